What follows belongs to an exercise in optimizing a design on an open flow for small area, a short achievable clock period and few clock cycles per item; a production flow would make more cautious choices. RTL that was checked went through simulation tests only; none was proved equivalent to the original. Order is by start time. A run may have started before the one above it ended, and the first run may already hold edits. The series may have gaps, and a smaller design here may also do less where the tests do not look. Function not checked in runs 5 to 7, 12, 14, 15 and 19 to 23: the RTL went through the layout flow alone. Power is estimated from default activity; no workload was simulated.

## flow/design.v

```verilog
`timescale 1ns/1ps
module qkv_ctrl (
	input  logic clk,
	input  logic reset_n,
	input  logic dut_valid,
	output logic dut_ready,
	output logic load_dims,    
	output logic issue,        
	output logic acc_en,       
	output logic write_last,   
	input  logic k_last,       
	input  logic all_last      
);
	localparam logic [2:0] ST_IDLE   = 3'd0;
	localparam logic [2:0] ST_HEADER = 3'd1;    
	localparam logic [2:0] ST_LOAD   = 3'd2;    
	localparam logic [2:0] ST_RUN    = 3'd3;    
	localparam logic [2:0] ST_DRAIN  = 3'd4;    
	logic [2:0] state;
	logic [2:0] state_next;
	logic       drain_cnt;
	always_comb begin
		state_next = state;
		case (state)
			ST_IDLE: begin
				if (dut_valid && dut_ready)
					state_next = ST_HEADER;
			end
			ST_HEADER: begin
				state_next = ST_LOAD;
			end
			ST_LOAD: begin
				state_next = ST_RUN;
			end
			ST_RUN: begin
				if (all_last)
					state_next = ST_DRAIN;
			end
			ST_DRAIN: begin
				if (drain_cnt)
					state_next = ST_IDLE;
			end
			default: begin
				state_next = ST_IDLE;
			end
		endcase
	end
	always_ff @(posedge clk) begin
		if (!reset_n) begin
			state     <= ST_IDLE;
			drain_cnt <= 1'b0;
			dut_ready <= 1'b0;
		end else begin
			state     <= state_next;
			dut_ready <= (state_next == ST_IDLE);    
			if (state == ST_DRAIN)
				drain_cnt <= ~drain_cnt;
			else
				drain_cnt <= 1'b0;
		end
	end
	assign load_dims = (state == ST_LOAD);
	assign issue     = (state == ST_RUN);
	always_ff @(posedge clk) begin
		if (!reset_n) begin
			acc_en     <= 1'b0;
			write_last <= 1'b0;
		end else begin
			acc_en     <= issue;
			write_last <= issue & k_last;    
		end
	end
endmodule
`timescale 1ns/1ps
module operand_fetch #(
	parameter int num_proj = 3
) (
	input  logic        clk,
	input  logic        reset_n,
	input  logic [31:0] input_read_data,
	input  logic [31:0] weight_read_data,
	output logic [15:0] input_read_address,
	output logic [15:0] weight_read_address,
	input  logic        load_dims,
	input  logic        issue,
	output logic        k_last,
	output logic        all_last
);
	logic [15:0] rows_i, cols_i, cols_w;
	logic [15:0] p, i, j, k;
	logic [15:0] row_base;    
	logic [15:0] col_base;    
	logic [15:0] mat_base;    
	logic        k_end, j_end, i_end, p_end;
	always_ff @(posedge clk) begin
		if (load_dims) begin
			rows_i <= input_read_data[31:16];
			cols_i <= input_read_data[15:0];
			cols_w <= weight_read_data[15:0];
		end
	end
	assign k_end = (k == cols_i - 16'd1);
	assign j_end = (j == cols_w - 16'd1);
	assign i_end = (i == rows_i - 16'd1);
	assign p_end = (p == 16'(num_proj - 1));
	assign k_last   = k_end;
	assign all_last = k_end & j_end & i_end & p_end;
	always_ff @(posedge clk) begin
		if (!reset_n) begin
			{p, i, j, k} <= '0;
			input_read_address  <= '0;
			weight_read_address <= '0;
			row_base <= '0;
			col_base <= '0;
			mat_base <= '0;
		end else if (load_dims) begin
			{p, i, j, k} <= '0;
			input_read_address  <= 16'd1;    
			weight_read_address <= 16'd1;
			row_base <= 16'd1;
			col_base <= 16'd1;
			mat_base <= 16'd1;
		end else if (issue) begin
			if (!k_end) begin
				k <= k + 16'd1;
				input_read_address  <= input_read_address + 16'd1;
				weight_read_address <= weight_read_address + cols_w;    
			end else begin
				k <= '0;
				if (!j_end) begin
					j <= j + 16'd1;
					input_read_address  <= row_base;
					weight_read_address <= col_base + 16'd1;
					col_base <= col_base + 16'd1;
				end else begin
					j <= '0;
					if (!i_end) begin
						i <= i + 16'd1;
						input_read_address  <= row_base + cols_i;
						row_base            <= row_base + cols_i;
						weight_read_address <= mat_base;
						col_base            <= mat_base;
					end else begin
						i <= '0;
						if (!p_end) begin
							p <= p + 16'd1;
							input_read_address  <= 16'd1;
							row_base            <= 16'd1;
							weight_read_address <= weight_read_address + 16'd1;
							col_base            <= weight_read_address + 16'd1;
							mat_base            <= weight_read_address + 16'd1;
						end else begin
							p <= '0;
							input_read_address  <= '0;    
							weight_read_address <= '0;
						end
					end
				end
			end
		end
	end
endmodule
`timescale 1ns/1ps
module mac_unit (
	input  logic        clk,
	input  logic        reset_n,
	input  logic [31:0] input_read_data,
	input  logic [31:0] weight_read_data,
	output logic [31:0] mac_sum,
	input  logic        acc_en,
	input  logic        write_last
);
	logic [31:0] acc;
	assign mac_sum = input_read_data * weight_read_data + acc;
	always_ff @(posedge clk) begin
		if (!reset_n) begin
			acc <= '0;
		end else if (acc_en) begin
			if (write_last)
				acc <= '0;    
			else
				acc <= mac_sum;
		end
	end
endmodule
`timescale 1ns/1ps
module result_writer (
	input  logic        clk,
	input  logic        reset_n,
	input  logic [31:0] mac_sum,
	output logic        result_write_enable,
	output logic [15:0] result_write_address,
	output logic [31:0] result_write_data,
	input  logic        load_dims,
	input  logic        acc_en,
	input  logic        write_last
);
	logic [15:0] wr_ptr;     
	logic        wr_fire;
	assign wr_fire = acc_en & write_last;
	always_ff @(posedge clk) begin
		if (!reset_n) begin
			wr_ptr               <= '0;
			result_write_enable  <= 1'b0;
			result_write_address <= '0;
			result_write_data    <= '0;
		end else begin
			result_write_enable <= wr_fire;
			if (load_dims)
				wr_ptr <= '0;    
			else if (wr_fire)
				wr_ptr <= wr_ptr + 16'd1;
			if (wr_fire) begin
				result_write_address <= wr_ptr;
				result_write_data    <= mac_sum;
			end
		end
	end
endmodule
`timescale 1ns/1ps
module qkv_top #(
	parameter int num_proj = 3
) (
	input  logic        clk,
	input  logic        reset_n,
	input  logic        dut_valid,
	output logic        dut_ready,
	output logic [15:0] input_read_address,
	input  logic [31:0] input_read_data,
	output logic [15:0] weight_read_address,
	input  logic [31:0] weight_read_data,
	output logic        result_write_enable,
	output logic [15:0] result_write_address,
	output logic [31:0] result_write_data
);
	logic [31:0] mac_sum;
	logic load_dims;
	logic issue;
	logic acc_en;
	logic write_last;
	logic k_last;
	logic all_last;
	qkv_ctrl u_qkv_ctrl (
		.clk        (clk),
		.reset_n    (reset_n),
		.dut_valid  (dut_valid),
		.dut_ready  (dut_ready),
		.load_dims  (load_dims),
		.issue      (issue),
		.acc_en     (acc_en),
		.write_last (write_last),
		.k_last     (k_last),
		.all_last   (all_last)
	);
	operand_fetch #(
		.num_proj (num_proj)
	) u_operand_fetch (
		.clk                 (clk),
		.reset_n             (reset_n),
		.input_read_data     (input_read_data),
		.weight_read_data    (weight_read_data),
		.input_read_address  (input_read_address),
		.weight_read_address (weight_read_address),
		.load_dims           (load_dims),
		.issue               (issue),
		.k_last              (k_last),
		.all_last            (all_last)
	);
	mac_unit u_mac_unit (
		.clk              (clk),
		.reset_n          (reset_n),
		.input_read_data  (input_read_data),
		.weight_read_data (weight_read_data),
		.mac_sum          (mac_sum),
		.acc_en           (acc_en),
		.write_last       (write_last)
	);
	result_writer u_result_writer (
		.clk                  (clk),
		.reset_n              (reset_n),
		.mac_sum              (mac_sum),
		.result_write_enable  (result_write_enable),
		.result_write_address (result_write_address),
		.result_write_data    (result_write_data),
		.load_dims            (load_dims),
		.acc_en               (acc_en),
		.write_last           (write_last)
	);
endmodule
```

## flow/run.sh

```bash
#!/bin/bash
# synth_recipe.tcl (not shown) runs the flow's synth.tcl, then flattens the netlist and writes it again
# the make line also repeats each setting of config.mk as NAME=value (left out here)
make -C /OpenROAD-flow-scripts/flow DESIGN_CONFIG=/design/flow/config.mk WORK_HOME=/design/flow/orfs CLKGATE_MAP_FILE= SYNTH_SCRIPT=/design/flow/synth_recipe.tcl finish
```

## flow/config.mk

```make
export PLATFORM = sky130hd
export DESIGN_NAME = qkv_top
export DESIGN_NICKNAME = qkv_top
export VERILOG_FILES = /design/flow/design.v
export SDC_FILE = /design/flow/constraint.sdc
export NUM_CORES = 4
export LEC_CHECK = 0
export CAP_MARGIN = 20
export CORE_MARGIN = 2
export CORE_UTILIZATION = 40
export SLEW_MARGIN = 20
```

## flow/constraint.sdc

```tcl
create_clock -name core_clock -period 9.0 [get_ports {clk}]
set_input_delay 1.8000 -clock core_clock [delete_from_list [all_inputs] [get_ports {clk}]]
set_output_delay 1.8000 -clock core_clock [all_outputs]
set_load 0.01 [all_outputs]
```

==> qor.txt, run 1 <==
CTS Buf Count - 37
Reg2Reg Depth - 26
Initial antenna violation count - 5
Reg2Reg Launch Point - u_mac_unit.acc[21]$_SDFFE_PN0P_
Crit path DAT - 9220 ps
Required time worst endpoint - 9460 ps
FF-to-FF End - u_mac_unit.acc[31]$_SDFFE_PN0P_
Ys async rst share - 0%
Placed inst area - 0.0365 sq mm
FF+latch area - 0.00641 sq mm
I/O Pins - 149
Max cap viols - 0
Synth Instances - 3779
Height of the die - 290 um
CP delay by family, top - adder cells
Hold path endpoint - u_result_writer.result_write_data[27]$_SDFFE_PN0P_
Worst hold path class - reg2reg
RSZ-0062 raised after global routing - false
DRC violation count after routing - 0
Most common cell on crit path - fa_1
Clock Skews - 30.0 ps
Final setup fails - 0
Critical Path Source Type - input pin
Die Area - 0.0840 sq mm
Final Critical Period - 8750 ps
Synth top area cells - fa_1 (27%), dfxtp_1 (15%), ha_1 (6.4%)
# hold bufs at CTS - 0
H-Tree Depth - 2
Synth Register Bits - 296
Crit-path slowest cell - fa_1
NumNets Final - 4648
All-layer global routing usage - 22.9%
Final period util - 97.3%
Worst-path clk slew - 60 ps
Slew @ Worst Pin - 1050 ps
Post-DRT Antenna Nets - 0
Area Overhead vs Synth - 15.9%
Via count - 26400
GP Congestion - 0.888
# fillers - 7784
Max-slew violations - 0
Mapped Area - 0.0327 sq mm
CP Class - in2reg
Vias in the first global route - 26400
Hold_ws - 455 ps
Total grt overflow - 0
Stages on the worst setup path - 29
HP Start - u_result_writer.result_write_data[27]$_SDFFE_PN0P_
Synth warnings - 4
Critical path peak fanout - 5
Placement Rows - 104
Vias/cell - 5.21
Starting Density - 40.5%
Share of cells above drive strength 1 - 7.79%
CP max stage delay - 540 ps
Worst Hold Depth - 2
IO Port Bufs - 148
Slew margin rel. - 29.7%
Most used DFF post-synth - dfxtp_1
# clock sinks - 296
Worst Setup End Kind - register
Post-synth EDFFs - 48
Fmax - 114 MHz
Register-to-register path setup slack - 1840 ps
Post-synth top area share - 27.0%
Post-DP HPWL - 74400 um
Skew-Pair Late Insertion Delay - 580 ps
Area of the multi-input gates - 0.0235 sq mm
First-pass GRT wire length - 150000 um
Library cells used by synthesis - 81
Buffers & Inverters on Critical Path - 9
WL final - 94400 um
Yosys top cell by area - fa_1
CTS tree - done
Routed length per instance - 18.6 um
Fin area - 0.0379 sq mm
Largest net degree at the start of global routing - 73
Pre-antenna DRT Iters - 6
Sequential area share after synthesis - 19.6%
Root Buffer - clkbuf_16
Post-Syn Area per Cell - 8.64 sq um
Die X - 290 um
Commonest non-fill, non-tap cell in the layout - inv_1
Most frequent cells in the layout - inv_1 (538), fa_1 (440), nand2_1 (434), and2_1 (309), dfxtp_1 (248)
Fin. Hold Viols - 0
Outcome - no timing/DRC/antenna violations
TNS Setup - 0 ps
CORE AREA - 0.0807 sq mm
Clk buf depth - 3
DRT iter0 DRCs - 1954
[Yosys cell counts, types with 10 or more instances]
| master | number |
|---|---|
| nor4_1 | 27 |
| nand3_1 | 83 |
| nor3_1 | 71 |
| or3_1 | 33 |
| o21ai_0 | 106 |
| o211ai_1 | 15 |
| nand4_1 | 26 |
| and3_1 | 38 |
| buf_1 | 15 |
| nand2_1 | 436 |
| xor2_1 | 100 |
| a21o_1 | 20 |
| nand3b_1 | 11 |
| nand2b_1 | 17 |
| nor2b_1 | 25 |
| xnor2_1 | 148 |
| and2_1 | 311 |
| fa_1 | 440 |
| a31oi_1 | 18 |
| dfxtp_1 | 248 |
| a21oi_1 | 179 |
| o21a_1 | 17 |
| mux2_2 | 13 |
| ha_1 | 166 |
| o31ai_1 | 12 |
| mux2i_1 | 39 |
| inv_1 | 539 |
| nand4b_1 | 12 |
| clkbuf_1 | 160 |
| a211oi_1 | 16 |
| nor2_1 | 231 |
| edfxtp_1 | 48 |
| o31a_1 | 10 |
[per-stage QoR]
| stage | cells | setup slack (ps) | utilization (%) |
|---|---|---|---|
| after floorplan | 3779 | 184 | - |
| after global placement | 4996 | -416 | 45.3 |
| after detailed placement | 4996 | -379 | 45.3 |
| after CTS | 5064 | 203 | 46.9 |
| after global routing | 5064 | 27.8 | 46.9 |
| final | 5066 | 246 | 46.9 |
[worst register-to-register path: stages, from the launching register on]
cell	delay (ps)
dfxtp_1	340
inv_1	90
fa_1	510
fa_1	540
inv_1	50
fa_1	490
inv_1	60
fa_1	530
inv_1	50
fa_1	490
fa_1	470
fa_1	520
inv_1	50
fa_1	490
inv_1	40
ha_1	280
a21o_1	200
a21oi_1	150
o21bai_1	110
a221o_1	310
a31o_2	250
a2111oi_2	310
buf_4	180
o31ai_1	80
xnor2_1	190
nor3b_1	70
o21a_1	190
[cell families (layout without fill, tap and decap cells)]
logic type	Yosys count	in the layout	synth area share (%)
compound gates	480	480	9.12
xor+xnor	249	249	6.72
fa+ha+maj	606	606	33.3
buf+inv	728	953	8.48
flops	296	296	19.6
mux	53	53	1.68
other cells	0	2	0
simple gates	1367	1367	21.1
[how the worst max path moves through the flow]
stage                                                         end  slack (ps)           startpoint
2_1_floorplan                     u_mac_unit.acc[31]$_SDFFE_PN0P_         180  weight_read_data[2]
3_3_place_gp                      u_mac_unit.acc[31]$_SDFFE_PN0P_        -420  input_read_data[21]
3_5_place_dp                      u_mac_unit.acc[31]$_SDFFE_PN0P_        -380  input_read_data[20]
4_1_cts                           u_mac_unit.acc[31]$_SDFFE_PN0P_         200  input_read_data[20]
6_report                          u_mac_unit.acc[31]$_SDFFE_PN0P_         250  weight_read_data[2]
5_1_grt        u_result_writer.result_write_data[31]$_SDFFE_PN0P_          30  input_read_data[19]
[state kept, by name (all words and copies together), names as in the netlist, 16 cells and up]
register	cells
u_mac_unit.acc	32
u_operand_fetch.col_base	16
u_operand_fetch.cols_i	16
u_operand_fetch.cols_w	16
u_operand_fetch.i	16
u_operand_fetch.input_read_address	16
u_operand_fetch.j	16
u_operand_fetch.k	16
u_operand_fetch.mat_base	16
u_operand_fetch.p	16
u_operand_fetch.row_base	16
u_operand_fetch.rows_i	16
u_operand_fetch.weight_read_address	16
u_result_writer.result_write_address	16
u_result_writer.result_write_data	32
u_result_writer.wr_ptr	16
[per-layer routing]
metal  global-route usage, %  up-vias  share of wire (%)  routed length, um
met3                    2.33      136                4.8               4500
met2                    38.5      672                 48              45400
met1                    31.2    13100                 44              41900
li1                        -    12500                  -                  -
met5                       0        -              0.050                 47
met4                    6.69        8                2.7               2580
[cell type report]
| cell class | count | share of cell area (%) |
|---|---|---|
| Antenna cell | 2 | 0.0132 |
| Tap cell | 1060 | 3.50 |
| Multi-Input combinational cell | 2755 | 62.1 |
| Clock inverter | 26 | 0.833 |
| Sequential cell | 296 | 16.9 |
| Timing Repair Buffer | 345 | 8.65 |
| Inverter | 540 | 5.35 |
| Clock buffer | 42 | 2.60 |
[what timing repair did]
| item | in CTS | in global routing |
|---|---|---|
| setup buffers | 0 | 0 |
| endpoints found under the setup margin | 0 | 6 |
| gates resized for setup | 0 | 4 |
Testbench counts, summed over its fixed seeds: cycles 54,027, macs 53,547.
Power of run 1 is left out: the tool's default activity adds up to more than one toggle a clock period on the data nets, which glitch-free logic cannot reach.
==> run 2: too many edits to list; what changed since run 1 <==
flow/design.v: 289 -> 2285 lines; modules unchanged: 0
  qkv_ctrl: edited, 72 -> 41 lines
  operand_fetch: edited, 88 -> 88 lines, not shown
  mac_unit: edited, 22 -> 2067 lines, shown in part
  result_writer: edited, 33 -> 24 lines
  qkv_top: edited, 69 -> 60 lines
==> module qkv_ctrl as of run 2 <==
module qkv_ctrl (
	input  logic clk,
	input  logic reset_n,
	input  logic dut_valid,
	output logic dut_ready,
	output logic hdr2,        
	output logic run,         
	input  logic k_last,      
	input  logic all_last,    
	output logic first_s3,    
	output logic wr_next      
);
	logic hdr1;
	logic first_s0, first_s1, first_s2;
	logic [4:1] last_p;       
	logic [5:1] done_p;       
	always_ff @(posedge clk) begin
		if (!reset_n) begin
			dut_ready <= 1'b1;
			hdr1      <= 1'b0;
			hdr2      <= 1'b0;
			run       <= 1'b0;
			last_p    <= '0;
			done_p    <= '0;
		end else begin
			dut_ready <= (dut_ready & ~dut_valid) | done_p[5];
			hdr1      <= dut_ready & dut_valid;
			hdr2      <= hdr1;
			run       <= hdr2 | (run & ~all_last);
			last_p    <= {last_p[3:1], run & k_last};
			done_p    <= {done_p[4:1], run & all_last};
		end
	end
	always_ff @(posedge clk) begin
		first_s0 <= hdr2 | k_last;
		first_s1 <= first_s0;
		first_s2 <= first_s1;
		first_s3 <= first_s2;
	end
	assign wr_next = last_p[4];
endmodule
==> module mac_unit, changes in run 2, first 90 of 2084 lines <==
@@ -1,22 +1,2067 @@
 module mac_unit (
 	input  logic        clk,
-	input  logic        reset_n,
-	input  logic [31:0] input_read_data,
-	input  logic [31:0] weight_read_data,
-	output logic [31:0] mac_sum,
-	input  logic        acc_en,
-	input  logic        write_last
+	input  logic [31:0] a_in,        
+	input  logic [31:0] b_in,        
+	input  logic        first,       
+	output logic [31:0] acc_sum
 );
-	logic [31:0] acc;
-	assign mac_sum = input_read_data * weight_read_data + acc;
-	always_ff @(posedge clk) begin
-		if (!reset_n) begin
-			acc <= '0;
-		end else if (acc_en) begin
-			if (write_last)
-				acc <= '0;    
-			else
-				acc <= mac_sum;
+	logic [31:0] a_r;
+	logic [15:0] b_neg, b_one, b_two;
+	logic [15:0] e_neg, e_one, e_two;
+	logic [31:0] acc_s, acc_c, acc_g_s, acc_g_c;
+	logic [31:0] nxt_s, nxt_c;
+	logic pp0_0;
+	logic pp0_1;
+	logic pp0_2;
+	logic pp0_3;
+	logic pp0_4;
+	logic pp0_5;
+	logic pp0_6;
+	logic pp0_7;
+	logic pp0_8;
+	logic pp0_9;
+	logic pp0_10;
+	logic pp0_11;
+	logic pp0_12;
+	logic pp0_13;
+	logic pp0_14;
+	logic pp0_15;
+	logic pp0_16;
+	logic pp0_17;
+	logic pp0_18;
+	logic pp0_19;
+	logic pp0_20;
+	logic pp0_21;
+	logic pp0_22;
+	logic pp0_23;
+	logic pp0_24;
+	logic pp0_25;
+	logic pp0_26;
+	logic pp0_27;
+	logic pp0_28;
+	logic pp0_29;
+	logic pp0_30;
+	logic pp0_31;
+	logic pp1_2;
+	logic pp1_3;
+	logic pp1_4;
+	logic pp1_5;
+	logic pp1_6;
+	logic pp1_7;
+	logic pp1_8;
+	logic pp1_9;
+	logic pp1_10;
+	logic pp1_11;
+	logic pp1_12;
+	logic pp1_13;
+	logic pp1_14;
+	logic pp1_15;
+	logic pp1_16;
+	logic pp1_17;
+	logic pp1_18;
+	logic pp1_19;
+	logic pp1_20;
+	logic pp1_21;
+	logic pp1_22;
+	logic pp1_23;
+	logic pp1_24;
+	logic pp1_25;
+	logic pp1_26;
+	logic pp1_27;
+	logic pp1_28;
+	logic pp1_29;
+	logic pp1_30;
==> module result_writer as of run 2 <==
module result_writer (
	input  logic        clk,
	input  logic        reset_n,
	input  logic [31:0] acc_sum,
	input  logic        hdr2,
	input  logic        wr_next,
	output logic        result_write_enable,
	output logic [15:0] result_write_address,
	output logic [31:0] result_write_data
);
	always_ff @(posedge clk) begin
		if (!reset_n)
			result_write_enable <= 1'b0;
		else
			result_write_enable <= wr_next;
	end
	always_ff @(posedge clk) begin
		result_write_data <= acc_sum;
		if (hdr2)
			result_write_address <= '0;    
		else if (result_write_enable)
			result_write_address <= result_write_address + 16'd1;
	end
endmodule
==> module qkv_top as of run 2 <==
module qkv_top #(
	parameter int num_proj = 3
) (
	input  logic        clk,
	input  logic        reset_n,
	input  logic        dut_valid,
	output logic        dut_ready,
	output logic [15:0] input_read_address,
	input  logic [31:0] input_read_data,
	output logic [15:0] weight_read_address,
	input  logic [31:0] weight_read_data,
	output logic        result_write_enable,
	output logic [15:0] result_write_address,
	output logic [31:0] result_write_data
);
	logic [31:0] acc_sum;
	logic hdr2, run, k_last, all_last, first_s3, wr_next;
	qkv_ctrl u_qkv_ctrl (
		.clk       (clk),
		.reset_n   (reset_n),
		.dut_valid (dut_valid),
		.dut_ready (dut_ready),
		.hdr2      (hdr2),
		.run       (run),
		.k_last    (k_last),
		.all_last  (all_last),
		.first_s3  (first_s3),
		.wr_next   (wr_next)
	);
	operand_fetch #(
		.num_proj (num_proj)
	) u_operand_fetch (
		.clk                 (clk),
		.input_read_data     (input_read_data),
		.weight_read_data    (weight_read_data),
		.input_read_address  (input_read_address),
		.weight_read_address (weight_read_address),
		.hdr2                (hdr2),
		.run                 (run),
		.k_last              (k_last),
		.all_last            (all_last)
	);
	mac_unit u_mac_unit (
		.clk     (clk),
		.a_in    (input_read_data),
		.b_in    (weight_read_data),
		.first   (first_s3),
		.acc_sum (acc_sum)
	);
	result_writer u_result_writer (
		.clk                  (clk),
		.reset_n              (reset_n),
		.acc_sum              (acc_sum),
		.hdr2                 (hdr2),
		.wr_next              (wr_next),
		.result_write_enable  (result_write_enable),
		.result_write_address (result_write_address),
		.result_write_data    (result_write_data)
	);
endmodule
==> run 2 against run 1 <==
Critical path depth shrank 20; design area decreased by 10%; core utilization is 0.55 points lower; largest cell class unchanged; global-route usage down 2.9 points; clock skew rose by 15 ps; register-to-register slack better by 3300 ps; sequential cell count up 210; synthesized area down 9.1%; sequential share of layout area increased by 16 points.
==> qor.txt, run 2 <==
Outcome - no timing/DRC/antenna violations
Setup crit end - u_operand_fetch.input_read_address[0]$_SDFF_PP1_
Synth Register Bits - 506 (+71%)
Biggest regs - u_mac_unit.a_r x32, u_mac_unit.acc_s x32, u_result_writer.result_write_data x32
First-pass GRT wire length - 122000 um (-19%)
I/O Pins - 149 (unchanged)
RSZ-0062 raised after global routing - false
Share of cells above drive strength 1 - 5.16% (-2.6 points)
Skew-Pair Late Insertion Delay - 660 ps (+80 ps)
Peak VDD IR - 0.000168 V
Max cap viols - 0 (unchanged)
Most used DFF post-synth - dfxtp_1
WL final - 76400 um (-19%)
Synth top area cells - dfxtp_1 (28%), fa_1 (17%), edfxtp_1 (9.7%)
CTS Buf Count - 57 (+54%)
Slew @ Worst Pin - 1080 ps (+31.8 ps)
Vias/cell - 5.30 (+1.7%)
Height of the die - 276 um (-4.6%)
Reg2Reg Launch Point - u_operand_fetch.jc[6]$_DFFE_PP_
Pwr Density - 311 mW/mm^2
Buffers & Inverters on Critical Path - 1 (-8)
All-layer global routing usage - 20.0% (-2.9 points)
GP Congestion - 0.857 (-3.5%)
DRC violation count after routing - 0 (unchanged)
CP delay by family, top - simple AND/OR/NAND/NOR gates
Worst-path clk slew - 60 ps (about the same)
Via count - 21000 (-20%)
Post-DP HPWL - 55600 um (-25%)
Post-Syn Area per Cell - 10.2 sq um (+18%)
FF-to-FF End - u_operand_fetch.input_read_address[0]$_SDFF_PP1_
Crit path DAT - 4380 ps (-4840 ps)
Ys async rst share - 0% (unchanged)
Post-DRT Antenna Nets - 0 (unchanged)
Worst Setup End Kind - register
CORE AREA - 0.0732 sq mm (-9.3%)
Root Buffer - clkbuf_16
Pre-antenna DRT Iters - 7 (+1)
Register-to-register path setup slack - 5160 ps (+3320 ps)
Area Overhead vs Synth - 14.4%
Commonest non-fill, non-tap cell in the layout - dfxtp_1
Post-synth top area share - 27.7% (+0.69 points)
Reg2Reg Depth - 9 (-65%)
Max-slew violations - 0 (unchanged)
Placed cells - 3856 (-23%)
LEAKAGE - 13.1 nW
NumNets Final - 3362 (-28%)
Final setup fails - 0 (unchanged)
Total grt overflow - 0 (unchanged)
Fmax - 260 MHz (+130%)
IO Port Bufs - 148 (unchanged)
Most common cell in the netlist - dfxtp_1
# clock sinks - 506 (+71%)
Mapped Area - 0.0297 sq mm (-9.1%)
Clk buf depth - 3 (unchanged)
CTS resizes - 0 (unchanged)
Synth warnings - 4 (unchanged)
Vias in the first global route - 21700 (-18%)
Critical path peak fanout - 32 (+27)
Worst hold path class - reg2reg
# hold bufs at CTS - 0 (unchanged)
Clock Skews - 44.9 ps (+14.9 ps)
Hold_ws - 292 ps (-162 ps)
Synth Instances - 2914 (-23%)
Largest net degree at the start of global routing - 107 (+47%)
Sequential area share after synthesis - 37.4% (+18 points)
Yosys top cell by area - dfxtp_1
Post-synth EDFFs - 96 (+100%)
# fillers - 6792 (-13%)
Placement Rows - 99 (-4.8%)
CTS tree - done
Critical Path Source Type - register
Stages on the worst setup path - 9 (-69%)
TNS Setup - 0 ps (unchanged)
H-Tree Depth - 2 (unchanged)
Final period util - 42.7% (-55 points)
Initial antenna violation count - 2 (-3)
Library cells used by synthesis - 68 (-16%)
Final Critical Period - 3840 ps (-4910 ps)
Crit-path slowest cell - nand2_1
Setup bufs post-CTS - 0 (unchanged)
Fin cells - 3967 (-22%)
CP Class - reg2reg
Worst-path cell chain - or4_1, nor4_2, and2b_1, and3_1, buf_4, nand2_1, nand2_1, a211oi_1, or2_2
DRT iter0 DRCs - 1621 (-17%)
Die X - 276 um (-4.6%)
CP max stage delay - 740 ps (+200 ps)
Slew margin rel. - 27.7% (-2.0 points)
Most common cell on crit path - nand2_1
Fin. Hold Viols - 0 (unchanged)
Tot Pwr - 10.6 mW
Top cells by count, synth - dfxtp_1 (410), xnor2_1 (267), nand2_1 (264), a22oi_1 (257), fa_1 (250)
Most frequent cells in the layout - dfxtp_1 (405), xnor2_1 (267), nand2_1 (264), a22oi_1 (257), fa_1 (250)
Routed length per instance - 19.3 um (+3.3%)
Required time worst endpoint - 9540 ps (+80 ps)
Starting Density - 40.5% (+0.058 points)
HP Start - u_qkv_ctrl.first_s2$_DFF_P_
Die Area - 0.0764 sq mm (-9.0%)
Critical path startpoint - u_operand_fetch.jc[6]$_DFFE_PP_
-- run 2: changes by cell type in the layout (fill, tap and decap cells not counted), sizes merged, moves of 78 or more --
cell | previous run | this run
a22oi | 8 | 257
inv | 543 | 170
and2 | 311 | 17
ha | 166 | 88
fa | 440 | 250
dfxtp | 248 | 410
buf | 197 | 32
nor2 | 232 | 90
nand2 | 436 | 266
xnor2 | 148 | 267
-- run 2: area by class of cell --
| cell class | count | area (sq um) | area share, % |
|---|---|---|---|
| diodes | 2 | 5.00 | 0.0147 |
| flip-flops and latches | 506 | 11100 | 32.7 |
| well taps | 959 | 1200 | 3.53 |
| clock inverters | 35 | 529 | 1.56 |
| repair buffers | 180 | 1720 | 5.07 |
| inverters | 166 | 623 | 1.84 |
| multi-input cells | 2046 | 17200 | 50.7 |
| clock buffers | 73 | 1570 | 4.62 |
-- run 2: per-layer routing --
layer | track usage [%] | routed length, um | vias to the layer above
li1 | - | - | 9924
met1 | 26.8 | 33600 | 10400
met2 | 33.2 | 36500 | 617
met3 | 2.89 | 4160 | 123
met4 | 6.68 | 2170 | 0
met5 | 0 | 0 | -
-- run 2: cell families after synthesis --
family / count (synthesis) / share of synthesized area [%]
buf+inv: 362 / 4.69
simple gates: 650 / 10.8
compound gates: 604 / 13.1
xor+xnor: 442 / 13.0
mux: 12 / 0.426
fa+ha+maj: 338 / 20.6
flops: 506 / 37.4
-- run 2: worst min path at each step --
| stage | end | slack (ps) | depth (start not counted) |
|---|---|---|---|
| finish | u_qkv_ctrl.first_s3$_DFF_P_ | 290 | 0 |
| global route | u_qkv_ctrl.first_s3$_DFF_P_ | 300 | 0 |
| CTS | u_qkv_ctrl.first_s3$_DFF_P_ | 300 | 0 |
| detailed placement | u_qkv_ctrl.first_s2$_DFF_P_ | 320 | 0 |
| global placement | u_qkv_ctrl.first_s3$_DFF_P_ | 310 | 0 |
| floorplan | u_qkv_ctrl.first_s1$_DFF_P_ | 310 | 0 |
-- run 2: report_power, final --
part	internal [mW]	leakage [nW]	switching, mW	total, mW
registers	2.95	4.29	0.320	3.27
clock network	1.54	1.01	1.01	2.55
logic	2.24	7.78	2.49	4.73
total	6.73	13.1	3.82	10.6
-- run 2: through the flow --
step / area (sq um) / util, % / worst slack, ps
after detailed placement: 31800 / 43.5 / 5210
after global placement: 31800 / 43.5 / 5310
final: 34000 / 46.4 / 5160
after floorplan: 29700 / - / 5260
after CTS: 33900 / 46.4 / 5200
after global routing: 34000 / 46.4 / 4850
-- run 2: worst reg2reg max path: stages (launching register included) --
cell and delay (ps):
edfxtp_1 460, or4_1 630, nor4_2 200, and2b_1 240, and3_1 550, buf_4 340
nand2_1 80, nand2_1 740, a211oi_1 170, or2_2 310
Testbench counts for the RTL of run 2, summed over its fixed seeds: cycles 54,315, macs 53,547.
==> inputs of run 3 (changes only) <==
--- a/flow/config.mk
+++ b/flow/config.mk
@@ -8,4 +8,5 @@
 export CAP_MARGIN = 20
 export CORE_MARGIN = 2
 export CORE_UTILIZATION = 40
+export SETUP_SLACK_MARGIN = 5
 export SLEW_MARGIN = 20
==> run 3 against run 2 <==
Synthesized cell count did not move; combinational power barely moved; largest cell class unchanged; sequential power barely moved; synthesized area did not move; critical path type unchanged; cell count did not move; critical endpoint is now u_operand_fetch.ic[6]$_DFFE_PP_.
==> qor.txt, run 3 <==
Outcome - no timing/DRC/antenna violations
Fin. Hold Viols - 0 (unchanged)
Mapped Area - 0.0297 sq mm (unchanged)
Met2 Track Usage GR - 33.2% (unchanged)
Biggest regs - u_mac_unit.a_r x32, u_mac_unit.acc_s x32, u_result_writer.result_write_data x32
Final period util - 41.5% (-1.2 points)
# fillers - 6790 (-0.029%)
Library cells used by synthesis - 68 (unchanged)
Placed inst area - 0.0318 sq mm (unchanged)
Post-synth top area share - 27.7% (unchanged)
Required time worst endpoint - 9250 ps (-290 ps)
Most used DFF post-synth - dfxtp_1
Switching power total - 3.82 mW (about the same)
Die Area - 0.0764 sq mm (unchanged)
Sequential area share after synthesis - 37.4% (unchanged)
GRT met1 Usage - 26.8% (unchanged)
Total grt overflow - 0 (unchanged)
TNS Setup - 0 ps (unchanged)
Max cap viols - 0 (unchanged)
I/O Pins - 149 (unchanged)
Clk buf depth - 3 (unchanged)
Pre-antenna DRT Iters - 7 (unchanged)
Largest net degree at the start of global routing - 107 (unchanged)
Initial antenna violation count - 2 (unchanged)
H-Tree Depth - 2 (unchanged)
Post-DRT Antenna Nets - 0 (unchanged)
Pwr Density - 311 mW/mm^2 (about the same)
Vias/cell - 5.30 (about the same)
Placement Rows - 99 (unchanged)
Fin worst setup slack - 5260 ps (+104 ps)
CTS resizes - 0 (unchanged)
Placed cells - 3856 (unchanged)
Worst Setup End Kind - register
Synth top area cells - dfxtp_1 (28%), fa_1 (17%), edfxtp_1 (9.7%)
Skew-Pair Late Insertion Delay - 660 ps (about the same)
CTS tree - done
Post-Syn Area per Cell - 10.2 sq um (unchanged)
Via count - 21000 (-0.0048%)
# hold bufs at CTS - 0 (unchanged)
Starting Density - 40.5% (unchanged)
CP Class - reg2reg
Top cells by count, synth - dfxtp_1 (410), xnor2_1 (267), nand2_1 (264), a22oi_1 (257), fa_1 (250)
Synth Instances - 2914 (unchanged)
CP max stage delay - 690 ps (-50 ps)
Fin area - 0.0340 sq mm (about the same)
Met3 Resource Use GR - 2.89% (unchanged)
Net Sw Frac - 36.2% (about the same)
Critical path startpoint - u_operand_fetch.jc[6]$_DFFE_PP_
Area Overhead vs Synth - 14.4% (about the same)
Util after Layout - 46.4% (about the same)
NumNets Final - 3362 (unchanged)
Crit-path slowest cell - nand2_1
Die X - 276 um (unchanged)
Register share of total power - 31.0% (about the same)
Clk network pwr share - 24.1% (about the same)
Most frequent cells in the layout - dfxtp_1 (405), xnor2_1 (267), nand2_1 (263), a22oi_1 (257), fa_1 (250)
Ys async rst share - 0% (unchanged)
Fmax - 268 MHz (+2.8%)
Slew @ Worst Pin - 1080 ps (-8.03 ps)
Comb power frac - 44.8% (about the same)
Final setup fails - 0 (unchanged)
DP Worst Slack - 5210 ps (unchanged)
CTS Buf Count - 57 (unchanged)
HP Start - u_qkv_ctrl.first_s2$_DFF_P_
Max-slew violations - 0 (unchanged)
Critical Path Source Type - register
Worst Hold Depth - 0 (unchanged)
Worst-path cell chain - or4_1, nor4_2, and2b_1, and3_1, buf_4, nand2_4, nand2_1
Height of the die - 276 um (unchanged)
Crit path DAT - 3990 ps (-390 ps)
Critical path peak fanout - 19 (-41%)
Post-DP HPWL - 55600 um (unchanged)
Vias in the first global route - 21700 (unchanged)
Reg2Reg Launch Point - u_operand_fetch.jc[6]$_DFFE_PP_
Root Buffer - clkbuf_16
Synth warnings - 4 (unchanged)
Fin cells - 3967 (unchanged)
Routed length per instance - 19.3 um (about the same)
GP Congestion - 0.857 (unchanged)
Reg2Reg Depth - 7 (-2)
First-pass GRT wire length - 122000 um (unchanged)
Synth Register Bits - 506 (unchanged)
Peak VDD IR - 0.000168 V (about the same)
LEAKAGE - 13.1 nW (about the same)
Final Critical Period - 3740 ps (-104 ps)
Clock Skews - 45.3 ps (+0.356 ps)
Share of cells above drive strength 1 - 5.19% (+0.033 points)
Post-synth EDFFs - 96 (unchanged)
Worst-path clk slew - 60 ps (about the same)
Setup bufs post-CTS - 0 (unchanged)
Worst hold path class - reg2reg
DRT iter0 DRCs - 1623 (+0.12%)
RSZ-0062 raised after global routing - false
Yosys top cell by area - dfxtp_1
Commonest non-fill, non-tap cell in the layout - dfxtp_1
Most common cell in the netlist - dfxtp_1
Cell-internal power - 6.73 mW (about the same)
# clock sinks - 506 (unchanged)
CORE AREA - 0.0732 sq mm (unchanged)
Slew margin rel. - 28.2% (+0.54 points)
GR peak layer - met2
All-layer global routing usage - 20.0% (unchanged)
IO Port Bufs - 148 (unchanged)
DRC violation count after routing - 0 (unchanged)
WL final - 76400 um (about the same)
## run 3: cell families (layout without fill, tap and decap cells)
kind of cell / Yosys count / in the layout / synth area share, %
and+or+nand+nor: 650 / 650 / 10.8
AOI/OAI and AO/OA: 604 / 604 / 13.1
DFF: 506 / 506 / 37.4
xor gates and xnor gates: 442 / 442 / 13.0
buffers and inverters: 362 / 454 / 4.69
adders and majority gates: 338 / 338 / 20.6
muxes: 12 / 12 / 0.426
other: 0 / 2 / 0
## run 3: stage by stage
step	total power, mW	hold WS [ps]
after floorplan	6.77	310
after global placement	8.00	311
after detailed placement	8.17	315
after CTS	10.8	301
after global routing	11.6	303
final	10.6	292
## run 3: critical path, delay by kind of cell (launching register included)
kind	cells	cell delay, ps
buffers and inverters	1	340
and+or+nand+nor	6	2510
DFF	1	460
## run 3: cell type report
cell class / instances / area, sq um / share of cell area, %
Multi-Input combinational cell: 2046 / 17200 / 50.7
Tap cell: 959 / 1200 / 3.53
Antenna cell: 2 / 5.00 / 0.0147
Clock inverter: 35 / 529 / 1.56
Clock buffer: 73 / 1570 / 4.62
Inverter: 166 / 623 / 1.84
Sequential cell: 506 / 11100 / 32.7
Timing Repair Buffer: 180 / 1720 / 5.07
## run 3: power by group through the flow
stage	clock, mW	sequential, mW	combinational, mW
after floorplan	0	3.23	3.54
after global placement	0	3.31	4.69
after detailed placement	0	3.33	4.84
after CTS	2.61	3.28	4.88
after global routing	2.72	3.33	5.57
final	2.55	3.27	4.73
## run 3: final timing paths
kind | slack [ps] | end
setup / recovery | 5260 | u_operand_fetch.ic[6]$_DFFE_PP_
hold / removal | 290 | u_qkv_ctrl.first_s3$_DFF_P_
setup reg to reg | 5260 | u_operand_fetch.ic[6]$_DFFE_PP_
hold reg to reg | 290 | u_qkv_ctrl.first_s3$_DFF_P_
## run 3: routing by layer
layer,wire [um],vias to the layer above
li1,-,9923
met1,33600,10400
met2,36500,626
met3,4160,121
met4,2160,0
met5,0,-
==> inputs of run 4 (changes only) <==
==> flow/flow/run.sh (new file) <==
#!/bin/bash
set -e
cp standard.sh standard_copy.txt
cat config.mk > config_before.txt
MARGIN=$(cat flow/margin.txt)
echo "export SETUP_SLACK_MARGIN = $MARGIN" >> config.mk
bash standard.sh > standard.log 2>&1
==> flow/flow/margin.txt (new file) <==
6
==> flow/standard.sh (new file) <==
#!/bin/bash
# synth_recipe.tcl (not shown) runs the flow's synth.tcl, then flattens the netlist and writes it again
# the make line also repeats each setting of config.mk as NAME=value (left out here)
make -C /OpenROAD-flow-scripts/flow DESIGN_CONFIG=/design/flow/config.mk WORK_HOME=/design/flow/orfs CLKGATE_MAP_FILE= SYNTH_SCRIPT=/design/flow/synth_recipe.tcl "${@:-finish}"
--- a/flow/config.mk
+++ b/flow/config.mk
@@ -8,5 +8,5 @@
 export CAP_MARGIN = 20
 export CORE_MARGIN = 2
 export CORE_UTILIZATION = 40
-export SETUP_SLACK_MARGIN = 5
 export SLEW_MARGIN = 20
+export SETUP_SLACK_MARGIN = 6
removed: flow/run.sh
==> run 4 against run 3 <==
Register-to-register slack better by 620 ps; synthesized cell count unchanged; design area is 4.4% higher; combinational power rose by 4%; still clean on timing, DRC and antenna; critical endpoint is now u_mac_unit.mid_26_0$_DFF_P_.
==> qor.txt, run 4 <==
IO Port Bufs - 148 (unchanged)
Reg2Reg Depth - 9 (+2)
H-Tree Depth - 2 (unchanged)
All-layer global routing usage - 20.9% (+0.89 points)
Ys async rst share - 0% (unchanged)
Clock Skews - 77.8 ps (+32.6 ps)
Mapped Area - 0.0297 sq mm (unchanged)
Commonest non-fill, non-tap cell in the layout - dfxtp_1
Most used DFF post-synth - dfxtp_1
Synth top area cells - dfxtp_1 (28%), fa_1 (17%), edfxtp_1 (9.7%)
Routed length per instance - 19.9 um (+3.4%)
Max cap viols - 0 (unchanged)
CORE AREA - 0.0732 sq mm (unchanged)
Yosys top cell by area - dfxtp_1
TNS Setup - 0 ps (unchanged)
Met3 Resource Use GR - 3.43% (+0.54 points)
Worst-path clk slew - 70 ps (about the same)
Fmax - 321 MHz (+20%)
Register-to-register path setup slack - 5880 ps (+620 ps)
Top cells by count, synth - dfxtp_1 (410), xnor2_1 (267), nand2_1 (264), a22oi_1 (257), fa_1 (250)
Share of cells above drive strength 1 - 15.5% (+10 points)
Worst Setup End Kind - register
NumNets Final - 3448 (+2.6%)
Post-synth top area share - 27.7% (unchanged)
Post-DRT Antenna Nets - 0 (unchanged)
Skew-Pair Late Insertion Delay - 660 ps (about the same)
Initial antenna violation count - 2 (unchanged)
Critical path peak fanout - 15 (-4)
# fillers - 6544 (-3.6%)
Ant diodes - 0 (-2)
Final Critical Period - 3120 ps (-621 ps)
DP Worst Slack - 5180 ps (-38.6 ps)
Peak VDD IR - 0.000215 V (+28%)
Pre-antenna DRT Iters - 6 (-1)
Synth warnings - 4 (unchanged)
Vias in the first global route - 22600 (+3.9%)
LEAKAGE - 14.0 nW (+6.8%)
Worst Hold Depth - 0 (unchanged)
Critical Path Source Type - register
DRC violation count after routing - 0 (unchanged)
I/O Pins - 149 (unchanged)
Reg2Reg Launch Point - u_mac_unit.b_one[1]$_DFF_P_
Sequential area share after synthesis - 37.4% (unchanged)
Comb power frac - 46.1% (+1.3 points)
Total grt overflow - 0 (unchanged)
Via count - 21700 (+3.1%)
# clock sinks - 506 (unchanged)
Fin worst setup slack - 5880 ps (+621 ps)
Post-Syn Area per Cell - 10.2 sq um (unchanged)
Hold path endpoint - u_qkv_ctrl.first_s2$_DFF_P_
Pwr Density - 301 mW/mm^2 (-3.3%)
GRT met1 Usage - 27.8% (+1.0 points)
Worst hold path class - reg2reg
Most common cell in the netlist - dfxtp_1
Switching power total - 3.91 mW (+2.4%)
Max-slew violations - 0 (unchanged)
CTS Buf Count - 57 (unchanged)
First-pass GRT wire length - 127000 um (+3.9%)
DRT iter0 DRCs - 1721 (+6.0%)
Register share of total power - 30.5% (-0.5 points)
Synth Register Bits - 506 (unchanged)
Clk buf depth - 3 (unchanged)
Most frequent cells in the layout - dfxtp_1 (313), nand2_1 (260), xnor2_1 (256), fa_1 (238), a22oi_1 (226)
CTS tree - done
Net Sw Frac - 36.7% (+0.49 points)
Final setup fails - 0 (unchanged)
Area Overhead vs Synth - 19.5%
Synth Instances - 2914 (unchanged)
Required time worst endpoint - 9500 ps (+250 ps)
GR peak layer - met2
Largest net degree at the start of global routing - 107 (unchanged)
Vias/cell - 5.35 (+0.94%)
Placement Rows - 99 (unchanged)
FF-to-FF End - u_mac_unit.mid_26_0$_DFF_P_
WL final - 80700 um (+5.6%)
Slew @ Worst Pin - 1070 ps (-5.07 ps)
Outcome - no timing/DRC/antenna violations
Library cells used by synthesis - 68 (unchanged)
Slew margin rel. - 28.6% (+0.34 points)
Final period util - 34.6% (-6.9 points)
Die Area - 0.0764 sq mm (unchanged)
Crit path DAT - 3610 ps (-380 ps)
Clk network pwr share - 23.4% (-0.7 points)
GP Congestion - 0.868 (+1.2%)
Root Buffer - clkbuf_16
Post-DP HPWL - 54600 um (-1.8%)
Fin. Hold Viols - 0 (unchanged)
# hold bufs at CTS - 0 (unchanged)
Met2 Track Usage GR - 34.5% (+1.2 points)
CP Class - reg2reg
Starting Density - 40.5% (unchanged)
Biggest regs - u_mac_unit.a_r x32, u_mac_unit.acc_s x32, u_result_writer.result_write_data x32
Cell-internal power - 6.75 mW (+0.24%)
Height of the die - 276 um (unchanged)
RSZ-0062 raised after global routing - true
HP Start - u_qkv_ctrl.first_s1$_DFF_P_
Die X - 276 um (unchanged)
Post-synth EDFFs - 96 (unchanged)
run 4: cell counts after synthesis:
No cell type changed its count.
run 4: stage by stage:
stage	std cells	hold slack, ps	instance area, sq um	total power [mW]	util [%]
floorplan	2914	310	29900	6.78	-
global placement	3864	313	31900	8.04	43.6
detailed placement	3865	315	32000	8.21	43.6
CTS	4037	314	35200	10.8	48.0
global route	4051	334	35500	11.7	48.4
finish	4051	319	35500	10.7	48.4
run 4: critical path: stages (launching register included):
cell,delay [ps]
dfxtp_4,360
buf_12,150
a22oi_2,160
xnor2_1,110
fa_2,560
inv_2,50
fa_2,550
inv_2,40
fa_2,530
fa_2,420
run 4: area by class of cell:
class	count	area, sq um	area share, %
Clock inverter	24	350	0.988
Clock buffer	84	1730	4.88
Inverter	166	623	1.76
Timing Repair Buffer	264	2560	7.23
Multi-Input combinational cell	2048	17600	49.8
Sequential cell	506	11300	32.0
Tap cell	959	1200	3.38
run 4: power by group through the flow:
stage / registers (mW) / logic, mW / clock network [mW]
floorplan: 3.23 / 3.55 / 0
global placement: 3.29 / 4.75 / 0
detailed placement: 3.30 / 4.92 / 0
CTS: 3.25 / 4.98 / 2.56
global route: 3.31 / 5.71 / 2.64
finish: 3.25 / 4.92 / 2.50
run 4: cell families (layout without fill, tap and decap cells):
| logic type | Yosys count | count (layout) | synth area share, % |
|---|---|---|---|
| XOR/XNOR | 442 | 442 | 13.0 |
| AND/OR/NAND/NOR | 650 | 652 | 10.8 |
| adder cells (fa/ha/maj) | 338 | 338 | 20.6 |
| multiplexers | 12 | 12 | 0.426 |
| AO/OA/AOI/OAI | 604 | 604 | 13.1 |
| buffers and inverters | 362 | 538 | 4.69 |
| flip-flops | 506 | 506 | 37.4 |
run 4: how the worst max path moves through the flow:
stage,to,slack (ps),startpoint,cells after the start
after floorplan,u_mac_unit.mid_27_0$_DFF_P_,5980,u_mac_unit.b_two[2]$_DFF_P_,10
after global placement,u_operand_fetch.input_read_address[1]$_SDFF_PP0_,4840,u_operand_fetch.ic[6]$_DFFE_PP_,8
after detailed placement,u_operand_fetch.input_read_address[0]$_SDFF_PP1_,5180,u_operand_fetch.ic[6]$_DFFE_PP_,9
after CTS,u_mac_unit.mid_30_0$_DFF_P_,5830,u_mac_unit.b_two[0]$_DFF_P_,9
after global routing,u_mac_unit.mid_27_0$_DFF_P_,5820,u_mac_unit.b_one[1]$_DFF_P_,9
final,u_mac_unit.mid_26_0$_DFF_P_,5880,u_mac_unit.b_one[1]$_DFF_P_,9
run 4: timing repair:
action	CTS	global route
cloned	11	2
pin swaps	61	50
setup buffers	53	12
resized for setup	489	60
endpoints found under the hold margin	0	0
endpoints found under the setup margin	243	107
run 4: metal layers:
| layer | routed length, um | part of all wire (%) | up-vias |
|---|---|---|---|
| met5 | 27 | 0.033 | - |
| met4 | 2220 | 2.7 | 4 |
| met2 | 38000 | 47 | 760 |
| li1 | - | - | 10100 |
| met3 | 5350 | 6.6 | 126 |
| met1 | 35100 | 44 | 10700 |
==> inputs of run 5 (changes only) <==
--- a/flow/design.v
+++ b/flow/design.v
@@ -62,9 +62,6 @@
 	logic [15:0] mat_base;    
 	logic        k_end, j_end, i_end, p_end;
 	logic [15:0] in_next, w_next;
-	assign k_end = (kc == 16'd1);
-	assign j_end = (jc == 16'd1);
-	assign i_end = (ic == 16'd1);
 	assign p_end = (p == 2'(num_proj - 1));
 	assign k_last   = k_end;
 	assign all_last = k_end & j_end & i_end & p_end;
@@ -92,13 +89,19 @@
 			kc <= input_read_data[15:0];
 			jc <= weight_read_data[15:0];
 			ic <= input_read_data[31:16];
+			k_end <= (input_read_data[15:0] == 16'd1);
+			j_end <= (weight_read_data[15:0] == 16'd1);
+			i_end <= (input_read_data[31:16] == 16'd1);
 			p  <= '0;
 		end else if (run) begin
-			kc <= k_end ? cols_i : kc - 16'd1;
+			kc    <= k_end ? cols_i : kc - 16'd1;
+			k_end <= k_end ? (cols_i == 16'd1) : (kc == 16'd2);
 			if (k_end) begin
-				jc <= j_end ? cols_w : jc - 16'd1;
+				jc    <= j_end ? cols_w : jc - 16'd1;
+				j_end <= j_end ? (cols_w == 16'd1) : (jc == 16'd2);
 				if (j_end) begin
-					ic <= i_end ? rows_i : ic - 16'd1;
+					ic    <= i_end ? rows_i : ic - 16'd1;
+					i_end <= i_end ? (rows_i == 16'd1) : (ic == 16'd2);
 					if (i_end)
 						p <= p + 2'd1;
 				end
@@ -667,104 +670,104 @@
 	logic s2_fs107;
 	logic s2_fs108;
 	logic s2_fs109;
-	logic s2_hs22;
-	logic s2_hc22;
-	logic s2_hs23;
-	logic s2_hc23;
-	logic s2_fs110;
-	logic s2_fc110;
-	logic s2_hs24;
-	logic s2_hc24;
-	logic s2_fs111;
-	logic s2_fc111;
-	logic s2_hs25;
-	logic s2_hc25;
-	logic s2_fs112;
-	logic s2_fc112;
-	logic s2_fs113;
-	logic s2_fc113;
-	logic s2_fs114;
-	logic s2_fc114;
-	logic s2_fs115;
-	logic s2_fc115;
-	logic s2_fs116;
-	logic s2_fc116;
-	logic s2_fs117;
-	logic s2_fc117;
-	logic s2_fs118;
-	logic s2_fc118;
-	logic s2_fs119;
-	logic s2_fc119;
-	logic s2_fs120;
-	logic s2_fc120;
-	logic s2_fs121;
-	logic s2_fc121;
-	logic s2_fs122;
-	logic s2_fc122;
-	logic s2_fs123;
-	logic s2_fc123;
-	logic s2_fs124;
-	logic s2_fc124;
-	logic s2_fs125;
-	logic s2_fc125;
-	logic s2_fs126;
-	logic s2_fc126;
-	logic s2_fs127;
-	logic s2_fc127;
-	logic s2_fs128;
-	logic s2_fc128;
-	logic s2_fs129;
-	logic s2_fc129;
-	logic s2_fs130;
-	logic s2_fc130;
-	logic s2_fs131;
-	logic s2_fc131;
-	logic s2_fs132;
-	logic s2_fc132;
-	logic s2_fs133;
-	logic s2_fc133;
-	logic s2_fs134;
-	logic s2_fc134;
-	logic s2_fs135;
-	logic s2_fc135;
-	logic s2_fs136;
-	logic s2_fc136;
-	logic s2_fs137;
-	logic s2_fc137;
-	logic s2_fs138;
-	logic s2_fc138;
-	logic s2_fs139;
-	logic s2_fc139;
-	logic s2_fs140;
-	logic s2_fc140;
-	logic s2_fs141;
-	logic s2_fc141;
-	logic s2_fs142;
-	logic s2_fc142;
-	logic s2_fs143;
-	logic s2_fc143;
-	logic s2_fs144;
-	logic s2_fc144;
-	logic s2_fs145;
-	logic s2_fc145;
-	logic s2_fs146;
-	logic s2_fc146;
-	logic s2_fs147;
-	logic s2_fc147;
-	logic s2_fs148;
-	logic s2_fc148;
-	logic s2_fs149;
-	logic s2_fc149;
-	logic s2_fs150;
-	logic s2_fc150;
-	logic s2_fs151;
-	logic s2_fc151;
-	logic s2_fs152;
-	logic s2_fc152;
-	logic s2_fs153;
-	logic s2_fc153;
-	logic s2_fs154;
-	logic s2_fs155;
+	logic s3_hs22;
+	logic s3_hc22;
+	logic s3_hs23;
+	logic s3_hc23;
+	logic s3_fs110;
+	logic s3_fc110;
+	logic s3_hs24;
+	logic s3_hc24;
+	logic s3_fs111;
+	logic s3_fc111;
+	logic s3_hs25;
+	logic s3_hc25;
+	logic s3_fs112;
+	logic s3_fc112;
+	logic s3_fs113;
+	logic s3_fc113;
+	logic s3_fs114;
+	logic s3_fc114;
+	logic s3_fs115;
+	logic s3_fc115;
+	logic s3_fs116;
+	logic s3_fc116;
+	logic s3_fs117;
+	logic s3_fc117;
+	logic s3_fs118;
+	logic s3_fc118;
+	logic s3_fs119;
+	logic s3_fc119;
+	logic s3_fs120;
+	logic s3_fc120;
+	logic s3_fs121;
+	logic s3_fc121;
+	logic s3_fs122;
+	logic s3_fc122;
+	logic s3_fs123;
+	logic s3_fc123;
+	logic s3_fs124;
+	logic s3_fc124;
+	logic s3_fs125;
+	logic s3_fc125;
+	logic s3_fs126;
+	logic s3_fc126;
+	logic s3_fs127;
+	logic s3_fc127;
+	logic s3_fs128;
+	logic s3_fc128;
+	logic s3_fs129;
+	logic s3_fc129;
+	logic s3_fs130;
+	logic s3_fc130;
+	logic s3_fs131;
+	logic s3_fc131;
+	logic s3_fs132;
+	logic s3_fc132;
+	logic s3_fs133;
+	logic s3_fc133;
+	logic s3_fs134;
+	logic s3_fc134;
+	logic s3_fs135;
+	logic s3_fc135;
+	logic s3_fs136;
+	logic s3_fc136;
+	logic s3_fs137;
+	logic s3_fc137;
+	logic s3_fs138;
+	logic s3_fc138;
+	logic s3_fs139;
+	logic s3_fc139;
+	logic s3_fs140;
+	logic s3_fc140;
+	logic s3_fs141;
+	logic s3_fc141;
+	logic s3_fs142;
+	logic s3_fc142;
+	logic s3_fs143;
+	logic s3_fc143;
+	logic s3_fs144;
+	logic s3_fc144;
+	logic s3_fs145;
+	logic s3_fc145;
+	logic s3_fs146;
+	logic s3_fc146;
+	logic s3_fs147;
+	logic s3_fc147;
+	logic s3_fs148;
+	logic s3_fc148;
+	logic s3_fs149;
+	logic s3_fc149;
+	logic s3_fs150;
+	logic s3_fc150;
+	logic s3_fs151;
+	logic s3_fc151;
+	logic s3_fs152;
+	logic s3_fc152;
+	logic s3_fs153;
+	logic s3_fc153;
+	logic s3_fs154;
+	logic s3_fs155;
 	logic s3_hs26;
 	logic s3_hc26;
 	logic s3_hs27;
@@ -1024,6 +1027,7 @@
 	logic mid_6_1;
 	logic mid_6_2;
 	logic mid_6_3;
+	logic mid_6_4;
 	logic mid_7_0;
 	logic mid_7_1;
 	logic mid_7_2;
@@ -1032,98 +1036,145 @@
 	logic mid_8_1;
 	logic mid_8_2;
 	logic mid_8_3;
+	logic mid_8_4;
+	logic mid_8_5;
 	logic mid_9_0;
 	logic mid_9_1;
 	logic mid_9_2;
 	logic mid_9_3;
+	logic mid_9_4;
 	logic mid_10_0;
 	logic mid_10_1;
 	logic mid_10_2;
 	logic mid_10_3;
+	logic mid_10_4;
+	logic mid_10_5;
 	logic mid_11_0;
 	logic mid_11_1;
 	logic mid_11_2;
 	logic mid_11_3;
+	logic mid_11_4;
+	logic mid_11_5;
 	logic mid_12_0;
 	logic mid_12_1;
 	logic mid_12_2;
 	logic mid_12_3;
+	logic mid_12_4;
+	logic mid_12_5;
 	logic mid_13_0;
 	logic mid_13_1;
 	logic mid_13_2;
 	logic mid_13_3;
+	logic mid_13_4;
+	logic mid_13_5;
 	logic mid_14_0;
 	logic mid_14_1;
 	logic mid_14_2;
 	logic mid_14_3;
+	logic mid_14_4;
+	logic mid_14_5;
 	logic mid_15_0;
 	logic mid_15_1;
 	logic mid_15_2;
 	logic mid_15_3;
+	logic mid_15_4;
+	logic mid_15_5;
 	logic mid_16_0;
 	logic mid_16_1;
 	logic mid_16_2;
 	logic mid_16_3;
+	logic mid_16_4;
+	logic mid_16_5;
 	logic mid_17_0;
 	logic mid_17_1;
 	logic mid_17_2;
 	logic mid_17_3;
+	logic mid_17_4;
+	logic mid_17_5;
 	logic mid_18_0;
 	logic mid_18_1;
 	logic mid_18_2;
 	logic mid_18_3;
+	logic mid_18_4;
+	logic mid_18_5;
 	logic mid_19_0;
 	logic mid_19_1;
 	logic mid_19_2;
 	logic mid_19_3;
+	logic mid_19_4;
+	logic mid_19_5;
 	logic mid_20_0;
 	logic mid_20_1;
 	logic mid_20_2;
 	logic mid_20_3;
+	logic mid_20_4;
+	logic mid_20_5;
 	logic mid_21_0;
 	logic mid_21_1;
 	logic mid_21_2;
 	logic mid_21_3;
+	logic mid_21_4;
+	logic mid_21_5;
 	logic mid_22_0;
 	logic mid_22_1;
 	logic mid_22_2;
 	logic mid_22_3;
+	logic mid_22_4;
+	logic mid_22_5;
 	logic mid_23_0;
 	logic mid_23_1;
 	logic mid_23_2;
 	logic mid_23_3;
+	logic mid_23_4;
+	logic mid_23_5;
 	logic mid_24_0;
 	logic mid_24_1;
 	logic mid_24_2;
 	logic mid_24_3;
+	logic mid_24_4;
+	logic mid_24_5;
 	logic mid_25_0;
 	logic mid_25_1;
 	logic mid_25_2;
 	logic mid_25_3;
+	logic mid_25_4;
+	logic mid_25_5;
 	logic mid_26_0;
 	logic mid_26_1;
 	logic mid_26_2;
 	logic mid_26_3;
+	logic mid_26_4;
+	logic mid_26_5;
 	logic mid_27_0;
 	logic mid_27_1;
 	logic mid_27_2;
 	logic mid_27_3;
+	logic mid_27_4;
+	logic mid_27_5;
 	logic mid_28_0;
 	logic mid_28_1;
 	logic mid_28_2;
 	logic mid_28_3;
+	logic mid_28_4;
+	logic mid_28_5;
 	logic mid_29_0;
 	logic mid_29_1;
 	logic mid_29_2;
 	logic mid_29_3;
+	logic mid_29_4;
+	logic mid_29_5;
 	logic mid_30_0;
 	logic mid_30_1;
 	logic mid_30_2;
 	logic mid_30_3;
+	logic mid_30_4;
+	logic mid_30_5;
 	logic mid_31_0;
 	logic mid_31_1;
 	logic mid_31_2;
 	logic mid_31_3;
+	logic mid_31_4;
+	logic mid_31_5;
 	always_comb begin
 		for (int i = 0; i < 16; i++) begin
 			logic hi, md, lo;
@@ -1668,104 +1719,104 @@
 	assign s2_fs107 = s2_fs52 ^ s2_fs53 ^ s2_fs54;
 	assign s2_fs108 = s2_fs55 ^ s2_hc6 ^ s2_fc48;
 	assign s2_fs109 = s2_fc49 ^ s2_fc50 ^ s2_fc51;
-	assign s2_hs22 = pp0_6 ^ pp1_6;
-	assign s2_hc22 = pp0_6 & pp1_6;
-	assign s2_hs23 = pp0_7 ^ pp1_7;
-	assign s2_hc23 = pp0_7 & pp1_7;
-	assign s2_fs110 = pp0_8 ^ pp1_8 ^ pp2_8;
-	assign s2_fc110 = (pp0_8 & pp1_8) | (pp0_8 & pp2_8) | (pp1_8 & pp2_8);
-	assign s2_hs24 = pp3_8 ^ pp4_8;
-	assign s2_hc24 = pp3_8 & pp4_8;
-	assign s2_fs111 = pp0_9 ^ pp1_9 ^ pp2_9;
-	assign s2_fc111 = (pp0_9 & pp1_9) | (pp0_9 & pp2_9) | (pp1_9 & pp2_9);
-	assign s2_hs25 = pp3_9 ^ pp4_9;
-	assign s2_hc25 = pp3_9 & pp4_9;
-	assign s2_fs112 = s2_hs16 ^ pp2_10 ^ pp3_10;
-	assign s2_fc112 = (s2_hs16 & pp2_10) | (s2_hs16 & pp3_10) | (pp2_10 & pp3_10);
-	assign s2_fs113 = pp4_10 ^ pp5_10 ^ b_neg[5];
-	assign s2_fc113 = (pp4_10 & pp5_10) | (pp4_10 & b_neg[5]) | (pp5_10 & b_neg[5]);
-	assign s2_fs114 = s2_hs17 ^ pp2_11 ^ pp3_11;
-	assign s2_fc114 = (s2_hs17 & pp2_11) | (s2_hs17 & pp3_11) | (pp2_11 & pp3_11);
-	assign s2_fs115 = pp4_11 ^ pp5_11 ^ s2_hc16;
-	assign s2_fc115 = (pp4_11 & pp5_11) | (pp4_11 & s2_hc16) | (pp5_11 & s2_hc16);
-	assign s2_fs116 = s2_fs56 ^ s2_hs18 ^ pp5_12;
-	assign s2_fc116 = (s2_fs56 & s2_hs18) | (s2_fs56 & pp5_12) | (s2_hs18 & pp5_12);
-	assign s2_fs117 = pp6_12 ^ b_neg[6] ^ s2_hc17;
-	assign s2_fc117 = (pp6_12 & b_neg[6]) | (pp6_12 & s2_hc17) | (b_neg[6] & s2_hc17);
-	assign s2_fs118 = s2_fs57 ^ s2_hs19 ^ pp5_13;
-	assign s2_fc118 = (s2_fs57 & s2_hs19) | (s2_fs57 & pp5_13) | (s2_hs19 & pp5_13);
-	assign s2_fs119 = pp6_13 ^ s2_fc56 ^ s2_hc18;
-	assign s2_fc119 = (pp6_13 & s2_fc56) | (pp6_13 & s2_hc18) | (s2_fc56 & s2_hc18);
-	assign s2_fs120 = s2_fs58 ^ s2_fs59 ^ s2_hs20;
-	assign s2_fc120 = (s2_fs58 & s2_fs59) | (s2_fs58 & s2_hs20) | (s2_fs59 & s2_hs20);
-	assign s2_fs121 = b_neg[7] ^ s2_fc57 ^ s2_hc19;
-	assign s2_fc121 = (b_neg[7] & s2_fc57) | (b_neg[7] & s2_hc19) | (s2_fc57 & s2_hc19);
-	assign s2_fs122 = s2_fs60 ^ s2_fs61 ^ s2_hs21;
-	assign s2_fc122 = (s2_fs60 & s2_fs61) | (s2_fs60 & s2_hs21) | (s2_fs61 & s2_hs21);
-	assign s2_fs123 = s2_fc58 ^ s2_fc59 ^ s2_hc20;
-	assign s2_fc123 = (s2_fc58 & s2_fc59) | (s2_fc58 & s2_hc20) | (s2_fc59 & s2_hc20);
-	assign s2_fs124 = s2_fs62 ^ s2_fs63 ^ s2_fs64;
-	assign s2_fc124 = (s2_fs62 & s2_fs63) | (s2_fs62 & s2_fs64) | (s2_fs63 & s2_fs64);
-	assign s2_fs125 = s2_fc60 ^ s2_fc61 ^ s2_hc21;
-	assign s2_fc125 = (s2_fc60 & s2_fc61) | (s2_fc60 & s2_hc21) | (s2_fc61 & s2_hc21);
-	assign s2_fs126 = s2_fs65 ^ s2_fs66 ^ s2_fs67;
-	assign s2_fc126 = (s2_fs65 & s2_fs66) | (s2_fs65 & s2_fs67) | (s2_fs66 & s2_fs67);
-	assign s2_fs127 = s2_fc62 ^ s2_fc63 ^ s2_fc64;
-	assign s2_fc127 = (s2_fc62 & s2_fc63) | (s2_fc62 & s2_fc64) | (s2_fc63 & s2_fc64);
-	assign s2_fs128 = s2_fs68 ^ s2_fs69 ^ s2_fs70;
-	assign s2_fc128 = (s2_fs68 & s2_fs69) | (s2_fs68 & s2_fs70) | (s2_fs69 & s2_fs70);
-	assign s2_fs129 = s2_fc65 ^ s2_fc66 ^ s2_fc67;
-	assign s2_fc129 = (s2_fc65 & s2_fc66) | (s2_fc65 & s2_fc67) | (s2_fc66 & s2_fc67);
-	assign s2_fs130 = s2_fs71 ^ s2_fs72 ^ s2_fs73;
-	assign s2_fc130 = (s2_fs71 & s2_fs72) | (s2_fs71 & s2_fs73) | (s2_fs72 & s2_fs73);
-	assign s2_fs131 = s2_fc68 ^ s2_fc69 ^ s2_fc70;
-	assign s2_fc131 = (s2_fc68 & s2_fc69) | (s2_fc68 & s2_fc70) | (s2_fc69 & s2_fc70);
-	assign s2_fs132 = s2_fs74 ^ s2_fs75 ^ s2_fs76;
-	assign s2_fc132 = (s2_fs74 & s2_fs75) | (s2_fs74 & s2_fs76) | (s2_fs75 & s2_fs76);
-	assign s2_fs133 = s2_fc71 ^ s2_fc72 ^ s2_fc73;
-	assign s2_fc133 = (s2_fc71 & s2_fc72) | (s2_fc71 & s2_fc73) | (s2_fc72 & s2_fc73);
-	assign s2_fs134 = s2_fs77 ^ s2_fs78 ^ s2_fs79;
-	assign s2_fc134 = (s2_fs77 & s2_fs78) | (s2_fs77 & s2_fs79) | (s2_fs78 & s2_fs79);
-	assign s2_fs135 = s2_fc74 ^ s2_fc75 ^ s2_fc76;
-	assign s2_fc135 = (s2_fc74 & s2_fc75) | (s2_fc74 & s2_fc76) | (s2_fc75 & s2_fc76);
-	assign s2_fs136 = s2_fs80 ^ s2_fs81 ^ s2_fs82;
-	assign s2_fc136 = (s2_fs80 & s2_fs81) | (s2_fs80 & s2_fs82) | (s2_fs81 & s2_fs82);
-	assign s2_fs137 = s2_fc77 ^ s2_fc78 ^ s2_fc79;
-	assign s2_fc137 = (s2_fc77 & s2_fc78) | (s2_fc77 & s2_fc79) | (s2_fc78 & s2_fc79);
-	assign s2_fs138 = s2_fs83 ^ s2_fs84 ^ s2_fs85;
-	assign s2_fc138 = (s2_fs83 & s2_fs84) | (s2_fs83 & s2_fs85) | (s2_fs84 & s2_fs85);
-	assign s2_fs139 = s2_fc80 ^ s2_fc81 ^ s2_fc82;
-	assign s2_fc139 = (s2_fc80 & s2_fc81) | (s2_fc80 & s2_fc82) | (s2_fc81 & s2_fc82);
-	assign s2_fs140 = s2_fs86 ^ s2_fs87 ^ s2_fs88;
-	assign s2_fc140 = (s2_fs86 & s2_fs87) | (s2_fs86 & s2_fs88) | (s2_fs87 & s2_fs88);
-	assign s2_fs141 = s2_fc83 ^ s2_fc84 ^ s2_fc85;
-	assign s2_fc141 = (s2_fc83 & s2_fc84) | (s2_fc83 & s2_fc85) | (s2_fc84 & s2_fc85);
-	assign s2_fs142 = s2_fs89 ^ s2_fs90 ^ s2_fs91;
-	assign s2_fc142 = (s2_fs89 & s2_fs90) | (s2_fs89 & s2_fs91) | (s2_fs90 & s2_fs91);
-	assign s2_fs143 = s2_fc86 ^ s2_fc87 ^ s2_fc88;
-	assign s2_fc143 = (s2_fc86 & s2_fc87) | (s2_fc86 & s2_fc88) | (s2_fc87 & s2_fc88);
-	assign s2_fs144 = s2_fs92 ^ s2_fs93 ^ s2_fs94;
-	assign s2_fc144 = (s2_fs92 & s2_fs93) | (s2_fs92 & s2_fs94) | (s2_fs93 & s2_fs94);
-	assign s2_fs145 = s2_fc89 ^ s2_fc90 ^ s2_fc91;
-	assign s2_fc145 = (s2_fc89 & s2_fc90) | (s2_fc89 & s2_fc91) | (s2_fc90 & s2_fc91);
-	assign s2_fs146 = s2_fs95 ^ s2_fs96 ^ s2_fs97;
-	assign s2_fc146 = (s2_fs95 & s2_fs96) | (s2_fs95 & s2_fs97) | (s2_fs96 & s2_fs97);
-	assign s2_fs147 = s2_fc92 ^ s2_fc93 ^ s2_fc94;
-	assign s2_fc147 = (s2_fc92 & s2_fc93) | (s2_fc92 & s2_fc94) | (s2_fc93 & s2_fc94);
-	assign s2_fs148 = s2_fs98 ^ s2_fs99 ^ s2_fs100;
-	assign s2_fc148 = (s2_fs98 & s2_fs99) | (s2_fs98 & s2_fs100) | (s2_fs99 & s2_fs100);
-	assign s2_fs149 = s2_fc95 ^ s2_fc96 ^ s2_fc97;
-	assign s2_fc149 = (s2_fc95 & s2_fc96) | (s2_fc95 & s2_fc97) | (s2_fc96 & s2_fc97);
-	assign s2_fs150 = s2_fs101 ^ s2_fs102 ^ s2_fs103;
-	assign s2_fc150 = (s2_fs101 & s2_fs102) | (s2_fs101 & s2_fs103) | (s2_fs102 & s2_fs103);
-	assign s2_fs151 = s2_fc98 ^ s2_fc99 ^ s2_fc100;
-	assign s2_fc151 = (s2_fc98 & s2_fc99) | (s2_fc98 & s2_fc100) | (s2_fc99 & s2_fc100);
-	assign s2_fs152 = s2_fs104 ^ s2_fs105 ^ s2_fs106;
-	assign s2_fc152 = (s2_fs104 & s2_fs105) | (s2_fs104 & s2_fs106) | (s2_fs105 & s2_fs106);
-	assign s2_fs153 = s2_fc101 ^ s2_fc102 ^ s2_fc103;
-	assign s2_fc153 = (s2_fc101 & s2_fc102) | (s2_fc101 & s2_fc103) | (s2_fc102 & s2_fc103);
-	assign s2_fs154 = s2_fs107 ^ s2_fs108 ^ s2_fs109;
-	assign s2_fs155 = s2_fc104 ^ s2_fc105 ^ s2_fc106;
+	assign s3_hs22 = mid_6_0 ^ mid_6_1;
+	assign s3_hc22 = mid_6_0 & mid_6_1;
+	assign s3_hs23 = mid_7_0 ^ mid_7_1;
+	assign s3_hc23 = mid_7_0 & mid_7_1;
+	assign s3_fs110 = mid_8_0 ^ mid_8_1 ^ mid_8_2;
+	assign s3_fc110 = (mid_8_0 & mid_8_1) | (mid_8_0 & mid_8_2) | (mid_8_1 & mid_8_2);
+	assign s3_hs24 = mid_8_3 ^ mid_8_4;
+	assign s3_hc24 = mid_8_3 & mid_8_4;
+	assign s3_fs111 = mid_9_0 ^ mid_9_1 ^ mid_9_2;
+	assign s3_fc111 = (mid_9_0 & mid_9_1) | (mid_9_0 & mid_9_2) | (mid_9_1 & mid_9_2);
+	assign s3_hs25 = mid_9_3 ^ mid_9_4;
+	assign s3_hc25 = mid_9_3 & mid_9_4;
+	assign s3_fs112 = mid_10_0 ^ mid_10_1 ^ mid_10_2;
+	assign s3_fc112 = (mid_10_0 & mid_10_1) | (mid_10_0 & mid_10_2) | (mid_10_1 & mid_10_2);
+	assign s3_fs113 = mid_10_3 ^ mid_10_4 ^ mid_10_5;
+	assign s3_fc113 = (mid_10_3 & mid_10_4) | (mid_10_3 & mid_10_5) | (mid_10_4 & mid_10_5);
+	assign s3_fs114 = mid_11_0 ^ mid_11_1 ^ mid_11_2;
+	assign s3_fc114 = (mid_11_0 & mid_11_1) | (mid_11_0 & mid_11_2) | (mid_11_1 & mid_11_2);
+	assign s3_fs115 = mid_11_3 ^ mid_11_4 ^ mid_11_5;
+	assign s3_fc115 = (mid_11_3 & mid_11_4) | (mid_11_3 & mid_11_5) | (mid_11_4 & mid_11_5);
+	assign s3_fs116 = mid_12_0 ^ mid_12_1 ^ mid_12_2;
+	assign s3_fc116 = (mid_12_0 & mid_12_1) | (mid_12_0 & mid_12_2) | (mid_12_1 & mid_12_2);
+	assign s3_fs117 = mid_12_3 ^ mid_12_4 ^ mid_12_5;
+	assign s3_fc117 = (mid_12_3 & mid_12_4) | (mid_12_3 & mid_12_5) | (mid_12_4 & mid_12_5);
+	assign s3_fs118 = mid_13_0 ^ mid_13_1 ^ mid_13_2;
+	assign s3_fc118 = (mid_13_0 & mid_13_1) | (mid_13_0 & mid_13_2) | (mid_13_1 & mid_13_2);
+	assign s3_fs119 = mid_13_3 ^ mid_13_4 ^ mid_13_5;
+	assign s3_fc119 = (mid_13_3 & mid_13_4) | (mid_13_3 & mid_13_5) | (mid_13_4 & mid_13_5);
+	assign s3_fs120 = mid_14_0 ^ mid_14_1 ^ mid_14_2;
+	assign s3_fc120 = (mid_14_0 & mid_14_1) | (mid_14_0 & mid_14_2) | (mid_14_1 & mid_14_2);
+	assign s3_fs121 = mid_14_3 ^ mid_14_4 ^ mid_14_5;
+	assign s3_fc121 = (mid_14_3 & mid_14_4) | (mid_14_3 & mid_14_5) | (mid_14_4 & mid_14_5);
+	assign s3_fs122 = mid_15_0 ^ mid_15_1 ^ mid_15_2;
+	assign s3_fc122 = (mid_15_0 & mid_15_1) | (mid_15_0 & mid_15_2) | (mid_15_1 & mid_15_2);
+	assign s3_fs123 = mid_15_3 ^ mid_15_4 ^ mid_15_5;
+	assign s3_fc123 = (mid_15_3 & mid_15_4) | (mid_15_3 & mid_15_5) | (mid_15_4 & mid_15_5);
+	assign s3_fs124 = mid_16_0 ^ mid_16_1 ^ mid_16_2;
+	assign s3_fc124 = (mid_16_0 & mid_16_1) | (mid_16_0 & mid_16_2) | (mid_16_1 & mid_16_2);
+	assign s3_fs125 = mid_16_3 ^ mid_16_4 ^ mid_16_5;
+	assign s3_fc125 = (mid_16_3 & mid_16_4) | (mid_16_3 & mid_16_5) | (mid_16_4 & mid_16_5);
+	assign s3_fs126 = mid_17_0 ^ mid_17_1 ^ mid_17_2;
+	assign s3_fc126 = (mid_17_0 & mid_17_1) | (mid_17_0 & mid_17_2) | (mid_17_1 & mid_17_2);
+	assign s3_fs127 = mid_17_3 ^ mid_17_4 ^ mid_17_5;
+	assign s3_fc127 = (mid_17_3 & mid_17_4) | (mid_17_3 & mid_17_5) | (mid_17_4 & mid_17_5);
+	assign s3_fs128 = mid_18_0 ^ mid_18_1 ^ mid_18_2;
+	assign s3_fc128 = (mid_18_0 & mid_18_1) | (mid_18_0 & mid_18_2) | (mid_18_1 & mid_18_2);
+	assign s3_fs129 = mid_18_3 ^ mid_18_4 ^ mid_18_5;
+	assign s3_fc129 = (mid_18_3 & mid_18_4) | (mid_18_3 & mid_18_5) | (mid_18_4 & mid_18_5);
+	assign s3_fs130 = mid_19_0 ^ mid_19_1 ^ mid_19_2;
+	assign s3_fc130 = (mid_19_0 & mid_19_1) | (mid_19_0 & mid_19_2) | (mid_19_1 & mid_19_2);
+	assign s3_fs131 = mid_19_3 ^ mid_19_4 ^ mid_19_5;
+	assign s3_fc131 = (mid_19_3 & mid_19_4) | (mid_19_3 & mid_19_5) | (mid_19_4 & mid_19_5);
+	assign s3_fs132 = mid_20_0 ^ mid_20_1 ^ mid_20_2;
+	assign s3_fc132 = (mid_20_0 & mid_20_1) | (mid_20_0 & mid_20_2) | (mid_20_1 & mid_20_2);
+	assign s3_fs133 = mid_20_3 ^ mid_20_4 ^ mid_20_5;
+	assign s3_fc133 = (mid_20_3 & mid_20_4) | (mid_20_3 & mid_20_5) | (mid_20_4 & mid_20_5);
+	assign s3_fs134 = mid_21_0 ^ mid_21_1 ^ mid_21_2;
+	assign s3_fc134 = (mid_21_0 & mid_21_1) | (mid_21_0 & mid_21_2) | (mid_21_1 & mid_21_2);
+	assign s3_fs135 = mid_21_3 ^ mid_21_4 ^ mid_21_5;
+	assign s3_fc135 = (mid_21_3 & mid_21_4) | (mid_21_3 & mid_21_5) | (mid_21_4 & mid_21_5);
+	assign s3_fs136 = mid_22_0 ^ mid_22_1 ^ mid_22_2;
+	assign s3_fc136 = (mid_22_0 & mid_22_1) | (mid_22_0 & mid_22_2) | (mid_22_1 & mid_22_2);
+	assign s3_fs137 = mid_22_3 ^ mid_22_4 ^ mid_22_5;
+	assign s3_fc137 = (mid_22_3 & mid_22_4) | (mid_22_3 & mid_22_5) | (mid_22_4 & mid_22_5);
+	assign s3_fs138 = mid_23_0 ^ mid_23_1 ^ mid_23_2;
+	assign s3_fc138 = (mid_23_0 & mid_23_1) | (mid_23_0 & mid_23_2) | (mid_23_1 & mid_23_2);
+	assign s3_fs139 = mid_23_3 ^ mid_23_4 ^ mid_23_5;
+	assign s3_fc139 = (mid_23_3 & mid_23_4) | (mid_23_3 & mid_23_5) | (mid_23_4 & mid_23_5);
+	assign s3_fs140 = mid_24_0 ^ mid_24_1 ^ mid_24_2;
+	assign s3_fc140 = (mid_24_0 & mid_24_1) | (mid_24_0 & mid_24_2) | (mid_24_1 & mid_24_2);
+	assign s3_fs141 = mid_24_3 ^ mid_24_4 ^ mid_24_5;
+	assign s3_fc141 = (mid_24_3 & mid_24_4) | (mid_24_3 & mid_24_5) | (mid_24_4 & mid_24_5);
+	assign s3_fs142 = mid_25_0 ^ mid_25_1 ^ mid_25_2;
+	assign s3_fc142 = (mid_25_0 & mid_25_1) | (mid_25_0 & mid_25_2) | (mid_25_1 & mid_25_2);
+	assign s3_fs143 = mid_25_3 ^ mid_25_4 ^ mid_25_5;
+	assign s3_fc143 = (mid_25_3 & mid_25_4) | (mid_25_3 & mid_25_5) | (mid_25_4 & mid_25_5);
+	assign s3_fs144 = mid_26_0 ^ mid_26_1 ^ mid_26_2;
+	assign s3_fc144 = (mid_26_0 & mid_26_1) | (mid_26_0 & mid_26_2) | (mid_26_1 & mid_26_2);
+	assign s3_fs145 = mid_26_3 ^ mid_26_4 ^ mid_26_5;
+	assign s3_fc145 = (mid_26_3 & mid_26_4) | (mid_26_3 & mid_26_5) | (mid_26_4 & mid_26_5);
+	assign s3_fs146 = mid_27_0 ^ mid_27_1 ^ mid_27_2;
+	assign s3_fc146 = (mid_27_0 & mid_27_1) | (mid_27_0 & mid_27_2) | (mid_27_1 & mid_27_2);
+	assign s3_fs147 = mid_27_3 ^ mid_27_4 ^ mid_27_5;
+	assign s3_fc147 = (mid_27_3 & mid_27_4) | (mid_27_3 & mid_27_5) | (mid_27_4 & mid_27_5);
+	assign s3_fs148 = mid_28_0 ^ mid_28_1 ^ mid_28_2;
+	assign s3_fc148 = (mid_28_0 & mid_28_1) | (mid_28_0 & mid_28_2) | (mid_28_1 & mid_28_2);
+	assign s3_fs149 = mid_28_3 ^ mid_28_4 ^ mid_28_5;
+	assign s3_fc149 = (mid_28_3 & mid_28_4) | (mid_28_3 & mid_28_5) | (mid_28_4 & mid_28_5);
+	assign s3_fs150 = mid_29_0 ^ mid_29_1 ^ mid_29_2;
+	assign s3_fc150 = (mid_29_0 & mid_29_1) | (mid_29_0 & mid_29_2) | (mid_29_1 & mid_29_2);
+	assign s3_fs151 = mid_29_3 ^ mid_29_4 ^ mid_29_5;
+	assign s3_fc151 = (mid_29_3 & mid_29_4) | (mid_29_3 & mid_29_5) | (mid_29_4 & mid_29_5);
+	assign s3_fs152 = mid_30_0 ^ mid_30_1 ^ mid_30_2;
+	assign s3_fc152 = (mid_30_0 & mid_30_1) | (mid_30_0 & mid_30_2) | (mid_30_1 & mid_30_2);
+	assign s3_fs153 = mid_30_3 ^ mid_30_4 ^ mid_30_5;
+	assign s3_fc153 = (mid_30_3 & mid_30_4) | (mid_30_3 & mid_30_5) | (mid_30_4 & mid_30_5);
+	assign s3_fs154 = mid_31_0 ^ mid_31_1 ^ mid_31_2;
+	assign s3_fs155 = mid_31_3 ^ mid_31_4 ^ mid_31_5;
 	assign s3_hs26 = mid_2_0 ^ mid_2_1;
 	assign s3_hc26 = mid_2_0 & mid_2_1;
 	assign s3_hs27 = mid_3_0 ^ mid_3_1;
@@ -1778,108 +1829,108 @@
 	assign s3_fc157 = (mid_5_0 & mid_5_1) | (mid_5_0 & mid_5_2) | (mid_5_1 & mid_5_2);
 	assign s3_hs29 = acc_g_s[5] ^ acc_g_c[5];
 	assign s3_hc29 = acc_g_s[5] & acc_g_c[5];
-	assign s3_fs158 = mid_6_0 ^ mid_6_1 ^ mid_6_2;
-	assign s3_fc158 = (mid_6_0 & mid_6_1) | (mid_6_0 & mid_6_2) | (mid_6_1 & mid_6_2);
-	assign s3_fs159 = mid_6_3 ^ acc_g_s[6] ^ acc_g_c[6];
-	assign s3_fc159 = (mid_6_3 & acc_g_s[6]) | (mid_6_3 & acc_g_c[6]) | (acc_g_s[6] & acc_g_c[6]);
-	assign s3_fs160 = mid_7_0 ^ mid_7_1 ^ mid_7_2;
-	assign s3_fc160 = (mid_7_0 & mid_7_1) | (mid_7_0 & mid_7_2) | (mid_7_1 & mid_7_2);
-	assign s3_fs161 = mid_7_3 ^ acc_g_s[7] ^ acc_g_c[7];
-	assign s3_fc161 = (mid_7_3 & acc_g_s[7]) | (mid_7_3 & acc_g_c[7]) | (acc_g_s[7] & acc_g_c[7]);
-	assign s3_fs162 = mid_8_0 ^ mid_8_1 ^ mid_8_2;
-	assign s3_fc162 = (mid_8_0 & mid_8_1) | (mid_8_0 & mid_8_2) | (mid_8_1 & mid_8_2);
-	assign s3_fs163 = mid_8_3 ^ acc_g_s[8] ^ acc_g_c[8];
-	assign s3_fc163 = (mid_8_3 & acc_g_s[8]) | (mid_8_3 & acc_g_c[8]) | (acc_g_s[8] & acc_g_c[8]);
-	assign s3_fs164 = mid_9_0 ^ mid_9_1 ^ mid_9_2;
-	assign s3_fc164 = (mid_9_0 & mid_9_1) | (mid_9_0 & mid_9_2) | (mid_9_1 & mid_9_2);
-	assign s3_fs165 = mid_9_3 ^ acc_g_s[9] ^ acc_g_c[9];
-	assign s3_fc165 = (mid_9_3 & acc_g_s[9]) | (mid_9_3 & acc_g_c[9]) | (acc_g_s[9] & acc_g_c[9]);
-	assign s3_fs166 = mid_10_0 ^ mid_10_1 ^ mid_10_2;
-	assign s3_fc166 = (mid_10_0 & mid_10_1) | (mid_10_0 & mid_10_2) | (mid_10_1 & mid_10_2);
-	assign s3_fs167 = mid_10_3 ^ acc_g_s[10] ^ acc_g_c[10];
-	assign s3_fc167 = (mid_10_3 & acc_g_s[10]) | (mid_10_3 & acc_g_c[10]) | (acc_g_s[10] & acc_g_c[10]);
-	assign s3_fs168 = mid_11_0 ^ mid_11_1 ^ mid_11_2;
-	assign s3_fc168 = (mid_11_0 & mid_11_1) | (mid_11_0 & mid_11_2) | (mid_11_1 & mid_11_2);
-	assign s3_fs169 = mid_11_3 ^ acc_g_s[11] ^ acc_g_c[11];
-	assign s3_fc169 = (mid_11_3 & acc_g_s[11]) | (mid_11_3 & acc_g_c[11]) | (acc_g_s[11] & acc_g_c[11]);
-	assign s3_fs170 = mid_12_0 ^ mid_12_1 ^ mid_12_2;
-	assign s3_fc170 = (mid_12_0 & mid_12_1) | (mid_12_0 & mid_12_2) | (mid_12_1 & mid_12_2);
-	assign s3_fs171 = mid_12_3 ^ acc_g_s[12] ^ acc_g_c[12];
-	assign s3_fc171 = (mid_12_3 & acc_g_s[12]) | (mid_12_3 & acc_g_c[12]) | (acc_g_s[12] & acc_g_c[12]);
-	assign s3_fs172 = mid_13_0 ^ mid_13_1 ^ mid_13_2;
-	assign s3_fc172 = (mid_13_0 & mid_13_1) | (mid_13_0 & mid_13_2) | (mid_13_1 & mid_13_2);
-	assign s3_fs173 = mid_13_3 ^ acc_g_s[13] ^ acc_g_c[13];
-	assign s3_fc173 = (mid_13_3 & acc_g_s[13]) | (mid_13_3 & acc_g_c[13]) | (acc_g_s[13] & acc_g_c[13]);
-	assign s3_fs174 = mid_14_0 ^ mid_14_1 ^ mid_14_2;
-	assign s3_fc174 = (mid_14_0 & mid_14_1) | (mid_14_0 & mid_14_2) | (mid_14_1 & mid_14_2);
-	assign s3_fs175 = mid_14_3 ^ acc_g_s[14] ^ acc_g_c[14];
-	assign s3_fc175 = (mid_14_3 & acc_g_s[14]) | (mid_14_3 & acc_g_c[14]) | (acc_g_s[14] & acc_g_c[14]);
-	assign s3_fs176 = mid_15_0 ^ mid_15_1 ^ mid_15_2;
-	assign s3_fc176 = (mid_15_0 & mid_15_1) | (mid_15_0 & mid_15_2) | (mid_15_1 & mid_15_2);
-	assign s3_fs177 = mid_15_3 ^ acc_g_s[15] ^ acc_g_c[15];
-	assign s3_fc177 = (mid_15_3 & acc_g_s[15]) | (mid_15_3 & acc_g_c[15]) | (acc_g_s[15] & acc_g_c[15]);
-	assign s3_fs178 = mid_16_0 ^ mid_16_1 ^ mid_16_2;
-	assign s3_fc178 = (mid_16_0 & mid_16_1) | (mid_16_0 & mid_16_2) | (mid_16_1 & mid_16_2);
-	assign s3_fs179 = mid_16_3 ^ acc_g_s[16] ^ acc_g_c[16];
-	assign s3_fc179 = (mid_16_3 & acc_g_s[16]) | (mid_16_3 & acc_g_c[16]) | (acc_g_s[16] & acc_g_c[16]);
-	assign s3_fs180 = mid_17_0 ^ mid_17_1 ^ mid_17_2;
-	assign s3_fc180 = (mid_17_0 & mid_17_1) | (mid_17_0 & mid_17_2) | (mid_17_1 & mid_17_2);
-	assign s3_fs181 = mid_17_3 ^ acc_g_s[17] ^ acc_g_c[17];
-	assign s3_fc181 = (mid_17_3 & acc_g_s[17]) | (mid_17_3 & acc_g_c[17]) | (acc_g_s[17] & acc_g_c[17]);
-	assign s3_fs182 = mid_18_0 ^ mid_18_1 ^ mid_18_2;
-	assign s3_fc182 = (mid_18_0 & mid_18_1) | (mid_18_0 & mid_18_2) | (mid_18_1 & mid_18_2);
-	assign s3_fs183 = mid_18_3 ^ acc_g_s[18] ^ acc_g_c[18];
-	assign s3_fc183 = (mid_18_3 & acc_g_s[18]) | (mid_18_3 & acc_g_c[18]) | (acc_g_s[18] & acc_g_c[18]);
-	assign s3_fs184 = mid_19_0 ^ mid_19_1 ^ mid_19_2;
-	assign s3_fc184 = (mid_19_0 & mid_19_1) | (mid_19_0 & mid_19_2) | (mid_19_1 & mid_19_2);
-	assign s3_fs185 = mid_19_3 ^ acc_g_s[19] ^ acc_g_c[19];
-	assign s3_fc185 = (mid_19_3 & acc_g_s[19]) | (mid_19_3 & acc_g_c[19]) | (acc_g_s[19] & acc_g_c[19]);
-	assign s3_fs186 = mid_20_0 ^ mid_20_1 ^ mid_20_2;
-	assign s3_fc186 = (mid_20_0 & mid_20_1) | (mid_20_0 & mid_20_2) | (mid_20_1 & mid_20_2);
-	assign s3_fs187 = mid_20_3 ^ acc_g_s[20] ^ acc_g_c[20];
-	assign s3_fc187 = (mid_20_3 & acc_g_s[20]) | (mid_20_3 & acc_g_c[20]) | (acc_g_s[20] & acc_g_c[20]);
-	assign s3_fs188 = mid_21_0 ^ mid_21_1 ^ mid_21_2;
-	assign s3_fc188 = (mid_21_0 & mid_21_1) | (mid_21_0 & mid_21_2) | (mid_21_1 & mid_21_2);
-	assign s3_fs189 = mid_21_3 ^ acc_g_s[21] ^ acc_g_c[21];
-	assign s3_fc189 = (mid_21_3 & acc_g_s[21]) | (mid_21_3 & acc_g_c[21]) | (acc_g_s[21] & acc_g_c[21]);
-	assign s3_fs190 = mid_22_0 ^ mid_22_1 ^ mid_22_2;
-	assign s3_fc190 = (mid_22_0 & mid_22_1) | (mid_22_0 & mid_22_2) | (mid_22_1 & mid_22_2);
-	assign s3_fs191 = mid_22_3 ^ acc_g_s[22] ^ acc_g_c[22];
-	assign s3_fc191 = (mid_22_3 & acc_g_s[22]) | (mid_22_3 & acc_g_c[22]) | (acc_g_s[22] & acc_g_c[22]);
-	assign s3_fs192 = mid_23_0 ^ mid_23_1 ^ mid_23_2;
-	assign s3_fc192 = (mid_23_0 & mid_23_1) | (mid_23_0 & mid_23_2) | (mid_23_1 & mid_23_2);
-	assign s3_fs193 = mid_23_3 ^ acc_g_s[23] ^ acc_g_c[23];
-	assign s3_fc193 = (mid_23_3 & acc_g_s[23]) | (mid_23_3 & acc_g_c[23]) | (acc_g_s[23] & acc_g_c[23]);
-	assign s3_fs194 = mid_24_0 ^ mid_24_1 ^ mid_24_2;
-	assign s3_fc194 = (mid_24_0 & mid_24_1) | (mid_24_0 & mid_24_2) | (mid_24_1 & mid_24_2);
-	assign s3_fs195 = mid_24_3 ^ acc_g_s[24] ^ acc_g_c[24];
-	assign s3_fc195 = (mid_24_3 & acc_g_s[24]) | (mid_24_3 & acc_g_c[24]) | (acc_g_s[24] & acc_g_c[24]);
-	assign s3_fs196 = mid_25_0 ^ mid_25_1 ^ mid_25_2;
-	assign s3_fc196 = (mid_25_0 & mid_25_1) | (mid_25_0 & mid_25_2) | (mid_25_1 & mid_25_2);
-	assign s3_fs197 = mid_25_3 ^ acc_g_s[25] ^ acc_g_c[25];
-	assign s3_fc197 = (mid_25_3 & acc_g_s[25]) | (mid_25_3 & acc_g_c[25]) | (acc_g_s[25] & acc_g_c[25]);
-	assign s3_fs198 = mid_26_0 ^ mid_26_1 ^ mid_26_2;
-	assign s3_fc198 = (mid_26_0 & mid_26_1) | (mid_26_0 & mid_26_2) | (mid_26_1 & mid_26_2);
-	assign s3_fs199 = mid_26_3 ^ acc_g_s[26] ^ acc_g_c[26];
-	assign s3_fc199 = (mid_26_3 & acc_g_s[26]) | (mid_26_3 & acc_g_c[26]) | (acc_g_s[26] & acc_g_c[26]);
-	assign s3_fs200 = mid_27_0 ^ mid_27_1 ^ mid_27_2;
-	assign s3_fc200 = (mid_27_0 & mid_27_1) | (mid_27_0 & mid_27_2) | (mid_27_1 & mid_27_2);
-	assign s3_fs201 = mid_27_3 ^ acc_g_s[27] ^ acc_g_c[27];
-	assign s3_fc201 = (mid_27_3 & acc_g_s[27]) | (mid_27_3 & acc_g_c[27]) | (acc_g_s[27] & acc_g_c[27]);
-	assign s3_fs202 = mid_28_0 ^ mid_28_1 ^ mid_28_2;
-	assign s3_fc202 = (mid_28_0 & mid_28_1) | (mid_28_0 & mid_28_2) | (mid_28_1 & mid_28_2);
-	assign s3_fs203 = mid_28_3 ^ acc_g_s[28] ^ acc_g_c[28];
-	assign s3_fc203 = (mid_28_3 & acc_g_s[28]) | (mid_28_3 & acc_g_c[28]) | (acc_g_s[28] & acc_g_c[28]);
-	assign s3_fs204 = mid_29_0 ^ mid_29_1 ^ mid_29_2;
-	assign s3_fc204 = (mid_29_0 & mid_29_1) | (mid_29_0 & mid_29_2) | (mid_29_1 & mid_29_2);
-	assign s3_fs205 = mid_29_3 ^ acc_g_s[29] ^ acc_g_c[29];
-	assign s3_fc205 = (mid_29_3 & acc_g_s[29]) | (mid_29_3 & acc_g_c[29]) | (acc_g_s[29] & acc_g_c[29]);
-	assign s3_fs206 = mid_30_0 ^ mid_30_1 ^ mid_30_2;
-	assign s3_fc206 = (mid_30_0 & mid_30_1) | (mid_30_0 & mid_30_2) | (mid_30_1 & mid_30_2);
-	assign s3_fs207 = mid_30_3 ^ acc_g_s[30] ^ acc_g_c[30];
-	assign s3_fc207 = (mid_30_3 & acc_g_s[30]) | (mid_30_3 & acc_g_c[30]) | (acc_g_s[30] & acc_g_c[30]);
-	assign s3_fs208 = mid_31_0 ^ mid_31_1 ^ mid_31_2;
-	assign s3_fs209 = mid_31_3 ^ acc_g_s[31] ^ acc_g_c[31];
+	assign s3_fs158 = s3_hs22 ^ mid_6_2 ^ mid_6_3;
+	assign s3_fc158 = (s3_hs22 & mid_6_2) | (s3_hs22 & mid_6_3) | (mid_6_2 & mid_6_3);
+	assign s3_fs159 = mid_6_4 ^ acc_g_s[6] ^ acc_g_c[6];
+	assign s3_fc159 = (mid_6_4 & acc_g_s[6]) | (mid_6_4 & acc_g_c[6]) | (acc_g_s[6] & acc_g_c[6]);
+	assign s3_fs160 = s3_hs23 ^ mid_7_2 ^ mid_7_3;
+	assign s3_fc160 = (s3_hs23 & mid_7_2) | (s3_hs23 & mid_7_3) | (mid_7_2 & mid_7_3);
+	assign s3_fs161 = acc_g_s[7] ^ acc_g_c[7] ^ s3_hc22;
+	assign s3_fc161 = (acc_g_s[7] & acc_g_c[7]) | (acc_g_s[7] & s3_hc22) | (acc_g_c[7] & s3_hc22);
+	assign s3_fs162 = s3_fs110 ^ s3_hs24 ^ mid_8_5;
+	assign s3_fc162 = (s3_fs110 & s3_hs24) | (s3_fs110 & mid_8_5) | (s3_hs24 & mid_8_5);
+	assign s3_fs163 = acc_g_s[8] ^ acc_g_c[8] ^ s3_hc23;
+	assign s3_fc163 = (acc_g_s[8] & acc_g_c[8]) | (acc_g_s[8] & s3_hc23) | (acc_g_c[8] & s3_hc23);
+	assign s3_fs164 = s3_fs111 ^ s3_hs25 ^ acc_g_s[9];
+	assign s3_fc164 = (s3_fs111 & s3_hs25) | (s3_fs111 & acc_g_s[9]) | (s3_hs25 & acc_g_s[9]);
+	assign s3_fs165 = acc_g_c[9] ^ s3_fc110 ^ s3_hc24;
+	assign s3_fc165 = (acc_g_c[9] & s3_fc110) | (acc_g_c[9] & s3_hc24) | (s3_fc110 & s3_hc24);
+	assign s3_fs166 = s3_fs112 ^ s3_fs113 ^ acc_g_s[10];
+	assign s3_fc166 = (s3_fs112 & s3_fs113) | (s3_fs112 & acc_g_s[10]) | (s3_fs113 & acc_g_s[10]);
+	assign s3_fs167 = acc_g_c[10] ^ s3_fc111 ^ s3_hc25;
+	assign s3_fc167 = (acc_g_c[10] & s3_fc111) | (acc_g_c[10] & s3_hc25) | (s3_fc111 & s3_hc25);
+	assign s3_fs168 = s3_fs114 ^ s3_fs115 ^ acc_g_s[11];
+	assign s3_fc168 = (s3_fs114 & s3_fs115) | (s3_fs114 & acc_g_s[11]) | (s3_fs115 & acc_g_s[11]);
+	assign s3_fs169 = acc_g_c[11] ^ s3_fc112 ^ s3_fc113;
+	assign s3_fc169 = (acc_g_c[11] & s3_fc112) | (acc_g_c[11] & s3_fc113) | (s3_fc112 & s3_fc113);
+	assign s3_fs170 = s3_fs116 ^ s3_fs117 ^ acc_g_s[12];
+	assign s3_fc170 = (s3_fs116 & s3_fs117) | (s3_fs116 & acc_g_s[12]) | (s3_fs117 & acc_g_s[12]);
+	assign s3_fs171 = acc_g_c[12] ^ s3_fc114 ^ s3_fc115;
+	assign s3_fc171 = (acc_g_c[12] & s3_fc114) | (acc_g_c[12] & s3_fc115) | (s3_fc114 & s3_fc115);
+	assign s3_fs172 = s3_fs118 ^ s3_fs119 ^ acc_g_s[13];
+	assign s3_fc172 = (s3_fs118 & s3_fs119) | (s3_fs118 & acc_g_s[13]) | (s3_fs119 & acc_g_s[13]);
+	assign s3_fs173 = acc_g_c[13] ^ s3_fc116 ^ s3_fc117;
+	assign s3_fc173 = (acc_g_c[13] & s3_fc116) | (acc_g_c[13] & s3_fc117) | (s3_fc116 & s3_fc117);
+	assign s3_fs174 = s3_fs120 ^ s3_fs121 ^ acc_g_s[14];
+	assign s3_fc174 = (s3_fs120 & s3_fs121) | (s3_fs120 & acc_g_s[14]) | (s3_fs121 & acc_g_s[14]);
+	assign s3_fs175 = acc_g_c[14] ^ s3_fc118 ^ s3_fc119;
+	assign s3_fc175 = (acc_g_c[14] & s3_fc118) | (acc_g_c[14] & s3_fc119) | (s3_fc118 & s3_fc119);
+	assign s3_fs176 = s3_fs122 ^ s3_fs123 ^ acc_g_s[15];
+	assign s3_fc176 = (s3_fs122 & s3_fs123) | (s3_fs122 & acc_g_s[15]) | (s3_fs123 & acc_g_s[15]);
+	assign s3_fs177 = acc_g_c[15] ^ s3_fc120 ^ s3_fc121;
+	assign s3_fc177 = (acc_g_c[15] & s3_fc120) | (acc_g_c[15] & s3_fc121) | (s3_fc120 & s3_fc121);
+	assign s3_fs178 = s3_fs124 ^ s3_fs125 ^ acc_g_s[16];
+	assign s3_fc178 = (s3_fs124 & s3_fs125) | (s3_fs124 & acc_g_s[16]) | (s3_fs125 & acc_g_s[16]);
+	assign s3_fs179 = acc_g_c[16] ^ s3_fc122 ^ s3_fc123;
+	assign s3_fc179 = (acc_g_c[16] & s3_fc122) | (acc_g_c[16] & s3_fc123) | (s3_fc122 & s3_fc123);
+	assign s3_fs180 = s3_fs126 ^ s3_fs127 ^ acc_g_s[17];
+	assign s3_fc180 = (s3_fs126 & s3_fs127) | (s3_fs126 & acc_g_s[17]) | (s3_fs127 & acc_g_s[17]);
+	assign s3_fs181 = acc_g_c[17] ^ s3_fc124 ^ s3_fc125;
+	assign s3_fc181 = (acc_g_c[17] & s3_fc124) | (acc_g_c[17] & s3_fc125) | (s3_fc124 & s3_fc125);
+	assign s3_fs182 = s3_fs128 ^ s3_fs129 ^ acc_g_s[18];
+	assign s3_fc182 = (s3_fs128 & s3_fs129) | (s3_fs128 & acc_g_s[18]) | (s3_fs129 & acc_g_s[18]);
+	assign s3_fs183 = acc_g_c[18] ^ s3_fc126 ^ s3_fc127;
+	assign s3_fc183 = (acc_g_c[18] & s3_fc126) | (acc_g_c[18] & s3_fc127) | (s3_fc126 & s3_fc127);
+	assign s3_fs184 = s3_fs130 ^ s3_fs131 ^ acc_g_s[19];
+	assign s3_fc184 = (s3_fs130 & s3_fs131) | (s3_fs130 & acc_g_s[19]) | (s3_fs131 & acc_g_s[19]);
+	assign s3_fs185 = acc_g_c[19] ^ s3_fc128 ^ s3_fc129;
+	assign s3_fc185 = (acc_g_c[19] & s3_fc128) | (acc_g_c[19] & s3_fc129) | (s3_fc128 & s3_fc129);
+	assign s3_fs186 = s3_fs132 ^ s3_fs133 ^ acc_g_s[20];
+	assign s3_fc186 = (s3_fs132 & s3_fs133) | (s3_fs132 & acc_g_s[20]) | (s3_fs133 & acc_g_s[20]);
+	assign s3_fs187 = acc_g_c[20] ^ s3_fc130 ^ s3_fc131;
+	assign s3_fc187 = (acc_g_c[20] & s3_fc130) | (acc_g_c[20] & s3_fc131) | (s3_fc130 & s3_fc131);
+	assign s3_fs188 = s3_fs134 ^ s3_fs135 ^ acc_g_s[21];
+	assign s3_fc188 = (s3_fs134 & s3_fs135) | (s3_fs134 & acc_g_s[21]) | (s3_fs135 & acc_g_s[21]);
+	assign s3_fs189 = acc_g_c[21] ^ s3_fc132 ^ s3_fc133;
+	assign s3_fc189 = (acc_g_c[21] & s3_fc132) | (acc_g_c[21] & s3_fc133) | (s3_fc132 & s3_fc133);
+	assign s3_fs190 = s3_fs136 ^ s3_fs137 ^ acc_g_s[22];
+	assign s3_fc190 = (s3_fs136 & s3_fs137) | (s3_fs136 & acc_g_s[22]) | (s3_fs137 & acc_g_s[22]);
+	assign s3_fs191 = acc_g_c[22] ^ s3_fc134 ^ s3_fc135;
+	assign s3_fc191 = (acc_g_c[22] & s3_fc134) | (acc_g_c[22] & s3_fc135) | (s3_fc134 & s3_fc135);
+	assign s3_fs192 = s3_fs138 ^ s3_fs139 ^ acc_g_s[23];
+	assign s3_fc192 = (s3_fs138 & s3_fs139) | (s3_fs138 & acc_g_s[23]) | (s3_fs139 & acc_g_s[23]);
+	assign s3_fs193 = acc_g_c[23] ^ s3_fc136 ^ s3_fc137;
+	assign s3_fc193 = (acc_g_c[23] & s3_fc136) | (acc_g_c[23] & s3_fc137) | (s3_fc136 & s3_fc137);
+	assign s3_fs194 = s3_fs140 ^ s3_fs141 ^ acc_g_s[24];
+	assign s3_fc194 = (s3_fs140 & s3_fs141) | (s3_fs140 & acc_g_s[24]) | (s3_fs141 & acc_g_s[24]);
+	assign s3_fs195 = acc_g_c[24] ^ s3_fc138 ^ s3_fc139;
+	assign s3_fc195 = (acc_g_c[24] & s3_fc138) | (acc_g_c[24] & s3_fc139) | (s3_fc138 & s3_fc139);
+	assign s3_fs196 = s3_fs142 ^ s3_fs143 ^ acc_g_s[25];
+	assign s3_fc196 = (s3_fs142 & s3_fs143) | (s3_fs142 & acc_g_s[25]) | (s3_fs143 & acc_g_s[25]);
+	assign s3_fs197 = acc_g_c[25] ^ s3_fc140 ^ s3_fc141;
+	assign s3_fc197 = (acc_g_c[25] & s3_fc140) | (acc_g_c[25] & s3_fc141) | (s3_fc140 & s3_fc141);
+	assign s3_fs198 = s3_fs144 ^ s3_fs145 ^ acc_g_s[26];
+	assign s3_fc198 = (s3_fs144 & s3_fs145) | (s3_fs144 & acc_g_s[26]) | (s3_fs145 & acc_g_s[26]);
+	assign s3_fs199 = acc_g_c[26] ^ s3_fc142 ^ s3_fc143;
+	assign s3_fc199 = (acc_g_c[26] & s3_fc142) | (acc_g_c[26] & s3_fc143) | (s3_fc142 & s3_fc143);
+	assign s3_fs200 = s3_fs146 ^ s3_fs147 ^ acc_g_s[27];
+	assign s3_fc200 = (s3_fs146 & s3_fs147) | (s3_fs146 & acc_g_s[27]) | (s3_fs147 & acc_g_s[27]);
+	assign s3_fs201 = acc_g_c[27] ^ s3_fc144 ^ s3_fc145;
+	assign s3_fc201 = (acc_g_c[27] & s3_fc144) | (acc_g_c[27] & s3_fc145) | (s3_fc144 & s3_fc145);
+	assign s3_fs202 = s3_fs148 ^ s3_fs149 ^ acc_g_s[28];
+	assign s3_fc202 = (s3_fs148 & s3_fs149) | (s3_fs148 & acc_g_s[28]) | (s3_fs149 & acc_g_s[28]);
+	assign s3_fs203 = acc_g_c[28] ^ s3_fc146 ^ s3_fc147;
+	assign s3_fc203 = (acc_g_c[28] & s3_fc146) | (acc_g_c[28] & s3_fc147) | (s3_fc146 & s3_fc147);
+	assign s3_fs204 = s3_fs150 ^ s3_fs151 ^ acc_g_s[29];
+	assign s3_fc204 = (s3_fs150 & s3_fs151) | (s3_fs150 & acc_g_s[29]) | (s3_fs151 & acc_g_s[29]);
+	assign s3_fs205 = acc_g_c[29] ^ s3_fc148 ^ s3_fc149;
+	assign s3_fc205 = (acc_g_c[29] & s3_fc148) | (acc_g_c[29] & s3_fc149) | (s3_fc148 & s3_fc149);
+	assign s3_fs206 = s3_fs152 ^ s3_fs153 ^ acc_g_s[30];
+	assign s3_fc206 = (s3_fs152 & s3_fs153) | (s3_fs152 & acc_g_s[30]) | (s3_fs153 & acc_g_s[30]);
+	assign s3_fs207 = acc_g_c[30] ^ s3_fc150 ^ s3_fc151;
+	assign s3_fc207 = (acc_g_c[30] & s3_fc150) | (acc_g_c[30] & s3_fc151) | (s3_fc150 & s3_fc151);
+	assign s3_fs208 = s3_fs154 ^ s3_fs155 ^ acc_g_s[31];
+	assign s3_fs209 = acc_g_c[31] ^ s3_fc152 ^ s3_fc153;
 	assign s3_hs30 = mid_0_0 ^ mid_0_1;
 	assign s3_hc30 = mid_0_0 & mid_0_1;
 	assign s3_hs31 = mid_1_0 ^ acc_g_s[1];
@@ -2022,110 +2073,158 @@
 		mid_5_0 <= pp0_5;
 		mid_5_1 <= pp1_5;
 		mid_5_2 <= pp2_5;
-		mid_6_0 <= s2_hs22;
-		mid_6_1 <= pp2_6;
-		mid_6_2 <= pp3_6;
-		mid_6_3 <= b_neg[3];
-		mid_7_0 <= s2_hs23;
-		mid_7_1 <= pp2_7;
-		mid_7_2 <= pp3_7;
-		mid_7_3 <= s2_hc22;
-		mid_8_0 <= s2_fs110;
-		mid_8_1 <= s2_hs24;
-		mid_8_2 <= b_neg[4];
-		mid_8_3 <= s2_hc23;
-		mid_9_0 <= s2_fs111;
-		mid_9_1 <= s2_hs25;
-		mid_9_2 <= s2_fc110;
-		mid_9_3 <= s2_hc24;
-		mid_10_0 <= s2_fs112;
-		mid_10_1 <= s2_fs113;
-		mid_10_2 <= s2_fc111;
-		mid_10_3 <= s2_hc25;
-		mid_11_0 <= s2_fs114;
-		mid_11_1 <= s2_fs115;
-		mid_11_2 <= s2_fc112;
-		mid_11_3 <= s2_fc113;
-		mid_12_0 <= s2_fs116;
-		mid_12_1 <= s2_fs117;
-		mid_12_2 <= s2_fc114;
-		mid_12_3 <= s2_fc115;
-		mid_13_0 <= s2_fs118;
-		mid_13_1 <= s2_fs119;
-		mid_13_2 <= s2_fc116;
-		mid_13_3 <= s2_fc117;
-		mid_14_0 <= s2_fs120;
-		mid_14_1 <= s2_fs121;
-		mid_14_2 <= s2_fc118;
-		mid_14_3 <= s2_fc119;
-		mid_15_0 <= s2_fs122;
-		mid_15_1 <= s2_fs123;
-		mid_15_2 <= s2_fc120;
-		mid_15_3 <= s2_fc121;
-		mid_16_0 <= s2_fs124;
-		mid_16_1 <= s2_fs125;
-		mid_16_2 <= s2_fc122;
-		mid_16_3 <= s2_fc123;
-		mid_17_0 <= s2_fs126;
-		mid_17_1 <= s2_fs127;
-		mid_17_2 <= s2_fc124;
-		mid_17_3 <= s2_fc125;
-		mid_18_0 <= s2_fs128;
-		mid_18_1 <= s2_fs129;
-		mid_18_2 <= s2_fc126;
-		mid_18_3 <= s2_fc127;
-		mid_19_0 <= s2_fs130;
-		mid_19_1 <= s2_fs131;
-		mid_19_2 <= s2_fc128;
-		mid_19_3 <= s2_fc129;
-		mid_20_0 <= s2_fs132;
-		mid_20_1 <= s2_fs133;
-		mid_20_2 <= s2_fc130;
-		mid_20_3 <= s2_fc131;
-		mid_21_0 <= s2_fs134;
-		mid_21_1 <= s2_fs135;
-		mid_21_2 <= s2_fc132;
-		mid_21_3 <= s2_fc133;
-		mid_22_0 <= s2_fs136;
-		mid_22_1 <= s2_fs137;
-		mid_22_2 <= s2_fc134;
-		mid_22_3 <= s2_fc135;
-		mid_23_0 <= s2_fs138;
-		mid_23_1 <= s2_fs139;
-		mid_23_2 <= s2_fc136;
-		mid_23_3 <= s2_fc137;
-		mid_24_0 <= s2_fs140;
-		mid_24_1 <= s2_fs141;
-		mid_24_2 <= s2_fc138;
-		mid_24_3 <= s2_fc139;
-		mid_25_0 <= s2_fs142;
-		mid_25_1 <= s2_fs143;
-		mid_25_2 <= s2_fc140;
-		mid_25_3 <= s2_fc141;
-		mid_26_0 <= s2_fs144;
-		mid_26_1 <= s2_fs145;
-		mid_26_2 <= s2_fc142;
-		mid_26_3 <= s2_fc143;
-		mid_27_0 <= s2_fs146;
-		mid_27_1 <= s2_fs147;
-		mid_27_2 <= s2_fc144;
-		mid_27_3 <= s2_fc145;
-		mid_28_0 <= s2_fs148;
-		mid_28_1 <= s2_fs149;
-		mid_28_2 <= s2_fc146;
-		mid_28_3 <= s2_fc147;
-		mid_29_0 <= s2_fs150;
-		mid_29_1 <= s2_fs151;
-		mid_29_2 <= s2_fc148;
-		mid_29_3 <= s2_fc149;
-		mid_30_0 <= s2_fs152;
-		mid_30_1 <= s2_fs153;
-		mid_30_2 <= s2_fc150;
-		mid_30_3 <= s2_fc151;
-		mid_31_0 <= s2_fs154;
-		mid_31_1 <= s2_fs155;
-		mid_31_2 <= s2_fc152;
-		mid_31_3 <= s2_fc153;
+		mid_6_0 <= pp0_6;
+		mid_6_1 <= pp1_6;
+		mid_6_2 <= pp2_6;
+		mid_6_3 <= pp3_6;
+		mid_6_4 <= b_neg[3];
+		mid_7_0 <= pp0_7;
+		mid_7_1 <= pp1_7;
+		mid_7_2 <= pp2_7;
+		mid_7_3 <= pp3_7;
+		mid_8_0 <= pp0_8;
+		mid_8_1 <= pp1_8;
+		mid_8_2 <= pp2_8;
+		mid_8_3 <= pp3_8;
+		mid_8_4 <= pp4_8;
+		mid_8_5 <= b_neg[4];
+		mid_9_0 <= pp0_9;
+		mid_9_1 <= pp1_9;
+		mid_9_2 <= pp2_9;
+		mid_9_3 <= pp3_9;
+		mid_9_4 <= pp4_9;
+		mid_10_0 <= s2_hs16;
+		mid_10_1 <= pp2_10;
+		mid_10_2 <= pp3_10;
+		mid_10_3 <= pp4_10;
+		mid_10_4 <= pp5_10;
+		mid_10_5 <= b_neg[5];
+		mid_11_0 <= s2_hs17;
+		mid_11_1 <= pp2_11;
+		mid_11_2 <= pp3_11;
+		mid_11_3 <= pp4_11;
+		mid_11_4 <= pp5_11;
+		mid_11_5 <= s2_hc16;
+		mid_12_0 <= s2_fs56;
+		mid_12_1 <= s2_hs18;
+		mid_12_2 <= pp5_12;
+		mid_12_3 <= pp6_12;
+		mid_12_4 <= b_neg[6];
+		mid_12_5 <= s2_hc17;
+		mid_13_0 <= s2_fs57;
+		mid_13_1 <= s2_hs19;
+		mid_13_2 <= pp5_13;
+		mid_13_3 <= pp6_13;
+		mid_13_4 <= s2_fc56;
+		mid_13_5 <= s2_hc18;
+		mid_14_0 <= s2_fs58;
+		mid_14_1 <= s2_fs59;
+		mid_14_2 <= s2_hs20;
+		mid_14_3 <= b_neg[7];
+		mid_14_4 <= s2_fc57;
+		mid_14_5 <= s2_hc19;
+		mid_15_0 <= s2_fs60;
+		mid_15_1 <= s2_fs61;
+		mid_15_2 <= s2_hs21;
+		mid_15_3 <= s2_fc58;
+		mid_15_4 <= s2_fc59;
+		mid_15_5 <= s2_hc20;
+		mid_16_0 <= s2_fs62;
+		mid_16_1 <= s2_fs63;
+		mid_16_2 <= s2_fs64;
+		mid_16_3 <= s2_fc60;
+		mid_16_4 <= s2_fc61;
+		mid_16_5 <= s2_hc21;
+		mid_17_0 <= s2_fs65;
+		mid_17_1 <= s2_fs66;
+		mid_17_2 <= s2_fs67;
+		mid_17_3 <= s2_fc62;
+		mid_17_4 <= s2_fc63;
+		mid_17_5 <= s2_fc64;
+		mid_18_0 <= s2_fs68;
+		mid_18_1 <= s2_fs69;
+		mid_18_2 <= s2_fs70;
+		mid_18_3 <= s2_fc65;
+		mid_18_4 <= s2_fc66;
+		mid_18_5 <= s2_fc67;
+		mid_19_0 <= s2_fs71;
+		mid_19_1 <= s2_fs72;
+		mid_19_2 <= s2_fs73;
+		mid_19_3 <= s2_fc68;
+		mid_19_4 <= s2_fc69;
+		mid_19_5 <= s2_fc70;
+		mid_20_0 <= s2_fs74;
+		mid_20_1 <= s2_fs75;
+		mid_20_2 <= s2_fs76;
+		mid_20_3 <= s2_fc71;
+		mid_20_4 <= s2_fc72;
+		mid_20_5 <= s2_fc73;
+		mid_21_0 <= s2_fs77;
+		mid_21_1 <= s2_fs78;
+		mid_21_2 <= s2_fs79;
+		mid_21_3 <= s2_fc74;
+		mid_21_4 <= s2_fc75;
+		mid_21_5 <= s2_fc76;
+		mid_22_0 <= s2_fs80;
+		mid_22_1 <= s2_fs81;
+		mid_22_2 <= s2_fs82;
+		mid_22_3 <= s2_fc77;
+		mid_22_4 <= s2_fc78;
+		mid_22_5 <= s2_fc79;
+		mid_23_0 <= s2_fs83;
+		mid_23_1 <= s2_fs84;
+		mid_23_2 <= s2_fs85;
+		mid_23_3 <= s2_fc80;
+		mid_23_4 <= s2_fc81;
+		mid_23_5 <= s2_fc82;
+		mid_24_0 <= s2_fs86;
+		mid_24_1 <= s2_fs87;
+		mid_24_2 <= s2_fs88;
+		mid_24_3 <= s2_fc83;
+		mid_24_4 <= s2_fc84;
+		mid_24_5 <= s2_fc85;
+		mid_25_0 <= s2_fs89;
+		mid_25_1 <= s2_fs90;
+		mid_25_2 <= s2_fs91;
+		mid_25_3 <= s2_fc86;
+		mid_25_4 <= s2_fc87;
+		mid_25_5 <= s2_fc88;
+		mid_26_0 <= s2_fs92;
+		mid_26_1 <= s2_fs93;
+		mid_26_2 <= s2_fs94;
+		mid_26_3 <= s2_fc89;
+		mid_26_4 <= s2_fc90;
+		mid_26_5 <= s2_fc91;
+		mid_27_0 <= s2_fs95;
+		mid_27_1 <= s2_fs96;
+		mid_27_2 <= s2_fs97;
+		mid_27_3 <= s2_fc92;
+		mid_27_4 <= s2_fc93;
+		mid_27_5 <= s2_fc94;
+		mid_28_0 <= s2_fs98;
+		mid_28_1 <= s2_fs99;
+		mid_28_2 <= s2_fs100;
+		mid_28_3 <= s2_fc95;
+		mid_28_4 <= s2_fc96;
+		mid_28_5 <= s2_fc97;
+		mid_29_0 <= s2_fs101;
+		mid_29_1 <= s2_fs102;
+		mid_29_2 <= s2_fs103;
+		mid_29_3 <= s2_fc98;
+		mid_29_4 <= s2_fc99;
+		mid_29_5 <= s2_fc100;
+		mid_30_0 <= s2_fs104;
+		mid_30_1 <= s2_fs105;
+		mid_30_2 <= s2_fs106;
+		mid_30_3 <= s2_fc101;
+		mid_30_4 <= s2_fc102;
+		mid_30_5 <= s2_fc103;
+		mid_31_0 <= s2_fs107;
+		mid_31_1 <= s2_fs108;
+		mid_31_2 <= s2_fs109;
+		mid_31_3 <= s2_fc104;
+		mid_31_4 <= s2_fc105;
+		mid_31_5 <= s2_fc106;
 	end
 	assign nxt_s[0] = s3_hs32;
 	assign nxt_c[0] = acc_g_c[0];
==> flow/flow/run.sh (replaced) <==
#!/bin/bash
set -e
MARGIN=6
echo "export SETUP_SLACK_MARGIN = $MARGIN" >> config.mk
bash standard.sh > standard.log 2>&1
removed: flow/flow/margin.txt
==> run 5 against run 4 <==
Largest cell class unchanged; core utilization down 2.1 points; still clean; synthesized area is 7.0% higher; synthesized cell count rose by 7.7%; sequential cell count increased by 51; highest routed layer unchanged; cell count grew 6.8%.
==> qor.txt, run 5 <==
RSZ-0062 raised after global routing - true
Sequential area share after synthesis - 38.2% (+0.87 points)
Area Overhead vs Synth - 14.9%
Max-slew violations - 0 (unchanged)
CP max stage delay - 340 ps (-220 ps)
Die Area - 0.0817 sq mm (+6.9%)
Initial antenna violation count - 3 (+1)
Starting Density - 40.3% (-0.21 points)
Synth top area cells - dfxtp_1 (29%), fa_1 (16%), edfxtp_1 (9.4%)
Required time worst endpoint - 7200 ps (-2300 ps)
DRC violation count after routing - 0 (unchanged)
Crit path DAT - 1160 ps (-2450 ps)
Final period util - 32.9% (-1.7 points)
Outcome - no timing/DRC/antenna violations
Clk buf depth - 3 (unchanged)
Height of the die - 286 um (+3.4%)
Via count - 22300 (+3.0%)
# clock sinks - 557 (+10%)
NumNets Final - 3633 (+5.4%)
Crit-path slowest cell - dfxtp_4
Pre-antenna DRT Iters - 6 (unchanged)
Post-DP HPWL - 58600 um (+7.4%)
# hold bufs at CTS - 0 (unchanged)
Die X - 286 um (+3.4%)
Register-to-register path setup slack - 6070 ps (+190 ps)
# fillers - 7392 (+13%)
Vias/cell - 5.16 (-3.5%)
Share of cells above drive strength 1 - 10.0% (-5.5 points)
Critical Path Source Type - register
Routed length per instance - 19.0 um (-4.8%)
Largest net degree at the start of global routing - 86 (-20%)
Root Buffer - clkbuf_16
Post-Syn Area per Cell - 10.1 sq um (-0.64%)
Skew-Pair Late Insertion Delay - 620 ps (-40 ps)
Commonest non-fill, non-tap cell in the layout - dfxtp_1
Most frequent cells in the layout - dfxtp_1 (393), inv_1 (341), xnor2_1 (282), a22oi_1 (266), fa_1 (251)
Peak VDD IR - 0.000172 V (-20%)
Yosys top cell by area - dfxtp_1
Synth Instances - 3138 (+7.7%)
CP Class - reg2out
Post-DRT Antenna Nets - 0 (unchanged)
Worst-path clk slew - 60 ps (about the same)
Max cap viols - 0 (unchanged)
HP Start - u_qkv_ctrl.first_s2$_DFF_P_
Worst Setup End Kind - primary output
Pwr Density - 316 mW/mm^2 (+5.0%)
Fin worst setup slack - 6040 ps (+153 ps)
Most used DFF post-synth - dfxtp_1
Most common cell in the netlist - dfxtp_1
Buffers & Inverters on Critical Path - 1 (-2)
CP delay by family, top - flip-flops
Biggest regs - u_mac_unit.a_r x32, u_mac_unit.acc_s x32, u_result_writer.result_write_data x32
Critical path peak fanout - 2 (-13)
Mapped Area - 0.0318 sq mm (+7.0%)
Post-synth top area share - 28.9% (+1.2 points)
Vias in the first global route - 22900 (+1.3%)
Ant diodes - 0 (unchanged)
IO Port Bufs - 148 (unchanged)
Synth Register Bits - 557 (+10%)
Top cells by count, synth - dfxtp_1 (458), inv_1 (341), xnor2_1 (282), a22oi_1 (266), fa_1 (252)
CORE AREA - 0.0787 sq mm (+7.6%)
GP Congestion - 0.827 (-4.7%)
Library cells used by synthesis - 73 (+7.4%)
Final Critical Period - 2960 ps (-153 ps)
Reg2Reg Launch Point - u_mac_unit.b_two[7]$_DFF_P_
CTS tree - done
DP Worst Slack - 5580 ps (+405 ps)
Clock Skews - 26.1 ps (-51.7 ps)
Placement Rows - 103 (+4.0%)
DRT iter0 DRCs - 1518 (-12%)
I/O Pins - 149 (unchanged)
WL final - 82100 um (+1.7%)
Total grt overflow - 0 (unchanged)
LEAKAGE - 14.9 nW (+6.6%)
CTS Buf Count - 67 (+18%)
Synth warnings - 4 (unchanged)
TNS Setup - 0 ps (unchanged)
H-Tree Depth - 3 (+1)
Fin. Hold Viols - 0 (unchanged)
Fmax - 337 MHz (+5.1%)
Final setup fails - 0 (unchanged)
Worst hold path class - reg2reg
Critical path startpoint - u_operand_fetch.weight_read_address[0]$_SDFF_PP1_
Slew @ Worst Pin - 1090 ps (+23.0 ps)
Slew margin rel. - 26.9% (-1.6 points)
Worst-path cell chain - clkdlybuf4s15_2
Ys async rst share - 0% (unchanged)
Post-synth EDFFs - 99 (+3.1%)
First-pass GRT wire length - 131000 um (+2.6%)
All-layer global routing usage - 20.3% (-0.55 points)
==> run 5: cell types whose count changed in the layout (fill, tap and decap cells not counted), sizes merged, moves of 17 or more <==
cell / previous run / this run
xor2: 175 / 154
dfxtp: 410 / 458
nand2: 267 / 154
a211oi: 19 / 37
o21ai: 135 / 110
mux2i: 7 / 27
inv: 168 / 344
nor2b: 65 / 41
nand3: 60 / 32
nor4: 13 / 30
buf: 156 / 111
nand2b: 28 / 56
nor2: 90 / 157
a21oi: 132 / 110
==> run 5: final cells by class <==
cell class / instances / area (sq um) / share of cell area (%)
Multi-Input combinational cell: 2039 / 17600 / 48.2
Sequential cell: 557 / 12300 / 33.7
Clock buffer: 94 / 1910 / 5.24
Timing Repair Buffer: 218 / 1800 / 4.94
Tap cell: 1050 / 1310 / 3.60
Inverter: 343 / 1290 / 3.54
Clock inverter: 26 / 268 / 0.734
==> run 5: cell families after synthesis <==
group | count (synthesis) | synth area share, %
simple gates | 607 | 9.59
flops | 557 | 38.2
fa+ha+maj | 340 | 19.4
mux | 34 | 1.10
buf+inv | 542 | 6.43
xor+xnor | 437 | 12.1
compound gates | 621 | 13.2
==> run 5: power breakdown <==
part,internal (mW),switching (mW)
sequential,3.23,0.318
clock,1.58,1.09
combinational,2.39,2.91
total,7.20,4.32
==> run 5: repair_timing <==
item	in CTS	in global routing
hold endpoints to repair	0	0
endpoints found under the setup margin	88	39
setup buffers	26	2
resized for setup	325	38
pin swaps	1	3
==> run 5: through the flow <==
stage | hold WS (ps) | util, % | instances | cell area, sq um | total power, mW
floorplan | 310 | - | 3138 | 31800 | 7.52
global placement | 318 | 43.3 | 4179 | 34100 | 8.89
detailed placement | 312 | 43.3 | 4179 | 34100 | 9.05
finish | 323 | 46.3 | 4327 | 36500 | 11.5
global route | 328 | 46.3 | 4327 | 36500 | 12.7
CTS | 327 | 46.3 | 4325 | 36500 | 11.7
==> run 5: metal layers <==
| layer | part of all wire, % | vias up | GRT usage, % |
|---|---|---|---|
| li1 | - | 10700 | - |
| met1 | 45 | 10900 | 26.9 |
| met2 | 48 | 571 | 34.0 |
| met3 | 4.7 | 144 | 3.13 |
| met4 | 2.9 | 4 | 6.77 |
| met5 | 0.030 | - | 0 |
==> run 5: worst paths after layout <==
check,cells past startpoint,end
worst max-delay path,1,weight_read_address[0]
worst min-delay path,0,u_qkv_ctrl.first_s3$_DFF_P_
worst min register to register,0,u_qkv_ctrl.first_s3$_DFF_P_
worst max register to register,6,u_mac_unit.mid_30_0$_DFF_P_
==> inputs of run 6 (changes only) <==
--- a/flow/design.v
+++ b/flow/design.v
@@ -670,104 +670,104 @@
 	logic s2_fs107;
 	logic s2_fs108;
 	logic s2_fs109;
-	logic s3_hs22;
-	logic s3_hc22;
-	logic s3_hs23;
-	logic s3_hc23;
-	logic s3_fs110;
-	logic s3_fc110;
-	logic s3_hs24;
-	logic s3_hc24;
-	logic s3_fs111;
-	logic s3_fc111;
-	logic s3_hs25;
-	logic s3_hc25;
-	logic s3_fs112;
-	logic s3_fc112;
-	logic s3_fs113;
-	logic s3_fc113;
-	logic s3_fs114;
-	logic s3_fc114;
-	logic s3_fs115;
-	logic s3_fc115;
-	logic s3_fs116;
-	logic s3_fc116;
-	logic s3_fs117;
-	logic s3_fc117;
-	logic s3_fs118;
-	logic s3_fc118;
-	logic s3_fs119;
-	logic s3_fc119;
-	logic s3_fs120;
-	logic s3_fc120;
-	logic s3_fs121;
-	logic s3_fc121;
-	logic s3_fs122;
-	logic s3_fc122;
-	logic s3_fs123;
-	logic s3_fc123;
-	logic s3_fs124;
-	logic s3_fc124;
-	logic s3_fs125;
-	logic s3_fc125;
-	logic s3_fs126;
-	logic s3_fc126;
-	logic s3_fs127;
-	logic s3_fc127;
-	logic s3_fs128;
-	logic s3_fc128;
-	logic s3_fs129;
-	logic s3_fc129;
-	logic s3_fs130;
-	logic s3_fc130;
-	logic s3_fs131;
-	logic s3_fc131;
-	logic s3_fs132;
-	logic s3_fc132;
-	logic s3_fs133;
-	logic s3_fc133;
-	logic s3_fs134;
-	logic s3_fc134;
-	logic s3_fs135;
-	logic s3_fc135;
-	logic s3_fs136;
-	logic s3_fc136;
-	logic s3_fs137;
-	logic s3_fc137;
-	logic s3_fs138;
-	logic s3_fc138;
-	logic s3_fs139;
-	logic s3_fc139;
-	logic s3_fs140;
-	logic s3_fc140;
-	logic s3_fs141;
-	logic s3_fc141;
-	logic s3_fs142;
-	logic s3_fc142;
-	logic s3_fs143;
-	logic s3_fc143;
-	logic s3_fs144;
-	logic s3_fc144;
-	logic s3_fs145;
-	logic s3_fc145;
-	logic s3_fs146;
-	logic s3_fc146;
-	logic s3_fs147;
-	logic s3_fc147;
-	logic s3_fs148;
-	logic s3_fc148;
-	logic s3_fs149;
-	logic s3_fc149;
-	logic s3_fs150;
-	logic s3_fc150;
-	logic s3_fs151;
-	logic s3_fc151;
-	logic s3_fs152;
-	logic s3_fc152;
-	logic s3_fs153;
-	logic s3_fc153;
-	logic s3_fs154;
-	logic s3_fs155;
+	logic s2_hs22;
+	logic s2_hc22;
+	logic s2_hs23;
+	logic s2_hc23;
+	logic s2_fs110;
+	logic s2_fc110;
+	logic s2_hs24;
+	logic s2_hc24;
+	logic s2_fs111;
+	logic s2_fc111;
+	logic s2_hs25;
+	logic s2_hc25;
+	logic s2_fs112;
+	logic s2_fc112;
+	logic s2_fs113;
+	logic s2_fc113;
+	logic s2_fs114;
+	logic s2_fc114;
+	logic s2_fs115;
+	logic s2_fc115;
+	logic s2_fs116;
+	logic s2_fc116;
+	logic s2_fs117;
+	logic s2_fc117;
+	logic s2_fs118;
+	logic s2_fc118;
+	logic s2_fs119;
+	logic s2_fc119;
+	logic s2_fs120;
+	logic s2_fc120;
+	logic s2_fs121;
+	logic s2_fc121;
+	logic s2_fs122;
+	logic s2_fc122;
+	logic s2_fs123;
+	logic s2_fc123;
+	logic s2_fs124;
+	logic s2_fc124;
+	logic s2_fs125;
+	logic s2_fc125;
+	logic s2_fs126;
+	logic s2_fc126;
+	logic s2_fs127;
+	logic s2_fc127;
+	logic s2_fs128;
+	logic s2_fc128;
+	logic s2_fs129;
+	logic s2_fc129;
+	logic s2_fs130;
+	logic s2_fc130;
+	logic s2_fs131;
+	logic s2_fc131;
+	logic s2_fs132;
+	logic s2_fc132;
+	logic s2_fs133;
+	logic s2_fc133;
+	logic s2_fs134;
+	logic s2_fc134;
+	logic s2_fs135;
+	logic s2_fc135;
+	logic s2_fs136;
+	logic s2_fc136;
+	logic s2_fs137;
+	logic s2_fc137;
+	logic s2_fs138;
+	logic s2_fc138;
+	logic s2_fs139;
+	logic s2_fc139;
+	logic s2_fs140;
+	logic s2_fc140;
+	logic s2_fs141;
+	logic s2_fc141;
+	logic s2_fs142;
+	logic s2_fc142;
+	logic s2_fs143;
+	logic s2_fc143;
+	logic s2_fs144;
+	logic s2_fc144;
+	logic s2_fs145;
+	logic s2_fc145;
+	logic s2_fs146;
+	logic s2_fc146;
+	logic s2_fs147;
+	logic s2_fc147;
+	logic s2_fs148;
+	logic s2_fc148;
+	logic s2_fs149;
+	logic s2_fc149;
+	logic s2_fs150;
+	logic s2_fc150;
+	logic s2_fs151;
+	logic s2_fc151;
+	logic s2_fs152;
+	logic s2_fc152;
+	logic s2_fs153;
+	logic s2_fc153;
+	logic s2_fs154;
+	logic s2_fs155;
 	logic s3_hs26;
 	logic s3_hc26;
 	logic s3_hs27;
@@ -1027,7 +1027,6 @@
 	logic mid_6_1;
 	logic mid_6_2;
 	logic mid_6_3;
-	logic mid_6_4;
 	logic mid_7_0;
 	logic mid_7_1;
 	logic mid_7_2;
@@ -1036,145 +1035,98 @@
 	logic mid_8_1;
 	logic mid_8_2;
 	logic mid_8_3;
-	logic mid_8_4;
-	logic mid_8_5;
 	logic mid_9_0;
 	logic mid_9_1;
 	logic mid_9_2;
 	logic mid_9_3;
-	logic mid_9_4;
 	logic mid_10_0;
 	logic mid_10_1;
 	logic mid_10_2;
 	logic mid_10_3;
-	logic mid_10_4;
-	logic mid_10_5;
 	logic mid_11_0;
 	logic mid_11_1;
 	logic mid_11_2;
 	logic mid_11_3;
-	logic mid_11_4;
-	logic mid_11_5;
 	logic mid_12_0;
 	logic mid_12_1;
 	logic mid_12_2;
 	logic mid_12_3;
-	logic mid_12_4;
-	logic mid_12_5;
 	logic mid_13_0;
 	logic mid_13_1;
 	logic mid_13_2;
 	logic mid_13_3;
-	logic mid_13_4;
-	logic mid_13_5;
 	logic mid_14_0;
 	logic mid_14_1;
 	logic mid_14_2;
 	logic mid_14_3;
-	logic mid_14_4;
-	logic mid_14_5;
 	logic mid_15_0;
 	logic mid_15_1;
 	logic mid_15_2;
 	logic mid_15_3;
-	logic mid_15_4;
-	logic mid_15_5;
 	logic mid_16_0;
 	logic mid_16_1;
 	logic mid_16_2;
 	logic mid_16_3;
-	logic mid_16_4;
-	logic mid_16_5;
 	logic mid_17_0;
 	logic mid_17_1;
 	logic mid_17_2;
 	logic mid_17_3;
-	logic mid_17_4;
-	logic mid_17_5;
 	logic mid_18_0;
 	logic mid_18_1;
 	logic mid_18_2;
 	logic mid_18_3;
-	logic mid_18_4;
-	logic mid_18_5;
 	logic mid_19_0;
 	logic mid_19_1;
 	logic mid_19_2;
 	logic mid_19_3;
-	logic mid_19_4;
-	logic mid_19_5;
 	logic mid_20_0;
 	logic mid_20_1;
 	logic mid_20_2;
 	logic mid_20_3;
-	logic mid_20_4;
-	logic mid_20_5;
 	logic mid_21_0;
 	logic mid_21_1;
 	logic mid_21_2;
 	logic mid_21_3;
-	logic mid_21_4;
-	logic mid_21_5;
 	logic mid_22_0;
 	logic mid_22_1;
 	logic mid_22_2;
 	logic mid_22_3;
-	logic mid_22_4;
-	logic mid_22_5;
 	logic mid_23_0;
 	logic mid_23_1;
 	logic mid_23_2;
 	logic mid_23_3;
-	logic mid_23_4;
-	logic mid_23_5;
 	logic mid_24_0;
 	logic mid_24_1;
 	logic mid_24_2;
 	logic mid_24_3;
-	logic mid_24_4;
-	logic mid_24_5;
 	logic mid_25_0;
 	logic mid_25_1;
 	logic mid_25_2;
 	logic mid_25_3;
-	logic mid_25_4;
-	logic mid_25_5;
 	logic mid_26_0;
 	logic mid_26_1;
 	logic mid_26_2;
 	logic mid_26_3;
-	logic mid_26_4;
-	logic mid_26_5;
 	logic mid_27_0;
 	logic mid_27_1;
 	logic mid_27_2;
 	logic mid_27_3;
-	logic mid_27_4;
-	logic mid_27_5;
 	logic mid_28_0;
 	logic mid_28_1;
 	logic mid_28_2;
 	logic mid_28_3;
-	logic mid_28_4;
-	logic mid_28_5;
 	logic mid_29_0;
 	logic mid_29_1;
 	logic mid_29_2;
 	logic mid_29_3;
-	logic mid_29_4;
-	logic mid_29_5;
 	logic mid_30_0;
 	logic mid_30_1;
 	logic mid_30_2;
 	logic mid_30_3;
-	logic mid_30_4;
-	logic mid_30_5;
 	logic mid_31_0;
 	logic mid_31_1;
 	logic mid_31_2;
 	logic mid_31_3;
-	logic mid_31_4;
-	logic mid_31_5;
 	always_comb begin
 		for (int i = 0; i < 16; i++) begin
 			logic hi, md, lo;
@@ -1719,104 +1671,104 @@
 	assign s2_fs107 = s2_fs52 ^ s2_fs53 ^ s2_fs54;
 	assign s2_fs108 = s2_fs55 ^ s2_hc6 ^ s2_fc48;
 	assign s2_fs109 = s2_fc49 ^ s2_fc50 ^ s2_fc51;
-	assign s3_hs22 = mid_6_0 ^ mid_6_1;
-	assign s3_hc22 = mid_6_0 & mid_6_1;
-	assign s3_hs23 = mid_7_0 ^ mid_7_1;
-	assign s3_hc23 = mid_7_0 & mid_7_1;
-	assign s3_fs110 = mid_8_0 ^ mid_8_1 ^ mid_8_2;
-	assign s3_fc110 = (mid_8_0 & mid_8_1) | (mid_8_0 & mid_8_2) | (mid_8_1 & mid_8_2);
-	assign s3_hs24 = mid_8_3 ^ mid_8_4;
-	assign s3_hc24 = mid_8_3 & mid_8_4;
-	assign s3_fs111 = mid_9_0 ^ mid_9_1 ^ mid_9_2;
-	assign s3_fc111 = (mid_9_0 & mid_9_1) | (mid_9_0 & mid_9_2) | (mid_9_1 & mid_9_2);
-	assign s3_hs25 = mid_9_3 ^ mid_9_4;
-	assign s3_hc25 = mid_9_3 & mid_9_4;
-	assign s3_fs112 = mid_10_0 ^ mid_10_1 ^ mid_10_2;
-	assign s3_fc112 = (mid_10_0 & mid_10_1) | (mid_10_0 & mid_10_2) | (mid_10_1 & mid_10_2);
-	assign s3_fs113 = mid_10_3 ^ mid_10_4 ^ mid_10_5;
-	assign s3_fc113 = (mid_10_3 & mid_10_4) | (mid_10_3 & mid_10_5) | (mid_10_4 & mid_10_5);
-	assign s3_fs114 = mid_11_0 ^ mid_11_1 ^ mid_11_2;
-	assign s3_fc114 = (mid_11_0 & mid_11_1) | (mid_11_0 & mid_11_2) | (mid_11_1 & mid_11_2);
-	assign s3_fs115 = mid_11_3 ^ mid_11_4 ^ mid_11_5;
-	assign s3_fc115 = (mid_11_3 & mid_11_4) | (mid_11_3 & mid_11_5) | (mid_11_4 & mid_11_5);
-	assign s3_fs116 = mid_12_0 ^ mid_12_1 ^ mid_12_2;
-	assign s3_fc116 = (mid_12_0 & mid_12_1) | (mid_12_0 & mid_12_2) | (mid_12_1 & mid_12_2);
-	assign s3_fs117 = mid_12_3 ^ mid_12_4 ^ mid_12_5;
-	assign s3_fc117 = (mid_12_3 & mid_12_4) | (mid_12_3 & mid_12_5) | (mid_12_4 & mid_12_5);
-	assign s3_fs118 = mid_13_0 ^ mid_13_1 ^ mid_13_2;
-	assign s3_fc118 = (mid_13_0 & mid_13_1) | (mid_13_0 & mid_13_2) | (mid_13_1 & mid_13_2);
-	assign s3_fs119 = mid_13_3 ^ mid_13_4 ^ mid_13_5;
-	assign s3_fc119 = (mid_13_3 & mid_13_4) | (mid_13_3 & mid_13_5) | (mid_13_4 & mid_13_5);
-	assign s3_fs120 = mid_14_0 ^ mid_14_1 ^ mid_14_2;
-	assign s3_fc120 = (mid_14_0 & mid_14_1) | (mid_14_0 & mid_14_2) | (mid_14_1 & mid_14_2);
-	assign s3_fs121 = mid_14_3 ^ mid_14_4 ^ mid_14_5;
-	assign s3_fc121 = (mid_14_3 & mid_14_4) | (mid_14_3 & mid_14_5) | (mid_14_4 & mid_14_5);
-	assign s3_fs122 = mid_15_0 ^ mid_15_1 ^ mid_15_2;
-	assign s3_fc122 = (mid_15_0 & mid_15_1) | (mid_15_0 & mid_15_2) | (mid_15_1 & mid_15_2);
-	assign s3_fs123 = mid_15_3 ^ mid_15_4 ^ mid_15_5;
-	assign s3_fc123 = (mid_15_3 & mid_15_4) | (mid_15_3 & mid_15_5) | (mid_15_4 & mid_15_5);
-	assign s3_fs124 = mid_16_0 ^ mid_16_1 ^ mid_16_2;
-	assign s3_fc124 = (mid_16_0 & mid_16_1) | (mid_16_0 & mid_16_2) | (mid_16_1 & mid_16_2);
-	assign s3_fs125 = mid_16_3 ^ mid_16_4 ^ mid_16_5;
-	assign s3_fc125 = (mid_16_3 & mid_16_4) | (mid_16_3 & mid_16_5) | (mid_16_4 & mid_16_5);
-	assign s3_fs126 = mid_17_0 ^ mid_17_1 ^ mid_17_2;
-	assign s3_fc126 = (mid_17_0 & mid_17_1) | (mid_17_0 & mid_17_2) | (mid_17_1 & mid_17_2);
-	assign s3_fs127 = mid_17_3 ^ mid_17_4 ^ mid_17_5;
-	assign s3_fc127 = (mid_17_3 & mid_17_4) | (mid_17_3 & mid_17_5) | (mid_17_4 & mid_17_5);
-	assign s3_fs128 = mid_18_0 ^ mid_18_1 ^ mid_18_2;
-	assign s3_fc128 = (mid_18_0 & mid_18_1) | (mid_18_0 & mid_18_2) | (mid_18_1 & mid_18_2);
-	assign s3_fs129 = mid_18_3 ^ mid_18_4 ^ mid_18_5;
-	assign s3_fc129 = (mid_18_3 & mid_18_4) | (mid_18_3 & mid_18_5) | (mid_18_4 & mid_18_5);
-	assign s3_fs130 = mid_19_0 ^ mid_19_1 ^ mid_19_2;
-	assign s3_fc130 = (mid_19_0 & mid_19_1) | (mid_19_0 & mid_19_2) | (mid_19_1 & mid_19_2);
-	assign s3_fs131 = mid_19_3 ^ mid_19_4 ^ mid_19_5;
-	assign s3_fc131 = (mid_19_3 & mid_19_4) | (mid_19_3 & mid_19_5) | (mid_19_4 & mid_19_5);
-	assign s3_fs132 = mid_20_0 ^ mid_20_1 ^ mid_20_2;
-	assign s3_fc132 = (mid_20_0 & mid_20_1) | (mid_20_0 & mid_20_2) | (mid_20_1 & mid_20_2);
-	assign s3_fs133 = mid_20_3 ^ mid_20_4 ^ mid_20_5;
-	assign s3_fc133 = (mid_20_3 & mid_20_4) | (mid_20_3 & mid_20_5) | (mid_20_4 & mid_20_5);
-	assign s3_fs134 = mid_21_0 ^ mid_21_1 ^ mid_21_2;
-	assign s3_fc134 = (mid_21_0 & mid_21_1) | (mid_21_0 & mid_21_2) | (mid_21_1 & mid_21_2);
-	assign s3_fs135 = mid_21_3 ^ mid_21_4 ^ mid_21_5;
-	assign s3_fc135 = (mid_21_3 & mid_21_4) | (mid_21_3 & mid_21_5) | (mid_21_4 & mid_21_5);
-	assign s3_fs136 = mid_22_0 ^ mid_22_1 ^ mid_22_2;
-	assign s3_fc136 = (mid_22_0 & mid_22_1) | (mid_22_0 & mid_22_2) | (mid_22_1 & mid_22_2);
-	assign s3_fs137 = mid_22_3 ^ mid_22_4 ^ mid_22_5;
-	assign s3_fc137 = (mid_22_3 & mid_22_4) | (mid_22_3 & mid_22_5) | (mid_22_4 & mid_22_5);
-	assign s3_fs138 = mid_23_0 ^ mid_23_1 ^ mid_23_2;
-	assign s3_fc138 = (mid_23_0 & mid_23_1) | (mid_23_0 & mid_23_2) | (mid_23_1 & mid_23_2);
-	assign s3_fs139 = mid_23_3 ^ mid_23_4 ^ mid_23_5;
-	assign s3_fc139 = (mid_23_3 & mid_23_4) | (mid_23_3 & mid_23_5) | (mid_23_4 & mid_23_5);
-	assign s3_fs140 = mid_24_0 ^ mid_24_1 ^ mid_24_2;
-	assign s3_fc140 = (mid_24_0 & mid_24_1) | (mid_24_0 & mid_24_2) | (mid_24_1 & mid_24_2);
-	assign s3_fs141 = mid_24_3 ^ mid_24_4 ^ mid_24_5;
-	assign s3_fc141 = (mid_24_3 & mid_24_4) | (mid_24_3 & mid_24_5) | (mid_24_4 & mid_24_5);
-	assign s3_fs142 = mid_25_0 ^ mid_25_1 ^ mid_25_2;
-	assign s3_fc142 = (mid_25_0 & mid_25_1) | (mid_25_0 & mid_25_2) | (mid_25_1 & mid_25_2);
-	assign s3_fs143 = mid_25_3 ^ mid_25_4 ^ mid_25_5;
-	assign s3_fc143 = (mid_25_3 & mid_25_4) | (mid_25_3 & mid_25_5) | (mid_25_4 & mid_25_5);
-	assign s3_fs144 = mid_26_0 ^ mid_26_1 ^ mid_26_2;
-	assign s3_fc144 = (mid_26_0 & mid_26_1) | (mid_26_0 & mid_26_2) | (mid_26_1 & mid_26_2);
-	assign s3_fs145 = mid_26_3 ^ mid_26_4 ^ mid_26_5;
-	assign s3_fc145 = (mid_26_3 & mid_26_4) | (mid_26_3 & mid_26_5) | (mid_26_4 & mid_26_5);
-	assign s3_fs146 = mid_27_0 ^ mid_27_1 ^ mid_27_2;
-	assign s3_fc146 = (mid_27_0 & mid_27_1) | (mid_27_0 & mid_27_2) | (mid_27_1 & mid_27_2);
-	assign s3_fs147 = mid_27_3 ^ mid_27_4 ^ mid_27_5;
-	assign s3_fc147 = (mid_27_3 & mid_27_4) | (mid_27_3 & mid_27_5) | (mid_27_4 & mid_27_5);
-	assign s3_fs148 = mid_28_0 ^ mid_28_1 ^ mid_28_2;
-	assign s3_fc148 = (mid_28_0 & mid_28_1) | (mid_28_0 & mid_28_2) | (mid_28_1 & mid_28_2);
-	assign s3_fs149 = mid_28_3 ^ mid_28_4 ^ mid_28_5;
-	assign s3_fc149 = (mid_28_3 & mid_28_4) | (mid_28_3 & mid_28_5) | (mid_28_4 & mid_28_5);
-	assign s3_fs150 = mid_29_0 ^ mid_29_1 ^ mid_29_2;
-	assign s3_fc150 = (mid_29_0 & mid_29_1) | (mid_29_0 & mid_29_2) | (mid_29_1 & mid_29_2);
-	assign s3_fs151 = mid_29_3 ^ mid_29_4 ^ mid_29_5;
-	assign s3_fc151 = (mid_29_3 & mid_29_4) | (mid_29_3 & mid_29_5) | (mid_29_4 & mid_29_5);
-	assign s3_fs152 = mid_30_0 ^ mid_30_1 ^ mid_30_2;
-	assign s3_fc152 = (mid_30_0 & mid_30_1) | (mid_30_0 & mid_30_2) | (mid_30_1 & mid_30_2);
-	assign s3_fs153 = mid_30_3 ^ mid_30_4 ^ mid_30_5;
-	assign s3_fc153 = (mid_30_3 & mid_30_4) | (mid_30_3 & mid_30_5) | (mid_30_4 & mid_30_5);
-	assign s3_fs154 = mid_31_0 ^ mid_31_1 ^ mid_31_2;
-	assign s3_fs155 = mid_31_3 ^ mid_31_4 ^ mid_31_5;
+	assign s2_hs22 = pp0_6 ^ pp1_6;
+	assign s2_hc22 = pp0_6 & pp1_6;
+	assign s2_hs23 = pp0_7 ^ pp1_7;
+	assign s2_hc23 = pp0_7 & pp1_7;
+	assign s2_fs110 = pp0_8 ^ pp1_8 ^ pp2_8;
+	assign s2_fc110 = (pp0_8 & pp1_8) | (pp0_8 & pp2_8) | (pp1_8 & pp2_8);
+	assign s2_hs24 = pp3_8 ^ pp4_8;
+	assign s2_hc24 = pp3_8 & pp4_8;
+	assign s2_fs111 = pp0_9 ^ pp1_9 ^ pp2_9;
+	assign s2_fc111 = (pp0_9 & pp1_9) | (pp0_9 & pp2_9) | (pp1_9 & pp2_9);
+	assign s2_hs25 = pp3_9 ^ pp4_9;
+	assign s2_hc25 = pp3_9 & pp4_9;
+	assign s2_fs112 = s2_hs16 ^ pp2_10 ^ pp3_10;
+	assign s2_fc112 = (s2_hs16 & pp2_10) | (s2_hs16 & pp3_10) | (pp2_10 & pp3_10);
+	assign s2_fs113 = pp4_10 ^ pp5_10 ^ b_neg[5];
+	assign s2_fc113 = (pp4_10 & pp5_10) | (pp4_10 & b_neg[5]) | (pp5_10 & b_neg[5]);
+	assign s2_fs114 = s2_hs17 ^ pp2_11 ^ pp3_11;
+	assign s2_fc114 = (s2_hs17 & pp2_11) | (s2_hs17 & pp3_11) | (pp2_11 & pp3_11);
+	assign s2_fs115 = pp4_11 ^ pp5_11 ^ s2_hc16;
+	assign s2_fc115 = (pp4_11 & pp5_11) | (pp4_11 & s2_hc16) | (pp5_11 & s2_hc16);
+	assign s2_fs116 = s2_fs56 ^ s2_hs18 ^ pp5_12;
+	assign s2_fc116 = (s2_fs56 & s2_hs18) | (s2_fs56 & pp5_12) | (s2_hs18 & pp5_12);
+	assign s2_fs117 = pp6_12 ^ b_neg[6] ^ s2_hc17;
+	assign s2_fc117 = (pp6_12 & b_neg[6]) | (pp6_12 & s2_hc17) | (b_neg[6] & s2_hc17);
+	assign s2_fs118 = s2_fs57 ^ s2_hs19 ^ pp5_13;
+	assign s2_fc118 = (s2_fs57 & s2_hs19) | (s2_fs57 & pp5_13) | (s2_hs19 & pp5_13);
+	assign s2_fs119 = pp6_13 ^ s2_fc56 ^ s2_hc18;
+	assign s2_fc119 = (pp6_13 & s2_fc56) | (pp6_13 & s2_hc18) | (s2_fc56 & s2_hc18);
+	assign s2_fs120 = s2_fs58 ^ s2_fs59 ^ s2_hs20;
+	assign s2_fc120 = (s2_fs58 & s2_fs59) | (s2_fs58 & s2_hs20) | (s2_fs59 & s2_hs20);
+	assign s2_fs121 = b_neg[7] ^ s2_fc57 ^ s2_hc19;
+	assign s2_fc121 = (b_neg[7] & s2_fc57) | (b_neg[7] & s2_hc19) | (s2_fc57 & s2_hc19);
+	assign s2_fs122 = s2_fs60 ^ s2_fs61 ^ s2_hs21;
+	assign s2_fc122 = (s2_fs60 & s2_fs61) | (s2_fs60 & s2_hs21) | (s2_fs61 & s2_hs21);
+	assign s2_fs123 = s2_fc58 ^ s2_fc59 ^ s2_hc20;
+	assign s2_fc123 = (s2_fc58 & s2_fc59) | (s2_fc58 & s2_hc20) | (s2_fc59 & s2_hc20);
+	assign s2_fs124 = s2_fs62 ^ s2_fs63 ^ s2_fs64;
+	assign s2_fc124 = (s2_fs62 & s2_fs63) | (s2_fs62 & s2_fs64) | (s2_fs63 & s2_fs64);
+	assign s2_fs125 = s2_fc60 ^ s2_fc61 ^ s2_hc21;
+	assign s2_fc125 = (s2_fc60 & s2_fc61) | (s2_fc60 & s2_hc21) | (s2_fc61 & s2_hc21);
+	assign s2_fs126 = s2_fs65 ^ s2_fs66 ^ s2_fs67;
+	assign s2_fc126 = (s2_fs65 & s2_fs66) | (s2_fs65 & s2_fs67) | (s2_fs66 & s2_fs67);
+	assign s2_fs127 = s2_fc62 ^ s2_fc63 ^ s2_fc64;
+	assign s2_fc127 = (s2_fc62 & s2_fc63) | (s2_fc62 & s2_fc64) | (s2_fc63 & s2_fc64);
+	assign s2_fs128 = s2_fs68 ^ s2_fs69 ^ s2_fs70;
+	assign s2_fc128 = (s2_fs68 & s2_fs69) | (s2_fs68 & s2_fs70) | (s2_fs69 & s2_fs70);
+	assign s2_fs129 = s2_fc65 ^ s2_fc66 ^ s2_fc67;
+	assign s2_fc129 = (s2_fc65 & s2_fc66) | (s2_fc65 & s2_fc67) | (s2_fc66 & s2_fc67);
+	assign s2_fs130 = s2_fs71 ^ s2_fs72 ^ s2_fs73;
+	assign s2_fc130 = (s2_fs71 & s2_fs72) | (s2_fs71 & s2_fs73) | (s2_fs72 & s2_fs73);
+	assign s2_fs131 = s2_fc68 ^ s2_fc69 ^ s2_fc70;
+	assign s2_fc131 = (s2_fc68 & s2_fc69) | (s2_fc68 & s2_fc70) | (s2_fc69 & s2_fc70);
+	assign s2_fs132 = s2_fs74 ^ s2_fs75 ^ s2_fs76;
+	assign s2_fc132 = (s2_fs74 & s2_fs75) | (s2_fs74 & s2_fs76) | (s2_fs75 & s2_fs76);
+	assign s2_fs133 = s2_fc71 ^ s2_fc72 ^ s2_fc73;
+	assign s2_fc133 = (s2_fc71 & s2_fc72) | (s2_fc71 & s2_fc73) | (s2_fc72 & s2_fc73);
+	assign s2_fs134 = s2_fs77 ^ s2_fs78 ^ s2_fs79;
+	assign s2_fc134 = (s2_fs77 & s2_fs78) | (s2_fs77 & s2_fs79) | (s2_fs78 & s2_fs79);
+	assign s2_fs135 = s2_fc74 ^ s2_fc75 ^ s2_fc76;
+	assign s2_fc135 = (s2_fc74 & s2_fc75) | (s2_fc74 & s2_fc76) | (s2_fc75 & s2_fc76);
+	assign s2_fs136 = s2_fs80 ^ s2_fs81 ^ s2_fs82;
+	assign s2_fc136 = (s2_fs80 & s2_fs81) | (s2_fs80 & s2_fs82) | (s2_fs81 & s2_fs82);
+	assign s2_fs137 = s2_fc77 ^ s2_fc78 ^ s2_fc79;
+	assign s2_fc137 = (s2_fc77 & s2_fc78) | (s2_fc77 & s2_fc79) | (s2_fc78 & s2_fc79);
+	assign s2_fs138 = s2_fs83 ^ s2_fs84 ^ s2_fs85;
+	assign s2_fc138 = (s2_fs83 & s2_fs84) | (s2_fs83 & s2_fs85) | (s2_fs84 & s2_fs85);
+	assign s2_fs139 = s2_fc80 ^ s2_fc81 ^ s2_fc82;
+	assign s2_fc139 = (s2_fc80 & s2_fc81) | (s2_fc80 & s2_fc82) | (s2_fc81 & s2_fc82);
+	assign s2_fs140 = s2_fs86 ^ s2_fs87 ^ s2_fs88;
+	assign s2_fc140 = (s2_fs86 & s2_fs87) | (s2_fs86 & s2_fs88) | (s2_fs87 & s2_fs88);
+	assign s2_fs141 = s2_fc83 ^ s2_fc84 ^ s2_fc85;
+	assign s2_fc141 = (s2_fc83 & s2_fc84) | (s2_fc83 & s2_fc85) | (s2_fc84 & s2_fc85);
+	assign s2_fs142 = s2_fs89 ^ s2_fs90 ^ s2_fs91;
+	assign s2_fc142 = (s2_fs89 & s2_fs90) | (s2_fs89 & s2_fs91) | (s2_fs90 & s2_fs91);
+	assign s2_fs143 = s2_fc86 ^ s2_fc87 ^ s2_fc88;
+	assign s2_fc143 = (s2_fc86 & s2_fc87) | (s2_fc86 & s2_fc88) | (s2_fc87 & s2_fc88);
+	assign s2_fs144 = s2_fs92 ^ s2_fs93 ^ s2_fs94;
+	assign s2_fc144 = (s2_fs92 & s2_fs93) | (s2_fs92 & s2_fs94) | (s2_fs93 & s2_fs94);
+	assign s2_fs145 = s2_fc89 ^ s2_fc90 ^ s2_fc91;
+	assign s2_fc145 = (s2_fc89 & s2_fc90) | (s2_fc89 & s2_fc91) | (s2_fc90 & s2_fc91);
+	assign s2_fs146 = s2_fs95 ^ s2_fs96 ^ s2_fs97;
+	assign s2_fc146 = (s2_fs95 & s2_fs96) | (s2_fs95 & s2_fs97) | (s2_fs96 & s2_fs97);
+	assign s2_fs147 = s2_fc92 ^ s2_fc93 ^ s2_fc94;
+	assign s2_fc147 = (s2_fc92 & s2_fc93) | (s2_fc92 & s2_fc94) | (s2_fc93 & s2_fc94);
+	assign s2_fs148 = s2_fs98 ^ s2_fs99 ^ s2_fs100;
+	assign s2_fc148 = (s2_fs98 & s2_fs99) | (s2_fs98 & s2_fs100) | (s2_fs99 & s2_fs100);
+	assign s2_fs149 = s2_fc95 ^ s2_fc96 ^ s2_fc97;
+	assign s2_fc149 = (s2_fc95 & s2_fc96) | (s2_fc95 & s2_fc97) | (s2_fc96 & s2_fc97);
+	assign s2_fs150 = s2_fs101 ^ s2_fs102 ^ s2_fs103;
+	assign s2_fc150 = (s2_fs101 & s2_fs102) | (s2_fs101 & s2_fs103) | (s2_fs102 & s2_fs103);
+	assign s2_fs151 = s2_fc98 ^ s2_fc99 ^ s2_fc100;
+	assign s2_fc151 = (s2_fc98 & s2_fc99) | (s2_fc98 & s2_fc100) | (s2_fc99 & s2_fc100);
+	assign s2_fs152 = s2_fs104 ^ s2_fs105 ^ s2_fs106;
+	assign s2_fc152 = (s2_fs104 & s2_fs105) | (s2_fs104 & s2_fs106) | (s2_fs105 & s2_fs106);
+	assign s2_fs153 = s2_fc101 ^ s2_fc102 ^ s2_fc103;
+	assign s2_fc153 = (s2_fc101 & s2_fc102) | (s2_fc101 & s2_fc103) | (s2_fc102 & s2_fc103);
+	assign s2_fs154 = s2_fs107 ^ s2_fs108 ^ s2_fs109;
+	assign s2_fs155 = s2_fc104 ^ s2_fc105 ^ s2_fc106;
 	assign s3_hs26 = mid_2_0 ^ mid_2_1;
 	assign s3_hc26 = mid_2_0 & mid_2_1;
 	assign s3_hs27 = mid_3_0 ^ mid_3_1;
@@ -1829,108 +1781,108 @@
 	assign s3_fc157 = (mid_5_0 & mid_5_1) | (mid_5_0 & mid_5_2) | (mid_5_1 & mid_5_2);
 	assign s3_hs29 = acc_g_s[5] ^ acc_g_c[5];
 	assign s3_hc29 = acc_g_s[5] & acc_g_c[5];
-	assign s3_fs158 = s3_hs22 ^ mid_6_2 ^ mid_6_3;
-	assign s3_fc158 = (s3_hs22 & mid_6_2) | (s3_hs22 & mid_6_3) | (mid_6_2 & mid_6_3);
-	assign s3_fs159 = mid_6_4 ^ acc_g_s[6] ^ acc_g_c[6];
-	assign s3_fc159 = (mid_6_4 & acc_g_s[6]) | (mid_6_4 & acc_g_c[6]) | (acc_g_s[6] & acc_g_c[6]);
-	assign s3_fs160 = s3_hs23 ^ mid_7_2 ^ mid_7_3;
-	assign s3_fc160 = (s3_hs23 & mid_7_2) | (s3_hs23 & mid_7_3) | (mid_7_2 & mid_7_3);
-	assign s3_fs161 = acc_g_s[7] ^ acc_g_c[7] ^ s3_hc22;
-	assign s3_fc161 = (acc_g_s[7] & acc_g_c[7]) | (acc_g_s[7] & s3_hc22) | (acc_g_c[7] & s3_hc22);
-	assign s3_fs162 = s3_fs110 ^ s3_hs24 ^ mid_8_5;
-	assign s3_fc162 = (s3_fs110 & s3_hs24) | (s3_fs110 & mid_8_5) | (s3_hs24 & mid_8_5);
-	assign s3_fs163 = acc_g_s[8] ^ acc_g_c[8] ^ s3_hc23;
-	assign s3_fc163 = (acc_g_s[8] & acc_g_c[8]) | (acc_g_s[8] & s3_hc23) | (acc_g_c[8] & s3_hc23);
-	assign s3_fs164 = s3_fs111 ^ s3_hs25 ^ acc_g_s[9];
-	assign s3_fc164 = (s3_fs111 & s3_hs25) | (s3_fs111 & acc_g_s[9]) | (s3_hs25 & acc_g_s[9]);
-	assign s3_fs165 = acc_g_c[9] ^ s3_fc110 ^ s3_hc24;
-	assign s3_fc165 = (acc_g_c[9] & s3_fc110) | (acc_g_c[9] & s3_hc24) | (s3_fc110 & s3_hc24);
-	assign s3_fs166 = s3_fs112 ^ s3_fs113 ^ acc_g_s[10];
-	assign s3_fc166 = (s3_fs112 & s3_fs113) | (s3_fs112 & acc_g_s[10]) | (s3_fs113 & acc_g_s[10]);
-	assign s3_fs167 = acc_g_c[10] ^ s3_fc111 ^ s3_hc25;
-	assign s3_fc167 = (acc_g_c[10] & s3_fc111) | (acc_g_c[10] & s3_hc25) | (s3_fc111 & s3_hc25);
-	assign s3_fs168 = s3_fs114 ^ s3_fs115 ^ acc_g_s[11];
-	assign s3_fc168 = (s3_fs114 & s3_fs115) | (s3_fs114 & acc_g_s[11]) | (s3_fs115 & acc_g_s[11]);
-	assign s3_fs169 = acc_g_c[11] ^ s3_fc112 ^ s3_fc113;
-	assign s3_fc169 = (acc_g_c[11] & s3_fc112) | (acc_g_c[11] & s3_fc113) | (s3_fc112 & s3_fc113);
-	assign s3_fs170 = s3_fs116 ^ s3_fs117 ^ acc_g_s[12];
-	assign s3_fc170 = (s3_fs116 & s3_fs117) | (s3_fs116 & acc_g_s[12]) | (s3_fs117 & acc_g_s[12]);
-	assign s3_fs171 = acc_g_c[12] ^ s3_fc114 ^ s3_fc115;
-	assign s3_fc171 = (acc_g_c[12] & s3_fc114) | (acc_g_c[12] & s3_fc115) | (s3_fc114 & s3_fc115);
-	assign s3_fs172 = s3_fs118 ^ s3_fs119 ^ acc_g_s[13];
-	assign s3_fc172 = (s3_fs118 & s3_fs119) | (s3_fs118 & acc_g_s[13]) | (s3_fs119 & acc_g_s[13]);
-	assign s3_fs173 = acc_g_c[13] ^ s3_fc116 ^ s3_fc117;
-	assign s3_fc173 = (acc_g_c[13] & s3_fc116) | (acc_g_c[13] & s3_fc117) | (s3_fc116 & s3_fc117);
-	assign s3_fs174 = s3_fs120 ^ s3_fs121 ^ acc_g_s[14];
-	assign s3_fc174 = (s3_fs120 & s3_fs121) | (s3_fs120 & acc_g_s[14]) | (s3_fs121 & acc_g_s[14]);
-	assign s3_fs175 = acc_g_c[14] ^ s3_fc118 ^ s3_fc119;
-	assign s3_fc175 = (acc_g_c[14] & s3_fc118) | (acc_g_c[14] & s3_fc119) | (s3_fc118 & s3_fc119);
-	assign s3_fs176 = s3_fs122 ^ s3_fs123 ^ acc_g_s[15];
-	assign s3_fc176 = (s3_fs122 & s3_fs123) | (s3_fs122 & acc_g_s[15]) | (s3_fs123 & acc_g_s[15]);
-	assign s3_fs177 = acc_g_c[15] ^ s3_fc120 ^ s3_fc121;
-	assign s3_fc177 = (acc_g_c[15] & s3_fc120) | (acc_g_c[15] & s3_fc121) | (s3_fc120 & s3_fc121);
-	assign s3_fs178 = s3_fs124 ^ s3_fs125 ^ acc_g_s[16];
-	assign s3_fc178 = (s3_fs124 & s3_fs125) | (s3_fs124 & acc_g_s[16]) | (s3_fs125 & acc_g_s[16]);
-	assign s3_fs179 = acc_g_c[16] ^ s3_fc122 ^ s3_fc123;
-	assign s3_fc179 = (acc_g_c[16] & s3_fc122) | (acc_g_c[16] & s3_fc123) | (s3_fc122 & s3_fc123);
-	assign s3_fs180 = s3_fs126 ^ s3_fs127 ^ acc_g_s[17];
-	assign s3_fc180 = (s3_fs126 & s3_fs127) | (s3_fs126 & acc_g_s[17]) | (s3_fs127 & acc_g_s[17]);
-	assign s3_fs181 = acc_g_c[17] ^ s3_fc124 ^ s3_fc125;
-	assign s3_fc181 = (acc_g_c[17] & s3_fc124) | (acc_g_c[17] & s3_fc125) | (s3_fc124 & s3_fc125);
-	assign s3_fs182 = s3_fs128 ^ s3_fs129 ^ acc_g_s[18];
-	assign s3_fc182 = (s3_fs128 & s3_fs129) | (s3_fs128 & acc_g_s[18]) | (s3_fs129 & acc_g_s[18]);
-	assign s3_fs183 = acc_g_c[18] ^ s3_fc126 ^ s3_fc127;
-	assign s3_fc183 = (acc_g_c[18] & s3_fc126) | (acc_g_c[18] & s3_fc127) | (s3_fc126 & s3_fc127);
-	assign s3_fs184 = s3_fs130 ^ s3_fs131 ^ acc_g_s[19];
-	assign s3_fc184 = (s3_fs130 & s3_fs131) | (s3_fs130 & acc_g_s[19]) | (s3_fs131 & acc_g_s[19]);
-	assign s3_fs185 = acc_g_c[19] ^ s3_fc128 ^ s3_fc129;
-	assign s3_fc185 = (acc_g_c[19] & s3_fc128) | (acc_g_c[19] & s3_fc129) | (s3_fc128 & s3_fc129);
-	assign s3_fs186 = s3_fs132 ^ s3_fs133 ^ acc_g_s[20];
-	assign s3_fc186 = (s3_fs132 & s3_fs133) | (s3_fs132 & acc_g_s[20]) | (s3_fs133 & acc_g_s[20]);
-	assign s3_fs187 = acc_g_c[20] ^ s3_fc130 ^ s3_fc131;
-	assign s3_fc187 = (acc_g_c[20] & s3_fc130) | (acc_g_c[20] & s3_fc131) | (s3_fc130 & s3_fc131);
-	assign s3_fs188 = s3_fs134 ^ s3_fs135 ^ acc_g_s[21];
-	assign s3_fc188 = (s3_fs134 & s3_fs135) | (s3_fs134 & acc_g_s[21]) | (s3_fs135 & acc_g_s[21]);
-	assign s3_fs189 = acc_g_c[21] ^ s3_fc132 ^ s3_fc133;
-	assign s3_fc189 = (acc_g_c[21] & s3_fc132) | (acc_g_c[21] & s3_fc133) | (s3_fc132 & s3_fc133);
-	assign s3_fs190 = s3_fs136 ^ s3_fs137 ^ acc_g_s[22];
-	assign s3_fc190 = (s3_fs136 & s3_fs137) | (s3_fs136 & acc_g_s[22]) | (s3_fs137 & acc_g_s[22]);
-	assign s3_fs191 = acc_g_c[22] ^ s3_fc134 ^ s3_fc135;
-	assign s3_fc191 = (acc_g_c[22] & s3_fc134) | (acc_g_c[22] & s3_fc135) | (s3_fc134 & s3_fc135);
-	assign s3_fs192 = s3_fs138 ^ s3_fs139 ^ acc_g_s[23];
-	assign s3_fc192 = (s3_fs138 & s3_fs139) | (s3_fs138 & acc_g_s[23]) | (s3_fs139 & acc_g_s[23]);
-	assign s3_fs193 = acc_g_c[23] ^ s3_fc136 ^ s3_fc137;
-	assign s3_fc193 = (acc_g_c[23] & s3_fc136) | (acc_g_c[23] & s3_fc137) | (s3_fc136 & s3_fc137);
-	assign s3_fs194 = s3_fs140 ^ s3_fs141 ^ acc_g_s[24];
-	assign s3_fc194 = (s3_fs140 & s3_fs141) | (s3_fs140 & acc_g_s[24]) | (s3_fs141 & acc_g_s[24]);
-	assign s3_fs195 = acc_g_c[24] ^ s3_fc138 ^ s3_fc139;
-	assign s3_fc195 = (acc_g_c[24] & s3_fc138) | (acc_g_c[24] & s3_fc139) | (s3_fc138 & s3_fc139);
-	assign s3_fs196 = s3_fs142 ^ s3_fs143 ^ acc_g_s[25];
-	assign s3_fc196 = (s3_fs142 & s3_fs143) | (s3_fs142 & acc_g_s[25]) | (s3_fs143 & acc_g_s[25]);
-	assign s3_fs197 = acc_g_c[25] ^ s3_fc140 ^ s3_fc141;
-	assign s3_fc197 = (acc_g_c[25] & s3_fc140) | (acc_g_c[25] & s3_fc141) | (s3_fc140 & s3_fc141);
-	assign s3_fs198 = s3_fs144 ^ s3_fs145 ^ acc_g_s[26];
-	assign s3_fc198 = (s3_fs144 & s3_fs145) | (s3_fs144 & acc_g_s[26]) | (s3_fs145 & acc_g_s[26]);
-	assign s3_fs199 = acc_g_c[26] ^ s3_fc142 ^ s3_fc143;
-	assign s3_fc199 = (acc_g_c[26] & s3_fc142) | (acc_g_c[26] & s3_fc143) | (s3_fc142 & s3_fc143);
-	assign s3_fs200 = s3_fs146 ^ s3_fs147 ^ acc_g_s[27];
-	assign s3_fc200 = (s3_fs146 & s3_fs147) | (s3_fs146 & acc_g_s[27]) | (s3_fs147 & acc_g_s[27]);
-	assign s3_fs201 = acc_g_c[27] ^ s3_fc144 ^ s3_fc145;
-	assign s3_fc201 = (acc_g_c[27] & s3_fc144) | (acc_g_c[27] & s3_fc145) | (s3_fc144 & s3_fc145);
-	assign s3_fs202 = s3_fs148 ^ s3_fs149 ^ acc_g_s[28];
-	assign s3_fc202 = (s3_fs148 & s3_fs149) | (s3_fs148 & acc_g_s[28]) | (s3_fs149 & acc_g_s[28]);
-	assign s3_fs203 = acc_g_c[28] ^ s3_fc146 ^ s3_fc147;
-	assign s3_fc203 = (acc_g_c[28] & s3_fc146) | (acc_g_c[28] & s3_fc147) | (s3_fc146 & s3_fc147);
-	assign s3_fs204 = s3_fs150 ^ s3_fs151 ^ acc_g_s[29];
-	assign s3_fc204 = (s3_fs150 & s3_fs151) | (s3_fs150 & acc_g_s[29]) | (s3_fs151 & acc_g_s[29]);
-	assign s3_fs205 = acc_g_c[29] ^ s3_fc148 ^ s3_fc149;
-	assign s3_fc205 = (acc_g_c[29] & s3_fc148) | (acc_g_c[29] & s3_fc149) | (s3_fc148 & s3_fc149);
-	assign s3_fs206 = s3_fs152 ^ s3_fs153 ^ acc_g_s[30];
-	assign s3_fc206 = (s3_fs152 & s3_fs153) | (s3_fs152 & acc_g_s[30]) | (s3_fs153 & acc_g_s[30]);
-	assign s3_fs207 = acc_g_c[30] ^ s3_fc150 ^ s3_fc151;
-	assign s3_fc207 = (acc_g_c[30] & s3_fc150) | (acc_g_c[30] & s3_fc151) | (s3_fc150 & s3_fc151);
-	assign s3_fs208 = s3_fs154 ^ s3_fs155 ^ acc_g_s[31];
-	assign s3_fs209 = acc_g_c[31] ^ s3_fc152 ^ s3_fc153;
+	assign s3_fs158 = mid_6_0 ^ mid_6_1 ^ mid_6_2;
+	assign s3_fc158 = (mid_6_0 & mid_6_1) | (mid_6_0 & mid_6_2) | (mid_6_1 & mid_6_2);
+	assign s3_fs159 = mid_6_3 ^ acc_g_s[6] ^ acc_g_c[6];
+	assign s3_fc159 = (mid_6_3 & acc_g_s[6]) | (mid_6_3 & acc_g_c[6]) | (acc_g_s[6] & acc_g_c[6]);
+	assign s3_fs160 = mid_7_0 ^ mid_7_1 ^ mid_7_2;
+	assign s3_fc160 = (mid_7_0 & mid_7_1) | (mid_7_0 & mid_7_2) | (mid_7_1 & mid_7_2);
+	assign s3_fs161 = mid_7_3 ^ acc_g_s[7] ^ acc_g_c[7];
+	assign s3_fc161 = (mid_7_3 & acc_g_s[7]) | (mid_7_3 & acc_g_c[7]) | (acc_g_s[7] & acc_g_c[7]);
+	assign s3_fs162 = mid_8_0 ^ mid_8_1 ^ mid_8_2;
+	assign s3_fc162 = (mid_8_0 & mid_8_1) | (mid_8_0 & mid_8_2) | (mid_8_1 & mid_8_2);
+	assign s3_fs163 = mid_8_3 ^ acc_g_s[8] ^ acc_g_c[8];
+	assign s3_fc163 = (mid_8_3 & acc_g_s[8]) | (mid_8_3 & acc_g_c[8]) | (acc_g_s[8] & acc_g_c[8]);
+	assign s3_fs164 = mid_9_0 ^ mid_9_1 ^ mid_9_2;
+	assign s3_fc164 = (mid_9_0 & mid_9_1) | (mid_9_0 & mid_9_2) | (mid_9_1 & mid_9_2);
+	assign s3_fs165 = mid_9_3 ^ acc_g_s[9] ^ acc_g_c[9];
+	assign s3_fc165 = (mid_9_3 & acc_g_s[9]) | (mid_9_3 & acc_g_c[9]) | (acc_g_s[9] & acc_g_c[9]);
+	assign s3_fs166 = mid_10_0 ^ mid_10_1 ^ mid_10_2;
+	assign s3_fc166 = (mid_10_0 & mid_10_1) | (mid_10_0 & mid_10_2) | (mid_10_1 & mid_10_2);
+	assign s3_fs167 = mid_10_3 ^ acc_g_s[10] ^ acc_g_c[10];
+	assign s3_fc167 = (mid_10_3 & acc_g_s[10]) | (mid_10_3 & acc_g_c[10]) | (acc_g_s[10] & acc_g_c[10]);
+	assign s3_fs168 = mid_11_0 ^ mid_11_1 ^ mid_11_2;
+	assign s3_fc168 = (mid_11_0 & mid_11_1) | (mid_11_0 & mid_11_2) | (mid_11_1 & mid_11_2);
+	assign s3_fs169 = mid_11_3 ^ acc_g_s[11] ^ acc_g_c[11];
+	assign s3_fc169 = (mid_11_3 & acc_g_s[11]) | (mid_11_3 & acc_g_c[11]) | (acc_g_s[11] & acc_g_c[11]);
+	assign s3_fs170 = mid_12_0 ^ mid_12_1 ^ mid_12_2;
+	assign s3_fc170 = (mid_12_0 & mid_12_1) | (mid_12_0 & mid_12_2) | (mid_12_1 & mid_12_2);
+	assign s3_fs171 = mid_12_3 ^ acc_g_s[12] ^ acc_g_c[12];
+	assign s3_fc171 = (mid_12_3 & acc_g_s[12]) | (mid_12_3 & acc_g_c[12]) | (acc_g_s[12] & acc_g_c[12]);
+	assign s3_fs172 = mid_13_0 ^ mid_13_1 ^ mid_13_2;
+	assign s3_fc172 = (mid_13_0 & mid_13_1) | (mid_13_0 & mid_13_2) | (mid_13_1 & mid_13_2);
+	assign s3_fs173 = mid_13_3 ^ acc_g_s[13] ^ acc_g_c[13];
+	assign s3_fc173 = (mid_13_3 & acc_g_s[13]) | (mid_13_3 & acc_g_c[13]) | (acc_g_s[13] & acc_g_c[13]);
+	assign s3_fs174 = mid_14_0 ^ mid_14_1 ^ mid_14_2;
+	assign s3_fc174 = (mid_14_0 & mid_14_1) | (mid_14_0 & mid_14_2) | (mid_14_1 & mid_14_2);
+	assign s3_fs175 = mid_14_3 ^ acc_g_s[14] ^ acc_g_c[14];
+	assign s3_fc175 = (mid_14_3 & acc_g_s[14]) | (mid_14_3 & acc_g_c[14]) | (acc_g_s[14] & acc_g_c[14]);
+	assign s3_fs176 = mid_15_0 ^ mid_15_1 ^ mid_15_2;
+	assign s3_fc176 = (mid_15_0 & mid_15_1) | (mid_15_0 & mid_15_2) | (mid_15_1 & mid_15_2);
+	assign s3_fs177 = mid_15_3 ^ acc_g_s[15] ^ acc_g_c[15];
+	assign s3_fc177 = (mid_15_3 & acc_g_s[15]) | (mid_15_3 & acc_g_c[15]) | (acc_g_s[15] & acc_g_c[15]);
+	assign s3_fs178 = mid_16_0 ^ mid_16_1 ^ mid_16_2;
+	assign s3_fc178 = (mid_16_0 & mid_16_1) | (mid_16_0 & mid_16_2) | (mid_16_1 & mid_16_2);
+	assign s3_fs179 = mid_16_3 ^ acc_g_s[16] ^ acc_g_c[16];
+	assign s3_fc179 = (mid_16_3 & acc_g_s[16]) | (mid_16_3 & acc_g_c[16]) | (acc_g_s[16] & acc_g_c[16]);
+	assign s3_fs180 = mid_17_0 ^ mid_17_1 ^ mid_17_2;
+	assign s3_fc180 = (mid_17_0 & mid_17_1) | (mid_17_0 & mid_17_2) | (mid_17_1 & mid_17_2);
+	assign s3_fs181 = mid_17_3 ^ acc_g_s[17] ^ acc_g_c[17];
+	assign s3_fc181 = (mid_17_3 & acc_g_s[17]) | (mid_17_3 & acc_g_c[17]) | (acc_g_s[17] & acc_g_c[17]);
+	assign s3_fs182 = mid_18_0 ^ mid_18_1 ^ mid_18_2;
+	assign s3_fc182 = (mid_18_0 & mid_18_1) | (mid_18_0 & mid_18_2) | (mid_18_1 & mid_18_2);
+	assign s3_fs183 = mid_18_3 ^ acc_g_s[18] ^ acc_g_c[18];
+	assign s3_fc183 = (mid_18_3 & acc_g_s[18]) | (mid_18_3 & acc_g_c[18]) | (acc_g_s[18] & acc_g_c[18]);
+	assign s3_fs184 = mid_19_0 ^ mid_19_1 ^ mid_19_2;
+	assign s3_fc184 = (mid_19_0 & mid_19_1) | (mid_19_0 & mid_19_2) | (mid_19_1 & mid_19_2);
+	assign s3_fs185 = mid_19_3 ^ acc_g_s[19] ^ acc_g_c[19];
+	assign s3_fc185 = (mid_19_3 & acc_g_s[19]) | (mid_19_3 & acc_g_c[19]) | (acc_g_s[19] & acc_g_c[19]);
+	assign s3_fs186 = mid_20_0 ^ mid_20_1 ^ mid_20_2;
+	assign s3_fc186 = (mid_20_0 & mid_20_1) | (mid_20_0 & mid_20_2) | (mid_20_1 & mid_20_2);
+	assign s3_fs187 = mid_20_3 ^ acc_g_s[20] ^ acc_g_c[20];
+	assign s3_fc187 = (mid_20_3 & acc_g_s[20]) | (mid_20_3 & acc_g_c[20]) | (acc_g_s[20] & acc_g_c[20]);
+	assign s3_fs188 = mid_21_0 ^ mid_21_1 ^ mid_21_2;
+	assign s3_fc188 = (mid_21_0 & mid_21_1) | (mid_21_0 & mid_21_2) | (mid_21_1 & mid_21_2);
+	assign s3_fs189 = mid_21_3 ^ acc_g_s[21] ^ acc_g_c[21];
+	assign s3_fc189 = (mid_21_3 & acc_g_s[21]) | (mid_21_3 & acc_g_c[21]) | (acc_g_s[21] & acc_g_c[21]);
+	assign s3_fs190 = mid_22_0 ^ mid_22_1 ^ mid_22_2;
+	assign s3_fc190 = (mid_22_0 & mid_22_1) | (mid_22_0 & mid_22_2) | (mid_22_1 & mid_22_2);
+	assign s3_fs191 = mid_22_3 ^ acc_g_s[22] ^ acc_g_c[22];
+	assign s3_fc191 = (mid_22_3 & acc_g_s[22]) | (mid_22_3 & acc_g_c[22]) | (acc_g_s[22] & acc_g_c[22]);
+	assign s3_fs192 = mid_23_0 ^ mid_23_1 ^ mid_23_2;
+	assign s3_fc192 = (mid_23_0 & mid_23_1) | (mid_23_0 & mid_23_2) | (mid_23_1 & mid_23_2);
+	assign s3_fs193 = mid_23_3 ^ acc_g_s[23] ^ acc_g_c[23];
+	assign s3_fc193 = (mid_23_3 & acc_g_s[23]) | (mid_23_3 & acc_g_c[23]) | (acc_g_s[23] & acc_g_c[23]);
+	assign s3_fs194 = mid_24_0 ^ mid_24_1 ^ mid_24_2;
+	assign s3_fc194 = (mid_24_0 & mid_24_1) | (mid_24_0 & mid_24_2) | (mid_24_1 & mid_24_2);
+	assign s3_fs195 = mid_24_3 ^ acc_g_s[24] ^ acc_g_c[24];
+	assign s3_fc195 = (mid_24_3 & acc_g_s[24]) | (mid_24_3 & acc_g_c[24]) | (acc_g_s[24] & acc_g_c[24]);
+	assign s3_fs196 = mid_25_0 ^ mid_25_1 ^ mid_25_2;
+	assign s3_fc196 = (mid_25_0 & mid_25_1) | (mid_25_0 & mid_25_2) | (mid_25_1 & mid_25_2);
+	assign s3_fs197 = mid_25_3 ^ acc_g_s[25] ^ acc_g_c[25];
+	assign s3_fc197 = (mid_25_3 & acc_g_s[25]) | (mid_25_3 & acc_g_c[25]) | (acc_g_s[25] & acc_g_c[25]);
+	assign s3_fs198 = mid_26_0 ^ mid_26_1 ^ mid_26_2;
+	assign s3_fc198 = (mid_26_0 & mid_26_1) | (mid_26_0 & mid_26_2) | (mid_26_1 & mid_26_2);
+	assign s3_fs199 = mid_26_3 ^ acc_g_s[26] ^ acc_g_c[26];
+	assign s3_fc199 = (mid_26_3 & acc_g_s[26]) | (mid_26_3 & acc_g_c[26]) | (acc_g_s[26] & acc_g_c[26]);
+	assign s3_fs200 = mid_27_0 ^ mid_27_1 ^ mid_27_2;
+	assign s3_fc200 = (mid_27_0 & mid_27_1) | (mid_27_0 & mid_27_2) | (mid_27_1 & mid_27_2);
+	assign s3_fs201 = mid_27_3 ^ acc_g_s[27] ^ acc_g_c[27];
+	assign s3_fc201 = (mid_27_3 & acc_g_s[27]) | (mid_27_3 & acc_g_c[27]) | (acc_g_s[27] & acc_g_c[27]);
+	assign s3_fs202 = mid_28_0 ^ mid_28_1 ^ mid_28_2;
+	assign s3_fc202 = (mid_28_0 & mid_28_1) | (mid_28_0 & mid_28_2) | (mid_28_1 & mid_28_2);
+	assign s3_fs203 = mid_28_3 ^ acc_g_s[28] ^ acc_g_c[28];
+	assign s3_fc203 = (mid_28_3 & acc_g_s[28]) | (mid_28_3 & acc_g_c[28]) | (acc_g_s[28] & acc_g_c[28]);
+	assign s3_fs204 = mid_29_0 ^ mid_29_1 ^ mid_29_2;
+	assign s3_fc204 = (mid_29_0 & mid_29_1) | (mid_29_0 & mid_29_2) | (mid_29_1 & mid_29_2);
+	assign s3_fs205 = mid_29_3 ^ acc_g_s[29] ^ acc_g_c[29];
+	assign s3_fc205 = (mid_29_3 & acc_g_s[29]) | (mid_29_3 & acc_g_c[29]) | (acc_g_s[29] & acc_g_c[29]);
+	assign s3_fs206 = mid_30_0 ^ mid_30_1 ^ mid_30_2;
+	assign s3_fc206 = (mid_30_0 & mid_30_1) | (mid_30_0 & mid_30_2) | (mid_30_1 & mid_30_2);
+	assign s3_fs207 = mid_30_3 ^ acc_g_s[30] ^ acc_g_c[30];
+	assign s3_fc207 = (mid_30_3 & acc_g_s[30]) | (mid_30_3 & acc_g_c[30]) | (acc_g_s[30] & acc_g_c[30]);
+	assign s3_fs208 = mid_31_0 ^ mid_31_1 ^ mid_31_2;
+	assign s3_fs209 = mid_31_3 ^ acc_g_s[31] ^ acc_g_c[31];
 	assign s3_hs30 = mid_0_0 ^ mid_0_1;
 	assign s3_hc30 = mid_0_0 & mid_0_1;
 	assign s3_hs31 = mid_1_0 ^ acc_g_s[1];
@@ -2073,158 +2025,110 @@
 		mid_5_0 <= pp0_5;
 		mid_5_1 <= pp1_5;
 		mid_5_2 <= pp2_5;
-		mid_6_0 <= pp0_6;
-		mid_6_1 <= pp1_6;
-		mid_6_2 <= pp2_6;
-		mid_6_3 <= pp3_6;
-		mid_6_4 <= b_neg[3];
-		mid_7_0 <= pp0_7;
-		mid_7_1 <= pp1_7;
-		mid_7_2 <= pp2_7;
-		mid_7_3 <= pp3_7;
-		mid_8_0 <= pp0_8;
-		mid_8_1 <= pp1_8;
-		mid_8_2 <= pp2_8;
-		mid_8_3 <= pp3_8;
-		mid_8_4 <= pp4_8;
-		mid_8_5 <= b_neg[4];
-		mid_9_0 <= pp0_9;
-		mid_9_1 <= pp1_9;
-		mid_9_2 <= pp2_9;
-		mid_9_3 <= pp3_9;
-		mid_9_4 <= pp4_9;
-		mid_10_0 <= s2_hs16;
-		mid_10_1 <= pp2_10;
-		mid_10_2 <= pp3_10;
-		mid_10_3 <= pp4_10;
-		mid_10_4 <= pp5_10;
-		mid_10_5 <= b_neg[5];
-		mid_11_0 <= s2_hs17;
-		mid_11_1 <= pp2_11;
-		mid_11_2 <= pp3_11;
-		mid_11_3 <= pp4_11;
-		mid_11_4 <= pp5_11;
-		mid_11_5 <= s2_hc16;
-		mid_12_0 <= s2_fs56;
-		mid_12_1 <= s2_hs18;
-		mid_12_2 <= pp5_12;
-		mid_12_3 <= pp6_12;
-		mid_12_4 <= b_neg[6];
-		mid_12_5 <= s2_hc17;
-		mid_13_0 <= s2_fs57;
-		mid_13_1 <= s2_hs19;
-		mid_13_2 <= pp5_13;
-		mid_13_3 <= pp6_13;
-		mid_13_4 <= s2_fc56;
-		mid_13_5 <= s2_hc18;
-		mid_14_0 <= s2_fs58;
-		mid_14_1 <= s2_fs59;
-		mid_14_2 <= s2_hs20;
-		mid_14_3 <= b_neg[7];
-		mid_14_4 <= s2_fc57;
-		mid_14_5 <= s2_hc19;
-		mid_15_0 <= s2_fs60;
-		mid_15_1 <= s2_fs61;
-		mid_15_2 <= s2_hs21;
-		mid_15_3 <= s2_fc58;
-		mid_15_4 <= s2_fc59;
-		mid_15_5 <= s2_hc20;
-		mid_16_0 <= s2_fs62;
-		mid_16_1 <= s2_fs63;
-		mid_16_2 <= s2_fs64;
-		mid_16_3 <= s2_fc60;
-		mid_16_4 <= s2_fc61;
-		mid_16_5 <= s2_hc21;
-		mid_17_0 <= s2_fs65;
-		mid_17_1 <= s2_fs66;
-		mid_17_2 <= s2_fs67;
-		mid_17_3 <= s2_fc62;
-		mid_17_4 <= s2_fc63;
-		mid_17_5 <= s2_fc64;
-		mid_18_0 <= s2_fs68;
-		mid_18_1 <= s2_fs69;
-		mid_18_2 <= s2_fs70;
-		mid_18_3 <= s2_fc65;
-		mid_18_4 <= s2_fc66;
-		mid_18_5 <= s2_fc67;
-		mid_19_0 <= s2_fs71;
-		mid_19_1 <= s2_fs72;
-		mid_19_2 <= s2_fs73;
-		mid_19_3 <= s2_fc68;
-		mid_19_4 <= s2_fc69;
-		mid_19_5 <= s2_fc70;
-		mid_20_0 <= s2_fs74;
-		mid_20_1 <= s2_fs75;
-		mid_20_2 <= s2_fs76;
-		mid_20_3 <= s2_fc71;
-		mid_20_4 <= s2_fc72;
-		mid_20_5 <= s2_fc73;
-		mid_21_0 <= s2_fs77;
-		mid_21_1 <= s2_fs78;
-		mid_21_2 <= s2_fs79;
-		mid_21_3 <= s2_fc74;
-		mid_21_4 <= s2_fc75;
-		mid_21_5 <= s2_fc76;
-		mid_22_0 <= s2_fs80;
-		mid_22_1 <= s2_fs81;
-		mid_22_2 <= s2_fs82;
-		mid_22_3 <= s2_fc77;
-		mid_22_4 <= s2_fc78;
-		mid_22_5 <= s2_fc79;
-		mid_23_0 <= s2_fs83;
-		mid_23_1 <= s2_fs84;
-		mid_23_2 <= s2_fs85;
-		mid_23_3 <= s2_fc80;
-		mid_23_4 <= s2_fc81;
-		mid_23_5 <= s2_fc82;
-		mid_24_0 <= s2_fs86;
-		mid_24_1 <= s2_fs87;
-		mid_24_2 <= s2_fs88;
-		mid_24_3 <= s2_fc83;
-		mid_24_4 <= s2_fc84;
-		mid_24_5 <= s2_fc85;
-		mid_25_0 <= s2_fs89;
-		mid_25_1 <= s2_fs90;
-		mid_25_2 <= s2_fs91;
-		mid_25_3 <= s2_fc86;
-		mid_25_4 <= s2_fc87;
-		mid_25_5 <= s2_fc88;
-		mid_26_0 <= s2_fs92;
-		mid_26_1 <= s2_fs93;
-		mid_26_2 <= s2_fs94;
-		mid_26_3 <= s2_fc89;
-		mid_26_4 <= s2_fc90;
-		mid_26_5 <= s2_fc91;
-		mid_27_0 <= s2_fs95;
-		mid_27_1 <= s2_fs96;
-		mid_27_2 <= s2_fs97;
-		mid_27_3 <= s2_fc92;
-		mid_27_4 <= s2_fc93;
-		mid_27_5 <= s2_fc94;
-		mid_28_0 <= s2_fs98;
-		mid_28_1 <= s2_fs99;
-		mid_28_2 <= s2_fs100;
-		mid_28_3 <= s2_fc95;
-		mid_28_4 <= s2_fc96;
-		mid_28_5 <= s2_fc97;
-		mid_29_0 <= s2_fs101;
-		mid_29_1 <= s2_fs102;
-		mid_29_2 <= s2_fs103;
-		mid_29_3 <= s2_fc98;
-		mid_29_4 <= s2_fc99;
-		mid_29_5 <= s2_fc100;
-		mid_30_0 <= s2_fs104;
-		mid_30_1 <= s2_fs105;
-		mid_30_2 <= s2_fs106;
-		mid_30_3 <= s2_fc101;
-		mid_30_4 <= s2_fc102;
-		mid_30_5 <= s2_fc103;
-		mid_31_0 <= s2_fs107;
-		mid_31_1 <= s2_fs108;
-		mid_31_2 <= s2_fs109;
-		mid_31_3 <= s2_fc104;
-		mid_31_4 <= s2_fc105;
-		mid_31_5 <= s2_fc106;
+		mid_6_0 <= s2_hs22;
+		mid_6_1 <= pp2_6;
+		mid_6_2 <= pp3_6;
+		mid_6_3 <= b_neg[3];
+		mid_7_0 <= s2_hs23;
+		mid_7_1 <= pp2_7;
+		mid_7_2 <= pp3_7;
+		mid_7_3 <= s2_hc22;
+		mid_8_0 <= s2_fs110;
+		mid_8_1 <= s2_hs24;
+		mid_8_2 <= b_neg[4];
+		mid_8_3 <= s2_hc23;
+		mid_9_0 <= s2_fs111;
+		mid_9_1 <= s2_hs25;
+		mid_9_2 <= s2_fc110;
+		mid_9_3 <= s2_hc24;
+		mid_10_0 <= s2_fs112;
+		mid_10_1 <= s2_fs113;
+		mid_10_2 <= s2_fc111;
+		mid_10_3 <= s2_hc25;
+		mid_11_0 <= s2_fs114;
+		mid_11_1 <= s2_fs115;
+		mid_11_2 <= s2_fc112;
+		mid_11_3 <= s2_fc113;
+		mid_12_0 <= s2_fs116;
+		mid_12_1 <= s2_fs117;
+		mid_12_2 <= s2_fc114;
+		mid_12_3 <= s2_fc115;
+		mid_13_0 <= s2_fs118;
+		mid_13_1 <= s2_fs119;
+		mid_13_2 <= s2_fc116;
+		mid_13_3 <= s2_fc117;
+		mid_14_0 <= s2_fs120;
+		mid_14_1 <= s2_fs121;
+		mid_14_2 <= s2_fc118;
+		mid_14_3 <= s2_fc119;
+		mid_15_0 <= s2_fs122;
+		mid_15_1 <= s2_fs123;
+		mid_15_2 <= s2_fc120;
+		mid_15_3 <= s2_fc121;
+		mid_16_0 <= s2_fs124;
+		mid_16_1 <= s2_fs125;
+		mid_16_2 <= s2_fc122;
+		mid_16_3 <= s2_fc123;
+		mid_17_0 <= s2_fs126;
+		mid_17_1 <= s2_fs127;
+		mid_17_2 <= s2_fc124;
+		mid_17_3 <= s2_fc125;
+		mid_18_0 <= s2_fs128;
+		mid_18_1 <= s2_fs129;
+		mid_18_2 <= s2_fc126;
+		mid_18_3 <= s2_fc127;
+		mid_19_0 <= s2_fs130;
+		mid_19_1 <= s2_fs131;
+		mid_19_2 <= s2_fc128;
+		mid_19_3 <= s2_fc129;
+		mid_20_0 <= s2_fs132;
+		mid_20_1 <= s2_fs133;
+		mid_20_2 <= s2_fc130;
+		mid_20_3 <= s2_fc131;
+		mid_21_0 <= s2_fs134;
+		mid_21_1 <= s2_fs135;
+		mid_21_2 <= s2_fc132;
+		mid_21_3 <= s2_fc133;
+		mid_22_0 <= s2_fs136;
+		mid_22_1 <= s2_fs137;
+		mid_22_2 <= s2_fc134;
+		mid_22_3 <= s2_fc135;
+		mid_23_0 <= s2_fs138;
+		mid_23_1 <= s2_fs139;
+		mid_23_2 <= s2_fc136;
+		mid_23_3 <= s2_fc137;
+		mid_24_0 <= s2_fs140;
+		mid_24_1 <= s2_fs141;
+		mid_24_2 <= s2_fc138;
+		mid_24_3 <= s2_fc139;
+		mid_25_0 <= s2_fs142;
+		mid_25_1 <= s2_fs143;
+		mid_25_2 <= s2_fc140;
+		mid_25_3 <= s2_fc141;
+		mid_26_0 <= s2_fs144;
+		mid_26_1 <= s2_fs145;
+		mid_26_2 <= s2_fc142;
+		mid_26_3 <= s2_fc143;
+		mid_27_0 <= s2_fs146;
+		mid_27_1 <= s2_fs147;
+		mid_27_2 <= s2_fc144;
+		mid_27_3 <= s2_fc145;
+		mid_28_0 <= s2_fs148;
+		mid_28_1 <= s2_fs149;
+		mid_28_2 <= s2_fc146;
+		mid_28_3 <= s2_fc147;
+		mid_29_0 <= s2_fs150;
+		mid_29_1 <= s2_fs151;
+		mid_29_2 <= s2_fc148;
+		mid_29_3 <= s2_fc149;
+		mid_30_0 <= s2_fs152;
+		mid_30_1 <= s2_fs153;
+		mid_30_2 <= s2_fc150;
+		mid_30_3 <= s2_fc151;
+		mid_31_0 <= s2_fs154;
+		mid_31_1 <= s2_fs155;
+		mid_31_2 <= s2_fc152;
+		mid_31_3 <= s2_fc153;
 	end
 	assign nxt_s[0] = s3_hs32;
 	assign nxt_c[0] = acc_g_c[0];
==> run 6 against run 5 <==
Global-route usage is 0.62 points higher; setup slack worse by 130 ps; hold slack better by 7.2 ps; die area is 5.2% lower; design area is 3.5% lower; highest routed layer unchanged; non-clock buffer count is 24 higher; clock-buffer cell count is 17 lower; sequential cell count is 48 lower; register-to-register slack worse by 160 ps; still clean on timing, DRC and antenna; clock skew is 18 ps higher; largest cell class unchanged.
==> qor.txt, run 6 <==
Outcome - no timing/DRC/antenna violations
# fillers - 6784 (-8.2%)
Commonest non-fill, non-tap cell in the layout - dfxtp_1
Ys async rst share - 0% (unchanged)
Area of the multi-input gates - 0.0177 sq mm (+0.72%)
Post-DP HPWL - 56500 um (-3.7%)
RSZ-0062 raised after global routing - true
Register-to-register path setup slack - 5910 ps (-160 ps)
GP Congestion - 0.865 (+4.5%)
CP Class - reg2reg
Reg2Reg Launch Point - u_mac_unit.b_two[0]$_DFF_P_
DRT iter0 DRCs - 1817 (+20%)
Yosys top cell by area - dfxtp_1
Placement Rows - 100 (-2.9%)
Fin. Hold Viols - 0 (unchanged)
Max cap viols - 0 (unchanged)
Total grt overflow - 0 (unchanged)
Post-Syn Area per Cell - 10.3 sq um (+1.3%)
CORE AREA - 0.0744 sq mm (-5.5%)
Cell-internal power - 6.41 mW (-11%)
Crit path DAT - 3590 ps (+2430 ps)
Slew margin rel. - 43.8% (+17 points)
Sequential area share after synthesis - 37.2% (-1.0 points)
Starting Density - 40.4% (+0.060 points)
Slew @ Worst Pin - 842 ps (-252 ps)
Clock Skews - 44.6 ps (+18.4 ps)
Placed cells - 3873 (-7.3%)
TNS Setup - 0 ps (unchanged)
CTS tree - done
FF+latch area - 0.0115 sq mm (-6.8%)
Most used DFF post-synth - dfxtp_1
DR WL met2 - 40200 um (+2.8%)
Clk network pwr share - 24.3% (+1.1 points)
NumNets Final - 3439 (-5.3%)
IO Port Bufs - 148 (unchanged)
Worst-path clk slew - 60 ps (about the same)
CTS Buf Count - 58 (-13%)
Fin cells - 4054 (-6.3%)
Biggest regs - u_mac_unit.a_r x32, u_mac_unit.acc_s x32, u_result_writer.result_write_data x32
I/O Pins - 149 (unchanged)
Post-DRT Antenna Nets - 0 (unchanged)
Critical path startpoint - u_mac_unit.b_two[0]$_DFF_P_
Critical Path Source Type - register
Area Overhead vs Synth - 17.1%
Initial antenna violation count - 9 (+6)
Mapped Area - 0.0301 sq mm (-5.3%)
WL final - 81200 um (-1.1%)
Switching power total - 3.70 mW (-14%)
Hold_ws - 331 ps (+7.20 ps)
Top cells by count, synth - dfxtp_1 (410), xnor2_1 (263), a22oi_1 (260), fa_1 (250), nand2_1 (178)
Most frequent cells in the layout - dfxtp_1 (306), xnor2_1 (256), fa_1 (243), a22oi_1 (236), nand2_1 (178)
Placed inst area - 0.0322 sq mm (-5.6%)
Final setup fails - 0 (unchanged)
Root Buffer - clkbuf_16
Net Sw Frac - 36.6% (-0.94 points)
Fin area - 0.0352 sq mm (-3.5%)
Post-synth top area share - 27.3% (-1.6 points)
# hold bufs at CTS - 0 (unchanged)
Fin worst setup slack - 5910 ps (-130 ps)
DP Worst Slack - 5230 ps (-354 ps)
Share of cells above drive strength 1 - 15.1% (+5.0 points)
Via count - 22000 (-1.5%)
First-pass GRT wire length - 128000 um (-1.6%)
Synth Register Bits - 509 (-8.6%)
Pre-antenna DRT Iters - 6 (unchanged)
Largest net degree at the start of global routing - 92 (+7.0%)
# clock sinks - 509 (-8.6%)
M1 WL - 34000 um (-7.5%)
Most common cell in the netlist - dfxtp_1
Library cells used by synthesis - 70 (-4.1%)
Peak VDD IR - 0.000151 V (-12%)
Comb power frac - 43.2% (-2.8 points)
Die X - 278 um (-2.7%)
Worst Setup End Kind - register
Register share of total power - 32.5% (+1.7 points)
LEAKAGE - 13.8 nW (-7.6%)
Met3 wire len - 5180 um (+35%)
DR top layer - met5
DRC violation count after routing - 0 (unchanged)
Required time worst endpoint - 9500 ps (+2300 ps)
Synth warnings - 4 (unchanged)
Skew-Pair Late Insertion Delay - 660 ps (+40 ps)
Fmax - 323 MHz (-4.2%)
Critical path peak fanout - 6 (+4)
Vias/cell - 5.42 (+5.1%)
Die Area - 0.0774 sq mm (-5.2%)
Pwr Density - 287 mW/mm^2 (-9.1%)
Synth top area cells - dfxtp_1 (27%), fa_1 (17%), edfxtp_1 (9.9%)
Worst hold path class - reg2reg
Vias in the first global route - 22700 (-0.82%)
Height of the die - 278 um (-2.7%)
Final Critical Period - 3090 ps (+130 ps)
Synth Instances - 2932 (-6.6%)
Max-slew violations - 0 (unchanged)
Clk buf depth - 3 (unchanged)
H-Tree Depth - 2 (-1)
Post-synth EDFFs - 99 (unchanged)
HP Start - u_qkv_ctrl.first_s0$_DFF_P_
All-layer global routing usage - 20.9% (+0.62 points)
Routed length per instance - 20.0 um (+5.5%)
Final period util - 34.4% (+1.4 points)
==> run 6: cells by family after synthesis <==
logic type                 count (synthesis)  synth area share (%)
buffers and inverters                    369                  4.64
AOI/OAI and AO/OA                        627                  13.8
adders and majority gates                338                  20.3
muxes                                     20                 0.691
DFF                                      509                  37.2
and+or+nand+nor                          634                  10.7
xor gates and xnor gates                 435                  12.7
==> run 6: layout make-up <==
class                   count  share of cell area, %
repair buffers            242                   6.07
multi-input cells        2054                   50.3
well taps                 969                   3.44
inverters                 169                   1.84
clock inverters            31                  0.977
diodes                      3                 0.0213
flip-flops and latches    509                   32.5
clock buffers              77                   4.79
==> run 6: power groups by stage <==
stage / clock network [mW] / logic [mW] / registers [mW]
2_1_floorplan: 0 / 3.25 / 3.23
3_3_place_gp: 0 / 4.26 / 3.35
3_5_place_dp: 0 / 4.42 / 3.36
4_1_cts: 2.51 / 4.48 / 3.29
5_1_grt: 2.62 / 5.10 / 3.35
6_report: 2.45 / 4.37 / 3.29
==> run 6: path summary, 6_finish.rpt <==
path / to / depth (start not counted)
setup / recovery: u_mac_unit.mid_27_0$_DFF_P_ / 9
hold / removal: u_qkv_ctrl.first_s1$_DFF_P_ / 0
setup reg to reg: u_mac_unit.mid_27_0$_DFF_P_ / 9
hold reg to reg: u_qkv_ctrl.first_s1$_DFF_P_ / 0
==> run 6: through the flow <==
stage                     power, mW  util (%)
final                          10.1      47.3
after global routing           11.1      47.3
after CTS                      10.3      47.1
after detailed placement       7.78      43.3
after global placement         7.61      43.3
after floorplan                6.48         -
==> run 6: worst max-delay path, cell delays in order (launching register included) <==
cell and delay, ps:
dfxtp_4 350, buf_12 130, a22oi_2 200, xnor2_2 90, fa_1 560, inv_2 70
fa_2 550, inv_2 40, fa_2 530, fa_1 400
==> run 6: metal layers <==
metal	global-route usage, %	vias up
met2	36.2	746
met3	3.72	141
met1	26.7	10900
met5	0	-
met4	6.39	10
li1	-	10200
==> run 6: what timing repair did <==
item | in CTS | in global routing
gates resized for setup | 491 | 58
setup buffers | 52 | 11
setup endpoints to repair | 218 | 87
pin swaps | 33 | 23
cloned | 6 | 1
--- run 7: outline of the changes from run 6 ---
flow/design.v: 2288 -> 2086 lines; modules unchanged: 4
  mac_unit: edited, 2067 -> 1846 lines, shown in part
  csa_fa: new, 10 lines
  csa_ha: new, 9 lines
==> module mac_unit, changes in run 7, first 105 of 1880 lines <==
@@ -315,51 +315,45 @@
 	logic s2_hs6;
 	logic s2_hc6;
 	logic s2_fs9;
+	logic s2_fc9;
 	logic s2_fs10;
+	logic s2_fc10;
 	logic s2_fs11;
+	logic s2_fc11;
 	logic s2_hs7;
-	logic s2_hs8;
-	logic s2_hc8;
-	logic s2_hs9;
-	logic s2_hc9;
+	logic s2_hc7;
 	logic s2_fs12;
 	logic s2_fc12;
-	logic s2_hs10;
-	logic s2_hc10;
 	logic s2_fs13;
 	logic s2_fc13;
-	logic s2_hs11;
-	logic s2_hc11;
 	logic s2_fs14;
 	logic s2_fc14;
 	logic s2_fs15;
 	logic s2_fc15;
-	logic s2_hs12;
-	logic s2_hc12;
+	logic s2_hs8;
+	logic s2_hc8;
 	logic s2_fs16;
 	logic s2_fc16;
 	logic s2_fs17;
 	logic s2_fc17;
-	logic s2_hs13;
-	logic s2_hc13;
 	logic s2_fs18;
 	logic s2_fc18;
 	logic s2_fs19;
 	logic s2_fc19;
+	logic s2_hs9;
+	logic s2_hc9;
 	logic s2_fs20;
 	logic s2_fc20;
-	logic s2_hs14;
-	logic s2_hc14;
 	logic s2_fs21;
 	logic s2_fc21;
 	logic s2_fs22;
 	logic s2_fc22;
 	logic s2_fs23;
 	logic s2_fc23;
-	logic s2_hs15;
-	logic s2_hc15;
 	logic s2_fs24;
 	logic s2_fc24;
+	logic s2_hs10;
+	logic s2_hc10;
 	logic s2_fs25;
 	logic s2_fc25;
 	logic s2_fs26;
@@ -370,6 +364,8 @@
 	logic s2_fc28;
 	logic s2_fs29;
 	logic s2_fc29;
+	logic s2_hs11;
+	logic s2_hc11;
 	logic s2_fs30;
 	logic s2_fc30;
 	logic s2_fs31;
@@ -382,6 +378,8 @@
 	logic s2_fc34;
 	logic s2_fs35;
 	logic s2_fc35;
+	logic s2_hs12;
+	logic s2_hc12;
 	logic s2_fs36;
 	logic s2_fc36;
 	logic s2_fs37;
@@ -394,6 +392,8 @@
 	logic s2_fc40;
 	logic s2_fs41;
 	logic s2_fc41;
+	logic s2_hs13;
+	logic s2_hc13;
 	logic s2_fs42;
 	logic s2_fc42;
 	logic s2_fs43;
@@ -408,6 +408,8 @@
 	logic s2_fc47;
 	logic s2_fs48;
 	logic s2_fc48;
+	logic s2_hs14;
+	logic s2_hc14;
 	logic s2_fs49;
 	logic s2_fc49;
 	logic s2_fs50;
@@ -415,37 +417,33 @@
 	logic s2_fs51;
 	logic s2_fc51;
 	logic s2_fs52;
+	logic s2_fc52;
 	logic s2_fs53;
+	logic s2_fc53;
==> module csa_fa as of run 7 <==
module csa_fa (
	input  logic a,
	input  logic b,
	input  logic c,
	output logic s,
	output logic co
);
	assign s  = a ^ b ^ c;
	assign co = (a & b) | (a & c) | (b & c);
endmodule
==> module csa_ha as of run 7 <==
module csa_ha (
	input  logic a,
	input  logic b,
	output logic s,
	output logic co
);
	assign s  = a ^ b;
	assign co = a & b;
endmodule
--- a/flow/config.mk
+++ b/flow/config.mk
@@ -9,4 +9,6 @@
 export CORE_MARGIN = 2
 export CORE_UTILIZATION = 40
 export SLEW_MARGIN = 20
+export SYNTH_HIERARCHICAL = 1
+export SYNTH_MINIMUM_KEEP_SIZE = 0
 export SETUP_SLACK_MARGIN = 6
==> run 7 against run 6 <==
Still clean on timing, DRC and antenna; sequential power up 8.5%; global-route usage up 0.91 points; clock skew down 20 ps; clock power up 12%; design area up 0.24%; setup slack better by 120 ps; synthesized area up 2.1%; combinational power up 11%; synthesized cell count down 4.8%; register-to-register slack better by 200 ps; first-iteration DRC count down 7.3%; sequential cell count up 49; largest cell class unchanged; largest power group unchanged; highest routed layer unchanged.
==> qor.txt, run 7 <==
Starting Density - 40.4% (+0.044 points)
Routed length per instance - 21.8 um (+8.8%)
Required time worst endpoint - 9470 ps (-30 ps)
Via count - 22100 (+0.40%)
Area Overhead vs Synth - 15.0%
Top cells by count, synth - dfxtp_1 (459), xnor2_1 (361), a22oi_1 (265), fa_1 (257), nand2_1 (175)
Die Area - 0.0790 sq mm (+2.1%)
Final period util - 33.1% (-1.3 points)
# clock sinks - 558 (+9.6%)
Slew @ Worst Pin - 1150 ps (+307 ps)
Max cap viols - 0 (unchanged)
Commonest non-fill, non-tap cell in the layout - dfxtp_1
Yosys top cell by area - dfxtp_1
Critical path startpoint - input_read_data[19]
Final Critical Period - 2980 ps (-119 ps)
TNS Setup - 0 ps (unchanged)
Synth warnings - 10 (+6)
Library cells used by synthesis - 84 (+20%)
Area of the multi-input gates - 0.0177 sq mm (about the same)
CORE AREA - 0.0759 sq mm (+2.0%)
RSZ-0062 raised after global routing - false
FF+latch area - 0.0123 sq mm (+7.5%)
CP max stage delay - 710 ps (+150 ps)
Initial antenna violation count - 6 (-3)
Crit-path slowest cell - nor4b_1
Vias/cell - 5.57 (+2.6%)
Adder-cell share of the synthesized area - 20.0% (-0.33 points)
Compound-Gate Fraction of Synth Area - 13.7% (-0.039 points)
All-layer global routing usage - 21.9% (+0.91 points)
First-pass GRT wire length - 135000 um (+5.0%)
Largest net degree at the start of global routing - 91 (-1.1%)
Post-DRT Antenna Nets - 0 (unchanged)
I/O Pins - 149 (unchanged)
Post-Syn Area per Cell - 11.0 sq um (+7.3%)
Die X - 281 um (+1.0%)
Worst-path cell chain - clkdlybuf4s50_1, nor4b_1, a41oi_1, a31oi_1
Outcome - no timing/DRC/antenna violations
Fin cells - 3966 (-2.2%)
Worst hold path class - reg2reg
Post-synth top area share - 29.9% (+2.6 points)
Crit path DAT - 3440 ps (-150 ps)
DP Worst Slack - 5480 ps (+255 ps)
Max-slew violations - 0 (unchanged)
Root Buffer - clkbuf_16
XOR/XNOR Fraction of Synth Area - 12.5% (-0.12 points)
Synth Register Bits - 558 (+9.6%)
Height of the die - 281 um (+1.0%)
Most frequent cells in the layout - dfxtp_1 (400), xnor2_1 (361), a22oi_1 (265), fa_1 (257), nand2_1 (175)
Skew-Pair Late Insertion Delay - 640 ps (-20 ps)
GP Congestion - 0.875 (+1.2%)
Synth top area cells - dfxtp_1 (30%), fa_1 (17%), xnor2_1 (10%)
Fin worst setup slack - 6020 ps (+119 ps)
Ant diodes - 0 (-3)
CP delay by family, top - simple AND/OR/NAND/NOR gates
Slew margin rel. - 23.2% (-21 points)
Critical path peak fanout - 4 (-2)
CTS Buf Count - 60 (+3.4%)
Fin. Hold Viols - 0 (unchanged)
Worst Setup End Kind - register
Clock Skews - 24.4 ps (-20.2 ps)
Clk buf depth - 3 (unchanged)
Pwr Density - 316 mW/mm^2 (+10%)
Most common cell in the netlist - dfxtp_1
Total grt overflow - 0 (unchanged)
Peak VDD IR - 0.000164 V (+9.1%)
Ys async rst share - 0% (unchanged)
Largest family of logic cells by synthesized area - adder cells
Most used DFF post-synth - dfxtp_1
DRT iter0 DRCs - 1684 (-7.3%)
IO Port Bufs - 148 (unchanged)
# hold bufs at CTS - 0 (unchanged)
DRC violation count after routing - 0 (unchanged)
CTS tree - done
Worst-path clk slew - 60 ps (about the same)
Pre-antenna DRT Iters - 7 (+1)
Synth Instances - 2791 (-4.8%)
Sequential area share after synthesis - 39.6% (+2.4 points)
Critical Path Source Type - input pin
Fmax - 336 MHz (+4.0%)
Post-DP HPWL - 59600 um (+5.5%)
Mapped Area - 0.0307 sq mm (+2.1%)
Mux cell area share after synthesis - 1.35% (+0.66 points)
HP Start - u_qkv_ctrl.first_s2$_DFF_P_
Share of cells above drive strength 1 - 12.6% (-2.4 points)
Placed cells - 3825 (-1.2%)
LEAKAGE - 13.2 nW (-4.1%)
Vias in the first global route - 23100 (+1.7%)
H-Tree Depth - 2 (unchanged)
Post-synthesis simple-gate area fraction - 10.1% (-0.65 points)
Final setup fails - 0 (unchanged)
Placement Rows - 101 (+1.0%)
Post-synth EDFFs - 99 (unchanged)
NumNets Final - 3287 (-4.4%)
Reg2Reg Launch Point - u_mac_unit.b_neg[9]$_DFF_P_
WL final - 86500 um (+6.5%)
# fillers - 6966 (+2.7%)
CP Class - in2reg
Buffers & Inverters on Critical Path - 1 (-2)
==> run 7: logic make-up after synthesis <==
| family | count (synthesis) |
|---|---|
| adder cells (fa/ha/maj) | 336 |
| AO/OA/AOI/OAI | 619 |
| XOR/XNOR | 440 |
| flip-flops | 558 |
| buffers and inverters | 213 |
| multiplexers | 40 |
| AND/OR/NAND/NOR | 585 |
==> run 7: timing repair <==
| item | in CTS | in global routing |
|---|---|---|
| endpoints found under the setup margin | 82 | 43 |
| pin swaps | 0 | 0 |
| setup buffers | 23 | 3 |
| gates resized for setup | 406 | 17 |
==> run 7: where the power goes <==
group | switching [mW] | internal, mW
Sequential | 0.347 | 3.22
Combinational | 2.63 | 2.22
Clock | 1.08 | 1.67
Total | 4.06 | 7.11
==> run 7: per-layer routing <==
layer	part of all wire, %	vias up	global-route usage [%]
met1	42	11000	28.5
met5	0.095	-	0
met2	47	901	36.1
met4	2.9	12	7.27
li1	-	9969	-
met3	7.6	181	4.55
==> run 7: per-module statistics from Yosys, one instance, submodules excluded, a selection <==
module	flops+latches	cells inside	times used
result_writer	49	119	1
qkv_ctrl	17	34	1
mac_unit	311	1370	1
csa_fa	0	1	255
csa_ha	0	1	22
==> run 7: final cells by class <==
class	instances	share of cell area [%]
clock inverter	39	1.47
clock buffer	75	4.83
tap	1030	3.65
timing repair buffer	219	4.63
inverter	25	0.287
multi-input combinational	2020	50.2
sequential	558	34.9
==> run 7: through the flow <==
step / util, % / hold slack (ps) / power (mW) / cell area [sq um]
finish: 46.5 / 331 / 11.2 / 35300
global placement: 43.6 / 310 / 8.42 / 33100
CTS: 46.4 / 331 / 11.3 / 35300
detailed placement: 43.6 / 314 / 8.60 / 33100
floorplan: - / 310 / 7.04 / 30700
global route: 46.5 / 344 / 12.1 / 35300
==> run 7: final timing paths <==
check | to | slack [ps] | cells past startpoint
hold reg to reg | u_qkv_ctrl.first_s3$_DFF_P_ | 330 | 0
setup reg to reg | u_mac_unit.mid_30_4$_DFF_P_ | 6110 | 4
hold / removal | u_qkv_ctrl.first_s3$_DFF_P_ | 330 | 0
setup / recovery | u_operand_fetch.i_end$_DFFE_PP_ | 6020 | 4
--- run 8: outline of the changes from run 7 ---
flow/design.v: 2086 -> 2046 lines; modules unchanged: 6
  mac_unit: edited, 1846 -> 1806 lines, shown in part
==> module mac_unit, changes in run 8, first 100 of 1269 lines <==
@@ -525,60 +525,63 @@
 	logic s2_hs20;
 	logic s2_hc20;
 	logic s2_fs100;
+	logic s2_fc100;
 	logic s2_fs101;
+	logic s2_fc101;
 	logic s2_fs102;
+	logic s2_fc102;
 	logic s2_fs103;
+	logic s2_fc103;
 	logic s2_fs104;
+	logic s2_fc104;
 	logic s2_fs105;
+	logic s2_fc105;
 	logic s2_fs106;
+	logic s2_fc106;
 	logic s2_fs107;
+	logic s2_fc107;
 	logic s2_fs108;
+	logic s2_fc108;
 	logic s2_fs109;
+	logic s2_fc109;
 	logic s2_hs21;
-	logic s3_fs110;
-	logic s3_fc110;
-	logic s3_fs111;
-	logic s3_fc111;
-	logic s3_fs112;
-	logic s3_fc112;
-	logic s3_fs113;
-	logic s3_fc113;
-	logic s3_fs114;
-	logic s3_fc114;
-	logic s3_fs115;
-	logic s3_fc115;
-	logic s3_fs116;
-	logic s3_fc116;
-	logic s3_fs117;
-	logic s3_fc117;
-	logic s3_fs118;
-	logic s3_fc118;
-	logic s3_fs119;
-	logic s3_fc119;
-	logic s3_fs120;
-	logic s3_fc120;
-	logic s3_fs121;
-	logic s3_fc121;
-	logic s3_fs122;
-	logic s3_fc122;
-	logic s3_fs123;
-	logic s3_fc123;
-	logic s3_fs124;
-	logic s3_fc124;
-	logic s3_fs125;
-	logic s3_fc125;
-	logic s3_fs126;
-	logic s3_fc126;
-	logic s3_fs127;
-	logic s3_fc127;
-	logic s3_fs128;
-	logic s3_fc128;
-	logic s3_fs129;
-	logic s3_fc129;
-	logic s3_fs130;
-	logic s3_fc130;
-	logic s3_fs131;
-	logic s3_fc131;
+	logic s2_hc21;
+	logic s2_fs110;
+	logic s2_fc110;
+	logic s2_fs111;
+	logic s2_fc111;
+	logic s2_fs112;
+	logic s2_fc112;
+	logic s2_fs113;
+	logic s2_fc113;
+	logic s2_fs114;
+	logic s2_fc114;
+	logic s2_fs115;
+	logic s2_fc115;
+	logic s2_fs116;
+	logic s2_fc116;
+	logic s2_fs117;
+	logic s2_fc117;
+	logic s2_fs118;
+	logic s2_fc118;
+	logic s2_fs119;
+	logic s2_fc119;
+	logic s2_fs120;
+	logic s2_fc120;
+	logic s2_hs22;
+	logic s2_hc22;
+	logic s2_fs121;
+	logic s2_fs122;
+	logic s2_fs123;
+	logic s2_fs124;
+	logic s2_fs125;
+	logic s2_fs126;
+	logic s2_fs127;
--- a/flow/config.mk
+++ b/flow/config.mk
@@ -8,6 +8,7 @@
 export CAP_MARGIN = 20
 export CORE_MARGIN = 2
 export CORE_UTILIZATION = 40
+export CTS_BUF_LIST = sky130_fd_sc_hd__clkbuf_4
 export SLEW_MARGIN = 20
 export SYNTH_HIERARCHICAL = 1
 export SYNTH_MINIMUM_KEEP_SIZE = 0
==> run 8 against run 7 <==
Critical path depth decreased by 3; synthesized cell count decreased by 0.18%; clock-buffer cell count increased by 130; maximum frequency decreased by 9.8%; clock skew increased by 72 ps; die area decreased by 1.5%; setup slack got worse by 320 ps; critical endpoint is now weight_read_address[6]; via count increased by 1.5%; clock power decreased by 23%.
==> qor.txt, run 8 <==
Outcome - no timing/DRC/antenna violations
CTS Buf Count - 142 (+140%)
DRC violation count after routing - 0 (unchanged)
Fin. Hold Viols - 0 (unchanged)
Total grt overflow - 0 (unchanged)
Post-synth top area share - 28.9% (-1.1 points)
Hold_ws - 334 ps (+3.22 ps)
Synth top area cells - dfxtp_1 (29%), fa_1 (17%), xnor2_1 (11%)
Reg2Reg Launch Point - u_mac_unit.acc_s[14]$_DFF_P_
Max cap viols - 0 (unchanged)
GP Congestion - 0.909 (+3.9%)
DRT iter0 DRCs - 1802 (+7.0%)
Vias in the first global route - 23200 (+0.70%)
Synth Instances - 2786 (-0.18%)
Slew margin rel. - 32.7% (+9.4 points)
Skew-Pair Late Insertion Delay - 1000 ps (+360 ps)
Buffers & Inverters on Critical Path - 1 (unchanged)
Routed length per instance - 21.4 um (-2.0%)
All-layer global routing usage - 22.1% (+0.28 points)
Post-Syn Area per Cell - 10.9 sq um (-1.3%)
FF+latch area - 0.0119 sq mm (-3.1%)
Comb power frac - 45.5% (+2.1 points)
Initial antenna violation count - 6 (unchanged)
Peak VDD IR - 0.000139 V (-15%)
CORE AREA - 0.0747 sq mm (-1.6%)
Sequential area share after synthesis - 38.7% (-0.91 points)
Yosys top cell by area - dfxtp_1
Final Critical Period - 3300 ps (+325 ps)
Post-DP HPWL - 60000 um (+0.79%)
Pwr Density - 290 mW/mm^2 (-8.2%)
# clock sinks - 535 (-4.1%)
Clk network pwr share - 20.7% (-3.9 points)
Net Sw Frac - 37.6% (+1.3 points)
Placement Rows - 100 (-0.99%)
Fmax - 303 MHz (-9.8%)
Pre-antenna DRT Iters - 6 (-1)
Most used DFF post-synth - dfxtp_1
# fillers - 6810 (-2.2%)
Crit path DAT - 1500 ps (-1940 ps)
Commonest non-fill, non-tap cell in the layout - xnor2_1
Clk buf depth - 3 (unchanged)
Critical Path Source Type - register
H-Tree Depth - 4 (+2)
Ys async rst share - 0% (unchanged)
Starting Density - 40.5% (+0.055 points)
DP Worst Slack - 5460 ps (-24.0 ps)
Max-slew violations - 0 (unchanged)
Hold path endpoint - u_qkv_ctrl.first_s3$_DFF_P_
Post-DRT Antenna Nets - 0 (unchanged)
Worst-path clk slew - 60 ps (about the same)
Worst hold path class - reg2reg
CP Class - reg2out
Fin cells - 4051 (+2.1%)
RSZ-0062 raised after global routing - true
Area of the multi-input gates - 0.0177 sq mm (-0.15%)
Synth Register Bits - 535 (-4.1%)
Worst Setup End Kind - primary output
Library cells used by synthesis - 85 (+1.2%)
IO Port Bufs - 148 (unchanged)
Worst Hold Depth - 0 (unchanged)
CTS tree - done
Crit-path slowest cell - dfxtp_4
Final period util - 36.7% (+3.6 points)
HP Start - u_qkv_ctrl.first_s2$_DFF_P_
Required time worst endpoint - 7200 ps (-2270 ps)
Most common cell in the netlist - dfxtp_1
Cell-internal power - 6.38 mW (-10%)
Slew @ Worst Pin - 1010 ps (-142 ps)
Largest net degree at the start of global routing - 88 (-3.3%)
Post-synth EDFFs - 99 (unchanged)
Register share of total power - 33.8% (+1.8 points)
Final setup fails - 0 (unchanged)
Synth warnings - 10 (unchanged)
LEAKAGE - 13.3 nW (+1.1%)
Die Area - 0.0778 sq mm (-1.5%)
Switching power total - 3.85 mW (-5.2%)
Share of cells above drive strength 1 - 17.7% (+5.1 points)
Critical path peak fanout - 5 (+1)
FF-to-FF End - u_result_writer.result_write_data[25]$_DFF_P_
Die X - 279 um (-0.75%)
Worst-path cell chain - buf_6
Via count - 22400 (+1.5%)
Fin worst setup slack - 5700 ps (-325 ps)
I/O Pins - 149 (unchanged)
Clock Skews - 96.2 ps (+71.8 ps)
Vias/cell - 5.53 (-0.58%)
Area Overhead vs Synth - 16.5%
Height of the die - 279 um (-0.75%)
First-pass GRT wire length - 134000 um (-0.92%)
Reg2Reg Depth - 7 (+3)
Placed cells - 3752 (-1.9%)
Root Buffer - clkbuf_4
NumNets Final - 3385 (+3.0%)
Mapped Area - 0.0302 sq mm (-1.5%)
TNS Setup - 0 ps (unchanged)
CP delay by family, top - flip-flops
WL final - 86600 um (+0.13%)
Register-to-register path setup slack - 6090 ps (-20 ps)
Most frequent cells in the layout - xnor2_1 (366), dfxtp_1 (340), a22oi_1 (265), fa_1 (257), clkbuf_4 (205)
CP max stage delay - 400 ps (-310 ps)
Top cells by count, synth - dfxtp_1 (436), xnor2_1 (366), a22oi_1 (265), fa_1 (257), nand2_1 (168)
run 8: per-layer routing:
metal,vias up,GRT usage [%],share of wire (%)
li1,10200,-,-
met1,11000,28.6,42
met2,987,35.9,47
met3,198,5.17,8.1
met4,6,8.73,3.0
met5,-,0,0.043
run 8: cell type report:
type / count / area share, %
Multi-Input combinational cell: 2025 / 50.3
Sequential cell: 535 / 33.9
Timing Repair Buffer: 244 / 6.96
Clock buffer: 205 / 4.37
Tap cell: 969 / 3.44
Clock inverter: 37 / 0.675
Inverter: 32 / 0.352
Antenna cell: 4 / 0.0284
run 8: kinds of logic (layout without fill, tap and decap cells):
kind of cell    count (synthesis)  count (layout)  share of synthesized area (%)
simple gates                  596             596                           10.3
compound gates                607             607                           13.6
fa+ha+maj                     338             338                           20.4
flops                         535             535                           38.7
other cells                     0               4                              0
mux                            38              38                           1.30
xor+xnor                      446             446                           12.9
buf+inv                       226             518                           2.89
run 8: Yosys stat by module (local to each module, per instance), excerpt:
module,area (sq um),times used
csa_ha,12.5,24
result_writer,1410,1
csa_fa,20.0,255
mac_unit,13400,1
qkv_ctrl,465,1
run 8: per-stage QoR:
stage / utilization, % / power (mW) / area (sq um)
after global placement: 43.5 / 8.01 / 32500
after CTS: 46.6 / 10.3 / 34800
after detailed placement: 43.5 / 8.17 / 32500
after floorplan: - / 6.71 / 30200
after global routing: 47.2 / 11.2 / 35200
final: 47.2 / 10.2 / 35200
run 8: timing repair:
| item | 4_1_cts | 5_1_grt |
|---|---|---|
| setup buffers | 45 | 6 |
| hold buffers | 0 | 0 |
| endpoints found under the setup margin | 85 | 108 |
| pin swaps | 0 | 5 |
| resized for setup | 513 | 84 |
| cloned | 0 | 2 |
run 8: power groups by stage:
stage	Combinational, mW	Clock [mW]	Sequential, mW
floorplan	3.29	0	3.41
global route	5.31	2.32	3.52
detailed placement	4.67	0	3.51
finish	4.65	2.12	3.46
CTS	4.66	2.20	3.46
global placement	4.51	0	3.49
run 8: worst max path at each step:
stage | from | endpoint | slack [ps] | depth (start not counted)
detailed placement | weight_read_data[5] | u_operand_fetch.j_end$_DFFE_PP_ | 5460 | 6
floorplan | u_mac_unit.b_neg[0]$_DFF_P_ | u_mac_unit.mid_31_4$_DFF_P_ | 6030 | 9
global placement | weight_read_data[5] | u_operand_fetch.j_end$_DFFE_PP_ | 5420 | 6
finish | u_operand_fetch.weight_read_address[6]$_SDFF_PP0_ | weight_read_address[6] | 5700 | 1
global route | u_operand_fetch.weight_read_address[6]$_SDFF_PP0_ | weight_read_address[6] | 5610 | 1
CTS | u_operand_fetch.weight_read_address[6]$_SDFF_PP0_ | weight_read_address[6] | 5580 | 1
Testbench counts for the RTL of run 8, summed over its fixed seeds: cycles 54,315, macs 53,547.
==> inputs of run 9 (changes only) <==
--- a/flow/config.mk
+++ b/flow/config.mk
@@ -8,7 +8,7 @@
 export CAP_MARGIN = 20
 export CORE_MARGIN = 2
 export CORE_UTILIZATION = 40
-export CTS_BUF_LIST = sky130_fd_sc_hd__clkbuf_4
+export CTS_BUF_LIST = sky130_fd_sc_hd__clkbuf_8
 export SLEW_MARGIN = 20
 export SYNTH_HIERARCHICAL = 1
 export SYNTH_MINIMUM_KEEP_SIZE = 0
==> run 9 against run 8 <==
Design area fell by 0.82%; global-route usage fell by 0.25 points; hold slack got worse by 3.7 ps; largest cell class unchanged; sequential share of layout area rose by 0.13 points; clock power rose by 8%; maximum frequency rose by 8.2%; register-to-register slack got worse by 140 ps; total power rose by 1.1%; still clean; critical endpoint is now u_mac_unit.mid_31_4$_DFF_P_.
==> qor.txt, run 9 <==
Post-DP HPWL - 60000 um (unchanged)
Outcome - no timing/DRC/antenna violations
Register-to-register path setup slack - 5950 ps (-140 ps)
Pre-antenna DRT Iters - 6 (unchanged)
IO Port Bufs - 148 (unchanged)
Cell-internal power - 6.49 mW (+1.8%)
Via count - 22000 (-1.6%)
Fmax - 328 MHz (+8.2%)
Placement Rows - 100 (unchanged)
Slew margin rel. - 34.0% (+1.4 points)
Clk buf depth - 3 (unchanged)
Peak VDD IR - 0.000124 V (-11%)
Required time worst endpoint - 9560 ps (+2360 ps)
Worst-path clk slew - 60 ps (about the same)
Total grt overflow - 0 (unchanged)
Tot Pwr - 10.3 mW (+1.1%)
CORE AREA - 0.0747 sq mm (unchanged)
Hold_ws - 331 ps (-3.67 ps)
Most frequent cells in the layout - xnor2_1 (366), dfxtp_1 (361), a22oi_1 (265), fa_1 (256), nand2_1 (168)
Worst Hold Depth - 0 (unchanged)
Ys async rst share - 0% (unchanged)
Synth warnings - 10 (unchanged)
I/O Pins - 149 (unchanged)
CTS Buf Count - 92 (-35%)
Top cells by count, synth - dfxtp_1 (436), xnor2_1 (366), a22oi_1 (265), fa_1 (257), nand2_1 (168)
Final Critical Period - 3050 ps (-251 ps)
Yosys top cell by area - dfxtp_1
Clk network pwr share - 22.0% (+1.3 points)
Die X - 279 um (unchanged)
First-pass GRT wire length - 133000 um (-0.59%)
Synth top area cells - dfxtp_1 (29%), fa_1 (17%), xnor2_1 (11%)
Met2 Track Usage GR - 35.8% (-0.083 points)
NumNets Final - 3329 (-1.7%)
# clock sinks - 535 (unchanged)
Die Area - 0.0778 sq mm (unchanged)
All-layer global routing usage - 21.9% (-0.25 points)
Critical path peak fanout - 11 (+6)
# hold bufs at CTS - 0 (unchanged)
Max-slew violations - 0 (unchanged)
DRT iter0 DRCs - 1775 (-1.5%)
Vias in the first global route - 22700 (-2.2%)
Final setup fails - 0 (unchanged)
Commonest non-fill, non-tap cell in the layout - xnor2_1
Critical Path Source Type - register
Post-DRT Antenna Nets - 0 (unchanged)
Post-synth top area share - 28.9% (unchanged)
Worst hold path class - reg2reg
Clock Skews - 41.8 ps (-54.5 ps)
Pwr Density - 296 mW/mm^2 (+2.0%)
Reg2Reg Depth - 8 (+1)
Mapped Area - 0.0302 sq mm (unchanged)
Library cells used by synthesis - 85 (unchanged)
Height of the die - 279 um (unchanged)
Fin. Hold Viols - 0 (unchanged)
CP Class - reg2reg
Post-Syn Area per Cell - 10.9 sq um (unchanged)
Synth Register Bits - 535 (unchanged)
TNS Setup - 0 ps (unchanged)
Skew-Pair Late Insertion Delay - 700 ps (-300 ps)
Most used DFF post-synth - dfxtp_1
LEAKAGE - 13.2 nW (-0.83%)
Starting Density - 40.5% (unchanged)
Most common cell in the netlist - dfxtp_1
GR peak layer - met2
Crit path DAT - 3610 ps (+2110 ps)
Worst Setup End Kind - register
Util after Layout - 46.8% (-0.39 points)
Slew @ Worst Pin - 987 ps (-20.4 ps)
DRC violation count after routing - 0 (unchanged)
Synth Instances - 2786 (unchanged)
Largest net degree at the start of global routing - 88 (unchanged)
HP Start - u_qkv_ctrl.first_s1$_DFF_P_
Register share of total power - 33.3% (-0.5 points)
Met3 Resource Use GR - 4.29% (-0.88 points)
Final period util - 33.9% (-2.8 points)
Vias/cell - 5.55 (+0.34%)
Share of cells above drive strength 1 - 14.5% (-3.3 points)
Max cap viols - 0 (unchanged)
FF-to-FF End - u_mac_unit.mid_31_4$_DFF_P_
Area Overhead vs Synth - 15.5%
RSZ-0062 raised after global routing - true
GRT met1 Usage - 29.0% (+0.38 points)
Net Sw Frac - 37.2% (-0.41 points)
WL final - 85700 um (-1.0%)
Post-synth EDFFs - 99 (unchanged)
Hold path endpoint - u_qkv_ctrl.first_s2$_DFF_P_
Reg2Reg Launch Point - u_mac_unit.a_r[21]$_DFF_P_
CTS tree - done
Routed length per instance - 21.6 um (+0.96%)
GP Congestion - 0.909 (unchanged)
Initial antenna violation count - 6 (unchanged)
Sequential area share after synthesis - 38.7% (unchanged)
Comb power frac - 44.7% (-0.8 points)
Root Buffer - clkbuf_8
Switching power total - 3.85 mW (about the same)
H-Tree Depth - 3 (-1)
run 9: changes by cell type in the layout (fill, tap and decap cells not counted), moves of 13 or more:
cell      previous run  this run
clkbuf_4           205         0
buf_6               75        53
clkinv_1            22         9
inv_1               29        55
clkbuf_8             0       107
dfxtp_1            340       361
buf_4               66        85
buf_2               18        34
run 9: worst max path at each step:
stage	from	end	slack, ps	depth (start not counted)
after floorplan	u_mac_unit.b_neg[0]$_DFF_P_	u_mac_unit.mid_31_4$_DFF_P_	6030	9
after global placement	weight_read_data[5]	u_operand_fetch.j_end$_DFFE_PP_	5420	6
after detailed placement	weight_read_data[5]	u_operand_fetch.j_end$_DFFE_PP_	5460	6
after CTS	u_operand_fetch.weight_read_address[6]$_SDFF_PP0_	weight_read_address[6]	5950	1
after global routing	u_mac_unit.a_r[21]$_DFF_P_	u_mac_unit.mid_31_4$_DFF_P_	5830	8
final	u_mac_unit.a_r[21]$_DFF_P_	u_mac_unit.mid_31_4$_DFF_P_	5950	8
run 9: final cells by class:
| cell class | instances | area, sq um |
|---|---|---|
| tap | 969 | 1210 |
| inverter | 32 | 124 |
| timing repair buffer | 238 | 2070 |
| multi-input combinational | 2025 | 17700 |
| antenna | 3 | 7.51 |
| clock inverter | 62 | 445 |
| clock buffer | 107 | 1470 |
| fill | 6815 | 39800 |
| sequential | 535 | 11900 |
run 9: stage by stage:
step / instances / worst slack [ps] / instance area (sq um)
2_1_floorplan: 2786 / 6030 / 30200
3_3_place_gp: 3752 / 5420 / 32500
3_5_place_dp: 3752 / 5460 / 32500
4_1_cts: 3965 / 5950 / 34900
5_1_grt: 3970 / 5830 / 34900
6_report: 3971 / 5950 / 34900
run 9: cell families (layout without fill, tap and decap cells):
kind of cell               Yosys count  in the layout  share of synthesized area (%)
other                                0              3                              0
AOI/OAI and AO/OA                  607            607                           13.6
xor gates and xnor gates           446            446                           12.9
buffers and inverters              226            439                           2.89
muxes                               38             38                           1.30
and+or+nand+nor                    596            596                           10.3
DFF                                535            535                           38.7
adders and majority gates          338            338                           20.4
run 9: per-layer routing:
| layer | vias to the layer above | share of wire [%] |
|---|---|---|
| li1 | 10000 | - |
| met1 | 10900 | 43 |
| met2 | 959 | 47 |
| met3 | 160 | 7.4 |
| met4 | 6 | 2.5 |
| met5 | - | 0.042 |
run 9: worst max-delay path, stage by stage, from the launching register on:
cell and delay, ps:
dfxtp_1 680, a22oi_1 210, xnor2_1 250, fa_1 500
fa_1 450, fa_1 390, xor2_1 160, xnor2_1 190
xnor2_1 100
run 9: per-module statistics from Yosys (local to each module, per instance), a selection:
module | area [sq um] | cells | times used
qkv_ctrl | 465 | 34 | 1
result_writer | 1410 | 118 | 1
csa_ha | 12.5 | 1 | 24
mac_unit | 13400 | 1364 | 1
csa_fa | 20.0 | 1 | 255
run 9: what timing repair did:
action,4_1_cts,5_1_grt
endpoints found under the setup margin,85,50
resized for setup,489,10
cloned,0,0
setup buffers,44,3
pin swaps,0,2
run 9: power by group through the flow:
| stage | Combinational (mW) | Sequential [mW] | Clock, mW |
|---|---|---|---|
| after global routing | 5.27 | 3.51 | 2.45 |
| after global placement | 4.51 | 3.49 | 0 |
| final | 4.62 | 3.44 | 2.28 |
| after floorplan | 3.29 | 3.41 | 0 |
| after detailed placement | 4.67 | 3.51 | 0 |
| after CTS | 4.64 | 3.45 | 2.34 |
==> inputs of run 10 (changes only) <==
--- a/flow/config.mk
+++ b/flow/config.mk
@@ -7,8 +7,8 @@
 export LEC_CHECK = 0
 export CAP_MARGIN = 20
 export CORE_MARGIN = 2
-export CORE_UTILIZATION = 40
-export CTS_BUF_LIST = sky130_fd_sc_hd__clkbuf_8
+export CORE_UTILIZATION = 60
+export PLACE_DENSITY = 0.72
 export SLEW_MARGIN = 20
 export SYNTH_HIERARCHICAL = 1
 export SYNTH_MINIMUM_KEEP_SIZE = 0
==> run 10 against run 9 <==
Critical path depth unchanged; hold slack better by 2.1 ps; core utilization is 22 points higher; global-route usage grew 8.7 points; first-iteration DRC count is 37% higher; critical endpoint unchanged; design area is 1.6% lower; non-clock buffer count down 22; largest cell class unchanged; routed wire length is 6.2% lower; register-to-register slack worse by 40 ps; maximum frequency is 1.4% lower.
==> qor.txt, run 10 <==
Outcome - no timing/DRC/antenna violations
Util after Layout - 68.8% (+22 points)
CP Class - reg2reg
Post-DRT Antenna Nets - 0 (unchanged)
Reg2Reg Launch Point - u_mac_unit.b_two[4]$_DFF_P_
DP Worst Slack - 5500 ps (+46.7 ps)
Required time worst endpoint - 9530 ps (-30 ps)
Synth top area cells - dfxtp_1 (29%), fa_1 (17%), xnor2_1 (11%)
Via count - 22200 (+0.53%)
HP Start - u_qkv_ctrl.first_s1$_DFF_P_
Height of the die - 229 um (-18%)
Final setup fails - 0 (unchanged)
LEAKAGE - 13.0 nW (-2.0%)
Net Sw Frac - 36.4% (-0.81 points)
Pwr Density - 305 mW/mm^2 (+3.1%)
Max-slew violations - 0 (unchanged)
Die X - 229 um (-18%)
Area Overhead vs Synth - 13.7%
Cell-internal power - 6.67 mW (+2.8%)
H-Tree Depth - 2 (-1)
Fin worst setup slack - 5910 ps (-42.5 ps)
Library cells used by synthesis - 85 (unchanged)
First-pass GRT wire length - 126000 um (-5.3%)
Worst Setup End Kind - register
Critical path peak fanout - 23 (+12)
Skew-Pair Late Insertion Delay - 620 ps (-80 ps)
Most frequent cells in the layout - xnor2_1 (366), dfxtp_1 (351), a22oi_1 (265), fa_1 (257), nand2_1 (168)
Crit path DAT - 3620 ps (about the same)
Hold path endpoint - u_qkv_ctrl.first_s2$_DFF_P_
Synth warnings - 10 (unchanged)
DRT iter0 DRCs - 2432 (+37%)
DRC violation count after routing - 0 (unchanged)
FF-to-FF End - u_mac_unit.mid_31_4$_DFF_P_
Yosys top cell by area - dfxtp_1
RSZ-0062 raised after global routing - true
Clock Skews - 23.9 ps (-17.9 ps)
Total grt overflow - 0 (unchanged)
Initial antenna violation count - 6 (unchanged)
Register-to-register path setup slack - 5910 ps (-40 ps)
Final Critical Period - 3090 ps (+42.5 ps)
Largest net degree at the start of global routing - 87 (-1.1%)
Mapped Area - 0.0302 sq mm (unchanged)
Root Buffer - clkbuf_16
Reg2Reg Depth - 8 (unchanged)
Critical Path Source Type - register
IO Port Bufs - 148 (unchanged)
Slew @ Worst Pin - 1110 ps (+126 ps)
Fin. Hold Viols - 0 (unchanged)
CP delay by family, top - adder cells
Most common cell in the netlist - dfxtp_1
Final period util - 34.3% (+0.47 points)
I/O Pins - 149 (unchanged)
Fmax - 324 MHz (-1.4%)
Tot Pwr - 10.5 mW (+1.5%)
Routed length per instance - 22.4 um (+3.9%)
Peak VDD IR - 0.000181 V (+46%)
Crit-path slowest cell - dfxtp_2
Hold_ws - 333 ps (+2.14 ps)
Top cells by count, synth - dfxtp_1 (436), xnor2_1 (366), a22oi_1 (265), fa_1 (257), nand2_1 (168)
# hold bufs at CTS - 0 (unchanged)
CP max stage delay - 670 ps (about the same)
All-layer global routing usage - 30.6% (+8.7 points)
CTS tree - done
Pre-antenna DRT Iters - 10 (+4)
Ys async rst share - 0% (unchanged)
Buffers & Inverters on Critical Path - 0 (unchanged)
Commonest non-fill, non-tap cell in the layout - xnor2_1
Comb power frac - 43.8% (-0.9 points)
Post-synth EDFFs - 99 (unchanged)
Synth Instances - 2786 (unchanged)
Post-DP HPWL - 56000 um (-6.7%)
Worst Hold Depth - 0 (unchanged)
Max cap viols - 0 (unchanged)
GP Congestion - 0.903 (-0.63%)
WL final - 80400 um (-6.2%)
Slew margin rel. - 25.6% (-8.4 points)
TNS Setup - 0 ps (unchanged)
Vias/cell - 6.18 (+11%)
Sequential area share after synthesis - 38.7% (unchanged)
Starting Density - 60.5% (+20 points)
Synth Register Bits - 535 (unchanged)
NumNets Final - 3271 (-1.7%)
Register share of total power - 33.1% (-0.2 points)
# clock sinks - 535 (unchanged)
CORE AREA - 0.0500 sq mm (-33%)
Die Area - 0.0522 sq mm (-33%)
Share of cells above drive strength 1 - 12.3% (-2.2 points)
CTS Buf Count - 56 (-39%)
Post-synth top area share - 28.9% (unchanged)
Worst hold path class - reg2reg
Vias in the first global route - 22700 (-0.018%)
Switching power total - 3.82 mW (-0.74%)
Clk buf depth - 3 (unchanged)
Clk network pwr share - 23.0% (+1.0 points)
Worst-path cell chain - a22oi_1, xnor2_1, fa_1, fa_1, fa_1, xor2_1, xnor2_1, xnor2_1
Placement Rows - 82 (-18%)
Most used DFF post-synth - dfxtp_1
Worst-path clk slew - 60 ps (about the same)
Post-Syn Area per Cell - 10.9 sq um (unchanged)
## run 10: worst max path at each step
stage | startpoint | endpoint | cells after the start
finish | u_mac_unit.b_two[4]$_DFF_P_ | u_mac_unit.mid_31_4$_DFF_P_ | 8
global route | u_mac_unit.a_r[23]$_DFF_P_ | u_mac_unit.mid_31_4$_DFF_P_ | 8
CTS | u_result_writer.result_write_enable$_SDFF_PN0_ | result_write_enable | 1
detailed placement | weight_read_data[5] | u_operand_fetch.j_end$_DFFE_PP_ | 6
global placement | weight_read_data[5] | u_operand_fetch.j_end$_DFFE_PP_ | 6
floorplan | u_mac_unit.b_neg[0]$_DFF_P_ | u_mac_unit.mid_31_4$_DFF_P_ | 9
## run 10: layer usage
| layer | wire length [um] | vias up | GRT usage (%) |
|---|---|---|---|
| met4 | 3000 | 8 | 12.0 |
| met3 | 7260 | 240 | 6.10 |
| met2 | 37100 | 1171 | 48.9 |
| met1 | 33000 | 10800 | 41.1 |
| li1 | - | 9899 | - |
| met5 | 51 | - | 0 |
## run 10: power by group through the flow
stage	logic [mW]	clock network, mW	registers, mW
2_1_floorplan	3.29	0	3.41
3_3_place_gp	4.32	0	3.50
3_5_place_dp	4.56	0	3.53
4_1_cts	4.60	2.45	3.47
5_1_grt	5.21	2.55	3.53
6_report	4.60	2.42	3.48
## run 10: kinds of logic (layout without fill, tap and decap cells)
kind of cell               after synthesis  in the layout  synth area share [%]
and+or+nand+nor                        596            596                  10.3
muxes                                   38             38                  1.30
xor gates and xnor gates               446            446                  12.9
buffers and inverters                  226            352                  2.89
other                                    0              1                     0
AOI/OAI and AO/OA                      607            607                  13.6
DFF                                    535            535                  38.7
adders and majority gates              338            338                  20.4
## run 10: Yosys stat by module (local to each module, per instance), excerpt
module,cells,copies in the design,flip-flops and latches
csa_fa,1,255,0
csa_ha,1,24,0
mac_unit,1364,1,288
qkv_ctrl,34,1,17
result_writer,118,1,49
## run 10: layout make-up
class,instances,area (sq um)
Multi-Input combinational cell,2025,17700
Sequential cell,535,11900
Inverter,32,124
Antenna cell,1,2.50
Clock buffer,72,1600
Tap cell,672,841
Clock inverter,32,354
Timing Repair Buffer,216,1860
Fill cell,3745,15600
## run 10: per-stage QoR
stage / std cells / instance area, sq um
6_report: 3585 / 34400
5_1_grt: 3584 / 34400
4_1_cts: 3581 / 34300
3_5_place_dp: 3446 / 32100
3_3_place_gp: 3446 / 32100
2_1_floorplan: 2786 / 30200
## run 10: what timing repair did
action,4_1_cts,5_1_grt
pin swaps,0,1
setup buffers,31,3
setup endpoints to repair,103,36
gates resized for setup,353,20
endpoints found under the hold margin,0,0
==> inputs of run 11 (changes only) <==
==> flow/flow/run.sh (replaced) <==
#!/bin/bash
set -e
MARGIN=6.25
echo "export SETUP_SLACK_MARGIN = $MARGIN" >> config.mk
bash standard.sh > standard.log 2>&1
--- a/flow/config.mk
+++ b/flow/config.mk
@@ -7,9 +7,8 @@
 export LEC_CHECK = 0
 export CAP_MARGIN = 20
 export CORE_MARGIN = 2
-export CORE_UTILIZATION = 60
-export PLACE_DENSITY = 0.72
+export CORE_UTILIZATION = 40
 export SLEW_MARGIN = 20
 export SYNTH_HIERARCHICAL = 1
 export SYNTH_MINIMUM_KEEP_SIZE = 0
-export SETUP_SLACK_MARGIN = 6
+export SETUP_SLACK_MARGIN = 6.25
==> run 11 against run 10 <==
Critical path depth decreased by 7; core utilization decreased by 20 points; design area increased by 6.0%; synthesized area did not move; clock-buffer cell count up 8; die area up 49%; cell count up 10%; highest routed layer unchanged.
==> qor.txt, run 11 <==
CP Class - reg2out
Fin area - 0.0364 sq mm (+6.0%)
Post-synth EDFFs - 99 (unchanged)
Critical Path Source Type - register
Slew margin rel. - 39.6% (+14 points)
Most used DFF post-synth - dfxtp_1
Synth Instances - 2786 (unchanged)
GP Congestion - 0.897 (-0.66%)
Skew-Pair Late Insertion Delay - 670 ps (+50 ps)
Ys async rst share - 0% (unchanged)
Worst Hold Depth - 0 (unchanged)
DRC violation count after routing - 0 (unchanged)
Yosys top cell by area - dfxtp_1
Fin. Hold Viols - 0 (unchanged)
Worst-path cell chain - buf_6
Synth top area cells - dfxtp_1 (29%), fa_1 (17%), xnor2_1 (11%)
Required time worst endpoint - 7200 ps (-2330 ps)
Max cap viols - 0 (unchanged)
H-Tree Depth - 2 (unchanged)
Initial antenna violation count - 6 (unchanged)
Vias in the first global route - 22800 (+0.37%)
Worst hold path class - reg2reg
Area Overhead vs Synth - 20.5%
Crit-path slowest cell - dfxtp_4
Sequential area share after synthesis - 38.7% (unchanged)
Final Critical Period - 2960 ps (-132 ps)
Reg2Reg Depth - 9 (+1)
Fmax - 338 MHz (+4.5%)
Util after Layout - 48.8% (-20 points)
Most common cell in the netlist - dfxtp_1
CP max stage delay - 370 ps (-300 ps)
Post-DP HPWL - 59400 um (+6.1%)
Max-slew violations - 0 (unchanged)
DRT iter0 DRCs - 1849 (-24%)
Placement Rows - 100 (+22%)
Die Area - 0.0778 sq mm (+49%)
CTS Buf Count - 58 (+3.6%)
Total grt overflow - 0 (unchanged)
Clk network pwr share - 22.9% (about the same)
Post-synth top area share - 28.9% (unchanged)
Library cells used by synthesis - 85 (unchanged)
Most frequent cells in the layout - xnor2_1 (361), dfxtp_1 (324), a22oi_1 (255), fa_1 (247), nand2_1 (165)
WL final - 90200 um (+12%)
Pre-antenna DRT Iters - 8 (-2)
Area of the multi-input gates - 0.0180 sq mm (+1.4%)
Post-Syn Area per Cell - 10.9 sq um (unchanged)
Top cells by count, synth - dfxtp_1 (436), xnor2_1 (366), a22oi_1 (265), fa_1 (257), nand2_1 (168)
Root Buffer - clkbuf_16
Via count - 22400 (+1.2%)
CORE AREA - 0.0747 sq mm (+49%)
Comb power frac - 45.0% (+1.2 points)
# fillers - 6597 (+76%)
Largest net degree at the start of global routing - 88 (+1.1%)
Routed length per instance - 22.9 um (+2.0%)
Synth warnings - 10 (unchanged)
Switching power total - 3.98 mW (+4.1%)
IO Port Bufs - 148 (unchanged)
TNS Setup - 0 ps (unchanged)
Stages on the worst setup path - 1 (-7)
Final period util - 32.9% (-1.5 points)
Final setup fails - 0 (unchanged)
Commonest non-fill, non-tap cell in the layout - xnor2_1
Mapped Area - 0.0302 sq mm (unchanged)
Cell-internal power - 6.84 mW (+2.5%)
LEAKAGE - 13.7 nW (+6.1%)
FF+latch area - 0.0120 sq mm (+0.77%)
All-layer global routing usage - 22.7% (-7.9 points)
Placed inst area - 0.0325 sq mm (+1.3%)
Height of the die - 279 um (+22%)
Die X - 279 um (+22%)
Vias/cell - 5.69 (-8.0%)
Worst Setup End Kind - primary output
Peak VDD IR - 0.000161 V (-11%)
Share of cells above drive strength 1 - 17.2% (+4.9 points)
Register share of total power - 32.0% (-1.1 points)
Net Sw Frac - 36.8% (+0.37 points)
Placed cells - 3750 (+8.8%)
Crit path DAT - 1160 ps (-2460 ps)
Clk buf depth - 3 (unchanged)
Synth Register Bits - 535 (unchanged)
Worst-path clk slew - 60 ps (about the same)
# clock sinks - 535 (unchanged)
Slew @ Worst Pin - 900 ps (-213 ps)
CP delay by family, top - flip-flops
Buffers & Inverters on Critical Path - 1 (+1)
RSZ-0062 raised after global routing - true
Post-DRT Antenna Nets - 0 (unchanged)
Fin cells - 3943 (+10%)
Pwr Density - 297 mW/mm^2 (-2.8%)
CTS tree - done
Outcome - no timing/DRC/antenna violations
Critical path peak fanout - 2 (-91%)
First-pass GRT wire length - 137000 um (+8.8%)
# hold bufs at CTS - 0 (unchanged)
Hold_ws - 325 ps (-7.61 ps)
Starting Density - 40.5% (-20 points)
I/O Pins - 149 (unchanged)
NumNets Final - 3328 (+1.7%)
Clock Skews - 47.1 ps (+23.2 ps)
run 11: cell counts after synthesis:
Identical to the previous run, type by type.
run 11: final cells by class:
cell class                      instances  area share [%]
Sequential cell                       535            32.9
Clock buffer                           80            4.46
Multi-Input combinational cell       2025            49.3
Timing Repair Buffer                  271            8.62
Inverter                               32           0.350
Clock inverter                         29            1.06
Antenna cell                            2          0.0137
Tap cell                              969            3.33
run 11: power groups by stage:
stage                     clock network (mW)  registers (mW)  logic (mW)
after floorplan                            0            3.41        3.30
after global routing                    2.64            3.53        5.53
final                                   2.48            3.47        4.87
after global placement                     0            3.50        4.53
after detailed placement                   0            3.51        4.69
after CTS                               2.54            3.46        4.81
run 11: through the flow:
step / setup slack, ps / power (mW)
finish: 6040 / 10.8
global route: 6000 / 11.7
global placement: 5370 / 8.03
detailed placement: 5480 / 8.20
floorplan: 6250 / 6.71
CTS: 6000 / 10.8
run 11: timing repair:
| item | in CTS | in global routing |
|---|---|---|
| gates cloned | 13 | 3 |
| setup buffers | 51 | 15 |
| gates resized for setup | 623 | 82 |
| hold endpoints to repair | 0 | 0 |
| endpoints found under the setup margin | 200 | 179 |
| pin swaps | 15 | 19 |
run 11: kinds of logic (layout without fill, tap and decap cells):
family          Yosys count  in the layout  synth area share (%)
fa+ha+maj               338            338                  20.4
xor+xnor                446            446                  12.9
other cells               0              2                     0
mux                      38             38                  1.30
buf+inv                 226            412                  2.89
compound gates          607            607                  13.6
simple gates            596            596                  10.3
flops                   535            535                  38.7
run 11: layer usage:
layer / track usage, % / share of wire [%]
met5: 0 / 0.051
met4: 8.12 / 3.5
met3: 4.95 / 8.3
met2: 36.3 / 46
met1: 30.3 / 42
run 11: per-module statistics from Yosys (local to each module, per instance), a selection:
module	cells inside	flops+latches	area (sq um)
csa_ha	1	0	12.5
result_writer	118	49	1410
qkv_ctrl	34	17	465
csa_fa	1	0	20.0
mac_unit	1364	288	13400
run 11: worst paths after layout:
| kind | end | slack, ps | startpoint |
|---|---|---|---|
| min reg2reg | u_qkv_ctrl.first_s3$_DFF_P_ | 330 | u_qkv_ctrl.first_s2$_DFF_P_ |
| max reg2reg | u_mac_unit.mid_31_4$_DFF_P_ | 6260 | u_mac_unit.a_r[10]$_DFF_P_ |
| max | weight_read_address[2] | 6040 | u_operand_fetch.weight_read_address[2]$_SDFF_PP0_ |
| min | u_qkv_ctrl.first_s3$_DFF_P_ | 330 | u_qkv_ctrl.first_s2$_DFF_P_ |
==> inputs of run 12 (changes only) <==
--- a/flow/design.v
+++ b/flow/design.v
@@ -62,6 +62,8 @@
 	logic [15:0] mat_base;    
 	logic        k_end, j_end, i_end, p_end;
 	logic [15:0] in_next, w_next;
+	logic [15:0] w_stride;
+	add16 u_stride (.a(weight_read_address), .b(cols_w), .s(w_stride));
 	assign p_end = (p == 2'(num_proj - 1));
 	assign k_last   = k_end;
 	assign all_last = k_end & j_end & i_end & p_end;
@@ -73,7 +75,7 @@
 		else
 			in_next = 16'd1;                          
 		if (!k_end)
-			w_next = weight_read_address + cols_w;    
+			w_next = w_stride;                        
 		else if (!j_end)
 			w_next = col_base + 16'd1;                
 		else if (!i_end)
@@ -1937,7 +1939,7 @@
 		acc_s <= nxt_s;
 		acc_c <= nxt_c;
 	end
-	assign acc_sum = acc_s + acc_c;
+	cpa32 u_cpa (.a(acc_s), .b(acc_c), .s(acc_sum));
 endmodule
 module csa_fa (
 	input  logic a,
@@ -1958,6 +1960,385 @@
 	assign s  = a ^ b;
 	assign co = a & b;
 endmodule
+module cpa32 (
+	input  logic [31:0] a,
+	input  logic [31:0] b,
+	output logic [31:0] s
+);
+	logic [31:0] g0, p0;
+	genvar n;
+	generate for (n = 0; n < 32; n++) begin : g_pg
+		csa_ha u_pg (.a(a[n]), .b(b[n]), .s(p0[n]), .co(g0[n]));
+	end endgenerate
+	logic g1_1, p1_1;
+	logic g1_3, p1_3;
+	logic g1_5, p1_5;
+	logic g1_7, p1_7;
+	logic g1_9, p1_9;
+	logic g1_11, p1_11;
+	logic g1_13, p1_13;
+	logic g1_15, p1_15;
+	logic g1_17, p1_17;
+	logic g1_19, p1_19;
+	logic g1_21, p1_21;
+	logic g1_23, p1_23;
+	logic g1_25, p1_25;
+	logic g1_27, p1_27;
+	logic g1_29, p1_29;
+	logic g2_2, p2_2;
+	logic g2_3, p2_3;
+	logic g2_6, p2_6;
+	logic g2_7, p2_7;
+	logic g2_10, p2_10;
+	logic g2_11, p2_11;
+	logic g2_14, p2_14;
+	logic g2_15, p2_15;
+	logic g2_18, p2_18;
+	logic g2_19, p2_19;
+	logic g2_22, p2_22;
+	logic g2_23, p2_23;
+	logic g2_26, p2_26;
+	logic g2_27, p2_27;
+	logic g2_30, p2_30;
+	logic g3_4, p3_4;
+	logic g3_5, p3_5;
+	logic g3_6, p3_6;
+	logic g3_7, p3_7;
+	logic g3_12, p3_12;
+	logic g3_13, p3_13;
+	logic g3_14, p3_14;
+	logic g3_15, p3_15;
+	logic g3_20, p3_20;
+	logic g3_21, p3_21;
+	logic g3_22, p3_22;
+	logic g3_23, p3_23;
+	logic g3_28, p3_28;
+	logic g3_29, p3_29;
+	logic g3_30, p3_30;
+	logic g4_8, p4_8;
+	logic g4_9, p4_9;
+	logic g4_10, p4_10;
+	logic g4_11, p4_11;
+	logic g4_12, p4_12;
+	logic g4_13, p4_13;
+	logic g4_14, p4_14;
+	logic g4_15, p4_15;
+	logic g4_24, p4_24;
+	logic g4_25, p4_25;
+	logic g4_26, p4_26;
+	logic g4_27, p4_27;
+	logic g4_28, p4_28;
+	logic g4_29, p4_29;
+	logic g4_30, p4_30;
+	logic g5_16, p5_16;
+	logic g5_17, p5_17;
+	logic g5_18, p5_18;
+	logic g5_19, p5_19;
+	logic g5_20, p5_20;
+	logic g5_21, p5_21;
+	logic g5_22, p5_22;
+	logic g5_23, p5_23;
+	logic g5_24, p5_24;
+	logic g5_25, p5_25;
+	logic g5_26, p5_26;
+	logic g5_27, p5_27;
+	logic g5_28, p5_28;
+	logic g5_29, p5_29;
+	logic g5_30, p5_30;
+	assign g1_1 = g0[1] | (p0[1] & g0[0]);
+	assign p1_1 = p0[1] & p0[0];
+	assign g1_3 = g0[3] | (p0[3] & g0[2]);
+	assign p1_3 = p0[3] & p0[2];
+	assign g1_5 = g0[5] | (p0[5] & g0[4]);
+	assign p1_5 = p0[5] & p0[4];
+	assign g1_7 = g0[7] | (p0[7] & g0[6]);
+	assign p1_7 = p0[7] & p0[6];
+	assign g1_9 = g0[9] | (p0[9] & g0[8]);
+	assign p1_9 = p0[9] & p0[8];
+	assign g1_11 = g0[11] | (p0[11] & g0[10]);
+	assign p1_11 = p0[11] & p0[10];
+	assign g1_13 = g0[13] | (p0[13] & g0[12]);
+	assign p1_13 = p0[13] & p0[12];
+	assign g1_15 = g0[15] | (p0[15] & g0[14]);
+	assign p1_15 = p0[15] & p0[14];
+	assign g1_17 = g0[17] | (p0[17] & g0[16]);
+	assign p1_17 = p0[17] & p0[16];
+	assign g1_19 = g0[19] | (p0[19] & g0[18]);
+	assign p1_19 = p0[19] & p0[18];
+	assign g1_21 = g0[21] | (p0[21] & g0[20]);
+	assign p1_21 = p0[21] & p0[20];
+	assign g1_23 = g0[23] | (p0[23] & g0[22]);
+	assign p1_23 = p0[23] & p0[22];
+	assign g1_25 = g0[25] | (p0[25] & g0[24]);
+	assign p1_25 = p0[25] & p0[24];
+	assign g1_27 = g0[27] | (p0[27] & g0[26]);
+	assign p1_27 = p0[27] & p0[26];
+	assign g1_29 = g0[29] | (p0[29] & g0[28]);
+	assign p1_29 = p0[29] & p0[28];
+	assign g2_2 = g0[2] | (p0[2] & g1_1);
+	assign p2_2 = p0[2] & p1_1;
+	assign g2_3 = g1_3 | (p1_3 & g1_1);
+	assign p2_3 = p1_3 & p1_1;
+	assign g2_6 = g0[6] | (p0[6] & g1_5);
+	assign p2_6 = p0[6] & p1_5;
+	assign g2_7 = g1_7 | (p1_7 & g1_5);
+	assign p2_7 = p1_7 & p1_5;
+	assign g2_10 = g0[10] | (p0[10] & g1_9);
+	assign p2_10 = p0[10] & p1_9;
+	assign g2_11 = g1_11 | (p1_11 & g1_9);
+	assign p2_11 = p1_11 & p1_9;
+	assign g2_14 = g0[14] | (p0[14] & g1_13);
+	assign p2_14 = p0[14] & p1_13;
+	assign g2_15 = g1_15 | (p1_15 & g1_13);
+	assign p2_15 = p1_15 & p1_13;
+	assign g2_18 = g0[18] | (p0[18] & g1_17);
+	assign p2_18 = p0[18] & p1_17;
+	assign g2_19 = g1_19 | (p1_19 & g1_17);
+	assign p2_19 = p1_19 & p1_17;
+	assign g2_22 = g0[22] | (p0[22] & g1_21);
+	assign p2_22 = p0[22] & p1_21;
+	assign g2_23 = g1_23 | (p1_23 & g1_21);
+	assign p2_23 = p1_23 & p1_21;
+	assign g2_26 = g0[26] | (p0[26] & g1_25);
+	assign p2_26 = p0[26] & p1_25;
+	assign g2_27 = g1_27 | (p1_27 & g1_25);
+	assign p2_27 = p1_27 & p1_25;
+	assign g2_30 = g0[30] | (p0[30] & g1_29);
+	assign p2_30 = p0[30] & p1_29;
+	assign g3_4 = g0[4] | (p0[4] & g2_3);
+	assign p3_4 = p0[4] & p2_3;
+	assign g3_5 = g1_5 | (p1_5 & g2_3);
+	assign p3_5 = p1_5 & p2_3;
+	assign g3_6 = g2_6 | (p2_6 & g2_3);
+	assign p3_6 = p2_6 & p2_3;
+	assign g3_7 = g2_7 | (p2_7 & g2_3);
+	assign p3_7 = p2_7 & p2_3;
+	assign g3_12 = g0[12] | (p0[12] & g2_11);
+	assign p3_12 = p0[12] & p2_11;
+	assign g3_13 = g1_13 | (p1_13 & g2_11);
+	assign p3_13 = p1_13 & p2_11;
+	assign g3_14 = g2_14 | (p2_14 & g2_11);
+	assign p3_14 = p2_14 & p2_11;
+	assign g3_15 = g2_15 | (p2_15 & g2_11);
+	assign p3_15 = p2_15 & p2_11;
+	assign g3_20 = g0[20] | (p0[20] & g2_19);
+	assign p3_20 = p0[20] & p2_19;
+	assign g3_21 = g1_21 | (p1_21 & g2_19);
+	assign p3_21 = p1_21 & p2_19;
+	assign g3_22 = g2_22 | (p2_22 & g2_19);
+	assign p3_22 = p2_22 & p2_19;
+	assign g3_23 = g2_23 | (p2_23 & g2_19);
+	assign p3_23 = p2_23 & p2_19;
+	assign g3_28 = g0[28] | (p0[28] & g2_27);
+	assign p3_28 = p0[28] & p2_27;
+	assign g3_29 = g1_29 | (p1_29 & g2_27);
+	assign p3_29 = p1_29 & p2_27;
+	assign g3_30 = g2_30 | (p2_30 & g2_27);
+	assign p3_30 = p2_30 & p2_27;
+	assign g4_8 = g0[8] | (p0[8] & g3_7);
+	assign p4_8 = p0[8] & p3_7;
+	assign g4_9 = g1_9 | (p1_9 & g3_7);
+	assign p4_9 = p1_9 & p3_7;
+	assign g4_10 = g2_10 | (p2_10 & g3_7);
+	assign p4_10 = p2_10 & p3_7;
+	assign g4_11 = g2_11 | (p2_11 & g3_7);
+	assign p4_11 = p2_11 & p3_7;
+	assign g4_12 = g3_12 | (p3_12 & g3_7);
+	assign p4_12 = p3_12 & p3_7;
+	assign g4_13 = g3_13 | (p3_13 & g3_7);
+	assign p4_13 = p3_13 & p3_7;
+	assign g4_14 = g3_14 | (p3_14 & g3_7);
+	assign p4_14 = p3_14 & p3_7;
+	assign g4_15 = g3_15 | (p3_15 & g3_7);
+	assign p4_15 = p3_15 & p3_7;
+	assign g4_24 = g0[24] | (p0[24] & g3_23);
+	assign p4_24 = p0[24] & p3_23;
+	assign g4_25 = g1_25 | (p1_25 & g3_23);
+	assign p4_25 = p1_25 & p3_23;
+	assign g4_26 = g2_26 | (p2_26 & g3_23);
+	assign p4_26 = p2_26 & p3_23;
+	assign g4_27 = g2_27 | (p2_27 & g3_23);
+	assign p4_27 = p2_27 & p3_23;
+	assign g4_28 = g3_28 | (p3_28 & g3_23);
+	assign p4_28 = p3_28 & p3_23;
+	assign g4_29 = g3_29 | (p3_29 & g3_23);
+	assign p4_29 = p3_29 & p3_23;
+	assign g4_30 = g3_30 | (p3_30 & g3_23);
+	assign p4_30 = p3_30 & p3_23;
+	assign g5_16 = g0[16] | (p0[16] & g4_15);
+	assign p5_16 = p0[16] & p4_15;
+	assign g5_17 = g1_17 | (p1_17 & g4_15);
+	assign p5_17 = p1_17 & p4_15;
+	assign g5_18 = g2_18 | (p2_18 & g4_15);
+	assign p5_18 = p2_18 & p4_15;
+	assign g5_19 = g2_19 | (p2_19 & g4_15);
+	assign p5_19 = p2_19 & p4_15;
+	assign g5_20 = g3_20 | (p3_20 & g4_15);
+	assign p5_20 = p3_20 & p4_15;
+	assign g5_21 = g3_21 | (p3_21 & g4_15);
+	assign p5_21 = p3_21 & p4_15;
+	assign g5_22 = g3_22 | (p3_22 & g4_15);
+	assign p5_22 = p3_22 & p4_15;
+	assign g5_23 = g3_23 | (p3_23 & g4_15);
+	assign p5_23 = p3_23 & p4_15;
+	assign g5_24 = g4_24 | (p4_24 & g4_15);
+	assign p5_24 = p4_24 & p4_15;
+	assign g5_25 = g4_25 | (p4_25 & g4_15);
+	assign p5_25 = p4_25 & p4_15;
+	assign g5_26 = g4_26 | (p4_26 & g4_15);
+	assign p5_26 = p4_26 & p4_15;
+	assign g5_27 = g4_27 | (p4_27 & g4_15);
+	assign p5_27 = p4_27 & p4_15;
+	assign g5_28 = g4_28 | (p4_28 & g4_15);
+	assign p5_28 = p4_28 & p4_15;
+	assign g5_29 = g4_29 | (p4_29 & g4_15);
+	assign p5_29 = p4_29 & p4_15;
+	assign g5_30 = g4_30 | (p4_30 & g4_15);
+	assign p5_30 = p4_30 & p4_15;
+	assign s[0] = p0[0];
+	assign s[1] = p0[1] ^ g0[0];
+	assign s[2] = p0[2] ^ g1_1;
+	assign s[3] = p0[3] ^ g2_2;
+	assign s[4] = p0[4] ^ g2_3;
+	assign s[5] = p0[5] ^ g3_4;
+	assign s[6] = p0[6] ^ g3_5;
+	assign s[7] = p0[7] ^ g3_6;
+	assign s[8] = p0[8] ^ g3_7;
+	assign s[9] = p0[9] ^ g4_8;
+	assign s[10] = p0[10] ^ g4_9;
+	assign s[11] = p0[11] ^ g4_10;
+	assign s[12] = p0[12] ^ g4_11;
+	assign s[13] = p0[13] ^ g4_12;
+	assign s[14] = p0[14] ^ g4_13;
+	assign s[15] = p0[15] ^ g4_14;
+	assign s[16] = p0[16] ^ g4_15;
+	assign s[17] = p0[17] ^ g5_16;
+	assign s[18] = p0[18] ^ g5_17;
+	assign s[19] = p0[19] ^ g5_18;
+	assign s[20] = p0[20] ^ g5_19;
+	assign s[21] = p0[21] ^ g5_20;
+	assign s[22] = p0[22] ^ g5_21;
+	assign s[23] = p0[23] ^ g5_22;
+	assign s[24] = p0[24] ^ g5_23;
+	assign s[25] = p0[25] ^ g5_24;
+	assign s[26] = p0[26] ^ g5_25;
+	assign s[27] = p0[27] ^ g5_26;
+	assign s[28] = p0[28] ^ g5_27;
+	assign s[29] = p0[29] ^ g5_28;
+	assign s[30] = p0[30] ^ g5_29;
+	assign s[31] = p0[31] ^ g5_30;
+endmodule
+module add16 (
+	input  logic [15:0] a,
+	input  logic [15:0] b,
+	output logic [15:0] s
+);
+	logic [15:0] g0, p0;
+	genvar n;
+	generate for (n = 0; n < 16; n++) begin : g_pg
+		csa_ha u_pg (.a(a[n]), .b(b[n]), .s(p0[n]), .co(g0[n]));
+	end endgenerate
+	logic g1_1, p1_1;
+	logic g1_3, p1_3;
+	logic g1_5, p1_5;
+	logic g1_7, p1_7;
+	logic g1_9, p1_9;
+	logic g1_11, p1_11;
+	logic g1_13, p1_13;
+	logic g2_2, p2_2;
+	logic g2_3, p2_3;
+	logic g2_6, p2_6;
+	logic g2_7, p2_7;
+	logic g2_10, p2_10;
+	logic g2_11, p2_11;
+	logic g2_14, p2_14;
+	logic g3_4, p3_4;
+	logic g3_5, p3_5;
+	logic g3_6, p3_6;
+	logic g3_7, p3_7;
+	logic g3_12, p3_12;
+	logic g3_13, p3_13;
+	logic g3_14, p3_14;
+	logic g4_8, p4_8;
+	logic g4_9, p4_9;
+	logic g4_10, p4_10;
+	logic g4_11, p4_11;
+	logic g4_12, p4_12;
+	logic g4_13, p4_13;
+	logic g4_14, p4_14;
+	assign g1_1 = g0[1] | (p0[1] & g0[0]);
+	assign p1_1 = p0[1] & p0[0];
+	assign g1_3 = g0[3] | (p0[3] & g0[2]);
+	assign p1_3 = p0[3] & p0[2];
+	assign g1_5 = g0[5] | (p0[5] & g0[4]);
+	assign p1_5 = p0[5] & p0[4];
+	assign g1_7 = g0[7] | (p0[7] & g0[6]);
+	assign p1_7 = p0[7] & p0[6];
+	assign g1_9 = g0[9] | (p0[9] & g0[8]);
+	assign p1_9 = p0[9] & p0[8];
+	assign g1_11 = g0[11] | (p0[11] & g0[10]);
+	assign p1_11 = p0[11] & p0[10];
+	assign g1_13 = g0[13] | (p0[13] & g0[12]);
+	assign p1_13 = p0[13] & p0[12];
+	assign g2_2 = g0[2] | (p0[2] & g1_1);
+	assign p2_2 = p0[2] & p1_1;
+	assign g2_3 = g1_3 | (p1_3 & g1_1);
+	assign p2_3 = p1_3 & p1_1;
+	assign g2_6 = g0[6] | (p0[6] & g1_5);
+	assign p2_6 = p0[6] & p1_5;
+	assign g2_7 = g1_7 | (p1_7 & g1_5);
+	assign p2_7 = p1_7 & p1_5;
+	assign g2_10 = g0[10] | (p0[10] & g1_9);
+	assign p2_10 = p0[10] & p1_9;
+	assign g2_11 = g1_11 | (p1_11 & g1_9);
+	assign p2_11 = p1_11 & p1_9;
+	assign g2_14 = g0[14] | (p0[14] & g1_13);
+	assign p2_14 = p0[14] & p1_13;
+	assign g3_4 = g0[4] | (p0[4] & g2_3);
+	assign p3_4 = p0[4] & p2_3;
+	assign g3_5 = g1_5 | (p1_5 & g2_3);
+	assign p3_5 = p1_5 & p2_3;
+	assign g3_6 = g2_6 | (p2_6 & g2_3);
+	assign p3_6 = p2_6 & p2_3;
+	assign g3_7 = g2_7 | (p2_7 & g2_3);
+	assign p3_7 = p2_7 & p2_3;
+	assign g3_12 = g0[12] | (p0[12] & g2_11);
+	assign p3_12 = p0[12] & p2_11;
+	assign g3_13 = g1_13 | (p1_13 & g2_11);
+	assign p3_13 = p1_13 & p2_11;
+	assign g3_14 = g2_14 | (p2_14 & g2_11);
+	assign p3_14 = p2_14 & p2_11;
+	assign g4_8 = g0[8] | (p0[8] & g3_7);
+	assign p4_8 = p0[8] & p3_7;
+	assign g4_9 = g1_9 | (p1_9 & g3_7);
+	assign p4_9 = p1_9 & p3_7;
+	assign g4_10 = g2_10 | (p2_10 & g3_7);
+	assign p4_10 = p2_10 & p3_7;
+	assign g4_11 = g2_11 | (p2_11 & g3_7);
+	assign p4_11 = p2_11 & p3_7;
+	assign g4_12 = g3_12 | (p3_12 & g3_7);
+	assign p4_12 = p3_12 & p3_7;
+	assign g4_13 = g3_13 | (p3_13 & g3_7);
+	assign p4_13 = p3_13 & p3_7;
+	assign g4_14 = g3_14 | (p3_14 & g3_7);
+	assign p4_14 = p3_14 & p3_7;
+	assign s[0] = p0[0];
+	assign s[1] = p0[1] ^ g0[0];
+	assign s[2] = p0[2] ^ g1_1;
+	assign s[3] = p0[3] ^ g2_2;
+	assign s[4] = p0[4] ^ g2_3;
+	assign s[5] = p0[5] ^ g3_4;
+	assign s[6] = p0[6] ^ g3_5;
+	assign s[7] = p0[7] ^ g3_6;
+	assign s[8] = p0[8] ^ g3_7;
+	assign s[9] = p0[9] ^ g4_8;
+	assign s[10] = p0[10] ^ g4_9;
+	assign s[11] = p0[11] ^ g4_10;
+	assign s[12] = p0[12] ^ g4_11;
+	assign s[13] = p0[13] ^ g4_12;
+	assign s[14] = p0[14] ^ g4_13;
+	assign s[15] = p0[15] ^ g4_14;
+endmodule
 `timescale 1ns/1ps
 module result_writer (
 	input  logic        clk,
==> flow/flow/run.sh (replaced) <==
#!/bin/bash
set -e
MARGIN=6
echo "export SETUP_SLACK_MARGIN = $MARGIN" >> config.mk
bash standard.sh > standard.log 2>&1
--- a/flow/config.mk
+++ b/flow/config.mk
@@ -11,4 +11,4 @@
 export SLEW_MARGIN = 20
 export SYNTH_HIERARCHICAL = 1
 export SYNTH_MINIMUM_KEEP_SIZE = 0
-export SETUP_SLACK_MARGIN = 6.25
+export SETUP_SLACK_MARGIN = 6
==> run 12 against run 11 <==
Highest routed layer unchanged; sequential share of layout area up 1.7 points; sequential power about the same; still clean on timing, DRC and antenna; cell count down 3.3%.
==> qor.txt, run 12 <==
Slew margin rel. - 28.3% (-11 points)
Required time worst endpoint - 7200 ps (about the same)
Fmax - 331 MHz (-2.0%)
Die X - 277 um (-0.57%)
Placement Rows - 100 (unchanged)
Vias in the first global route - 22300 (-2.4%)
Synth top area cells - dfxtp_1 (29%), fa_1 (17%), xnor2_1 (11%)
Comb power frac - 41.0% (-4.0 points)
Vias/cell - 5.54 (-2.6%)
Via count - 21100 (-5.8%)
Synth warnings - 10 (unchanged)
Area Overhead vs Synth - 15.1%
Crit-path slowest cell - dfxtp_4
Most used DFF post-synth - dfxtp_1
Critical path peak fanout - 8 (+6)
GR peak layer - met2
Routed length per instance - 21.2 um (-7.4%)
Clk network pwr share - 25.2% (+2.3 points)
H-Tree Depth - 2 (unchanged)
Sequential area share after synthesis - 39.1% (+0.45 points)
Most frequent cells in the layout - xnor2_1 (365), dfxtp_1 (354), a22oi_1 (260), fa_1 (255), nand2_1 (146)
Height of the die - 277 um (-0.57%)
Ant diodes - 0 (-2)
Library cells used by synthesis - 86 (+1.2%)
Critical Path Source Type - register
Reg2Reg Launch Point - u_mac_unit.a_r[24]$_DFF_P_
# fillers - 6728 (+2.0%)
Post-DP HPWL - 56300 um (-5.2%)
Post-DRT Antenna Nets - 0 (unchanged)
Placed inst area - 0.0321 sq mm (-1.3%)
Worst Setup End Kind - primary output
LEAKAGE - 12.7 nW (-7.4%)
DP Worst Slack - 5330 ps (-145 ps)
Placed cells - 3676 (-2.0%)
Tot Pwr - 10.2 mW (-5.4%)
Max-slew violations - 0 (unchanged)
Switching power total - 3.55 mW (-11%)
Yosys top cell by area - dfxtp_1
Top cells by count, synth - dfxtp_1 (436), xnor2_1 (365), a22oi_1 (260), fa_1 (255), nand2_1 (147)
Worst Hold Depth - 0 (unchanged)
Final setup fails - 0 (unchanged)
Stages on the worst setup path - 1 (unchanged)
Post-synth EDFFs - 99 (unchanged)
Fin worst setup slack - 5980 ps (-59.2 ps)
Fin cells - 3814 (-3.3%)
RSZ-0062 raised after global routing - true
CTS tree - done
Fin. Hold Viols - 0 (unchanged)
Pre-antenna DRT Iters - 6 (-2)
Skew-Pair Late Insertion Delay - 650 ps (-20 ps)
GP Congestion - 0.843 (-6.0%)
NumNets Final - 3211 (-3.5%)
Root Buffer - clkbuf_16
Largest net degree at the start of global routing - 69 (-22%)
Net Sw Frac - 34.7% (-2.1 points)
Final Critical Period - 3020 ps (+59.2 ps)
Final period util - 33.5% (+0.66 points)
Total grt overflow - 0 (unchanged)
Share of cells above drive strength 1 - 13.4% (-3.8 points)
Outcome - no timing/DRC/antenna violations
Commonest non-fill, non-tap cell in the layout - xnor2_1
First-pass GRT wire length - 127000 um (-6.9%)
Register share of total power - 33.8% (+1.8 points)
Die Area - 0.0770 sq mm (-1.1%)
DRC violation count after routing - 0 (unchanged)
CP delay by family, top - flip-flops
Clock Skews - 60.6 ps (+13.5 ps)
Peak VDD IR - 0.000163 V (+1.4%)
Max cap viols - 0 (unchanged)
# clock sinks - 535 (unchanged)
Worst-path clk slew - 60 ps (about the same)
Ys async rst share - 0% (unchanged)
Worst hold path class - reg2reg
Post-synth top area share - 29.2% (+0.34 points)
Worst-path cell chain - clkbuf_2
Met2 Track Usage GR - 35.4% (-0.87 points)
CP max stage delay - 410 ps (+40 ps)
TNS Setup - 0 ps (unchanged)
CORE AREA - 0.0742 sq mm (-0.67%)
Cell-internal power - 6.68 mW (-2.3%)
CTS Buf Count - 58 (unchanged)
Crit path DAT - 1220 ps (+60 ps)
I/O Pins - 149 (unchanged)
HP Start - u_qkv_ctrl.first_s2$_DFF_P_
IO Port Bufs - 148 (unchanged)
Synth Register Bits - 535 (unchanged)
DRT iter0 DRCs - 1722 (-6.9%)
Pwr Density - 297 mW/mm^2 (+0.12%)
Most common cell in the netlist - dfxtp_1
GRT met1 Usage - 27.1% (-3.2 points)
Slew @ Worst Pin - 1070 ps (+174 ps)
Met3 Resource Use GR - 2.58% (-2.4 points)
Fin area - 0.0344 sq mm (-5.5%)
Synth Instances - 2715 (-2.5%)
Buffers & Inverters on Critical Path - 1 (unchanged)
Starting Density - 40.3% (-0.20 points)
All-layer global routing usage - 20.8% (-1.9 points)
Critical path startpoint - u_result_writer.result_write_enable$_SDFF_PN0_
CP Class - reg2out
Reg2Reg Depth - 8 (-1)
Post-Syn Area per Cell - 11.0 sq um (+1.4%)
Clk buf depth - 3 (unchanged)
Initial antenna violation count - 3 (-3)
WL final - 80800 um (-10%)
Mapped Area - 0.0299 sq mm (-1.2%)
[run 12: changes by cell type in the layout (fill, tap and decap cells not counted), moves of 15 or more]
cell             before  now
buf_4                74   56
buf_2                18   52
dfxtp_1             324  354
clkdlybuf4s15_2       0   15
dfxtp_4              61   39
buf_12               21    1
buf_6                69   12
mux2i_1              28   12
a21o_1               24    8
nand2_1             165  146
[run 12: area by class of cell]
cell class	instances	area, sq um	area share [%]
well taps	969	1210	3.52
flip-flops and latches	535	11900	34.6
multi-input cells	1951	17300	50.2
inverters	36	135	0.393
clock inverters	27	448	1.30
repair buffers	215	1780	5.16
clock buffers	81	1660	4.82
[run 12: power by group through the flow]
stage / Sequential [mW] / Combinational [mW] / Clock [mW]
floorplan: 3.41 / 3.05 / 0
global placement: 3.51 / 4.13 / 0
detailed placement: 3.52 / 4.30 / 0
CTS: 3.46 / 4.29 / 2.63
global route: 3.52 / 4.85 / 2.74
finish: 3.45 / 4.19 / 2.58
[run 12: logic make-up after synthesis]
kind of cell               count (synthesis)  synth area share, %
AOI/OAI and AO/OA                        575                 13.2
and+or+nand+nor                          572                 10.0
DFF                                      535                 39.1
xor gates and xnor gates                 435                 12.8
adders and majority gates                347                 20.9
buffers and inverters                    229                 3.12
muxes                                     22                0.778
[run 12: stage by stage]
step	util, %	hold slack (ps)
after floorplan	-	310
final	46.4	326
after global placement	43.2	313
after global routing	46.4	338
after CTS	46.3	328
after detailed placement	43.2	314
[run 12: path summary, 6_finish.rpt]
kind                                  to  slack [ps]
max                  result_write_enable        5980
min          u_qkv_ctrl.first_s3$_DFF_P_         330
max reg2reg  u_mac_unit.mid_31_4$_DFF_P_        6040
min reg2reg  u_qkv_ctrl.first_s3$_DFF_P_         330
[run 12: timing repair]
item / 4_1_cts / 5_1_grt
pin swaps: 0 / 2
endpoints found under the setup margin: 125 / 35
setup buffers: 29 / 1
resized for setup: 377 / 45
hold buffers: 0 / 0
[run 12: routing by layer]
metal | part of all wire, % | wire length, um
met4 | 3.3 | 2690
met5 | 0.047 | 38
met3 | 5.5 | 4420
met2 | 48 | 39100
met1 | 43 | 34500
[run 12: per-module statistics from Yosys, one instance, submodules excluded, excerpt]
module,cells inside,times used,cell area [sq um]
result_writer,114,1,1410
add16,55,1,402
csa_ha,1,72,12.5
mac_unit,1129,1,11800
csa_fa,1,255,20.0
cpa32,117,1,853
qkv_ctrl,34,1,465
==> inputs of run 13 (changes only) <==
==> flow/design.v: back to that of run 8 <==
==> run 13 against run 12 <==
Clock power fell by 3%; clock-buffer cell count fell by 7; total power rose by 3.2%; global-route usage rose by 0.92 points; clock skew fell by 37 ps; critical path depth rose by 8; design area rose by 0.84%; non-clock buffer count rose by 13; sequential power barely moved; routed wire length rose by 5.6%; register-to-register slack got worse by 40 ps; core utilization rose by 0.078 points; critical endpoint is now u_mac_unit.mid_31_4$_DFF_P_; largest cell class unchanged.
==> qor.txt, run 13 <==
WL final - 85300 um (+5.6%)
Total grt overflow - 0 (unchanged)
CTS tree - done
FF+latch area - 0.0119 sq mm (-0.14%)
Fin. Hold Viols - 0 (unchanged)
CP max stage delay - 460 ps (+50 ps)
Final Critical Period - 3000 ps (-15.0 ps)
Vias in the first global route - 22400 (+0.84%)
Reg2Reg Depth - 9 (+1)
Area Overhead vs Synth - 14.8%
Crit-path slowest cell - fa_1
Register share of total power - 32.6% (-1.2 points)
GP Congestion - 0.909 (+7.8%)
CP Class - reg2reg
Crit path DAT - 3500 ps (+2280 ps)
Skew-Pair Late Insertion Delay - 640 ps (about the same)
Comb power frac - 43.8% (+2.8 points)
Top cells by count, synth - dfxtp_1 (436), xnor2_1 (366), a22oi_1 (265), fa_1 (257), nand2_1 (168)
Clock Skews - 23.5 ps (-37.1 ps)
Root Buffer - clkbuf_16
Placed cells - 3752 (+2.1%)
H-Tree Depth - 2 (unchanged)
Fin cells - 3896 (+2.1%)
Worst hold path class - reg2reg
Final period util - 33.4% (-0.17 points)
First-pass GRT wire length - 132000 um (+3.5%)
DRC violation count after routing - 0 (unchanged)
Post-synth EDFFs - 99 (unchanged)
HP Start - u_qkv_ctrl.first_s1$_DFF_P_
Fmax - 333 MHz (+0.50%)
Pwr Density - 304 mW/mm^2 (+2.4%)
Fin worst setup slack - 6000 ps (+15.0 ps)
Routed length per instance - 21.9 um (+3.4%)
All-layer global routing usage - 21.7% (+0.92 points)
Synth Instances - 2786 (+2.6%)
Commonest non-fill, non-tap cell in the layout - xnor2_1
Hold path endpoint - u_qkv_ctrl.first_s2$_DFF_P_
Mapped Area - 0.0302 sq mm (+1.2%)
Hold_ws - 326 ps (-0.116 ps)
Initial antenna violation count - 6 (+3)
Critical path peak fanout - 27 (+19)
NumNets Final - 3283 (+2.2%)
Library cells used by synthesis - 85 (-1.2%)
DP Worst Slack - 5460 ps (+124 ps)
# clock sinks - 535 (unchanged)
Height of the die - 279 um (+0.57%)
Stages on the worst setup path - 9 (+8)
LEAKAGE - 13.0 nW (+2.5%)
Share of cells above drive strength 1 - 13.0% (-0.34 points)
Post-Syn Area per Cell - 10.9 sq um (-1.4%)
Outcome - no timing/DRC/antenna violations
Reg2Reg Launch Point - u_mac_unit.b_two[2]$_DFF_P_
Worst-path cell chain - buf_4, a22oi_1, xnor2_1, fa_1, fa_1, fa_1, xor2_1, xnor2_1, xnor2_1
Vias/cell - 5.60 (+1.1%)
Area of the multi-input gates - 0.0177 sq mm (+2.5%)
Worst Setup End Kind - register
Register-to-register path setup slack - 6000 ps (-40 ps)
Max-slew violations - 0 (unchanged)
Peak VDD IR - 0.000144 V (-12%)
CP delay by family, top - adder cells
Yosys top cell by area - dfxtp_1
Clk buf depth - 3 (unchanged)
# hold bufs at CTS - 0 (unchanged)
Net Sw Frac - 36.5% (+1.8 points)
Post-synth top area share - 28.9% (-0.34 points)
Via count - 21800 (+3.3%)
Most frequent cells in the layout - xnor2_1 (366), dfxtp_1 (363), a22oi_1 (265), fa_1 (256), nand2_1 (168)
CORE AREA - 0.0747 sq mm (+0.67%)
Sequential area share after synthesis - 38.7% (-0.45 points)
Post-DRT Antenna Nets - 0 (unchanged)
Slew @ Worst Pin - 1010 ps (-61.4 ps)
Synth top area cells - dfxtp_1 (29%), fa_1 (17%), xnor2_1 (11%)
Most used DFF post-synth - dfxtp_1
Post-DP HPWL - 60000 um (+6.6%)
Max cap viols - 0 (unchanged)
Worst Hold Depth - 0 (unchanged)
Most common cell in the netlist - dfxtp_1
Cell-internal power - 6.71 mW (+0.39%)
TNS Setup - 0 ps (unchanged)
FF-to-FF End - u_mac_unit.mid_31_4$_DFF_P_
Die Area - 0.0778 sq mm (+1.1%)
Final setup fails - 0 (unchanged)
Largest net degree at the start of global routing - 88 (+28%)
RSZ-0062 raised after global routing - true
Die X - 279 um (+0.57%)
Starting Density - 40.5% (+0.20 points)
I/O Pins - 149 (unchanged)
Critical Path Source Type - register
Pre-antenna DRT Iters - 6 (unchanged)
Synth Register Bits - 535 (unchanged)
Critical path startpoint - u_mac_unit.b_two[2]$_DFF_P_
Synth warnings - 10 (unchanged)
# fillers - 6770 (+0.62%)
Clk network pwr share - 23.6% (-1.6 points)
CTS Buf Count - 56 (-3.4%)
Placement Rows - 100 (unchanged)
Required time worst endpoint - 9500 ps (+2300 ps)
Buffers & Inverters on Critical Path - 1 (unchanged)
Slew margin rel. - 32.3% (+4.0 points)
IO Port Bufs - 148 (unchanged)
DRT iter0 DRCs - 1876 (+8.9%)
Worst-path clk slew - 60 ps (about the same)
Ys async rst share - 0% (unchanged)
Switching power total - 3.85 mW (+8.5%)
[run 13: final cells by class]
class | count | share of cell area, %
inverters | 32 | 0.357
clock buffers | 74 | 4.56
well taps | 969 | 3.49
flip-flops and latches | 535 | 34.2
repair buffers | 228 | 5.06
clock inverters | 32 | 1.23
multi-input cells | 2025 | 51.1
diodes | 1 | 0.00721
[run 13: per-stage QoR]
step	power [mW]	area [sq um]	util, %
after floorplan	6.71	30200	-
after CTS	10.7	34700	46.5
after detailed placement	8.17	32500	43.5
after global placement	8.01	32500	43.5
final	10.6	34700	46.5
after global routing	11.4	34700	46.5
[run 13: timing repair]
item                       4_1_cts  5_1_grt
gates resized for setup        396       33
setup buffers                   33        4
setup endpoints to repair       85       62
cloned                           0        0
pin swaps                        0        2
[run 13: kinds of logic after synthesis]
family	count (synthesis)	synth area share (%)
adders and majority gates	338	20.4
xor gates and xnor gates	446	12.9
and+or+nand+nor	596	10.3
DFF	535	38.7
muxes	38	1.30
AOI/OAI and AO/OA	607	13.6
buffers and inverters	226	2.89
[run 13: modules after synthesis, one instance, submodules excluded, a selection]
module,copies in the design,flip-flops and latches,cells inside
mac_unit,1,288,1364
result_writer,1,49,118
qkv_ctrl,1,17,34
csa_fa,255,0,1
csa_ha,24,0,1
[run 13: layer usage]
layer / vias to the layer above / wire (um) / global-route usage (%) / share of wire (%)
met5: - / 38 / 0 / 0.045
met4: 6 / 2180 / 6.44 / 2.6
met3: 153 / 5910 / 4.01 / 6.9
met2: 843 / 40100 / 35.6 / 47
met1: 10900 / 37100 / 29.1 / 44
li1: 9930 / - / - / -
[run 13: worst max-delay path by stage]
stage	end	slack, ps
after global routing	u_mac_unit.mid_31_4$_DFF_P_	5860
after floorplan	u_mac_unit.mid_31_4$_DFF_P_	6030
after CTS	weight_read_address[2]	5940
after detailed placement	u_operand_fetch.j_end$_DFFE_PP_	5460
final	u_mac_unit.mid_31_4$_DFF_P_	6000
after global placement	u_operand_fetch.j_end$_DFFE_PP_	5420
[run 13: power groups by stage]
stage	Combinational, mW	Clock (mW)	Sequential [mW]
after floorplan	3.29	0	3.41
after global placement	4.51	0	3.49
after detailed placement	4.67	0	3.51
after CTS	4.68	2.55	3.45
after global routing	5.29	2.65	3.51
final	4.62	2.49	3.44
Testbench counts for the RTL of run 13, summed over its fixed seeds: cycles 54,315, macs 53,547.
==> inputs of run 14 (changes only) <==
==> flow/design.v: back to that of run 12 <==
==> flow/flow/run.sh (replaced) <==
#!/bin/bash
set -e
MARGIN=6
cat >> config.mk <<EOS
export SETUP_SLACK_MARGIN = $MARGIN
export BUFFER_PORTS_ARGS = -buffer_cell sky130_fd_sc_hd__buf_2
export CTS_ARGS = -sink_clustering_enable -repair_clock_nets -dont_use_dummy_load
EOS
bash standard.sh > standard.log 2>&1
--- a/flow/config.mk
+++ b/flow/config.mk
@@ -12,3 +12,5 @@
 export SYNTH_HIERARCHICAL = 1
 export SYNTH_MINIMUM_KEEP_SIZE = 0
 export SETUP_SLACK_MARGIN = 6
+export BUFFER_PORTS_ARGS = -buffer_cell sky130_fd_sc_hd__buf_2
+export CTS_ARGS = -sink_clustering_enable -repair_clock_nets -dont_use_dummy_load
==> run 14 against run 13 <==
Synthesized cell count decreased by 2.5%; clock-buffer cell count decreased by 14; die area decreased by 1.1%; combinational power decreased by 11%; sequential share of layout area increased by 1.6 points; clock power decreased by 18%; design area decreased by 4.7%.
==> qor.txt, run 14 <==
Switching power total - 3.39 mW (-12%)
Slew @ Worst Pin - 876 ps (-136 ps)
Vias in the first global route - 22000 (-2.0%)
Worst hold path class - reg2reg
FF-to-FF End - u_mac_unit.mid_31_4$_DFF_P_
Adder-cell share of the synthesized area - 20.9% (+0.56 points)
Vias/cell - 5.60 (about the same)
GP Congestion - 0.858 (-5.6%)
Worst-path clk slew - 60 ps (about the same)
DRT iter0 DRCs - 1940 (+3.4%)
LEAKAGE - 12.3 nW (-5.9%)
Critical path startpoint - u_mac_unit.a_r[6]$_DFF_P_
Pre-antenna DRT Iters - 6 (unchanged)
Compound-Gate Fraction of Synth Area - 13.2% (-0.39 points)
Final period util - 34.3% (+0.90 points)
Max cap viols - 0 (unchanged)
Post-DP HPWL - 56900 um (-5.2%)
Commonest non-fill, non-tap cell in the layout - dfxtp_1
Clk network pwr share - 21.3% (-2.3 points)
Post-DRT Antenna Nets - 0 (unchanged)
H-Tree Depth - 2 (unchanged)
# fillers - 6872 (+1.5%)
FF+latch area - 0.0119 sq mm (-0.22%)
RSZ-0062 raised after global routing - true
Largest net degree at the start of global routing - 78 (-11%)
Post-synthesis simple-gate area fraction - 10.0% (-0.23 points)
Total grt overflow - 0 (unchanged)
Outcome - no timing/DRC/antenna violations
Area of the multi-input gates - 0.0173 sq mm (-2.5%)
Worst Setup End Kind - register
Crit path DAT - 3550 ps (+50 ps)
CTS tree - done
Placement Rows - 100 (unchanged)
Ys async rst share - 0% (unchanged)
Reg2Reg Depth - 8 (-1)
Critical path peak fanout - 26 (-3.7%)
Critical Path Source Type - register
Util after Layout - 44.6% (-1.9 points)
Most common cell in the netlist - dfxtp_1
Initial antenna violation count - 8 (+2)
Top cells by count, synth - dfxtp_1 (436), xnor2_1 (365), a22oi_1 (260), fa_1 (255), nand2_1 (147)
Fmax - 324 MHz (-2.6%)
Fin. Hold Viols - 0 (unchanged)
Placed inst area - 0.0313 sq mm (-3.7%)
# clock sinks - 535 (unchanged)
Clk buf depth - 3 (unchanged)
Slew margin rel. - 41.6% (+9.2 points)
Library cells used by synthesis - 86 (+1.2%)
Post-synth top area share - 29.2% (+0.34 points)
Die X - 277 um (-0.57%)
Synth top area cells - dfxtp_1 (29%), fa_1 (17%), xnor2_1 (11%)
Via count - 21000 (-3.9%)
CORE AREA - 0.0742 sq mm (-0.67%)
Synth Register Bits - 535 (unchanged)
Peak VDD IR - 0.000159 V (+9.8%)
Max-slew violations - 0 (unchanged)
Required time worst endpoint - 9470 ps (-30 ps)
Pwr Density - 290 mW/mm^2 (-4.5%)
First-pass GRT wire length - 125000 um (-5.3%)
Reg2Reg Launch Point - u_mac_unit.a_r[6]$_DFF_P_
Mux cell area share after synthesis - 0.778% (-0.52 points)
Setup crit end - u_mac_unit.mid_31_4$_DFF_P_
Routed length per instance - 21.1 um (-3.6%)
I/O Pins - 149 (unchanged)
Die Area - 0.0770 sq mm (-1.1%)
XOR/XNOR Fraction of Synth Area - 12.8% (-0.10 points)
Clock Skews - 70.5 ps (+47.0 ps)
Most used DFF post-synth - dfxtp_1
Post-Syn Area per Cell - 11.0 sq um (+1.4%)
All-layer global routing usage - 20.4% (-1.2 points)
Mapped Area - 0.0299 sq mm (-1.2%)
Starting Density - 40.3% (-0.20 points)
Largest family of logic cells by synthesized area - adder cells
Fin area - 0.0331 sq mm (-4.7%)
TNS Setup - 0 ps (unchanged)
Synth Instances - 2715 (-2.5%)
WL final - 79000 um (-7.4%)
Cell-internal power - 6.22 mW (-7.3%)
Net Sw Frac - 35.3% (-1.2 points)
Comb power frac - 42.7% (-1.1 points)
Yosys top cell by area - dfxtp_1
CTS Buf Count - 60 (+7.1%)
Register-to-register path setup slack - 5920 ps (-80 ps)
Most frequent cells in the layout - dfxtp_1 (368), xnor2_1 (365), a22oi_1 (260), fa_1 (255), nand2_1 (146)
Final Critical Period - 3080 ps (+81.2 ps)
Root Buffer - clkbuf_16
Synth warnings - 10 (unchanged)
Register share of total power - 36.0% (+3.4 points)
Post-synth EDFFs - 99 (unchanged)
Sequential area share after synthesis - 39.1% (+0.45 points)
Final setup fails - 0 (unchanged)
CP Class - reg2reg
Height of the die - 277 um (-0.57%)
NumNets Final - 3189 (-2.9%)
DRC violation count after routing - 0 (unchanged)
IO Port Bufs - 148 (unchanged)
Area Overhead vs Synth - 10.7%
Skew-Pair Late Insertion Delay - 640 ps (about the same)
Share of cells above drive strength 1 - 13.8% (+0.75 points)
## run 14: logic make-up (layout without fill, tap and decap cells)
kind of cell | count (synthesis) | count (layout)
AOI/OAI and AO/OA | 575 | 575
and+or+nand+nor | 572 | 572
DFF | 535 | 535
xor gates and xnor gates | 435 | 435
adders and majority gates | 347 | 347
buffers and inverters | 229 | 287
muxes | 22 | 22
other | 0 | 1
## run 14: per-module statistics from Yosys, one instance, submodules excluded, a selection
module         cells inside  cell area [sq um]  copies in the design  flops+latches
add16                    55                402                     1              0
cpa32                   117                853                     1              0
csa_fa                    1               20.0                   255              0
csa_ha                    1               12.5                    72              0
mac_unit               1129              11800                     1            288
qkv_ctrl                 34                465                     1             17
result_writer           114               1410                     1             49
## run 14: cell type report
type	count	area share, %
antenna	1	0.00756
clock buffer	60	4.54
inverter	36	0.420
multi-input combinational	1951	52.2
sequential	535	35.8
tap	969	3.66
timing repair buffer	191	3.28
## run 14: repair_timing
action | CTS | global route
resized for setup | 88 | 13
pin swaps | 0 | 0
setup endpoints to repair | 83 | 42
hold buffers | 0 | 0
setup buffers | 11 | 0
## run 14: routing by layer
| metal | wire length (um) | up-vias | GRT usage, % | share of wire (%) |
|---|---|---|---|---|
| met1 | 33400 | 10400 | 26.4 | 42 |
| met5 | 83 | - | 0 | 0.11 |
| met2 | 37700 | 758 | 34.0 | 48 |
| met4 | 2860 | 14 | 8.03 | 3.6 |
| met3 | 4920 | 184 | 3.71 | 6.2 |
| li1 | - | 9557 | - | - |
## run 14: worst min path at each step
stage | from | endpoint | slack (ps) | depth (start not counted)
floorplan | u_qkv_ctrl.first_s0$_DFF_P_ | u_qkv_ctrl.first_s1$_DFF_P_ | 310 | 0
global placement | u_qkv_ctrl.first_s1$_DFF_P_ | u_qkv_ctrl.first_s2$_DFF_P_ | 310 | 0
detailed placement | u_qkv_ctrl.first_s2$_DFF_P_ | u_qkv_ctrl.first_s3$_DFF_P_ | 310 | 0
CTS | u_qkv_ctrl.first_s2$_DFF_P_ | u_qkv_ctrl.first_s3$_DFF_P_ | 330 | 0
global route | u_qkv_ctrl.first_s1$_DFF_P_ | u_qkv_ctrl.first_s2$_DFF_P_ | 340 | 0
finish | u_qkv_ctrl.first_s2$_DFF_P_ | u_qkv_ctrl.first_s3$_DFF_P_ | 320 | 0
## run 14: critical path: stages (launching register included)
cell and delay (ps):
dfxtp_2 720, a22oi_1 210, xnor2_1 190, fa_1 480, fa_1 430, fa_1 420
xor2_1 170, xnor2_1 190, xnor2_1 100
## run 14: per-stage QoR
step | hold WS (ps) | power, mW | instances | setup slack (ps)
global route | 342 | 10.5 | 3742 | 5830
global placement | 315 | 7.56 | 3671 | 5470
finish | 325 | 9.61 | 3743 | 5920
CTS | 330 | 9.80 | 3742 | 5920
detailed placement | 314 | 7.72 | 3671 | 5480
floorplan | 310 | 6.47 | 2715 | 6030
## run 14: power by group through the flow
stage / Combinational [mW] / Sequential (mW) / Clock, mW
after CTS: 4.22 / 3.47 / 2.11
after detailed placement: 4.20 / 3.52 / 0
final: 4.11 / 3.46 / 2.04
after floorplan: 3.05 / 3.41 / 0
after global placement: 4.05 / 3.51 / 0
after global routing: 4.74 / 3.52 / 2.20
==> inputs of run 15 (changes only) <==
==> flow/flow/run.sh (replaced) <==
#!/bin/bash
set -e
MARGIN=6
cat >> config.mk <<EOS
export SETUP_SLACK_MARGIN = $MARGIN
export BUFFER_PORTS_ARGS = -buffer_cell sky130_fd_sc_hd__buf_2
export CTS_ARGS = -sink_clustering_enable -repair_clock_nets -dont_use_dummy_load -sink_clustering_size 30 -sink_clustering_max_diameter 60
EOS
bash standard.sh > standard.log 2>&1
--- a/flow/config.mk
+++ b/flow/config.mk
@@ -13,4 +13,4 @@
 export SYNTH_MINIMUM_KEEP_SIZE = 0
 export SETUP_SLACK_MARGIN = 6
 export BUFFER_PORTS_ARGS = -buffer_cell sky130_fd_sc_hd__buf_2
-export CTS_ARGS = -sink_clustering_enable -repair_clock_nets -dont_use_dummy_load
+export CTS_ARGS = -sink_clustering_enable -repair_clock_nets -dont_use_dummy_load -sink_clustering_size 30 -sink_clustering_max_diameter 60
==> run 15 against run 14 <==
Total power is 3.7% lower; die area stayed put; critical path depth stayed put; critical path type unchanged; synthesized area stayed put; design area is 1.5% lower; combinational power hardly changed; clock skew is 13 ps higher; maximum frequency is 2.9% higher; sequential share of layout area is 0.42 points higher; setup slack better by 87 ps; sequential power hardly changed; core utilization is 0.66 points lower; still clean on timing, DRC and antenna.
==> qor.txt, run 15 <==
Outcome - no timing/DRC/antenna violations
TNS Setup - 0 ps (unchanged)
FF+latch area - 0.0118 sq mm (-0.35%)
DRC violation count after routing - 0 (unchanged)
Slew @ Worst Pin - 878 ps (+1.10 ps)
Clk buf depth - 3 (unchanged)
Clock Skews - 83.3 ps (+12.8 ps)
Final setup fails - 0 (unchanged)
Synth top area cells - dfxtp_1 (29%), fa_1 (17%), xnor2_1 (11%)
# clock sinks - 535 (unchanged)
Crit-path slowest cell - dfxtp_1
All-layer global routing usage - 20.3% (-0.14 points)
Largest family of logic cells by synthesized area - adder cells
Synth warnings - 10 (unchanged)
Commonest non-fill, non-tap cell in the layout - dfxtp_1
Buffers & Inverters on Critical Path - 0 (unchanged)
CTS tree - done
Fin worst setup slack - 6000 ps (+86.6 ps)
# hold bufs at CTS - 0 (unchanged)
Hold path endpoint - u_qkv_ctrl.first_s3$_DFF_P_
XOR/XNOR Fraction of Synth Area - 12.8% (unchanged)
Final Critical Period - 3000 ps (-86.6 ps)
CORE AREA - 0.0742 sq mm (unchanged)
RSZ-0062 raised after global routing - true
Fmax - 334 MHz (+2.9%)
Reg2Reg Depth - 8 (unchanged)
IO Port Bufs - 148 (unchanged)
HP Start - u_qkv_ctrl.first_s2$_DFF_P_
Reg2Reg Launch Point - u_mac_unit.b_one[9]$_DFF_P_
Mapped Area - 0.0299 sq mm (unchanged)
Area of the multi-input gates - 0.0173 sq mm (about the same)
Yosys top cell by area - dfxtp_1
Die Area - 0.0770 sq mm (unchanged)
Peak VDD IR - 0.000177 V (+12%)
Worst Setup End Kind - register
Most used DFF post-synth - dfxtp_1
Post-synth top area share - 29.2% (unchanged)
Via count - 20900 (-0.39%)
Die X - 277 um (unchanged)
LEAKAGE - 12.0 nW (-1.9%)
Required time worst endpoint - 9550 ps (+80 ps)
Synth Register Bits - 535 (unchanged)
Fin. Hold Viols - 0 (unchanged)
Share of cells above drive strength 1 - 12.9% (-0.87 points)
Most frequent cells in the layout - dfxtp_1 (375), xnor2_1 (365), a22oi_1 (260), fa_1 (255), buf_2 (148)
Compound-Gate Fraction of Synth Area - 13.2% (unchanged)
Most common cell in the netlist - dfxtp_1
Routed length per instance - 21.1 um (about the same)
Placement Rows - 100 (unchanged)
CP max stage delay - 700 ps (-20 ps)
Post-synthesis simple-gate area fraction - 10.0% (unchanged)
WL final - 78500 um (-0.67%)
GP Congestion - 0.858 (unchanged)
Register-to-register path setup slack - 6000 ps (+90 ps)
Post-DRT Antenna Nets - 0 (unchanged)
Pwr Density - 284 mW/mm^2 (-2.2%)
Synth Instances - 2715 (unchanged)
Top cells by count, synth - dfxtp_1 (436), xnor2_1 (365), a22oi_1 (260), fa_1 (255), nand2_1 (147)
Post-DP HPWL - 56900 um (unchanged)
# fillers - 6913 (+0.60%)
Library cells used by synthesis - 86 (unchanged)
Total grt overflow - 0 (unchanged)
Initial antenna violation count - 8 (unchanged)
Worst-path cell chain - a22oi_1, xnor2_1, fa_1, fa_1, fa_1, xor2_1, xnor2_1, xnor2_1
CP Class - reg2reg
Vias/cell - 5.61 (+0.20%)
Worst-path clk slew - 80 ps (+20 ps)
DP Worst Slack - 5480 ps (unchanged)
CTS Buf Count - 44 (-27%)
Crit path DAT - 3550 ps (about the same)
Post-Syn Area per Cell - 11.0 sq um (unchanged)
Worst hold path class - reg2reg
Worst Hold Depth - 0 (unchanged)
Root Buffer - clkbuf_16
Largest net degree at the start of global routing - 78 (unchanged)
CP delay by family, top - adder cells
Final period util - 33.3% (-0.96 points)
Post-synth EDFFs - 99 (unchanged)
Adder-cell share of the synthesized area - 20.9% (unchanged)
Critical path peak fanout - 14 (-46%)
Height of the die - 277 um (unchanged)
Area Overhead vs Synth - 9.00%
Hold_ws - 328 ps (+3.72 ps)
I/O Pins - 149 (unchanged)
Skew-Pair Late Insertion Delay - 620 ps (-20 ps)
Sequential area share after synthesis - 39.1% (unchanged)
Vias in the first global route - 21900 (-0.67%)
Critical Path Source Type - register
Max-slew violations - 0 (unchanged)
Pre-antenna DRT Iters - 6 (unchanged)
Mux cell area share after synthesis - 0.778% (unchanged)
Slew margin rel. - 41.5% (-0.073 points)
FF-to-FF End - u_mac_unit.mid_31_4$_DFF_P_
Ys async rst share - 0% (unchanged)
DRT iter0 DRCs - 1826 (-5.9%)
H-Tree Depth - 2 (unchanged)
Max cap viols - 0 (unchanged)
NumNets Final - 3167 (-0.69%)
Starting Density - 40.3% (unchanged)
First-pass GRT wire length - 124000 um (-0.70%)
==> run 15: worst max-delay path by stage <==
stage / from / to / cells after the start
after global routing: u_mac_unit.b_one[3]$_DFF_P_ / u_mac_unit.mid_31_4$_DFF_P_ / 9
after floorplan: u_mac_unit.b_neg[0]$_DFF_P_ / u_mac_unit.mid_31_4$_DFF_P_ / 9
after global placement: u_mac_unit.a_r[4]$_DFF_P_ / u_mac_unit.mid_31_4$_DFF_P_ / 8
after detailed placement: u_mac_unit.b_two[0]$_DFF_P_ / u_mac_unit.mid_31_4$_DFF_P_ / 8
final: u_mac_unit.b_one[9]$_DFF_P_ / u_mac_unit.mid_31_4$_DFF_P_ / 8
after CTS: u_mac_unit.b_one[6]$_DFF_P_ / u_mac_unit.mid_31_4$_DFF_P_ / 8
==> run 15: routing by layer <==
metal	track usage [%]	share of wire [%]	wire length, um
met1	26.2	43	33400
met2	34.0	48	37600
met3	3.45	5.9	4620
met4	7.80	3.6	2850
met5	0	0.11	84
==> run 15: layout make-up <==
cell class / count / area share [%]
diodes: 1 / 0.00768
clock buffers: 44 / 3.38
inverters: 36 / 0.426
multi-input cells: 1951 / 53.1
flip-flops and latches: 535 / 36.3
well taps: 969 / 3.72
repair buffers: 185 / 3.16
==> run 15: cells by family (layout without fill, tap and decap cells) <==
family          Yosys count  after routing
fa+ha+maj               347            347
simple gates            572            572
buf+inv                 229            265
other cells               0              1
xor+xnor                435            435
mux                      22             22
flops                   535            535
compound gates          575            575
==> run 15: modules after synthesis, one instance, submodules excluded, a selection <==
module	copies in the design	flops+latches	cells	cell area, sq um
csa_ha	72	0	1	12.5
mac_unit	1	288	1129	11800
csa_fa	255	0	1	20.0
cpa32	1	0	117	853
qkv_ctrl	1	17	34	465
add16	1	0	55	402
result_writer	1	49	114	1410
==> run 15: stage by stage <==
| step | utilization [%] | power [mW] | cell area (sq um) | std cells |
|---|---|---|---|---|
| global route | 43.9 | 10.1 | 32600 | 3720 |
| CTS | 43.8 | 9.43 | 32500 | 3719 |
| finish | 43.9 | 9.25 | 32600 | 3721 |
| global placement | 42.2 | 7.56 | 31300 | 3671 |
| detailed placement | 42.2 | 7.72 | 31300 | 3671 |
| floorplan | - | 6.47 | 29900 | 2715 |
==> run 15: power by group <==
part,total [mW],switching (mW),leakage (nW),internal (mW)
logic,4.11,2.15,6.92,1.96
clock network,1.68,0.822,0.542,0.859
registers,3.46,0.357,4.57,3.10
total,9.25,3.33,12.0,5.92
==> run 15: worst register-to-register path, delay by kind of cell, from the launching register on <==
kind                       cells  cell delay (ps)
adders and majority gates      3             1330
xor gates and xnor gates       4              710
DFF                            1              700
AOI/OAI and AO/OA              1              210
==> run 15: timing repair <==
action	CTS	global route
cloned	0	0
endpoints found under the setup margin	81	43
setup buffers	4	1
gates resized for setup	56	24
==> inputs of run 16 (changes only) <==
--- a/flow/design.v
+++ b/flow/design.v
@@ -707,18 +707,51 @@
 	logic s2_fc120;
 	logic s2_hs22;
 	logic s2_hc22;
-	logic s2_fs121;
-	logic s2_fs122;
-	logic s2_fs123;
-	logic s2_fs124;
-	logic s2_fs125;
-	logic s2_fs126;
-	logic s2_fs127;
-	logic s2_fs128;
-	logic s2_fs129;
-	logic s2_fs130;
-	logic s2_fs131;
-	logic s2_hs23;
+	logic s2_xs0;
+	logic s2_xs1;
+	logic s2_xs2;
+	logic s2_xs3;
+	logic s2_xs4;
+	logic s2_xs5;
+	logic s2_xs6;
+	logic s2_xs7;
+	logic s2_xs8;
+	logic s2_xs9;
+	logic s2_xs10;
+	logic s2_xs11;
+	logic s2_xs12;
+	logic s2_xs13;
+	logic s2_xs14;
+	logic s2_xs15;
+	logic s2_xs16;
+	logic s2_xs17;
+	logic s2_xs18;
+	logic s2_xs19;
+	logic s2_xs20;
+	logic s2_xs21;
+	logic s2_xs22;
+	logic s3_fs121;
+	logic s3_fc121;
+	logic s3_fs122;
+	logic s3_fc122;
+	logic s3_fs123;
+	logic s3_fc123;
+	logic s3_fs124;
+	logic s3_fc124;
+	logic s3_fs125;
+	logic s3_fc125;
+	logic s3_fs126;
+	logic s3_fc126;
+	logic s3_fs127;
+	logic s3_fc127;
+	logic s3_fs128;
+	logic s3_fc128;
+	logic s3_fs129;
+	logic s3_fc129;
+	logic s3_fs130;
+	logic s3_fc130;
+	logic s3_fs131;
+	logic s3_fc131;
 	logic s3_fs132;
 	logic s3_fc132;
 	logic s3_fs133;
@@ -745,6 +778,8 @@
 	logic s3_fc143;
 	logic s3_fs144;
 	logic s3_fc144;
+	logic s3_hs23;
+	logic s3_hc23;
 	logic s3_fs145;
 	logic s3_fc145;
 	logic s3_fs146;
@@ -767,8 +802,6 @@
 	logic s3_fc154;
 	logic s3_fs155;
 	logic s3_fc155;
-	logic s3_hs24;
-	logic s3_hc24;
 	logic s3_fs156;
 	logic s3_fc156;
 	logic s3_fs157;
@@ -967,33 +1000,17 @@
 	logic s3_fc253;
 	logic s3_fs254;
 	logic s3_fc254;
-	logic s3_fs255;
-	logic s3_fc255;
-	logic s3_fs256;
-	logic s3_fc256;
-	logic s3_fs257;
-	logic s3_fc257;
-	logic s3_fs258;
-	logic s3_fc258;
-	logic s3_fs259;
-	logic s3_fc259;
-	logic s3_fs260;
-	logic s3_fc260;
-	logic s3_fs261;
-	logic s3_fc261;
-	logic s3_fs262;
-	logic s3_fc262;
-	logic s3_fs263;
-	logic s3_fc263;
-	logic s3_fs264;
-	logic s3_fc264;
-	logic s3_fs265;
-	logic s3_fc265;
-	logic s3_fs266;
-	logic s3_fs267;
-	logic s3_fs268;
-	logic s3_fs269;
-	logic s3_fs270;
+	logic s3_xs23;
+	logic s3_xs24;
+	logic s3_xs25;
+	logic s3_xs26;
+	logic s3_xs27;
+	logic s3_xs28;
+	logic s3_xs29;
+	logic s3_xs30;
+	logic s3_xs31;
+	logic s3_xs32;
+	logic s3_xs33;
 	logic mid_0_0;
 	logic mid_0_1;
 	logic mid_1_0;
@@ -1573,158 +1590,175 @@
 	csa_fa u_s2_fa119 (.a(s2_fc105), .b(s2_fc106), .c(s2_fc107), .s(s2_fs119), .co(s2_fc119));
 	csa_fa u_s2_fa120 (.a(s2_fs115), .b(s2_fs116), .c(s2_fs117), .s(s2_fs120), .co(s2_fc120));
 	csa_ha u_s2_ha22 (.a(s2_fs118), .b(s2_fc108), .s(s2_hs22), .co(s2_hc22));
-	assign s2_fs121 = pp0_31 ^ pp1_31 ^ pp2_31;
-	assign s2_fs122 = pp3_31 ^ pp4_31 ^ pp5_31;
-	assign s2_fs123 = pp6_31 ^ pp7_31 ^ pp8_31;
-	assign s2_fs124 = pp9_31 ^ pp10_31 ^ pp11_31;
-	assign s2_fs125 = pp12_31 ^ pp13_31 ^ pp14_31;
-	assign s2_fs126 = pp15_31 ^ s2_fc110 ^ s2_fc111;
-	assign s2_fs127 = s2_fc112 ^ s2_fc113 ^ s2_fc114;
-	assign s2_fs128 = s2_fs121 ^ s2_fs122 ^ s2_fs123;
-	assign s2_fs129 = s2_fs124 ^ s2_fs125 ^ s2_fc115;
-	assign s2_fs130 = s2_fc116 ^ s2_fc117 ^ s2_fc118;
-	assign s2_fs131 = s2_fs126 ^ s2_fs127 ^ s2_fs128;
-	assign s2_hs23 = s2_fc119 ^ s2_fs129;
-	csa_fa u_s3_fa132 (.a(mid_0_0), .b(mid_0_1), .c(acc_g_s[0]), .s(s3_fs132), .co(s3_fc132));
-	csa_fa u_s3_fa133 (.a(mid_1_0), .b(acc_g_s[1]), .c(acc_g_c[1]), .s(s3_fs133), .co(s3_fc133));
-	csa_fa u_s3_fa134 (.a(mid_2_0), .b(mid_2_1), .c(mid_2_2), .s(s3_fs134), .co(s3_fc134));
-	csa_fa u_s3_fa135 (.a(acc_g_s[2]), .b(acc_g_c[2]), .c(s3_fc133), .s(s3_fs135), .co(s3_fc135));
-	csa_fa u_s3_fa136 (.a(mid_3_0), .b(mid_3_1), .c(acc_g_s[3]), .s(s3_fs136), .co(s3_fc136));
-	csa_fa u_s3_fa137 (.a(acc_g_c[3]), .b(s3_fc134), .c(s3_fs136), .s(s3_fs137), .co(s3_fc137));
-	csa_fa u_s3_fa138 (.a(mid_4_0), .b(mid_4_1), .c(mid_4_2), .s(s3_fs138), .co(s3_fc138));
-	csa_fa u_s3_fa139 (.a(mid_4_3), .b(acc_g_s[4]), .c(acc_g_c[4]), .s(s3_fs139), .co(s3_fc139));
-	csa_fa u_s3_fa140 (.a(s3_fc136), .b(s3_fs138), .c(s3_fs139), .s(s3_fs140), .co(s3_fc140));
-	csa_fa u_s3_fa141 (.a(mid_5_0), .b(mid_5_1), .c(mid_5_2), .s(s3_fs141), .co(s3_fc141));
-	csa_fa u_s3_fa142 (.a(acc_g_s[5]), .b(acc_g_c[5]), .c(s3_fc138), .s(s3_fs142), .co(s3_fc142));
-	csa_fa u_s3_fa143 (.a(s3_fc139), .b(s3_fs141), .c(s3_fc140), .s(s3_fs143), .co(s3_fc143));
-	csa_fa u_s3_fa144 (.a(mid_6_0), .b(mid_6_1), .c(mid_6_2), .s(s3_fs144), .co(s3_fc144));
-	csa_fa u_s3_fa145 (.a(mid_6_3), .b(mid_6_4), .c(acc_g_s[6]), .s(s3_fs145), .co(s3_fc145));
-	csa_fa u_s3_fa146 (.a(acc_g_c[6]), .b(s3_fc141), .c(s3_fs144), .s(s3_fs146), .co(s3_fc146));
-	csa_fa u_s3_fa147 (.a(s3_fs145), .b(s3_fc142), .c(s3_fs146), .s(s3_fs147), .co(s3_fc147));
-	csa_fa u_s3_fa148 (.a(mid_7_0), .b(mid_7_1), .c(mid_7_2), .s(s3_fs148), .co(s3_fc148));
-	csa_fa u_s3_fa149 (.a(mid_7_3), .b(acc_g_s[7]), .c(acc_g_c[7]), .s(s3_fs149), .co(s3_fc149));
-	csa_fa u_s3_fa150 (.a(s3_fc144), .b(s3_fc145), .c(s3_fs148), .s(s3_fs150), .co(s3_fc150));
-	csa_fa u_s3_fa151 (.a(s3_fs149), .b(s3_fc146), .c(s3_fs150), .s(s3_fs151), .co(s3_fc151));
-	csa_fa u_s3_fa152 (.a(mid_8_0), .b(mid_8_1), .c(mid_8_2), .s(s3_fs152), .co(s3_fc152));
-	csa_fa u_s3_fa153 (.a(mid_8_3), .b(mid_8_4), .c(acc_g_s[8]), .s(s3_fs153), .co(s3_fc153));
-	csa_fa u_s3_fa154 (.a(acc_g_c[8]), .b(s3_fc148), .c(s3_fc149), .s(s3_fs154), .co(s3_fc154));
-	csa_fa u_s3_fa155 (.a(s3_fs152), .b(s3_fs153), .c(s3_fc150), .s(s3_fs155), .co(s3_fc155));
-	csa_ha u_s3_ha24 (.a(s3_fs154), .b(s3_fc151), .s(s3_hs24), .co(s3_hc24));
-	csa_fa u_s3_fa156 (.a(mid_9_0), .b(mid_9_1), .c(mid_9_2), .s(s3_fs156), .co(s3_fc156));
-	csa_fa u_s3_fa157 (.a(mid_9_3), .b(mid_9_4), .c(acc_g_s[9]), .s(s3_fs157), .co(s3_fc157));
-	csa_fa u_s3_fa158 (.a(acc_g_c[9]), .b(s3_fc152), .c(s3_fc153), .s(s3_fs158), .co(s3_fc158));
-	csa_fa u_s3_fa159 (.a(s3_fs156), .b(s3_fs157), .c(s3_fc154), .s(s3_fs159), .co(s3_fc159));
-	csa_fa u_s3_fa160 (.a(s3_fs158), .b(s3_fc155), .c(s3_fs159), .s(s3_fs160), .co(s3_fc160));
-	csa_fa u_s3_fa161 (.a(mid_10_0), .b(mid_10_1), .c(mid_10_2), .s(s3_fs161), .co(s3_fc161));
-	csa_fa u_s3_fa162 (.a(mid_10_3), .b(mid_10_4), .c(acc_g_s[10]), .s(s3_fs162), .co(s3_fc162));
-	csa_fa u_s3_fa163 (.a(acc_g_c[10]), .b(s3_fc156), .c(s3_fc157), .s(s3_fs163), .co(s3_fc163));
-	csa_fa u_s3_fa164 (.a(s3_fs161), .b(s3_fs162), .c(s3_fc158), .s(s3_fs164), .co(s3_fc164));
-	csa_fa u_s3_fa165 (.a(s3_fs163), .b(s3_fc159), .c(s3_fs164), .s(s3_fs165), .co(s3_fc165));
-	csa_fa u_s3_fa166 (.a(mid_11_0), .b(mid_11_1), .c(mid_11_2), .s(s3_fs166), .co(s3_fc166));
-	csa_fa u_s3_fa167 (.a(mid_11_3), .b(mid_11_4), .c(acc_g_s[11]), .s(s3_fs167), .co(s3_fc167));
-	csa_fa u_s3_fa168 (.a(acc_g_c[11]), .b(s3_fc161), .c(s3_fc162), .s(s3_fs168), .co(s3_fc168));
-	csa_fa u_s3_fa169 (.a(s3_fs166), .b(s3_fs167), .c(s3_fc163), .s(s3_fs169), .co(s3_fc169));
-	csa_fa u_s3_fa170 (.a(s3_fs168), .b(s3_fc164), .c(s3_fs169), .s(s3_fs170), .co(s3_fc170));
-	csa_fa u_s3_fa171 (.a(mid_12_0), .b(mid_12_1), .c(mid_12_2), .s(s3_fs171), .co(s3_fc171));
-	csa_fa u_s3_fa172 (.a(mid_12_3), .b(mid_12_4), .c(acc_g_s[12]), .s(s3_fs172), .co(s3_fc172));
-	csa_fa u_s3_fa173 (.a(acc_g_c[12]), .b(s3_fc166), .c(s3_fc167), .s(s3_fs173), .co(s3_fc173));
-	csa_fa u_s3_fa174 (.a(s3_fs171), .b(s3_fs172), .c(s3_fc168), .s(s3_fs174), .co(s3_fc174));
-	csa_fa u_s3_fa175 (.a(s3_fs173), .b(s3_fc169), .c(s3_fs174), .s(s3_fs175), .co(s3_fc175));
-	csa_fa u_s3_fa176 (.a(mid_13_0), .b(mid_13_1), .c(mid_13_2), .s(s3_fs176), .co(s3_fc176));
-	csa_fa u_s3_fa177 (.a(mid_13_3), .b(mid_13_4), .c(acc_g_s[13]), .s(s3_fs177), .co(s3_fc177));
-	csa_fa u_s3_fa178 (.a(acc_g_c[13]), .b(s3_fc171), .c(s3_fc172), .s(s3_fs178), .co(s3_fc178));
-	csa_fa u_s3_fa179 (.a(s3_fs176), .b(s3_fs177), .c(s3_fc173), .s(s3_fs179), .co(s3_fc179));
-	csa_fa u_s3_fa180 (.a(s3_fs178), .b(s3_fc174), .c(s3_fs179), .s(s3_fs180), .co(s3_fc180));
-	csa_fa u_s3_fa181 (.a(mid_14_0), .b(mid_14_1), .c(mid_14_2), .s(s3_fs181), .co(s3_fc181));
-	csa_fa u_s3_fa182 (.a(mid_14_3), .b(mid_14_4), .c(acc_g_s[14]), .s(s3_fs182), .co(s3_fc182));
-	csa_fa u_s3_fa183 (.a(acc_g_c[14]), .b(s3_fc176), .c(s3_fc177), .s(s3_fs183), .co(s3_fc183));
-	csa_fa u_s3_fa184 (.a(s3_fs181), .b(s3_fs182), .c(s3_fc178), .s(s3_fs184), .co(s3_fc184));
-	csa_fa u_s3_fa185 (.a(s3_fs183), .b(s3_fc179), .c(s3_fs184), .s(s3_fs185), .co(s3_fc185));
-	csa_fa u_s3_fa186 (.a(mid_15_0), .b(mid_15_1), .c(mid_15_2), .s(s3_fs186), .co(s3_fc186));
-	csa_fa u_s3_fa187 (.a(mid_15_3), .b(mid_15_4), .c(acc_g_s[15]), .s(s3_fs187), .co(s3_fc187));
-	csa_fa u_s3_fa188 (.a(acc_g_c[15]), .b(s3_fc181), .c(s3_fc182), .s(s3_fs188), .co(s3_fc188));
-	csa_fa u_s3_fa189 (.a(s3_fs186), .b(s3_fs187), .c(s3_fc183), .s(s3_fs189), .co(s3_fc189));
-	csa_fa u_s3_fa190 (.a(s3_fs188), .b(s3_fc184), .c(s3_fs189), .s(s3_fs190), .co(s3_fc190));
-	csa_fa u_s3_fa191 (.a(mid_16_0), .b(mid_16_1), .c(mid_16_2), .s(s3_fs191), .co(s3_fc191));
-	csa_fa u_s3_fa192 (.a(mid_16_3), .b(mid_16_4), .c(acc_g_s[16]), .s(s3_fs192), .co(s3_fc192));
-	csa_fa u_s3_fa193 (.a(acc_g_c[16]), .b(s3_fc186), .c(s3_fc187), .s(s3_fs193), .co(s3_fc193));
-	csa_fa u_s3_fa194 (.a(s3_fs191), .b(s3_fs192), .c(s3_fc188), .s(s3_fs194), .co(s3_fc194));
-	csa_fa u_s3_fa195 (.a(s3_fs193), .b(s3_fc189), .c(s3_fs194), .s(s3_fs195), .co(s3_fc195));
-	csa_fa u_s3_fa196 (.a(mid_17_0), .b(mid_17_1), .c(mid_17_2), .s(s3_fs196), .co(s3_fc196));
-	csa_fa u_s3_fa197 (.a(mid_17_3), .b(mid_17_4), .c(acc_g_s[17]), .s(s3_fs197), .co(s3_fc197));
-	csa_fa u_s3_fa198 (.a(acc_g_c[17]), .b(s3_fc191), .c(s3_fc192), .s(s3_fs198), .co(s3_fc198));
-	csa_fa u_s3_fa199 (.a(s3_fs196), .b(s3_fs197), .c(s3_fc193), .s(s3_fs199), .co(s3_fc199));
-	csa_fa u_s3_fa200 (.a(s3_fs198), .b(s3_fc194), .c(s3_fs199), .s(s3_fs200), .co(s3_fc200));
-	csa_fa u_s3_fa201 (.a(mid_18_0), .b(mid_18_1), .c(mid_18_2), .s(s3_fs201), .co(s3_fc201));
-	csa_fa u_s3_fa202 (.a(mid_18_3), .b(mid_18_4), .c(acc_g_s[18]), .s(s3_fs202), .co(s3_fc202));
-	csa_fa u_s3_fa203 (.a(acc_g_c[18]), .b(s3_fc196), .c(s3_fc197), .s(s3_fs203), .co(s3_fc203));
-	csa_fa u_s3_fa204 (.a(s3_fs201), .b(s3_fs202), .c(s3_fc198), .s(s3_fs204), .co(s3_fc204));
-	csa_fa u_s3_fa205 (.a(s3_fs203), .b(s3_fc199), .c(s3_fs204), .s(s3_fs205), .co(s3_fc205));
-	csa_fa u_s3_fa206 (.a(mid_19_0), .b(mid_19_1), .c(mid_19_2), .s(s3_fs206), .co(s3_fc206));
-	csa_fa u_s3_fa207 (.a(mid_19_3), .b(mid_19_4), .c(acc_g_s[19]), .s(s3_fs207), .co(s3_fc207));
-	csa_fa u_s3_fa208 (.a(acc_g_c[19]), .b(s3_fc201), .c(s3_fc202), .s(s3_fs208), .co(s3_fc208));
-	csa_fa u_s3_fa209 (.a(s3_fs206), .b(s3_fs207), .c(s3_fc203), .s(s3_fs209), .co(s3_fc209));
-	csa_fa u_s3_fa210 (.a(s3_fs208), .b(s3_fc204), .c(s3_fs209), .s(s3_fs210), .co(s3_fc210));
-	csa_fa u_s3_fa211 (.a(mid_20_0), .b(mid_20_1), .c(mid_20_2), .s(s3_fs211), .co(s3_fc211));
-	csa_fa u_s3_fa212 (.a(mid_20_3), .b(mid_20_4), .c(acc_g_s[20]), .s(s3_fs212), .co(s3_fc212));
-	csa_fa u_s3_fa213 (.a(acc_g_c[20]), .b(s3_fc206), .c(s3_fc207), .s(s3_fs213), .co(s3_fc213));
-	csa_fa u_s3_fa214 (.a(s3_fs211), .b(s3_fs212), .c(s3_fc208), .s(s3_fs214), .co(s3_fc214));
-	csa_fa u_s3_fa215 (.a(s3_fs213), .b(s3_fc209), .c(s3_fs214), .s(s3_fs215), .co(s3_fc215));
-	csa_fa u_s3_fa216 (.a(mid_21_0), .b(mid_21_1), .c(mid_21_2), .s(s3_fs216), .co(s3_fc216));
-	csa_fa u_s3_fa217 (.a(mid_21_3), .b(mid_21_4), .c(acc_g_s[21]), .s(s3_fs217), .co(s3_fc217));
-	csa_fa u_s3_fa218 (.a(acc_g_c[21]), .b(s3_fc211), .c(s3_fc212), .s(s3_fs218), .co(s3_fc218));
-	csa_fa u_s3_fa219 (.a(s3_fs216), .b(s3_fs217), .c(s3_fc213), .s(s3_fs219), .co(s3_fc219));
-	csa_fa u_s3_fa220 (.a(s3_fs218), .b(s3_fc214), .c(s3_fs219), .s(s3_fs220), .co(s3_fc220));
-	csa_fa u_s3_fa221 (.a(mid_22_0), .b(mid_22_1), .c(mid_22_2), .s(s3_fs221), .co(s3_fc221));
-	csa_fa u_s3_fa222 (.a(mid_22_3), .b(mid_22_4), .c(acc_g_s[22]), .s(s3_fs222), .co(s3_fc222));
-	csa_fa u_s3_fa223 (.a(acc_g_c[22]), .b(s3_fc216), .c(s3_fc217), .s(s3_fs223), .co(s3_fc223));
-	csa_fa u_s3_fa224 (.a(s3_fs221), .b(s3_fs222), .c(s3_fc218), .s(s3_fs224), .co(s3_fc224));
-	csa_fa u_s3_fa225 (.a(s3_fs223), .b(s3_fc219), .c(s3_fs224), .s(s3_fs225), .co(s3_fc225));
-	csa_fa u_s3_fa226 (.a(mid_23_0), .b(mid_23_1), .c(mid_23_2), .s(s3_fs226), .co(s3_fc226));
-	csa_fa u_s3_fa227 (.a(mid_23_3), .b(mid_23_4), .c(acc_g_s[23]), .s(s3_fs227), .co(s3_fc227));
-	csa_fa u_s3_fa228 (.a(acc_g_c[23]), .b(s3_fc221), .c(s3_fc222), .s(s3_fs228), .co(s3_fc228));
-	csa_fa u_s3_fa229 (.a(s3_fs226), .b(s3_fs227), .c(s3_fc223), .s(s3_fs229), .co(s3_fc229));
-	csa_fa u_s3_fa230 (.a(s3_fs228), .b(s3_fc224), .c(s3_fs229), .s(s3_fs230), .co(s3_fc230));
-	csa_fa u_s3_fa231 (.a(mid_24_0), .b(mid_24_1), .c(mid_24_2), .s(s3_fs231), .co(s3_fc231));
-	csa_fa u_s3_fa232 (.a(mid_24_3), .b(mid_24_4), .c(acc_g_s[24]), .s(s3_fs232), .co(s3_fc232));
-	csa_fa u_s3_fa233 (.a(acc_g_c[24]), .b(s3_fc226), .c(s3_fc227), .s(s3_fs233), .co(s3_fc233));
-	csa_fa u_s3_fa234 (.a(s3_fs231), .b(s3_fs232), .c(s3_fc228), .s(s3_fs234), .co(s3_fc234));
-	csa_fa u_s3_fa235 (.a(s3_fs233), .b(s3_fc229), .c(s3_fs234), .s(s3_fs235), .co(s3_fc235));
-	csa_fa u_s3_fa236 (.a(mid_25_0), .b(mid_25_1), .c(mid_25_2), .s(s3_fs236), .co(s3_fc236));
-	csa_fa u_s3_fa237 (.a(mid_25_3), .b(mid_25_4), .c(acc_g_s[25]), .s(s3_fs237), .co(s3_fc237));
-	csa_fa u_s3_fa238 (.a(acc_g_c[25]), .b(s3_fc231), .c(s3_fc232), .s(s3_fs238), .co(s3_fc238));
-	csa_fa u_s3_fa239 (.a(s3_fs236), .b(s3_fs237), .c(s3_fc233), .s(s3_fs239), .co(s3_fc239));
-	csa_fa u_s3_fa240 (.a(s3_fs238), .b(s3_fc234), .c(s3_fs239), .s(s3_fs240), .co(s3_fc240));
-	csa_fa u_s3_fa241 (.a(mid_26_0), .b(mid_26_1), .c(mid_26_2), .s(s3_fs241), .co(s3_fc241));
-	csa_fa u_s3_fa242 (.a(mid_26_3), .b(mid_26_4), .c(acc_g_s[26]), .s(s3_fs242), .co(s3_fc242));
-	csa_fa u_s3_fa243 (.a(acc_g_c[26]), .b(s3_fc236), .c(s3_fc237), .s(s3_fs243), .co(s3_fc243));
-	csa_fa u_s3_fa244 (.a(s3_fs241), .b(s3_fs242), .c(s3_fc238), .s(s3_fs244), .co(s3_fc244));
-	csa_fa u_s3_fa245 (.a(s3_fs243), .b(s3_fc239), .c(s3_fs244), .s(s3_fs245), .co(s3_fc245));
-	csa_fa u_s3_fa246 (.a(mid_27_0), .b(mid_27_1), .c(mid_27_2), .s(s3_fs246), .co(s3_fc246));
-	csa_fa u_s3_fa247 (.a(mid_27_3), .b(mid_27_4), .c(acc_g_s[27]), .s(s3_fs247), .co(s3_fc247));
-	csa_fa u_s3_fa248 (.a(acc_g_c[27]), .b(s3_fc241), .c(s3_fc242), .s(s3_fs248), .co(s3_fc248));
-	csa_fa u_s3_fa249 (.a(s3_fs246), .b(s3_fs247), .c(s3_fc243), .s(s3_fs249), .co(s3_fc249));
-	csa_fa u_s3_fa250 (.a(s3_fs248), .b(s3_fc244), .c(s3_fs249), .s(s3_fs250), .co(s3_fc250));
-	csa_fa u_s3_fa251 (.a(mid_28_0), .b(mid_28_1), .c(mid_28_2), .s(s3_fs251), .co(s3_fc251));
-	csa_fa u_s3_fa252 (.a(mid_28_3), .b(mid_28_4), .c(acc_g_s[28]), .s(s3_fs252), .co(s3_fc252));
-	csa_fa u_s3_fa253 (.a(acc_g_c[28]), .b(s3_fc246), .c(s3_fc247), .s(s3_fs253), .co(s3_fc253));
-	csa_fa u_s3_fa254 (.a(s3_fs251), .b(s3_fs252), .c(s3_fc248), .s(s3_fs254), .co(s3_fc254));
-	csa_fa u_s3_fa255 (.a(s3_fs253), .b(s3_fc249), .c(s3_fs254), .s(s3_fs255), .co(s3_fc255));
-	csa_fa u_s3_fa256 (.a(mid_29_0), .b(mid_29_1), .c(mid_29_2), .s(s3_fs256), .co(s3_fc256));
-	csa_fa u_s3_fa257 (.a(mid_29_3), .b(mid_29_4), .c(acc_g_s[29]), .s(s3_fs257), .co(s3_fc257));
-	csa_fa u_s3_fa258 (.a(acc_g_c[29]), .b(s3_fc251), .c(s3_fc252), .s(s3_fs258), .co(s3_fc258));
-	csa_fa u_s3_fa259 (.a(s3_fs256), .b(s3_fs257), .c(s3_fc253), .s(s3_fs259), .co(s3_fc259));
-	csa_fa u_s3_fa260 (.a(s3_fs258), .b(s3_fc254), .c(s3_fs259), .s(s3_fs260), .co(s3_fc260));
-	csa_fa u_s3_fa261 (.a(mid_30_0), .b(mid_30_1), .c(mid_30_2), .s(s3_fs261), .co(s3_fc261));
-	csa_fa u_s3_fa262 (.a(mid_30_3), .b(mid_30_4), .c(acc_g_s[30]), .s(s3_fs262), .co(s3_fc262));
-	csa_fa u_s3_fa263 (.a(acc_g_c[30]), .b(s3_fc256), .c(s3_fc257), .s(s3_fs263), .co(s3_fc263));
-	csa_fa u_s3_fa264 (.a(s3_fs261), .b(s3_fs262), .c(s3_fc258), .s(s3_fs264), .co(s3_fc264));
-	csa_fa u_s3_fa265 (.a(s3_fs263), .b(s3_fc259), .c(s3_fs264), .s(s3_fs265), .co(s3_fc265));
-	assign s3_fs266 = mid_31_0 ^ mid_31_1 ^ mid_31_2;
-	assign s3_fs267 = mid_31_3 ^ mid_31_4 ^ acc_g_s[31];
-	assign s3_fs268 = acc_g_c[31] ^ s3_fc261 ^ s3_fc262;
-	assign s3_fs269 = s3_fs266 ^ s3_fs267 ^ s3_fc263;
-	assign s3_fs270 = s3_fs268 ^ s3_fc264 ^ s3_fs269;
+	csa_x2 u_s2_x0 (.a(pp0_31), .b(pp1_31), .s(s2_xs0));
+	csa_x2 u_s2_x1 (.a(pp2_31), .b(pp3_31), .s(s2_xs1));
+	csa_x2 u_s2_x2 (.a(pp4_31), .b(pp5_31), .s(s2_xs2));
+	csa_x2 u_s2_x3 (.a(pp6_31), .b(pp7_31), .s(s2_xs3));
+	csa_x2 u_s2_x4 (.a(pp8_31), .b(pp9_31), .s(s2_xs4));
+	csa_x2 u_s2_x5 (.a(pp10_31), .b(pp11_31), .s(s2_xs5));
+	csa_x2 u_s2_x6 (.a(pp12_31), .b(pp13_31), .s(s2_xs6));
+	csa_x2 u_s2_x7 (.a(pp14_31), .b(pp15_31), .s(s2_xs7));
+	csa_x2 u_s2_x8 (.a(s2_xs0), .b(s2_xs1), .s(s2_xs8));
+	csa_x2 u_s2_x9 (.a(s2_xs2), .b(s2_xs3), .s(s2_xs9));
+	csa_x2 u_s2_x10 (.a(s2_xs4), .b(s2_xs5), .s(s2_xs10));
+	csa_x2 u_s2_x11 (.a(s2_xs6), .b(s2_xs7), .s(s2_xs11));
+	csa_x2 u_s2_x12 (.a(s2_fc110), .b(s2_fc111), .s(s2_xs12));
+	csa_x2 u_s2_x13 (.a(s2_fc112), .b(s2_fc113), .s(s2_xs13));
+	csa_x2 u_s2_x14 (.a(s2_fc114), .b(s2_xs8), .s(s2_xs14));
+	csa_x2 u_s2_x15 (.a(s2_xs9), .b(s2_xs10), .s(s2_xs15));
+	csa_x2 u_s2_x16 (.a(s2_xs11), .b(s2_xs12), .s(s2_xs16));
+	csa_x2 u_s2_x17 (.a(s2_xs13), .b(s2_xs14), .s(s2_xs17));
+	csa_x2 u_s2_x18 (.a(s2_xs15), .b(s2_fc115), .s(s2_xs18));
+	csa_x2 u_s2_x19 (.a(s2_fc116), .b(s2_xs16), .s(s2_xs19));
+	csa_x2 u_s2_x20 (.a(s2_fc117), .b(s2_fc118), .s(s2_xs20));
+	csa_x2 u_s2_x21 (.a(s2_xs17), .b(s2_xs18), .s(s2_xs21));
+	csa_x2 u_s2_x22 (.a(s2_xs19), .b(s2_xs20), .s(s2_xs22));
+	csa_fa u_s3_fa121 (.a(mid_0_0), .b(mid_0_1), .c(acc_g_s[0]), .s(s3_fs121), .co(s3_fc121));
+	csa_fa u_s3_fa122 (.a(mid_1_0), .b(acc_g_s[1]), .c(acc_g_c[1]), .s(s3_fs122), .co(s3_fc122));
+	csa_fa u_s3_fa123 (.a(mid_2_0), .b(mid_2_1), .c(mid_2_2), .s(s3_fs123), .co(s3_fc123));
+	csa_fa u_s3_fa124 (.a(acc_g_s[2]), .b(acc_g_c[2]), .c(s3_fc122), .s(s3_fs124), .co(s3_fc124));
+	csa_fa u_s3_fa125 (.a(mid_3_0), .b(mid_3_1), .c(acc_g_s[3]), .s(s3_fs125), .co(s3_fc125));
+	csa_fa u_s3_fa126 (.a(acc_g_c[3]), .b(s3_fc123), .c(s3_fs125), .s(s3_fs126), .co(s3_fc126));
+	csa_fa u_s3_fa127 (.a(mid_4_0), .b(mid_4_1), .c(mid_4_2), .s(s3_fs127), .co(s3_fc127));
+	csa_fa u_s3_fa128 (.a(mid_4_3), .b(acc_g_s[4]), .c(acc_g_c[4]), .s(s3_fs128), .co(s3_fc128));
+	csa_fa u_s3_fa129 (.a(s3_fc125), .b(s3_fs127), .c(s3_fs128), .s(s3_fs129), .co(s3_fc129));
+	csa_fa u_s3_fa130 (.a(mid_5_0), .b(mid_5_1), .c(mid_5_2), .s(s3_fs130), .co(s3_fc130));
+	csa_fa u_s3_fa131 (.a(acc_g_s[5]), .b(acc_g_c[5]), .c(s3_fc127), .s(s3_fs131), .co(s3_fc131));
+	csa_fa u_s3_fa132 (.a(s3_fc128), .b(s3_fs130), .c(s3_fc129), .s(s3_fs132), .co(s3_fc132));
+	csa_fa u_s3_fa133 (.a(mid_6_0), .b(mid_6_1), .c(mid_6_2), .s(s3_fs133), .co(s3_fc133));
+	csa_fa u_s3_fa134 (.a(mid_6_3), .b(mid_6_4), .c(acc_g_s[6]), .s(s3_fs134), .co(s3_fc134));
+	csa_fa u_s3_fa135 (.a(acc_g_c[6]), .b(s3_fc130), .c(s3_fs133), .s(s3_fs135), .co(s3_fc135));
+	csa_fa u_s3_fa136 (.a(s3_fs134), .b(s3_fc131), .c(s3_fs135), .s(s3_fs136), .co(s3_fc136));
+	csa_fa u_s3_fa137 (.a(mid_7_0), .b(mid_7_1), .c(mid_7_2), .s(s3_fs137), .co(s3_fc137));
+	csa_fa u_s3_fa138 (.a(mid_7_3), .b(acc_g_s[7]), .c(acc_g_c[7]), .s(s3_fs138), .co(s3_fc138));
+	csa_fa u_s3_fa139 (.a(s3_fc133), .b(s3_fc134), .c(s3_fs137), .s(s3_fs139), .co(s3_fc139));
+	csa_fa u_s3_fa140 (.a(s3_fs138), .b(s3_fc135), .c(s3_fs139), .s(s3_fs140), .co(s3_fc140));
+	csa_fa u_s3_fa141 (.a(mid_8_0), .b(mid_8_1), .c(mid_8_2), .s(s3_fs141), .co(s3_fc141));
+	csa_fa u_s3_fa142 (.a(mid_8_3), .b(mid_8_4), .c(acc_g_s[8]), .s(s3_fs142), .co(s3_fc142));
+	csa_fa u_s3_fa143 (.a(acc_g_c[8]), .b(s3_fc137), .c(s3_fc138), .s(s3_fs143), .co(s3_fc143));
+	csa_fa u_s3_fa144 (.a(s3_fs141), .b(s3_fs142), .c(s3_fc139), .s(s3_fs144), .co(s3_fc144));
+	csa_ha u_s3_ha23 (.a(s3_fs143), .b(s3_fc140), .s(s3_hs23), .co(s3_hc23));
+	csa_fa u_s3_fa145 (.a(mid_9_0), .b(mid_9_1), .c(mid_9_2), .s(s3_fs145), .co(s3_fc145));
+	csa_fa u_s3_fa146 (.a(mid_9_3), .b(mid_9_4), .c(acc_g_s[9]), .s(s3_fs146), .co(s3_fc146));
+	csa_fa u_s3_fa147 (.a(acc_g_c[9]), .b(s3_fc141), .c(s3_fc142), .s(s3_fs147), .co(s3_fc147));
+	csa_fa u_s3_fa148 (.a(s3_fs145), .b(s3_fs146), .c(s3_fc143), .s(s3_fs148), .co(s3_fc148));
+	csa_fa u_s3_fa149 (.a(s3_fs147), .b(s3_fc144), .c(s3_fs148), .s(s3_fs149), .co(s3_fc149));
+	csa_fa u_s3_fa150 (.a(mid_10_0), .b(mid_10_1), .c(mid_10_2), .s(s3_fs150), .co(s3_fc150));
+	csa_fa u_s3_fa151 (.a(mid_10_3), .b(mid_10_4), .c(acc_g_s[10]), .s(s3_fs151), .co(s3_fc151));
+	csa_fa u_s3_fa152 (.a(acc_g_c[10]), .b(s3_fc145), .c(s3_fc146), .s(s3_fs152), .co(s3_fc152));
+	csa_fa u_s3_fa153 (.a(s3_fs150), .b(s3_fs151), .c(s3_fc147), .s(s3_fs153), .co(s3_fc153));
+	csa_fa u_s3_fa154 (.a(s3_fs152), .b(s3_fc148), .c(s3_fs153), .s(s3_fs154), .co(s3_fc154));
+	csa_fa u_s3_fa155 (.a(mid_11_0), .b(mid_11_1), .c(mid_11_2), .s(s3_fs155), .co(s3_fc155));
+	csa_fa u_s3_fa156 (.a(mid_11_3), .b(mid_11_4), .c(acc_g_s[11]), .s(s3_fs156), .co(s3_fc156));
+	csa_fa u_s3_fa157 (.a(acc_g_c[11]), .b(s3_fc150), .c(s3_fc151), .s(s3_fs157), .co(s3_fc157));
+	csa_fa u_s3_fa158 (.a(s3_fs155), .b(s3_fs156), .c(s3_fc152), .s(s3_fs158), .co(s3_fc158));
+	csa_fa u_s3_fa159 (.a(s3_fs157), .b(s3_fc153), .c(s3_fs158), .s(s3_fs159), .co(s3_fc159));
+	csa_fa u_s3_fa160 (.a(mid_12_0), .b(mid_12_1), .c(mid_12_2), .s(s3_fs160), .co(s3_fc160));
+	csa_fa u_s3_fa161 (.a(mid_12_3), .b(mid_12_4), .c(acc_g_s[12]), .s(s3_fs161), .co(s3_fc161));
+	csa_fa u_s3_fa162 (.a(acc_g_c[12]), .b(s3_fc155), .c(s3_fc156), .s(s3_fs162), .co(s3_fc162));
+	csa_fa u_s3_fa163 (.a(s3_fs160), .b(s3_fs161), .c(s3_fc157), .s(s3_fs163), .co(s3_fc163));
+	csa_fa u_s3_fa164 (.a(s3_fs162), .b(s3_fc158), .c(s3_fs163), .s(s3_fs164), .co(s3_fc164));
+	csa_fa u_s3_fa165 (.a(mid_13_0), .b(mid_13_1), .c(mid_13_2), .s(s3_fs165), .co(s3_fc165));
+	csa_fa u_s3_fa166 (.a(mid_13_3), .b(mid_13_4), .c(acc_g_s[13]), .s(s3_fs166), .co(s3_fc166));
+	csa_fa u_s3_fa167 (.a(acc_g_c[13]), .b(s3_fc160), .c(s3_fc161), .s(s3_fs167), .co(s3_fc167));
+	csa_fa u_s3_fa168 (.a(s3_fs165), .b(s3_fs166), .c(s3_fc162), .s(s3_fs168), .co(s3_fc168));
+	csa_fa u_s3_fa169 (.a(s3_fs167), .b(s3_fc163), .c(s3_fs168), .s(s3_fs169), .co(s3_fc169));
+	csa_fa u_s3_fa170 (.a(mid_14_0), .b(mid_14_1), .c(mid_14_2), .s(s3_fs170), .co(s3_fc170));
+	csa_fa u_s3_fa171 (.a(mid_14_3), .b(mid_14_4), .c(acc_g_s[14]), .s(s3_fs171), .co(s3_fc171));
+	csa_fa u_s3_fa172 (.a(acc_g_c[14]), .b(s3_fc165), .c(s3_fc166), .s(s3_fs172), .co(s3_fc172));
+	csa_fa u_s3_fa173 (.a(s3_fs170), .b(s3_fs171), .c(s3_fc167), .s(s3_fs173), .co(s3_fc173));
+	csa_fa u_s3_fa174 (.a(s3_fs172), .b(s3_fc168), .c(s3_fs173), .s(s3_fs174), .co(s3_fc174));
+	csa_fa u_s3_fa175 (.a(mid_15_0), .b(mid_15_1), .c(mid_15_2), .s(s3_fs175), .co(s3_fc175));
+	csa_fa u_s3_fa176 (.a(mid_15_3), .b(mid_15_4), .c(acc_g_s[15]), .s(s3_fs176), .co(s3_fc176));
+	csa_fa u_s3_fa177 (.a(acc_g_c[15]), .b(s3_fc170), .c(s3_fc171), .s(s3_fs177), .co(s3_fc177));
+	csa_fa u_s3_fa178 (.a(s3_fs175), .b(s3_fs176), .c(s3_fc172), .s(s3_fs178), .co(s3_fc178));
+	csa_fa u_s3_fa179 (.a(s3_fs177), .b(s3_fc173), .c(s3_fs178), .s(s3_fs179), .co(s3_fc179));
+	csa_fa u_s3_fa180 (.a(mid_16_0), .b(mid_16_1), .c(mid_16_2), .s(s3_fs180), .co(s3_fc180));
+	csa_fa u_s3_fa181 (.a(mid_16_3), .b(mid_16_4), .c(acc_g_s[16]), .s(s3_fs181), .co(s3_fc181));
+	csa_fa u_s3_fa182 (.a(acc_g_c[16]), .b(s3_fc175), .c(s3_fc176), .s(s3_fs182), .co(s3_fc182));
+	csa_fa u_s3_fa183 (.a(s3_fs180), .b(s3_fs181), .c(s3_fc177), .s(s3_fs183), .co(s3_fc183));
+	csa_fa u_s3_fa184 (.a(s3_fs182), .b(s3_fc178), .c(s3_fs183), .s(s3_fs184), .co(s3_fc184));
+	csa_fa u_s3_fa185 (.a(mid_17_0), .b(mid_17_1), .c(mid_17_2), .s(s3_fs185), .co(s3_fc185));
+	csa_fa u_s3_fa186 (.a(mid_17_3), .b(mid_17_4), .c(acc_g_s[17]), .s(s3_fs186), .co(s3_fc186));
+	csa_fa u_s3_fa187 (.a(acc_g_c[17]), .b(s3_fc180), .c(s3_fc181), .s(s3_fs187), .co(s3_fc187));
+	csa_fa u_s3_fa188 (.a(s3_fs185), .b(s3_fs186), .c(s3_fc182), .s(s3_fs188), .co(s3_fc188));
+	csa_fa u_s3_fa189 (.a(s3_fs187), .b(s3_fc183), .c(s3_fs188), .s(s3_fs189), .co(s3_fc189));
+	csa_fa u_s3_fa190 (.a(mid_18_0), .b(mid_18_1), .c(mid_18_2), .s(s3_fs190), .co(s3_fc190));
+	csa_fa u_s3_fa191 (.a(mid_18_3), .b(mid_18_4), .c(acc_g_s[18]), .s(s3_fs191), .co(s3_fc191));
+	csa_fa u_s3_fa192 (.a(acc_g_c[18]), .b(s3_fc185), .c(s3_fc186), .s(s3_fs192), .co(s3_fc192));
+	csa_fa u_s3_fa193 (.a(s3_fs190), .b(s3_fs191), .c(s3_fc187), .s(s3_fs193), .co(s3_fc193));
+	csa_fa u_s3_fa194 (.a(s3_fs192), .b(s3_fc188), .c(s3_fs193), .s(s3_fs194), .co(s3_fc194));
+	csa_fa u_s3_fa195 (.a(mid_19_0), .b(mid_19_1), .c(mid_19_2), .s(s3_fs195), .co(s3_fc195));
+	csa_fa u_s3_fa196 (.a(mid_19_3), .b(mid_19_4), .c(acc_g_s[19]), .s(s3_fs196), .co(s3_fc196));
+	csa_fa u_s3_fa197 (.a(acc_g_c[19]), .b(s3_fc190), .c(s3_fc191), .s(s3_fs197), .co(s3_fc197));
+	csa_fa u_s3_fa198 (.a(s3_fs195), .b(s3_fs196), .c(s3_fc192), .s(s3_fs198), .co(s3_fc198));
+	csa_fa u_s3_fa199 (.a(s3_fs197), .b(s3_fc193), .c(s3_fs198), .s(s3_fs199), .co(s3_fc199));
+	csa_fa u_s3_fa200 (.a(mid_20_0), .b(mid_20_1), .c(mid_20_2), .s(s3_fs200), .co(s3_fc200));
+	csa_fa u_s3_fa201 (.a(mid_20_3), .b(mid_20_4), .c(acc_g_s[20]), .s(s3_fs201), .co(s3_fc201));
+	csa_fa u_s3_fa202 (.a(acc_g_c[20]), .b(s3_fc195), .c(s3_fc196), .s(s3_fs202), .co(s3_fc202));
+	csa_fa u_s3_fa203 (.a(s3_fs200), .b(s3_fs201), .c(s3_fc197), .s(s3_fs203), .co(s3_fc203));
+	csa_fa u_s3_fa204 (.a(s3_fs202), .b(s3_fc198), .c(s3_fs203), .s(s3_fs204), .co(s3_fc204));
+	csa_fa u_s3_fa205 (.a(mid_21_0), .b(mid_21_1), .c(mid_21_2), .s(s3_fs205), .co(s3_fc205));
+	csa_fa u_s3_fa206 (.a(mid_21_3), .b(mid_21_4), .c(acc_g_s[21]), .s(s3_fs206), .co(s3_fc206));
+	csa_fa u_s3_fa207 (.a(acc_g_c[21]), .b(s3_fc200), .c(s3_fc201), .s(s3_fs207), .co(s3_fc207));
+	csa_fa u_s3_fa208 (.a(s3_fs205), .b(s3_fs206), .c(s3_fc202), .s(s3_fs208), .co(s3_fc208));
+	csa_fa u_s3_fa209 (.a(s3_fs207), .b(s3_fc203), .c(s3_fs208), .s(s3_fs209), .co(s3_fc209));
+	csa_fa u_s3_fa210 (.a(mid_22_0), .b(mid_22_1), .c(mid_22_2), .s(s3_fs210), .co(s3_fc210));
+	csa_fa u_s3_fa211 (.a(mid_22_3), .b(mid_22_4), .c(acc_g_s[22]), .s(s3_fs211), .co(s3_fc211));
+	csa_fa u_s3_fa212 (.a(acc_g_c[22]), .b(s3_fc205), .c(s3_fc206), .s(s3_fs212), .co(s3_fc212));
+	csa_fa u_s3_fa213 (.a(s3_fs210), .b(s3_fs211), .c(s3_fc207), .s(s3_fs213), .co(s3_fc213));
+	csa_fa u_s3_fa214 (.a(s3_fs212), .b(s3_fc208), .c(s3_fs213), .s(s3_fs214), .co(s3_fc214));
+	csa_fa u_s3_fa215 (.a(mid_23_0), .b(mid_23_1), .c(mid_23_2), .s(s3_fs215), .co(s3_fc215));
+	csa_fa u_s3_fa216 (.a(mid_23_3), .b(mid_23_4), .c(acc_g_s[23]), .s(s3_fs216), .co(s3_fc216));
+	csa_fa u_s3_fa217 (.a(acc_g_c[23]), .b(s3_fc210), .c(s3_fc211), .s(s3_fs217), .co(s3_fc217));
+	csa_fa u_s3_fa218 (.a(s3_fs215), .b(s3_fs216), .c(s3_fc212), .s(s3_fs218), .co(s3_fc218));
+	csa_fa u_s3_fa219 (.a(s3_fs217), .b(s3_fc213), .c(s3_fs218), .s(s3_fs219), .co(s3_fc219));
+	csa_fa u_s3_fa220 (.a(mid_24_0), .b(mid_24_1), .c(mid_24_2), .s(s3_fs220), .co(s3_fc220));
+	csa_fa u_s3_fa221 (.a(mid_24_3), .b(mid_24_4), .c(acc_g_s[24]), .s(s3_fs221), .co(s3_fc221));
+	csa_fa u_s3_fa222 (.a(acc_g_c[24]), .b(s3_fc215), .c(s3_fc216), .s(s3_fs222), .co(s3_fc222));
+	csa_fa u_s3_fa223 (.a(s3_fs220), .b(s3_fs221), .c(s3_fc217), .s(s3_fs223), .co(s3_fc223));
+	csa_fa u_s3_fa224 (.a(s3_fs222), .b(s3_fc218), .c(s3_fs223), .s(s3_fs224), .co(s3_fc224));
+	csa_fa u_s3_fa225 (.a(mid_25_0), .b(mid_25_1), .c(mid_25_2), .s(s3_fs225), .co(s3_fc225));
+	csa_fa u_s3_fa226 (.a(mid_25_3), .b(mid_25_4), .c(acc_g_s[25]), .s(s3_fs226), .co(s3_fc226));
+	csa_fa u_s3_fa227 (.a(acc_g_c[25]), .b(s3_fc220), .c(s3_fc221), .s(s3_fs227), .co(s3_fc227));
+	csa_fa u_s3_fa228 (.a(s3_fs225), .b(s3_fs226), .c(s3_fc222), .s(s3_fs228), .co(s3_fc228));
+	csa_fa u_s3_fa229 (.a(s3_fs227), .b(s3_fc223), .c(s3_fs228), .s(s3_fs229), .co(s3_fc229));
+	csa_fa u_s3_fa230 (.a(mid_26_0), .b(mid_26_1), .c(mid_26_2), .s(s3_fs230), .co(s3_fc230));
+	csa_fa u_s3_fa231 (.a(mid_26_3), .b(mid_26_4), .c(acc_g_s[26]), .s(s3_fs231), .co(s3_fc231));
+	csa_fa u_s3_fa232 (.a(acc_g_c[26]), .b(s3_fc225), .c(s3_fc226), .s(s3_fs232), .co(s3_fc232));
+	csa_fa u_s3_fa233 (.a(s3_fs230), .b(s3_fs231), .c(s3_fc227), .s(s3_fs233), .co(s3_fc233));
+	csa_fa u_s3_fa234 (.a(s3_fs232), .b(s3_fc228), .c(s3_fs233), .s(s3_fs234), .co(s3_fc234));
+	csa_fa u_s3_fa235 (.a(mid_27_0), .b(mid_27_1), .c(mid_27_2), .s(s3_fs235), .co(s3_fc235));
+	csa_fa u_s3_fa236 (.a(mid_27_3), .b(mid_27_4), .c(acc_g_s[27]), .s(s3_fs236), .co(s3_fc236));
+	csa_fa u_s3_fa237 (.a(acc_g_c[27]), .b(s3_fc230), .c(s3_fc231), .s(s3_fs237), .co(s3_fc237));
+	csa_fa u_s3_fa238 (.a(s3_fs235), .b(s3_fs236), .c(s3_fc232), .s(s3_fs238), .co(s3_fc238));
+	csa_fa u_s3_fa239 (.a(s3_fs237), .b(s3_fc233), .c(s3_fs238), .s(s3_fs239), .co(s3_fc239));
+	csa_fa u_s3_fa240 (.a(mid_28_0), .b(mid_28_1), .c(mid_28_2), .s(s3_fs240), .co(s3_fc240));
+	csa_fa u_s3_fa241 (.a(mid_28_3), .b(mid_28_4), .c(acc_g_s[28]), .s(s3_fs241), .co(s3_fc241));
+	csa_fa u_s3_fa242 (.a(acc_g_c[28]), .b(s3_fc235), .c(s3_fc236), .s(s3_fs242), .co(s3_fc242));
+	csa_fa u_s3_fa243 (.a(s3_fs240), .b(s3_fs241), .c(s3_fc237), .s(s3_fs243), .co(s3_fc243));
+	csa_fa u_s3_fa244 (.a(s3_fs242), .b(s3_fc238), .c(s3_fs243), .s(s3_fs244), .co(s3_fc244));
+	csa_fa u_s3_fa245 (.a(mid_29_0), .b(mid_29_1), .c(mid_29_2), .s(s3_fs245), .co(s3_fc245));
+	csa_fa u_s3_fa246 (.a(mid_29_3), .b(mid_29_4), .c(acc_g_s[29]), .s(s3_fs246), .co(s3_fc246));
+	csa_fa u_s3_fa247 (.a(acc_g_c[29]), .b(s3_fc240), .c(s3_fc241), .s(s3_fs247), .co(s3_fc247));
+	csa_fa u_s3_fa248 (.a(s3_fs245), .b(s3_fs246), .c(s3_fc242), .s(s3_fs248), .co(s3_fc248));
+	csa_fa u_s3_fa249 (.a(s3_fs247), .b(s3_fc243), .c(s3_fs248), .s(s3_fs249), .co(s3_fc249));
+	csa_fa u_s3_fa250 (.a(mid_30_0), .b(mid_30_1), .c(mid_30_2), .s(s3_fs250), .co(s3_fc250));
+	csa_fa u_s3_fa251 (.a(mid_30_3), .b(mid_30_4), .c(acc_g_s[30]), .s(s3_fs251), .co(s3_fc251));
+	csa_fa u_s3_fa252 (.a(acc_g_c[30]), .b(s3_fc245), .c(s3_fc246), .s(s3_fs252), .co(s3_fc252));
+	csa_fa u_s3_fa253 (.a(s3_fs250), .b(s3_fs251), .c(s3_fc247), .s(s3_fs253), .co(s3_fc253));
+	csa_fa u_s3_fa254 (.a(s3_fs252), .b(s3_fc248), .c(s3_fs253), .s(s3_fs254), .co(s3_fc254));
+	csa_x2 u_s3_x23 (.a(mid_31_0), .b(mid_31_1), .s(s3_xs23));
+	csa_x2 u_s3_x24 (.a(mid_31_2), .b(mid_31_3), .s(s3_xs24));
+	csa_x2 u_s3_x25 (.a(mid_31_4), .b(acc_g_s[31]), .s(s3_xs25));
+	csa_x2 u_s3_x26 (.a(acc_g_c[31]), .b(s3_xs23), .s(s3_xs26));
+	csa_x2 u_s3_x27 (.a(s3_xs24), .b(s3_xs25), .s(s3_xs27));
+	csa_x2 u_s3_x28 (.a(s3_fc250), .b(s3_fc251), .s(s3_xs28));
+	csa_x2 u_s3_x29 (.a(s3_xs26), .b(s3_xs27), .s(s3_xs29));
+	csa_x2 u_s3_x30 (.a(s3_xs28), .b(s3_xs29), .s(s3_xs30));
+	csa_x2 u_s3_x31 (.a(s3_fc252), .b(s3_xs30), .s(s3_xs31));
+	csa_x2 u_s3_x32 (.a(s3_xs31), .b(s3_fc253), .s(s3_xs32));
+	csa_x2 u_s3_x33 (.a(s3_xs32), .b(s3_fc254), .s(s3_xs33));
 	always_ff @(posedge clk) begin
 		mid_0_0 <= pp0_0;
 		mid_0_1 <= b_neg[0];
@@ -1865,76 +1899,76 @@
 		mid_30_2 <= s2_hc21;
 		mid_30_3 <= s2_fs120;
 		mid_30_4 <= s2_hs22;
-		mid_31_0 <= s2_fc120;
-		mid_31_1 <= s2_fs130;
-		mid_31_2 <= s2_fs131;
+		mid_31_0 <= s2_xs21;
+		mid_31_1 <= s2_fc119;
+		mid_31_2 <= s2_fc120;
 		mid_31_3 <= s2_hc22;
-		mid_31_4 <= s2_hs23;
+		mid_31_4 <= s2_xs22;
 	end
 	assign nxt_s[0] = acc_g_c[0];
-	assign nxt_c[0] = s3_fs132;
-	assign nxt_s[1] = s3_fc132;
-	assign nxt_c[1] = s3_fs133;
-	assign nxt_s[2] = s3_fs134;
-	assign nxt_c[2] = s3_fs135;
-	assign nxt_s[3] = s3_fc135;
-	assign nxt_c[3] = s3_fs137;
-	assign nxt_s[4] = s3_fc137;
-	assign nxt_c[4] = s3_fs140;
-	assign nxt_s[5] = s3_fs142;
-	assign nxt_c[5] = s3_fs143;
-	assign nxt_s[6] = s3_fc143;
-	assign nxt_c[6] = s3_fs147;
-	assign nxt_s[7] = s3_fc147;
-	assign nxt_c[7] = s3_fs151;
-	assign nxt_s[8] = s3_fs155;
-	assign nxt_c[8] = s3_hs24;
-	assign nxt_s[9] = s3_hc24;
-	assign nxt_c[9] = s3_fs160;
-	assign nxt_s[10] = s3_fc160;
-	assign nxt_c[10] = s3_fs165;
-	assign nxt_s[11] = s3_fc165;
-	assign nxt_c[11] = s3_fs170;
-	assign nxt_s[12] = s3_fc170;
-	assign nxt_c[12] = s3_fs175;
-	assign nxt_s[13] = s3_fc175;
-	assign nxt_c[13] = s3_fs180;
-	assign nxt_s[14] = s3_fc180;
-	assign nxt_c[14] = s3_fs185;
-	assign nxt_s[15] = s3_fc185;
-	assign nxt_c[15] = s3_fs190;
-	assign nxt_s[16] = s3_fc190;
-	assign nxt_c[16] = s3_fs195;
-	assign nxt_s[17] = s3_fc195;
-	assign nxt_c[17] = s3_fs200;
-	assign nxt_s[18] = s3_fc200;
-	assign nxt_c[18] = s3_fs205;
-	assign nxt_s[19] = s3_fc205;
-	assign nxt_c[19] = s3_fs210;
-	assign nxt_s[20] = s3_fc210;
-	assign nxt_c[20] = s3_fs215;
-	assign nxt_s[21] = s3_fc215;
-	assign nxt_c[21] = s3_fs220;
-	assign nxt_s[22] = s3_fc220;
-	assign nxt_c[22] = s3_fs225;
-	assign nxt_s[23] = s3_fc225;
-	assign nxt_c[23] = s3_fs230;
-	assign nxt_s[24] = s3_fc230;
-	assign nxt_c[24] = s3_fs235;
-	assign nxt_s[25] = s3_fc235;
-	assign nxt_c[25] = s3_fs240;
-	assign nxt_s[26] = s3_fc240;
-	assign nxt_c[26] = s3_fs245;
-	assign nxt_s[27] = s3_fc245;
-	assign nxt_c[27] = s3_fs250;
-	assign nxt_s[28] = s3_fc250;
-	assign nxt_c[28] = s3_fs255;
-	assign nxt_s[29] = s3_fc255;
-	assign nxt_c[29] = s3_fs260;
-	assign nxt_s[30] = s3_fc260;
-	assign nxt_c[30] = s3_fs265;
-	assign nxt_s[31] = s3_fc265;
-	assign nxt_c[31] = s3_fs270;
+	assign nxt_c[0] = s3_fs121;
+	assign nxt_s[1] = s3_fc121;
+	assign nxt_c[1] = s3_fs122;
+	assign nxt_s[2] = s3_fs123;
+	assign nxt_c[2] = s3_fs124;
+	assign nxt_s[3] = s3_fc124;
+	assign nxt_c[3] = s3_fs126;
+	assign nxt_s[4] = s3_fc126;
+	assign nxt_c[4] = s3_fs129;
+	assign nxt_s[5] = s3_fs131;
+	assign nxt_c[5] = s3_fs132;
+	assign nxt_s[6] = s3_fc132;
+	assign nxt_c[6] = s3_fs136;
+	assign nxt_s[7] = s3_fc136;
+	assign nxt_c[7] = s3_fs140;
+	assign nxt_s[8] = s3_fs144;
+	assign nxt_c[8] = s3_hs23;
+	assign nxt_s[9] = s3_hc23;
+	assign nxt_c[9] = s3_fs149;
+	assign nxt_s[10] = s3_fc149;
+	assign nxt_c[10] = s3_fs154;
+	assign nxt_s[11] = s3_fc154;
+	assign nxt_c[11] = s3_fs159;
+	assign nxt_s[12] = s3_fc159;
+	assign nxt_c[12] = s3_fs164;
+	assign nxt_s[13] = s3_fc164;
+	assign nxt_c[13] = s3_fs169;
+	assign nxt_s[14] = s3_fc169;
+	assign nxt_c[14] = s3_fs174;
+	assign nxt_s[15] = s3_fc174;
+	assign nxt_c[15] = s3_fs179;
+	assign nxt_s[16] = s3_fc179;
+	assign nxt_c[16] = s3_fs184;
+	assign nxt_s[17] = s3_fc184;
+	assign nxt_c[17] = s3_fs189;
+	assign nxt_s[18] = s3_fc189;
+	assign nxt_c[18] = s3_fs194;
+	assign nxt_s[19] = s3_fc194;
+	assign nxt_c[19] = s3_fs199;
+	assign nxt_s[20] = s3_fc199;
+	assign nxt_c[20] = s3_fs204;
+	assign nxt_s[21] = s3_fc204;
+	assign nxt_c[21] = s3_fs209;
+	assign nxt_s[22] = s3_fc209;
+	assign nxt_c[22] = s3_fs214;
+	assign nxt_s[23] = s3_fc214;
+	assign nxt_c[23] = s3_fs219;
+	assign nxt_s[24] = s3_fc219;
+	assign nxt_c[24] = s3_fs224;
+	assign nxt_s[25] = s3_fc224;
+	assign nxt_c[25] = s3_fs229;
+	assign nxt_s[26] = s3_fc229;
+	assign nxt_c[26] = s3_fs234;
+	assign nxt_s[27] = s3_fc234;
+	assign nxt_c[27] = s3_fs239;
+	assign nxt_s[28] = s3_fc239;
+	assign nxt_c[28] = s3_fs244;
+	assign nxt_s[29] = s3_fc244;
+	assign nxt_c[29] = s3_fs249;
+	assign nxt_s[30] = s3_fc249;
+	assign nxt_c[30] = s3_fs254;
+	assign nxt_s[31] = s3_xs33;
+	assign nxt_c[31] = 1'b0;
 	always_ff @(posedge clk) begin
 		acc_s <= nxt_s;
 		acc_c <= nxt_c;
@@ -1951,6 +1985,13 @@
 	assign s  = a ^ b ^ c;
 	assign co = (a & b) | (a & c) | (b & c);
 endmodule
+module csa_x2 (
+	input  logic a,
+	input  logic b,
+	output logic s
+);
+	assign s = a ^ b;
+endmodule
 module csa_ha (
 	input  logic a,
 	input  logic b,
==> flow/flow/run.sh (replaced) <==
#!/bin/bash
set -e
MARGIN=6
cat >> config.mk <<EOS
export SETUP_SLACK_MARGIN = $MARGIN
export BUFFER_PORTS_ARGS = -buffer_cell sky130_fd_sc_hd__buf_2
export CTS_ARGS = -sink_clustering_enable -repair_clock_nets -dont_use_dummy_load
EOS
bash standard.sh > standard.log 2>&1
--- a/flow/config.mk
+++ b/flow/config.mk
@@ -13,4 +13,4 @@
 export SYNTH_MINIMUM_KEEP_SIZE = 0
 export SETUP_SLACK_MARGIN = 6
 export BUFFER_PORTS_ARGS = -buffer_cell sky130_fd_sc_hd__buf_2
-export CTS_ARGS = -sink_clustering_enable -repair_clock_nets -dont_use_dummy_load -sink_clustering_size 30 -sink_clustering_max_diameter 60
+export CTS_ARGS = -sink_clustering_enable -repair_clock_nets -dont_use_dummy_load
==> run 16 against run 15 <==
Still clean; first-iteration DRC count shrank 11%; combinational power grew 1%; maximum frequency grew 1.1%; total power grew 3.8%; sequential power is essentially flat; critical path depth shrank 7; via count grew 1.2%; critical path type is now reg2out; critical endpoint is now result_write_address[2].
==> qor.txt, run 16 <==
Outcome - no timing/DRC/antenna violations
# clock sinks - 534 (-0.19%)
CP Class - reg2out
Clk buf depth - 3 (unchanged)
Worst hold path class - reg2reg
Vias in the first global route - 22100 (+1.1%)
LEAKAGE - 12.5 nW (+4.0%)
Die Area - 0.0795 sq mm (+3.4%)
Die X - 282 um (+1.7%)
Most used DFF post-synth - dfxtp_1
Yosys top cell by area - dfxtp_1
Most frequent cells in the layout - dfxtp_1 (373), xnor2_1 (338), fa_1 (255), a22oi_1 (152), nand2_1 (145)
NumNets Final - 3201 (+1.1%)
Fmax - 337 MHz (+1.1%)
Root Buffer - clkbuf_16
Crit-path slowest cell - dfxtp_4
Mapped Area - 0.0309 sq mm (+3.4%)
Via count - 21100 (+1.2%)
All-layer global routing usage - 20.7% (+0.42 points)
CTS tree - done
TNS Setup - 0 ps (unchanged)
Synth Instances - 2719 (+0.15%)
WL final - 81900 um (+4.4%)
Routed length per instance - 21.5 um (+1.8%)
Ys async rst share - 0% (unchanged)
Biggest regs - u_mac_unit.a_r x32, u_mac_unit.acc_s x32, u_result_writer.result_write_data x32
Post-synth top area share - 28.2% (-1.0 points)
Critical Path Source Type - register
CP max stage delay - 380 ps (-320 ps)
Initial antenna violation count - 1 (-7)
Crit path DAT - 1160 ps (-2390 ps)
First-pass GRT wire length - 128000 um (+3.5%)
Top cells by count, synth - dfxtp_1 (435), xnor2_1 (338), fa_1 (255), a22oi_1 (152), nand2_1 (147)
FF+latch area - 0.0118 sq mm (about the same)
Worst-path cell chain - buf_2
Fin area - 0.0338 sq mm (+3.6%)
Final setup fails - 0 (unchanged)
Clock Skews - 82.6 ps (-0.713 ps)
Synth Register Bits - 534 (-0.19%)
Synth warnings - 10 (unchanged)
Worst-path clk slew - 60 ps (-20 ps)
H-Tree Depth - 2 (unchanged)
Final Critical Period - 2960 ps (-32.7 ps)
Sequential area share after synthesis - 37.8% (-1.4 points)
Max-slew violations - 0 (unchanged)
IO Port Bufs - 148 (unchanged)
GP Congestion - 0.853 (-0.55%)
Required time worst endpoint - 7200 ps (-2350 ps)
Peak VDD IR - 0.000157 V (-11%)
Skew-Pair Late Insertion Delay - 640 ps (+20 ps)
Slew @ Worst Pin - 993 ps (+115 ps)
DRT iter0 DRCs - 1633 (-11%)
Worst Setup End Kind - primary output
# fillers - 7043 (+1.9%)
Post-synth EDFFs - 99 (unchanged)
DRC violation count after routing - 0 (unchanged)
CORE AREA - 0.0762 sq mm (+2.7%)
CTS Buf Count - 57 (+30%)
Pwr Density - 284 mW/mm^2 (+0.16%)
Pre-antenna DRT Iters - 6 (unchanged)
RSZ-0062 raised after global routing - false
Synth top area cells - dfxtp_1 (28%), fa_1 (17%), edfxtp_1 (9.6%)
Library cells used by synthesis - 87 (+1.2%)
Area of the multi-input gates - 0.0179 sq mm (+3.5%)
Starting Density - 40.6% (+0.28 points)
Post-Syn Area per Cell - 11.4 sq um (+3.3%)
Critical path peak fanout - 5 (-9)
Fin. Hold Viols - 0 (unchanged)
Most common cell in the netlist - dfxtp_1
# hold bufs at CTS - 0 (unchanged)
Buffers & Inverters on Critical Path - 1 (+1)
Largest net degree at the start of global routing - 69 (-12%)
Placement Rows - 101 (+1.0%)
Commonest non-fill, non-tap cell in the layout - dfxtp_1
CP delay by family, top - flip-flops
Placed inst area - 0.0320 sq mm (+2.4%)
Height of the die - 282 um (+1.7%)
Area Overhead vs Synth - 9.21%
Slew margin rel. - 33.7% (-7.8 points)
I/O Pins - 149 (unchanged)
Register-to-register path setup slack - 6060 ps (+60 ps)
Max cap viols - 0 (unchanged)
Post-DRT Antenna Nets - 0 (unchanged)
Post-DP HPWL - 57100 um (+0.28%)
Vias/cell - 5.54 (-1.3%)
Final period util - 32.9% (-0.36 points)
Share of cells above drive strength 1 - 17.6% (+4.7 points)
Total grt overflow - 0 (unchanged)
## run 16: path summary, 6_finish.rpt
path,start,to,depth (start not counted)
max,u_result_writer.result_write_address[2]$_SDFFE_PP0P_,result_write_address[2],1
min,u_qkv_ctrl.first_s0$_DFF_P_,u_qkv_ctrl.first_s1$_DFF_P_,0
max reg2reg,u_mac_unit.a_r[17]$_DFF_P_,u_mac_unit.mid_30_3$_DFF_P_,5
min reg2reg,u_qkv_ctrl.first_s0$_DFF_P_,u_qkv_ctrl.first_s1$_DFF_P_,0
## run 16: layout make-up
class | instances | area share, %
well taps | 1030 | 3.82
repair buffers | 202 | 3.57
flip-flops and latches | 534 | 35.0
inverters | 34 | 0.378
diodes | 1 | 0.00741
clock buffers | 57 | 4.22
multi-input cells | 1958 | 53.0
## run 16: per-layer routing
layer	track usage [%]	part of all wire, %
met4	6.51	2.7
met2	34.1	47
met5	0	0
met3	3.44	6.9
met1	27.9	43
## run 16: per-stage QoR
step	util (%)	hold slack, ps	instances	worst slack [ps]	total power, mW
2_1_floorplan	-	310	2720	6030	6.51
3_3_place_gp	42.1	314	3746	5780	7.57
3_5_place_dp	42.1	312	3746	5730	7.74
4_1_cts	44.2	326	3810	5970	9.75
5_1_grt	44.3	344	3816	6000	10.4
6_report	44.3	326	3816	6040	9.60
## run 16: worst register-to-register path, delay by kind of cell, from the launching register on
kind	cells	cell delay, ps
adders and majority gates	3	1480
AOI/OAI and AO/OA	1	240
xor gates and xnor gates	1	210
DFF	1	880
## run 16: Yosys stat by module, one instance, submodules excluded, excerpt
module / cells inside / flops+latches / copies in the design / area, sq um
csa_x2: 1 / 0 / 34 / 8.76
csa_ha: 1 / 0 / 72 / 12.5
add16: 55 / 0 / 1 / 402
cpa32: 117 / 0 / 1 / 853
result_writer: 118 / 49 / 1 / 1430
mac_unit: 1095 / 287 / 1 / 12500
csa_fa: 1 / 0 / 255 / 20.0
qkv_ctrl: 34 / 17 / 1 / 465
## run 16: cell families after synthesis
| kind of cell | share of synthesized area (%) |
|---|---|
| buf+inv | 4.41 |
| compound gates | 14.6 |
| mux | 0.898 |
| flops | 37.8 |
| xor+xnor | 12.2 |
| simple gates | 9.90 |
| other cells | 0.0121 |
| fa+ha+maj | 20.2 |
## run 16: power breakdown
group	switching, mW	total [mW]	leakage [nW]	internal (mW)
sequential	0.353	3.45	4.57	3.10
combinational	2.22	4.17	7.25	1.95
clock	0.886	1.99	0.702	1.10
## run 16: timing repair
| action | in CTS | in global routing |
|---|---|---|
| setup endpoints to repair | 76 | 49 |
| setup buffers | 7 | 5 |
| resized for setup | 83 | 17 |
Testbench counts for the RTL of run 16, summed over its fixed seeds: cycles 54,315, macs 53,547.
==> inputs of run 17 (changes only) <==
==> flow/flow/run.sh (replaced) <==
#!/bin/bash
set -e
MARGIN=6
cat >> config.mk <<EOS
export SETUP_SLACK_MARGIN = $MARGIN
export BUFFER_PORTS_ARGS = -buffer_cell sky130_fd_sc_hd__buf_2
export CTS_ARGS = -sink_clustering_enable -repair_clock_nets -dont_use_dummy_load -sink_clustering_size 30 -sink_clustering_max_diameter 60
EOS
bash standard.sh > standard.log 2>&1
--- a/flow/config.mk
+++ b/flow/config.mk
@@ -13,4 +13,4 @@
 export SYNTH_MINIMUM_KEEP_SIZE = 0
 export SETUP_SLACK_MARGIN = 6
 export BUFFER_PORTS_ARGS = -buffer_cell sky130_fd_sc_hd__buf_2
-export CTS_ARGS = -sink_clustering_enable -repair_clock_nets -dont_use_dummy_load
+export CTS_ARGS = -sink_clustering_enable -repair_clock_nets -dont_use_dummy_load -sink_clustering_size 30 -sink_clustering_max_diameter 60
==> run 17 against run 16 <==
Still clean on timing, DRC and antenna; clock-buffer cell count decreased by 13; register-to-register slack improved by 20 ps; non-clock buffer count decreased by 10; synthesized cell count unchanged; routed wire length decreased by 0.74%; maximum frequency increased by 0.17%; synthesized area unchanged; total power decreased by 3.0%; clock skew increased by 7.3 ps.
==> qor.txt, run 17 <==
Outcome - no timing/DRC/antenna violations
Synth Register Bits - 534 (unchanged)
Max cap viols - 0 (unchanged)
Root Buffer - clkbuf_16
Worst-path cell chain - buf_2
Critical path peak fanout - 6 (+1)
Via count - 21000 (-0.53%)
# hold bufs at CTS - 0 (unchanged)
Starting Density - 40.6% (unchanged)
Met3 Resource Use GR - 3.31% (-0.13 points)
Total grt overflow - 0 (unchanged)
First-pass GRT wire length - 128000 um (-0.66%)
LEAKAGE - 12.3 nW (-1.8%)
GP Congestion - 0.853 (unchanged)
TNS Setup - 0 ps (unchanged)
Largest net degree at the start of global routing - 69 (unchanged)
Final Critical Period - 2960 ps (-5.18 ps)
Buffers & Inverters on Critical Path - 1 (unchanged)
Fmax - 338 MHz (+0.17%)
Top cells by count, synth - dfxtp_1 (435), xnor2_1 (338), fa_1 (255), a22oi_1 (152), nand2_1 (147)
Slew @ Worst Pin - 995 ps (+1.81 ps)
HP Start - u_qkv_ctrl.first_s0$_DFF_P_
CTS Buf Count - 44 (-23%)
GRT met1 Usage - 27.9% (about the same)
Yosys top cell by area - dfxtp_1
Worst Setup End Kind - primary output
Placement Rows - 101 (unchanged)
Post-synth top area share - 28.2% (unchanged)
GR peak layer - met2
Most common cell in the netlist - dfxtp_1
Most used DFF post-synth - dfxtp_1
Synth warnings - 10 (unchanged)
Critical Path Source Type - register
Most frequent cells in the layout - dfxtp_1 (376), xnor2_1 (338), fa_1 (255), a22oi_1 (152)
All-layer global routing usage - 20.6% (-0.15 points)
Worst-path clk slew - 80 ps (+20 ps)
Height of the die - 282 um (unchanged)
Library cells used by synthesis - 87 (unchanged)
Post-DRT Antenna Nets - 0 (unchanged)
Biggest regs - u_mac_unit.a_r x32, u_mac_unit.acc_s x32, u_result_writer.result_write_data x32
H-Tree Depth - 2 (unchanged)
DRC violation count after routing - 0 (unchanged)
Routed length per instance - 21.4 um (-0.14%)
Synth top area cells - dfxtp_1 (28%), fa_1 (17%), edfxtp_1 (9.6%)
Mapped Area - 0.0309 sq mm (unchanged)
Clk buf depth - 3 (unchanged)
Ys async rst share - 0% (unchanged)
Post-synth EDFFs - 99 (unchanged)
NumNets Final - 3178 (-0.72%)
Required time worst endpoint - 7200 ps (about the same)
Crit-path slowest cell - dfxtp_2
Area Overhead vs Synth - 7.73%
Die X - 282 um (unchanged)
RSZ-0062 raised after global routing - false
Clock Skews - 90.0 ps (+7.34 ps)
Reg2Reg Launch Point - u_mac_unit.b_one[2]$_DFF_P_
Met2 Track Usage GR - 33.9% (-0.14 points)
IO Port Bufs - 148 (unchanged)
Fin cells - 3793 (-0.60%)
Final setup fails - 0 (unchanged)
Max-slew violations - 0 (unchanged)
Skew-Pair Late Insertion Delay - 630 ps (about the same)
Final period util - 32.9% (-0.058 points)
Fin. Hold Viols - 0 (unchanged)
# clock sinks - 534 (unchanged)
Pre-antenna DRT Iters - 5 (-1)
CTS tree - done
Sequential area share after synthesis - 37.8% (unchanged)
Die Area - 0.0795 sq mm (unchanged)
Vias in the first global route - 21900 (-0.92%)
# fillers - 7081 (+0.54%)
Commonest non-fill, non-tap cell in the layout - dfxtp_1
Share of cells above drive strength 1 - 16.8% (-0.80 points)
Post-DP HPWL - 57100 um (unchanged)
CP max stage delay - 400 ps (+20 ps)
Crit path DAT - 1160 ps (about the same)
Worst hold path class - reg2reg
WL final - 81300 um (-0.74%)
Vias/cell - 5.54 (about the same)
I/O Pins - 149 (unchanged)
Initial antenna violation count - 1 (unchanged)
CORE AREA - 0.0762 sq mm (unchanged)
Critical path startpoint - u_operand_fetch.weight_read_address[2]$_SDFF_PP0_
DRT iter0 DRCs - 1743 (+6.7%)
Post-Syn Area per Cell - 11.4 sq um (unchanged)
Placed cells - 3746 (unchanged)
CP Class - reg2out
Synth Instances - 2719 (unchanged)
Slew margin rel. - 33.6% (-0.12 points)
Pwr Density - 280 mW/mm^2 (-1.6%)
CP delay by family, top - flip-flops
Peak VDD IR - 0.000158 V (+0.73%)
-- run 17: Yosys stat by module, one instance, submodules excluded, excerpt --
module,flip-flops and latches,cells,copies in the design,area [sq um]
csa_ha,0,1,72,12.5
result_writer,49,118,1,1430
qkv_ctrl,17,34,1,465
csa_fa,0,1,255,20.0
csa_x2,0,1,34,8.76
add16,0,55,1,402
mac_unit,287,1095,1,12500
cpa32,0,117,1,853
-- run 17: cells by family (layout without fill, tap and decap cells) --
group                      Yosys count  after routing  synth area share (%)
AOI/OAI and AO/OA                  579            579                  14.6
xor gates and xnor gates           431            431                  12.2
adders and majority gates          347            347                  20.2
buffers and inverters              228            270                  4.41
DFF                                534            534                  37.8
muxes                               26             26                 0.898
other                                1              3                0.0121
and+or+nand+nor                    573            573                  9.90
-- run 17: timing repair --
item / CTS / global route
setup buffers: 1 / 1
setup endpoints to repair: 75 / 54
pin swaps: 0 / 1
gates resized for setup: 57 / 21
-- run 17: metal layers --
metal,vias up,share of wire (%)
met1,10600,44
met5,-,0.016
li1,9554,-
met2,744,47
met3,130,6.5
met4,2,2.6
-- run 17: power breakdown --
| group | total (mW) | internal, mW | switching [mW] |
|---|---|---|---|
| Combinational | 4.17 | 1.95 | 2.22 |
| Clock | 1.70 | 0.859 | 0.841 |
| Sequential | 3.45 | 3.10 | 0.353 |
| Total | 9.32 | 5.90 | 3.41 |
-- run 17: stage by stage --
| stage | cell area [sq um] | hold WS (ps) | utilization (%) | power (mW) | setup WS (ps) |
|---|---|---|---|---|---|
| 2_1_floorplan | 30900 | 310 | - | 6.51 | 6030 |
| 5_1_grt | 33300 | 347 | 43.7 | 10.1 | 6000 |
| 4_1_cts | 33300 | 330 | 43.6 | 9.46 | 5980 |
| 3_3_place_gp | 32000 | 314 | 42.1 | 7.57 | 5780 |
| 6_report | 33300 | 334 | 43.7 | 9.32 | 6040 |
| 3_5_place_dp | 32000 | 312 | 42.1 | 7.74 | 5730 |
-- run 17: worst paths after layout --
check	to	slack (ps)	cells past startpoint
setup / recovery	weight_read_address[2]	6040	1
setup reg to reg	u_mac_unit.mid_29_4$_DFF_P_	6080	7
hold / removal	u_qkv_ctrl.first_s1$_DFF_P_	330	0
hold reg to reg	u_qkv_ctrl.first_s1$_DFF_P_	330	0
-- run 17: cell type report --
type / count / area [sq um] / share of cell area [%]
sequential: 534 / 11800 / 35.4
clock buffer: 44 / 1100 / 3.31
inverter: 34 / 128 / 0.383
tap: 1030 / 1290 / 3.87
multi-input combinational: 1958 / 17900 / 53.7
timing repair buffer: 192 / 1100 / 3.32
antenna: 1 / 2.50 / 0.00751
==> inputs of run 18 (changes only) <==
==> flow/flow/run.sh (replaced) <==
#!/bin/bash
set -e
MARGIN=6
cat >> config.mk <<EOS
export SETUP_SLACK_MARGIN = $MARGIN
export BUFFER_PORTS_ARGS = -buffer_cell sky130_fd_sc_hd__buf_2
export CTS_ARGS = -sink_clustering_enable -repair_clock_nets -dont_use_dummy_load -sink_clustering_size 40 -sink_clustering_max_diameter 80
EOS
bash standard.sh > standard.log 2>&1
--- a/flow/config.mk
+++ b/flow/config.mk
@@ -13,4 +13,4 @@
 export SYNTH_MINIMUM_KEEP_SIZE = 0
 export SETUP_SLACK_MARGIN = 6
 export BUFFER_PORTS_ARGS = -buffer_cell sky130_fd_sc_hd__buf_2
-export CTS_ARGS = -sink_clustering_enable -repair_clock_nets -dont_use_dummy_load -sink_clustering_size 30 -sink_clustering_max_diameter 60
+export CTS_ARGS = -sink_clustering_enable -repair_clock_nets -dont_use_dummy_load -sink_clustering_size 40 -sink_clustering_max_diameter 80
==> run 18 against run 17 <==
Still clean; routed wire length is 0.19% lower; synthesized cell count did not move; via count decreased by 0.46%; maximum frequency rose by 0.42%; clock-buffer cell count shrank 9; clock skew decreased by 13 ps; total power is 2.2% lower; critical path depth unchanged; largest cell class unchanged.
==> qor.txt, run 18 <==
Fin area - 0.0331 sq mm (-0.67%)
CTS tree - done
Most used DFF post-synth - dfxtp_1
Worst-path clk slew - 120 ps (+40 ps)
Critical Path Source Type - register
DRT iter0 DRCs - 1672 (-4.1%)
Fin. Hold Viols - 0 (unchanged)
CORE AREA - 0.0762 sq mm (unchanged)
Register-to-register path setup slack - 6100 ps (+20 ps)
CP max stage delay - 410 ps (about the same)
CP Class - reg2out
Outcome - no timing/DRC/antenna violations
Pre-antenna DRT Iters - 5 (unchanged)
Synth warnings - 10 (unchanged)
Crit-path slowest cell - dfxtp_2
# fillers - 7096 (+0.21%)
Most common cell in the netlist - dfxtp_1
Final period util - 32.7% (-0.14 points)
Root Buffer - clkbuf_16
Post-DP HPWL - 57100 um (unchanged)
Post-synth top area share - 28.2% (unchanged)
TNS Setup - 0 ps (unchanged)
Max-slew violations - 0 (unchanged)
Max cap viols - 0 (unchanged)
Critical path peak fanout - 5 (-1)
Library cells used by synthesis - 87 (unchanged)
Slew @ Worst Pin - 999 ps (+4.06 ps)
Post-DRT Antenna Nets - 0 (unchanged)
Initial antenna violation count - 0 (-1)
Clock Skews - 76.7 ps (-13.2 ps)
Area Overhead vs Synth - 7.01%
Worst hold path class - reg2reg
Tot Pwr - 9.11 mW (-2.2%)
Area of the multi-input gates - 0.0179 sq mm (unchanged)
Reg2Reg Depth - 6 (-1)
Final setup fails - 0 (unchanged)
Commonest non-fill, non-tap cell in the layout - dfxtp_1
Die Area - 0.0795 sq mm (unchanged)
All-layer global routing usage - 20.5% (-0.069 points)
Hold path endpoint - u_qkv_ctrl.first_s2$_DFF_P_
Final Critical Period - 2950 ps (-12.3 ps)
Worst Setup End Kind - primary output
Share of cells above drive strength 1 - 16.3% (-0.42 points)
Biggest regs - u_mac_unit.a_r x32, u_mac_unit.acc_s x32, u_result_writer.result_write_data x32
Peak VDD IR - 0.000158 V (-0.26%)
Vias in the first global route - 21800 (-0.37%)
Post-synth EDFFs - 99 (unchanged)
I/O Pins - 149 (unchanged)
RSZ-0062 raised after global routing - false
Via count - 20900 (-0.46%)
Fmax - 339 MHz (+0.42%)
GP Congestion - 0.853 (unchanged)
Routed length per instance - 21.5 um (about the same)
Buffers & Inverters on Critical Path - 1 (unchanged)
Reg2Reg Launch Point - u_mac_unit.b_neg[0]$_DFF_P_
Required time worst endpoint - 7200 ps (about the same)
Slew margin rel. - 33.3% (-0.25 points)
Total grt overflow - 0 (unchanged)
Placement Rows - 101 (unchanged)
Synth Register Bits - 534 (unchanged)
Pwr Density - 275 mW/mm^2 (-1.5%)
Sequential area share after synthesis - 37.8% (unchanged)
Die X - 282 um (unchanged)
Mapped Area - 0.0309 sq mm (unchanged)
CTS Buf Count - 35 (-20%)
FF-to-FF End - u_mac_unit.mid_28_4$_DFF_P_
Worst-path cell chain - buf_2
FF+latch area - 0.0118 sq mm (about the same)
Yosys top cell by area - dfxtp_1
LEAKAGE - 12.2 nW (-0.88%)
Worst Hold Depth - 0 (unchanged)
Vias/cell - 5.53 (-0.22%)
Clk buf depth - 3 (unchanged)
Util after Layout - 43.4% (-0.29 points)
Ys async rst share - 0% (unchanged)
Post-Syn Area per Cell - 11.4 sq um (unchanged)
# clock sinks - 534 (unchanged)
NumNets Final - 3169 (-0.28%)
Largest net degree at the start of global routing - 69 (unchanged)
CP delay by family, top - flip-flops
Skew-Pair Late Insertion Delay - 590 ps (-40 ps)
Placed inst area - 0.0320 sq mm (unchanged)
Synth Instances - 2719 (unchanged)
H-Tree Depth - 2 (unchanged)
WL final - 81200 um (-0.19%)
IO Port Bufs - 148 (unchanged)
Most frequent cells in the layout - dfxtp_1 (380), xnor2_1 (338), fa_1 (255), a22oi_1 (152), nand2_1 (145)
Top cells by count, synth - dfxtp_1 (435), xnor2_1 (338), fa_1 (255), a22oi_1 (152), nand2_1 (147)
Starting Density - 40.6% (unchanged)
DRC violation count after routing - 0 (unchanged)
Height of the die - 282 um (unchanged)
Synth top area cells - dfxtp_1 (28%), fa_1 (17%), edfxtp_1 (9.6%)
Crit path DAT - 1150 ps (about the same)
First-pass GRT wire length - 127000 um (-0.39%)
HP Start - u_qkv_ctrl.first_s1$_DFF_P_
[run 18: worst max-delay path by stage]
| stage | end | from | cells after the start | slack (ps) |
|---|---|---|---|---|
| final | weight_read_address[10] | u_operand_fetch.weight_read_address[10]$_SDFF_PP0_ | 1 | 6050 |
| after global routing | weight_read_address[15] | u_operand_fetch.weight_read_address[15]$_SDFF_PP0_ | 1 | 6000 |
| after global placement | u_operand_fetch.k_end$_DFFE_PP_ | input_read_data[12] | 5 | 5780 |
| after floorplan | u_operand_fetch.k_end$_DFFE_PP_ | input_read_data[5] | 4 | 6030 |
| after detailed placement | u_operand_fetch.k_end$_DFFE_PP_ | input_read_data[5] | 5 | 5730 |
| after CTS | result_write_address[4] | u_result_writer.result_write_address[4]$_SDFFE_PP0P_ | 1 | 6000 |
[run 18: where the power goes]
part	internal [mW]	leakage, nW	switching [mW]
combinational	1.95	7.19	2.22
sequential	3.10	4.56	0.353
clock	0.693	0.431	0.798
total	5.74	12.2	3.38
[run 18: per-stage QoR]
step	std cells	setup slack [ps]	hold WS, ps
after floorplan	2720	6030	310
after global placement	3746	5780	314
after detailed placement	3746	5730	312
after CTS	3781	6000	332
after global routing	3783	6000	327
final	3784	6050	329
[run 18: what timing repair did]
action                                 4_1_cts  5_1_grt
setup endpoints to repair                   66       33
hold buffers                                 0        0
gates resized for setup                     49       28
setup buffers                                0        2
endpoints found under the hold margin        0        0
[run 18: logic make-up after synthesis]
family,share of synthesized area [%]
AO/OA/AOI/OAI,14.6
XOR/XNOR,12.2
adder cells (fa/ha/maj),20.2
buffers and inverters,4.41
flip-flops,37.8
multiplexers,0.898
other,0.0121
AND/OR/NAND/NOR,9.90
[run 18: cell type report]
type	count	area share [%]
inverters	34	0.386
clock buffers	35	2.65
repair buffers	192	3.38
flip-flops and latches	534	35.6
diodes	1	0.00756
well taps	1030	3.89
multi-input cells	1958	54.1
[run 18: Yosys stat by module, one instance, submodules excluded, excerpt]
module,cells inside,times used,flops+latches
mac_unit,1095,1,287
result_writer,118,1,49
cpa32,117,1,0
qkv_ctrl,34,1,17
add16,55,1,0
csa_fa,1,255,0
csa_ha,1,72,0
csa_x2,1,34,0
[run 18: per-layer routing]
layer  vias up  share of wire (%)  GRT usage [%]
met5         -                  0              0
met2       705                 47           33.9
met3       122                6.4           3.25
met1     10600                 44           27.8
met4         0                2.5           5.65
li1       9523                  -              -
==> inputs of run 19 (changes only) <==
--- a/flow/design.v
+++ b/flow/design.v
@@ -54,8 +54,8 @@
 	output logic        k_last,
 	output logic        all_last
 );
-	logic [15:0] rows_i, cols_i, cols_w;
-	logic [15:0] kc, jc, ic;
+	logic [14:0] rows_i, cols_i, cols_w;
+	logic [14:0] kc, jc, ic;
 	logic [1:0]  p;
 	logic [15:0] row_base;    
 	logic [15:0] col_base;    
@@ -63,7 +63,7 @@
 	logic        k_end, j_end, i_end, p_end;
 	logic [15:0] in_next, w_next;
 	logic [15:0] w_stride;
-	add16 u_stride (.a(weight_read_address), .b(cols_w), .s(w_stride));
+	add16 u_stride (.a(weight_read_address), .b({1'b0, cols_w}), .s(w_stride));
 	assign p_end = (p == 2'(num_proj - 1));
 	assign k_last   = k_end;
 	assign all_last = k_end & j_end & i_end & p_end;
@@ -85,25 +85,25 @@
 	end
 	always_ff @(posedge clk) begin
 		if (hdr2) begin
-			rows_i <= input_read_data[31:16];
-			cols_i <= input_read_data[15:0];
-			cols_w <= weight_read_data[15:0];
-			kc <= input_read_data[15:0];
-			jc <= weight_read_data[15:0];
-			ic <= input_read_data[31:16];
-			k_end <= (input_read_data[15:0] == 16'd1);
-			j_end <= (weight_read_data[15:0] == 16'd1);
-			i_end <= (input_read_data[31:16] == 16'd1);
+			rows_i <= input_read_data[30:16];
+			cols_i <= input_read_data[14:0];
+			cols_w <= weight_read_data[14:0];
+			kc <= input_read_data[14:0];
+			jc <= weight_read_data[14:0];
+			ic <= input_read_data[30:16];
+			k_end <= (input_read_data[14:0] == 15'd1);
+			j_end <= (weight_read_data[14:0] == 15'd1);
+			i_end <= (input_read_data[30:16] == 15'd1);
 			p  <= '0;
 		end else if (run) begin
-			kc    <= k_end ? cols_i : kc - 16'd1;
-			k_end <= k_end ? (cols_i == 16'd1) : (kc == 16'd2);
+			kc    <= k_end ? cols_i : kc - 15'd1;
+			k_end <= k_end ? (cols_i == 15'd1) : (kc == 15'd2);
 			if (k_end) begin
-				jc    <= j_end ? cols_w : jc - 16'd1;
-				j_end <= j_end ? (cols_w == 16'd1) : (jc == 16'd2);
+				jc    <= j_end ? cols_w : jc - 15'd1;
+				j_end <= j_end ? (cols_w == 15'd1) : (jc == 15'd2);
 				if (j_end) begin
-					ic    <= i_end ? rows_i : ic - 16'd1;
-					i_end <= i_end ? (rows_i == 16'd1) : (ic == 16'd2);
+					ic    <= i_end ? rows_i : ic - 15'd1;
+					i_end <= i_end ? (rows_i == 15'd1) : (ic == 15'd2);
 					if (i_end)
 						p <= p + 2'd1;
 				end
==> flow/flow/run.sh (replaced) <==
#!/bin/bash
set -e
MARGIN=6
cat >> config.mk <<EOS
export SETUP_SLACK_MARGIN = $MARGIN
export BUFFER_PORTS_ARGS = -buffer_cell sky130_fd_sc_hd__buf_2
export CTS_ARGS = -sink_clustering_enable -repair_clock_nets -dont_use_dummy_load -sink_clustering_size 32 -sink_clustering_max_diameter 64
EOS
bash standard.sh > standard.log 2>&1
--- a/flow/config.mk
+++ b/flow/config.mk
@@ -13,4 +13,4 @@
 export SYNTH_MINIMUM_KEEP_SIZE = 0
 export SETUP_SLACK_MARGIN = 6
 export BUFFER_PORTS_ARGS = -buffer_cell sky130_fd_sc_hd__buf_2
-export CTS_ARGS = -sink_clustering_enable -repair_clock_nets -dont_use_dummy_load -sink_clustering_size 40 -sink_clustering_max_diameter 80
+export CTS_ARGS = -sink_clustering_enable -repair_clock_nets -dont_use_dummy_load -sink_clustering_size 32 -sink_clustering_max_diameter 64
==> run 19 against run 18 <==
Core utilization rose by 0.082 points; synthesized cell count fell by 1.2%; total power rose by 1.3%; routed wire length is 0.68% lower; register-to-register slack about the same.
==> qor.txt, run 19 <==
Height of the die - 281 um (-0.31%)
Sequential area share after synthesis - 37.4% (-0.35 points)
Max-slew violations - 0 (unchanged)
Fin. Hold Viols - 0 (unchanged)
Comb power frac - 45.2% (-0.6 points)
Crit-path slowest cell - dfxtp_4
Post-synth top area share - 28.3% (+0.18 points)
Area of the multi-input gates - 0.0179 sq mm (-0.22%)
Synth Instances - 2687 (-1.2%)
CTS tree - done
Post-DRT Antenna Nets - 0 (unchanged)
# hold bufs at CTS - 0 (unchanged)
Max cap viols - 0 (unchanged)
Clock Skews - 96.1 ps (+19.4 ps)
Cell-internal power - 5.83 mW (+1.7%)
Hold path endpoint - u_qkv_ctrl.first_s2$_DFF_P_
Crit path DAT - 1170 ps (+20 ps)
Root Buffer - clkbuf_16
RSZ-0062 raised after global routing - false
Yosys top cell by area - dfxtp_1
Pre-antenna DRT Iters - 6 (+1)
Ys async rst share - 0% (unchanged)
Placement Rows - 101 (unchanged)
Commonest non-fill, non-tap cell in the layout - dfxtp_1
Final period util - 33.0% (+0.27 points)
Mapped Area - 0.0307 sq mm (-0.63%)
Register-to-register path setup slack - 6110 ps (about the same)
Pwr Density - 279 mW/mm^2 (+1.4%)
Top cells by count, synth - dfxtp_1 (435), xnor2_1 (331), fa_1 (255), a22oi_1 (157), nand2_1 (149)
H-Tree Depth - 2 (unchanged)
Most used DFF post-synth - dfxtp_1
CORE AREA - 0.0759 sq mm (-0.33%)
Worst hold path class - reg2reg
CP delay by family, top - flip-flops
Critical Path Source Type - register
CP Class - reg2out
Vias in the first global route - 21600 (-0.83%)
Slew @ Worst Pin - 958 ps (-40.2 ps)
# fillers - 7105 (+0.13%)
Library cells used by synthesis - 96 (+10%)
Biggest regs - u_mac_unit.a_r x32, u_mac_unit.acc_s x32, u_result_writer.result_write_data x32
Final setup fails - 0 (unchanged)
Post-DP HPWL - 57600 um (+0.99%)
Critical path peak fanout - 8 (+3)
Buffers & Inverters on Critical Path - 1 (unchanged)
Register share of total power - 37.2% (-0.6 points)
NumNets Final - 3146 (-0.73%)
Area Overhead vs Synth - 7.53%
Fmax - 337 MHz (-0.81%)
Most common cell in the netlist - dfxtp_1
Outcome - no timing/DRC/antenna violations
Via count - 20800 (-0.47%)
Slew margin rel. - 36.0% (+2.7 points)
Reg2Reg Launch Point - u_mac_unit.b_two[9]$_DFF_P_
GP Congestion - 0.871 (+2.0%)
First-pass GRT wire length - 127000 um (-0.42%)
Worst-path clk slew - 80 ps (-40 ps)
LEAKAGE - 12.3 nW (+0.87%)
FF-to-FF End - u_mac_unit.mid_30_3$_DFF_P_
Worst Setup End Kind - primary output
Synth top area cells - dfxtp_1 (28%), fa_1 (17%), xnor2_1 (9.4%)
Net Sw Frac - 36.8% (-0.25 points)
Worst-path cell chain - buf_2
Switching power total - 3.39 mW (+0.56%)
Starting Density - 40.5% (-0.12 points)
IO Port Bufs - 148 (unchanged)
Share of cells above drive strength 1 - 17.0% (+0.65 points)
Final Critical Period - 2970 ps (+24.1 ps)
Total grt overflow - 0 (unchanged)
Clk network pwr share - 17.6% (+1.2 points)
Reg2Reg Depth - 5 (-1)
Tot Pwr - 9.23 mW (+1.3%)
DRT iter0 DRCs - 1725 (+3.2%)
CTS Buf Count - 41 (+17%)
HP Start - u_qkv_ctrl.first_s1$_DFF_P_
Clk buf depth - 3 (unchanged)
Worst Hold Depth - 0 (unchanged)
Peak VDD IR - 0.000184 V (+17%)
Vias/cell - 5.53 (about the same)
Synth Register Bits - 528 (-1.1%)
WL final - 80600 um (-0.68%)
FF+latch area - 0.0116 sq mm (-1.5%)
Post-synth EDFFs - 93 (-6.1%)
Die Area - 0.0791 sq mm (-0.62%)
Skew-Pair Late Insertion Delay - 630 ps (+40 ps)
Routed length per instance - 21.4 um (-0.13%)
Placed inst area - 0.0318 sq mm (-0.76%)
I/O Pins - 149 (unchanged)
CP max stage delay - 420 ps (about the same)
Util after Layout - 43.5% (+0.082 points)
DRC violation count after routing - 0 (unchanged)
Post-Syn Area per Cell - 11.4 sq um (+0.56%)
Die X - 281 um (-0.31%)
Required time worst endpoint - 7200 ps (about the same)
Most frequent cells in the layout - dfxtp_1 (374), xnor2_1 (331), fa_1 (255), a22oi_1 (157), nand2_1 (149)
All-layer global routing usage - 20.4% (-0.094 points)
Fin area - 0.0330 sq mm (-0.14%)
# clock sinks - 528 (-1.1%)
Initial antenna violation count - 10 (+10)
Synth warnings - 10 (unchanged)
TNS Setup - 0 ps (unchanged)
Largest net degree at the start of global routing - 80 (+16%)
run 19: cell types whose count changed in the layout (fill, tap and decap cells not counted), sizes merged, moves of 6 or more:
| cell | change |
|---|---|
| nor2 | -9 |
| edfxtp | -6 |
| o21ai | -6 |
| clkbuf | +6 |
| xnor2 | -7 |
| a21oi | -7 |
| or4 | +6 |
| mux2i | +6 |
run 19: metal layers:
metal  vias to the layer above  part of all wire (%)  global-route usage (%)
met5                         -                  0.14                       0
met4                        16                   2.3                    6.18
met3                       141                   7.1                    3.84
met2                       772                    48                    34.0
met1                     10400                    43                    26.8
li1                       9452                     -                       -
run 19: final cells by class:
cell class | instances | area share (%)
Clock buffer | 41 | 3.11
Multi-Input combinational cell | 1937 | 54.1
Sequential cell | 528 | 35.1
Tap cell | 1030 | 3.90
Inverter | 31 | 0.352
Antenna cell | 3 | 0.0227
Timing Repair Buffer | 193 | 3.45
run 19: stage by stage:
stage | hold slack (ps) | setup slack [ps] | cells
global placement | 311 | 5860 | 3713
detailed placement | 314 | 5860 | 3713
floorplan | 310 | 6100 | 2688
finish | 329 | 6030 | 3763
CTS | 331 | 5910 | 3755
global route | 337 | 6000 | 3761
run 19: how the worst max path moves through the flow:
stage / cells past startpoint / end / slack, ps / startpoint
after floorplan: 5 / u_operand_fetch.i_end$_DFFE_PP_ / 6100 / u_qkv_ctrl.hdr2$_SDFF_PN0_
after global placement: 6 / u_mac_unit.mid_29_4$_DFF_P_ / 5860 / u_mac_unit.b_one[5]$_DFF_P_
after detailed placement: 6 / u_mac_unit.mid_30_4$_DFF_P_ / 5860 / u_mac_unit.b_one[6]$_DFF_P_
after CTS: 1 / weight_read_address[10] / 5910 / u_operand_fetch.weight_read_address[10]$_SDFF_PP0_
after global routing: 1 / weight_read_address[10] / 6000 / u_operand_fetch.weight_read_address[10]$_SDFF_PP0_
final: 1 / weight_read_address[0] / 6030 / u_operand_fetch.weight_read_address[0]$_SDFF_PP1_
run 19: modules after synthesis (local to each module, per instance), a selection:
| module | cells | copies in the design | flip-flops and latches |
|---|---|---|---|
| csa_x2 | 1 | 34 | 0 |
| csa_fa | 1 | 255 | 0 |
| add16 | 55 | 1 | 0 |
| qkv_ctrl | 34 | 1 | 17 |
| result_writer | 118 | 1 | 49 |
| mac_unit | 1095 | 1 | 287 |
| csa_ha | 1 | 72 | 0 |
| cpa32 | 117 | 1 | 0 |
run 19: power groups by stage:
| stage | Clock (mW) | Sequential [mW] | Combinational (mW) |
|---|---|---|---|
| detailed placement | 0 | 3.50 | 4.26 |
| global route | 1.75 | 3.50 | 4.78 |
| global placement | 0 | 3.49 | 4.03 |
| floorplan | 0 | 3.38 | 3.10 |
| finish | 1.62 | 3.43 | 4.18 |
| CTS | 1.67 | 3.44 | 4.27 |
run 19: kinds of logic after synthesis:
kind of cell | share of synthesized area (%)
compound gates | 14.6
xor+xnor | 12.1
fa+ha+maj | 20.4
buf+inv | 4.48
flops | 37.4
mux | 1.14
other cells | 0.0244
simple gates | 9.84
run 19: what timing repair did:
action	4_1_cts	5_1_grt
gates resized for setup	50	32
endpoints found under the setup margin	51	85
pin swaps	0	0
setup buffers	1	5
==> run 20: too many edits to list; what changed since run 19 <==
flow/design.v: 2468 -> 2508 lines; modules unchanged: 9
  mac_unit: edited, 1840 -> 1880 lines, shown in part
==> module mac_unit, changes in run 20, first 100 of 1273 lines <==
@@ -524,52 +524,6 @@
 	logic s2_fc99;
 	logic s2_hs20;
 	logic s2_hc20;
-	logic s2_fs100;
-	logic s2_fc100;
-	logic s2_fs101;
-	logic s2_fc101;
-	logic s2_fs102;
-	logic s2_fc102;
-	logic s2_fs103;
-	logic s2_fc103;
-	logic s2_fs104;
-	logic s2_fc104;
-	logic s2_fs105;
-	logic s2_fc105;
-	logic s2_fs106;
-	logic s2_fc106;
-	logic s2_fs107;
-	logic s2_fc107;
-	logic s2_fs108;
-	logic s2_fc108;
-	logic s2_fs109;
-	logic s2_fc109;
-	logic s2_hs21;
-	logic s2_hc21;
-	logic s2_fs110;
-	logic s2_fc110;
-	logic s2_fs111;
-	logic s2_fc111;
-	logic s2_fs112;
-	logic s2_fc112;
-	logic s2_fs113;
-	logic s2_fc113;
-	logic s2_fs114;
-	logic s2_fc114;
-	logic s2_fs115;
-	logic s2_fc115;
-	logic s2_fs116;
-	logic s2_fc116;
-	logic s2_fs117;
-	logic s2_fc117;
-	logic s2_fs118;
-	logic s2_fc118;
-	logic s2_fs119;
-	logic s2_fc119;
-	logic s2_fs120;
-	logic s2_fc120;
-	logic s2_hs22;
-	logic s2_hc22;
 	logic s2_xs0;
 	logic s2_xs1;
 	logic s2_xs2;
@@ -591,8 +545,48 @@
 	logic s2_xs18;
 	logic s2_xs19;
 	logic s2_xs20;
-	logic s2_xs21;
-	logic s2_xs22;
+	logic s3_fs100;
+	logic s3_fc100;
+	logic s3_fs101;
+	logic s3_fc101;
+	logic s3_fs102;
+	logic s3_fc102;
+	logic s3_fs103;
+	logic s3_fc103;
+	logic s3_fs104;
+	logic s3_fc104;
+	logic s3_fs105;
+	logic s3_fc105;
+	logic s3_fs106;
+	logic s3_fc106;
+	logic s3_fs107;
+	logic s3_fc107;
+	logic s3_fs108;
+	logic s3_fc108;
+	logic s3_fs109;
+	logic s3_fc109;
+	logic s3_fs110;
+	logic s3_fc110;
+	logic s3_fs111;
+	logic s3_fc111;
+	logic s3_fs112;
+	logic s3_fc112;
+	logic s3_fs113;
+	logic s3_fc113;
+	logic s3_fs114;
+	logic s3_fc114;
+	logic s3_fs115;
+	logic s3_fc115;
+	logic s3_fs116;
+	logic s3_fc116;
+	logic s3_fs117;
+	logic s3_fc117;
+	logic s3_fs118;
+	logic s3_fc118;
+	logic s3_fs119;
+	logic s3_fc119;
+	logic s3_fs120;
==> run 20 against run 19 <==
Core utilization fell by 0.27 points; sequential power rose by 3%; via count rose by 0.46%; still clean on timing, DRC and antenna; synthesized cell count rose by 0.78%; critical endpoint is now weight_read_address[10].
==> qor.txt, run 20 <==
Worst Setup End Kind - primary output
Crit path DAT - 1160 ps (about the same)
WL final - 80300 um (-0.45%)
Total grt overflow - 0 (unchanged)
First-pass GRT wire length - 125000 um (-0.83%)
CP delay by family, top - flip-flops
Via count - 20900 (+0.46%)
Mapped Area - 0.0312 sq mm (+1.4%)
Fin worst setup slack - 6040 ps (+13.0 ps)
Reg2Reg Depth - 5 (unchanged)
Most frequent cells in the layout - dfxtp_1 (414), xnor2_1 (331), fa_1 (255), a22oi_1 (157), nand2_1 (151)
Crit-path slowest cell - dfxtp_4
CTS tree - done
Top cells by count, synth - dfxtp_1 (458), xnor2_1 (331), fa_1 (255), a22oi_1 (157), nand2_1 (151)
Outcome - no timing/DRC/antenna violations
Sequential area share after synthesis - 38.4% (+0.96 points)
Yosys top cell by area - dfxtp_1
Max cap viols - 0 (unchanged)
All-layer global routing usage - 19.7% (-0.74 points)
Final setup fails - 0 (unchanged)
Pwr Density - 290 mW/mm^2 (+3.7%)
Routed length per instance - 21.2 um (-1.2%)
Most used DFF post-synth - dfxtp_1
Height of the die - 283 um (+0.69%)
Skew-Pair Late Insertion Delay - 610 ps (-20 ps)
TNS Setup - 0 ps (unchanged)
CORE AREA - 0.0773 sq mm (+1.8%)
Synth warnings - 10 (unchanged)
FF-to-FF End - u_mac_unit.mid_30_4$_DFF_P_
GP Congestion - 0.890 (+2.2%)
Critical path peak fanout - 10 (+2)
Most common cell in the netlist - dfxtp_1
# clock sinks - 551 (+4.4%)
Vias/cell - 5.52 (-0.28%)
CTS Buf Count - 43 (+4.9%)
Slew margin rel. - 31.4% (-4.6 points)
Fmax - 338 MHz (+0.44%)
# fillers - 7304 (+2.8%)
H-Tree Depth - 2 (unchanged)
Library cells used by synthesis - 95 (-1.0%)
Slew @ Worst Pin - 1030 ps (+68.5 ps)
Post-Syn Area per Cell - 11.5 sq um (+0.62%)
Post-synth top area share - 29.4% (+1.1 points)
RSZ-0062 raised after global routing - false
Ant diodes - 0 (-3)
Vias in the first global route - 21500 (-0.38%)
Die X - 283 um (+0.69%)
Pre-antenna DRT Iters - 5 (-1)
Post-synth EDFFs - 93 (unchanged)
I/O Pins - 149 (unchanged)
Peak VDD IR - 0.000200 V (+8.6%)
Placement Rows - 102 (+0.99%)
Final period util - 32.9% (-0.14 points)
HP Start - u_qkv_ctrl.first_s1$_DFF_P_
Worst hold path class - reg2reg
Largest net degree at the start of global routing - 82 (+2.5%)
DRT iter0 DRCs - 1564 (-9.3%)
Placed inst area - 0.0323 sq mm (+1.5%)
DP Worst Slack - 5990 ps (+123 ps)
CP Class - reg2out
Critical Path Source Type - register
Fin. Hold Viols - 0 (unchanged)
IO Port Bufs - 148 (unchanged)
Hold path endpoint - u_qkv_ctrl.first_s2$_DFF_P_
Worst Hold Depth - 0 (unchanged)
Clock Skews - 77.5 ps (-18.6 ps)
Initial antenna violation count - 11 (+1)
Reg2Reg Launch Point - u_mac_unit.b_two[5]$_DFF_P_
Fin area - 0.0334 sq mm (+1.2%)
Post-DRT Antenna Nets - 0 (unchanged)
Hold_ws - 301 ps (-28.3 ps)
Synth Register Bits - 551 (+4.4%)
Final Critical Period - 2960 ps (-13.0 ps)
# hold bufs at CTS - 0 (unchanged)
Clk buf depth - 3 (unchanged)
Root Buffer - clkbuf_16
Register-to-register path setup slack - 6090 ps (-20 ps)
Stages on the worst setup path - 1 (unchanged)
Max-slew violations - 0 (unchanged)
Synth Instances - 2708 (+0.78%)
Synth top area cells - dfxtp_1 (29%), fa_1 (16%), xnor2_1 (9.3%)
Ys async rst share - 0% (unchanged)
Starting Density - 40.3% (-0.17 points)
CP max stage delay - 410 ps (about the same)
Die Area - 0.0801 sq mm (+1.4%)
Worst-path cell chain - buf_2
Worst-path clk slew - 70 ps (about the same)
Required time worst endpoint - 7200 ps (about the same)
DRC violation count after routing - 0 (unchanged)
Post-DP HPWL - 57700 um (+0.14%)
NumNets Final - 3165 (+0.60%)
Buffers & Inverters on Critical Path - 1 (unchanged)
Commonest non-fill, non-tap cell in the layout - dfxtp_1
Share of cells above drive strength 1 - 16.4% (-0.64 points)
Area Overhead vs Synth - 7.30%
Biggest regs - u_mac_unit.a_r x32, u_mac_unit.acc_s x32, u_result_writer.result_write_data x32
LEAKAGE - 12.5 nW (+1.3%)
## run 20: worst max-delay path by stage
stage                                                             startpoint                              end
after floorplan                                   u_qkv_ctrl.hdr2$_SDFF_PN0_  u_operand_fetch.i_end$_DFFE_PP_
after global placement                           u_mac_unit.b_one[6]$_DFF_P_      u_mac_unit.mid_30_4$_DFF_P_
after detailed placement                         u_mac_unit.b_one[6]$_DFF_P_      u_mac_unit.mid_29_4$_DFF_P_
after CTS                 u_operand_fetch.weight_read_address[10]$_SDFF_PP0_          weight_read_address[10]
after global routing      u_operand_fetch.weight_read_address[10]$_SDFF_PP0_          weight_read_address[10]
final                     u_operand_fetch.weight_read_address[10]$_SDFF_PP0_          weight_read_address[10]
## run 20: what timing repair did
item                                   in CTS  in global routing
setup endpoints to repair                  31                 32
resized for setup                          36                 15
setup buffers                               0                  1
endpoints found under the hold margin       0                  0
## run 20: cell type report
type / instances / area [sq um] / share of cell area (%)
repair buffers: 191 / 1070 / 3.20
clock buffers: 43 / 1080 / 3.22
flip-flops and latches: 551 / 12000 / 36.0
inverters: 30 / 113 / 0.337
well taps: 1040 / 1300 / 3.89
multi-input cells: 1936 / 17800 / 53.3
## run 20: cells by family after synthesis
family	Yosys count	share of synthesized area [%]
other	2	0.0241
AOI/OAI and AO/OA	571	14.4
buffers and inverters	222	4.40
and+or+nand+nor	559	9.70
xor gates and xnor gates	425	11.9
DFF	551	38.4
muxes	33	1.12
adders and majority gates	345	20.0
## run 20: metrics by stage
step | util (%) | instances | total power, mW
final | 43.2 | 3791 | 9.68
after global routing | 43.2 | 3791 | 10.6
after CTS | 43.2 | 3790 | 9.87
after detailed placement | 41.7 | 3747 | 8.16
after global placement | 41.7 | 3747 | 7.97
after floorplan | - | 2709 | 6.82
## run 20: power by group
group	internal (mW)	switching, mW
Clock	0.842	0.844
Sequential	3.19	0.350
Combinational	2.09	2.37
Total	6.12	3.56
## run 20: modules after synthesis, one instance, submodules excluded, excerpt
module         times used  flops+latches
add16                   1              0
cpa32                   1              0
csa_fa                255              0
csa_ha                 70              0
csa_x2                 34              0
mac_unit                1            310
qkv_ctrl                1             17
result_writer           1             49
## run 20: per-layer routing
layer  wire length (um)  up-vias  part of all wire (%)  GRT usage, %
met4               1730       22                   2.2          4.93
met1              34400    10600                    43          25.6
met3               5490      153                   6.8          4.10
li1                   -     9489                     -             -
met2              38500      697                    48          33.4
met5                149        -                  0.19             0
## Run 21: large edit since run 20, in outline
flow/design.v: 2508 -> 2406 lines; modules unchanged: 9
  mac_unit: edited, 1880 -> 1768 lines, shown in part
  booth_pp: new, 10 lines
==> module mac_unit, changes in run 21, first 107 of 1728 lines <==
@@ -282,56 +282,42 @@
 	logic pp14_31;
 	logic pp15_30;
 	logic pp15_31;
-	logic s2_hs0;
-	logic s2_hc0;
-	logic s2_hs1;
-	logic s2_hc1;
 	logic s2_fs0;
 	logic s2_fc0;
-	logic s2_hs2;
-	logic s2_hc2;
 	logic s2_fs1;
 	logic s2_fc1;
-	logic s2_hs3;
-	logic s2_hc3;
 	logic s2_fs2;
 	logic s2_fc2;
 	logic s2_fs3;
 	logic s2_fc3;
-	logic s2_hs4;
-	logic s2_hc4;
 	logic s2_fs4;
 	logic s2_fc4;
+	logic s2_hs0;
+	logic s2_hc0;
 	logic s2_fs5;
 	logic s2_fc5;
-	logic s2_hs5;
-	logic s2_hc5;
 	logic s2_fs6;
 	logic s2_fc6;
 	logic s2_fs7;
 	logic s2_fc7;
 	logic s2_fs8;
 	logic s2_fc8;
-	logic s2_hs6;
-	logic s2_hc6;
 	logic s2_fs9;
 	logic s2_fc9;
 	logic s2_fs10;
 	logic s2_fc10;
 	logic s2_fs11;
 	logic s2_fc11;
-	logic s2_hs7;
-	logic s2_hc7;
 	logic s2_fs12;
 	logic s2_fc12;
 	logic s2_fs13;
 	logic s2_fc13;
+	logic s2_hs1;
+	logic s2_hc1;
 	logic s2_fs14;
 	logic s2_fc14;
 	logic s2_fs15;
 	logic s2_fc15;
-	logic s2_hs8;
-	logic s2_hc8;
 	logic s2_fs16;
 	logic s2_fc16;
 	logic s2_fs17;
@@ -340,22 +326,22 @@
 	logic s2_fc18;
 	logic s2_fs19;
 	logic s2_fc19;
-	logic s2_hs9;
-	logic s2_hc9;
 	logic s2_fs20;
 	logic s2_fc20;
 	logic s2_fs21;
 	logic s2_fc21;
+	logic s2_hs2;
+	logic s2_hc2;
 	logic s2_fs22;
 	logic s2_fc22;
 	logic s2_fs23;
 	logic s2_fc23;
 	logic s2_fs24;
 	logic s2_fc24;
-	logic s2_hs10;
-	logic s2_hc10;
 	logic s2_fs25;
 	logic s2_fc25;
+	logic s2_hs3;
+	logic s2_hc3;
 	logic s2_fs26;
 	logic s2_fc26;
 	logic s2_fs27;
@@ -364,8 +350,8 @@
 	logic s2_fc28;
 	logic s2_fs29;
 	logic s2_fc29;
-	logic s2_hs11;
-	logic s2_hc11;
+	logic s2_hs4;
+	logic s2_hc4;
 	logic s2_fs30;
 	logic s2_fc30;
 	logic s2_fs31;
@@ -376,10 +362,10 @@
 	logic s2_fc33;
 	logic s2_fs34;
 	logic s2_fc34;
+	logic s2_hs5;
+	logic s2_hc5;
 	logic s2_fs35;
 	logic s2_fc35;
==> module booth_pp as of run 21 <==
module booth_pp (
	input  logic one,
	input  logic two,
	input  logic neg,
	input  logic a,
	input  logic a1,
	output logic pp
);
	assign pp = ((one & a) | (two & a1)) ^ neg;
endmodule
==> flow/flow/run.sh (replaced) <==
#!/bin/bash
set -e
MARGIN=6
cat >> config.mk <<EOS
export SETUP_SLACK_MARGIN = $MARGIN
export BUFFER_PORTS_ARGS = -buffer_cell sky130_fd_sc_hd__buf_2
export CTS_ARGS = -sink_clustering_enable -repair_clock_nets -dont_use_dummy_load -sink_clustering_size 30 -sink_clustering_max_diameter 60
EOS
bash standard.sh > standard.log 2>&1
--- a/flow/config.mk
+++ b/flow/config.mk
@@ -13,4 +13,4 @@
 export SYNTH_MINIMUM_KEEP_SIZE = 0
 export SETUP_SLACK_MARGIN = 6
 export BUFFER_PORTS_ARGS = -buffer_cell sky130_fd_sc_hd__buf_2
-export CTS_ARGS = -sink_clustering_enable -repair_clock_nets -dont_use_dummy_load -sink_clustering_size 32 -sink_clustering_max_diameter 64
+export CTS_ARGS = -sink_clustering_enable -repair_clock_nets -dont_use_dummy_load -sink_clustering_size 30 -sink_clustering_max_diameter 60
==> run 21 against run 20 <==
Synthesized area decreased by 3.9%; via count decreased by 1.8%; combinational power fell by 11%; critical path depth unchanged; clock skew shrank 4.5 ps; largest power group unchanged; total power down 8.5%; hold slack gained 29 ps.
==> qor.txt, run 21 <==
Outcome - no timing/DRC/antenna violations
Clk network pwr share - 19.0% (+1.6 points)
# hold bufs at CTS - 0 (unchanged)
Peak VDD IR - 0.000133 V (-34%)
Worst hold path class - reg2reg
Synth Instances - 2650 (-2.1%)
Largest net degree at the start of global routing - 64 (-22%)
Worst-path cell chain - buf_2
CTS Buf Count - 46 (+7.0%)
DRC violation count after routing - 0 (unchanged)
H-Tree Depth - 2 (unchanged)
Slew margin rel. - 37.9% (+6.5 points)
Vias/cell - 5.58 (+1.1%)
Synth top area cells - dfxtp_1 (26%), fa_1 (17%), xnor2_1 (9.8%)
Final setup fails - 0 (unchanged)
Area of the multi-input gates - 0.0179 sq mm (+0.31%)
TNS Setup - 0 ps (unchanged)
NumNets Final - 3130 (-1.1%)
Worst Hold Depth - 0 (unchanged)
Util after Layout - 43.6% (+0.39 points)
All-layer global routing usage - 20.2% (+0.59 points)
Fmax - 337 MHz (-0.32%)
Synth warnings - 10 (unchanged)
Comb power frac - 44.7% (-1.3 points)
Max-slew violations - 0 (unchanged)
Fin. Hold Viols - 0 (unchanged)
Required time worst endpoint - 7200 ps (about the same)
Starting Density - 40.3% (about the same)
FF+latch area - 0.0109 sq mm (-9.8%)
Height of the die - 278 um (-1.9%)
Slew @ Worst Pin - 930 ps (-97.0 ps)
Post-synth top area share - 26.5% (-3.0 points)
RSZ-0062 raised after global routing - true
Post-Syn Area per Cell - 11.3 sq um (-1.8%)
CTS tree - done
WL final - 78700 um (-2.0%)
GP Congestion - 0.871 (-2.1%)
Die Area - 0.0771 sq mm (-3.8%)
Stages on the worst setup path - 1 (unchanged)
Final period util - 33.0% (+0.11 points)
Die X - 278 um (-1.9%)
Post-synth EDFFs - 93 (unchanged)
# fillers - 6989 (-4.3%)
Skew-Pair Late Insertion Delay - 630 ps (+20 ps)
Clk buf depth - 3 (unchanged)
Worst Setup End Kind - primary output
Register share of total power - 36.3% (-0.3 points)
CP delay by family, top - flip-flops
Share of cells above drive strength 1 - 18.1% (+1.7 points)
Critical Path Source Type - register
Top cells by count, synth - dfxtp_1 (396), xnor2_1 (334), fa_1 (255), a22oi_1 (157), nand2_1 (151)
Synth Register Bits - 489 (-11%)
Mapped Area - 0.0300 sq mm (-3.9%)
Switching power total - 3.25 mW (-8.8%)
Critical path peak fanout - 7 (-3)
Total grt overflow - 0 (unchanged)
Yosys top cell by area - dfxtp_1
Net Sw Frac - 36.7% (-0.11 points)
Area Overhead vs Synth - 8.22%
Post-DP HPWL - 56100 um (-2.8%)
Max cap viols - 0 (unchanged)
Clock Skews - 72.9 ps (-4.55 ps)
DRT iter0 DRCs - 1745 (+12%)
Biggest regs - u_mac_unit.a_r x32, u_mac_unit.acc_s x32, u_result_writer.result_write_data x32
I/O Pins - 149 (unchanged)
Ys async rst share - 0% (unchanged)
CORE AREA - 0.0743 sq mm (-3.9%)
# clock sinks - 489 (-11%)
Sequential area share after synthesis - 35.8% (-2.6 points)
Worst-path clk slew - 80 ps (about the same)
Library cells used by synthesis - 95 (unchanged)
Reg2Reg Depth - 6 (+1)
IO Port Bufs - 148 (unchanged)
First-pass GRT wire length - 124000 um (-1.1%)
Crit-path slowest cell - dfxtp_4
Commonest non-fill, non-tap cell in the layout - xnor2_1
Most used DFF post-synth - dfxtp_1
Pre-antenna DRT Iters - 7 (+2)
Placement Rows - 100 (-2.0%)
CP max stage delay - 410 ps (about the same)
Crit path DAT - 1170 ps (about the same)
Final Critical Period - 2970 ps (+9.59 ps)
Initial antenna violation count - 11 (unchanged)
CP Class - reg2out
Routed length per instance - 21.4 um (+0.94%)
Most common cell in the netlist - dfxtp_1
Pwr Density - 273 mW/mm^2 (-5.7%)
Vias in the first global route - 21400 (-0.56%)
LEAKAGE - 12.1 nW (-2.5%)
Buffers & Inverters on Critical Path - 1 (unchanged)
Post-DRT Antenna Nets - 0 (unchanged)
Cell-internal power - 5.61 mW (-8.4%)
Most frequent cells in the layout - xnor2_1 (334), dfxtp_1 (328), fa_1 (255), a22oi_1 (157), nand2_1 (150)
Root Buffer - clkbuf_16
Via count - 20500 (-1.8%)
run 21: cell count changes in the layout (fill, tap and decap cells not counted), sizes merged, moves of 2 or more:
cell and delta:
ha +4, a21oi -5, nor4 -3, or4 -4, o31ai -5, xor2 +3
buf +14, xnor2 +3, nand3 +2, and4 +2, clkbuf +3, nor3 +3
nor2 +6, dfxtp -62
run 21: worst register-to-register path, stage by stage (launching register included):
cell and delay (ps):
dfxtp_1 740, a22oi_2 190, xnor2_1 230, fa_1 460, fa_1 450, fa_1 390
ha_1 320
run 21: area by class of cell:
cell class              count  area share, %
well taps                 969           3.74
inverters                  30          0.347
diodes                      1        0.00772
multi-input cells        1942           55.2
repair buffers            205           3.68
flip-flops and latches    489           33.5
clock buffers              46           3.55
run 21: timing repair:
| item | 4_1_cts | 5_1_grt |
|---|---|---|
| endpoints found under the setup margin | 88 | 59 |
| pin swaps | 0 | 0 |
| setup buffers | 3 | 14 |
| resized for setup | 66 | 24 |
| endpoints found under the hold margin | 0 | 0 |
run 21: power groups by stage:
| stage | logic (mW) | registers (mW) | clock network [mW] |
|---|---|---|---|
| 2_1_floorplan | 2.91 | 3.16 | 0 |
| 3_3_place_gp | 3.81 | 3.27 | 0 |
| 3_5_place_dp | 4.01 | 3.28 | 0 |
| 4_1_cts | 4.03 | 3.23 | 1.74 |
| 5_1_grt | 4.55 | 3.29 | 1.83 |
| 6_report | 3.96 | 3.22 | 1.68 |
run 21: stage by stage:
stage / power, mW / cell area [sq um] / worst slack [ps] / hold slack [ps] / cells
after floorplan: 6.07 / 30000 / 6100 / 310 / 2651
after global routing: 9.67 / 32400 / 5930 / 341 / 3682
after global placement: 7.08 / 31000 / 5700 / 311 / 3618
after CTS: 9.00 / 32300 / 5960 / 332 / 3667
after detailed placement: 7.28 / 31000 / 5730 / 312 / 3618
final: 8.86 / 32400 / 6030 / 330 / 3682
run 21: worst paths after layout:
kind | start | to | slack (ps)
worst min register to register | u_qkv_ctrl.first_s2$_DFF_P_ | u_qkv_ctrl.first_s3$_DFF_P_ | 330
worst max register to register | u_mac_unit.a_r[20]$_DFF_P_ | u_mac_unit.mid_29_4$_DFF_P_ | 6040
worst min-delay path | u_qkv_ctrl.first_s2$_DFF_P_ | u_qkv_ctrl.first_s3$_DFF_P_ | 330
worst max-delay path | u_operand_fetch.weight_read_address[8]$_SDFF_PP0_ | weight_read_address[8] | 6030
run 21: layer usage:
| layer | share of wire (%) | wire [um] | global-route usage [%] |
|---|---|---|---|
| met5 | 0.15 | 121 | 0 |
| met4 | 2.6 | 2030 | 5.90 |
| met3 | 7.6 | 5950 | 4.14 |
| met2 | 48 | 37900 | 34.1 |
| met1 | 42 | 32700 | 26.3 |
run 21: cell families (layout without fill, tap and decap cells):
| group | after synthesis | after routing | share of synthesized area, % |
|---|---|---|---|
| AO/OA/AOI/OAI | 561 | 561 | 14.8 |
| multiplexers | 32 | 32 | 1.13 |
| XOR/XNOR | 431 | 431 | 12.6 |
| flip-flops | 489 | 489 | 35.8 |
| AND/OR/NAND/NOR | 566 | 566 | 10.2 |
| buffers and inverters | 220 | 281 | 4.53 |
| other | 2 | 4 | 0.0251 |
| adder cells (fa/ha/maj) | 349 | 349 | 21.0 |
run 21: Yosys stat by module, one instance, submodules excluded, a selection:
| module | flip-flops and latches | cell area (sq um) | times used | cells |
|---|---|---|---|---|
| add16 | 0 | 402 | 1 | 55 |
| cpa32 | 0 | 853 | 1 | 117 |
| csa_ha | 0 | 12.5 | 74 | 1 |
| mac_unit | 248 | 11700 | 1 | 1056 |
| csa_x2 | 0 | 8.76 | 34 | 1 |
| qkv_ctrl | 17 | 465 | 1 | 34 |
| csa_fa | 0 | 20.0 | 255 | 1 |
| result_writer | 49 | 1410 | 1 | 118 |
## Run 22: large edit since run 21, in outline
flow/design.v: 2406 -> 2419 lines; modules unchanged: 10
  mac_unit: edited, 1768 -> 1781 lines, shown in part
==> module mac_unit, changes in run 22, first 106 of 1430 lines <==
@@ -292,8 +292,6 @@
 	logic s2_fc3;
 	logic s2_fs4;
 	logic s2_fc4;
-	logic s2_hs0;
-	logic s2_hc0;
 	logic s2_fs5;
 	logic s2_fc5;
 	logic s2_fs6;
@@ -312,8 +310,6 @@
 	logic s2_fc12;
 	logic s2_fs13;
 	logic s2_fc13;
-	logic s2_hs1;
-	logic s2_hc1;
 	logic s2_fs14;
 	logic s2_fc14;
 	logic s2_fs15;
@@ -324,14 +320,14 @@
 	logic s2_fc17;
 	logic s2_fs18;
 	logic s2_fc18;
+	logic s2_hs0;
+	logic s2_hc0;
 	logic s2_fs19;
 	logic s2_fc19;
 	logic s2_fs20;
 	logic s2_fc20;
 	logic s2_fs21;
 	logic s2_fc21;
-	logic s2_hs2;
-	logic s2_hc2;
 	logic s2_fs22;
 	logic s2_fc22;
 	logic s2_fs23;
@@ -340,18 +336,16 @@
 	logic s2_fc24;
 	logic s2_fs25;
 	logic s2_fc25;
-	logic s2_hs3;
-	logic s2_hc3;
 	logic s2_fs26;
 	logic s2_fc26;
+	logic s2_hs1;
+	logic s2_hc1;
 	logic s2_fs27;
 	logic s2_fc27;
 	logic s2_fs28;
 	logic s2_fc28;
 	logic s2_fs29;
 	logic s2_fc29;
-	logic s2_hs4;
-	logic s2_hc4;
 	logic s2_fs30;
 	logic s2_fc30;
 	logic s2_fs31;
@@ -362,24 +356,24 @@
 	logic s2_fc33;
 	logic s2_fs34;
 	logic s2_fc34;
-	logic s2_hs5;
-	logic s2_hc5;
 	logic s2_fs35;
 	logic s2_fc35;
 	logic s2_fs36;
 	logic s2_fc36;
+	logic s2_hs2;
+	logic s2_hc2;
 	logic s2_fs37;
 	logic s2_fc37;
 	logic s2_fs38;
 	logic s2_fc38;
 	logic s2_fs39;
 	logic s2_fc39;
-	logic s2_hs6;
-	logic s2_hc6;
 	logic s2_fs40;
 	logic s2_fc40;
 	logic s2_fs41;
 	logic s2_fc41;
+	logic s2_hs3;
+	logic s2_hc3;
 	logic s2_fs42;
 	logic s2_fc42;
 	logic s2_fs43;
@@ -388,10 +382,10 @@
 	logic s2_fc44;
 	logic s2_fs45;
 	logic s2_fc45;
-	logic s2_hs7;
-	logic s2_hc7;
 	logic s2_fs46;
 	logic s2_fc46;
+	logic s2_hs4;
+	logic s2_hc4;
 	logic s2_fs47;
 	logic s2_fc47;
 	logic s2_fs48;
@@ -402,10 +396,10 @@
 	logic s2_fc50;
 	logic s2_fs51;
 	logic s2_fc51;
-	logic s2_hs8;
-	logic s2_hc8;
 	logic s2_fs52;
 	logic s2_fc52;
==> run 22 against run 21 <==
Still clean; hold slack worse by 1.3 ps; non-clock buffer count down 14; sequential cell count up 14; design area up 0.23%; critical path depth unchanged; critical path type unchanged.
==> qor.txt, run 22 <==
NumNets Final - 3116 (-0.45%)
Mapped Area - 0.0302 sq mm (+0.71%)
DRC violation count after routing - 0 (unchanged)
Slew margin rel. - 31.2% (-6.7 points)
Total grt overflow - 0 (unchanged)
GP Congestion - 0.887 (+1.8%)
Hold path endpoint - u_qkv_ctrl.first_s3$_DFF_P_
Required time worst endpoint - 7200 ps (about the same)
WL final - 79300 um (+0.74%)
Outcome - no timing/DRC/antenna violations
LEAKAGE - 12.1 nW (-0.22%)
Routed length per instance - 21.6 um (+0.91%)
Worst Setup End Kind - primary output
Root Buffer - clkbuf_16
CORE AREA - 0.0746 sq mm (+0.34%)
CTS Buf Count - 46 (unchanged)
DP Worst Slack - 5900 ps (+165 ps)
H-Tree Depth - 2 (unchanged)
Max-slew violations - 0 (unchanged)
Synth warnings - 10 (unchanged)
CP max stage delay - 400 ps (about the same)
Critical path peak fanout - 6 (-1)
Vias in the first global route - 21500 (+0.45%)
Height of the die - 279 um (+0.35%)
Crit path DAT - 1170 ps (about the same)
Vias/cell - 5.62 (+0.87%)
Clock Skews - 79.4 ps (+6.44 ps)
Synth Register Bits - 503 (+2.9%)
Starting Density - 40.5% (+0.15 points)
Die Area - 0.0776 sq mm (+0.70%)
Most used DFF post-synth - dfxtp_1
Share of cells above drive strength 1 - 17.2% (-0.90 points)
Reg2Reg Launch Point - u_mac_unit.a_r[17]$_DFF_P_
Worst-path clk slew - 80 ps (about the same)
Post-Syn Area per Cell - 11.4 sq um (+0.52%)
Post-synth EDFFs - 93 (unchanged)
Fin worst setup slack - 6030 ps (-2.67 ps)
# clock sinks - 503 (+2.9%)
Buffers & Inverters on Critical Path - 1 (unchanged)
I/O Pins - 149 (unchanged)
Crit-path slowest cell - dfxtp_4
Most frequent cells in the layout - dfxtp_1 (355), xnor2_1 (336), fa_1 (255), a22oi_1 (157), nand2_1 (148)
Util after Layout - 43.6% (-0.047 points)
Top cells by count, synth - dfxtp_1 (410), xnor2_1 (336), fa_1 (255), a22oi_1 (157), nand2_1 (149)
Post-synth top area share - 27.2% (+0.74 points)
Clk buf depth - 3 (unchanged)
Library cells used by synthesis - 96 (+1.1%)
# hold bufs at CTS - 0 (unchanged)
Placement Rows - 100 (unchanged)
Post-DRT Antenna Nets - 0 (unchanged)
TNS Setup - 0 ps (unchanged)
Placed inst area - 0.0312 sq mm (+0.57%)
Tot Pwr - 9.23 mW (+4.2%)
Initial antenna violation count - 15 (+4)
Register-to-register path setup slack - 6040 ps (about the same)
Pwr Density - 284 mW/mm^2 (+4.0%)
Final Critical Period - 2970 ps (+2.67 ps)
Worst-path cell chain - buf_2
Reg2Reg Depth - 5 (-1)
Slew @ Worst Pin - 1030 ps (+100 ps)
Synth Instances - 2655 (+0.19%)
Pre-antenna DRT Iters - 6 (-1)
Fin area - 0.0325 sq mm (+0.23%)
Largest net degree at the start of global routing - 64 (unchanged)
Area Overhead vs Synth - 7.70%
Yosys top cell by area - dfxtp_1
Via count - 20700 (+0.70%)
Critical Path Source Type - register
Max cap viols - 0 (unchanged)
FF-to-FF End - u_mac_unit.mid_19_3$_DFF_P_
RSZ-0062 raised after global routing - false
Final setup fails - 0 (unchanged)
Hold_ws - 329 ps (-1.27 ps)
Worst hold path class - reg2reg
Post-DP HPWL - 55900 um (-0.36%)
Final period util - 33.0% (about the same)
Skew-Pair Late Insertion Delay - 620 ps (about the same)
Most common cell in the netlist - dfxtp_1
Peak VDD IR - 0.000171 V (+29%)
Worst Hold Depth - 0 (unchanged)
CP Class - reg2out
Placed cells - 3620 (+0.055%)
Fmax - 337 MHz (about the same)
Fin cells - 3676 (-0.16%)
Fin. Hold Viols - 0 (unchanged)
Synth top area cells - dfxtp_1 (27%), fa_1 (17%), xnor2_1 (9.8%)
First-pass GRT wire length - 124000 um (+0.34%)
Sequential area share after synthesis - 36.5% (+0.68 points)
Commonest non-fill, non-tap cell in the layout - dfxtp_1
All-layer global routing usage - 20.3% (about the same)
Biggest regs - u_mac_unit.a_r x32, u_mac_unit.acc_s x32, u_result_writer.result_write_data x32
HP Start - u_qkv_ctrl.first_s2$_DFF_P_
CP delay by family, top - flip-flops
DRT iter0 DRCs - 1421 (-19%)
Ys async rst share - 0% (unchanged)
IO Port Bufs - 148 (unchanged)
Die X - 279 um (+0.35%)
CTS tree - done
run 22: worst max-delay path by stage:
stage                                                            start                               to  slack [ps]  cells past startpoint
global route                               u_qkv_ctrl.first_s3$_DFF_P_     u_mac_unit.acc_c[27]$_DFF_P_        6000                      6
global placement                           u_mac_unit.b_two[4]$_DFF_P_      u_mac_unit.mid_24_3$_DFF_P_        5930                      5
detailed placement                         u_mac_unit.b_two[4]$_DFF_P_      u_mac_unit.mid_30_5$_DFF_P_        5900                      5
floorplan                                   u_qkv_ctrl.hdr2$_SDFF_PN0_  u_operand_fetch.i_end$_DFFE_PP_        6100                      5
finish               u_operand_fetch.weight_read_address[9]$_SDFF_PP0_           weight_read_address[9]        6030                      1
CTS                 u_operand_fetch.weight_read_address[10]$_SDFF_PP0_          weight_read_address[10]        5910                      1
run 22: area by class of cell:
| cell class | instances | area, sq um |
|---|---|---|
| Fill cell | 6952 | 42100 |
| Multi-Input combinational cell | 1930 | 17800 |
| Sequential cell | 503 | 11100 |
| Tap cell | 969 | 1210 |
| Clock buffer | 46 | 1150 |
| Timing Repair Buffer | 191 | 1080 |
| Inverter | 33 | 128 |
| Antenna cell | 4 | 10.0 |
run 22: where the power goes:
part	total (mW)	internal (mW)	switching (mW)	leakage [nW]
Sequential	3.35	2.97	0.386	4.29
Combinational	4.18	1.96	2.22	7.25
Clock	1.70	0.894	0.806	0.567
run 22: modules after synthesis, one instance, submodules excluded, a selection:
module,copies in the design,cells,flops+latches,area [sq um]
add16,1,55,0,402
cpa32,1,117,0,853
csa_fa,255,1,0,20.0
csa_ha,69,1,0,12.5
csa_x2,34,1,0,8.76
mac_unit,1,1070,262,12000
qkv_ctrl,1,34,17,465
result_writer,1,114,49,1410
run 22: kinds of logic (layout without fill, tap and decap cells):
logic type,after synthesis,in the layout,share of synthesized area (%)
AOI/OAI and AO/OA,567,567,14.8
adders and majority gates,344,344,20.6
buffers and inverters,223,270,4.57
xor gates and xnor gates,431,431,12.5
other,2,7,0.0249
muxes,29,29,1.01
and+or+nand+nor,556,556,9.97
DFF,503,503,36.5
run 22: per-layer routing:
metal,GRT usage (%),share of wire [%],vias up
met1,26.0,42,10300
met5,0,0.16,-
met4,7.66,3.5,20
li1,-,-,9342
met3,3.82,7.0,203
met2,33.9,48,788
run 22: what timing repair did:
item                                   in CTS  in global routing
gates cloned                                0                  0
resized for setup                          51                 21
endpoints found under the hold margin       0                  0
setup endpoints to repair                  57                 46
setup buffers                               1                  4
==> inputs of run 23 (changes only) <==
--- a/flow/design.v
+++ b/flow/design.v
@@ -1135,8 +1135,10 @@
 			e_two[i] = (hi & ~md & ~lo) | (~hi & md & lo);
 		end
 	end
+	logic [15:0] a_hi;
+	operand_reg #(.W(32)) u_a_lo (.clk(clk), .d(a_in), .q(a_r));
+	operand_reg #(.W(16)) u_a_hi (.clk(clk), .d(a_in[15:0]), .q(a_hi));
 	always_ff @(posedge clk) begin
-		a_r   <= a_in;
 		b_neg <= e_neg;
 		b_one <= e_one;
 		b_two <= e_two;
@@ -1343,78 +1345,78 @@
 	assign pp7_29 = ((b_one[7] & a_r[15]) | (b_two[7] & a_r[14])) ^ b_neg[7];
 	assign pp7_30 = ((b_one[7] & a_r[16]) | (b_two[7] & a_r[15])) ^ b_neg[7];
 	assign pp7_31 = ((b_one[7] & a_r[17]) | (b_two[7] & a_r[16])) ^ b_neg[7];
-	assign pp8_16 = (b_one[8] & a_r[0]) ^ b_neg[8];
-	assign pp8_17 = ((b_one[8] & a_r[1]) | (b_two[8] & a_r[0])) ^ b_neg[8];
-	assign pp8_18 = ((b_one[8] & a_r[2]) | (b_two[8] & a_r[1])) ^ b_neg[8];
-	assign pp8_19 = ((b_one[8] & a_r[3]) | (b_two[8] & a_r[2])) ^ b_neg[8];
-	assign pp8_20 = ((b_one[8] & a_r[4]) | (b_two[8] & a_r[3])) ^ b_neg[8];
-	assign pp8_21 = ((b_one[8] & a_r[5]) | (b_two[8] & a_r[4])) ^ b_neg[8];
-	assign pp8_22 = ((b_one[8] & a_r[6]) | (b_two[8] & a_r[5])) ^ b_neg[8];
-	assign pp8_23 = ((b_one[8] & a_r[7]) | (b_two[8] & a_r[6])) ^ b_neg[8];
-	assign pp8_24 = ((b_one[8] & a_r[8]) | (b_two[8] & a_r[7])) ^ b_neg[8];
-	assign pp8_25 = ((b_one[8] & a_r[9]) | (b_two[8] & a_r[8])) ^ b_neg[8];
-	assign pp8_26 = ((b_one[8] & a_r[10]) | (b_two[8] & a_r[9])) ^ b_neg[8];
-	assign pp8_27 = ((b_one[8] & a_r[11]) | (b_two[8] & a_r[10])) ^ b_neg[8];
-	assign pp8_28 = ((b_one[8] & a_r[12]) | (b_two[8] & a_r[11])) ^ b_neg[8];
-	assign pp8_29 = ((b_one[8] & a_r[13]) | (b_two[8] & a_r[12])) ^ b_neg[8];
-	assign pp8_30 = ((b_one[8] & a_r[14]) | (b_two[8] & a_r[13])) ^ b_neg[8];
-	assign pp8_31 = ((b_one[8] & a_r[15]) | (b_two[8] & a_r[14])) ^ b_neg[8];
-	assign pp9_18 = (b_one[9] & a_r[0]) ^ b_neg[9];
-	assign pp9_19 = ((b_one[9] & a_r[1]) | (b_two[9] & a_r[0])) ^ b_neg[9];
-	assign pp9_20 = ((b_one[9] & a_r[2]) | (b_two[9] & a_r[1])) ^ b_neg[9];
-	assign pp9_21 = ((b_one[9] & a_r[3]) | (b_two[9] & a_r[2])) ^ b_neg[9];
-	assign pp9_22 = ((b_one[9] & a_r[4]) | (b_two[9] & a_r[3])) ^ b_neg[9];
-	assign pp9_23 = ((b_one[9] & a_r[5]) | (b_two[9] & a_r[4])) ^ b_neg[9];
-	assign pp9_24 = ((b_one[9] & a_r[6]) | (b_two[9] & a_r[5])) ^ b_neg[9];
-	assign pp9_25 = ((b_one[9] & a_r[7]) | (b_two[9] & a_r[6])) ^ b_neg[9];
-	assign pp9_26 = ((b_one[9] & a_r[8]) | (b_two[9] & a_r[7])) ^ b_neg[9];
-	assign pp9_27 = ((b_one[9] & a_r[9]) | (b_two[9] & a_r[8])) ^ b_neg[9];
-	assign pp9_28 = ((b_one[9] & a_r[10]) | (b_two[9] & a_r[9])) ^ b_neg[9];
-	assign pp9_29 = ((b_one[9] & a_r[11]) | (b_two[9] & a_r[10])) ^ b_neg[9];
-	assign pp9_30 = ((b_one[9] & a_r[12]) | (b_two[9] & a_r[11])) ^ b_neg[9];
-	assign pp9_31 = ((b_one[9] & a_r[13]) | (b_two[9] & a_r[12])) ^ b_neg[9];
-	assign pp10_20 = (b_one[10] & a_r[0]) ^ b_neg[10];
-	assign pp10_21 = ((b_one[10] & a_r[1]) | (b_two[10] & a_r[0])) ^ b_neg[10];
-	assign pp10_22 = ((b_one[10] & a_r[2]) | (b_two[10] & a_r[1])) ^ b_neg[10];
-	assign pp10_23 = ((b_one[10] & a_r[3]) | (b_two[10] & a_r[2])) ^ b_neg[10];
-	assign pp10_24 = ((b_one[10] & a_r[4]) | (b_two[10] & a_r[3])) ^ b_neg[10];
-	assign pp10_25 = ((b_one[10] & a_r[5]) | (b_two[10] & a_r[4])) ^ b_neg[10];
-	assign pp10_26 = ((b_one[10] & a_r[6]) | (b_two[10] & a_r[5])) ^ b_neg[10];
-	assign pp10_27 = ((b_one[10] & a_r[7]) | (b_two[10] & a_r[6])) ^ b_neg[10];
-	assign pp10_28 = ((b_one[10] & a_r[8]) | (b_two[10] & a_r[7])) ^ b_neg[10];
-	assign pp10_29 = ((b_one[10] & a_r[9]) | (b_two[10] & a_r[8])) ^ b_neg[10];
-	assign pp10_30 = ((b_one[10] & a_r[10]) | (b_two[10] & a_r[9])) ^ b_neg[10];
-	assign pp10_31 = ((b_one[10] & a_r[11]) | (b_two[10] & a_r[10])) ^ b_neg[10];
-	assign pp11_22 = (b_one[11] & a_r[0]) ^ b_neg[11];
-	assign pp11_23 = ((b_one[11] & a_r[1]) | (b_two[11] & a_r[0])) ^ b_neg[11];
-	assign pp11_24 = ((b_one[11] & a_r[2]) | (b_two[11] & a_r[1])) ^ b_neg[11];
-	assign pp11_25 = ((b_one[11] & a_r[3]) | (b_two[11] & a_r[2])) ^ b_neg[11];
-	assign pp11_26 = ((b_one[11] & a_r[4]) | (b_two[11] & a_r[3])) ^ b_neg[11];
-	assign pp11_27 = ((b_one[11] & a_r[5]) | (b_two[11] & a_r[4])) ^ b_neg[11];
-	assign pp11_28 = ((b_one[11] & a_r[6]) | (b_two[11] & a_r[5])) ^ b_neg[11];
-	assign pp11_29 = ((b_one[11] & a_r[7]) | (b_two[11] & a_r[6])) ^ b_neg[11];
-	assign pp11_30 = ((b_one[11] & a_r[8]) | (b_two[11] & a_r[7])) ^ b_neg[11];
-	assign pp11_31 = ((b_one[11] & a_r[9]) | (b_two[11] & a_r[8])) ^ b_neg[11];
-	assign pp12_24 = (b_one[12] & a_r[0]) ^ b_neg[12];
-	assign pp12_25 = ((b_one[12] & a_r[1]) | (b_two[12] & a_r[0])) ^ b_neg[12];
-	assign pp12_26 = ((b_one[12] & a_r[2]) | (b_two[12] & a_r[1])) ^ b_neg[12];
-	assign pp12_27 = ((b_one[12] & a_r[3]) | (b_two[12] & a_r[2])) ^ b_neg[12];
-	assign pp12_28 = ((b_one[12] & a_r[4]) | (b_two[12] & a_r[3])) ^ b_neg[12];
-	assign pp12_29 = ((b_one[12] & a_r[5]) | (b_two[12] & a_r[4])) ^ b_neg[12];
-	assign pp12_30 = ((b_one[12] & a_r[6]) | (b_two[12] & a_r[5])) ^ b_neg[12];
-	assign pp12_31 = ((b_one[12] & a_r[7]) | (b_two[12] & a_r[6])) ^ b_neg[12];
-	assign pp13_26 = (b_one[13] & a_r[0]) ^ b_neg[13];
-	assign pp13_27 = ((b_one[13] & a_r[1]) | (b_two[13] & a_r[0])) ^ b_neg[13];
-	assign pp13_28 = ((b_one[13] & a_r[2]) | (b_two[13] & a_r[1])) ^ b_neg[13];
-	assign pp13_29 = ((b_one[13] & a_r[3]) | (b_two[13] & a_r[2])) ^ b_neg[13];
-	assign pp13_30 = ((b_one[13] & a_r[4]) | (b_two[13] & a_r[3])) ^ b_neg[13];
-	assign pp13_31 = ((b_one[13] & a_r[5]) | (b_two[13] & a_r[4])) ^ b_neg[13];
-	assign pp14_28 = (b_one[14] & a_r[0]) ^ b_neg[14];
-	assign pp14_29 = ((b_one[14] & a_r[1]) | (b_two[14] & a_r[0])) ^ b_neg[14];
-	assign pp14_30 = ((b_one[14] & a_r[2]) | (b_two[14] & a_r[1])) ^ b_neg[14];
-	assign pp14_31 = ((b_one[14] & a_r[3]) | (b_two[14] & a_r[2])) ^ b_neg[14];
-	assign pp15_30 = (b_one[15] & a_r[0]) ^ b_neg[15];
-	assign pp15_31 = ((b_one[15] & a_r[1]) | (b_two[15] & a_r[0])) ^ b_neg[15];
+	assign pp8_16 = (b_one[8] & a_hi[0]) ^ b_neg[8];
+	assign pp8_17 = ((b_one[8] & a_hi[1]) | (b_two[8] & a_hi[0])) ^ b_neg[8];
+	assign pp8_18 = ((b_one[8] & a_hi[2]) | (b_two[8] & a_hi[1])) ^ b_neg[8];
+	assign pp8_19 = ((b_one[8] & a_hi[3]) | (b_two[8] & a_hi[2])) ^ b_neg[8];
+	assign pp8_20 = ((b_one[8] & a_hi[4]) | (b_two[8] & a_hi[3])) ^ b_neg[8];
+	assign pp8_21 = ((b_one[8] & a_hi[5]) | (b_two[8] & a_hi[4])) ^ b_neg[8];
+	assign pp8_22 = ((b_one[8] & a_hi[6]) | (b_two[8] & a_hi[5])) ^ b_neg[8];
+	assign pp8_23 = ((b_one[8] & a_hi[7]) | (b_two[8] & a_hi[6])) ^ b_neg[8];
+	assign pp8_24 = ((b_one[8] & a_hi[8]) | (b_two[8] & a_hi[7])) ^ b_neg[8];
+	assign pp8_25 = ((b_one[8] & a_hi[9]) | (b_two[8] & a_hi[8])) ^ b_neg[8];
+	assign pp8_26 = ((b_one[8] & a_hi[10]) | (b_two[8] & a_hi[9])) ^ b_neg[8];
+	assign pp8_27 = ((b_one[8] & a_hi[11]) | (b_two[8] & a_hi[10])) ^ b_neg[8];
+	assign pp8_28 = ((b_one[8] & a_hi[12]) | (b_two[8] & a_hi[11])) ^ b_neg[8];
+	assign pp8_29 = ((b_one[8] & a_hi[13]) | (b_two[8] & a_hi[12])) ^ b_neg[8];
+	assign pp8_30 = ((b_one[8] & a_hi[14]) | (b_two[8] & a_hi[13])) ^ b_neg[8];
+	assign pp8_31 = ((b_one[8] & a_hi[15]) | (b_two[8] & a_hi[14])) ^ b_neg[8];
+	assign pp9_18 = (b_one[9] & a_hi[0]) ^ b_neg[9];
+	assign pp9_19 = ((b_one[9] & a_hi[1]) | (b_two[9] & a_hi[0])) ^ b_neg[9];
+	assign pp9_20 = ((b_one[9] & a_hi[2]) | (b_two[9] & a_hi[1])) ^ b_neg[9];
+	assign pp9_21 = ((b_one[9] & a_hi[3]) | (b_two[9] & a_hi[2])) ^ b_neg[9];
+	assign pp9_22 = ((b_one[9] & a_hi[4]) | (b_two[9] & a_hi[3])) ^ b_neg[9];
+	assign pp9_23 = ((b_one[9] & a_hi[5]) | (b_two[9] & a_hi[4])) ^ b_neg[9];
+	assign pp9_24 = ((b_one[9] & a_hi[6]) | (b_two[9] & a_hi[5])) ^ b_neg[9];
+	assign pp9_25 = ((b_one[9] & a_hi[7]) | (b_two[9] & a_hi[6])) ^ b_neg[9];
+	assign pp9_26 = ((b_one[9] & a_hi[8]) | (b_two[9] & a_hi[7])) ^ b_neg[9];
+	assign pp9_27 = ((b_one[9] & a_hi[9]) | (b_two[9] & a_hi[8])) ^ b_neg[9];
+	assign pp9_28 = ((b_one[9] & a_hi[10]) | (b_two[9] & a_hi[9])) ^ b_neg[9];
+	assign pp9_29 = ((b_one[9] & a_hi[11]) | (b_two[9] & a_hi[10])) ^ b_neg[9];
+	assign pp9_30 = ((b_one[9] & a_hi[12]) | (b_two[9] & a_hi[11])) ^ b_neg[9];
+	assign pp9_31 = ((b_one[9] & a_hi[13]) | (b_two[9] & a_hi[12])) ^ b_neg[9];
+	assign pp10_20 = (b_one[10] & a_hi[0]) ^ b_neg[10];
+	assign pp10_21 = ((b_one[10] & a_hi[1]) | (b_two[10] & a_hi[0])) ^ b_neg[10];
+	assign pp10_22 = ((b_one[10] & a_hi[2]) | (b_two[10] & a_hi[1])) ^ b_neg[10];
+	assign pp10_23 = ((b_one[10] & a_hi[3]) | (b_two[10] & a_hi[2])) ^ b_neg[10];
+	assign pp10_24 = ((b_one[10] & a_hi[4]) | (b_two[10] & a_hi[3])) ^ b_neg[10];
+	assign pp10_25 = ((b_one[10] & a_hi[5]) | (b_two[10] & a_hi[4])) ^ b_neg[10];
+	assign pp10_26 = ((b_one[10] & a_hi[6]) | (b_two[10] & a_hi[5])) ^ b_neg[10];
+	assign pp10_27 = ((b_one[10] & a_hi[7]) | (b_two[10] & a_hi[6])) ^ b_neg[10];
+	assign pp10_28 = ((b_one[10] & a_hi[8]) | (b_two[10] & a_hi[7])) ^ b_neg[10];
+	assign pp10_29 = ((b_one[10] & a_hi[9]) | (b_two[10] & a_hi[8])) ^ b_neg[10];
+	assign pp10_30 = ((b_one[10] & a_hi[10]) | (b_two[10] & a_hi[9])) ^ b_neg[10];
+	assign pp10_31 = ((b_one[10] & a_hi[11]) | (b_two[10] & a_hi[10])) ^ b_neg[10];
+	assign pp11_22 = (b_one[11] & a_hi[0]) ^ b_neg[11];
+	assign pp11_23 = ((b_one[11] & a_hi[1]) | (b_two[11] & a_hi[0])) ^ b_neg[11];
+	assign pp11_24 = ((b_one[11] & a_hi[2]) | (b_two[11] & a_hi[1])) ^ b_neg[11];
+	assign pp11_25 = ((b_one[11] & a_hi[3]) | (b_two[11] & a_hi[2])) ^ b_neg[11];
+	assign pp11_26 = ((b_one[11] & a_hi[4]) | (b_two[11] & a_hi[3])) ^ b_neg[11];
+	assign pp11_27 = ((b_one[11] & a_hi[5]) | (b_two[11] & a_hi[4])) ^ b_neg[11];
+	assign pp11_28 = ((b_one[11] & a_hi[6]) | (b_two[11] & a_hi[5])) ^ b_neg[11];
+	assign pp11_29 = ((b_one[11] & a_hi[7]) | (b_two[11] & a_hi[6])) ^ b_neg[11];
+	assign pp11_30 = ((b_one[11] & a_hi[8]) | (b_two[11] & a_hi[7])) ^ b_neg[11];
+	assign pp11_31 = ((b_one[11] & a_hi[9]) | (b_two[11] & a_hi[8])) ^ b_neg[11];
+	assign pp12_24 = (b_one[12] & a_hi[0]) ^ b_neg[12];
+	assign pp12_25 = ((b_one[12] & a_hi[1]) | (b_two[12] & a_hi[0])) ^ b_neg[12];
+	assign pp12_26 = ((b_one[12] & a_hi[2]) | (b_two[12] & a_hi[1])) ^ b_neg[12];
+	assign pp12_27 = ((b_one[12] & a_hi[3]) | (b_two[12] & a_hi[2])) ^ b_neg[12];
+	assign pp12_28 = ((b_one[12] & a_hi[4]) | (b_two[12] & a_hi[3])) ^ b_neg[12];
+	assign pp12_29 = ((b_one[12] & a_hi[5]) | (b_two[12] & a_hi[4])) ^ b_neg[12];
+	assign pp12_30 = ((b_one[12] & a_hi[6]) | (b_two[12] & a_hi[5])) ^ b_neg[12];
+	assign pp12_31 = ((b_one[12] & a_hi[7]) | (b_two[12] & a_hi[6])) ^ b_neg[12];
+	assign pp13_26 = (b_one[13] & a_hi[0]) ^ b_neg[13];
+	assign pp13_27 = ((b_one[13] & a_hi[1]) | (b_two[13] & a_hi[0])) ^ b_neg[13];
+	assign pp13_28 = ((b_one[13] & a_hi[2]) | (b_two[13] & a_hi[1])) ^ b_neg[13];
+	assign pp13_29 = ((b_one[13] & a_hi[3]) | (b_two[13] & a_hi[2])) ^ b_neg[13];
+	assign pp13_30 = ((b_one[13] & a_hi[4]) | (b_two[13] & a_hi[3])) ^ b_neg[13];
+	assign pp13_31 = ((b_one[13] & a_hi[5]) | (b_two[13] & a_hi[4])) ^ b_neg[13];
+	assign pp14_28 = (b_one[14] & a_hi[0]) ^ b_neg[14];
+	assign pp14_29 = ((b_one[14] & a_hi[1]) | (b_two[14] & a_hi[0])) ^ b_neg[14];
+	assign pp14_30 = ((b_one[14] & a_hi[2]) | (b_two[14] & a_hi[1])) ^ b_neg[14];
+	assign pp14_31 = ((b_one[14] & a_hi[3]) | (b_two[14] & a_hi[2])) ^ b_neg[14];
+	assign pp15_30 = (b_one[15] & a_hi[0]) ^ b_neg[15];
+	assign pp15_31 = ((b_one[15] & a_hi[1]) | (b_two[15] & a_hi[0])) ^ b_neg[15];
 	csa_fa u_s2_fa0 (.a(b_neg[1]), .b(pp0_2), .c(pp1_2), .s(s2_fs0), .co(s2_fc0));
 	csa_fa u_s2_fa1 (.a(pp0_3), .b(pp1_3), .c(s2_fc0), .s(s2_fs1), .co(s2_fc1));
 	csa_fa u_s2_fa2 (.a(b_neg[2]), .b(pp0_4), .c(pp1_4), .s(s2_fs2), .co(s2_fc2));
@@ -1936,6 +1938,16 @@
 );
 	assign pp = ((one & a) | (two & a1)) ^ neg;
 endmodule
+module operand_reg #(
+	parameter int W = 32
+) (
+	input  logic         clk,
+	input  logic [W-1:0] d,
+	output logic [W-1:0] q
+);
+	always_ff @(posedge clk)
+		q <= d;
+endmodule
 module csa_x2 (
 	input  logic a,
 	input  logic b,
==> run 23 against run 22 <==
Critical path type unchanged; sequential cell count up 16; routed wire length is 0.16% lower; core utilization shrank 0.56 points; design area rose by 0.20%; via count up 0.15%; first-iteration DRC count is 11% higher; total power increased by 0.71%; synthesized area rose by 0.90%; setup slack lost 1.8 ps; largest cell class unchanged; clock skew increased by 3.4 ps.
==> qor.txt, run 23 <==
Vias/cell - 5.61 (-0.18%)
GRT met1 Usage - 26.3% (+0.29 points)
Util after Layout - 43.0% (-0.56 points)
Skew-Pair Late Insertion Delay - 630 ps (about the same)
Pre-antenna DRT Iters - 5 (-1)
HP Start - u_qkv_ctrl.first_s2$_DFF_P_
Total grt overflow - 0 (unchanged)
Commonest non-fill, non-tap cell in the layout - dfxtp_1
Area Overhead vs Synth - 6.96%
Placed inst area - 0.0313 sq mm (+0.39%)
Post-synth EDFFs - 93 (unchanged)
Clk buf depth - 3 (unchanged)
Final period util - 33.0% (about the same)
Sequential area share after synthesis - 37.2% (+0.73 points)
Met2 Track Usage GR - 33.2% (-0.66 points)
# fillers - 7003 (+0.73%)
Final setup fails - 0 (unchanged)
Worst Hold Depth - 0 (unchanged)
Crit-path slowest cell - dfxtp_4
Fin. Hold Viols - 0 (unchanged)
Peak VDD IR - 0.000175 V (+2.7%)
Crit path DAT - 1170 ps (about the same)
IO Port Bufs - 148 (unchanged)
CTS Buf Count - 45 (-2.2%)
Reg2Reg Depth - 5 (unchanged)
# hold bufs at CTS - 0 (unchanged)
Synth Instances - 2673 (+0.68%)
Post-Syn Area per Cell - 11.4 sq um (+0.22%)
Mapped Area - 0.0304 sq mm (+0.90%)
I/O Pins - 149 (unchanged)
Worst hold path class - reg2reg
Share of cells above drive strength 1 - 15.3% (-1.9 points)
Yosys top cell by area - dfxtp_1
GP Congestion - 0.872 (-1.7%)
Worst Setup End Kind - primary output
Vias in the first global route - 21500 (+0.037%)
H-Tree Depth - 2 (unchanged)
Most used DFF post-synth - dfxtp_1
Synth top area cells - dfxtp_1 (28%), fa_1 (17%), xnor2_1 (9.7%)
Library cells used by synthesis - 97 (+1.0%)
Post-DP HPWL - 56400 um (+0.82%)
Buffers & Inverters on Critical Path - 1 (unchanged)
Critical Path Source Type - register
Worst-path clk slew - 60 ps (-20 ps)
WL final - 79100 um (-0.16%)
All-layer global routing usage - 20.1% (-0.13 points)
Register-to-register path setup slack - 6090 ps (+50 ps)
Ys async rst share - 0% (unchanged)
CP Class - reg2out
DRC violation count after routing - 0 (unchanged)
CORE AREA - 0.0757 sq mm (+1.5%)
Routed length per instance - 21.5 um (-0.48%)
Fin area - 0.0326 sq mm (+0.20%)
FF-to-FF End - u_mac_unit.mid_24_3$_DFF_P_
Height of the die - 280 um (+0.44%)
TNS Setup - 0 ps (unchanged)
Starting Density - 40.2% (-0.24 points)
Fmax - 336 MHz (about the same)
LEAKAGE - 12.2 nW (+0.97%)
Reg2Reg Launch Point - u_mac_unit.b_two[6]$_DFF_P_
Tot Pwr - 9.29 mW (+0.71%)
First-pass GRT wire length - 124000 um (-0.19%)
Max-slew violations - 0 (unchanged)
RSZ-0062 raised after global routing - false
Slew @ Worst Pin - 1010 ps (-16.9 ps)
Fin cells - 3688 (+0.33%)
Clock Skews - 82.8 ps (+3.45 ps)
Placement Rows - 101 (+1.0%)
Critical path peak fanout - 7 (+1)
DRT iter0 DRCs - 1576 (+11%)
CP delay by family, top - flip-flops
Placed cells - 3636 (+0.44%)
Root Buffer - clkbuf_16
CP max stage delay - 420 ps (+20 ps)
Die X - 280 um (+0.44%)
Largest net degree at the start of global routing - 64 (unchanged)
Final Critical Period - 2970 ps (+1.84 ps)
Slew margin rel. - 32.5% (+1.2 points)
Max cap viols - 0 (unchanged)
Via count - 20700 (+0.15%)
NumNets Final - 3120 (+0.13%)
Die Area - 0.0783 sq mm (+0.88%)
GR peak layer - met2
Top cells by count, synth - dfxtp_1 (426), xnor2_1 (336), fa_1 (255), a22oi_1 (191), nand2_1 (149)
Worst-path cell chain - buf_2
Most common cell in the netlist - dfxtp_1
Outcome - no timing/DRC/antenna violations
Synth warnings - 12 (+2)
# clock sinks - 519 (+3.2%)
Most frequent cells in the layout - dfxtp_1 (371), xnor2_1 (336), fa_1 (255), a22oi_1 (191)
Hold path endpoint - u_qkv_ctrl.first_s3$_DFF_P_
Met3 Resource Use GR - 4.01% (+0.19 points)
Post-synth top area share - 28.0% (+0.81 points)
Synth Register Bits - 519 (+3.2%)
Biggest regs - u_mac_unit.acc_s x32, u_mac_unit.u_a_lo.q x32, u_result_writer.result_write_data x32
CTS tree - done
Initial antenna violation count - 14 (-1)
Pwr Density - 285 mW/mm^2 (+0.50%)
Required time worst endpoint - 7200 ps (about the same)
Post-DRT Antenna Nets - 0 (unchanged)
## run 23: changes by cell type in the layout (fill, tap and decap cells not counted), sizes merged
cell      delta
buf         -11
clkinv       +1
clkinvlp     -1
dfxtp       +16
clkbuf       -1
diode        -1
## run 23: worst max-delay path by stage
stage                                                             startpoint                              end  slack, ps  cells past startpoint
after detailed placement                         u_qkv_ctrl.first_s3$_DFF_P_     u_mac_unit.acc_c[26]$_DFF_P_       5980                      6
after floorplan                                   u_qkv_ctrl.hdr2$_SDFF_PN0_  u_operand_fetch.i_end$_DFFE_PP_       6100                      5
final                     u_operand_fetch.weight_read_address[11]$_SDFF_PP0_          weight_read_address[11]       6030                      1
after global placement                           u_qkv_ctrl.first_s3$_DFF_P_     u_mac_unit.acc_c[26]$_DFF_P_       6030                      6
after CTS                 u_operand_fetch.weight_read_address[10]$_SDFF_PP0_          weight_read_address[10]       5920                      1
after global routing       u_operand_fetch.weight_read_address[0]$_SDFF_PP1_           weight_read_address[0]       6000                      1
## run 23: cells by family after synthesis
group           share of synthesized area [%]
flops                                    37.2
fa+ha+maj                                20.4
other cells                            0.0247
xor+xnor                                 12.4
mux                                     0.999
simple gates                             9.89
buf+inv                                  4.84
compound gates                           14.2
## run 23: per-module statistics from Yosys, one instance, submodules excluded, a selection
module | copies in the design | flip-flops and latches
csa_x2 | 34 | 0
mac_unit | 1 | 230
csa_ha | 69 | 0
qkv_ctrl | 1 | 17
csa_fa | 255 | 0
add16 | 1 | 0
## run 23: per-stage QoR
stage          hold slack [ps]  setup WS (ps)
2_1_floorplan              310           6100
3_3_place_gp               314           6030
6_report                   327           6030
5_1_grt                    336           6000
4_1_cts                    329           5920
3_5_place_dp               314           5980
## run 23: report_power, final
part	internal [mW]	total, mW	switching [mW]
clock network	0.877	1.70	0.825
logic	1.96	4.16	2.20
registers	3.04	3.43	0.392
total	5.88	9.29	3.41
## run 23: timing repair
action	in CTS	in global routing
endpoints found under the setup margin	40	31
setup buffers	1	3
gates resized for setup	46	23
## run 23: final cells by class
class / count / area (sq um) / area share (%)
diodes: 3 / 7.51 / 0.0231
clock buffers: 45 / 1130 / 3.46
inverters: 33 / 124 / 0.380
multi-input cells: 1930 / 17700 / 54.2
flip-flops and latches: 519 / 11400 / 35.1
well taps: 978 / 1220 / 3.76
repair buffers: 180 / 988 / 3.04
## run 23: metal layers
layer	share of wire (%)	up-vias
met4	3.0	20
li1	-	9369
met1	42	10300
met3	7.0	190
met2	47	795
met5	0.18	-
--- run 24: outline of the changes from run 23 ---
flow/design.v: 2431 -> 2418 lines; modules unchanged: 11
  mac_unit: edited, 1783 -> 1770 lines, shown in part
==> module mac_unit, changes in run 24, first 106 of 1430 lines <==
@@ -292,6 +292,8 @@
 	logic s2_fc3;
 	logic s2_fs4;
 	logic s2_fc4;
+	logic s2_hs0;
+	logic s2_hc0;
 	logic s2_fs5;
 	logic s2_fc5;
 	logic s2_fs6;
@@ -310,6 +312,8 @@
 	logic s2_fc12;
 	logic s2_fs13;
 	logic s2_fc13;
+	logic s2_hs1;
+	logic s2_hc1;
 	logic s2_fs14;
 	logic s2_fc14;
 	logic s2_fs15;
@@ -320,14 +324,14 @@
 	logic s2_fc17;
 	logic s2_fs18;
 	logic s2_fc18;
-	logic s2_hs0;
-	logic s2_hc0;
 	logic s2_fs19;
 	logic s2_fc19;
 	logic s2_fs20;
 	logic s2_fc20;
 	logic s2_fs21;
 	logic s2_fc21;
+	logic s2_hs2;
+	logic s2_hc2;
 	logic s2_fs22;
 	logic s2_fc22;
 	logic s2_fs23;
@@ -336,16 +340,18 @@
 	logic s2_fc24;
 	logic s2_fs25;
 	logic s2_fc25;
+	logic s2_hs3;
+	logic s2_hc3;
 	logic s2_fs26;
 	logic s2_fc26;
-	logic s2_hs1;
-	logic s2_hc1;
 	logic s2_fs27;
 	logic s2_fc27;
 	logic s2_fs28;
 	logic s2_fc28;
 	logic s2_fs29;
 	logic s2_fc29;
+	logic s2_hs4;
+	logic s2_hc4;
 	logic s2_fs30;
 	logic s2_fc30;
 	logic s2_fs31;
@@ -356,24 +362,24 @@
 	logic s2_fc33;
 	logic s2_fs34;
 	logic s2_fc34;
+	logic s2_hs5;
+	logic s2_hc5;
 	logic s2_fs35;
 	logic s2_fc35;
 	logic s2_fs36;
 	logic s2_fc36;
-	logic s2_hs2;
-	logic s2_hc2;
 	logic s2_fs37;
 	logic s2_fc37;
 	logic s2_fs38;
 	logic s2_fc38;
 	logic s2_fs39;
 	logic s2_fc39;
+	logic s2_hs6;
+	logic s2_hc6;
 	logic s2_fs40;
 	logic s2_fc40;
 	logic s2_fs41;
 	logic s2_fc41;
-	logic s2_hs3;
-	logic s2_hc3;
 	logic s2_fs42;
 	logic s2_fc42;
 	logic s2_fs43;
@@ -382,10 +388,10 @@
 	logic s2_fc44;
 	logic s2_fs45;
 	logic s2_fc45;
+	logic s2_hs7;
+	logic s2_hc7;
 	logic s2_fs46;
 	logic s2_fc46;
-	logic s2_hs4;
-	logic s2_hc4;
 	logic s2_fs47;
 	logic s2_fc47;
 	logic s2_fs48;
@@ -396,10 +402,10 @@
 	logic s2_fc50;
 	logic s2_fs51;
 	logic s2_fc51;
+	logic s2_hs8;
+	logic s2_hc8;
 	logic s2_fs52;
 	logic s2_fc52;
==> run 24 against run 23 <==
Global-route usage fell by 0.35 points; synthesized area fell by 0.72%; cell count fell by 0.33%; via count fell by 1.5%.
==> qor.txt, run 24 <==
Register share of total power - 37.4% (+0.5 points)
Share of cells above drive strength 1 - 15.9% (+0.60 points)
Fin worst setup slack - 6040 ps (+9.35 ps)
Root Buffer - clkbuf_16
Mapped Area - 0.0302 sq mm (-0.72%)
First-pass GRT wire length - 122000 um (-1.5%)
TNS Setup - 0 ps (unchanged)
Fin. Hold Viols - 0 (unchanged)
WL final - 77000 um (-2.8%)
Crit-path slowest cell - dfxtp_4
Slew margin rel. - 37.9% (+5.5 points)
# clock sinks - 505 (-2.7%)
Most frequent cells in the layout - dfxtp_1 (349), xnor2_1 (336), fa_1 (255), a22oi_1 (191), nand2_1 (149)
DRT iter0 DRCs - 1604 (+1.8%)
CTS Buf Count - 44 (-2.2%)
Worst-path cell chain - buf_2
CTS tree - done
All-layer global routing usage - 19.8% (-0.35 points)
Starting Density - 40.5% (+0.31 points)
Hold_ws - 322 ps (-4.97 ps)
CORE AREA - 0.0746 sq mm (-1.5%)
Most used DFF post-synth - dfxtp_1
DP Worst Slack - 5920 ps (-56.5 ps)
Post-DP HPWL - 55800 um (-1.1%)
Placed cells - 3617 (-0.52%)
Slew @ Worst Pin - 930 ps (-83.3 ps)
Initial antenna violation count - 7 (-7)
Worst Setup End Kind - primary output
Util after Layout - 43.4% (+0.43 points)
Routed length per instance - 20.9 um (-2.4%)
H-Tree Depth - 2 (unchanged)
Net Sw Frac - 36.3% (-0.38 points)
Top cells by count, synth - dfxtp_1 (412), xnor2_1 (336), fa_1 (255), a22oi_1 (191), nand2_1 (149)
Post-synth top area share - 27.3% (-0.73 points)
Tot Pwr - 8.84 mW (-4.9%)
Synth warnings - 12 (unchanged)
I/O Pins - 149 (unchanged)
GP Congestion - 0.872 (about the same)
Vias in the first global route - 21200 (-1.4%)
Synth Register Bits - 505 (-2.7%)
Pwr Density - 273 mW/mm^2 (-4.4%)
Met3 wire len - 5210 um (-6.5%)
DR WL met2 - 36900 um (-1.7%)
Required time worst endpoint - 7200 ps (about the same)
Critical Path Source Type - register
Post-synth EDFFs - 93 (unchanged)
Fin cells - 3676 (-0.33%)
Post-DRT Antenna Nets - 0 (unchanged)
NumNets Final - 3123 (+0.096%)
Commonest non-fill, non-tap cell in the layout - dfxtp_1
Clk network pwr share - 18.7% (+0.4 points)
Synth Instances - 2664 (-0.34%)
Buffers & Inverters on Critical Path - 1 (unchanged)
IO Port Bufs - 148 (unchanged)
Via count - 20400 (-1.5%)
# hold bufs at CTS - 0 (unchanged)
Cell-internal power - 5.63 mW (-4.3%)
Placed inst area - 0.0310 sq mm (-0.76%)
Skew-Pair Late Insertion Delay - 640 ps (about the same)
Clock Skews - 113 ps (+30.1 ps)
Pre-antenna DRT Iters - 5 (unchanged)
LEAKAGE - 12.2 nW (-0.30%)
# fillers - 7047 (+0.63%)
DR top layer - met5
Crit path DAT - 1160 ps (about the same)
CP Class - reg2out
Worst hold path class - reg2reg
Fin area - 0.0324 sq mm (-0.49%)
CP delay by family, top - flip-flops
Clk buf depth - 3 (unchanged)
Final setup fails - 0 (unchanged)
Fmax - 337 MHz (+0.32%)
RSZ-0062 raised after global routing - false
Switching power total - 3.21 mW (-5.9%)
Outcome - no timing/DRC/antenna violations
Max cap viols - 0 (unchanged)
Library cells used by synthesis - 97 (unchanged)
Sequential area share after synthesis - 36.5% (-0.66 points)
Largest net degree at the start of global routing - 67 (+4.7%)
Total grt overflow - 0 (unchanged)
Synth top area cells - dfxtp_1 (27%), fa_1 (17%), xnor2_1 (9.7%)
Peak VDD IR - 0.000121 V (-31%)
Yosys top cell by area - dfxtp_1
Placement Rows - 100 (-0.99%)
Height of the die - 279 um (-0.35%)
Biggest regs - u_mac_unit.acc_s x32, u_mac_unit.u_a_lo.q x32, u_result_writer.result_write_data x32
Final period util - 32.9% (-0.10 points)
Most common cell in the netlist - dfxtp_1
DRC violation count after routing - 0 (unchanged)
Ys async rst share - 0% (unchanged)
Vias/cell - 5.55 (-1.2%)
M1 WL - 32900 um (-2.1%)
CP max stage delay - 400 ps (-20 ps)
Max-slew violations - 0 (unchanged)
Area Overhead vs Synth - 7.20%
Post-Syn Area per Cell - 11.3 sq um (-0.38%)
Critical path peak fanout - 7 (unchanged)
Die X - 279 um (-0.35%)
Worst-path clk slew - 60 ps (about the same)
Comb power frac - 43.9% (-0.9 points)
Die Area - 0.0778 sq mm (-0.70%)
Final Critical Period - 2960 ps (-9.35 ps)
run 24: per-module statistics from Yosys, one instance, submodules excluded, a selection:
| module | cells | times used | flops+latches |
|---|---|---|---|
| add16 | 55 | 1 | 0 |
| result_writer | 114 | 1 | 49 |
| cpa32 | 117 | 1 | 0 |
| csa_x2 | 1 | 34 | 0 |
| csa_ha | 1 | 74 | 0 |
| qkv_ctrl | 34 | 1 | 17 |
| csa_fa | 1 | 255 | 0 |
| mac_unit | 1026 | 1 | 216 |
run 24: logic make-up after synthesis:
logic type,Yosys count,share of synthesized area [%]
AOI/OAI and AO/OA,567,14.3
xor gates and xnor gates,431,12.5
adders and majority gates,349,20.8
buffers and inverters,225,4.87
DFF,505,36.5
muxes,29,1.01
other,2,0.0249
and+or+nand+nor,556,9.96
run 24: worst paths after layout:
check                                                      from                           to  slack (ps)  cells after the start
min reg2reg                         u_qkv_ctrl.first_s2$_DFF_P_  u_qkv_ctrl.first_s3$_DFF_P_         320                      0
max reg2reg                      u_mac_unit.u_a_lo.q[9]$_DFF_P_  u_mac_unit.mid_21_2$_DFF_P_        6090                      5
min                                 u_qkv_ctrl.first_s2$_DFF_P_  u_qkv_ctrl.first_s3$_DFF_P_         320                      0
max          u_operand_fetch.weight_read_address[10]$_SDFF_PP0_      weight_read_address[10]        6040                      1
run 24: power groups by stage:
stage	clock [mW]	combinational (mW)	sequential (mW)
floorplan	0	2.90	3.24
global placement	0	3.76	3.36
detailed placement	0	3.95	3.37
CTS	1.71	3.96	3.32
global route	1.79	4.49	3.37
finish	1.66	3.88	3.31
run 24: final cells by class:
class | count | area, sq um | share of cell area, %
diodes | 2 | 5.00 | 0.0154
inverters | 33 | 124 | 0.382
multi-input cells | 1935 | 17700 | 54.7
well taps | 969 | 1210 | 3.74
flip-flops and latches | 505 | 11200 | 34.4
clock buffers | 44 | 1100 | 3.40
repair buffers | 188 | 1080 | 3.32
run 24: metal layers:
layer | GRT usage [%] | up-vias
li1 | - | 9361
met1 | 25.8 | 10200
met2 | 33.2 | 703
met3 | 3.94 | 138
met4 | 5.79 | 12
met5 | 0 | -
run 24: what timing repair did:
item | 4_1_cts | 5_1_grt
setup endpoints to repair | 49 | 63
gates cloned | 0 | 0
gates resized for setup | 48 | 37
setup buffers | 4 | 9
Testbench counts for the RTL of run 24, summed over its fixed seeds: cycles 54,315, macs 53,547.
==> inputs of run 25 (changes only) <==
==> flow/flow/run.sh (replaced) <==
#!/bin/bash
set -e
MARGIN=6
cat >> config.mk <<EOS
export SETUP_SLACK_MARGIN = $MARGIN
export BUFFER_PORTS_ARGS = -buffer_cell sky130_fd_sc_hd__buf_2
export CTS_ARGS = -sink_clustering_enable -repair_clock_nets -dont_use_dummy_load -sink_clustering_size 30 -sink_clustering_max_diameter 60
EOS
bash standard.sh MATCH_CELL_FOOTPRINT=0 finish > standard.log 2>&1
==> run 25 against run 24 <==
Still clean on timing, DRC and antenna; critical path depth is the same; register-to-register slack hardly changed; sequential share of layout area stayed put; combinational power about the same; hold slack unchanged; setup slack stayed put; via count did not move; first-iteration DRC count stayed put; sequential power is essentially flat; core utilization stayed put; largest cell class unchanged; highest routed layer unchanged.
==> qor.txt, run 25 <==
CORE AREA - 0.0746 sq mm (unchanged)
Biggest regs - u_mac_unit.acc_s x32, u_mac_unit.u_a_lo.q x32, u_result_writer.result_write_data x32
Initial antenna violation count - 7 (unchanged)
Post-synth top area share - 27.3% (unchanged)
Max-slew violations - 0 (unchanged)
Worst-path clk slew - 60 ps (about the same)
Die X - 279 um (unchanged)
Library cells used by synthesis - 97 (unchanged)
# hold bufs at CTS - 0 (unchanged)
Height of the die - 279 um (unchanged)
NumNets Final - 3123 (unchanged)
Most used DFF post-synth - dfxtp_1
Post-DRT Antenna Nets - 0 (unchanged)
Post-synth EDFFs - 93 (unchanged)
Routed length per instance - 20.9 um (unchanged)
Synth warnings - 12 (unchanged)
Worst-path cell chain - buf_2
Synth Instances - 2664 (unchanged)
Required time worst endpoint - 7200 ps (about the same)
Area Overhead vs Synth - 7.20% (unchanged)
Pre-antenna DRT Iters - 5 (unchanged)
Buffers & Inverters on Critical Path - 1 (unchanged)
Fmax - 337 MHz (unchanged)
Clock Skews - 113 ps (unchanged)
I/O Pins - 149 (unchanged)
Placement Rows - 100 (unchanged)
Vias/cell - 5.55 (unchanged)
Starting Density - 40.5% (unchanged)
DRC violation count after routing - 0 (unchanged)
Tot Pwr - 8.84 mW (unchanged)
CP delay by family, top - flip-flops
CP max stage delay - 400 ps (about the same)
Slew margin rel. - 37.9% (unchanged)
Post-Syn Area per Cell - 11.3 sq um (unchanged)
Crit path DAT - 1160 ps (about the same)
Slew @ Worst Pin - 930 ps (unchanged)
Synth top area cells - dfxtp_1 (27%), fa_1 (17%), xnor2_1 (9.7%)
Yosys top cell by area - dfxtp_1
CTS Buf Count - 44 (unchanged)
Fin. Hold Viols - 0 (unchanged)
Total grt overflow - 0 (unchanged)
Synth Register Bits - 505 (unchanged)
Outcome - no timing/DRC/antenna violations
CTS tree - done
Crit-path slowest cell - dfxtp_4
# clock sinks - 505 (unchanged)
Skew-Pair Late Insertion Delay - 640 ps (about the same)
Ys async rst share - 0% (unchanged)
IO Port Bufs - 148 (unchanged)
Post-DP HPWL - 55800 um (unchanged)
First-pass GRT wire length - 122000 um (unchanged)
Vias in the first global route - 21200 (unchanged)
Sequential area share after synthesis - 36.5% (unchanged)
LEAKAGE - 12.2 nW (unchanged)
Via count - 20400 (unchanged)
Final setup fails - 0 (unchanged)
Commonest non-fill, non-tap cell in the layout - dfxtp_1
Top cells by count, synth - dfxtp_1 (412), xnor2_1 (336), fa_1 (255), a22oi_1 (191), nand2_1 (149)
H-Tree Depth - 2 (unchanged)
Die Area - 0.0778 sq mm (unchanged)
GP Congestion - 0.872 (unchanged)
Final period util - 32.9% (unchanged)
Clk buf depth - 3 (unchanged)
Pwr Density - 273 mW/mm^2 (unchanged)
CP Class - reg2out
DRT iter0 DRCs - 1604 (unchanged)
Final Critical Period - 2960 ps (unchanged)
RSZ-0062 raised after global routing - false
Most common cell in the netlist - dfxtp_1
All-layer global routing usage - 19.8% (unchanged)
Critical path peak fanout - 7 (unchanged)
Critical Path Source Type - register
TNS Setup - 0 ps (unchanged)
Most frequent cells in the layout - dfxtp_1 (349), xnor2_1 (336), fa_1 (255), a22oi_1 (191), nand2_1 (149)
Share of cells above drive strength 1 - 15.9% (unchanged)
Worst Setup End Kind - primary output
WL final - 77000 um (unchanged)
Largest net degree at the start of global routing - 67 (unchanged)
Root Buffer - clkbuf_16
Mapped Area - 0.0302 sq mm (unchanged)
Max cap viols - 0 (unchanged)
Worst hold path class - reg2reg
Peak VDD IR - 0.000121 V (unchanged)
==> run 25: cell counts after synthesis <==
No cell type changed its count.
==> run 25: worst paths after layout <==
check / start / endpoint / slack, ps / cells after the start
worst min register to register: u_qkv_ctrl.first_s2$_DFF_P_ / u_qkv_ctrl.first_s3$_DFF_P_ / 320 / 0
worst max register to register: u_mac_unit.u_a_lo.q[9]$_DFF_P_ / u_mac_unit.mid_21_2$_DFF_P_ / 6090 / 5
worst min-delay path: u_qkv_ctrl.first_s2$_DFF_P_ / u_qkv_ctrl.first_s3$_DFF_P_ / 320 / 0
worst max-delay path: u_operand_fetch.weight_read_address[10]$_SDFF_PP0_ / weight_read_address[10] / 6040 / 1
==> run 25: power by group <==
part	total (mW)	internal, mW	switching [mW]
combinational	3.88	1.83	2.05
clock	1.66	0.856	0.799
sequential	3.31	2.94	0.367
total	8.84	5.63	3.21
==> run 25: per-layer routing <==
metal,up-vias,part of all wire [%],global-route usage [%],wire length (um)
li1,9361,-,-,-
met1,10200,43,25.8,32900
met2,703,48,33.2,36900
met3,138,6.8,3.94,5210
met4,12,2.5,5.79,1940
met5,-,0.11,0,82
==> run 25: per-module statistics from Yosys (local to each module, per instance), excerpt <==
module	flip-flops and latches	cells inside
csa_x2	0	1
csa_fa	0	1
result_writer	49	114
qkv_ctrl	17	34
mac_unit	216	1026
cpa32	0	117
add16	0	55
csa_ha	0	1
==> run 25: per-stage QoR <==
stage | area, sq um | setup WS (ps) | hold slack (ps) | std cells | utilization (%)
after floorplan | 30200 | 6100 | 310 | 2665 | -
after global placement | 31000 | 5970 | 312 | 3617 | 41.6
final | 32400 | 6040 | 322 | 3676 | 43.4
after detailed placement | 31000 | 5920 | 312 | 3617 | 41.6
after CTS | 32200 | 5970 | 322 | 3665 | 43.2
after global routing | 32400 | 6000 | 338 | 3675 | 43.4
==> run 25: layout make-up <==
cell class / instances / area (sq um)
timing repair buffer: 188 / 1080
clock buffer: 44 / 1100
tap: 969 / 1210
fill: 7047 / 42200
antenna: 2 / 5.00
sequential: 505 / 11200
multi-input combinational: 1935 / 17700
inverter: 33 / 124
==> run 25: logic make-up after synthesis <==
kind of cell,count (synthesis),synth area share (%)
buffers and inverters,225,4.87
AND/OR/NAND/NOR,556,9.96
XOR/XNOR,431,12.5
AO/OA/AOI/OAI,567,14.3
other,2,0.0249
flip-flops,505,36.5
adder cells (fa/ha/maj),349,20.8
multiplexers,29,1.01
==> run 25: worst reg2reg max path, cell delays in order, from the launching register on <==
cell,delay [ps]
dfxtp_1,850
a22oi_1,230
xnor2_1,200
fa_1,620
fa_1,450
fa_1,450
==> run 25: what timing repair did <==
action / CTS / global route
setup buffers: 4 / 9
gates resized for setup: 48 / 37
setup endpoints to repair: 49 / 63
endpoints found under the hold margin: 0 / 0

static timing again, ports no longer ideal:
The flow's constraints put no driver on any port. The routed layouts listed below were extracted and timed again, unchanged, in two steps.
Step 1: set_driving_cell puts a clkbuf_16 on clk and a buf_2 on each other input, an assumption about the parent block.
Step 2 adds t to the input delays and takes it off the output delays; t is the mean of the earliest and latest rising clock arrival at the registers after step 1. Input paths then give back, and output paths get back, about the clock's delay inside the block.
Slacks: ideal ports / drivers / drivers and shift; pairs: ideal ports / drivers.
run	shift t [ns]	slack for setup (ns)	hold slack, ns	latest minus earliest clock arrival (ns)	cell pins on the clock port's net
run 1	0.618	0.246 / 0.242 / -0.376	0.455 / 0.455 / 0.455	0.030 / 0.030	1
run 2	0.702	5.158 / 5.158 / 5.158	0.292 / 0.292 / 0.292	0.052 / 0.052	1
run 3	0.702	5.263 / 5.263 / 5.263	0.292 / 0.292 / 0.292	0.053 / 0.052	1
run 4	0.688	5.883 / 5.883 / 5.883	0.319 / 0.319 / 0.319	0.079 / 0.078	1
run 5	0.667	6.036 / 5.970 / 5.554	0.323 / 0.323 / 0.323	0.029 / 0.029	1
run 6	0.700	5.906 / 5.906 / 5.629	0.331 / 0.331 / 0.331	0.048 / 0.048	1
run 7	0.691	6.025 / 5.977 / 5.375	0.331 / 0.331 / 0.331	0.025 / 0.025	1
run 8	1.014	5.700 / 5.634 / 5.438	0.334 / 0.334 / 0.334	0.103 / 0.104	1
run 9	0.753	5.951 / 5.921 / 5.468	0.331 / 0.331 / 0.331	0.046 / 0.046	1
run 10	0.674	5.909 / 5.909 / 5.518	0.333 / 0.333 / 0.333	0.024 / 0.024	1
run 11	0.711	6.041 / 5.974 / 5.626	0.325 / 0.325 / 0.325	0.048 / 0.047	1
run 12	0.681	5.982 / 5.921 / 5.414	0.326 / 0.326 / 0.326	0.064 / 0.064	1
run 13	0.690	5.997 / 5.985 / 5.459	0.326 / 0.326 / 0.326	0.026 / 0.026	1
run 14	0.667	5.916 / 5.916 / 5.745	0.325 / 0.325 / 0.325	0.071 / 0.071	1
run 15	0.632	6.003 / 5.960 / 5.749	0.328 / 0.328 / 0.328	0.109 / 0.110	1
run 16	0.669	6.035 / 5.972 / 5.750	0.326 / 0.326 / 0.326	0.089 / 0.089	1
run 17	0.640	6.041 / 5.978 / 5.747	0.334 / 0.334 / 0.334	0.097 / 0.096	1
run 18	0.619	6.053 / 5.989 / 5.758	0.329 / 0.329 / 0.329	0.079 / 0.080	1
run 19	0.643	6.029 / 5.965 / 6.109	0.329 / 0.329 / 0.329	0.103 / 0.103	1
run 20	0.629	6.042 / 5.981 / 6.091	0.301 / 0.301 / 0.301	0.085 / 0.085	1
run 21	0.645	6.032 / 5.971 / 6.037	0.330 / 0.330 / 0.330	0.091 / 0.092	1
run 22	0.642	6.030 / 5.963 / 6.037	0.329 / 0.329 / 0.329	0.080 / 0.080	1
run 23	0.642	6.028 / 5.965 / 6.088	0.327 / 0.327 / 0.327	0.106 / 0.105	1
run 24	0.642	6.037 / 5.976 / 6.093	0.322 / 0.322 / 0.322	0.114 / 0.114	1
run 25	0.642	6.037 / 5.976 / 6.093	0.322 / 0.322 / 0.322	0.114 / 0.114	1
With both steps, setup timing fails in run 1, where it was met with ideal ports. For run 7, which loses most, drivers alone change the setup slack by -0.048 ns; drivers and shift together by -0.650 ns.
